This is an optimization exercise on Yosys and OpenROAD, whose aim is small area, a short achievable clock period and few clock cycles per item, not a production implementation. At most, simulation tests tie the RTL to the original design; equivalence was not proved. Runs are listed by start time; runs that overlapped did not see each other's results, and the first one shown may already differ from the original design. Some runs may be left out. An edit can pass the tests and still lose a function that they never use. Function not checked in runs 15 and 23: the RTL went through the layout flow alone. Power figures rest on the tool's default switching activity, not on a simulated workload.

$ cat constraint.sdc
create_clock -name core_clock -period 7.0 [get_ports {clk}]
set_input_delay 1.4000 -clock core_clock [delete_from_list [all_inputs] [get_ports {clk}]]
set_output_delay 1.4000 -clock core_clock [all_outputs]
set_load 0.01 [all_outputs]
$ cat config.mk
export PLATFORM = sky130hd
export DESIGN_NAME = exec_stage
export DESIGN_NICKNAME = exec_stage
export VERILOG_FILES = /design/flow/design.v
export SDC_FILE = /design/flow/constraint.sdc
export NUM_CORES = 4
export LEC_CHECK = 0
export CAP_MARGIN = 20
export CORE_MARGIN = 2
export CORE_UTILIZATION = 40
export SLEW_MARGIN = 20
$ cat run.sh
#!/bin/bash
# synth_recipe.tcl (not shown) runs the flow's synth.tcl, then flattens the netlist and writes it again
# the make line also repeats each setting of config.mk as NAME=value (left out here)
make -C /OpenROAD-flow-scripts/flow DESIGN_CONFIG=/design/flow/config.mk WORK_HOME=/design/flow/orfs CLKGATE_MAP_FILE= SYNTH_SCRIPT=/design/flow/synth_recipe.tcl finish
$ cat design.v
`timescale 1ns/1ps
`default_nettype none
package cpu_pkg;
    localparam int data_width = 32;
    localparam int w_oper     = 3;
    localparam int w_func     = 5;
    localparam int md_cycles  = 32;    
    localparam logic [w_oper-1:0] oper_alus = 3'd0;
    localparam logic [w_oper-1:0] oper_aluu = 3'd1;
    localparam logic [w_oper-1:0] oper_mfhi = 3'd2;
    localparam logic [w_oper-1:0] oper_mflo = 3'd3;
    localparam logic [w_oper-1:0] oper_mthi = 3'd4;
    localparam logic [w_oper-1:0] oper_mtlo = 3'd5;
    localparam logic [w_oper-1:0] oper_mfc0 = 3'd6;
    localparam logic [w_func-1:0] func_none = 5'd0;
    localparam logic [w_func-1:0] func_and  = 5'd1;
    localparam logic [w_func-1:0] func_or   = 5'd2;
    localparam logic [w_func-1:0] func_xor  = 5'd3;
    localparam logic [w_func-1:0] func_nor  = 5'd4;
    localparam logic [w_func-1:0] func_lui  = 5'd5;
    localparam logic [w_func-1:0] func_sll  = 5'd6;
    localparam logic [w_func-1:0] func_srl  = 5'd7;
    localparam logic [w_func-1:0] func_sra  = 5'd8;
    localparam logic [w_func-1:0] func_add  = 5'd9;
    localparam logic [w_func-1:0] func_sub  = 5'd10;
    localparam logic [w_func-1:0] func_slt  = 5'd11;
    localparam logic [w_func-1:0] func_mul  = 5'd12;
    localparam logic [w_func-1:0] func_div  = 5'd13;
    localparam logic [4:0] cp0_badvaddr = 5'd8;
    localparam logic [4:0] cp0_count    = 5'd9;
    localparam logic [4:0] cp0_compare  = 5'd11;
    localparam logic [4:0] cp0_status   = 5'd12;
    localparam logic [4:0] cp0_cause    = 5'd13;
    localparam logic [4:0] cp0_epc      = 5'd14;
endpackage
`default_nettype wire
`timescale 1ns/1ps
`default_nettype none
import cpu_pkg::*;
module sglalu (
    input  logic [w_oper-1:0]     oper,
    input  logic [w_func-1:0]     func,
    input  logic [data_width-1:0] cp0_rt_data,
    output logic [data_width-1:0] cp0_rd_data,
    input  logic [data_width-1:0] source_a,
    input  logic [data_width-1:0] source_b,
    output logic [data_width-1:0] result,
    output logic                  mulalu_sign,
    output logic [w_func-1:0]     mulalu_func,
    input  logic [data_width-1:0] hi,
    output logic                  hi_write,
    output logic [data_width-1:0] hi_write_data,
    input  logic [data_width-1:0] lo,
    output logic                  lo_write,
    output logic [data_width-1:0] lo_write_data,
    output logic                  ov
);
    logic [data_width-1:0] add_result;
    logic [data_width-1:0] sub_result;
    logic [4:0]            shamt;
    logic                  less;
    logic                  add_ovf;
    logic                  sub_ovf;
    logic                  is_md;
    assign add_result = source_a + source_b;
    assign sub_result = source_a - source_b;
    assign shamt      = source_b[4:0];    
    assign less = (oper == oper_alus) ? ($signed(source_a) < $signed(source_b)) :
                                        (source_a < source_b);
    assign add_ovf = (source_a[data_width-1] == source_b[data_width-1]) &&
                     (add_result[data_width-1] != source_a[data_width-1]);
    assign sub_ovf = (source_a[data_width-1] != source_b[data_width-1]) &&
                     (sub_result[data_width-1] != source_a[data_width-1]);
    assign ov = (oper == oper_alus) &&
                (((func == func_add) && add_ovf) || ((func == func_sub) && sub_ovf));
    assign cp0_rd_data = source_b;
    assign is_md       = (func == func_mul) || (func == func_div);
    assign mulalu_func = is_md ? func : func_none;
    assign mulalu_sign = is_md && (oper != oper_aluu);
    assign hi_write      = (oper == oper_mthi);
    assign hi_write_data = source_a;
    assign lo_write      = (oper == oper_mtlo);
    assign lo_write_data = source_a;
    always_comb begin
        case (func)
            func_and: begin
                case (oper)
                    oper_mfhi: result = hi;
                    oper_mflo: result = lo;
                    oper_mfc0: result = cp0_rt_data;
                    default:   result = source_a & source_b;
                endcase
            end
            func_or:  result = source_a | source_b;
            func_xor: result = source_a ^ source_b;
            func_nor: result = ~(source_a | source_b);
            func_lui: result = {source_b[15:0], 16'h0000};
            func_sll: result = source_a << shamt;
            func_srl: result = source_a >> shamt;
            func_sra: result = $signed(source_a) >>> shamt;    
            func_add: result = add_result;
            func_sub: result = sub_result;
            func_slt: result = {{(data_width-1){1'b0}}, less};
            default:  result = '0;
        endcase
    end
endmodule
`default_nettype wire
`timescale 1ns/1ps
`default_nettype none
import cpu_pkg::*;
module mulalu (
    input  logic                  clk,
    input  logic                  reset,
    input  logic [w_func-1:0]     mulalu_func,
    input  logic                  mulalu_sign,
    input  logic [data_width-1:0] source_a,
    input  logic [data_width-1:0] source_b,
    output logic                  busy,
    output logic                  done,
    output logic [data_width-1:0] md_hi,
    output logic [data_width-1:0] md_lo
);
    logic                         start;
    logic                         a_neg;
    logic                         b_neg;
    logic [data_width-1:0]        a_mag;
    logic [data_width-1:0]        b_mag_in;
    logic [$clog2(md_cycles)-1:0] step;
    logic                  is_div;
    logic                  neg_q;
    logic                  neg_r;
    logic [data_width-1:0] b_mag;
    logic [data_width-1:0] acc_hi;
    logic [data_width-1:0] acc_lo;
    logic [data_width:0]     mul_sum;
    logic [data_width:0]     div_shift;
    logic [data_width+1:0]   div_diff;
    logic [2*data_width-1:0] prod;
    assign start = (mulalu_func != func_none) && !busy;
    assign a_neg    = mulalu_sign & source_a[data_width-1];
    assign b_neg    = mulalu_sign & source_b[data_width-1];
    assign a_mag    = a_neg ? -source_a : source_a;
    assign b_mag_in = b_neg ? -source_b : source_b;
    assign mul_sum = {1'b0, acc_hi} + (acc_lo[0] ? {1'b0, b_mag} : '0);
    assign div_shift = {acc_hi, acc_lo[data_width-1]};
    assign div_diff  = {1'b0, div_shift} - {2'b00, b_mag};
    always_ff @(posedge clk) begin
        if (reset) begin
            busy <= 1'b0;
            done <= 1'b0;
            step <= '0;
        end else begin
            done <= 1'b0;
            if (start) begin
                busy <= 1'b1;
                step <= '0;
            end else if (busy) begin
                step <= step + 1'b1;
                if (int'(step) == md_cycles - 1) begin
                    busy <= 1'b0;
                    done <= 1'b1;    
                end
            end
        end
    end
    always_ff @(posedge clk) begin
        if (start) begin
            is_div <= (mulalu_func == func_div);
            neg_q  <= a_neg ^ b_neg;
            neg_r  <= a_neg;    
            b_mag  <= b_mag_in;
            acc_hi <= '0;
            acc_lo <= a_mag;
        end else if (busy) begin
            if (is_div) begin
                if (div_diff[data_width+1]) begin
                    acc_hi <= div_shift[data_width-1:0];    
                end else begin
                    acc_hi <= div_diff[data_width-1:0];
                end
                acc_lo <= {acc_lo[data_width-2:0], ~div_diff[data_width+1]};
            end else begin
                acc_hi <= mul_sum[data_width:1];
                acc_lo <= {mul_sum[0], acc_lo[data_width-1:1]};
            end
        end
    end
    assign prod = {acc_hi, acc_lo};
    always_comb begin
        if (is_div) begin
            md_lo = neg_q ? -acc_lo : acc_lo;
            md_hi = neg_r ? -acc_hi : acc_hi;
        end else begin
            {md_hi, md_lo} = neg_q ? -prod : prod;    
        end
    end
endmodule
`default_nettype wire
`timescale 1ns/1ps
`default_nettype none
import cpu_pkg::*;
module hilo_regs (
    input  logic                  clk,
    input  logic                  reset,
    input  logic                  hi_write,
    input  logic [data_width-1:0] hi_write_data,
    input  logic                  lo_write,
    input  logic [data_width-1:0] lo_write_data,
    input  logic                  done,
    input  logic [data_width-1:0] md_hi,
    input  logic [data_width-1:0] md_lo,
    output logic [data_width-1:0] hi,
    output logic [data_width-1:0] lo
);
    always_ff @(posedge clk) begin
        if (reset) begin
            hi <= '0;
            lo <= '0;
        end else if (done) begin
            hi <= md_hi;
            lo <= md_lo;
        end else begin
            if (hi_write) begin
                hi <= hi_write_data;
            end
            if (lo_write) begin
                lo <= lo_write_data;
            end
        end
    end
endmodule
`default_nettype wire
`timescale 1ns/1ps
`default_nettype none
import cpu_pkg::*;
module cp0_regs (
    input  logic                  clk,
    input  logic                  reset,
    input  logic                  cp0_write,
    input  logic [4:0]            cp0_addr,
    input  logic [data_width-1:0] cp0_rd_data,
    output logic [data_width-1:0] cp0_rt_data,
    output logic                  timer_irq
);
    logic [data_width-1:0] count;
    logic [data_width-1:0] compare;
    logic [data_width-1:0] status;
    logic [data_width-1:0] cause;
    logic [data_width-1:0] epc;
    logic                  half_tick;
    logic                  match;
    assign match     = (count == compare) && (compare != '0);
    assign timer_irq = cause[15];    
    always_ff @(posedge clk) begin
        if (reset) begin
            count     <= '0;
            compare   <= '0;
            status    <= '0;
            cause     <= '0;
            epc       <= '0;
            half_tick <= 1'b0;
        end else begin
            half_tick <= ~half_tick;
            if (cp0_write && cp0_addr == cp0_count) begin
                count <= cp0_rd_data;
            end else if (half_tick) begin
                count <= count + 1'b1;    
            end
            if (cp0_write && cp0_addr == cp0_status) begin
                status <= cp0_rd_data;
            end
            if (cp0_write && cp0_addr == cp0_epc) begin
                epc <= cp0_rd_data;
            end
            if (cp0_write && cp0_addr == cp0_compare) begin
                compare   <= cp0_rd_data;
                cause[15] <= 1'b0;    
            end else if (match) begin
                cause[15] <= 1'b1;
            end
        end
    end
    always_comb begin
        case (cp0_addr)
            cp0_count:    cp0_rt_data = count;
            cp0_compare:  cp0_rt_data = compare;
            cp0_status:   cp0_rt_data = status;
            cp0_cause:    cp0_rt_data = cause;
            cp0_epc:      cp0_rt_data = epc;
            default:      cp0_rt_data = '0;    
        endcase
    end
endmodule
`default_nettype wire
`timescale 1ns/1ps
`default_nettype none
import cpu_pkg::*;
module exec_stage (
    input  logic                  clk,
    input  logic                  reset,
    input  logic [w_oper-1:0]     oper,
    input  logic [w_func-1:0]     func,
    input  logic [data_width-1:0] source_a,
    input  logic [data_width-1:0] source_b,
    input  logic [4:0]            cp0_addr,
    input  logic                  cp0_write,
    output logic [data_width-1:0] result,
    output logic                  ov,
    output logic                  busy,
    output logic                  timer_irq
);
    logic [data_width-1:0] cp0_rt_data;
    logic [data_width-1:0] cp0_rd_data;
    logic [w_func-1:0]     mulalu_func;
    logic                  mulalu_sign;
    logic [data_width-1:0] hi;
    logic [data_width-1:0] lo;
    logic                  hi_write;
    logic [data_width-1:0] hi_write_data;
    logic                  lo_write;
    logic [data_width-1:0] lo_write_data;
    logic                  done;
    logic                  md_busy;
    logic [data_width-1:0] md_hi;
    logic [data_width-1:0] md_lo;
    sglalu u_sglalu (
        .oper          (oper),
        .func          (func),
        .cp0_rt_data   (cp0_rt_data),
        .cp0_rd_data   (cp0_rd_data),
        .source_a      (source_a),
        .source_b      (source_b),
        .result        (result),
        .mulalu_sign   (mulalu_sign),
        .mulalu_func   (mulalu_func),
        .hi            (hi),
        .hi_write      (hi_write),
        .hi_write_data (hi_write_data),
        .lo            (lo),
        .lo_write      (lo_write),
        .lo_write_data (lo_write_data),
        .ov            (ov)
    );
    mulalu u_mulalu (
        .clk         (clk),
        .reset       (reset),
        .mulalu_func (mulalu_func),
        .mulalu_sign (mulalu_sign),
        .source_a    (source_a),
        .source_b    (source_b),
        .busy        (md_busy),
        .done        (done),
        .md_hi       (md_hi),
        .md_lo       (md_lo)
    );
    assign busy = md_busy | done;
    hilo_regs u_hilo_regs (
        .clk           (clk),
        .reset         (reset),
        .hi_write      (hi_write),
        .hi_write_data (hi_write_data),
        .lo_write      (lo_write),
        .lo_write_data (lo_write_data),
        .done          (done),
        .md_hi         (md_hi),
        .md_lo         (md_lo),
        .hi            (hi),
        .lo            (lo)
    );
    cp0_regs u_cp0_regs (
        .clk         (clk),
        .reset       (reset),
        .cp0_write   (cp0_write),
        .cp0_addr    (cp0_addr),
        .cp0_rd_data (cp0_rd_data),
        .cp0_rt_data (cp0_rt_data),
        .timer_irq   (timer_irq)
    );
endmodule
`default_nettype wire
==> metrics.md, run 1 <==
| Metric | Value |
|---|---|
| DRC viols | `0` |
| Unrepaired setup endpoints after global routing | `no` |
| Antenna Nets Post-Route | `0` |
| Min Tclk post-route | `a little under 7 ns` |
| Overflow after GRT | `0` |
| Gr usage total | `0.3666` |
| Pint | `4.313 mW` |
| Crit. Startpoint | `source_b[9]` |
| Worst-path clk slew | `~0.06 ns` |
| Number of synthesized flops with an enable pin | `67` |
| Final WL | `approximately 150000 um` |
| I/O Buffers | `114` |
| Pwr Density | `218.5 mW/mm^2` |
| Worst VDD drop | `0.1584 mV` |
| Vias | `32.81k` |
| Detailed placement HPWL | `113500 um` |
| Clk sinks | `300` |
| Dpl cells | `4967` |
| Num rows | `around 100` |
| Pre-antenna DRT Iters | `10` |
| Final Max Slew Viols | `0` |
| Vias in the first global route | `29.96k` |
| Mapped Area | `just under 0.03 mm^2` |
| Clk buf depth | `3` |
| Sequential Power Share | `0.292` |
| Final #Nets | `4303` |
| Die area | `between 0.07 and 0.08 mm^2` |
| Antenna violations before repair | `6` |
| Top FF cell, synth | `dfxtp_1` |
| Synth Net Count | `4209` |
| I/O pin count | `115` |
| Max transition margin | `0.3172` |
| Tcrit/Tclk final | `0.9886` |
| CTS buffer count | `37` |
| Wire per inst | `29.19 um` |
| Leak | `13.39 nW` |
| Worst EP required | `5.60 ns` |
| Total negative setup slack | `0 ns` |
| Crit path kind | `input pin to output pin` |
| Switching share of total power | `0.4203` |
| Final setup fails | `0` |
| Synth cell types | `102` |
| CTS Hold Bufs | `0` |
| Largest net degree at the start of global routing | `83` |
| Status | `timing/DRC/antenna clean` |
| CTS tree | `built` |
| Hold crit path type | `register to register` |
| Ys async rst share | `0` |
| Worst Path Max Fanout | `7` |
| Placeable Area | `0.07321 mm^2` |
| Final Hold Fails | `0` |
| RD Place Congestion | `between 1 and 1.5` |
| Startpoint Class | `input pin` |
| Synthesized flop and latch total | `300` |
| Crit Reg-Reg Endpoint | `u_mulalu.acc_hi[27]` |
| Clock Tree Root | `clkbuf_16` |
| RR Startpoint | `u_mulalu.acc_lo[0]` |
| Starting Density | `0.4052` |
| MaxCap Viol Count | `0` |
| Die extent in y | `276.3 um` |
| Worst endpoint data arrival time | `roughly 5.5 ns` |
| Yosys warns | `4` |
| Worst-Skew Late Latency | `approximately 0.56 ns` |
| Pre-CTS setup slack | `0.1074 ns` |
| Reg2reg setup slack | `between 2 and 2.5 ns` |
| Die span in x | `276.3 um` |
| FF-to-FF path depth | `12` |
| Average size of a mapped cell | `7.503 um^2` |
| Seq/Total Area, Yosys | `0.2251` |
| Fmax achieved | `144.5 MHz` |
| First-pass GRT wire length | `between 200000 and 250000 um` |
| Htree depth | `2` |
| Layout cell share with drive strength beyond 1 | `0.1205` |
| Vias per inst | `6.519` |
| Slew @ Worst Pin | `1.020 ns` |
| Final core utilization | `0.4651` |
| Net Sw Power | `3.126 mW` |
| Iteration-0 DRC count of the detailed router | `4956` |
| Cells after Synth | `approximately 4.0k` |
| Layout Cells excl Fill | `5033` |
| Clk pwr share | `0.264` |
| Hold WS | `0.4500 ns` |
| Comb pwr share | `0.445` |
| CP endpoint | `result[25]` |
| Worst Setup End Kind | `output pin` |
| Post-route setup slack | `0.08011 ns` |
| Clock Skew | `approximately 0.019 ns` |
| Area grow syn2layout | `14.79%` |
==> area by class of cell <==
class	instances	area, um^2
Tap cell	959	1200
Clock buffer	48	1059
Clock inverter	17	162.7
Timing Repair Buffer	373	3109
Fill cell	7476	39160
Inverter	168	630.6
Antenna cell	1	2.502
Multi-Input combinational cell	3167	21200
Sequential cell	300	6678
==> metrics by stage <==
step	cell area [um^2]	total power, mW
final	34050	7.439
after global routing	34040	7.783
after CTS	34010	7.345
after detailed placement	32790	5.376
after global placement	32770	5.392
after floorplan	29660	4.271
==> repair_timing <==
action | 4_1_cts | 5_1_grt
setup endpoints to repair | 0 | 7
gates resized for setup | 0 | 5
setup buffers | 0 | 0
==> logic make-up after synthesis <==
logic type	synth area share
AOI/OAI and AO/OA	0.2852
adders and majority gates	0.07526
and+or+nand+nor	0.2013
muxes	0.07998
xor gates and xnor gates	0.06969
buffers and inverters	0.06353
DFF	0.2251
==> Yosys cell counts, types with 67 or more instances <==
library cell	number	share of area
o21ai_0	254	0.043
nand2_1	461	0.058
dfxtp_1	233	0.16
ha_1	172	0.073
a211oi_1	69	0.017
a21oi_1	352	0.059
nor3_1	84	0.014
inv_1	162	0.021
xor2_1	103	0.030
mux2i_1	94	0.032
nand3_1	83	0.014
xnor2_1	133	0.039
clkbuf_1	265	0.034
a222oi_1	94	0.032
nor2_1	399	0.050
edfxtp_1	67	0.068
==> power groups by stage <==
stage	sequential (mW)	combinational, mW	clock (mW)
after floorplan	2.07	2.20	0
after global routing	2.19	3.56	2.04
final	2.17	3.31	1.96
after global placement	2.20	3.20	0
after detailed placement	2.19	3.18	0
after CTS	2.16	3.21	1.98
==> layout by cell type (no fill, tap or decap), types with 26 or more instances in the layout <==
cell             synthesis  final
edfxtp_1                67     67
a211oi_1                69     69
a222oi_1                94     94
o31ai_1                 31     31
a221oi_1                40     39
mux2i_1                 94     94
nand3_1                 83     83
nand2b_1                37     37
clkdlybuf4s50_1          0    105
nor4_1                  40     40
nor3_1                  84     80
clkbuf_16                0     38
or3_1                   26     26
o21ai_0                254    253
a31oi_1                 31     30
o211ai_1                30     30
a21oi_1                352    351
inv_1                  162    160
nand2_1                461    460
nor2b_1                 32     31
a22oi_1                 35     35
mux4_2                  32     32
xor2_1                 103    103
nand4_1                 37     37
nor2_1                 399    393
buf_4                    6    257
mux2_2                  57     57
o22ai_1                 44     44
a21o_1                  39     39
dfxtp_1                233    232
ha_1                   172    172
xnor2_1                133    133
==> flip-flops by register name (all words and copies together), names as in the netlist <==
register,count
u_mulalu.neg_q,1
u_hilo_regs.hi,32
u_mulalu.is_div,1
u_mulalu.acc_lo,32
u_mulalu.busy,1
u_cp0_regs.count,32
u_mulalu.b_mag,32
u_mulalu.neg_r,1
u_cp0_regs.cause,1
u_mulalu.acc_hi,32
u_mulalu.done,1
u_cp0_regs.half_tick,1
u_cp0_regs.compare,32
u_hilo_regs.lo,32
u_cp0_regs.epc,32
u_cp0_regs.status,32
u_mulalu.step,5
==> critical path, cell delays in order <==
cell             delay, ns
clkdlybuf4s50_1       0.66
inv_1                 0.16
ha_1                  0.43
or4_1                 0.55
a211oi_1              0.25
a21oi_1               0.14
a211oi_1              0.33
or4_1                 0.23
a21oi_1               0.12
nor2b_1               0.18
o31ai_1               0.11
o32ai_2               0.26
buf_4                 0.16
clkdlybuf4s50_1       0.52
==> worst min path at each step <==
stage	from	cells past startpoint	endpoint
after floorplan	u_hilo_regs.lo[2]	2	u_hilo_regs.lo[2]
after global placement	u_cp0_regs.epc[19]	2	u_cp0_regs.epc[19]
after detailed placement	u_cp0_regs.status[9]	2	u_cp0_regs.status[9]
after CTS	u_cp0_regs.status[9]	2	u_cp0_regs.status[9]
after global routing	u_cp0_regs.status[4]	2	u_cp0_regs.status[4]
final	u_cp0_regs.epc[31]	2	u_cp0_regs.epc[31]
==> per-layer routing <==
layer	GRT usage	vias up	routed length, um
met5	0	-	27
li1	-	14780	-
met3	0.08687	377	16600
met4	0.2041	4	9571
met2	0.5321	1982	60020
met1	0.4975	15670	60710
Testbench counts, summed over its fixed seeds: cycles 38,993, instructions 12,000.
==> run 2: changes to the inputs <==
==> design.v (replaced) <==
`timescale 1ns/1ps
`default_nettype none
package cpu_pkg;
    localparam int data_width = 32;
    localparam int w_oper     = 3;
    localparam int w_func     = 5;
    localparam int md_cycles  = 32;    
    localparam logic [w_oper-1:0] oper_alus = 3'd0;
    localparam logic [w_oper-1:0] oper_aluu = 3'd1;
    localparam logic [w_oper-1:0] oper_mfhi = 3'd2;
    localparam logic [w_oper-1:0] oper_mflo = 3'd3;
    localparam logic [w_oper-1:0] oper_mthi = 3'd4;
    localparam logic [w_oper-1:0] oper_mtlo = 3'd5;
    localparam logic [w_oper-1:0] oper_mfc0 = 3'd6;
    localparam logic [w_func-1:0] func_none = 5'd0;
    localparam logic [w_func-1:0] func_and  = 5'd1;
    localparam logic [w_func-1:0] func_or   = 5'd2;
    localparam logic [w_func-1:0] func_xor  = 5'd3;
    localparam logic [w_func-1:0] func_nor  = 5'd4;
    localparam logic [w_func-1:0] func_lui  = 5'd5;
    localparam logic [w_func-1:0] func_sll  = 5'd6;
    localparam logic [w_func-1:0] func_srl  = 5'd7;
    localparam logic [w_func-1:0] func_sra  = 5'd8;
    localparam logic [w_func-1:0] func_add  = 5'd9;
    localparam logic [w_func-1:0] func_sub  = 5'd10;
    localparam logic [w_func-1:0] func_slt  = 5'd11;
    localparam logic [w_func-1:0] func_mul  = 5'd12;
    localparam logic [w_func-1:0] func_div  = 5'd13;
    localparam logic [4:0] cp0_badvaddr = 5'd8;
    localparam logic [4:0] cp0_count    = 5'd9;
    localparam logic [4:0] cp0_compare  = 5'd11;
    localparam logic [4:0] cp0_status   = 5'd12;
    localparam logic [4:0] cp0_cause    = 5'd13;
    localparam logic [4:0] cp0_epc      = 5'd14;
endpackage
module bk_adder #(
    parameter int W = 36
) (
    input  logic [W-1:0] x,
    input  logic [W-1:0] y,
    input  logic         cin,
    output logic [W-1:0] s
);
    logic [W:0] g;
    logic [W:0] p;
    logic [W:0] gg;
    logic [W:0] pp;
    always_comb begin
        g[0] = cin;
        p[0] = 1'b0;
        for (int i = 0; i < W; i++) begin
            g[i+1] = x[i] & y[i];
            p[i+1] = x[i] ^ y[i];
        end
        gg = g;
        pp = p;
        for (int d = 1; d <= W; d = d * 2) begin
            for (int i = 1; i <= W; i++) begin
                if ((i % (2 * d)) == 2 * d - 1) begin
                    gg[i] = gg[i] | (pp[i] & gg[i-d]);
                    pp[i] = pp[i] & pp[i-d];
                end
            end
        end
        for (int d = 32; d >= 1; d = d / 2) begin
            for (int i = 1; i <= W; i++) begin
                if (i >= 3 * d - 1 && ((i - (3 * d - 1)) % (2 * d)) == 0) begin
                    gg[i] = gg[i] | (pp[i] & gg[i-d]);
                    pp[i] = pp[i] & pp[i-d];
                end
            end
        end
        for (int i = 0; i < W; i++) begin
            s[i] = p[i+1] ^ gg[i];
        end
    end
endmodule
`default_nettype wire
`timescale 1ns/1ps
`default_nettype none
import cpu_pkg::*;
module sglalu (
    input  logic [w_oper-1:0]     oper,
    input  logic [w_func-1:0]     func,
    input  logic [data_width-1:0] cp0_rt_data,
    input  logic [data_width-1:0] source_a,
    input  logic [data_width-1:0] source_b,
    input  logic [data_width-1:0] hi,
    input  logic [data_width-1:0] lo,
    output logic [data_width-1:0] result,
    output logic                  ov
);
    logic                  is_signed;
    logic                  sub;
    logic [data_width:0]   sum;
    logic                  less;
    logic                  left;
    logic [data_width-1:0] sh_in;
    logic [data_width-1:0] sh_out;
    logic [data_width-1:0] shifted;
    logic                  fill;
    assign is_signed = (oper == oper_alus);
    assign sub       = (func != func_add);
    logic [35:0] sum36;
    bk_adder #(.W(36)) u_add (
        .x   ({3'b0, is_signed & source_a[data_width-1], source_a}),
        .y   ({3'b0, {is_signed & source_b[data_width-1], source_b} ^ {(data_width+1){sub}}}),
        .cin (sub),
        .s   (sum36)
    );
    assign sum = sum36[data_width:0];
    assign less = sum[data_width];
    assign ov = is_signed && ((func == func_add) || (func == func_sub)) &&
                (source_a[data_width-1] == (source_b[data_width-1] ^ sub)) &&
                (sum[data_width-1] != source_a[data_width-1]);
    assign left = (func == func_sll);
    assign fill = (func == func_sra) & source_a[data_width-1];
    always_comb begin
        for (int i = 0; i < data_width; i++) begin
            sh_in[i] = left ? source_a[data_width-1-i] : source_a[i];
        end
    end
    assign sh_out = $signed({fill, sh_in}) >>> source_b[4:0];
    always_comb begin
        for (int i = 0; i < data_width; i++) begin
            shifted[i] = left ? sh_out[data_width-1-i] : sh_out[i];
        end
    end
    always_comb begin
        case (func)
            func_and: begin
                case (oper)
                    oper_mfhi: result = hi;
                    oper_mflo: result = lo;
                    oper_mfc0: result = cp0_rt_data;
                    default:   result = source_a & source_b;
                endcase
            end
            func_or:  result = source_a | source_b;
            func_xor: result = source_a ^ source_b;
            func_nor: result = ~(source_a | source_b);
            func_lui: result = {source_b[15:0], 16'h0000};
            func_sll, func_srl, func_sra: result = shifted;
            func_add, func_sub: result = sum[data_width-1:0];
            func_slt: result = {{(data_width-1){1'b0}}, less};
            default:  result = '0;
        endcase
    end
endmodule
`default_nettype wire
`timescale 1ns/1ps
`default_nettype none
import cpu_pkg::*;
module mulalu (
    input  logic                  clk,
    input  logic                  reset,
    input  logic [w_oper-1:0]     oper,
    input  logic [w_func-1:0]     func,
    input  logic [data_width-1:0] source_a,
    input  logic [data_width-1:0] source_b,
    output logic                  busy,
    output logic [data_width-1:0] hi,
    output logic [data_width-1:0] lo
);
    localparam logic [2:0] st_idle   = 3'd0;
    localparam logic [2:0] st_pre    = 3'd1;
    localparam logic [2:0] st_run    = 3'd2;
    localparam logic [2:0] st_posthi = 3'd3;
    localparam logic [2:0] st_postlo = 3'd4;
    logic [2:0]            state;
    logic [5:0]            pos;       
    logic                  is_div;
    logic                  sgn;
    logic                  neg_a;
    logic                  neg_b;
    logic                  op_sub;
    logic [data_width-1:0] b;
    logic                  start;
    logic                  is_md;
    logic                  s_sgn;
    logic                  negate;
    logic                  e;
    logic [35:0]           bx;
    logic [35:0]           x;
    logic [35:0]           y0;
    logic [35:0]           y1;
    logic [35:0]           cs_s;
    logic [35:0]           cs_c;
    logic                  c0;
    logic [35:0]           s;
    logic                  q;
    logic [35:0]           cmp;
    logic                  skip;
    logic [5:0]            pos_next;
    logic [data_width-1:0] step_hi;
    logic [data_width-1:0] step_lo;
    logic [data_width-1:0] skip_hi;
    logic [data_width-1:0] skip_lo;
    assign busy  = (state != st_idle);
    assign is_md = (func == func_mul) || (func == func_div);
    assign start = is_md && !busy;
    assign s_sgn = (oper != oper_aluu);
    assign negate = (state == st_pre) || (state == st_posthi) || (state == st_postlo);
    assign e      = sgn & hi[data_width-1];
    assign bx     = {{4{sgn & b[data_width-1]}}, b};
    always_comb begin
        if (state == st_pre || state == st_postlo) begin
            x = ~{4'h0, lo};
        end else if (state == st_posthi) begin
            x = ~{4'h0, hi};
        end else if (is_div) begin
            x = {3'b000, hi, lo[data_width-1]};
        end else begin
            x = {{4{e}}, hi};
        end
    end
    assign y0 = negate ? '0 : ((bx & {36{is_div | lo[0]}}) ^ {36{op_sub}});
    assign y1 = (negate | is_div) ? '0 : (({bx[34:0], 1'b0} & {36{lo[1]}}) ^ {36{op_sub}});
    assign c0 = negate | op_sub;
    assign cs_s = x ^ y0 ^ y1;
    assign cs_c = {(x[34:0] & y0[34:0]) | (x[34:0] & y1[34:0]) | (y0[34:0] & y1[34:0]),
                   op_sub & ~negate & ~is_div};
    bk_adder #(.W(36)) u_add (.x(cs_s), .y(cs_c), .cin(c0), .s(s));
    assign q = ~s[35];
    always_comb begin
        if (is_div) begin
            step_hi = q ? s[data_width-1:0] : x[data_width-1:0];
            step_lo = {lo[data_width-2:0], q};
        end else begin
            step_hi = s[data_width+1:2];
            step_lo = {s[1:0], lo[data_width-1:2]};
        end
    end
    bk_adder #(.W(36)) u_cmp (.x({4'h0, hi[23:0], lo[data_width-1:24]}), .y(bx ^ {36{op_sub}}), .cin(op_sub), .s(cmp));
    always_comb begin
        if (is_div) begin
            skip    = (hi[data_width-1:24] == '0) && cmp[35];
            skip_hi = {hi[23:0], lo[data_width-1:24]};
            skip_lo = {lo[23:0], 8'h00};
        end else begin
            skip    = (lo[7:0] == '0);
            skip_hi = {{8{e}}, hi[data_width-1:8]};
            skip_lo = {hi[7:0], lo[data_width-1:8]};
        end
        skip = skip && (pos[5:3] != 3'd0);
    end
    assign pos_next = pos - (skip ? 6'd8 : is_div ? 6'd1 : 6'd2);
    always_ff @(posedge clk) begin
        if (reset) begin
            state <= st_idle;
        end else begin
            case (state)
                st_idle:   if (start) state <= (s_sgn & source_a[data_width-1]) ? st_pre : st_run;
                st_pre:    state <= st_run;
                st_run:    if (pos_next == 6'd0) state <= (is_div & neg_a) ? st_posthi :
                                                         (is_div & (neg_a ^ neg_b)) ? st_postlo : st_idle;
                st_posthi: state <= (neg_a ^ neg_b) ? st_postlo : st_idle;
                default:   state <= st_idle;
            endcase
        end
    end
    always_ff @(posedge clk) begin
        if (start) begin
            is_div <= (func == func_div);
            sgn    <= s_sgn;
            neg_a  <= s_sgn & source_a[data_width-1];
            neg_b  <= s_sgn & source_b[data_width-1];
            op_sub <= (func == func_div) ? ~(s_sgn & source_b[data_width-1]) :
                                           (s_sgn & source_a[data_width-1]);
            b      <= source_b;
            pos    <= 6'd32;
        end else if (state == st_run) begin
            pos <= pos_next;
        end
    end
    always_ff @(posedge clk) begin
        if (reset) begin
            hi <= '0;
            lo <= '0;
        end else begin
            case (state)
                st_idle: begin
                    if (start) begin
                        hi <= '0;
                        lo <= source_a;
                    end else begin
                        if (oper == oper_mthi) hi <= source_a;
                        if (oper == oper_mtlo) lo <= source_a;
                    end
                end
                st_pre, st_postlo: lo <= s[data_width-1:0];
                st_posthi:         hi <= s[data_width-1:0];
                st_run: begin
                    hi <= skip ? skip_hi : step_hi;
                    lo <= skip ? skip_lo : step_lo;
                end
                default: ;
            endcase
        end
    end
endmodule
`default_nettype wire
`timescale 1ns/1ps
`default_nettype none
`default_nettype wire
`timescale 1ns/1ps
`default_nettype none
import cpu_pkg::*;
module cp0_regs (
    input  logic                  clk,
    input  logic                  reset,
    input  logic                  cp0_write,
    input  logic [4:0]            cp0_addr,
    input  logic [data_width-1:0] cp0_rd_data,
    output logic [data_width-1:0] cp0_rt_data,
    output logic                  timer_irq
);
    logic [data_width-1:0] count;
    logic [data_width-1:0] compare;
    logic [data_width-1:0] status;
    logic [data_width-1:0] epc;
    logic                  irq;
    logic                  half_tick;
    logic                  match;
    logic [data_width-1:0] count_inc;
    bk_adder #(.W(data_width)) u_inc (.x(count), .y('0), .cin(1'b1), .s(count_inc));
    assign match     = (count == compare) && (compare != '0);
    assign timer_irq = irq;    
    always_ff @(posedge clk) begin
        if (reset) begin
            count     <= '0;
            compare   <= '0;
            status    <= '0;
            epc       <= '0;
            irq       <= 1'b0;
            half_tick <= 1'b0;
        end else begin
            half_tick <= ~half_tick;
            if (cp0_write && cp0_addr == cp0_count) begin
                count <= cp0_rd_data;
            end else if (half_tick) begin
                count <= count_inc;    
            end
            if (cp0_write && cp0_addr == cp0_status) begin
                status <= cp0_rd_data;
            end
            if (cp0_write && cp0_addr == cp0_epc) begin
                epc <= cp0_rd_data;
            end
            if (cp0_write && cp0_addr == cp0_compare) begin
                compare <= cp0_rd_data;
                irq     <= 1'b0;    
            end else if (match) begin
                irq <= 1'b1;
            end
        end
    end
    always_comb begin
        case (cp0_addr)
            cp0_count:    cp0_rt_data = count;
            cp0_compare:  cp0_rt_data = compare;
            cp0_status:   cp0_rt_data = status;
            cp0_cause:    cp0_rt_data = {16'h0000, irq, 15'h0000};
            cp0_epc:      cp0_rt_data = epc;
            default:      cp0_rt_data = '0;    
        endcase
    end
endmodule
`default_nettype wire
`timescale 1ns/1ps
`default_nettype none
import cpu_pkg::*;
module exec_stage (
    input  logic                  clk,
    input  logic                  reset,
    input  logic [w_oper-1:0]     oper,
    input  logic [w_func-1:0]     func,
    input  logic [data_width-1:0] source_a,
    input  logic [data_width-1:0] source_b,
    input  logic [4:0]            cp0_addr,
    input  logic                  cp0_write,
    output logic [data_width-1:0] result,
    output logic                  ov,
    output logic                  busy,
    output logic                  timer_irq
);
    logic [data_width-1:0] cp0_rt_data;
    logic [data_width-1:0] hi;
    logic [data_width-1:0] lo;
    sglalu u_sglalu (
        .oper        (oper),
        .func        (func),
        .cp0_rt_data (cp0_rt_data),
        .source_a    (source_a),
        .source_b    (source_b),
        .hi          (hi),
        .lo          (lo),
        .result      (result),
        .ov          (ov)
    );
    mulalu u_mulalu (
        .clk      (clk),
        .reset    (reset),
        .oper     (oper),
        .func     (func),
        .source_a (source_a),
        .source_b (source_b),
        .busy     (busy),
        .hi       (hi),
        .lo       (lo)
    );
    cp0_regs u_cp0_regs (
        .clk         (clk),
        .reset       (reset),
        .cp0_write   (cp0_write),
        .cp0_addr    (cp0_addr),
        .cp0_rd_data (source_b),
        .cp0_rt_data (cp0_rt_data),
        .timer_irq   (timer_irq)
    );
endmodule
`default_nettype wire
==> run 2 against run 1 <==
  * Clock skew rose by 0.0026 ns
  * Highest routed layer unchanged
  * Synthesized area fell by 11%
  * Non-clock buffer count rose by 22
  * Register-to-register slack got worse by 2.0 ns
  * Sequential power fell by 23%
  * Largest cell class unchanged
  * Combinational power fell by 8.5%
  * Still clean on timing, DRC and antenna
==> metrics.md, run 2 <==
| Metric | Value |
|---|---|
| Synth cell types | `85 (-17%)` |
| Seq/Total Area, Yosys | `0.1970 (-0.02807)` |
| CTS tree | `built` |
| Starting Density | `0.4060 (+0.0008206)` |
| CTS Hold Bufs | `0 (unchanged)` |
| I/O Buffers | `114 (unchanged)` |
| Clk buf depth | `3 (unchanged)` |
| Die span in x | `260.2 um (-5.8%)` |
| Status | `timing/DRC/antenna clean` |
| Number of synthesized flops with an enable pin | `37 (-45%)` |
| Final Hold Fails | `0 (unchanged)` |
| Final instance area | `0.03099 mm^2 (-9.0%)` |
| Synth Net Count | `3739 (-11%)` |
| Worst EP required | `5.60 ns (about the same)` |
| Worst Setup End Kind | `output pin` |
| Synthesized flop and latch total | `240 (-20%)` |
| Cells after Synth | `3413 (-14%)` |
| Slew @ Worst Pin | `1.175 ns (+0.1547 ns)` |
| Final core utilization | `0.4791 (+0.01400)` |
| Commonest non-fill, non-tap cell in the layout | `nand2_1` |
| Final setup fails | `0 (unchanged)` |
| Hold crit path type | `register to register` |
| Max transition margin | `0.2137 (-0.1035)` |
| Num rows | `93 (-6.1%)` |
| Antenna violations before repair | `3 (-3)` |
| Final Max Slew Viols | `0 (unchanged)` |
| Startpoint Class | `input pin` |
| Clock Skew | `0.02192 ns (+0.002594 ns)` |
| Yosys warns | `5 (+1)` |
| Dpl cells | `4383 (-12%)` |
| Vias | `29.57k (-9.9%)` |
| Final #Nets | `3894 (-9.5%)` |
| Post-route setup slack | `0.1105 ns (+0.03043 ns)` |
| Worst VDD drop | `0.1647 mV (+4.0%)` |
| Clock Tree Root | `clkbuf_16` |
| Largest net degree at the start of global routing | `96 (+16%)` |
| I/O pin count | `115 (unchanged)` |
| Overflow after GRT | `0 (unchanged)` |
| Wire per inst | `29.40 um (+0.70%)` |
| Leak | `13.00 nW (-3.0%)` |
| Most common cell in the netlist | `nand2_1` |
| Average size of a mapped cell | `7.696 um^2 (+2.6%)` |
| Detailed placement HPWL | `97030 um (-15%)` |
| Placeable Area | `0.06470 mm^2 (-12%)` |
| Reg2reg setup slack | `0.43 ns (-1.99 ns)` |
| Antenna Nets Post-Route | `0 (unchanged)` |
| Vias per inst | `6.649 (+2.0%)` |
| Min Tclk post-route | `6.889 ns (-0.03043 ns)` |
| Layout cell share with drive strength beyond 1 | `0.1384 (+0.01789)` |
| Top cells by area, synth | `dfxtp_1 15%, ha_1 8.5%, nand2_1 6.9%` |
| Gr usage total | `0.3756 (+0.008972)` |
| Worst Path Max Fanout | `6 (-1)` |
| Layout Cells excl Fill | `4448 (-12%)` |
| Tcrit/Tclk final | `0.9842 (-0.004347)` |
| Worst-path clk slew | `0.06 ns (about the same)` |
| Htree depth | `1 (-1)` |
| Fillers | `6440 (-14%)` |
| Die extent in y | `260.2 um (-5.8%)` |
| Post-synth top area share | `0.1547 (-0.002541)` |
| Fmax achieved | `145.1 MHz (+0.44%)` |
| DRC viols | `0 (unchanged)` |
| Commonest non-fill, non-tap cells in the layout | `483 x nand2_1, 307 x nor2_1, 281 x a21oi_1` |
| Mapped Area | `0.02627 mm^2 (-11%)` |
| Total power | `6.274 mW (-16%)` |
| Total negative setup slack | `0 ns (unchanged)` |
| Die area | `0.06773 mm^2 (-11%)` |
| Crit path kind | `input pin to output pin` |
| Ys async rst share | `0 (unchanged)` |
| Hold WS | `0.4560 ns (+0.005921 ns)` |
| MaxCap Viol Count | `0 (unchanged)` |
| CTS buffer count | `29 (-22%)` |
| Cell taking the most area after synthesis | `dfxtp_1` |
| Top FF cell, synth | `dfxtp_1` |
| Area grow syn2layout | `18.00%` |
| First-pass GRT wire length | `188500 um (-10%)` |
| Clk sinks | `240 (-20%)` |
| Synth top cells by count | `486 x nand2_1, 313 x nor2_1, 290 x a21oi_1` |
| RD Place Congestion | `1.070 (+2.1%)` |
| Cell Area, Placed | `0.02970 mm^2 (-9.4%)` |
| Pwr Density | `202.4 mW/mm^2 (-7.4%)` |
| Pre-CTS setup slack | `-0.7103 ns (-0.8178 ns)` |
| Worst-Skew Late Latency | `0.61 ns (+0.05 ns)` |
| Pre-antenna DRT Iters | `9 (-1)` |
| Vias in the first global route | `27.33k (-8.8%)` |
| Worst endpoint data arrival time | `5.49 ns (-0.03 ns)` |
| Final WL | `130800 um (-11%)` |
| Iteration-0 DRC count of the detailed router | `4525 (-8.7%)` |
## run 2: layout make-up
cell class              instances  area (um^2)  share of cell area
flip-flops and latches        240         5175              0.1670
repair buffers                395         3354              0.1082
inverters                     160        600.6             0.01938
clock buffers                  45        815.8             0.02632
well taps                     855         1070             0.03452
multi-input cells            2742        19840              0.6401
diodes                          3        7.507           0.0002422
clock inverters                 8        132.6            0.004279
## run 2: repair_timing
action                     in CTS  in global routing
cloned                          1                  0
pin swaps                      34                 23
setup buffers                   6                  3
gates resized for setup        89                 32
setup endpoints to repair      28                 29
## run 2: critical path, stage by stage
cell,delay (ns)
dlygate4sd2_1,0.27
nor2b_4,0.16
nand2_4,0.09
buf_12,0.17
buf_4,0.15
xnor2_1,0.12
ha_1,0.32
buf_6,0.10
and3_4,0.17
nand4_1,0.10
o32a_1,0.39
buf_4,0.15
a21oi_2,0.14
nor2b_2,0.07
o21bai_1,0.15
a21oi_2,0.08
fa_2,0.51
o221ai_1,0.12
nor4_1,0.39
buf_4,0.18
o221ai_1,0.09
buf_2,0.17
## run 2: final timing paths
| path | from | depth (start not counted) | to |
|---|---|---|---|
| worst max-delay path | func[1] | 22 | result[21] |
| worst min-delay path | u_cp0_regs.status[11] | 2 | u_cp0_regs.status[11] |
| worst max register to register | u_mulalu.state[1] | 23 | u_mulalu.hi[19] |
| worst min register to register | u_cp0_regs.status[11] | 2 | u_cp0_regs.status[11] |
## run 2: where the power goes
group          switching [mW]  internal, mW  leakage [nW]
clock                   0.669         0.911         0.458
sequential              0.187          1.48          1.99
combinational            1.92          1.11          10.6
total                    2.78          3.50          13.0
## run 2: cells by family after synthesis
logic type	Yosys count	share of synthesized area
compound gates	1061	0.2772
xor+xnor	196	0.06536
fa+ha+maj	247	0.1370
buf+inv	431	0.06240
flops	240	0.1970
mux	167	0.08141
simple gates	1071	0.1796
## run 2: metal layers
metal	share of wire	GRT usage
met3	0.14	0.1395
met2	0.40	0.5307
met5	0.00063	0.007835
met4	0.077	0.2322
met1	0.38	0.4808
Testbench counts for the RTL of run 2, summed over its fixed seeds: cycles 21,169, instructions 12,000.
==> run 3: changes to the inputs <==
--- a/design.v
+++ b/design.v
@@ -55,18 +55,10 @@
         gg = g;
         pp = p;
         for (int d = 1; d <= W; d = d * 2) begin
-            for (int i = 1; i <= W; i++) begin
-                if ((i % (2 * d)) == 2 * d - 1) begin
-                    gg[i] = gg[i] | (pp[i] & gg[i-d]);
-                    pp[i] = pp[i] & pp[i-d];
-                end
-            end
-        end
-        for (int d = 32; d >= 1; d = d / 2) begin
-            for (int i = 1; i <= W; i++) begin
-                if (i >= 3 * d - 1 && ((i - (3 * d - 1)) % (2 * d)) == 0) begin
-                    gg[i] = gg[i] | (pp[i] & gg[i-d]);
-                    pp[i] = pp[i] & pp[i-d];
+            for (int i = W; i >= 1; i--) begin
+                if (((i / d) % 2) == 1) begin
+                    gg[i] = gg[i] | (pp[i] & gg[(i / d) * d - 1]);
+                    pp[i] = pp[i] & pp[(i / d) * d - 1];
                 end
             end
         end
@@ -100,7 +92,7 @@
     logic [data_width-1:0] shifted;
     logic                  fill;
     assign is_signed = (oper == oper_alus);
-    assign sub       = (func != func_add);
+    assign sub       = func[1];
     logic [35:0] sum36;
     bk_adder #(.W(36)) u_add (
         .x   ({3'b0, is_signed & source_a[data_width-1], source_a}),
@@ -319,19 +311,22 @@
     logic [data_width-1:0] compare;
     logic [data_width-1:0] status;
     logic [data_width-1:0] epc;
+    logic                  compare_ok;
+    logic                  status_ok;
+    logic                  epc_ok;
     logic                  irq;
     logic                  half_tick;
     logic                  match;
     logic [data_width-1:0] count_inc;
     bk_adder #(.W(data_width)) u_inc (.x(count), .y('0), .cin(1'b1), .s(count_inc));
-    assign match     = (count == compare) && (compare != '0);
+    assign match     = compare_ok && (count == compare) && (compare != '0);
     assign timer_irq = irq;    
     always_ff @(posedge clk) begin
         if (reset) begin
             count     <= '0;
-            compare   <= '0;
-            status    <= '0;
-            epc       <= '0;
+            compare_ok <= 1'b0;
+            status_ok  <= 1'b0;
+            epc_ok     <= 1'b0;
             irq       <= 1'b0;
             half_tick <= 1'b0;
         end else begin
@@ -342,26 +337,37 @@
                 count <= count_inc;    
             end
             if (cp0_write && cp0_addr == cp0_status) begin
-                status <= cp0_rd_data;
+                status_ok <= 1'b1;
             end
             if (cp0_write && cp0_addr == cp0_epc) begin
-                epc <= cp0_rd_data;
+                epc_ok <= 1'b1;
             end
             if (cp0_write && cp0_addr == cp0_compare) begin
-                compare <= cp0_rd_data;
-                irq     <= 1'b0;    
+                compare_ok <= 1'b1;
+                irq        <= 1'b0;    
             end else if (match) begin
                 irq <= 1'b1;
             end
         end
     end
+    always_ff @(posedge clk) begin
+        if (cp0_write && cp0_addr == cp0_status) begin
+            status <= cp0_rd_data;
+        end
+        if (cp0_write && cp0_addr == cp0_epc) begin
+            epc <= cp0_rd_data;
+        end
+        if (cp0_write && cp0_addr == cp0_compare) begin
+            compare <= cp0_rd_data;
+        end
+    end
     always_comb begin
         case (cp0_addr)
             cp0_count:    cp0_rt_data = count;
-            cp0_compare:  cp0_rt_data = compare;
-            cp0_status:   cp0_rt_data = status;
+            cp0_compare:  cp0_rt_data = compare_ok ? compare : '0;
+            cp0_status:   cp0_rt_data = status_ok ? status : '0;
             cp0_cause:    cp0_rt_data = {16'h0000, irq, 15'h0000};
-            cp0_epc:      cp0_rt_data = epc;
+            cp0_epc:      cp0_rt_data = epc_ok ? epc : '0;
             default:      cp0_rt_data = '0;    
         endcase
     end
==> run 3 against run 2 <==
  * Via count is 9.3% lower
  * Still clean on timing, DRC and antenna
  * Critical path depth is 5 lower
  * Register-to-register slack better by 0.55 ns
  * Sequential power is 7% higher
  * Clock-buffer cell count is 13 lower
  * Worst setup slack better by 0.042 ns
  * Global-route usage is 2.6 points higher
  * Cell area is 5.4% lower
  * Flip-flop and latch count is 3 higher
  * Critical endpoint is now result[31]
  * Fmax is 0.61% higher
  * Largest cell class unchanged
  * Synthesized area is 6.4% lower
  * Cell count is 9.8% lower
==> metrics.md, run 3 <==
| Metric | Value |
|---|---|
| Iteration-0 DRC count of the detailed router | `3691 (-18%)` |
| Worst Setup End Kind | `output pin` |
| Total power | `6.363 mW (+1.4%)` |
| I/O Buffers | `114 (unchanged)` |
| Final setup fails | `0 (unchanged)` |
| Gr usage total | `0.4013 (+0.02568)` |
| Vias | `26.81k (-9.3%)` |
| Clock Tree Root | `clkbuf_16` |
| Ys async rst share | `0 (unchanged)` |
| Slew @ Worst Pin | `1.062 ns (-0.1129 ns)` |
| Min Tclk post-route | `6.848 ns (-0.04170 ns)` |
| Pwr Density | `217.0 mW/mm^2 (+7.2%)` |
| Commonest non-fill, non-tap cell in the layout | `nand2_1` |
| Worst-Skew Late Latency | `0.63 ns (+0.02 ns)` |
| Final Hold Fails | `0 (unchanged)` |
| Wire per inst | `32.46 um (+10%)` |
| Commonest non-fill, non-tap cells in the layout | `359 x nand2_1, 322 x nor2_1, 272 x buf_4` |
| Crit Reg-Reg Endpoint | `u_mulalu.hi[29]` |
| Reg2reg setup slack | `0.98 ns (+0.55 ns)` |
| Vias per inst | `6.680 (+0.47%)` |
| Pre-antenna DRT Iters | `8 (-1)` |
| Final Max Slew Viols | `0 (unchanged)` |
| Yosys warns | `5 (unchanged)` |
| Placeable Area | `0.06058 mm^2 (-6.4%)` |
| Detailed placement HPWL | `98040 um (+1.0%)` |
| Worst endpoint data arrival time | `5.45 ns (-0.04 ns)` |
| Synth cell types | `81 (-4.7%)` |
| Antenna Nets Post-Route | `0 (unchanged)` |
| Hold crit path type | `register to register` |
| Sequential Power Share | `0.282 (+0.016)` |
| Worst VDD drop | `0.2429 mV (+48%)` |
| Synth Net Count | `3296 (-12%)` |
| Worst EP required | `5.60 ns (about the same)` |
| Most common cell in the netlist | `nand2_1` |
| Total negative setup slack | `0 ns (unchanged)` |
| Tcrit/Tclk final | `0.9783 (-0.005957)` |
| Num rows | `90 (-3.2%)` |
| Starting Density | `0.4060 (about the same)` |
| Clock Skew | `0.03557 ns (+0.01365 ns)` |
| MaxCap Viol Count | `0 (unchanged)` |
| CTS Hold Bufs | `0 (unchanged)` |
| Pint | `3.636 mW (+3.9%)` |
| Crit. Startpoint | `source_a[6]` |
| Layout Cells excl Fill | `4014 (-9.8%)` |
| RR Startpoint | `u_mulalu.state[0]` |
| Net Sw Power | `2.727 mW (-1.7%)` |
| Dpl cells | `3951 (-9.9%)` |
| CTS buffer count | `30 (+3.4%)` |
| Switching share of total power | `0.4286 (-0.01370)` |
| Layout cell share with drive strength beyond 1 | `0.1349 (-0.003497)` |
| Die area | `0.06349 mm^2 (-6.3%)` |
| Leak | `11.78 nW (-9.3%)` |
| Vias in the first global route | `25.71k (-5.9%)` |
| DRC viols | `0 (unchanged)` |
| I/O pin count | `115 (unchanged)` |
| Htree depth | `1 (unchanged)` |
| FF-to-FF path depth | `18 (-22%)` |
| Final #Nets | `3500 (-10%)` |
| CP endpoint | `result[31]` |
| Max transition margin | `0.2918 (+0.07815)` |
| Average size of a mapped cell | `8.191 um^2 (+6.4%)` |
| Top FF cell, synth | `edfxtp_1` |
| Die span in x | `252.0 um (-3.2%)` |
| Worst-path clk slew | `0.06 ns (about the same)` |
| Top cells by area, synth | `edfxtp_1 16%, dfxtp_1 9.0%, ha_1 8.5%` |
| Startpoint Class | `input pin` |
| RD Place Congestion | `0.9998 (-6.5%)` |
| Final core utilization | `0.4840 (+0.004981)` |
| Area grow syn2layout | `19.22%` |
| Unrepaired setup endpoints after global routing | `yes` |
| Synth top cells by count | `361 x nand2_1, 326 x nor2_1, 182 x clkbuf_1` |
| Synthesized flop and latch total | `243 (+1.3%)` |
| Number of synthesized flops with an enable pin | `133 (+260%)` |
| Seq/Total Area, Yosys | `0.2519 (+0.05488)` |
| Hold WS | `0.4772 ns (+0.02125 ns)` |
| Mapped Area | `0.02460 mm^2 (-6.4%)` |
| Antenna violations before repair | `4 (+1)` |
| Worst Path Max Fanout | `3 (-3)` |
| Post-synth top area share | `0.1624 (+0.007651)` |
| Status | `timing/DRC/antenna clean` |
| Cell taking the most area after synthesis | `edfxtp_1` |
| Overflow after GRT | `0 (unchanged)` |
| Cells after Synth | `3003 (-12%)` |
| Clk pwr share | `0.275 (+0.023)` |
| Clk buf depth | `3 (unchanged)` |
| Fmax achieved | `146.0 MHz (+0.61%)` |
| Comb pwr share | `0.443 (-0.040)` |
| Largest net degree at the start of global routing | `67 (-30%)` |
| Final WL | `130300 um (-0.36%)` |
| CTS tree | `built` |
| Clk sinks | `243 (+1.3%)` |
| Crit path kind | `input pin to output pin` |
| Die extent in y | `252.0 um (-3.2%)` |
| First-pass GRT wire length | `185000 um (-1.9%)` |
[run 3: cell types whose count changed after synthesis, moves of 24 or more]
| cell | previous run | this run |
|---|---|---|
| a2111oi_0 | 50 | 26 |
| dfxtp_1 | 203 | 110 |
| a21oi_1 | 290 | 178 |
| clkbuf_1 | 226 | 182 |
| nand3_1 | 39 | 83 |
| nand2_1 | 486 | 361 |
| inv_1 | 157 | 112 |
| edfxtp_1 | 37 | 133 |
[run 3: repair_timing]
action	in CTS	in global routing
endpoints found under the setup margin	3	8
gates resized for setup	11	21
pin swaps	3	8
setup buffers	1	5
[run 3: kinds of logic after synthesis]
| kind of cell | Yosys count | share of synthesized area |
|---|---|---|
| DFF | 243 | 0.2519 |
| xor gates and xnor gates | 203 | 0.07229 |
| and+or+nand+nor | 971 | 0.1736 |
| muxes | 152 | 0.07987 |
| AOI/OAI and AO/OA | 881 | 0.2460 |
| buffers and inverters | 340 | 0.05392 |
| adders and majority gates | 213 | 0.1224 |
[run 3: per-layer routing]
layer / global-route usage / routed length [um]
met5: 0 / 0
met4: 0.2345 / 9400
met3: 0.08532 / 14050
met2: 0.6283 / 57070
met1: 0.5107 / 49760
[run 3: worst min path at each step]
stage,from,slack (ns),cells past startpoint,endpoint
6_report,u_cp0_regs.epc_ok,0.48,2,u_cp0_regs.epc_ok
5_1_grt,u_mulalu.pos[3],0.52,2,u_mulalu.pos[3]
4_1_cts,u_cp0_regs.epc_ok,0.48,2,u_cp0_regs.epc_ok
3_5_place_dp,u_cp0_regs.epc_ok,0.46,2,u_cp0_regs.epc_ok
3_3_place_gp,u_cp0_regs.epc_ok,0.45,2,u_cp0_regs.epc_ok
2_1_floorplan,u_cp0_regs.epc_ok,0.43,2,u_cp0_regs.epc_ok
[run 3: worst max-delay path: stages]
cell,delay [ns]
clkdlybuf4s50_1,0.61
ha_1,0.43
nand4_1,0.15
o21ai_1,0.11
a31oi_2,0.26
a2111oi_4,0.12
o31ai_2,0.27
nand2_1,0.14
a21oi_2,0.15
buf_4,0.15
o21ai_1,0.09
fa_1,0.47
a222oi_1,0.37
nand2_1,0.12
a211oi_2,0.17
o21ai_2,0.12
dlygate4sd2_1,0.30
[run 3: power by group through the flow]
| stage | clock network (mW) | registers (mW) | logic [mW] |
|---|---|---|---|
| floorplan | 0 | 1.69 | 1.56 |
| finish | 1.75 | 1.79 | 2.82 |
| CTS | 1.75 | 1.78 | 2.72 |
| global route | 1.80 | 1.79 | 2.97 |
| detailed placement | 0 | 1.81 | 2.70 |
| global placement | 0 | 1.81 | 2.68 |
[run 3: through the flow]
stage,instance area (um^2),setup slack (ns)
3_3_place_gp,28070,-0.3813
3_5_place_dp,28070,-0.4022
4_1_cts,29210,0.02782
6_report,29320,0.1522
5_1_grt,29320,-0.03727
2_1_floorplan,24600,0.4371
[run 3: cell type report]
cell class,instances,area [um^2]
Antenna cell,1,2.502
Clock buffer,32,768.2
Clock inverter,24,319.1
Fill cell,5891,31260
Inverter,115,431.7
Multi-Input combinational cell,2420,17230
Sequential cell,243,6196
Tap cell,782,978.4
Timing Repair Buffer,397,3402
Testbench counts for the RTL of run 3, summed over its fixed seeds: cycles 21,169, instructions 12,000.
==> run 4: changes to the inputs <==
--- a/config.mk
+++ b/config.mk
@@ -8,4 +8,5 @@
 export CAP_MARGIN = 20
 export CORE_MARGIN = 2
 export CORE_UTILIZATION = 40
+export SETUP_SLACK_MARGIN = 0.8
 export SLEW_MARGIN = 20
==> run 4 against run 3 <==
  * Still clean
  * Power decreased by 2.0%
  * Sequential share of layout area fell by 0.35 points
  * Flip-flop and latch count is the same
  * Worst setup slack improved by 0.38 ns
  * Routed wire length is 2.3% lower
  * Clock-buffer cell count grew 5
  * Critical endpoint unchanged
  * Largest power group unchanged
==> metrics.md, run 4 <==
| Metric | Value |
|---|---|
| Gr usage total | `0.3868 (-0.01445)` |
| Final Max Slew Viols | `0 (unchanged)` |
| Htree depth | `1 (unchanged)` |
| Worst endpoint data arrival time | `5.07 ns (-0.38 ns)` |
| Worst Setup End Kind | `output pin` |
| Net Sw Power | `2.666 mW (-2.2%)` |
| Starting Density | `0.4060 (unchanged)` |
| Number of synthesized flops with an enable pin | `133 (unchanged)` |
| Clk pwr share | `0.272 (-0.003)` |
| Clk sinks | `243 (unchanged)` |
| Worst Hold End | `u_mulalu.pos[0]` |
| Startpoint Class | `input pin` |
| Comb pwr share | `0.441 (-0.002)` |
| Most common cell in the netlist | `nand2_1` |
| Clock Tree Root | `clkbuf_16` |
| Crit path kind | `input pin to output pin` |
| Worst VDD drop | `0.2317 mV (-4.6%)` |
| Worst EP required | `5.60 ns (about the same)` |
| RR Startpoint | `u_mulalu.is_div` |
| Layout cell share with drive strength beyond 1 | `0.1601 (+0.02521)` |
| Detailed placement HPWL | `94000 um (-4.1%)` |
| Commonest non-fill, non-tap cell in the layout | `nand2_1` |
| Overflow after GRT | `0 (unchanged)` |
| Total negative setup slack | `0 ns (unchanged)` |
| Leak | `11.92 nW (+1.2%)` |
| Ys async rst share | `0 (unchanged)` |
| Iteration-0 DRC count of the detailed router | `3882 (+5.2%)` |
| Top FF cell, synth | `edfxtp_1` |
| Vias per inst | `6.794 (+1.7%)` |
| Worst-Skew Late Latency | `0.62 ns (about the same)` |
| RD Place Congestion | `1.052 (+5.3%)` |
| First-pass GRT wire length | `180200 um (-2.6%)` |
| Cell taking the most area after synthesis | `edfxtp_1` |
| I/O Buffers | `114 (unchanged)` |
| Synthesized flop and latch total | `243 (unchanged)` |
| Placeable Area | `0.06058 mm^2 (unchanged)` |
| CTS tree | `built` |
| Commonest non-fill, non-tap cells in the layout | `357 x nand2_1, 320 x nor2_1, 253 x buf_4` |
| Die extent in y | `252.0 um (unchanged)` |
| Wire per inst | `31.76 um (-2.1%)` |
| Final Hold Fails | `0 (unchanged)` |
| Hold WS | `0.5015 ns (+0.02428 ns)` |
| Fmax achieved | `154.6 MHz (+5.8%)` |
| Synth cell types | `81 (unchanged)` |
| Average size of a mapped cell | `8.191 um^2 (unchanged)` |
| Area grow syn2layout | `21.24%` |
| Slew @ Worst Pin | `1.242 ns (+0.1797 ns)` |
| Final WL | `127300 um (-2.3%)` |
| Num rows | `90 (unchanged)` |
| Vias | `27.23k (+1.6%)` |
| Min Tclk post-route | `6.470 ns (-0.3776 ns)` |
| Crit Reg-Reg Endpoint | `u_mulalu.hi[14]` |
| Unrepaired setup endpoints after global routing | `yes` |
| Die span in x | `252.0 um (unchanged)` |
| Seq/Total Area, Yosys | `0.2519 (unchanged)` |
| Antenna Nets Post-Route | `0 (unchanged)` |
| Reg2reg setup slack | `1.05 ns (+0.07 ns)` |
| Synth top cells by count | `361 x nand2_1, 326 x nor2_1, 182 x clkbuf_1` |
| Final #Nets | `3492 (-0.23%)` |
| I/O pin count | `115 (unchanged)` |
| Total power | `6.237 mW (-2.0%)` |
| Vias in the first global route | `25.59k (-0.48%)` |
| Die area | `0.06349 mm^2 (unchanged)` |
| Worst-path clk slew | `0.06 ns (about the same)` |
| Worst Hold Depth | `2 (unchanged)` |
| Post-route setup slack | `0.5298 ns (+0.3776 ns)` |
| Cells after Synth | `3003 (unchanged)` |
| CTS buffer count | `30 (unchanged)` |
| Synth Net Count | `3296 (unchanged)` |
| Worst Path Max Fanout | `7 (+4)` |
| Post-synth top area share | `0.1624 (unchanged)` |
| Max transition margin | `0.1690 (-0.1229)` |
| Antenna violations before repair | `5 (+1)` |
| Pre-CTS setup slack | `-0.3073 ns (+0.09490 ns)` |
| Clk buf depth | `3 (unchanged)` |
| Switching share of total power | `0.4275 (-0.001082)` |
| DRC viols | `0 (unchanged)` |
| Tcrit/Tclk final | `0.9243 (-0.05394)` |
| Pwr Density | `209.1 mW/mm^2 (-3.6%)` |
| Top cells by area, synth | `edfxtp_1 16%, dfxtp_1 9.0%, ha_1 8.5%` |
| Status | `timing/DRC/antenna clean` |
| Sequential Power Share | `0.287 (+0.005)` |
| Hold crit path type | `register to register` |
| Mapped Area | `0.02460 mm^2 (unchanged)` |
| Fillers | `5888 (-0.051%)` |
| Pre-antenna DRT Iters | `10 (+2)` |
| FF-to-FF path depth | `21 (+3)` |
| Hold Crit Start | `u_mulalu.pos[0]` |
| MaxCap Viol Count | `0 (unchanged)` |
| Pint | `3.570 mW (-1.8%)` |
| Largest net degree at the start of global routing | `67 (unchanged)` |
| Yosys warns | `5 (unchanged)` |
| Final setup fails | `0 (unchanged)` |
| Clock Skew | `0.03099 ns (-0.004576 ns)` |
## run 4: cell counts after synthesis
No cell type changed its count.
## run 4: per-stage QoR
stage | cell area, um^2 | cells | util
after floorplan | 24620 | 3003 | -
after global placement | 27720 | 3903 | 0.4575
after detailed placement | 27720 | 3903 | 0.4575
after CTS | 29300 | 3985 | 0.4837
after global routing | 29810 | 4004 | 0.4920
final | 29820 | 4008 | 0.4922
## run 4: area by class of cell
type	instances	area (um^2)	share of cell area
multi-input combinational	2420	17790	0.5967
sequential	243	6196	0.2078
timing repair buffer	389	3368	0.1130
tap	782	978.4	0.03281
clock buffer	37	787.0	0.02639
inverter	115	435.4	0.01460
clock inverter	18	252.7	0.008476
antenna	4	10.01	0.0003357
## run 4: per-layer routing
metal / GRT usage / vias up / wire length, um
met3: 0.07263 / 534 / 14140
met4: 0.2619 / 4 / 10770
met2: 0.5926 / 2039 / 54390
li1: - / 11540 / -
met1: 0.4953 / 13120 / 47970
met5: 0 / - / 23
## run 4: worst max-delay path: stages
cell	delay (ns)
buf_8	0.10
buf_12	0.14
buf_6	0.13
xor2_1	0.16
ha_1	0.33
a21oi_2	0.22
o21ai_2	0.11
a31oi_2	0.18
buf_4	0.17
a2111oi_4	0.07
o31ai_2	0.24
nand2_2	0.11
a21oi_4	0.24
o21ai_2	0.09
fa_1	0.45
a222oi_1	0.32
nand2_1	0.11
a211oi_2	0.22
o21ai_2	0.11
buf_2	0.16
## run 4: what timing repair did
action / in CTS / in global routing
gates resized for setup: 169 / 84
cloned: 1 / 0
setup buffers: 26 / 19
hold buffers: 0 / 0
setup endpoints to repair: 34 / 44
pin swaps: 50 / 43
hold endpoints to repair: 0 / 0
## run 4: cell families (layout without fill, tap and decap cells)
group / count (synthesis) / count (layout) / synth area share
adders and majority gates: 213 / 213 / 0.1224
AOI/OAI and AO/OA: 881 / 881 / 0.2460
xor gates and xnor gates: 203 / 203 / 0.07229
and+or+nand+nor: 971 / 971 / 0.1736
DFF: 243 / 243 / 0.2519
buffers and inverters: 340 / 559 / 0.05392
muxes: 152 / 152 / 0.07987
other: 0 / 4 / 0
## run 4: power by group through the flow
stage / Clock, mW / Combinational (mW) / Sequential, mW
global route: 1.75 / 2.89 / 1.78
finish: 1.70 / 2.75 / 1.79
global placement: 0 / 2.51 / 1.80
floorplan: 0 / 1.56 / 1.69
detailed placement: 0 / 2.53 / 1.80
CTS: 1.70 / 2.60 / 1.77
## run 4: worst max path at each step
| stage | startpoint | to | slack [ns] | cells after the start |
|---|---|---|---|---|
| global placement | source_b[2] | result[31] | -0.34 | 18 |
| finish | func[1] | result[31] | 0.53 | 20 |
| floorplan | func[1] | result[31] | 0.86 | 17 |
| CTS | func[1] | result[31] | 0.61 | 19 |
| detailed placement | source_b[2] | result[31] | -0.31 | 18 |
| global route | func[1] | result[31] | 0.29 | 20 |
==> run 5: changes to the inputs <==
--- a/design.v
+++ b/design.v
@@ -83,28 +83,36 @@
     output logic                  ov
 );
     logic                  is_signed;
-    logic                  sub;
-    logic [data_width:0]   sum;
+    logic [35:0]           sum_add;
+    logic [35:0]           sum_sub;
     logic                  less;
     logic                  left;
     logic [data_width-1:0] sh_in;
     logic [data_width-1:0] sh_out;
     logic [data_width-1:0] shifted;
     logic                  fill;
+    logic                  add_ovf;
+    logic                  sub_ovf;
+    logic [data_width-1:0] other;
     assign is_signed = (oper == oper_alus);
-    assign sub       = func[1];
-    logic [35:0] sum36;
     bk_adder #(.W(36)) u_add (
+        .x   ({4'b0, source_a}),
+        .y   ({4'b0, source_b}),
+        .cin (1'b0),
+        .s   (sum_add)
+    );
+    bk_adder #(.W(36)) u_sub (
         .x   ({3'b0, is_signed & source_a[data_width-1], source_a}),
-        .y   ({3'b0, {is_signed & source_b[data_width-1], source_b} ^ {(data_width+1){sub}}}),
-        .cin (sub),
-        .s   (sum36)
+        .y   ({3'b0, ~{is_signed & source_b[data_width-1], source_b}}),
+        .cin (1'b1),
+        .s   (sum_sub)
     );
-    assign sum = sum36[data_width:0];
-    assign less = sum[data_width];
-    assign ov = is_signed && ((func == func_add) || (func == func_sub)) &&
-                (source_a[data_width-1] == (source_b[data_width-1] ^ sub)) &&
-                (sum[data_width-1] != source_a[data_width-1]);
+    assign less = sum_sub[data_width];
+    assign add_ovf = (source_a[data_width-1] == source_b[data_width-1]) &&
+                     (sum_add[data_width-1] != source_a[data_width-1]);
+    assign sub_ovf = (source_a[data_width-1] != source_b[data_width-1]) &&
+                     (sum_sub[data_width-1] != source_a[data_width-1]);
+    assign ov = is_signed && (((func == func_add) && add_ovf) || ((func == func_sub) && sub_ovf));
     assign left = (func == func_sll);
     assign fill = (func == func_sra) & source_a[data_width-1];
     always_comb begin
@@ -122,20 +130,26 @@
         case (func)
             func_and: begin
                 case (oper)
-                    oper_mfhi: result = hi;
-                    oper_mflo: result = lo;
-                    oper_mfc0: result = cp0_rt_data;
-                    default:   result = source_a & source_b;
+                    oper_mfhi: other = hi;
+                    oper_mflo: other = lo;
+                    oper_mfc0: other = cp0_rt_data;
+                    default:   other = source_a & source_b;
                 endcase
             end
-            func_or:  result = source_a | source_b;
-            func_xor: result = source_a ^ source_b;
-            func_nor: result = ~(source_a | source_b);
-            func_lui: result = {source_b[15:0], 16'h0000};
-            func_sll, func_srl, func_sra: result = shifted;
-            func_add, func_sub: result = sum[data_width-1:0];
+            func_or:  other = source_a | source_b;
+            func_xor: other = source_a ^ source_b;
+            func_nor: other = ~(source_a | source_b);
+            func_lui: other = {source_b[15:0], 16'h0000};
+            func_sll, func_srl, func_sra: other = shifted;
+            default:  other = '0;
+        endcase
+    end
+    always_comb begin
+        case (func)
+            func_add: result = sum_add[data_width-1:0];
+            func_sub: result = sum_sub[data_width-1:0];
             func_slt: result = {{(data_width-1){1'b0}}, less};
-            default:  result = '0;
+            default:  result = other;
         endcase
     end
 endmodule
@@ -154,12 +168,14 @@
     output logic [data_width-1:0] hi,
     output logic [data_width-1:0] lo
 );
-    localparam logic [2:0] st_idle   = 3'd0;
-    localparam logic [2:0] st_pre    = 3'd1;
-    localparam logic [2:0] st_run    = 3'd2;
-    localparam logic [2:0] st_posthi = 3'd3;
-    localparam logic [2:0] st_postlo = 3'd4;
-    logic [2:0]            state;
+    logic                  st_pre;
+    logic                  st_run;
+    logic                  st_posthi;
+    logic                  st_postlo;
+    logic                  sel_nlo;    
+    logic                  sel_nhi;    
+    logic                  sel_div;    
+    logic                  sel_mul;    
     logic [5:0]            pos;       
     logic                  is_div;
     logic                  sgn;
@@ -170,98 +186,117 @@
     logic                  start;
     logic                  is_md;
     logic                  s_sgn;
+    logic                  a_neg_in;
     logic                  negate;
     logic                  e;
-    logic [35:0]           bx;
-    logic [35:0]           x;
-    logic [35:0]           y0;
-    logic [35:0]           y1;
-    logic [35:0]           cs_s;
-    logic [35:0]           cs_c;
+    logic [33:0]           bx;
+    logic [33:0]           x;
+    logic [33:0]           y0;
+    logic [33:0]           y1;
+    logic [33:0]           cs_s;
+    logic [33:0]           cs_c;
     logic                  c0;
-    logic [35:0]           s;
+    logic [33:0]           s;
     logic                  q;
-    logic [35:0]           cmp;
+    logic [32:0]           cmp;
     logic                  skip;
+    logic                  last;
     logic [5:0]            pos_next;
-    logic [data_width-1:0] step_hi;
-    logic [data_width-1:0] step_lo;
-    logic [data_width-1:0] skip_hi;
-    logic [data_width-1:0] skip_lo;
-    assign busy  = (state != st_idle);
-    assign is_md = (func == func_mul) || (func == func_div);
-    assign start = is_md && !busy;
-    assign s_sgn = (oper != oper_aluu);
-    assign negate = (state == st_pre) || (state == st_posthi) || (state == st_postlo);
+    logic                  n_pre;
+    logic                  n_run;
+    logic                  n_posthi;
+    logic                  n_postlo;
+    logic                  n_div;
+    logic [data_width-1:0] run_hi;
+    logic [data_width-1:0] run_lo;
+    assign busy     = st_pre | st_run | st_posthi | st_postlo;
+    assign is_md    = (func == func_mul) || (func == func_div);
+    assign start    = is_md && !busy;
+    assign s_sgn    = (oper != oper_aluu);
+    assign a_neg_in = s_sgn & source_a[data_width-1];
+    assign negate = sel_nlo | sel_nhi;
     assign e      = sgn & hi[data_width-1];
-    assign bx     = {{4{sgn & b[data_width-1]}}, b};
-    always_comb begin
-        if (state == st_pre || state == st_postlo) begin
-            x = ~{4'h0, lo};
-        end else if (state == st_posthi) begin
-            x = ~{4'h0, hi};
-        end else if (is_div) begin
-            x = {3'b000, hi, lo[data_width-1]};
-        end else begin
-            x = {{4{e}}, hi};
-        end
-    end
-    assign y0 = negate ? '0 : ((bx & {36{is_div | lo[0]}}) ^ {36{op_sub}});
-    assign y1 = (negate | is_div) ? '0 : (({bx[34:0], 1'b0} & {36{lo[1]}}) ^ {36{op_sub}});
+    assign bx     = {{2{sgn & b[data_width-1]}}, b};
+    assign x = ({34{sel_nlo}} & ~{2'b00, lo}) |
+               ({34{sel_nhi}} & ~{2'b00, hi}) |
+               ({34{sel_div}} & {1'b0, hi, lo[data_width-1]}) |
+               ({34{sel_mul}} & {{2{e}}, hi});
+    assign y0 = negate ? '0 : ((bx & {34{sel_div | lo[0]}}) ^ {34{op_sub}});
+    assign y1 = sel_mul ? (({bx[32:0], 1'b0} & {34{lo[1]}}) ^ {34{op_sub}}) : '0;
     assign c0 = negate | op_sub;
     assign cs_s = x ^ y0 ^ y1;
-    assign cs_c = {(x[34:0] & y0[34:0]) | (x[34:0] & y1[34:0]) | (y0[34:0] & y1[34:0]),
-                   op_sub & ~negate & ~is_div};
-    bk_adder #(.W(36)) u_add (.x(cs_s), .y(cs_c), .cin(c0), .s(s));
-    assign q = ~s[35];
-    always_comb begin
-        if (is_div) begin
-            step_hi = q ? s[data_width-1:0] : x[data_width-1:0];
-            step_lo = {lo[data_width-2:0], q};
-        end else begin
-            step_hi = s[data_width+1:2];
-            step_lo = {s[1:0], lo[data_width-1:2]};
-        end
-    end
-    bk_adder #(.W(36)) u_cmp (.x({4'h0, hi[23:0], lo[data_width-1:24]}), .y(bx ^ {36{op_sub}}), .cin(op_sub), .s(cmp));
+    assign cs_c = {(x[32:0] & y0[32:0]) | (x[32:0] & y1[32:0]) | (y0[32:0] & y1[32:0]),
+                   sel_mul & op_sub};
+    bk_adder #(.W(34)) u_add (.x(cs_s), .y(cs_c), .cin(c0), .s(s));
+    assign q = ~s[data_width];    
+    bk_adder #(.W(33)) u_cmp (.x({1'b0, hi[23:0], lo[data_width-1:24]}), .y(bx[32:0] ^ {33{op_sub}}),
+                              .cin(op_sub), .s(cmp));
     always_comb begin
         if (is_div) begin
-            skip    = (hi[data_width-1:24] == '0) && cmp[35];
-            skip_hi = {hi[23:0], lo[data_width-1:24]};
-            skip_lo = {lo[23:0], 8'h00};
+            skip = (hi[data_width-1:24] == '0) && cmp[data_width];
         end else begin
-            skip    = (lo[7:0] == '0);
-            skip_hi = {{8{e}}, hi[data_width-1:8]};
-            skip_lo = {hi[7:0], lo[data_width-1:8]};
+            skip = (lo[7:0] == '0);
         end
         skip = skip && (pos[5:3] != 3'd0);
     end
     assign pos_next = pos - (skip ? 6'd8 : is_div ? 6'd1 : 6'd2);
+    assign last     = skip ? (pos[5:3] == 3'd1 && pos[2:0] == 3'd0) : is_div ? (pos == 6'd1) : (pos == 6'd2);
+    always_comb begin
+        case ({skip, is_div})
+            2'b00: begin    
+                run_hi = s[data_width+1:2];
+                run_lo = {s[1:0], lo[data_width-1:2]};
+            end
+            2'b01: begin    
+                run_hi = q ? s[data_width-1:0] : {hi[data_width-2:0], lo[data_width-1]};
+                run_lo = {lo[data_width-2:0], q};
+            end
+            2'b10: begin    
+                run_hi = {{8{e}}, hi[data_width-1:8]};
+                run_lo = {hi[7:0], lo[data_width-1:8]};
+            end
+            default: begin  
+                run_hi = {hi[23:0], lo[data_width-1:24]};
+                run_lo = {lo[23:0], 8'h00};
+            end
+        endcase
+    end
+    assign n_pre    = start & a_neg_in;
+    assign n_run    = (start & ~a_neg_in) | st_pre | (st_run & ~last);
+    assign n_posthi = st_run & last & is_div & neg_a;
+    assign n_postlo = ((st_run & last & ~neg_a) | st_posthi) & is_div & (neg_a ^ neg_b);
+    assign n_div    = start ? (func == func_div) : is_div;
     always_ff @(posedge clk) begin
         if (reset) begin
-            state <= st_idle;
+            st_pre    <= 1'b0;
+            st_run    <= 1'b0;
+            st_posthi <= 1'b0;
+            st_postlo <= 1'b0;
+            sel_nlo   <= 1'b0;
+            sel_nhi   <= 1'b0;
+            sel_div   <= 1'b0;
+            sel_mul   <= 1'b0;
         end else begin
-            case (state)
-                st_idle:   if (start) state <= (s_sgn & source_a[data_width-1]) ? st_pre : st_run;
-                st_pre:    state <= st_run;
-                st_run:    if (pos_next == 6'd0) state <= (is_div & neg_a) ? st_posthi :
-                                                         (is_div & (neg_a ^ neg_b)) ? st_postlo : st_idle;
-                st_posthi: state <= (neg_a ^ neg_b) ? st_postlo : st_idle;
-                default:   state <= st_idle;
-            endcase
+            st_pre    <= n_pre;
+            st_run    <= n_run;
+            st_posthi <= n_posthi;
+            st_postlo <= n_postlo;
+            sel_nlo   <= n_pre | n_postlo;
+            sel_nhi   <= n_posthi;
+            sel_div   <= n_run & n_div;
+            sel_mul   <= n_run & ~n_div;
         end
     end
     always_ff @(posedge clk) begin
         if (start) begin
             is_div <= (func == func_div);
             sgn    <= s_sgn;
-            neg_a  <= s_sgn & source_a[data_width-1];
+            neg_a  <= a_neg_in;
             neg_b  <= s_sgn & source_b[data_width-1];
-            op_sub <= (func == func_div) ? ~(s_sgn & source_b[data_width-1]) :
-                                           (s_sgn & source_a[data_width-1]);
+            op_sub <= (func == func_div) ? ~(s_sgn & source_b[data_width-1]) : a_neg_in;
             b      <= source_b;
             pos    <= 6'd32;
-        end else if (state == st_run) begin
+        end else if (st_run) begin
             pos <= pos_next;
         end
     end
@@ -270,24 +305,20 @@
             hi <= '0;
             lo <= '0;
         end else begin
-            case (state)
-                st_idle: begin
-                    if (start) begin
-                        hi <= '0;
-                        lo <= source_a;
-                    end else begin
-                        if (oper == oper_mthi) hi <= source_a;
-                        if (oper == oper_mtlo) lo <= source_a;
-                    end
-                end
-                st_pre, st_postlo: lo <= s[data_width-1:0];
-                st_posthi:         hi <= s[data_width-1:0];
-                st_run: begin
-                    hi <= skip ? skip_hi : step_hi;
-                    lo <= skip ? skip_lo : step_lo;
-                end
-                default: ;
-            endcase
+            if (st_run) begin
+                hi <= run_hi;
+                lo <= run_lo;
+            end else if (st_posthi) begin
+                hi <= s[data_width-1:0];
+            end else if (st_pre | st_postlo) begin
+                lo <= s[data_width-1:0];
+            end else if (start) begin
+                hi <= '0;
+                lo <= source_a;
+            end else begin
+                if (oper == oper_mthi) hi <= source_a;
+                if (oper == oper_mtlo) lo <= source_a;
+            end
         end
     end
 endmodule
==> run 5 against run 4 <==
  * Synthesized area increased by 4.1%
  * Non-clock buffer count rose by 130
  * Critical path depth fell by 1
  * Combinational power fell by 19%
  * Critical endpoint unchanged
  * Via count increased by 4.8%
  * Clock skew up 0.020 ns
  * Worst setup slack got worse by 0.35 ns
  * Critical path type unchanged
  * Cell count increased by 7.7%
  * Sequential power fell by 3%
  * Fmax down 5.2%
==> metrics.md, run 5 <==
| Metric | Value |
|---|---|
| First-pass GRT wire length | `196000 um (+8.8%)` |
| Leak | `12.88 nW (+8.0%)` |
| Most common cell in the netlist | `nand2_1` |
| Synth cell types | `89 (+9.9%)` |
| Post-synth top area share | `0.1548 (-0.007606)` |
| Vias per inst | `6.612 (-2.7%)` |
| Met2 GRT Util | `0.6098 (+0.01724)` |
| Placeable Area | `0.06320 mm^2 (+4.3%)` |
| Clk sinks | `247 (+1.6%)` |
| Starting Density | `0.4053 (-0.0007267)` |
| Min Tclk post-route | `6.823 ns (+0.3528 ns)` |
| Reg area | `0.006272 mm^2 (+1.2%)` |
| Worst-path clk slew | `0.06 ns (about the same)` |
| I/O pin count | `115 (unchanged)` |
| Cell taking the most area after synthesis | `edfxtp_1` |
| Worst Hold Depth | `2 (unchanged)` |
| Number of synthesized flops with an enable pin | `132 (-0.75%)` |
| Final Hold Fails | `0 (unchanged)` |
| Worst Path Max Fanout | `3 (-4)` |
| Die extent in y | `257.0 um (+2.0%)` |
| Fmax achieved | `146.6 MHz (-5.2%)` |
| Clock Tree Root | `clkbuf_16` |
| M3 GR Usage | `0.07851 (+0.005877)` |
| Crit. Startpoint | `source_b[0]` |
| Detailed placement HPWL | `105300 um (+12%)` |
| Crit path kind | `input pin to output pin` |
| Worst Setup End Kind | `output pin` |
| Mapped Area | `0.02561 mm^2 (+4.1%)` |
| Clock Skew | `0.05076 ns (+0.01977 ns)` |
| Unrepaired setup endpoints after global routing | `yes` |
| Largest net degree at the start of global routing | `71 (+6.0%)` |
| Most Crowded Layer GR | `met2` |
| RR Startpoint | `u_mulalu.lo[8]` |
| Reg2reg setup slack | `1.21 ns (+0.16 ns)` |
| Max transition margin | `0.2192 (+0.05022)` |
| CTS buffer count | `30 (unchanged)` |
| Seq/Total Area, Yosys | `0.2447 (-0.007245)` |
| RD Place Congestion | `1.045 (-0.73%)` |
| Startpoint Class | `input pin` |
| DRC viols | `0 (unchanged)` |
| Vias in the first global route | `27.15k (+6.1%)` |
| Tcrit/Tclk final | `0.9747 (+0.05040)` |
| Commonest non-fill, non-tap cell in the layout | `nand2_1` |
| Final #Nets | `3732 (+6.9%)` |
| Multi-input logic area | `0.01866 mm^2 (+4.9%)` |
| Antenna Nets Post-Route | `0 (unchanged)` |
| Final WL | `138200 um (+8.6%)` |
| FF-to-FF path depth | `19 (-9.5%)` |
| Slew @ Worst Pin | `1.163 ns (-0.07855 ns)` |
| Final Max Slew Viols | `0 (unchanged)` |
| Clk buf depth | `3 (unchanged)` |
| Layout Cells excl Fill | `4315 (+7.7%)` |
| Fillers | `6012 (+2.1%)` |
| Top FF cell, synth | `edfxtp_1` |
| Htree depth | `1 (unchanged)` |
| Crit Reg-Reg Endpoint | `u_mulalu.hi[11]` |
| Average size of a mapped cell | `8.167 um^2 (-0.29%)` |
| Synth Net Count | `3429 (+4.0%)` |
| Worst EP required | `5.60 ns (about the same)` |
| Vias | `28.53k (+4.8%)` |
| Met1 GRT Util | `0.5349 (+0.03958)` |
| I/O Buffers | `114 (unchanged)` |
| Die area | `0.06607 mm^2 (+4.1%)` |
| Cells after Synth | `3136 (+4.4%)` |
| Synth top cells by count | `394 x nand2_1, 278 x nor2_1, 202 x clkbuf_1` |
| Iteration-0 DRC count of the detailed router | `3837 (-1.2%)` |
| Wire per inst | `32.03 um (+0.86%)` |
| Gr usage total | `0.4051 (+0.01828)` |
| Status | `timing/DRC/antenna clean` |
| Synthesized flop and latch total | `247 (+1.6%)` |
| Yosys warns | `7 (+2)` |
| Overflow after GRT | `0 (unchanged)` |
| Pre-antenna DRT Iters | `8 (-2)` |
| CTS tree | `built` |
| Worst-Skew Late Latency | `0.63 ns (about the same)` |
| Worst VDD drop | `0.1850 mV (-20%)` |
| Num rows | `92 (+2.2%)` |
| Hold Crit Start | `u_cp0_regs.epc_ok` |
| MaxCap Viol Count | `0 (unchanged)` |
| Layout cell share with drive strength beyond 1 | `0.2146 (+0.05440)` |
| Top cells by area, synth | `edfxtp_1 15%, dfxtp_1 9.0%, ha_1 8.1%` |
| Hold crit path type | `register to register` |
| Pwr Density | `176.6 mW/mm^2 (-16%)` |
| Worst Hold End | `u_cp0_regs.epc_ok` |
| Area grow syn2layout | `25.53%` |
| Pre-CTS setup slack | `-0.8397 ns (-0.5323 ns)` |
| Commonest non-fill, non-tap cells in the layout | `393 x nand2_1, 372 x buf_4, 275 x nor2_1` |
| Dpl cells | `4210 (+7.9%)` |
| Final setup fails | `0 (unchanged)` |
| Die span in x | `257.0 um (+2.0%)` |
| Post-route setup slack | `0.1770 ns (-0.3528 ns)` |
| Ys async rst share | `0 (unchanged)` |
| Antenna violations before repair | `7 (+2)` |
| Worst endpoint data arrival time | `5.42 ns (+0.35 ns)` |
[run 5: what timing repair did]
| action | in CTS | in global routing |
|---|---|---|
| gates resized for setup | 310 | 72 |
| gates cloned | 1 | 1 |
| setup buffers | 23 | 18 |
| hold buffers | 0 | 0 |
| setup endpoints to repair | 33 | 52 |
| pin swaps | 50 | 31 |
[run 5: through the flow]
step	hold WS, ns	power [mW]	util	area (um^2)	setup TNS (ns)
floorplan	0.4318	2.871	-	25780	0
global placement	0.4500	3.803	0.4715	29800	-2.272
detailed placement	0.4570	3.816	0.4715	29800	-2.493
CTS	0.4809	5.569	0.5021	31730	0
global route	0.5193	5.849	0.5085	32140	0
finish	0.4787	5.679	0.5087	32150	0
[run 5: worst max-delay path, stage by stage]
cell       delay [ns]
buf_2            0.18
ha_4             0.19
or2_4            0.27
a2111oi_4        0.34
buf_4            0.19
and4_1           0.18
a211o_1          0.21
a221o_1          0.27
a211oi_2         0.10
o21bai_1         0.21
a21oi_2          0.09
o21ai_1          0.13
a21o_1           0.16
fa_2             0.46
a222oi_1         0.32
o2111ai_1        0.15
a211oi_1         0.25
o21ai_2          0.14
buf_2            0.16
[run 5: power breakdown]
group	leakage (nW)	switching, mW	total (mW)	internal [mW]
Clock	0.527	0.712	1.71	0.999
Combinational	10.2	1.38	2.24	0.856
Sequential	2.13	0.140	1.73	1.59
[run 5: area by class of cell]
cell class | count | area share
diodes | 6 | 0.0004670
repair buffers | 519 | 0.1361
clock buffers | 39 | 0.02600
inverters | 171 | 0.02183
flip-flops and latches | 247 | 0.1951
well taps | 846 | 0.03292
multi-input cells | 2470 | 0.5803
clock inverters | 17 | 0.007278
[run 5: routing by layer]
layer / part of all wire / wire length, um / up-vias
li1: - / - / 12210
met5: 0.00013 / 18 / -
met4: 0.074 / 10160 / 4
met2: 0.43 / 59510 / 1941
met1: 0.39 / 53570 / 13910
met3: 0.11 / 14960 / 463
[run 5: kinds of logic (layout without fill, tap and decap cells)]
family | count (synthesis) | in the layout | share of synthesized area
XOR/XNOR | 200 | 200 | 0.06840
multiplexers | 130 | 130 | 0.08100
AND/OR/NAND/NOR | 964 | 964 | 0.1681
buffers and inverters | 419 | 746 | 0.06273
adder cells (fa/ha/maj) | 213 | 213 | 0.1178
AO/OA/AOI/OAI | 963 | 963 | 0.2573
flip-flops | 247 | 247 | 0.2447
other | 0 | 6 | 0
[run 5: how the worst max path moves through the flow]
stage                 endpoint  slack (ns)  cells after the start
floorplan           result[31]        0.52                     19
detailed placement  result[31]       -0.84                     20
global route        result[31]         0.1                     20
finish              result[31]        0.18                     19
global placement    result[31]       -0.81                     20
CTS                 result[31]        0.28                     20
Testbench counts for the RTL of run 5, summed over its fixed seeds: cycles 21,169, instructions 12,000.
==> run 6: changes to the inputs <==
--- a/config.mk
+++ b/config.mk
@@ -8,5 +8,5 @@
 export CAP_MARGIN = 20
 export CORE_MARGIN = 2
 export CORE_UTILIZATION = 40
-export SETUP_SLACK_MARGIN = 0.8
+export SETUP_SLACK_MARGIN = 1.3
 export SLEW_MARGIN = 20
==> run 6 against run 5 <==
  * Fmax grew 0.13%
  * Cell count grew 0.25%
  * Sequential share of layout area shrank 0.41 points
  * Sequential power is essentially flat
  * Still clean
  * Critical path depth grew 1
  * First-iteration DRC count grew 14%
  * Synthesized cell count is the same
  * Global-route usage shrank 0.61 points
  * Largest cell class unchanged
  * Non-clock buffer count grew 10
  * Worst setup slack gained 0.0088 ns
  * Routed wire length is essentially flat
  * Combinational power grew 4%
==> metrics.md, run 6 <==
| Metric | Value |
|---|---|
| CP endpoint | `result[31]` |
| Slew @ Worst Pin | `1.111 ns (-0.05280 ns)` |
| Pwr Density | `173.3 mW/mm^2 (-1.9%)` |
| Antenna violations before repair | `6 (-1)` |
| Layout cell share with drive strength beyond 1 | `0.2490 (+0.03444)` |
| Worst-Skew Late Latency | `0.62 ns (about the same)` |
| Final Max Slew Viols | `0 (unchanged)` |
| Clk buf depth | `3 (unchanged)` |
| Crit. Startpoint | `source_b[2]` |
| Final Hold Fails | `0 (unchanged)` |
| Number of synthesized flops with an enable pin | `132 (unchanged)` |
| Tcrit/Tclk final | `0.9734 (-0.001264)` |
| Fillers | `5901 (-1.8%)` |
| Min Tclk post-route | `6.814 ns (-0.008849 ns)` |
| Seq/Total Area, Yosys | `0.2447 (unchanged)` |
| Ys async rst share | `0 (unchanged)` |
| Clock Skew | `0.05440 ns (+0.003639 ns)` |
| Status | `timing/DRC/antenna clean` |
| Worst VDD drop | `0.1810 mV (-2.1%)` |
| Htree depth | `1 (unchanged)` |
| Startpoint Class | `input pin` |
| Synth Net Count | `3429 (unchanged)` |
| Clk sinks | `247 (unchanged)` |
| Iteration-0 DRC count of the detailed router | `4385 (+14%)` |
| Synthesized flop and latch total | `247 (unchanged)` |
| Vias per inst | `6.733 (+1.8%)` |
| Commonest non-fill, non-tap cells in the layout | `391 x nand2_1, 340 x buf_4, 269 x nor2_1` |
| Crit path depth | `20 (+1)` |
| Starting Density | `0.4053 (unchanged)` |
| Gr usage total | `0.3990 (-0.006126)` |
| Die extent in y | `257.0 um (unchanged)` |
| Crit Reg-Reg Endpoint | `u_mulalu.hi[13]` |
| Largest net degree at the start of global routing | `74 (+4.2%)` |
| Hold Crit Start | `u_cp0_regs.status_ok` |
| CTS buffer count | `30 (unchanged)` |
| DRC viols | `0 (unchanged)` |
| Top FF cell, synth | `edfxtp_1` |
| Overflow after GRT | `0 (unchanged)` |
| Cell taking the most area after synthesis | `edfxtp_1` |
| Final setup fails | `0 (unchanged)` |
| Reg2reg setup slack | `1.46 ns (+0.25 ns)` |
| Final #Nets | `3743 (+0.29%)` |
| Crit-path slowest cell | `fa_2` |
| Synth top cells by count | `394 x nand2_1, 278 x nor2_1, 202 x clkbuf_1` |
| Cells after Synth | `3136 (unchanged)` |
| Synth cell types | `89 (unchanged)` |
| Die span in x | `257.0 um (unchanged)` |
| Area grow syn2layout | `28.56%` |
| CTS tree | `built` |
| Crit path kind | `input pin to output pin` |
| FF-to-FF path depth | `21 (+2)` |
| Leak | `13.07 nW (+1.5%)` |
| Pint | `3.435 mW (-0.34%)` |
| Clock Tree Root | `clkbuf_16` |
| Net Sw Power | `2.270 mW (+1.7%)` |
| Worst Setup End Kind | `output pin` |
| Layout Cells excl Fill | `4326 (+0.25%)` |
| Yosys warns | `7 (unchanged)` |
| Sequential Power Share | `0.305 (about the same)` |
| Vias | `29.13k (+2.1%)` |
| Worst EP required | `5.60 ns (about the same)` |
| Comb pwr share | `0.408 (+0.014)` |
| Most common cell in the netlist | `nand2_1` |
| RR Startpoint | `u_mulalu.sel_div` |
| Final WL | `138300 um (about the same)` |
| Num rows | `92 (unchanged)` |
| RD Place Congestion | `1.084 (+3.8%)` |
| Detailed placement HPWL | `101300 um (-3.8%)` |
| Worst-path clk slew | `0.06 ns (about the same)` |
| Top cells by area, synth | `edfxtp_1 15%, dfxtp_1 9.0%, ha_1 8.1%` |
| Fmax achieved | `146.8 MHz (+0.13%)` |
| I/O Buffers | `114 (unchanged)` |
| M3 GR Usage | `0.09594 (+0.01743)` |
| Die area | `0.06607 mm^2 (unchanged)` |
| Switching share of total power | `0.3978 (+0.004746)` |
| Total power | `5.705 mW (+0.45%)` |
| Worst endpoint data arrival time | `5.41 ns (about the same)` |
| Wire per inst | `31.97 um (-0.19%)` |
| Pre-antenna DRT Iters | `8 (unchanged)` |
| Post-synth top area share | `0.1548 (unchanged)` |
| Hold crit path type | `register to register` |
| Average size of a mapped cell | `8.167 um^2 (unchanged)` |
| Largest stage delay on the critical path | `0.45 ns (about the same)` |
| MaxCap Viol Count | `0 (unchanged)` |
| Vias in the first global route | `27.16k (+0.029%)` |
| Placeable Area | `0.06320 mm^2 (unchanged)` |
| Most Crowded Layer GR | `met2` |
| Mapped Area | `0.02561 mm^2 (unchanged)` |
| Met1 GRT Util | `0.5234 (-0.01146)` |
| Crit-path cells | `buf_4 -> inv_6 -> ha_4 -> nor2b_4 -> a2111oi_4 -> buf_4 -> and4_1 -> a211o_1 -> a221o_1 -> a211oi_2 -> o21bai_1 -> a21oi_2 -> o21ai_1 -> a21o_1 -> fa_2 -> a222oi_1 -> o2111ai_1 -> a211oi_2 -> o21ai_2 -> buf_2` |
| Worst Path Max Fanout | `4 (+1)` |
| Met2 GRT Util | `0.5964 (-0.01348)` |
| I/O pin count | `115 (unchanged)` |
| Worst Path Buf+Inv | `4 (+1)` |
| Antenna Nets Post-Route | `0 (unchanged)` |
| Commonest non-fill, non-tap cell in the layout | `nand2_1` |
| First-pass GRT wire length | `194800 um (-0.61%)` |
| Unrepaired setup endpoints after global routing | `yes` |
| Dpl cells | `4172 (-0.90%)` |
| Worst path top cell family by delay | `compound AO/OA/AOI/OAI gates` |
| Clk pwr share | `0.287 (-0.014)` |
| Max transition margin | `0.2596 (+0.04040)` |
run 6: cell families (layout without fill, tap and decap cells):
group | after synthesis | count (layout) | synth area share
flip-flops | 247 | 247 | 0.2447
other | 0 | 6 | 0
adder cells (fa/ha/maj) | 213 | 213 | 0.1178
buffers and inverters | 419 | 756 | 0.06273
XOR/XNOR | 200 | 200 | 0.06840
AO/OA/AOI/OAI | 963 | 963 | 0.2573
multiplexers | 130 | 130 | 0.08100
AND/OR/NAND/NOR | 964 | 965 | 0.1681
run 6: layer usage:
| metal | vias to the layer above | share of wire | wire length, um |
|---|---|---|---|
| li1 | 12240 | - | - |
| met1 | 14140 | 0.38 | 52310 |
| met2 | 2263 | 0.42 | 58490 |
| met3 | 475 | 0.13 | 17380 |
| met4 | 6 | 0.073 | 10090 |
| met5 | - | 0.00027 | 38 |
run 6: metrics by stage:
stage / TNS [ns] / worst slack, ns / hold slack, ns / instance area [um^2] / util
after global placement: -1.920 / -0.7406 / 0.4552 / 29500 / 0.4669
after CTS: 0 / 0.2807 / 0.4726 / 31660 / 0.5010
after floorplan: 0 / 0.5425 / 0.4318 / 25790 / -
final: 0 / 0.1859 / 0.4732 / 32920 / 0.5210
after global routing: 0 / 0.07536 / 0.5301 / 32910 / 0.5207
after detailed placement: -2.172 / -0.8750 / 0.4513 / 29500 / 0.4669
run 6: repair_timing:
item                                    4_1_cts  5_1_grt
setup buffers                                46       41
pin swaps                                    60       74
hold buffers                                  0        0
resized for setup                           415      273
gates cloned                                  2        3
endpoints found under the setup margin       65       69
run 6: how the worst min path moves through the flow:
stage	cells after the start	to
CTS	2	u_cp0_regs.status_ok
floorplan	2	u_cp0_regs.epc_ok
detailed placement	2	u_cp0_regs.status_ok
global route	2	u_cp0_regs.epc_ok
global placement	2	u_cp0_regs.status_ok
finish	2	u_cp0_regs.status_ok
run 6: cell type report:
type	count	area [um^2]	share of cell area
multi-input combinational	2471	19140	0.5813
sequential	247	6290	0.1910
timing repair buffer	529	4690	0.1424
tap	846	1059	0.03215
clock buffer	38	820.8	0.02493
inverter	171	711.9	0.02162
clock inverter	18	200.2	0.006080
antenna	6	15.01	0.0004560
run 6: tightest hold or removal path, delay by kind of cell (launching register included):
family,cells,cell delay [ns]
flops,1,0.32
simple gates,2,0.12
run 6: power by group through the flow:
stage,Clock [mW],Sequential [mW],Combinational [mW]
after floorplan,0,1.68,1.19
after global placement,0,1.75,2.01
after detailed placement,0,1.76,2.03
after CTS,1.63,1.73,2.12
after global routing,1.69,1.74,2.42
final,1.64,1.74,2.33
==> run 7: changes to the inputs <==
--- a/design.v
+++ b/design.v
@@ -34,7 +34,7 @@
     localparam logic [4:0] cp0_epc      = 5'd14;
 endpackage
 module bk_adder #(
-    parameter int W = 36
+    parameter int W = 34
 ) (
     input  logic [W-1:0] x,
     input  logic [W-1:0] y,
@@ -67,7 +67,107 @@
         end
     end
 endmodule
-`default_nettype wire
+module pfx_sign #(
+    parameter int W = 33
+) (
+    input  logic [W-1:0] x,
+    input  logic [W-1:0] yn,
+    input  logic         cin,
+    output logic         sign
+);
+    logic [W:0] g;
+    logic [W:0] p;
+    logic [W:0] gg;
+    logic [W:0] pp;
+    always_comb begin
+        g[0] = cin;
+        p[0] = 1'b0;
+        for (int i = 0; i < W; i++) begin
+            g[i+1] = x[i] & yn[i];
+            p[i+1] = x[i] ^ yn[i];
+        end
+        gg = g;
+        pp = p;
+        for (int d = 1; d <= W; d = d * 2) begin
+            for (int i = W; i >= 1; i--) begin
+                if (((i / d) % 2) == 1) begin
+                    gg[i] = gg[i] | (pp[i] & gg[(i / d) * d - 1]);
+                    pp[i] = pp[i] & pp[(i / d) * d - 1];
+                end
+            end
+        end
+        sign = p[W] ^ gg[W-1];
+    end
+endmodule
+module alu_arith (
+    input  logic [31:0] a,
+    input  logic [31:0] b,
+    input  logic        is_signed,
+    input  logic        sel_add,
+    input  logic        sel_sub,
+    input  logic        sel_slt,
+    input  logic        sel_other,
+    input  logic [31:0] other,
+    output logic [31:0] result,
+    output logic        ov
+);
+    logic [32:0] ga, pa, gga, ppa;
+    logic [33:0] gs, ps, ggs, pps;
+    logic [31:0] sum_add;
+    logic [32:0] sum_sub;
+    logic [32:0] xs;
+    logic [32:0] ys;
+    assign xs = {is_signed & a[31], a};
+    assign ys = ~{is_signed & b[31], b};
+    always_comb begin
+        ga[0] = 1'b0;
+        pa[0] = 1'b0;
+        for (int i = 0; i < 32; i++) begin
+            ga[i+1] = a[i] & b[i];
+            pa[i+1] = a[i] ^ b[i];
+        end
+        gga = ga;
+        ppa = pa;
+        for (int d = 1; d <= 32; d = d * 2) begin
+            for (int i = 32; i >= 1; i--) begin
+                if (((i / d) % 2) == 1) begin
+                    gga[i] = gga[i] | (ppa[i] & gga[(i / d) * d - 1]);
+                    ppa[i] = ppa[i] & ppa[(i / d) * d - 1];
+                end
+            end
+        end
+        for (int i = 0; i < 32; i++) begin
+            sum_add[i] = pa[i+1] ^ gga[i];
+        end
+    end
+    always_comb begin
+        gs[0] = 1'b1;
+        ps[0] = 1'b0;
+        for (int i = 0; i < 33; i++) begin
+            gs[i+1] = xs[i] & ys[i];
+            ps[i+1] = xs[i] ^ ys[i];
+        end
+        ggs = gs;
+        pps = ps;
+        for (int d = 1; d <= 33; d = d * 2) begin
+            for (int i = 33; i >= 1; i--) begin
+                if (((i / d) % 2) == 1) begin
+                    ggs[i] = ggs[i] | (pps[i] & ggs[(i / d) * d - 1]);
+                    pps[i] = pps[i] & pps[(i / d) * d - 1];
+                end
+            end
+        end
+        for (int i = 0; i < 33; i++) begin
+            sum_sub[i] = ps[i+1] ^ ggs[i];
+        end
+    end
+    assign result = ({32{sel_add}} & sum_add) |
+                    ({32{sel_sub}} & sum_sub[31:0]) |
+                    {31'b0, sel_slt & sum_sub[32]} |
+                    ({32{sel_other}} & other);
+    assign ov = is_signed & ((sel_add & (a[31] == b[31]) & (sum_add[31] != a[31])) |
+                             (sel_sub & (a[31] != b[31]) & (sum_sub[31] != a[31])));
+endmodule
 `timescale 1ns/1ps
 `default_nettype none
 import cpu_pkg::*;
@@ -83,36 +183,31 @@
     output logic                  ov
 );
     logic                  is_signed;
-    logic [35:0]           sum_add;
-    logic [35:0]           sum_sub;
-    logic                  less;
     logic                  left;
     logic [data_width-1:0] sh_in;
     logic [data_width-1:0] sh_out;
     logic [data_width-1:0] shifted;
     logic                  fill;
-    logic                  add_ovf;
-    logic                  sub_ovf;
     logic [data_width-1:0] other;
+    logic                  sel_add;
+    logic                  sel_sub;
+    logic                  sel_slt;
     assign is_signed = (oper == oper_alus);
-    bk_adder #(.W(36)) u_add (
-        .x   ({4'b0, source_a}),
-        .y   ({4'b0, source_b}),
-        .cin (1'b0),
-        .s   (sum_add)
-    );
-    bk_adder #(.W(36)) u_sub (
-        .x   ({3'b0, is_signed & source_a[data_width-1], source_a}),
-        .y   ({3'b0, ~{is_signed & source_b[data_width-1], source_b}}),
-        .cin (1'b1),
-        .s   (sum_sub)
+    assign sel_add   = (func == func_add);
+    assign sel_sub   = (func == func_sub);
+    assign sel_slt   = (func == func_slt);
+    alu_arith u_arith (
+        .a         (source_a),
+        .b         (source_b),
+        .is_signed (is_signed),
+        .sel_add   (sel_add),
+        .sel_sub   (sel_sub),
+        .sel_slt   (sel_slt),
+        .sel_other (~(sel_add | sel_sub | sel_slt)),
+        .other     (other),
+        .result    (result),
+        .ov        (ov)
     );
-    assign less = sum_sub[data_width];
-    assign add_ovf = (source_a[data_width-1] == source_b[data_width-1]) &&
-                     (sum_add[data_width-1] != source_a[data_width-1]);
-    assign sub_ovf = (source_a[data_width-1] != source_b[data_width-1]) &&
-                     (sum_sub[data_width-1] != source_a[data_width-1]);
-    assign ov = is_signed && (((func == func_add) && add_ovf) || ((func == func_sub) && sub_ovf));
     assign left = (func == func_sll);
     assign fill = (func == func_sra) & source_a[data_width-1];
     always_comb begin
@@ -141,15 +236,7 @@
             func_nor: other = ~(source_a | source_b);
             func_lui: other = {source_b[15:0], 16'h0000};
             func_sll, func_srl, func_sra: other = shifted;
-            default:  other = '0;
-        endcase
-    end
-    always_comb begin
-        case (func)
-            func_add: result = sum_add[data_width-1:0];
-            func_sub: result = sum_sub[data_width-1:0];
-            func_slt: result = {{(data_width-1){1'b0}}, less};
-            default:  result = other;
+            default:  other = '0;    
         endcase
     end
 endmodule
@@ -198,7 +285,6 @@
     logic                  c0;
     logic [33:0]           s;
     logic                  q;
-    logic [32:0]           cmp;
     logic                  skip;
     logic                  last;
     logic [5:0]            pos_next;
@@ -229,11 +315,12 @@
                    sel_mul & op_sub};
     bk_adder #(.W(34)) u_add (.x(cs_s), .y(cs_c), .cin(c0), .s(s));
     assign q = ~s[data_width];    
-    bk_adder #(.W(33)) u_cmp (.x({1'b0, hi[23:0], lo[data_width-1:24]}), .y(bx[32:0] ^ {33{op_sub}}),
-                              .cin(op_sub), .s(cmp));
+    logic cmp_neg;
+    pfx_sign #(.W(33)) u_cmp (.x({1'b0, hi[23:0], lo[data_width-1:24]}), .yn(bx[32:0] ^ {33{op_sub}}),
+                              .cin(op_sub), .sign(cmp_neg));
     always_comb begin
         if (is_div) begin
-            skip = (hi[data_width-1:24] == '0) && cmp[data_width];
+            skip = (hi[data_width-1:24] == '0) && cmp_neg;
         end else begin
             skip = (lo[7:0] == '0);
         end
@@ -349,7 +436,7 @@
     logic                  half_tick;
     logic                  match;
     logic [data_width-1:0] count_inc;
-    bk_adder #(.W(data_width)) u_inc (.x(count), .y('0), .cin(1'b1), .s(count_inc));
+    assign count_inc = count + 1'b1;
     assign match     = compare_ok && (count == compare) && (compare != '0);
     assign timer_irq = irq;    
     always_ff @(posedge clk) begin
--- a/config.mk
+++ b/config.mk
@@ -8,5 +8,7 @@
 export CAP_MARGIN = 20
 export CORE_MARGIN = 2
 export CORE_UTILIZATION = 40
-export SETUP_SLACK_MARGIN = 1.3
+export SETUP_SLACK_MARGIN = 0.8
 export SLEW_MARGIN = 20
+export SYNTH_HIERARCHICAL = 1
+export SYNTH_MINIMUM_KEEP_SIZE = 0
==> run 7 against run 6 <==
  * Cell count up 4.7%
  * Sequential share of layout area is 0.17 points lower
  * Sequential power is essentially flat
  * Clock power increased by 3%
  * Power decreased by 2.8%
  * Flip-flop and latch count unchanged
  * Cell area increased by 0.57%
  * Non-clock buffer count down 143
  * Global-route usage decreased by 4.2 points
  * Clock-buffer cell count grew 5
  * Critical path depth decreased by 9
==> metrics.md, run 7 <==
| Metric | Value |
|---|---|
| Synthesized flop and latch total | `247 (unchanged)` |
| Final instance area | `0.03311 mm^2 (+0.57%)` |
| Die span in x | `267.8 um (+4.2%)` |
| RD Place Congestion | `1.074 (-0.98%)` |
| DRC viols | `0 (unchanged)` |
| CTS Hold Bufs | `0 (unchanged)` |
| Yosys warns | `12 (+5)` |
| Pre-antenna DRT Iters | `6 (-2)` |
| Hold crit path type | `register to register` |
| Clock Tree Root | `clkbuf_16` |
| Fmax achieved | `158.9 MHz (+8.3%)` |
| Htree depth | `1 (unchanged)` |
| Layout Cells excl Fill | `4530 (+4.7%)` |
| Ys async rst share | `0 (unchanged)` |
| Worst-path clk slew | `0.06 ns (about the same)` |
| Slew @ Worst Pin | `1.111 ns (+0.0006008 ns)` |
| Crit path kind | `input pin to output pin` |
| Tcrit/Tclk final | `0.8992 (-0.07429)` |
| Worst endpoint data arrival time | `4.89 ns (-0.52 ns)` |
| Overflow after GRT | `0 (unchanged)` |
| Synth top cells by count | `312 x nand2_1, 246 x nor2_1, 226 x a21oi_1` |
| Worst Path Max Fanout | `8 (+4)` |
| Layout cell share with drive strength beyond 1 | `0.1655 (-0.08353)` |
| Startpoint Class | `input pin` |
| Wire per inst | `29.01 um (-9.3%)` |
| Area grow syn2layout | `18.96%` |
| I/O Buffers | `114 (unchanged)` |
| Clk sinks | `247 (unchanged)` |
| Gr usage total | `0.3575 (-0.04151)` |
| Placeable Area | `0.06871 mm^2 (+8.7%)` |
| Final setup fails | `0 (unchanged)` |
| Vias in the first global route | `27.39k (+0.85%)` |
| Status | `timing/DRC/antenna clean` |
| Clock Skew | `0.01791 ns (-0.03649 ns)` |
| Top cells by area, synth | `edfxtp_1 14%, ha_1 8.8%, dfxtp_1 8.3%` |
| Cell Area, Placed | `0.03090 mm^2 (+4.7%)` |
| Synth cell types | `112 (+26%)` |
| I/O pin count | `115 (unchanged)` |
| Iteration-0 DRC count of the detailed router | `4139 (-5.6%)` |
| CTS tree | `built` |
| Vias | `29.44k (+1.1%)` |
| First-pass GRT wire length | `189500 um (-2.7%)` |
| Clk buf depth | `3 (unchanged)` |
| Worst VDD drop | `0.2011 mV (+11%)` |
| Crit-path slowest cell | `clkdlybuf4s50_1` |
| Largest net degree at the start of global routing | `92 (+24%)` |
| Cells after Synth | `3427 (+9.3%)` |
| Starting Density | `0.4051 (about the same)` |
| Max transition margin | `0.2592 (-0.0004010)` |
| Seq/Total Area, Yosys | `0.2251 (-0.01955)` |
| Average size of a mapped cell | `8.122 um^2 (-0.54%)` |
| Worst Setup End Kind | `output pin` |
| Mapped Area | `0.02784 mm^2 (+8.7%)` |
| Crit-path cells | `clkdlybuf4s50_1 -> buf_4 -> nor2b_1 -> o22ai_4 -> and2_1 -> mux4_2 -> mux2_2 -> o21a_1 -> o211ai_1 -> a221o_1 -> dlygate4sd2_1` |
| Number of synthesized flops with an enable pin | `132 (unchanged)` |
| Min Tclk post-route | `6.294 ns (-0.5201 ns)` |
| Die area | `0.07171 mm^2 (+8.5%)` |
| Die extent in y | `267.8 um (+4.2%)` |
| CTS buffer count | `30 (unchanged)` |
| Post-route setup slack | `0.7059 ns (+0.5201 ns)` |
| MaxCap Viol Count | `0 (unchanged)` |
| Worst Path Buf+Inv | `3 (-1)` |
| Final Max Slew Viols | `0 (unchanged)` |
| Hold WS | `0.4627 ns (-0.01055 ns)` |
| Largest stage delay on the critical path | `0.51 ns (+0.06 ns)` |
| Top FF cell, synth | `edfxtp_1` |
| Total negative setup slack | `0 ns (unchanged)` |
| Num rows | `96 (+4.3%)` |
| Cell taking the most area after synthesis | `edfxtp_1` |
| Final #Nets | `3896 (+4.1%)` |
| Pwr Density | `167.4 mW/mm^2 (-3.4%)` |
| Commonest non-fill, non-tap cell in the layout | `nand2_1` |
| Dpl cells | `4429 (+6.2%)` |
| Synth Net Count | `3751 (+9.4%)` |
| Antenna Nets Post-Route | `0 (unchanged)` |
| Detailed placement HPWL | `97090 um (-4.1%)` |
| Unrepaired setup endpoints after global routing | `yes` |
| Vias per inst | `6.498 (-3.5%)` |
| Most common cell in the netlist | `nand2_1` |
| Post-synth top area share | `0.1424 (-0.01237)` |
| Commonest non-fill, non-tap cells in the layout | `310 x nand2_1, 244 x nor2_1, 235 x buf_4` |
| Worst EP required | `5.60 ns (about the same)` |
| Final WL | `131400 um (-5.0%)` |
| Worst path top cell family by delay | `buffers and inverters` |
| Final Hold Fails | `0 (unchanged)` |
| Leak | `13.36 nW (+2.2%)` |
| Pre-CTS setup slack | `-0.01196 ns (+0.8630 ns)` |
| Worst-Skew Late Latency | `0.60 ns (-0.02 ns)` |
| Antenna violations before repair | `9 (+3)` |
==> run 7: changes by cell type after synthesis, moves of 38 or more <==
| cell | delta |
|---|---|
| a211oi_1 | -38 |
| nand2_1 | -82 |
| mux4_2 | -39 |
| nand3_1 | +73 |
| o221ai_1 | +39 |
| a21oi_1 | +49 |
| a22o_1 | +46 |
| mux2_2 | +44 |
==> run 7: layout make-up <==
| type | instances | area (um^2) |
|---|---|---|
| inverter | 204 | 765.7 |
| sequential | 247 | 6271 |
| tap | 931 | 1165 |
| clock inverter | 13 | 172.7 |
| clock buffer | 43 | 910.9 |
| fill | 6813 | 35590 |
| antenna | 3 | 7.507 |
| timing repair buffer | 386 | 3402 |
| multi-input combinational | 2703 | 20420 |
==> run 7: timing repair <==
action / 4_1_cts / 5_1_grt
setup buffers: 18 / 22
gates cloned: 1 / 0
pin swaps: 43 / 41
setup endpoints to repair: 33 / 67
resized for setup: 188 / 91
==> run 7: tightest hold or removal path: stages (launching register included) <==
cell     delay, ns
dfxtp_1       0.32
nor2_1        0.04
nor2_1        0.07
==> run 7: final timing paths <==
path,slack (ns),depth (start not counted),endpoint,start
setup / recovery,0.71,11,result[11],source_a[22]
hold reg to reg,0.46,2,u_cp0_regs.epc_ok,u_cp0_regs.epc_ok
hold / removal,0.46,2,u_cp0_regs.epc_ok,u_cp0_regs.epc_ok
setup reg to reg,1.24,19,u_mulalu.hi[25],u_mulalu.hi[6]
==> run 7: metal layers <==
metal	GRT usage	routed length [um]	vias up
li1	-	-	12940
met1	0.4886	53210	14160
met2	0.5249	54660	1894
met3	0.08815	15510	439
met4	0.1750	7967	8
met5	0	61	-
==> run 7: power by group <==
| part | internal (mW) | total (mW) | switching, mW |
|---|---|---|---|
| logic | 0.774 | 2.09 | 1.32 |
| registers | 1.60 | 1.76 | 0.165 |
| clock network | 1.02 | 1.69 | 0.675 |
| total | 3.39 | 5.54 | 2.16 |
==> run 7: modules after synthesis (local to each module, per instance), excerpt <==
| module | cells | copies in the design | cell area [um^2] |
|---|---|---|---|
| sglalu | 855 | 1 | 5814 |
| alu_arith | 433 | 1 | 3172 |
| cp0_regs | 470 | 1 | 5994 |
| mulalu | 1390 | 1 | 10620 |
==> run 7: stage by stage <==
stage	power, mW	util
floorplan	2.913	-
global placement	3.709	0.4498
detailed placement	3.713	0.4498
CTS	5.430	0.4746
global route	5.733	0.4818
finish	5.544	0.4820
==> run 7: logic make-up after synthesis <==
| family | after synthesis | share of synthesized area |
|---|---|---|
| and+or+nand+nor | 1060 | 0.1896 |
| AOI/OAI and AO/OA | 1019 | 0.2550 |
| buffers and inverters | 477 | 0.06882 |
| DFF | 247 | 0.2251 |
| adders and majority gates | 244 | 0.1229 |
| xor gates and xnor gates | 226 | 0.07111 |
| muxes | 153 | 0.06725 |
| other | 1 | 0.0001347 |
Testbench counts for the RTL of run 7, summed over its fixed seeds: cycles 21,169, instructions 12,000.
==> run 8: changes to the inputs <==
--- a/config.mk
+++ b/config.mk
@@ -8,7 +8,7 @@
 export CAP_MARGIN = 20
 export CORE_MARGIN = 2
 export CORE_UTILIZATION = 40
-export SETUP_SLACK_MARGIN = 0.8
+export SETUP_SLACK_MARGIN = 1.3
 export SLEW_MARGIN = 20
 export SYNTH_HIERARCHICAL = 1
 export SYNTH_MINIMUM_KEEP_SIZE = 0
==> run 8 against run 7 <==
  * Clock skew decreased by 0.00095 ns
  * Clock power hardly changed
  * Combinational power rose by 8%
  * Critical endpoint is now result[29]
  * Largest cell class unchanged
  * Largest power group unchanged
==> metrics.md, run 8 <==
| Metric | Value |
|---|---|
| Simple-gate portion of the synthesized area | `0.1896 (unchanged)` |
| MaxCap Viol Count | `0 (unchanged)` |
| Die span in x | `267.8 um (unchanged)` |
| Worst endpoint data arrival time | `4.53 ns (-0.36 ns)` |
| Wire per inst | `29.38 um (+1.3%)` |
| Tcrit/Tclk final | `0.8465 (-0.05262)` |
| CTS buffer count | `30 (unchanged)` |
| Mapped Area | `0.02784 mm^2 (unchanged)` |
| Post-synthesis mux area share | `0.06725 (unchanged)` |
| Status | `timing/DRC/antenna clean` |
| Clk buf depth | `3 (unchanged)` |
| Die area | `0.07171 mm^2 (unchanged)` |
| Xor-xnor portion of the synthesized cell area | `0.07111 (unchanged)` |
| Commonest non-fill, non-tap cell in the layout | `nand2_1` |
| Overflow after GRT | `0 (unchanged)` |
| Cell taking the most area after synthesis | `edfxtp_1` |
| Worst Setup End Kind | `output pin` |
| I/O pin count | `115 (unchanged)` |
| Most common cell in the netlist | `nand2_1` |
| Cells after Synth | `3427 (unchanged)` |
| Placeable Area | `0.06871 mm^2 (unchanged)` |
| Vias per inst | `6.561 (+0.97%)` |
| Unrepaired setup endpoints after global routing | `yes` |
| Yosys warns | `12 (unchanged)` |
| Pre-CTS setup slack | `-0.01196 ns (unchanged)` |
| Startpoint Class | `input pin` |
| Leak | `13.92 nW (+4.1%)` |
| Clk sinks | `247 (unchanged)` |
| Largest net degree at the start of global routing | `92 (unchanged)` |
| Final Hold Fails | `0 (unchanged)` |
| Commonest non-fill, non-tap cells in the layout | `307 x nand2_1, 259 x buf_4, 242 x nor2_1` |
| Worst EP required | `5.60 ns (about the same)` |
| Vias | `30.14k (+2.4%)` |
| Area grow syn2layout | `25.21%` |
| Worst-Skew Late Latency | `0.59 ns (about the same)` |
| DRC viols | `0 (unchanged)` |
| Fillers | `6605 (-3.1%)` |
| Antenna violations before repair | `9 (unchanged)` |
| Max transition margin | `0.2273 (-0.03188)` |
| Adder-cell share of the synthesized area | `0.1229 (unchanged)` |
| Num rows | `96 (unchanged)` |
| Final WL | `135000 um (+2.7%)` |
| First-pass GRT wire length | `193900 um (+2.3%)` |
| Number of synthesized flops with an enable pin | `132 (unchanged)` |
| Top cells by area, synth | `edfxtp_1 14%, ha_1 8.8%, dfxtp_1 8.3%` |
| Htree depth | `1 (unchanged)` |
| Average size of a mapped cell | `8.122 um^2 (unchanged)` |
| CTS tree | `built` |
| Hold WS | `0.4612 ns (-0.001471 ns)` |
| Crit path kind | `input pin to output pin` |
| Compound-cell area share of the yosys netlist | `0.2550 (unchanged)` |
| Antenna Nets Post-Route | `0 (unchanged)` |
| Min Tclk post-route | `5.926 ns (-0.3683 ns)` |
| Iteration-0 DRC count of the detailed router | `3896 (-5.9%)` |
| Post-synth top area share | `0.1424 (unchanged)` |
| Layout cell share with drive strength beyond 1 | `0.2335 (+0.06802)` |
| I/O Buffers | `114 (unchanged)` |
| Slew @ Worst Pin | `1.159 ns (+0.04783 ns)` |
| Worst Path Max Fanout | `6 (-2)` |
| Top FF cell, synth | `edfxtp_1` |
| Final core utilization | `0.5073 (+0.02533)` |
| Gr usage total | `0.3660 (+0.008500)` |
| RD Place Congestion | `1.074 (unchanged)` |
| Pre-antenna DRT Iters | `13 (+7)` |
| Final setup fails | `0 (unchanged)` |
| Fmax achieved | `168.8 MHz (+6.2%)` |
| Starting Density | `0.4051 (unchanged)` |
| Worst-path clk slew | `0.06 ns (about the same)` |
| Detailed placement HPWL | `97090 um (unchanged)` |
| Pwr Density | `164.0 mW/mm^2 (-2.1%)` |
| Final #Nets | `3962 (+1.7%)` |
| Ys async rst share | `0 (unchanged)` |
| Synth Net Count | `3751 (unchanged)` |
| Synthesized flop and latch total | `247 (unchanged)` |
| Synth cell types | `112 (unchanged)` |
| CTS Hold Bufs | `0 (unchanged)` |
| Hold crit path type | `register to register` |
| Total negative setup slack | `0 ns (unchanged)` |
| Worst VDD drop | `0.1946 mV (-3.2%)` |
| Die extent in y | `267.8 um (unchanged)` |
| Clock Skew | `0.01696 ns (-0.0009533 ns)` |
| Vias in the first global route | `28.26k (+3.2%)` |
| Seq/Total Area, Yosys | `0.2251 (unchanged)` |
| Synth top cells by count | `312 x nand2_1, 246 x nor2_1, 226 x a21oi_1` |
| Post-route setup slack | `1.074 ns (+0.3683 ns)` |
| Clock Tree Root | `clkbuf_16` |
| Final Max Slew Viols | `0 (unchanged)` |
| Largest family of logic cells by synthesized area | `compound AO/OA/AOI/OAI gates` |
==> run 8: changes by cell type in the layout (fill, tap and decap cells not counted), moves of 17 or more <==
cell | before | now
a21oi_1 | 220 | 200
a21oi_2 | 9 | 26
buf_2 | 14 | 38
buf_4 | 235 | 259
buf_6 | 19 | 44
clkdlybuf4s50_1 | 45 | 10
ha_1 | 188 | 166
ha_4 | 4 | 23
inv_1 | 196 | 174
inv_2 | 4 | 24
==> run 8: what timing repair did <==
item                                    in CTS  in global routing
gates resized for setup                    624                131
setup buffers                               76                 22
endpoints found under the setup margin      71                 63
pin swaps                                  122                 81
cloned                                       7                  2
==> run 8: worst max-delay path, stage by stage <==
cell and delay, ns:
buf_6 0.10, or3b_4 0.48, nor2_4 0.15, mux4_2 0.31
mux4_2 0.57, a22oi_2 0.19, o211ai_1 0.19, buf_4 0.20
o211ai_1 0.35, a22oi_1 0.15, o21ai_1 0.23, buf_2 0.19
==> run 8: final timing paths <==
path	slack, ns	cells after the start	from	end
min reg2reg	0.46	2	u_cp0_regs.epc_ok	u_cp0_regs.epc_ok
max reg2reg	1.59	19	u_mulalu.hi[3]	u_mulalu.hi[25]
max	1.07	12	func[0]	result[29]
min	0.46	2	u_cp0_regs.epc_ok	u_cp0_regs.epc_ok
==> run 8: cell families after synthesis <==
family | after synthesis
other cells | 1
compound gates | 1019
simple gates | 1060
flops | 247
xor+xnor | 226
fa+ha+maj | 244
mux | 153
buf+inv | 477
==> run 8: layout make-up <==
cell class / count / area [um^2] / area share
antenna: 1 / 2.502 / 0.00007180
clock inverter: 13 / 172.7 / 0.004954
sequential: 247 / 6272 / 0.1800
inverter: 204 / 770.7 / 0.02211
tap: 931 / 1165 / 0.03342
clock buffer: 43 / 910.9 / 0.02613
timing repair buffer: 452 / 4212 / 0.1208
multi-input combinational: 2703 / 21350 / 0.6125
==> run 8: per-module statistics from Yosys, one instance, submodules excluded, excerpt <==
module / flip-flops and latches / cells inside / area (um^2) / times used
mulalu: 114 / 1390 / 10620 / 1
cp0_regs: 133 / 470 / 5994 / 1
sglalu: 0 / 855 / 5814 / 1
alu_arith: 0 / 433 / 3172 / 1
==> run 8: report_power, final <==
part	switching [mW]	internal, mW	total, mW
clock	0.680	1.02	1.70
sequential	0.168	1.60	1.76
combinational	1.38	0.869	2.25
total	2.23	3.48	5.71
==> run 8: layer usage <==
layer	vias to the layer above	part of all wire	track usage
met5	-	0.00037	0
met4	8	0.065	0.1853
met3	505	0.13	0.1030
met2	2049	0.41	0.5406
met1	14490	0.40	0.4873
li1	13080	-	-
==> run 8: metrics by stage <==
stage | instance area, um^2 | cells | total power, mW
2_1_floorplan | 27840 | 3427 | 2.913
3_3_place_gp | 30900 | 4429 | 3.709
3_5_place_dp | 30900 | 4429 | 3.713
4_1_cts | 34170 | 4568 | 5.549
5_1_grt | 34850 | 4593 | 5.895
6_report | 34850 | 4594 | 5.714
==> run 9: changes to the inputs <==
==> design.v: back to that of run 3 <==
==> config.mk (replaced) <==
export PLATFORM = sky130hd
export DESIGN_NAME = exec_stage
export DESIGN_NICKNAME = exec_stage
export VERILOG_FILES = /design/flow/design.v
export SDC_FILE = /design/flow/constraint.sdc
export NUM_CORES = 4
export LEC_CHECK = 0
export CAP_MARGIN = 5
export CORE_MARGIN = 2
export CORE_UTILIZATION = 40
export SETUP_SLACK_MARGIN = 0.8
export SLEW_MARGIN = 5
==> run 9 against run 8 <==
  * Critical path type unchanged
  * Synthesized cell count down 12%
  * Fmax shrank 8.4%
  * Cell area fell by 14%
  * Highest routed layer unchanged
  * Clock-buffer cell count fell by 6
  * Utilization is 1.5 points lower
  * Sequential share of layout area grew 2.8 points
  * Die area down 11%
  * Register-to-register slack worse by 0.54 ns
  * Via count fell by 9.7%
  * Routed wire length down 5.7%
==> metrics.md, run 9 <==
| Metric | Value |
|---|---|
| Synth Net Count | `3296 (-12%)` |
| Iteration-0 DRC count of the detailed router | `3882 (-0.36%)` |
| Yosys warns | `5 (-7)` |
| I/O pin count | `115 (unchanged)` |
| CTS buffer count | `30 (unchanged)` |
| Pwr Density | `209.1 mW/mm^2 (+28%)` |
| Starting Density | `0.4060 (+0.0008501)` |
| Post-synth top area share | `0.1624 (+0.01998)` |
| CTS tree | `built` |
| FF-to-FF path depth | `21 (+2)` |
| Cell taking the most area after synthesis | `edfxtp_1` |
| Largest stage delay on the critical path | `0.45 ns (-0.12 ns)` |
| Final #Nets | `3492 (-12%)` |
| Antenna violations before repair | `5 (-4)` |
| Pre-antenna DRT Iters | `10 (-3)` |
| Die extent in y | `252.0 um (-5.9%)` |
| Detailed placement HPWL | `94000 um (-3.2%)` |
| Vias in the first global route | `25.59k (-9.5%)` |
| Worst Setup End Kind | `output pin` |
| Metal2 WL | `54390 um (-2.3%)` |
| Worst-Skew Late Latency | `0.62 ns (+0.03 ns)` |
| Highest routed layer | `met5` |
| Synthesized flop and latch total | `243 (-1.6%)` |
| Commonest non-fill, non-tap cell in the layout | `nand2_1` |
| Clk sinks | `243 (-1.6%)` |
| Area grow syn2layout | `21.24%` |
| Number of synthesized flops with an enable pin | `133 (+0.76%)` |
| Vias per inst | `6.794 (+3.6%)` |
| Die area | `0.06349 mm^2 (-11%)` |
| Crit-path cells | `buf_8 -> buf_12 -> buf_6 -> xor2_1 -> ha_1 -> a21oi_2 -> o21ai_2 -> a31oi_2 -> buf_4 -> a2111oi_4 -> o31ai_2 -> nand2_2 -> a21oi_4 -> o21ai_2 -> fa_1 -> a222oi_1 -> nand2_1 -> a211oi_2 -> o21ai_2 -> buf_2` |
| Top cells by area, synth | `edfxtp_1 16%, dfxtp_1 9.0%, ha_1 8.5%` |
| Crit-path slowest cell | `fa_1` |
| Worst endpoint data arrival time | `5.07 ns (+0.54 ns)` |
| Tcrit/Tclk final | `0.9243 (+0.07777)` |
| Crit path kind | `input pin to output pin` |
| Status | `timing/DRC/antenna clean` |
| Slew @ Worst Pin | `1.242 ns (+0.08292 ns)` |
| Clk buf depth | `3 (unchanged)` |
| Fillers | `5888 (-11%)` |
| Min Tclk post-route | `6.470 ns (+0.5444 ns)` |
| Leak | `11.92 nW (-14%)` |
| Layout cell share with drive strength beyond 1 | `0.1601 (-0.07333)` |
| Ys async rst share | `0 (unchanged)` |
| Final setup fails | `0 (unchanged)` |
| Synth top cells by count | `361 x nand2_1, 326 x nor2_1, 182 x clkbuf_1` |
| Overflow after GRT | `0 (unchanged)` |
| Clock Tree Root | `clkbuf_16` |
| Worst Hold Depth | `2 (unchanged)` |
| Final WL | `127300 um (-5.7%)` |
| Top FF cell, synth | `edfxtp_1` |
| Gr usage total | `0.3868 (+0.02085)` |
| Seq/Total Area, Yosys | `0.2519 (+0.02680)` |
| Layout Cells excl Fill | `4008 (-13%)` |
| Placeable Area | `0.06058 mm^2 (-12%)` |
| Startpoint Class | `input pin` |
| MaxCap Viol Count | `0 (unchanged)` |
| Die span in x | `252.0 um (-5.9%)` |
| Met1 WL | `47970 um (-10%)` |
| Unrepaired setup endpoints after global routing | `yes` |
| RD Place Congestion | `1.052 (-2.0%)` |
| Final Max Slew Viols | `0 (unchanged)` |
| Fmax achieved | `154.6 MHz (-8.4%)` |
| Worst-path clk slew | `0.06 ns (about the same)` |
| WL met3 | `14140 um (-16%)` |
| Cell Area, Placed | `0.02772 mm^2 (-10%)` |
| Average size of a mapped cell | `8.191 um^2 (+0.84%)` |
| Max transition margin | `0.1690 (-0.05834)` |
| Num rows | `90 (-6.3%)` |
| I/O Buffers | `114 (unchanged)` |
| Hold crit path type | `register to register` |
| Worst Path Max Fanout | `7 (+1)` |
| CTS Hold Bufs | `0 (unchanged)` |
| Htree depth | `1 (unchanged)` |
| Mapped Area | `0.02460 mm^2 (-12%)` |
| Commonest non-fill, non-tap cells in the layout | `357 x nand2_1, 320 x nor2_1, 253 x buf_4` |
| Final Hold Fails | `0 (unchanged)` |
| Worst EP required | `5.60 ns (about the same)` |
| Clock Skew | `0.03099 ns (+0.01403 ns)` |
| Synth cell types | `81 (-28%)` |
| Largest net degree at the start of global routing | `67 (-27%)` |
| Cells after Synth | `3003 (-12%)` |
| Reg2reg setup slack | `1.05 ns (-0.54 ns)` |
| Dpl cells | `3903 (-12%)` |
| DRC viols | `0 (unchanged)` |
| CP most frequent cell | `o21ai_2` |
| Wire per inst | `31.76 um (+8.1%)` |
| Final instance area | `0.02982 mm^2 (-14%)` |
| Antenna Nets Post-Route | `0 (unchanged)` |
| Vias | `27.23k (-9.7%)` |
| Most common cell in the netlist | `nand2_1` |
| First-pass GRT wire length | `180200 um (-7.1%)` |
| Worst VDD drop | `0.2317 mV (+19%)` |
## run 9: where the power goes
part | internal [mW] | leakage [nW] | switching [mW]
combinational | 1.00 | 9.32 | 1.75
clock | 0.986 | 0.497 | 0.712
sequential | 1.58 | 2.10 | 0.207
total | 3.57 | 11.9 | 2.67
## run 9: path summary, 6_finish.rpt
kind / from / to
worst max-delay path: func[1] / result[31]
worst min register to register: u_mulalu.pos[0] / u_mulalu.pos[0]
worst min-delay path: u_mulalu.pos[0] / u_mulalu.pos[0]
worst max register to register: u_mulalu.is_div / u_mulalu.hi[14]
## run 9: cells by family after synthesis
kind of cell,after synthesis,share of synthesized area
AND/OR/NAND/NOR,971,0.1736
AO/OA/AOI/OAI,881,0.2460
buffers and inverters,340,0.05392
flip-flops,243,0.2519
adder cells (fa/ha/maj),213,0.1224
XOR/XNOR,203,0.07229
multiplexers,152,0.07987
## run 9: routing by layer
layer / track usage / vias to the layer above
met5: 0 / -
met4: 0.2619 / 4
met3: 0.07263 / 534
met2: 0.5926 / 2039
met1: 0.4953 / 13120
li1: - / 11540
## run 9: layout make-up
| cell class | count | area [um^2] | area share |
|---|---|---|---|
| sequential | 243 | 6196 | 0.2078 |
| tap | 782 | 978.4 | 0.03281 |
| timing repair buffer | 389 | 3368 | 0.1130 |
| clock inverter | 18 | 252.7 | 0.008476 |
| multi-input combinational | 2420 | 17790 | 0.5967 |
| inverter | 115 | 435.4 | 0.01460 |
| clock buffer | 37 | 787.0 | 0.02639 |
| antenna | 4 | 10.01 | 0.0003357 |
## run 9: critical path, delay by kind of cell
kind            cells  cell delay (ns)
xor+xnor            1             0.16
compound gates     10             1.80
fa+ha+maj           2             0.78
buf+inv             5             0.70
simple gates        2             0.22
## run 9: through the flow
step           setup TNS, ns  power (mW)    util  hold WS, ns  setup WS [ns]
3_3_place_gp         -0.6996       4.304  0.4575       0.4535        -0.3388
5_1_grt                    0       6.420  0.4920       0.5272         0.2908
2_1_floorplan              0       3.248       -       0.4318         0.8568
4_1_cts                    0       6.067  0.4837       0.4830         0.6149
3_5_place_dp         -0.6527       4.333  0.4575       0.4693        -0.3073
6_report                   0       6.237  0.4922       0.5015         0.5298
## run 9: repair_timing
| action | in CTS | in global routing |
|---|---|---|
| resized for setup | 169 | 84 |
| cloned | 1 | 0 |
| pin swaps | 50 | 43 |
| setup endpoints to repair | 34 | 44 |
| setup buffers | 26 | 19 |
Testbench counts for the RTL of run 9, summed over its fixed seeds: cycles 21,169, instructions 12,000.
==> run 10: changes to the inputs <==
--- a/config.mk
+++ b/config.mk
@@ -5,8 +5,9 @@
 export SDC_FILE = /design/flow/constraint.sdc
 export NUM_CORES = 4
 export LEC_CHECK = 0
-export CAP_MARGIN = 5
+export CAP_MARGIN = 20
 export CORE_MARGIN = 2
 export CORE_UTILIZATION = 40
+export GPL_TIMING_DRIVEN = 0
 export SETUP_SLACK_MARGIN = 0.8
-export SLEW_MARGIN = 5
+export SLEW_MARGIN = 20
==> run 10 against run 9 <==
  * Register-to-register slack worse by 0.25 ns
  * Utilization down 0.13 points
  * Highest routed layer unchanged
  * Still clean
  * Worst setup slack worse by 0.30 ns
  * First-iteration DRC count up 24%
  * Largest cell class unchanged
==> metrics.md, run 10 <==
| Metric | Value |
|---|---|
| Max transition margin | `0.1228 (-0.04618)` |
| Worst Hold End | `u_mulalu.pos[3]` |
| Clock Tree Root | `clkbuf_16` |
| Final Hold Fails | `0 (unchanged)` |
| Top cells by area, synth | `edfxtp_1 16%, dfxtp_1 9.0%, ha_1 8.5%` |
| Crit path depth | `14 (-30%)` |
| Crit path kind | `input pin to output pin` |
| Final Max Slew Viols | `0 (unchanged)` |
| Clk sinks | `243 (unchanged)` |
| Htree depth | `1 (unchanged)` |
| Largest stage delay on the critical path | `0.97 ns (+0.52 ns)` |
| Compound-cell area share of the yosys netlist | `0.2460 (unchanged)` |
| Reg area | `0.006196 mm^2 (unchanged)` |
| Layout cell share with drive strength beyond 1 | `0.1513 (-0.008868)` |
| CTS buffer count | `31 (+3.3%)` |
| Comb pwr share | `0.465 (+0.024)` |
| Commonest non-fill, non-tap cell in the layout | `nand2_1` |
| Synthesized flop and latch total | `243 (unchanged)` |
| Pre-antenna DRT Iters | `8 (-2)` |
| Switching share of total power | `0.4677 (+0.04012)` |
| Largest family of logic cells by synthesized area | `compound AO/OA/AOI/OAI gates` |
| I/O Buffers | `110 (-3.5%)` |
| Vias in the first global route | `26.28k (+2.7%)` |
| Yosys warns | `5 (unchanged)` |
| Xor-xnor portion of the synthesized cell area | `0.07229 (unchanged)` |
| Num rows | `90 (unchanged)` |
| Seq/Total Area, Yosys | `0.2519 (unchanged)` |
| Final WL | `151100 um (+19%)` |
| Worst Hold Depth | `2 (unchanged)` |
| Cells after Synth | `3003 (unchanged)` |
| Fmax achieved | `147.8 MHz (-4.4%)` |
| Hold crit path type | `register to register` |
| Worst-path clk slew | `0.06 ns (about the same)` |
| Simple-gate portion of the synthesized area | `0.1736 (unchanged)` |
| Clk buf depth | `3 (unchanged)` |
| Pwr Density | `225.9 mW/mm^2 (+8.0%)` |
| I/O pin count | `115 (unchanged)` |
| Vias per inst | `7.014 (+3.2%)` |
| Worst VDD drop | `0.1947 mV (-16%)` |
| Cell taking the most area after synthesis | `edfxtp_1` |
| Gr usage total | `0.4633 (+0.07646)` |
| Wire per inst | `37.46 um (+18%)` |
| Worst-Skew Late Latency | `0.65 ns (+0.03 ns)` |
| Worst EP required | `5.60 ns (about the same)` |
| Slew @ Worst Pin | `1.306 ns (+0.06448 ns)` |
| Area grow syn2layout | `20.93%` |
| CTS Hold Bufs | `0 (unchanged)` |
| Most common cell in the netlist | `nand2_1` |
| Detailed placement HPWL | `111300 um (+18%)` |
| Status | `timing/DRC/antenna clean` |
| Synth cell types | `81 (unchanged)` |
| Starting Density | `0.4060 (unchanged)` |
| Die span in x | `252.0 um (unchanged)` |
| Worst Path Max Fanout | `9 (+2)` |
| Fillers | `5943 (+0.93%)` |
| Tcrit/Tclk final | `0.9668 (+0.04252)` |
| Final instance area | `0.02974 mm^2 (-0.26%)` |
| Synth top cells by count | `361 x nand2_1, 326 x nor2_1, 182 x clkbuf_1` |
| Leak | `11.63 nW (-2.5%)` |
| Average size of a mapped cell | `8.191 um^2 (unchanged)` |
| Die area | `0.06349 mm^2 (unchanged)` |
| Reg2reg setup slack | `0.80 ns (-0.25 ns)` |
| Clock Skew | `0.03484 ns (+0.003846 ns)` |
| Post-synth top area share | `0.1624 (unchanged)` |
| Hold Crit Start | `u_mulalu.pos[3]` |
| Crit-path slowest cell | `dlygate4sd2_1` |
| Placeable Area | `0.06058 mm^2 (unchanged)` |
| DRC viols | `0 (unchanged)` |
| Min Tclk post-route | `6.768 ns (+0.2977 ns)` |
| Crit-path cells | `dlygate4sd2_1 -> ha_1 -> a21o_1 -> a21oi_1 -> and2_1 -> nand2_1 -> a21oi_4 -> o21ai_2 -> fa_1 -> a222oi_1 -> nand2_1 -> a211oi_2 -> o21ai_2 -> buf_2` |
| RR Startpoint | `u_mulalu.state[0]` |
| MaxCap Viol Count | `0 (unchanged)` |
| Startpoint Class | `input pin` |
| Final setup fails | `0 (unchanged)` |
| Post-synthesis mux area share | `0.07987 (unchanged)` |
| Top FF cell, synth | `edfxtp_1` |
| Multi-input logic area | `0.01811 mm^2 (+1.8%)` |
| Iteration-0 DRC count of the detailed router | `4825 (+24%)` |
| Number of synthesized flops with an enable pin | `133 (unchanged)` |
| FF-to-FF path depth | `20 (-4.8%)` |
| Adder-cell share of the synthesized area | `0.1224 (unchanged)` |
| Vias | `28.29k (+3.9%)` |
| Ys async rst share | `0 (unchanged)` |
| Layout Cells excl Fill | `4034 (+0.65%)` |
| Net Sw Power | `3.142 mW (+18%)` |
| Mapped Area | `0.02460 mm^2 (unchanged)` |
| Pint | `3.577 mW (+0.17%)` |
| Worst Path Buf+Inv | `2 (-3)` |
| Worst endpoint data arrival time | `5.37 ns (+0.30 ns)` |
| Worst path top cell family by delay | `compound AO/OA/AOI/OAI gates` |
| Commonest non-fill, non-tap cells in the layout | `357 x nand2_1, 322 x nor2_1, 165 x ha_1` |
| Dpl cells | `3900 (-0.077%)` |
| Die extent in y | `252.0 um (unchanged)` |
| Clk pwr share | `0.260 (-0.012)` |
| First-pass GRT wire length | `206100 um (+14%)` |
| Crit Reg-Reg Endpoint | `u_mulalu.hi[0]` |
| Largest net degree at the start of global routing | `45 (-33%)` |
| Unrepaired setup endpoints after global routing | `yes` |
| Antenna violations before repair | `17 (+12)` |
| Synth Net Count | `3296 (unchanged)` |
| Final #Nets | `3507 (+0.43%)` |
| CTS tree | `built` |
| Cell Area, Placed | `0.02683 mm^2 (-3.2%)` |
| Worst Setup End Kind | `output pin` |
| Antenna Nets Post-Route | `0 (unchanged)` |
| Overflow after GRT | `0 (unchanged)` |
| RD Place Congestion | `1.080 (+2.6%)` |
| Sequential Power Share | `0.275 (-0.012)` |
## run 10: stage by stage
stage | setup TNS (ns) | worst slack (ns) | hold WS [ns] | utilization | total power [mW]
global placement | -43.17 | -1.722 | 0.4449 | 0.4408 | 4.512
CTS | 0 | 0.4564 | 0.4791 | 0.4830 | 6.423
floorplan | 0 | 0.8568 | 0.4318 | - | 3.248
global route | 0 | 0.1473 | 0.5051 | 0.4904 | 6.828
detailed placement | -43.49 | -1.711 | 0.4640 | 0.4428 | 4.545
finish | 0 | 0.2322 | 0.4836 | 0.4910 | 6.719
## run 10: repair_timing
item / CTS / global route
setup buffers: 46 / 16
pin swaps: 64 / 27
cloned: 1 / 0
endpoints found under the setup margin: 98 / 67
gates resized for setup: 502 / 126
## run 10: worst max path at each step
stage	slack (ns)	from	to
2_1_floorplan	0.86	func[1]	result[31]
3_3_place_gp	-1.72	source_b[4]	result[31]
3_5_place_dp	-1.71	source_b[4]	result[31]
4_1_cts	0.46	source_a[21]	result[31]
5_1_grt	0.15	func[1]	result[31]
6_report	0.23	source_a[26]	result[31]
## run 10: worst reg2reg max path: stages (launching register included)
cell      delay (ns)
dfxtp_1         0.32
buf_2           0.25
xor2_2          0.23
and2_1          0.15
clkbuf_2        0.23
buf_4           0.31
buf_4           0.30
a311oi_1        0.12
a21oi_4         0.41
fa_1            0.47
ha_1            0.37
nand4_1         0.19
or2_2           0.36
a211o_4         0.33
a211oi_1        0.30
a21oi_2         0.12
a21o_2          0.28
clkbuf_4        0.28
mux2i_1         0.50
o221ai_1        0.26
a211oi_1        0.30
## run 10: metal layers
metal | vias to the layer above | track usage | routed length (um)
li1 | 11600 | - | -
met1 | 13560 | 0.5743 | 54800
met2 | 2425 | 0.6668 | 61600
met3 | 698 | 0.1372 | 19310
met4 | 10 | 0.3730 | 15330
met5 | - | 0 | 69
## run 10: kinds of logic (layout without fill, tap and decap cells)
kind of cell               count (synthesis)  after routing
and+or+nand+nor                          971            971
other                                      0             13
buffers and inverters                    340            576
DFF                                      243            243
muxes                                    152            152
adders and majority gates                213            213
AOI/OAI and AO/OA                        881            881
xor gates and xnor gates                 203            203
## run 10: layout make-up
| cell class | instances | area share |
|---|---|---|
| Multi-Input combinational cell | 2420 | 0.6089 |
| Sequential cell | 243 | 0.2083 |
| Timing Repair Buffer | 178 | 0.05599 |
| Buffer | 225 | 0.04211 |
| Tap cell | 782 | 0.03290 |
| Clock buffer | 34 | 0.02713 |
| Inverter | 115 | 0.01460 |
| Clock inverter | 24 | 0.009002 |
| Antenna cell | 13 | 0.001094 |
## run 10: power by group through the flow
stage	registers (mW)	clock network, mW	logic, mW
after floorplan	1.69	0	1.56
after global placement	1.85	0	2.67
after detailed placement	1.85	0	2.70
after CTS	1.82	1.74	2.87
after global routing	1.83	1.79	3.21
final	1.85	1.75	3.12
==> run 11: changes to the inputs <==
==> design.v (replaced) <==
`timescale 1ns/1ps
`default_nettype none
package cpu_pkg;
    localparam int data_width = 32;
    localparam int w_oper     = 3;
    localparam int w_func     = 5;
    localparam int md_cycles  = 32;    
    localparam logic [w_oper-1:0] oper_alus = 3'd0;
    localparam logic [w_oper-1:0] oper_aluu = 3'd1;
    localparam logic [w_oper-1:0] oper_mfhi = 3'd2;
    localparam logic [w_oper-1:0] oper_mflo = 3'd3;
    localparam logic [w_oper-1:0] oper_mthi = 3'd4;
    localparam logic [w_oper-1:0] oper_mtlo = 3'd5;
    localparam logic [w_oper-1:0] oper_mfc0 = 3'd6;
    localparam logic [w_func-1:0] func_none = 5'd0;
    localparam logic [w_func-1:0] func_and  = 5'd1;
    localparam logic [w_func-1:0] func_or   = 5'd2;
    localparam logic [w_func-1:0] func_xor  = 5'd3;
    localparam logic [w_func-1:0] func_nor  = 5'd4;
    localparam logic [w_func-1:0] func_lui  = 5'd5;
    localparam logic [w_func-1:0] func_sll  = 5'd6;
    localparam logic [w_func-1:0] func_srl  = 5'd7;
    localparam logic [w_func-1:0] func_sra  = 5'd8;
    localparam logic [w_func-1:0] func_add  = 5'd9;
    localparam logic [w_func-1:0] func_sub  = 5'd10;
    localparam logic [w_func-1:0] func_slt  = 5'd11;
    localparam logic [w_func-1:0] func_mul  = 5'd12;
    localparam logic [w_func-1:0] func_div  = 5'd13;
    localparam logic [4:0] cp0_badvaddr = 5'd8;
    localparam logic [4:0] cp0_count    = 5'd9;
    localparam logic [4:0] cp0_compare  = 5'd11;
    localparam logic [4:0] cp0_status   = 5'd12;
    localparam logic [4:0] cp0_cause    = 5'd13;
    localparam logic [4:0] cp0_epc      = 5'd14;
endpackage
module bk_adder #(
    parameter int W = 34
) (
    input  logic [W-1:0] x,
    input  logic [W-1:0] y,
    input  logic         cin,
    output logic [W-1:0] s
);
    logic [W:0] g;
    logic [W:0] p;
    logic [W:0] gg;
    logic [W:0] pp;
    always_comb begin
        g[0] = cin;
        p[0] = 1'b0;
        for (int i = 0; i < W; i++) begin
            g[i+1] = x[i] & y[i];
            p[i+1] = x[i] ^ y[i];
        end
        gg = g;
        pp = p;
        for (int d = 1; d <= W; d = d * 2) begin
            for (int i = W; i >= 1; i--) begin
                if (((i / d) % 2) == 1) begin
                    gg[i] = gg[i] | (pp[i] & gg[(i / d) * d - 1]);
                    pp[i] = pp[i] & pp[(i / d) * d - 1];
                end
            end
        end
        for (int i = 0; i < W; i++) begin
            s[i] = p[i+1] ^ gg[i];
        end
    end
endmodule
module pfx_sign #(
    parameter int W = 33
) (
    input  logic [W-1:0] x,
    input  logic [W-1:0] yn,
    input  logic         cin,
    output logic         sign
);
    logic [W:0] g;
    logic [W:0] p;
    logic [W:0] gg;
    logic [W:0] pp;
    always_comb begin
        g[0] = cin;
        p[0] = 1'b0;
        for (int i = 0; i < W; i++) begin
            g[i+1] = x[i] & yn[i];
            p[i+1] = x[i] ^ yn[i];
        end
        gg = g;
        pp = p;
        for (int d = 1; d <= W; d = d * 2) begin
            for (int i = W; i >= 1; i--) begin
                if (((i / d) % 2) == 1) begin
                    gg[i] = gg[i] | (pp[i] & gg[(i / d) * d - 1]);
                    pp[i] = pp[i] & pp[(i / d) * d - 1];
                end
            end
        end
        sign = p[W] ^ gg[W-1];
    end
endmodule
module alu_arith (
    input  logic [31:0] a,
    input  logic [31:0] b,
    input  logic        is_signed,
    input  logic        sel_add,
    input  logic        sel_sub,
    input  logic        sel_slt,
    input  logic        sel_other,
    input  logic [31:0] other,
    output logic [31:0] result,
    output logic        ov
);
    logic [32:0] ga, pa, gga, ppa;
    logic [33:0] gs, ps, ggs, pps;
    logic [31:0] sum_add;
    logic [32:0] sum_sub;
    logic [32:0] xs;
    logic [32:0] ys;
    assign xs = {is_signed & a[31], a};
    assign ys = ~{is_signed & b[31], b};
    always_comb begin
        ga[0] = 1'b0;
        pa[0] = 1'b0;
        for (int i = 0; i < 32; i++) begin
            ga[i+1] = a[i] & b[i];
            pa[i+1] = a[i] ^ b[i];
        end
        gga = ga;
        ppa = pa;
        for (int d = 1; d <= 32; d = d * 2) begin
            for (int i = 32; i >= 1; i--) begin
                if (((i / d) % 2) == 1) begin
                    gga[i] = gga[i] | (ppa[i] & gga[(i / d) * d - 1]);
                    ppa[i] = ppa[i] & ppa[(i / d) * d - 1];
                end
            end
        end
        for (int i = 0; i < 32; i++) begin
            sum_add[i] = pa[i+1] ^ gga[i];
        end
    end
    always_comb begin
        gs[0] = 1'b1;
        ps[0] = 1'b0;
        for (int i = 0; i < 33; i++) begin
            gs[i+1] = xs[i] & ys[i];
            ps[i+1] = xs[i] ^ ys[i];
        end
        ggs = gs;
        pps = ps;
        for (int d = 1; d <= 33; d = d * 2) begin
            for (int i = 33; i >= 1; i--) begin
                if (((i / d) % 2) == 1) begin
                    ggs[i] = ggs[i] | (pps[i] & ggs[(i / d) * d - 1]);
                    pps[i] = pps[i] & pps[(i / d) * d - 1];
                end
            end
        end
        for (int i = 0; i < 33; i++) begin
            sum_sub[i] = ps[i+1] ^ ggs[i];
        end
    end
    assign result = ({32{sel_add}} & sum_add) |
                    ({32{sel_sub}} & sum_sub[31:0]) |
                    {31'b0, sel_slt & sum_sub[32]} |
                    ({32{sel_other}} & other);
    assign ov = is_signed & ((sel_add & (a[31] == b[31]) & (sum_add[31] != a[31])) |
                             (sel_sub & (a[31] != b[31]) & (sum_sub[31] != a[31])));
endmodule
module md_arith (
    input  logic [33:0] x,
    input  logic [33:0] y0,
    input  logic [33:0] y1,
    input  logic        c0,
    input  logic        c1,
    input  logic        is_div,
    input  logic        skip,
    input  logic [31:0] lo,
    input  logic [31:0] skip_hi,
    input  logic [31:0] skip_lo,
    output logic [31:0] s_out,
    output logic        s_sign,
    output logic [31:0] run_hi,
    output logic [31:0] run_lo
);
    logic [33:0] cs_s;
    logic [33:0] cs_c;
    logic [34:0] g;
    logic [34:0] p;
    logic [33:0] s;
    assign cs_s = x ^ y0 ^ y1;
    assign cs_c = {(x[32:0] & y0[32:0]) | (x[32:0] & y1[32:0]) | (y0[32:0] & y1[32:0]), c1};
    always_comb begin
        g[0] = c0;
        p[0] = 1'b0;
        for (int i = 0; i < 34; i++) begin
            g[i+1] = cs_s[i] & cs_c[i];
            p[i+1] = cs_s[i] ^ cs_c[i];
        end
        for (int d = 1; d <= 34; d = d * 2) begin
            for (int i = 34; i >= 1; i--) begin
                if (((i / d) % 2) == 1) begin
                    g[i] = g[i] | (p[i] & g[(i / d) * d - 1]);
                    p[i] = p[i] & p[(i / d) * d - 1];
                end
            end
        end
        for (int i = 0; i < 34; i++) begin
            s[i] = cs_s[i] ^ cs_c[i] ^ g[i];
        end
    end
    assign s_out  = s[31:0];
    assign s_sign = s[32];    
    always_comb begin
        if (skip) begin
            run_hi = skip_hi;
            run_lo = skip_lo;
        end else if (is_div) begin
            run_hi = s[31:0];
            run_lo = {lo[30:0], ~s[32]};
        end else begin
            run_hi = s[33:2];
            run_lo = {s[1:0], lo[31:2]};
        end
    end
endmodule
module md_skip (
    input  logic [31:0] hi,
    input  logic [31:0] lo,
    input  logic [32:0] bn,        
    input  logic        cin,
    input  logic        rx,
    input  logic        is_div,
    input  logic        pos_ge8,
    output logic        skip
);
    logic [32:0] xs;
    logic [33:0] g;
    logic [33:0] p;
    logic        neg;
    assign xs = {1'b0, hi[23:0], lo[31:24]};
    always_comb begin
        g[0] = cin;
        p[0] = 1'b0;
        for (int i = 0; i < 33; i++) begin
            g[i+1] = xs[i] & bn[i];
            p[i+1] = xs[i] ^ bn[i];
        end
        for (int d = 1; d <= 33; d = d * 2) begin
            for (int i = 33; i >= 1; i--) begin
                if (((i / d) % 2) == 1) begin
                    g[i] = g[i] | (p[i] & g[(i / d) * d - 1]);
                    p[i] = p[i] & p[(i / d) * d - 1];
                end
            end
        end
        neg = xs[32] ^ bn[32] ^ g[32];
    end
    assign skip = pos_ge8 & (is_div ? (~rx & (hi[31:24] == 8'h00) & neg) : (lo[7:0] == 8'h00));
endmodule
`timescale 1ns/1ps
`default_nettype none
`default_nettype wire
`timescale 1ns/1ps
`default_nettype none
`default_nettype wire
`timescale 1ns/1ps
`default_nettype none
`default_nettype wire
`timescale 1ns/1ps
`default_nettype none
`default_nettype wire
`timescale 1ns/1ps
`default_nettype none
import cpu_pkg::*;
module exec_stage (
    input  logic                  clk,
    input  logic                  reset,
    input  logic [w_oper-1:0]     oper,
    input  logic [w_func-1:0]     func,
    input  logic [data_width-1:0] source_a,
    input  logic [data_width-1:0] source_b,
    input  logic [4:0]            cp0_addr,
    input  logic                  cp0_write,
    output logic [data_width-1:0] result,
    output logic                  ov,
    output logic                  busy,
    output logic                  timer_irq
);
    logic [data_width-1:0] cp0_rt_data;
    logic [data_width-1:0] hi;
    logic [data_width-1:0] lo;
    logic                  is_signed;
    logic                  left;
    logic [data_width-1:0] sh_in;
    logic [data_width-1:0] sh_out;
    logic [data_width-1:0] shifted;
    logic                  fill;
    logic [data_width-1:0] other;
    logic                  sel_add;
    logic                  sel_sub;
    logic                  sel_slt;
    assign is_signed = (oper == oper_alus);
    assign sel_add   = (func == func_add);
    assign sel_sub   = (func == func_sub);
    assign sel_slt   = (func == func_slt);
    alu_arith u_arith (
        .a         (source_a),
        .b         (source_b),
        .is_signed (is_signed),
        .sel_add   (sel_add),
        .sel_sub   (sel_sub),
        .sel_slt   (sel_slt),
        .sel_other (~(sel_add | sel_sub | sel_slt)),
        .other     (other),
        .result    (result),
        .ov        (ov)
    );
    assign left = (func == func_sll);
    assign fill = (func == func_sra) & source_a[data_width-1];
    always_comb begin
        for (int i = 0; i < data_width; i++) begin
            sh_in[i] = left ? source_a[data_width-1-i] : source_a[i];
        end
    end
    assign sh_out = $signed({fill, sh_in}) >>> source_b[4:0];
    always_comb begin
        for (int i = 0; i < data_width; i++) begin
            shifted[i] = left ? sh_out[data_width-1-i] : sh_out[i];
        end
    end
    always_comb begin
        case (func)
            func_and: begin
                case (oper)
                    oper_mfhi: other = hi;
                    oper_mflo: other = lo;
                    oper_mfc0: other = cp0_rt_data;
                    default:   other = source_a & source_b;
                endcase
            end
            func_or:  other = source_a | source_b;
            func_xor: other = source_a ^ source_b;
            func_nor: other = ~(source_a | source_b);
            func_lui: other = {source_b[15:0], 16'h0000};
            func_sll, func_srl, func_sra: other = shifted;
            default:  other = '0;    
        endcase
    end
    logic                  st_pre;
    logic                  st_run;
    logic                  st_posthi;
    logic                  st_postlo;
    logic                  sel_nlo;    
    logic                  sel_nhi;    
    logic                  sel_div;    
    logic                  sel_mul;    
    logic [5:0]            pos;       
    logic                  is_div;
    logic                  sgn;
    logic                  neg_a;
    logic                  neg_b;
    logic                  op_sub;
    logic [data_width-1:0] b;
    logic                  rx;        
    logic                  start;
    logic                  is_md;
    logic                  s_sgn;
    logic                  a_neg_in;
    logic                  t;
    logic                  u;
    logic                  e;
    logic [33:0]           bx;
    logic [33:0]           x;
    logic [33:0]           y0;
    logic [33:0]           y1;
    logic                  c0;
    logic                  skip;
    logic                  last;
    logic [5:0]            pos_next;
    logic [5:0]            pos_step;
    logic [5:0]            pos_skip;
    logic [data_width-1:0] skip_hi;
    logic [data_width-1:0] skip_lo;
    logic [data_width-1:0] s_out;
    logic                  s_sign;
    logic                  n_pre;
    logic                  n_run;
    logic                  n_posthi;
    logic                  n_postlo;
    logic                  n_div;
    logic [data_width-1:0] run_hi;
    logic [data_width-1:0] run_lo;
    assign busy     = st_pre | st_run | st_posthi | st_postlo;
    assign is_md    = (func == func_mul) || (func == func_div);
    assign start    = is_md && !busy;
    assign s_sgn    = (oper != oper_aluu);
    assign a_neg_in = s_sgn & source_a[data_width-1];
    assign e      = sgn & hi[data_width-1];
    assign bx     = {{2{sgn & b[data_width-1]}}, b};
    assign t  = op_sub ^ rx;
    assign u  = op_sub ^ ~neg_a;
    assign x = ({34{sel_nlo}} & ~{2'b00, lo}) |
               ({34{sel_nhi}} & ({{2{rx}}, hi} ^ {34{neg_a}})) |
               ({34{sel_div}} & {rx, hi, lo[data_width-1]}) |
               ({34{sel_mul}} & {{2{e}}, hi});
    always_comb begin
        y0 = '0;
        c0 = 1'b0;
        if (sel_nlo) begin
            c0 = 1'b1;
        end else if (sel_nhi) begin
            y0 = rx ? (bx ^ {34{u}}) : '0;
            c0 = rx & u;
        end else if (sel_div) begin
            y0 = bx ^ {34{t}};
            c0 = t;
        end else begin
            y0 = (bx & {34{lo[0]}}) ^ {34{op_sub}};
            c0 = op_sub;
        end
    end
    assign y1 = sel_mul ? (({bx[32:0], 1'b0} & {34{lo[1]}}) ^ {34{op_sub}}) : '0;
    md_arith u_arith_md (
        .x       (x),
        .y0      (y0),
        .y1      (y1),
        .c0      (c0),
        .c1      ((sel_mul & op_sub) | (sel_nhi & neg_a)),
        .is_div  (is_div),
        .skip    (skip),
        .lo      (lo),
        .skip_hi (skip_hi),
        .skip_lo (skip_lo),
        .s_out   (s_out),
        .s_sign  (s_sign),
        .run_hi  (run_hi),
        .run_lo  (run_lo)
    );
    md_skip u_skip (
        .hi      (hi),
        .lo      (lo),
        .bn      (bx[32:0] ^ {33{op_sub}}),
        .cin     (op_sub),
        .rx      (rx),
        .is_div  (is_div),
        .pos_ge8 (pos[5:3] != 3'd0),
        .skip    (skip)
    );
    assign skip_hi  = is_div ? {hi[23:0], lo[data_width-1:24]} : {{8{e}}, hi[data_width-1:8]};
    assign skip_lo  = is_div ? {lo[23:0], 8'h00} : {hi[7:0], lo[data_width-1:8]};
    assign pos_step = pos - (is_div ? 6'd1 : 6'd2);
    assign pos_skip = pos - 6'd8;
    assign pos_next = skip ? pos_skip : pos_step;
    assign last     = skip ? (pos == 6'd8) : (pos_step == 6'd0);
    assign n_pre    = start & a_neg_in;
    assign n_run    = (start & ~a_neg_in) | st_pre | (st_run & ~last);
    assign n_posthi = st_run & last & is_div & (neg_a | (~skip & s_sign) | (skip & rx));
    assign n_postlo = ((st_run & last & ~n_posthi) | st_posthi) & is_div & (neg_a ^ neg_b);
    assign n_div    = start ? (func == func_div) : is_div;
    always_ff @(posedge clk) begin
        if (reset) begin
            st_pre    <= 1'b0;
            st_run    <= 1'b0;
            st_posthi <= 1'b0;
            st_postlo <= 1'b0;
            sel_nlo   <= 1'b0;
            sel_nhi   <= 1'b0;
            sel_div   <= 1'b0;
            sel_mul   <= 1'b0;
        end else begin
            st_pre    <= n_pre;
            st_run    <= n_run;
            st_posthi <= n_posthi;
            st_postlo <= n_postlo;
            sel_nlo   <= n_pre | n_postlo;
            sel_nhi   <= n_posthi;
            sel_div   <= n_run & n_div;
            sel_mul   <= n_run & ~n_div;
        end
    end
    always_ff @(posedge clk) begin
        if (start) begin
            is_div <= (func == func_div);
            sgn    <= s_sgn;
            neg_a  <= a_neg_in;
            neg_b  <= s_sgn & source_b[data_width-1];
            op_sub <= (func == func_div) ? ~(s_sgn & source_b[data_width-1]) : a_neg_in;
            b      <= source_b;
            pos    <= 6'd32;
        end else if (st_run) begin
            pos <= pos_next;
        end
    end
    always_ff @(posedge clk) begin
        if (reset) begin
            hi <= '0;
            lo <= '0;
            rx <= 1'b0;
        end else begin
            if (st_run) begin
                hi <= run_hi;
                lo <= run_lo;
                rx <= is_div & (skip ? rx : s_sign);
            end else if (st_posthi) begin
                hi <= s_out;
            end else if (st_pre | st_postlo) begin
                lo <= s_out;
            end else if (start) begin
                hi <= '0;
                lo <= source_a;
                rx <= 1'b0;
            end else begin
                if (oper == oper_mthi) hi <= source_a;
                if (oper == oper_mtlo) lo <= source_a;
            end
        end
    end
    logic [data_width-1:0] count;
    logic [data_width-1:0] compare;
    logic [data_width-1:0] status;
    logic [data_width-1:0] epc;
    logic                  compare_ok;
    logic                  status_ok;
    logic                  epc_ok;
    logic                  irq;
    logic                  half_tick;
    logic                  match;
    logic [data_width-1:0] count_inc;
    assign count_inc = count + 1'b1;
    assign match     = compare_ok && (count == compare) && (compare != '0);
    assign timer_irq = irq;    
    always_ff @(posedge clk) begin
        if (reset) begin
            count     <= '0;
            compare_ok <= 1'b0;
            status_ok  <= 1'b0;
            epc_ok     <= 1'b0;
            irq       <= 1'b0;
            half_tick <= 1'b0;
        end else begin
            half_tick <= ~half_tick;
            if (cp0_write && cp0_addr == cp0_count) begin
                count <= source_b;
            end else if (half_tick) begin
                count <= count_inc;    
            end
            if (cp0_write && cp0_addr == cp0_status) begin
                status_ok <= 1'b1;
            end
            if (cp0_write && cp0_addr == cp0_epc) begin
                epc_ok <= 1'b1;
            end
            if (cp0_write && cp0_addr == cp0_compare) begin
                compare_ok <= 1'b1;
                irq        <= 1'b0;    
            end else if (match) begin
                irq <= 1'b1;
            end
        end
    end
    always_ff @(posedge clk) begin
        if (cp0_write && cp0_addr == cp0_status) begin
            status <= source_b;
        end
        if (cp0_write && cp0_addr == cp0_epc) begin
            epc <= source_b;
        end
        if (cp0_write && cp0_addr == cp0_compare) begin
            compare <= source_b;
        end
    end
    always_comb begin
        case (cp0_addr)
            cp0_count:    cp0_rt_data = count;
            cp0_compare:  cp0_rt_data = compare_ok ? compare : '0;
            cp0_status:   cp0_rt_data = status_ok ? status : '0;
            cp0_cause:    cp0_rt_data = {16'h0000, irq, 15'h0000};
            cp0_epc:      cp0_rt_data = epc_ok ? epc : '0;
            default:      cp0_rt_data = '0;    
        endcase
    end
endmodule
`default_nettype wire
--- a/config.mk
+++ b/config.mk
@@ -8,6 +8,7 @@
 export CAP_MARGIN = 20
 export CORE_MARGIN = 2
 export CORE_UTILIZATION = 40
-export GPL_TIMING_DRIVEN = 0
-export SETUP_SLACK_MARGIN = 0.8
+export SETUP_SLACK_MARGIN = 1.0
 export SLEW_MARGIN = 20
+export SYNTH_HIERARCHICAL = 1
+export SYNTH_MINIMUM_KEEP_SIZE = 0
==> run 11 against run 10 <==
  * Register-to-register slack improved by 0.52 ns
  * Flip-flop and latch count up 5
  * Synthesized area rose by 14%
  * Cell count rose by 16%
  * Clock power down 15%
==> metrics.md, run 11 <==
| Metric | Value |
|---|---|
| Post-route setup slack | `1.014 ns (+0.7814 ns)` |
| Seq/Total Area, Yosys | `0.2234 (-0.02847)` |
| Placeable Area | `0.06979 mm^2 (+15%)` |
| Pre-antenna DRT Iters | `10 (+2)` |
| Worst Path Max Fanout | `2 (-7)` |
| Yosys warns | `10 (+5)` |
| Detailed placement HPWL | `97640 um (-12%)` |
| Crit path kind | `input pin to output pin` |
| Top FF cell, synth | `edfxtp_1` |
| Worst-path clk slew | `0.06 ns (about the same)` |
| Final Max Slew Viols | `0 (unchanged)` |
| Most common cell in the netlist | `nor2_1` |
| MaxCap Viol Count | `0 (unchanged)` |
| Cells after Synth | `3598 (+20%)` |
| First-pass GRT wire length | `189100 um (-8.2%)` |
| Die span in x | `269.2 um (+6.8%)` |
| Min Tclk post-route | `5.986 ns (-0.7814 ns)` |
| Crit-path cells | `buf_8 -> inv_6 -> ha_4 -> or4_4 -> or4_4 -> a2111oi_4 -> buf_4 -> o31ai_4 -> a21oi_2 -> buf_4 -> o41ai_4 -> buf_4 -> o31ai_4 -> xnor2_1 -> o32ai_2 -> buf_4 -> buf_6` |
| Commonest non-fill, non-tap cell in the layout | `nor2_1` |
| Commonest non-fill, non-tap cells in the layout | `382 x nor2_1, 366 x nand2_1, 224 x inv_1` |
| Layout Cells excl Fill | `4694 (+16%)` |
| Final core utilization | `0.4775 (-0.01346)` |
| Dpl cells | `4589 (+18%)` |
| Synth top cells by count | `391 x nor2_1, 372 x nand2_1, 240 x o21ai_0` |
| Mapped Area | `0.02813 mm^2 (+14%)` |
| Top cells by area, synth | `edfxtp_1 14%, ha_1 8.8%, dfxtp_1 8.3%` |
| Crit-path slowest cell | `or4_4` |
| Crit. Startpoint | `source_b[13]` |
| Area grow syn2layout | `18.44%` |
| CTS buffer count | `29 (-6.5%)` |
| Worst Setup End Kind | `output pin` |
| Vias in the first global route | `27.38k (+4.2%)` |
| RD Place Congestion | `1.018 (-5.7%)` |
| CP most frequent cell | `buf_4` |
| Antenna violations before repair | `5 (-12)` |
| I/O Buffers | `114 (+3.6%)` |
| Iteration-0 DRC count of the detailed router | `4272 (-11%)` |
| Total negative setup slack | `0 ns (unchanged)` |
| Fmax achieved | `167.0 MHz (+13%)` |
| Largest net degree at the start of global routing | `104 (+130%)` |
| Average size of a mapped cell | `7.819 um^2 (-4.5%)` |
| Tcrit/Tclk final | `0.8552 (-0.1116)` |
| Reg area | `0.006296 mm^2 (+1.6%)` |
| Worst EP required | `5.60 ns (about the same)` |
| Multi-input logic area | `0.02072 mm^2 (+14%)` |
| CTS Hold Bufs | `0 (unchanged)` |
| Status | `timing/DRC/antenna clean` |
| RR Startpoint | `sel_nhi` |
| Worst VDD drop | `0.1917 mV (-1.5%)` |
| Layout cell share with drive strength beyond 1 | `0.1570 (+0.005744)` |
| Pwr Density | `161.7 mW/mm^2 (-28%)` |
| Antenna Nets Post-Route | `0 (unchanged)` |
| Clk buf depth | `3 (unchanged)` |
| CTS tree | `built` |
| Worst-Skew Late Latency | `0.59 ns (-0.06 ns)` |
| Overflow after GRT | `0 (unchanged)` |
| Pre-CTS setup slack | `0.1212 ns (+1.833 ns)` |
| Die area | `0.07247 mm^2 (+14%)` |
| Clock Skew | `0.01552 ns (-0.01932 ns)` |
| Gr usage total | `0.3465 (-0.1168)` |
| Starting Density | `0.4031 (-0.002852)` |
| Wire per inst | `28.16 um (-25%)` |
| CP endpoint | `ov` |
| Post-synth top area share | `0.1409 (-0.02148)` |
| Largest stage delay on the critical path | `0.54 ns (-0.43 ns)` |
| Final #Nets | `4054 (+16%)` |
| Vias | `29.99k (+6.0%)` |
| Leak | `13.52 nW (+16%)` |
| Worst endpoint data arrival time | `4.59 ns (-0.78 ns)` |
| Die extent in y | `269.2 um (+6.8%)` |
| Total power | `5.389 mW (-20%)` |
| Synth cell types | `112 (+38%)` |
| I/O pin count | `115 (unchanged)` |
| Clock Tree Root | `clkbuf_16` |
| Hold crit path type | `register to register` |
| Num rows | `97 (+7.8%)` |
| Number of synthesized flops with an enable pin | `132 (-0.75%)` |
| Synth Net Count | `3924 (+19%)` |
| Max transition margin | `0.3207 (+0.1979)` |
| Htree depth | `1 (unchanged)` |
| Crit Reg-Reg Endpoint | `hi[30]` |
| Cell taking the most area after synthesis | `edfxtp_1` |
| Unrepaired setup endpoints after global routing | `yes` |
| Fillers | `6932 (+17%)` |
| Clk sinks | `248 (+2.1%)` |
| Startpoint Class | `input pin` |
| Ys async rst share | `0 (unchanged)` |
| DRC viols | `0 (unchanged)` |
| Final Hold Fails | `0 (unchanged)` |
| Vias per inst | `6.390 (-8.9%)` |
| Final setup fails | `0 (unchanged)` |
| Final WL | `132200 um (-13%)` |
| FF-to-FF path depth | `23 (+15%)` |
| Synthesized flop and latch total | `248 (+2.1%)` |
| Reg2reg setup slack | `1.32 ns (+0.52 ns)` |
| Slew @ Worst Pin | `1.017 ns (-0.2899 ns)` |
[run 11: per-layer routing]
| layer | global-route usage | wire [um] | vias up |
|---|---|---|---|
| met5 | 0 | 9 | - |
| met4 | 0.1776 | 8024 | 2 |
| met3 | 0.06243 | 14880 | 375 |
| met2 | 0.5099 | 55140 | 1995 |
| met1 | 0.4831 | 54160 | 14250 |
| li1 | - | - | 13370 |
[run 11: Yosys stat by module, one instance, submodules excluded]
module / flops+latches / cells inside
md_skip: 0 / 92
exec_stage: 248 / 2556
alu_arith: 0 / 433
md_arith: 0 / 517
[run 11: critical path, delay by kind of cell]
kind	cells	cell delay, ns
buffers and inverters	7	0.89
AOI/OAI and AO/OA	6	0.94
xor gates and xnor gates	1	0.16
and+or+nand+nor	2	0.98
adders and majority gates	1	0.20
[run 11: cell type report]
cell class | instances | share of cell area
diodes | 3 | 0.0002253
clock buffers | 40 | 0.02362
clock inverters | 14 | 0.003379
inverters | 239 | 0.02715
multi-input cells | 2836 | 0.6219
flip-flops and latches | 248 | 0.1889
well taps | 940 | 0.03530
repair buffers | 374 | 0.09947
[run 11: cells by family (layout without fill, tap and decap cells)]
kind of cell	after synthesis	in the layout	share of synthesized area
xor gates and xnor gates	257	257	0.08001
buffers and inverters	515	667	0.07151
adders and majority gates	246	246	0.1225
and+or+nand+nor	1127	1127	0.1835
DFF	248	248	0.2234
other	0	3	0
muxes	116	116	0.04839
AOI/OAI and AO/OA	1089	1090	0.2707
[run 11: worst min path at each step]
stage / startpoint / to / depth (start not counted)
4_1_cts: status_ok / status_ok / 1
3_3_place_gp: status_ok / status_ok / 1
6_report: status_ok / status_ok / 1
2_1_floorplan: epc_ok / epc_ok / 2
5_1_grt: status_ok / status_ok / 1
3_5_place_dp: status_ok / status_ok / 1
[run 11: timing repair]
action,CTS,global route
resized for setup,304,116
setup endpoints to repair,38,39
pin swaps,73,61
setup buffers,30,13
cloned,3,2
[run 11: stage by stage]
| step | hold slack, ns | cell area, um^2 |
|---|---|---|
| after floorplan | 0.4466 | 28130 |
| after global placement | 0.4575 | 31130 |
| after detailed placement | 0.4634 | 31130 |
| after CTS | 0.4835 | 32890 |
| after global routing | 0.5020 | 33310 |
| final | 0.4800 | 33320 |
[run 11: where the power goes]
| part | switching, mW | internal (mW) | leakage [nW] |
|---|---|---|---|
| combinational | 1.34 | 0.812 | 10.9 |
| sequential | 0.166 | 1.60 | 2.14 |
| clock | 0.653 | 0.826 | 0.433 |
| total | 2.16 | 3.23 | 13.5 |
Testbench counts for the RTL of run 11, summed over its fixed seeds: cycles 21,228, instructions 12,000.
==> run 12: changes to the inputs <==
==> design.v: back to that of run 3 <==
--- a/config.mk
+++ b/config.mk
@@ -7,8 +7,6 @@
 export LEC_CHECK = 0
 export CAP_MARGIN = 20
 export CORE_MARGIN = 2
-export CORE_UTILIZATION = 40
-export SETUP_SLACK_MARGIN = 1.0
+export CORE_UTILIZATION = 60
+export SETUP_SLACK_MARGIN = 0.8
 export SLEW_MARGIN = 20
-export SYNTH_HIERARCHICAL = 1
-export SYNTH_MINIMUM_KEEP_SIZE = 0
==> run 12 against run 11 <==
  * Critical path depth increased by 1
  * Sequential share of layout area increased by 2.4 points
  * Critical path type unchanged
  * Combinational power increased by 28%
  * Synthesized cell count decreased by 17%
  * Die area decreased by 41%
  * Cell area decreased by 13%
  * Clock skew increased by 0.0051 ns
  * Clock-buffer cell count decreased by 5
  * Largest cell class unchanged
  * Clock power about the same
  * Worst setup slack got worse by 0.29 ns
  * Sequential power about the same
==> metrics.md, run 12 <==
| Metric | Value |
|---|---|
| Status | `timing/DRC/antenna clean` |
| RD Place Congestion | `1.097 (+7.7%)` |
| Synth cell types | `81 (-28%)` |
| Area grow syn2layout | `18.18%` |
| Clk buf depth | `3 (unchanged)` |
| Commonest non-fill, non-tap cell in the layout | `nand2_1` |
| MaxCap Viol Count | `0 (unchanged)` |
| Placeable Area | `0.04065 mm^2 (-42%)` |
| Post-route setup slack | `0.7210 ns (-0.2926 ns)` |
| Worst EP required | `5.60 ns (about the same)` |
| Most common cell in the netlist | `nand2_1` |
| Worst Setup End Kind | `output pin` |
| CTS buffer count | `29 (unchanged)` |
| Die extent in y | `206.5 um (-23%)` |
| Final core utilization | `0.7151 (+0.2376)` |
| CP most frequent cell | `o21ai_1` |
| Number of synthesized flops with an enable pin | `133 (+0.76%)` |
| Yosys warns | `5 (-5)` |
| Top FF cell, synth | `edfxtp_1` |
| Unrepaired setup endpoints after global routing | `yes` |
| Num rows | `74 (-24%)` |
| Average size of a mapped cell | `8.191 um^2 (+4.7%)` |
| Final instance area | `0.02907 mm^2 (-13%)` |
| Worst Path Max Fanout | `2 (unchanged)` |
| Seq/Total Area, Yosys | `0.2519 (+0.02847)` |
| Vias in the first global route | `26.53k (-3.1%)` |
| Mapped Area | `0.02460 mm^2 (-13%)` |
| Adder-cell share of the synthesized area | `0.1224 (about the same)` |
| Total power | `6.014 mW (+12%)` |
| Leak | `11.74 nW (-13%)` |
| Worst-Skew Late Latency | `0.59 ns (about the same)` |
| Largest stage delay on the critical path | `0.49 ns (-0.05 ns)` |
| Crit Reg-Reg Endpoint | `u_mulalu.hi[14]` |
| Synth Net Count | `3296 (-16%)` |
| First-pass GRT wire length | `172200 um (-8.9%)` |
| Synth top cells by count | `361 x nand2_1, 326 x nor2_1, 182 x clkbuf_1` |
| Clock Tree Root | `clkbuf_16` |
| Final Hold Fails | `0 (unchanged)` |
| Reg2reg setup slack | `0.73 ns (-0.59 ns)` |
| Xor-xnor portion of the synthesized cell area | `0.07229 (-0.007723)` |
| Crit path kind | `input pin to output pin` |
| Hold Crit Start | `u_cp0_regs.epc_ok` |
| Htree depth | `1 (unchanged)` |
| Fmax achieved | `159.3 MHz (-4.7%)` |
| Slew @ Worst Pin | `1.185 ns (+0.1680 ns)` |
| Worst-path clk slew | `0.06 ns (about the same)` |
| Simple-gate portion of the synthesized area | `0.1736 (-0.009881)` |
| Startpoint Class | `input pin` |
| Commonest non-fill, non-tap cells in the layout | `357 x nand2_1, 321 x nor2_1, 212 x buf_4` |
| Cell taking the most area after synthesis | `edfxtp_1` |
| Dpl cells | `3620 (-21%)` |
| DRC viols | `0 (unchanged)` |
| Max transition margin | `0.2084 (-0.1123)` |
| Layout cell share with drive strength beyond 1 | `0.1486 (-0.008410)` |
| Cells after Synth | `3003 (-17%)` |
| Worst Hold End | `u_cp0_regs.epc_ok` |
| CTS Hold Bufs | `0 (unchanged)` |
| Compound-cell area share of the yosys netlist | `0.2460 (-0.02466)` |
| I/O Buffers | `114 (unchanged)` |
| Post-synth top area share | `0.1624 (+0.02148)` |
| Pre-CTS setup slack | `-0.4337 ns (-0.5548 ns)` |
| Vias | `28.20k (-6.0%)` |
| Final WL | `119800 um (-9.4%)` |
| Starting Density | `0.6051 (+0.2020)` |
| Worst endpoint data arrival time | `4.88 ns (+0.29 ns)` |
| Detailed placement HPWL | `85300 um (-13%)` |
| Tcrit/Tclk final | `0.8970 (+0.04180)` |
| Final Max Slew Viols | `0 (unchanged)` |
| Synthesized flop and latch total | `243 (-2.0%)` |
| RR Startpoint | `u_mulalu.state[2]` |
| Final setup fails | `0 (unchanged)` |
| Worst path top cell family by delay | `compound AO/OA/AOI/OAI gates` |
| Antenna Nets Post-Route | `0 (unchanged)` |
| Iteration-0 DRC count of the detailed router | `5791 (+36%)` |
| Vias per inst | `7.600 (+19%)` |
| Largest family of logic cells by synthesized area | `compound AO/OA/AOI/OAI gates` |
| Crit-path slowest cell | `fa_2` |
| Antenna violations before repair | `7 (+2)` |
| Worst Path Buf+Inv | `3 (-4)` |
| I/O pin count | `115 (unchanged)` |
| Worst Hold Depth | `2 (+1)` |
| Wire per inst | `32.29 um (+15%)` |
| Clk sinks | `243 (-2.0%)` |
| Final #Nets | `3447 (-15%)` |
| Crit-path cells | `clkdlybuf4s15_1 -> xor2_4 -> ha_4 -> nand4_1 -> o21ai_1 -> a31oi_1 -> buf_4 -> a2111oi_4 -> o31ai_4 -> nand2_4 -> a21oi_4 -> o21ai_4 -> fa_2 -> a222oi_1 -> nand2_1 -> a211oi_2 -> o21ai_1 -> buf_2` |
| Overflow after GRT | `0 (unchanged)` |
| Cell Area, Placed | `0.02706 mm^2 (-13%)` |
| Ys async rst share | `0 (unchanged)` |
| Post-synthesis mux area share | `0.07987 (+0.03148)` |
| Pwr Density | `206.9 mW/mm^2 (+28%)` |
| Top cells by area, synth | `edfxtp_1 16%, dfxtp_1 9.0%, ha_1 8.5%` |
| Gr usage total | `0.5520 (+0.2054)` |
| Total negative setup slack | `0 ns (unchanged)` |
| FF-to-FF path depth | `20 (-13%)` |
| Clock Skew | `0.02064 ns (+0.005124 ns)` |
| Reg area | `0.006196 mm^2 (-1.6%)` |
| Worst VDD drop | `0.1684 mV (-12%)` |
| Layout Cells excl Fill | `3711 (-21%)` |
| CTS tree | `built` |
| Hold crit path type | `register to register` |
| Pre-antenna DRT Iters | `9 (-1)` |
| Die area | `0.04263 mm^2 (-41%)` |
| Largest net degree at the start of global routing | `89 (-14%)` |
| Hold WS | `0.4699 ns (-0.01016 ns)` |
| Multi-input logic area | `0.01787 mm^2 (-14%)` |
| Fillers | `3148 (-55%)` |
| Min Tclk post-route | `6.279 ns (+0.2926 ns)` |
| Die span in x | `206.5 um (-23%)` |
run 12: layout make-up:
class / count / share of cell area
Clock inverter: 18 / 0.004477
Inverter: 115 / 0.01498
Multi-Input combinational cell: 2420 / 0.6147
Sequential cell: 243 / 0.2132
Timing Repair Buffer: 345 / 0.1031
Tap cell: 532 / 0.02290
Clock buffer: 35 / 0.02643
Antenna cell: 3 / 0.0002583
run 12: how the worst max path moves through the flow:
stage | start | endpoint | slack (ns) | cells after the start
6_report | source_b[5] | result[31] | 0.72 | 18
5_1_grt | u_mulalu.state[1] | u_mulalu.hi[14] | 0.56 | 20
4_1_cts | func[3] | result[3] | 0.69 | 13
3_5_place_dp | source_b[8] | result[31] | -0.43 | 19
3_3_place_gp | source_b[8] | result[31] | -0.41 | 19
2_1_floorplan | func[1] | result[31] | 0.86 | 17
run 12: kinds of logic after synthesis:
kind of cell               after synthesis
xor gates and xnor gates               203
DFF                                    243
AOI/OAI and AO/OA                      881
buffers and inverters                  340
adders and majority gates              213
and+or+nand+nor                        971
muxes                                  152
run 12: what timing repair did:
item / CTS / global route
endpoints found under the setup margin: 35 / 78
setup buffers: 19 / 13
gates resized for setup: 184 / 111
endpoints found under the hold margin: 0 / 0
pin swaps: 45 / 47
cloned: 1 / 2
run 12: layer usage:
metal,share of wire,global-route usage,vias to the layer above
met5,0.00092,0.01310,-
met3,0.17,0.2543,932
li1,-,-,11460
met4,0.11,0.4635,8
met2,0.40,0.7800,2783
met1,0.32,0.6298,13020
run 12: worst reg2reg max path: cells and delay by family (launching register included):
kind	cells	cell delay, ns
buffers and inverters	1	0.33
AND/OR/NAND/NOR	5	1.00
adder cells (fa/ha/maj)	3	1.33
XOR/XNOR	1	0.38
AO/OA/AOI/OAI	9	2.38
multiplexers	1	0.23
flip-flops	1	0.51
run 12: where the power goes:
group          total (mW)  internal (mW)  switching [mW]  leakage [nW]
Sequential           1.77           1.58           0.191          2.10
Clock                1.48          0.819           0.660         0.442
Combinational        2.76          0.985            1.78          9.19
Total                6.01           3.39            2.63          11.7
Testbench counts for the RTL of run 12, summed over its fixed seeds: cycles 21,169, instructions 12,000.
==> run 13: changes to the inputs <==
==> design.v: back to that of run 11 <==
--- a/config.mk
+++ b/config.mk
@@ -7,6 +7,6 @@
 export LEC_CHECK = 0
 export CAP_MARGIN = 20
 export CORE_MARGIN = 2
-export CORE_UTILIZATION = 60
+export CORE_UTILIZATION = 40
 export SETUP_SLACK_MARGIN = 0.8
 export SLEW_MARGIN = 20
==> run 13 against run 12 <==
  * Cell area increased by 11%
  * Critical path depth shrank 2
  * Synthesized area grew 9.3%
  * Worst setup slack lost 0.020 ns
  * Largest power group unchanged
==> metrics.md, run 13 <==
| Metric | Value |
|---|---|
| Status | `timing/DRC/antenna clean` |
| Worst-path clk slew | `0.07 ns (about the same)` |
| Leak | `12.45 nW (+6.1%)` |
| Clock Skew | `0.05854 ns (+0.03789 ns)` |
| Antenna violations before repair | `9 (+2)` |
| Worst VDD drop | `0.2047 mV (+22%)` |
| DRC viols | `0 (unchanged)` |
| Die area | `0.06928 mm^2 (+63%)` |
| Worst endpoint data arrival time | `4.90 ns (+0.02 ns)` |
| Number of synthesized flops with an enable pin | `132 (-0.75%)` |
| Average size of a mapped cell | `8.045 um^2 (-1.8%)` |
| Worst Path Max Fanout | `3 (+1)` |
| Worst-Skew Late Latency | `0.61 ns (+0.02 ns)` |
| Commonest non-fill, non-tap cell in the layout | `nand2_1` |
| Post-synth top area share | `0.1475 (-0.01490)` |
| Slew @ Worst Pin | `1.102 ns (-0.08218 ns)` |
| FF-to-FF path depth | `20 (unchanged)` |
| Post-synthesis mux area share | `0.07132 (-0.008550)` |
| Commonest non-fill, non-tap cells in the layout | `381 x nand2_1, 292 x buf_4, 233 x nor2_1` |
| Final Hold Fails | `0 (unchanged)` |
| Worst Path Buf+Inv | `3 (unchanged)` |
| Synth top cells by count | `385 x nand2_1, 245 x nor2_1, 229 x o21ai_0` |
| Comb pwr share | `0.410 (-0.049)` |
| Total power | `5.701 mW (-5.2%)` |
| Crit-path cells | `dlygate4sd2_1 -> inv_1 -> ha_1 -> or3_4 -> a211oi_4 -> a21oi_2 -> o21ai_2 -> a21o_1 -> a21oi_2 -> o21bai_2 -> fa_1 -> a221oi_2 -> o21a_1 -> o2111ai_1 -> a221o_1 -> buf_2` |
| Gr usage total | `0.3781 (-0.1738)` |
| Yosys warns | `4 (-1)` |
| Pwr Density | `176.8 mW/mm^2 (-15%)` |
| Area grow syn2layout | `19.96%` |
| CP most frequent cell | `a21oi_2` |
| Pint | `3.372 mW (-0.41%)` |
| Worst Hold Depth | `2 (unchanged)` |
| Max transition margin | `0.2583 (+0.04992)` |
| MaxCap Viol Count | `0 (unchanged)` |
| Clk pwr share | `0.277 (+0.031)` |
| Total negative setup slack | `0 ns (unchanged)` |
| Clock Tree Root | `clkbuf_16` |
| Most common cell in the netlist | `nand2_1` |
| Largest stage delay on the critical path | `0.46 ns (-0.03 ns)` |
| Detailed placement HPWL | `100500 um (+18%)` |
| Die span in x | `263.2 um (+27%)` |
| Simple-gate portion of the synthesized area | `0.1569 (-0.01670)` |
| Met1 GRT Util | `0.4937 (-0.1361)` |
| Xor-xnor portion of the synthesized cell area | `0.08603 (+0.01374)` |
| Startpoint Class | `input pin` |
| Hold crit path type | `register to register` |
| Layout cell share with drive strength beyond 1 | `0.1788 (+0.03017)` |
| Iteration-0 DRC count of the detailed router | `4304 (-26%)` |
| Min Tclk post-route | `6.299 ns (+0.02004 ns)` |
| Pre-antenna DRT Iters | `7 (-2)` |
| Vias per inst | `6.745 (-11%)` |
| Mapped Area | `0.02688 mm^2 (+9.3%)` |
| Adder-cell share of the synthesized area | `0.1124 (-0.01002)` |
| Top cells by area, synth | `edfxtp_1 15%, dfxtp_1 8.6%, ha_1 7.6%` |
| Largest family of logic cells by synthesized area | `compound AO/OA/AOI/OAI gates` |
| First-pass GRT wire length | `192800 um (+12%)` |
| Fmax achieved | `158.8 MHz (-0.32%)` |
| Synth Net Count | `3633 (+10%)` |
| Worst EP required | `5.60 ns (about the same)` |
| Switching share of total power | `0.4085 (-0.02842)` |
| Vias | `29.75k (+5.5%)` |
| Synth cell types | `82 (+1.2%)` |
| Synthesized flop and latch total | `248 (+2.1%)` |
| Net Sw Power | `2.329 mW (-11%)` |
| I/O pin count | `115 (unchanged)` |
| Clk sinks | `248 (+2.1%)` |
| Crit-path slowest cell | `fa_1` |
| Cells after Synth | `3341 (+11%)` |
| Seq/Total Area, Yosys | `0.2339 (-0.01804)` |
| Final #Nets | `3805 (+10%)` |
| Pre-CTS setup slack | `-0.3049 ns (+0.1287 ns)` |
| Num rows | `95 (+28%)` |
| Tcrit/Tclk final | `0.8999 (+0.002863)` |
| Most Crowded Layer GR | `met2` |
| I/O Buffers | `114 (unchanged)` |
| Sequential Power Share | `0.313 (+0.018)` |
| Cell taking the most area after synthesis | `edfxtp_1` |
| Placeable Area | `0.06680 mm^2 (+64%)` |
| CTS buffer count | `28 (-3.4%)` |
| Clk buf depth | `3 (unchanged)` |
| Worst Setup End Kind | `output pin` |
| Unrepaired setup endpoints after global routing | `yes` |
| Worst path top cell family by delay | `compound AO/OA/AOI/OAI gates` |
| Starting Density | `0.4024 (-0.2028)` |
| Post-route setup slack | `0.7009 ns (-0.02004 ns)` |
| Die extent in y | `263.2 um (+27%)` |
| Largest net degree at the start of global routing | `103 (+16%)` |
| Overflow after GRT | `0 (unchanged)` |
| Antenna Nets Post-Route | `0 (unchanged)` |
| Compound-cell area share of the yosys netlist | `0.2757 (+0.02967)` |
| Htree depth | `1 (unchanged)` |
| Ys async rst share | `0 (unchanged)` |
| Crit path kind | `input pin to output pin` |
| Final setup fails | `0 (unchanged)` |
| RD Place Congestion | `1.056 (-3.8%)` |
| CTS tree | `built` |
| Vias in the first global route | `27.01k (+1.8%)` |
| Top FF cell, synth | `edfxtp_1` |
| Final Max Slew Viols | `0 (unchanged)` |
| Met2 GRT Util | `0.5342 (-0.2458)` |
| Crit path depth | `16 (-2)` |
| M3 GR Usage | `0.1044 (-0.1499)` |
| Wire per inst | `30.89 um (-4.3%)` |
| Final WL | `136200 um (+14%)` |
run 13: cell count changes in the layout (fill, tap and decap cells not counted), moves of 28 or more:
cell	delta
o22ai_1	+35
a222oi_1	-33
a22oi_1	+97
a221o_1	+36
nor2_1	-88
xnor2_1	+54
a21oi_1	+54
buf_4	+80
a211oi_1	-36
o21ai_0	+61
nand3_1	-28
run 13: through the flow:
| stage | area [um^2] | utilization | hold WS (ns) | cells |
|---|---|---|---|---|
| floorplan | 26950 | - | 0.4323 | 3341 |
| global placement | 30330 | 0.4540 | 0.4469 | 4324 |
| detailed placement | 30350 | 0.4543 | 0.4594 | 4325 |
| CTS | 31800 | 0.4761 | 0.4764 | 4394 |
| global route | 32240 | 0.4826 | 0.5170 | 4408 |
| finish | 32240 | 0.4827 | 0.4775 | 4410 |
run 13: power groups by stage:
stage	sequential [mW]	combinational, mW	clock (mW)
floorplan	1.69	1.36	0
global placement	1.80	2.16	0
detailed placement	1.80	2.16	0
CTS	1.77	2.21	1.58
global route	1.78	2.45	1.64
finish	1.78	2.34	1.58
run 13: layout make-up:
type	instances	area [um^2]
fillers	6693	34560
clock buffers	33	739.5
flip-flops and latches	248	6296
multi-input cells	2644	19780
diodes	2	5.005
well taps	873	1092
inverters	169	641.9
clock inverters	19	224.0
repair buffers	422	3463
run 13: what timing repair did:
action / 4_1_cts / 5_1_grt
cloned: 0 / 0
hold buffers: 0 / 0
pin swaps: 36 / 34
gates resized for setup: 246 / 102
endpoints found under the setup margin: 33 / 39
setup buffers: 17 / 12
run 13: worst paths after layout:
path	from	endpoint	slack, ns
max	source_a[17]	result[31]	0.70
min reg2reg	epc_ok	epc_ok	0.48
max reg2reg	op_sub	hi[29]	1.13
min	epc_ok	epc_ok	0.48
run 13: layer usage:
metal	part of all wire	routed length [um]
met4	0.090	12220
met3	0.13	17500
met5	0.00028	38
met2	0.40	54580
met1	0.38	51900
run 13: cells by family after synthesis:
family,Yosys count
buffers and inverters,449
multiplexers,126
XOR/XNOR,264
AND/OR/NAND/NOR,937
AO/OA/AOI/OAI,1105
flip-flops,248
adder cells (fa/ha/maj),212
run 13: worst reg2reg max path, stage by stage, from the launching register on:
cell and delay, ns:
edfxtp_1 0.48, buf_12 0.48, xor2_1 0.35, o22ai_1 0.17
nand2b_1 0.14, fa_1 0.52, inv_1 0.04, ha_1 0.37
and3_1 0.26, a221o_1 0.40, a32oi_2 0.25, o2111ai_1 0.20
a31oi_2 0.27, nor2b_1 0.08, nor2_2 0.15, inv_1 0.07
fa_1 0.54, and3_1 0.22, a311o_1 0.31, a221oi_1 0.27
a211oi_1 0.11
Testbench counts for the RTL of run 13, summed over its fixed seeds: cycles 21,228, instructions 12,000.
==> run 14: changes to the inputs <==
==> design.v: back to that of run 3 <==
--- a/config.mk
+++ b/config.mk
@@ -5,8 +5,9 @@
 export SDC_FILE = /design/flow/constraint.sdc
 export NUM_CORES = 4
 export LEC_CHECK = 0
+export ABC_AREA = 1
 export CAP_MARGIN = 20
 export CORE_MARGIN = 2
 export CORE_UTILIZATION = 40
-export SETUP_SLACK_MARGIN = 0.8
+export SETUP_SLACK_MARGIN = 1.5
 export SLEW_MARGIN = 20
==> run 14 against run 13 <==
  * Largest power group unchanged
  * Synthesized cell count increased by 16%
  * Worst setup slack gained 0.39 ns
  * Combinational power rose by 41%
  * Critical path type unchanged
  * Clock skew shrank 0.012 ns
  * Power rose by 20%
  * Sequential share of layout area is 0.52 points higher
  * Via count grew 0.18%
==> metrics.md, run 14 <==
| Metric | Value |
|---|---|
| Die span in x | `258.3 um (-1.9%)` |
| Cell Area, Placed | `0.02814 mm^2 (-7.3%)` |
| Synthesized flop and latch total | `243 (-2.0%)` |
| Vias in the first global route | `26.87k (-0.50%)` |
| Pwr Density | `220.9 mW/mm^2 (+25%)` |
| MaxCap Viol Count | `0 (unchanged)` |
| Crit path kind | `input pin to output pin` |
| CTS Hold Bufs | `0 (unchanged)` |
| Starting Density | `0.4028 (+0.0004178)` |
| Final Max Slew Viols | `0 (unchanged)` |
| Wire per inst | `26.53 um (-14%)` |
| Commonest non-fill, non-tap cell in the layout | `nand2_1` |
| Commonest non-fill, non-tap cells in the layout | `961 x nand2_1, 394 x inv_1, 341 x nand3_1` |
| Crit-path cells | `buf_16 -> buf_12 -> buf_6 -> xor2_1 -> ha_1 -> nand2_2 -> o21ai_4 -> inv_2 -> o21ai_2 -> inv_2 -> nor2_2 -> nor3_2 -> nand2_1 -> nand2_2 -> nand2_2 -> fa_2 -> xnor2_2 -> xor2_1 -> a221oi_2 -> nand3_1 -> buf_2` |
| Pre-CTS setup slack | `0.1769 ns (+0.4819 ns)` |
| Layout Cells excl Fill | `4857 (+10%)` |
| Clock Skew | `0.04654 ns (-0.01200 ns)` |
| Worst-path clk slew | `0.06 ns (about the same)` |
| RD Place Congestion | `1.089 (+3.2%)` |
| Unrepaired setup endpoints after global routing | `yes` |
| Mapped Area | `0.02587 mm^2 (-3.7%)` |
| Antenna violations before repair | `7 (-2)` |
| Final instance area | `0.03091 mm^2 (-4.1%)` |
| Largest net degree at the start of global routing | `127 (+23%)` |
| Fillers | `6650 (-0.64%)` |
| Hold crit path type | `register to register` |
| DRC viols | `0 (unchanged)` |
| Post-route setup slack | `1.096 ns (+0.3946 ns)` |
| Top FF cell, synth | `edfxtp_1` |
| Gr usage total | `0.3707 (-0.007466)` |
| Status | `timing/DRC/antenna clean` |
| Synth top cells by count | `982 x nand2_1, 407 x inv_1, 380 x nand3_1` |
| Final setup fails | `0 (unchanged)` |
| Crit-path slowest cell | `fa_2` |
| CTS tree | `built` |
| Vias per inst | `6.135 (-9.0%)` |
| Worst Path Buf+Inv | `6 (+3)` |
| Clk sinks | `243 (-2.0%)` |
| First-pass GRT wire length | `183400 um (-4.9%)` |
| Average size of a mapped cell | `6.702 um^2 (-17%)` |
| Area grow syn2layout | `19.48%` |
| Die area | `0.06673 mm^2 (-3.7%)` |
| Fmax achieved | `169.4 MHz (+6.7%)` |
| Overflow after GRT | `0 (unchanged)` |
| Worst VDD drop | `0.1887 mV (-7.8%)` |
| Clock Tree Root | `clkbuf_16` |
| Worst path top cell family by delay | `buffers and inverters` |
| I/O Buffers | `114 (unchanged)` |
| Min Tclk post-route | `5.904 ns (-0.3946 ns)` |
| Final WL | `128900 um (-5.4%)` |
| Leak | `13.49 nW (+8.3%)` |
| Synth cell types | `62 (-24%)` |
| Synth Net Count | `4153 (+14%)` |
| I/O pin count | `115 (unchanged)` |
| Layout cell share with drive strength beyond 1 | `0.1502 (-0.02857)` |
| Antenna Nets Post-Route | `0 (unchanged)` |
| Pre-antenna DRT Iters | `10 (+3)` |
| Detailed placement HPWL | `94520 um (-6.0%)` |
| Num rows | `93 (-2.1%)` |
| Ys async rst share | `0 (unchanged)` |
| Worst EP required | `5.60 ns (about the same)` |
| Final Hold Fails | `0 (unchanged)` |
| CP most frequent cell | `nand2_2` |
| Worst endpoint data arrival time | `4.50 ns (-0.40 ns)` |
| Die extent in y | `258.3 um (-1.9%)` |
| Total power | `6.828 mW (+20%)` |
| Slew @ Worst Pin | `1.132 ns (+0.02934 ns)` |
| Seq/Total Area, Yosys | `0.2395 (+0.005623)` |
| Final #Nets | `4270 (+12%)` |
| Most common cell in the netlist | `nand2_1` |
| Iteration-0 DRC count of the detailed router | `4643 (+7.9%)` |
| Post-synth top area share | `0.1544 (+0.006902)` |
| Cells after Synth | `3860 (+16%)` |
| Placeable Area | `0.06423 mm^2 (-3.8%)` |
| Cell taking the most area after synthesis | `edfxtp_1` |
| Max transition margin | `0.2455 (-0.01278)` |
| Worst Setup End Kind | `output pin` |
| Startpoint Class | `input pin` |
| Number of synthesized flops with an enable pin | `133 (+0.76%)` |
| Top cells by area, synth | `edfxtp_1 15%, nand2_1 14%, dfxtp_1 8.5%` |
| Dpl cells | `4730 (+9.4%)` |
| Total negative setup slack | `0 ns (unchanged)` |
| Worst Path Max Fanout | `5 (+2)` |
| Yosys warns | `5 (+1)` |
| Worst-Skew Late Latency | `0.62 ns (about the same)` |
| Htree depth | `1 (unchanged)` |
| Vias | `29.80k (+0.18%)` |
| Largest stage delay on the critical path | `0.35 ns (-0.11 ns)` |
| Clk buf depth | `3 (unchanged)` |
| Tcrit/Tclk final | `0.8435 (-0.05637)` |
| CTS buffer count | `30 (+7.1%)` |
==> run 14: cell types whose count changed in the layout (fill, tap and decap cells not counted), sizes merged, moves of 59 or more <==
cell and delta:
nand2 +618, nand3 +327, inv +257, o21ai +158, buf -121, xnor2 -96
a22oi -90, nor2 -65, a221o -62, o22ai -61, mux2i -59
==> run 14: worst paths after layout <==
| path | startpoint | cells past startpoint | endpoint | slack (ns) |
|---|---|---|---|---|
| min | u_cp0_regs.epc_ok | 1 | u_cp0_regs.epc_ok | 0.47 |
| max | func[1] | 21 | result[0] | 1.10 |
| max reg2reg | u_mulalu.state[0] | 18 | u_mulalu.hi[16] | 1.64 |
| min reg2reg | u_cp0_regs.epc_ok | 1 | u_cp0_regs.epc_ok | 0.47 |
==> run 14: cell type report <==
class                           count  area, um^2  area share
Multi-Input combinational cell   2965       18220      0.5896
Sequential cell                   243        6196      0.2005
Timing Repair Buffer              304        2643     0.08549
Inverter                          432        1660     0.05372
Tap cell                          855        1070     0.03461
Clock buffer                       35       799.5     0.02587
Clock inverter                     21       307.8    0.009958
Timing Repair inverter              1       7.507   0.0002429
Antenna cell                        1       2.502  0.00008096
==> run 14: metrics by stage <==
step	util	hold slack, ns
after CTS	0.4711	0.4717
after floorplan	-	0.4415
final	0.4812	0.4711
after global routing	0.4812	0.4885
after detailed placement	0.4380	0.4568
after global placement	0.4380	0.4502
==> run 14: repair_timing <==
item	4_1_cts	5_1_grt
gates cloned	3	5
setup buffers	38	24
gates resized for setup	351	127
pin swaps	69	50
endpoints found under the setup margin	68	69
==> run 14: logic make-up (layout without fill, tap and decap cells) <==
| family | Yosys count | count (layout) | synth area share |
|---|---|---|---|
| xor gates and xnor gates | 130 | 130 | 0.04401 |
| muxes | 2 | 2 | 0.0007738 |
| buffers and inverters | 654 | 793 | 0.1018 |
| AOI/OAI and AO/OA | 914 | 914 | 0.2114 |
| DFF | 243 | 243 | 0.2395 |
| adders and majority gates | 213 | 213 | 0.1164 |
| and+or+nand+nor | 1704 | 1706 | 0.2862 |
| other | 0 | 1 | 0 |
==> run 14: power breakdown <==
group          leakage (nW)  switching, mW  internal (mW)
registers              2.10          0.186           1.59
clock network         0.540          0.716           1.05
logic                  10.8           2.26           1.03
total                  13.5           3.16           3.67
==> run 14: per-layer routing <==
metal	wire length, um	up-vias	global-route usage
li1	-	13420	-
met1	49230	13850	0.4833
met2	53950	2045	0.5568
met3	15250	479	0.08089
met4	10370	8	0.2336
met5	57	-	0
Testbench counts for the RTL of run 14, summed over its fixed seeds: cycles 21,169, instructions 12,000.
==> run 15: changes to the inputs <==
--- a/design.v
+++ b/design.v
@@ -172,16 +172,16 @@
     logic                  s_sgn;
     logic                  negate;
     logic                  e;
-    logic [35:0]           bx;
-    logic [35:0]           x;
-    logic [35:0]           y0;
-    logic [35:0]           y1;
-    logic [35:0]           cs_s;
-    logic [35:0]           cs_c;
+    logic [33:0]           bx;
+    logic [33:0]           x;
+    logic [33:0]           y0;
+    logic [33:0]           y1;
+    logic [33:0]           cs_s;
+    logic [33:0]           cs_c;
     logic                  c0;
-    logic [35:0]           s;
+    logic [33:0]           s;
     logic                  q;
-    logic [35:0]           cmp;
+    logic [32:0]           cmp;
     logic                  skip;
     logic [5:0]            pos_next;
     logic [data_width-1:0] step_hi;
@@ -194,26 +194,26 @@
     assign s_sgn = (oper != oper_aluu);
     assign negate = (state == st_pre) || (state == st_posthi) || (state == st_postlo);
     assign e      = sgn & hi[data_width-1];
-    assign bx     = {{4{sgn & b[data_width-1]}}, b};
+    assign bx     = {{2{sgn & b[data_width-1]}}, b};
     always_comb begin
         if (state == st_pre || state == st_postlo) begin
-            x = ~{4'h0, lo};
+            x = ~{2'h0, lo};
         end else if (state == st_posthi) begin
-            x = ~{4'h0, hi};
+            x = ~{2'h0, hi};
         end else if (is_div) begin
-            x = {3'b000, hi, lo[data_width-1]};
+            x = {1'b0, hi, lo[data_width-1]};
         end else begin
-            x = {{4{e}}, hi};
+            x = {{2{e}}, hi};
         end
     end
-    assign y0 = negate ? '0 : ((bx & {36{is_div | lo[0]}}) ^ {36{op_sub}});
-    assign y1 = (negate | is_div) ? '0 : (({bx[34:0], 1'b0} & {36{lo[1]}}) ^ {36{op_sub}});
+    assign y0 = negate ? '0 : ((bx & {34{is_div | lo[0]}}) ^ {34{op_sub}});
+    assign y1 = (negate | is_div) ? '0 : (({bx[32:0], 1'b0} & {34{lo[1]}}) ^ {34{op_sub}});
     assign c0 = negate | op_sub;
     assign cs_s = x ^ y0 ^ y1;
-    assign cs_c = {(x[34:0] & y0[34:0]) | (x[34:0] & y1[34:0]) | (y0[34:0] & y1[34:0]),
+    assign cs_c = {(x[32:0] & y0[32:0]) | (x[32:0] & y1[32:0]) | (y0[32:0] & y1[32:0]),
                    op_sub & ~negate & ~is_div};
-    bk_adder #(.W(36)) u_add (.x(cs_s), .y(cs_c), .cin(c0), .s(s));
-    assign q = ~s[35];
+    bk_adder #(.W(34)) u_add (.x(cs_s), .y(cs_c), .cin(c0), .s(s));
+    assign q = ~s[data_width];    
     always_comb begin
         if (is_div) begin
             step_hi = q ? s[data_width-1:0] : x[data_width-1:0];
@@ -223,10 +223,10 @@
             step_lo = {s[1:0], lo[data_width-1:2]};
         end
     end
-    bk_adder #(.W(36)) u_cmp (.x({4'h0, hi[23:0], lo[data_width-1:24]}), .y(bx ^ {36{op_sub}}), .cin(op_sub), .s(cmp));
+    bk_adder #(.W(33)) u_cmp (.x({1'b0, hi[23:0], lo[data_width-1:24]}), .y(bx[32:0] ^ {33{op_sub}}), .cin(op_sub), .s(cmp));
     always_comb begin
         if (is_div) begin
-            skip    = (hi[data_width-1:24] == '0) && cmp[35];
+            skip    = (hi[data_width-1:24] == '0) && cmp[data_width];
             skip_hi = {hi[23:0], lo[data_width-1:24]};
             skip_lo = {lo[23:0], 8'h00};
         end else begin
--- a/config.mk
+++ b/config.mk
@@ -9,5 +9,5 @@
 export CAP_MARGIN = 20
 export CORE_MARGIN = 2
 export CORE_UTILIZATION = 40
-export SETUP_SLACK_MARGIN = 1.5
+export SETUP_SLACK_MARGIN = 1.0
 export SLEW_MARGIN = 20
==> run 15 against run 14 <==
  * Hold slack got worse by 0.0092 ns
  * Clock-buffer cell count decreased by 4
  * Combinational power increased by 19%
  * Global-route usage decreased by 1.1 points
  * Fmax decreased by 3.3%
  * Synthesized area increased by 0.60%
  * Non-clock buffer count increased by 19
  * Routed wire length decreased by 2.5%
  * Clock power decreased by 14%
  * Synthesized cell count decreased by 0.28%
==> metrics.md, run 15 <==
| Metric | Value |
|---|---|
| Status | `timing/DRC/antenna clean` |
| Vias in the first global route | `26.78k (-0.33%)` |
| Worst Path Max Fanout | `5 (unchanged)` |
| RD Place Congestion | `1.021 (-6.3%)` |
| Worst-Skew Late Latency | `0.57 ns (-0.05 ns)` |
| Synth top cells by count | `892 x nand2_1, 410 x inv_1, 347 x nand3_1` |
| Worst-path clk slew | `0.06 ns (about the same)` |
| Iteration-0 DRC count of the detailed router | `3672 (-21%)` |
| Cells after Synth | `3849 (-0.28%)` |
| Crit path kind | `input pin to output pin` |
| Antenna Nets Post-Route | `0 (unchanged)` |
| Pre-antenna DRT Iters | `6 (-4)` |
| Layout cell share with drive strength beyond 1 | `0.1226 (-0.02757)` |
| Switching share of total power | `0.4904 (+0.02793)` |
| Num rows | `93 (unchanged)` |
| Reg area | `0.006196 mm^2 (unchanged)` |
| Synth Net Count | `4139 (-0.34%)` |
| Worst endpoint data arrival time | `4.71 ns (+0.21 ns)` |
| Layout Cells excl Fill | `4839 (-0.37%)` |
| Comb pwr share | `0.541 (+0.059)` |
| Area grow syn2layout | `17.72%` |
| Clk buf depth | `3 (unchanged)` |
| Total negative setup slack | `0 ns (unchanged)` |
| Min Tclk post-route | `6.106 ns (+0.2011 ns)` |
| Post-synth top area share | `0.1535 (-0.0009203)` |
| Leak | `13.59 nW (+0.79%)` |
| Clock Skew | `0.01393 ns (-0.03260 ns)` |
| Top FF cell, synth | `edfxtp_1` |
| Startpoint Class | `input pin` |
| Most common cell in the netlist | `nand2_1` |
| Crit-path cells | `clkdlybuf4s50_1 -> xor2_1 -> ha_4 -> nand2_1 -> nor2_2 -> nand2_1 -> nor2_1 -> nand2_2 -> nand3_2 -> nand3_2 -> nand2_2 -> nand2_2 -> nand2_4 -> fa_2 -> a221oi_2 -> o211ai_1 -> a21oi_2 -> nand3_1 -> buf_6` |
| Antenna violations before repair | `5 (-2)` |
| Largest stage delay on the critical path | `0.53 ns (+0.18 ns)` |
| Clock Tree Root | `clkbuf_16` |
| CP most frequent cell | `nand2_2` |
| Cell taking the most area after synthesis | `edfxtp_1` |
| Mapped Area | `0.02603 mm^2 (+0.60%)` |
| Worst Setup End Kind | `output pin` |
| Net Sw Power | `3.544 mW (+12%)` |
| Gr usage total | `0.3596 (-0.01107)` |
| Unrepaired setup endpoints after global routing | `yes` |
| DRC viols | `0 (unchanged)` |
| Final Max Slew Viols | `0 (unchanged)` |
| Top cells by area, synth | `edfxtp_1 15%, nand2_1 13%, dfxtp_1 8.5%` |
| Placeable Area | `0.06435 mm^2 (+0.18%)` |
| Crit-path slowest cell | `clkdlybuf4s50_1` |
| Seq/Total Area, Yosys | `0.2381 (-0.001428)` |
| Clk sinks | `243 (unchanged)` |
| FF-to-FF path depth | `28 (+10)` |
| Fillers | `6612 (-0.57%)` |
| Final #Nets | `4249 (-0.49%)` |
| Worst Hold Depth | `2 (+1)` |
| Largest net degree at the start of global routing | `148 (+17%)` |
| Die span in x | `259.1 um (+0.29%)` |
| CTS buffer count | `26 (-13%)` |
| Overflow after GRT | `0 (unchanged)` |
| Commonest non-fill, non-tap cell in the layout | `nand2_1` |
| I/O pin count | `115 (unchanged)` |
| CTS tree | `built` |
| MaxCap Viol Count | `0 (unchanged)` |
| Worst VDD drop | `0.1744 mV (-7.6%)` |
| Synth cell types | `61 (-1.6%)` |
| Detailed placement HPWL | `94390 um (-0.13%)` |
| Average size of a mapped cell | `6.762 um^2 (+0.89%)` |
| Fmax achieved | `163.8 MHz (-3.3%)` |
| Synthesized flop and latch total | `243 (unchanged)` |
| Hold WS | `0.4619 ns (-0.009175 ns)` |
| CTS Hold Bufs | `0 (unchanged)` |
| Hold crit path type | `register to register` |
| Max transition margin | `0.2526 (+0.007049)` |
| Vias per inst | `6.083 (-0.86%)` |
| Ys async rst share | `0 (unchanged)` |
| Commonest non-fill, non-tap cells in the layout | `876 x nand2_1, 404 x inv_1, 341 x nand3_1` |
| Die extent in y | `259.1 um (+0.29%)` |
| Worst EP required | `5.60 ns (about the same)` |
| Vias | `29.43k (-1.2%)` |
| Dpl cells | `4742 (+0.25%)` |
| Number of synthesized flops with an enable pin | `133 (unchanged)` |
| Tcrit/Tclk final | `0.8722 (+0.02873)` |
| Sequential Power Share | `0.250 (-0.010)` |
| Final core utilization | `0.4761 (-0.005090)` |
| Multi-input logic area | `0.01784 mm^2 (-2.1%)` |
| Final setup fails | `0 (unchanged)` |
| Clk pwr share | `0.209 (-0.049)` |
| Final Hold Fails | `0 (unchanged)` |
| Wire per inst | `25.96 um (-2.2%)` |
| Slew @ Worst Pin | `1.121 ns (-0.01057 ns)` |
| Die area | `0.06712 mm^2 (+0.59%)` |
| I/O Buffers | `114 (unchanged)` |
| Final WL | `125600 um (-2.5%)` |
| Yosys warns | `7 (+2)` |
| First-pass GRT wire length | `179900 um (-1.9%)` |
| Pint | `3.682 mW (+0.31%)` |
| Pwr Density | `235.8 mW/mm^2 (+6.8%)` |
| Htree depth | `1 (unchanged)` |
| Starting Density | `0.4045 (+0.001683)` |
-- run 15: layout make-up --
cell class,count,share of cell area
diodes,5,0.0004084
clock inverters,17,0.007106
multi-input cells,2934,0.5823
inverters,431,0.05321
well taps,855,0.03492
flip-flops and latches,243,0.2022
repair buffers,323,0.09736
clock buffers,31,0.02250
-- run 15: timing repair --
action / 4_1_cts / 5_1_grt
setup endpoints to repair: 47 / 65
pin swaps: 39 / 56
setup buffers: 8 / 27
endpoints found under the hold margin: 0 / 0
gates resized for setup: 131 / 137
gates cloned: 1 / 6
-- run 15: power by group through the flow --
stage	registers, mW	logic, mW	clock network (mW)
after floorplan	1.72	2.35	0
after global placement	1.82	3.60	0
after detailed placement	1.82	3.60	0
after CTS	1.79	3.65	1.52
after global routing	1.81	4.19	1.56
final	1.81	3.91	1.51
-- run 15: metal layers --
| metal | GRT usage | routed length [um] | vias up |
|---|---|---|---|
| met5 | 0 | 13 | - |
| met4 | 0.2221 | 9846 | 2 |
| met3 | 0.06796 | 13250 | 426 |
| met2 | 0.5494 | 53390 | 1871 |
| met1 | 0.4685 | 49110 | 13700 |
| li1 | - | - | 13440 |
-- run 15: kinds of logic (layout without fill, tap and decap cells) --
group	Yosys count	count (layout)	synth area share
adder cells (fa/ha/maj)	210	210	0.1139
flip-flops	243	243	0.2381
buffers and inverters	672	802	0.1033
other	0	5	0
multiplexers	8	8	0.004038
AO/OA/AOI/OAI	871	871	0.2052
XOR/XNOR	164	164	0.05519
AND/OR/NAND/NOR	1681	1681	0.2802
-- run 15: critical path: cells and delay by family --
family,cells,cell delay [ns]
xor gates and xnor gates,1,0.29
adders and majority gates,2,0.67
AOI/OAI and AO/OA,3,0.58
and+or+nand+nor,11,1.09
buffers and inverters,2,0.67
-- run 15: through the flow --
stage	instance area, um^2	setup slack, ns	power [mW]
floorplan	26030	1.005	4.068
global placement	28560	-0.1435	5.417
detailed placement	28560	-0.1550	5.418
CTS	29850	0.8371	6.960
global route	30630	0.7609	7.556
finish	30640	0.8944	7.225
-- run 15: worst paths after layout --
kind                         from              end  slack [ns]
hold / removal    u_mulalu.pos[0]  u_mulalu.pos[0]        0.46
setup reg to reg  u_mulalu.is_div  u_mulalu.hi[31]        1.20
setup / recovery     source_b[11]       result[31]        0.89
hold reg to reg   u_mulalu.pos[0]  u_mulalu.pos[0]        0.46
==> run 16: changes to the inputs <==
==> design.v: back to that of run 3 <==
--- a/config.mk
+++ b/config.mk
@@ -8,6 +8,6 @@
 export ABC_AREA = 1
 export CAP_MARGIN = 20
 export CORE_MARGIN = 2
-export CORE_UTILIZATION = 40
-export SETUP_SLACK_MARGIN = 1.0
+export CORE_UTILIZATION = 55
+export SETUP_SLACK_MARGIN = 1.2
 export SLEW_MARGIN = 20
==> run 16 against run 15 <==
  * Still clean
  * Non-clock buffer count is 5 higher
  * Global-route usage is 14 points higher
  * Sequential share of layout area is 0.24 points higher
  * Power is 8.0% lower
==> metrics.md, run 16 <==
| Metric | Value |
|---|---|
| Num rows | `79 (-15%)` |
| Met1 GRT Util | `0.6171 (+0.1486)` |
| Antenna violations before repair | `8 (+3)` |
| Final setup fails | `0 (unchanged)` |
| Final Hold Fails | `0 (unchanged)` |
| CTS tree | `built` |
| Hold crit path type | `register to register` |
| Clock Tree Root | `clkbuf_16` |
| Vias in the first global route | `29.29k (+9.4%)` |
| Number of synthesized flops with an enable pin | `133 (unchanged)` |
| Final WL | `129400 um (+3.0%)` |
| Post-synth top area share | `0.1544 (+0.0009203)` |
| Worst endpoint data arrival time | `4.69 ns (-0.02 ns)` |
| MaxCap Viol Count | `0 (unchanged)` |
| Mapped Area | `0.02587 mm^2 (-0.60%)` |
| Xor-xnor portion of the synthesized cell area | `0.04401 (-0.01118)` |
| Wire per inst | `27.95 um (+7.7%)` |
| Average size of a mapped cell | `6.702 um^2 (-0.88%)` |
| Startpoint Class | `input pin` |
| Gr usage total | `0.5032 (+0.1436)` |
| Slew @ Worst Pin | `1.086 ns (-0.03492 ns)` |
| I/O Buffers | `114 (unchanged)` |
| DRC viols | `0 (unchanged)` |
| Compound-cell area share of the yosys netlist | `0.2114 (+0.006164)` |
| Cells after Synth | `3860 (+0.29%)` |
| First-pass GRT wire length | `186700 um (+3.8%)` |
| RR Startpoint | `u_mulalu.is_div` |
| Crit Reg-Reg Endpoint | `u_mulalu.hi[16]` |
| Commonest non-fill, non-tap cells in the layout | `966 x nand2_1, 396 x inv_1, 358 x nand3_1` |
| Worst-path clk slew | `0.06 ns (about the same)` |
| Detailed placement HPWL | `91920 um (-2.6%)` |
| Status | `timing/DRC/antenna clean` |
| Largest family of logic cells by synthesized area | `simple AND/OR/NAND/NOR gates` |
| Yosys warns | `5 (-2)` |
| Pre-antenna DRT Iters | `14 (+8)` |
| Worst-Skew Late Latency | `0.61 ns (+0.04 ns)` |
| Ys async rst share | `0 (unchanged)` |
| Die extent in y | `220.9 um (-15%)` |
| Seq/Total Area, Yosys | `0.2395 (+0.001428)` |
| Worst EP required | `5.60 ns (about the same)` |
| I/O pin count | `115 (unchanged)` |
| Final instance area | `0.03028 mm^2 (-1.2%)` |
| Adder-cell share of the synthesized area | `0.1164 (+0.002424)` |
| CTS buffer count | `28 (+7.7%)` |
| Htree depth | `1 (unchanged)` |
| Final Max Slew Viols | `0 (unchanged)` |
| Clk buf depth | `3 (unchanged)` |
| Met2 GRT Util | `0.7433 (+0.1940)` |
| Post-synthesis mux area share | `0.0007738 (-0.003264)` |
| Vias per inst | `6.824 (+12%)` |
| Synth cell types | `62 (+1.6%)` |
| Min Tclk post-route | `6.090 ns (-0.01565 ns)` |
| Reg2reg setup slack | `1.38 ns (+0.18 ns)` |
| Placeable Area | `0.04646 mm^2 (-28%)` |
| Overflow after GRT | `0 (unchanged)` |
| Layout cell share with drive strength beyond 1 | `0.1318 (+0.009164)` |
| Worst VDD drop | `0.3121 mV (+79%)` |
| Total negative setup slack | `0 ns (unchanged)` |
| Clk sinks | `243 (unchanged)` |
| Worst Hold Depth | `1 (-1)` |
| Iteration-0 DRC count of the detailed router | `5294 (+44%)` |
| Clock Skew | `0.03268 ns (+0.01875 ns)` |
| Unrepaired setup endpoints after global routing | `yes` |
| Cell taking the most area after synthesis | `edfxtp_1` |
| Crit path kind | `input pin to output pin` |
| Synthesized flop and latch total | `243 (unchanged)` |
| Area grow syn2layout | `17.06%` |
| Vias | `31.60k (+7.4%)` |
| Tcrit/Tclk final | `0.8700 (-0.002236)` |
| FF-to-FF path depth | `27 (-3.6%)` |
| M3 GR Usage | `0.1514 (+0.08342)` |
| Most Crowded Layer GR | `met2` |
| Starting Density | `0.5569 (+0.1524)` |
| Worst Path Max Fanout | `5 (unchanged)` |
| Cell Area, Placed | `0.02783 mm^2 (-2.6%)` |
| Antenna Nets Post-Route | `0 (unchanged)` |
| Top FF cell, synth | `edfxtp_1` |
| Final #Nets | `4292 (+1.0%)` |
| Pwr Density | `219.4 mW/mm^2 (-7.0%)` |
| Hold Crit Start | `u_cp0_regs.epc_ok` |
| Crit. Startpoint | `func[1]` |
| Worst Hold End | `u_cp0_regs.epc_ok` |
| RD Place Congestion | `1.073 (+5.1%)` |
| Commonest non-fill, non-tap cell in the layout | `nand2_1` |
| Top cells by area, synth | `edfxtp_1 15%, nand2_1 14%, dfxtp_1 8.5%` |
| Max transition margin | `0.2751 (+0.02250)` |
| Simple-gate portion of the synthesized area | `0.2862 (+0.005985)` |
| Synth Net Count | `4153 (+0.34%)` |
| Largest net degree at the start of global routing | `91 (-39%)` |
| Most common cell in the netlist | `nand2_1` |
| Fmax achieved | `164.2 MHz (+0.26%)` |
| Synth top cells by count | `982 x nand2_1, 407 x inv_1, 380 x nand3_1` |
| Leak | `13.58 nW (about the same)` |
| CTS Hold Bufs | `0 (unchanged)` |
| Worst Setup End Kind | `output pin` |
| Die span in x | `220.9 um (-15%)` |
| Die area | `0.04879 mm^2 (-27%)` |
run 16: changes by cell type after synthesis, moves of 17 or more:
| cell | delta |
|---|---|
| or2_2 | +30 |
| o221ai_1 | -17 |
| nand2_1 | +90 |
| a311oi_1 | +28 |
| nand3_1 | +33 |
| a221oi_1 | +20 |
| o21ai_0 | +63 |
| clkbuf_1 | -18 |
| nor2_1 | -65 |
| o2111ai_1 | -22 |
| nand4_1 | -70 |
| xor2_1 | -24 |
| o21ai_2 | -21 |
run 16: cells by family after synthesis:
kind of cell / count (synthesis)
AO/OA/AOI/OAI: 914
XOR/XNOR: 130
adder cells (fa/ha/maj): 213
buffers and inverters: 654
flip-flops: 243
multiplexers: 2
AND/OR/NAND/NOR: 1704
run 16: worst max-delay path by stage:
| stage | endpoint | slack (ns) | depth (start not counted) |
|---|---|---|---|
| 3_5_place_dp | result[0] | 0.11 | 19 |
| 5_1_grt | result[31] | 0.81 | 28 |
| 2_1_floorplan | result[0] | 1.19 | 19 |
| 6_report | result[31] | 0.91 | 28 |
| 4_1_cts | result[0] | 0.93 | 20 |
| 3_3_place_gp | result[0] | 0.21 | 19 |
run 16: layout make-up:
class,instances,area (um^2)
clock inverters,21,230.2
repair buffers,328,2927
multi-input cells,2966,17800
diodes,3,7.507
flip-flops and latches,243,6197
fillers,4067,16170
inverters,432,1650
clock buffers,31,711.9
well taps,607,759.5
run 16: timing repair:
item | 4_1_cts | 5_1_grt
pin swaps | 43 | 53
setup endpoints to repair | 34 | 74
resized for setup | 188 | 108
gates cloned | 4 | 4
setup buffers | 54 | 25
run 16: critical path, cell delays in order:
cell and delay (ns):
buf_12 0.13, buf_12 0.15, xor2_2 0.15, ha_1 0.31, nand2_2 0.07, nor2_2 0.10, inv_1 0.06, nor2_2 0.13
inv_1 0.07, nor2_2 0.13, inv_1 0.06, nor2_2 0.13, inv_2 0.07, nor2_4 0.10, inv_2 0.04, nor2_2 0.11
nor3_2 0.06, nand2_2 0.07, nand2_2 0.06, nand2_2 0.06, fa_2 0.44, nand2_2 0.09, nand2_1 0.05, nor2_1 0.09
nand3_1 0.09, a21oi_2 0.20, nand3_1 0.10, buf_2 0.14
run 16: layer usage:
layer,vias up,share of wire
li1,13490,-
met1,14490,0.34
met2,2827,0.41
met3,795,0.15
met4,10,0.10
met5,-,0.00047
run 16: power by group:
part / internal (mW) / switching [mW]
logic: 1.04 / 2.28
clock network: 0.856 / 0.700
registers: 1.59 / 0.183
run 16: through the flow:
step	power [mW]	worst slack (ns)	hold WS, ns	util	cells
2_1_floorplan	3.677	1.188	0.4415	-	3860
3_3_place_gp	4.646	0.2070	0.4525	0.5990	4488
4_1_cts	6.336	0.9308	0.4753	0.6388	4598
6_report	6.645	0.9100	0.4892	0.6519	4631
3_5_place_dp	4.722	0.1074	0.4610	0.5990	4488
5_1_grt	6.877	0.8091	0.5064	0.6517	4628
Testbench counts for the RTL of run 16, summed over its fixed seeds: cycles 21,169, instructions 12,000.
==> run 17: changes to the inputs <==
==> flow/run.sh (new file) <==
#!/bin/bash
# The standard layout, with buf_4 port buffers (instead of a delay cell) and
# resizing not limited to the cell's own footprint. make's full output is in make.log.
set -euo pipefail
bash standard.sh "BUFFER_PORTS_ARGS=-buffer_cell sky130_fd_sc_hd__buf_4" MATCH_CELL_FOOTPRINT=0 finish > make.log 2>&1
==> standard.sh (new file) <==
#!/bin/bash
# synth_recipe.tcl (not shown) runs the flow's synth.tcl, then flattens the netlist and writes it again
# the make line also repeats each setting of config.mk as NAME=value (left out here)
make -C /OpenROAD-flow-scripts/flow DESIGN_CONFIG=/design/flow/config.mk WORK_HOME=/design/flow/orfs CLKGATE_MAP_FILE= SYNTH_SCRIPT=/design/flow/synth_recipe.tcl "${@:-finish}"
removed: run.sh
==> run 17 against run 16 <==
  * Sequential share of layout area increased by 0.98 points
  * Routed wire length decreased by 6.4%
  * Cell count decreased by 2.3%
  * Synthesized cell count unchanged
  * Flip-flop and latch count unchanged
  * Sequential power about the same
  * Clock-buffer cell count increased by 5
  * Power decreased by 2.3%
  * Non-clock buffer count decreased by 103
  * Synthesized area unchanged
  * Utilization decreased by 3.0 points
  * Critical path depth decreased by 9
==> metrics.md, run 17 <==
| Metric | Value |
|---|---|
| Status | `timing/DRC/antenna clean` |
| Most Crowded Layer GR | `met2` |
| Cells after Synth | `3860 (unchanged)` |
| Worst Setup End Kind | `output pin` |
| Unrepaired setup endpoints after global routing | `yes` |
| Final WL | `121100 um (-6.4%)` |
| Xor-xnor portion of the synthesized cell area | `0.04401 (unchanged)` |
| Crit-path cells | `buf_16 -> xor2_2 -> ha_1 -> a21oi_2 -> o21bai_2 -> a21oi_2 -> o21ai_4 -> inv_2 -> nor2_2 -> nor3_2 -> nand2_2 -> nand2_2 -> nand2_2 -> fa_2 -> xnor2_2 -> xor2_1 -> a221oi_2 -> nand3_1 -> buf_4` |
| Average size of a mapped cell | `6.702 um^2 (unchanged)` |
| Die area | `0.04879 mm^2 (unchanged)` |
| Final setup fails | `0 (unchanged)` |
| Post-route setup slack | `0.8751 ns (-0.03488 ns)` |
| Worst Path Buf+Inv | `3 (-5)` |
| Total negative setup slack | `0 ns (unchanged)` |
| Hold crit path type | `register to register` |
| Hold Crit Start | `u_cp0_regs.epc_ok` |
| Clock Skew | `0.01572 ns (-0.01696 ns)` |
| Synthesized flop and latch total | `243 (unchanged)` |
| Layout cell share with drive strength beyond 1 | `0.1134 (-0.01843)` |
| Iteration-0 DRC count of the detailed router | `5112 (-3.4%)` |
| Startpoint Class | `input pin` |
| Final core utilization | `0.6221 (-0.02979)` |
| Num rows | `79 (unchanged)` |
| I/O pin count | `115 (unchanged)` |
| Overflow after GRT | `0 (unchanged)` |
| Antenna violations before repair | `2 (-6)` |
| Clock Tree Root | `clkbuf_16` |
| Antenna Nets Post-Route | `0 (unchanged)` |
| Worst-Skew Late Latency | `0.61 ns (about the same)` |
| Ys async rst share | `0 (unchanged)` |
| Leak | `12.85 nW (-5.4%)` |
| Gr usage total | `0.4730 (-0.03025)` |
| First-pass GRT wire length | `175400 um (-6.1%)` |
| Commonest non-fill, non-tap cells in the layout | `976 x nand2_1, 401 x inv_1, 378 x nand3_1` |
| Fmax achieved | `163.3 MHz (-0.57%)` |
| Htree depth | `1 (unchanged)` |
| Synth cell types | `62 (unchanged)` |
| Starting Density | `0.5569 (unchanged)` |
| Met1 GRT Util | `0.5932 (-0.02391)` |
| Min Tclk post-route | `6.125 ns (+0.03488 ns)` |
| Worst EP required | `5.60 ns (about the same)` |
| Pwr Density | `224.8 mW/mm^2 (+2.4%)` |
| Seq/Total Area, Yosys | `0.2395 (unchanged)` |
| I/O Buffers | `114 (unchanged)` |
| Top cells by area, synth | `edfxtp_1 15%, nand2_1 14%, dfxtp_1 8.5%` |
| Worst VDD drop | `0.3293 mV (+5.5%)` |
| Worst endpoint data arrival time | `4.72 ns (+0.03 ns)` |
| DRC viols | `0 (unchanged)` |
| Vias in the first global route | `28.15k (-3.9%)` |
| Crit-path slowest cell | `a221oi_2` |
| Clk sinks | `243 (unchanged)` |
| Worst path top cell family by delay | `compound AO/OA/AOI/OAI gates` |
| Post-synthesis mux area share | `0.0007738 (unchanged)` |
| Comb pwr share | `0.470 (-0.029)` |
| Synth top cells by count | `982 x nand2_1, 407 x inv_1, 380 x nand3_1` |
| Clk buf depth | `3 (unchanged)` |
| CTS buffer count | `29 (+3.6%)` |
| Final #Nets | `4187 (-2.4%)` |
| Vias per inst | `6.690 (-2.0%)` |
| Pre-CTS setup slack | `0.3763 ns (+0.2689 ns)` |
| Final Hold Fails | `0 (unchanged)` |
| MaxCap Viol Count | `0 (unchanged)` |
| Die span in x | `220.9 um (unchanged)` |
| Commonest non-fill, non-tap cell in the layout | `nand2_1` |
| Largest family of logic cells by synthesized area | `simple AND/OR/NAND/NOR gates` |
| Number of synthesized flops with an enable pin | `133 (unchanged)` |
| CP most frequent cell | `nand2_2` |
| Pint | `3.539 mW (+1.6%)` |
| Largest net degree at the start of global routing | `78 (-14%)` |
| Crit path kind | `input pin to output pin` |
| Final Max Slew Viols | `0 (unchanged)` |
| Die extent in y | `220.9 um (unchanged)` |
| Max transition margin | `0.2410 (-0.03406)` |
| CTS tree | `built` |
| Pre-antenna DRT Iters | `9 (-5)` |
| Placeable Area | `0.04646 mm^2 (unchanged)` |
| Worst-path clk slew | `0.06 ns (about the same)` |
| Top FF cell, synth | `edfxtp_1` |
| Clk pwr share | `0.259 (+0.025)` |
| Detailed placement HPWL | `87890 um (-4.4%)` |
| Net Sw Power | `2.956 mW (-6.5%)` |
| Worst Path Max Fanout | `8 (+3)` |
| Compound-cell area share of the yosys netlist | `0.2114 (unchanged)` |
| Adder-cell share of the synthesized area | `0.1164 (unchanged)` |
| Simple-gate portion of the synthesized area | `0.2862 (unchanged)` |
| Tcrit/Tclk final | `0.8750 (+0.004983)` |
| Hold WS | `0.4922 ns (+0.003044 ns)` |
| Fillers | `4314 (+6.1%)` |
| Wire per inst | `26.77 um (-4.2%)` |
| Slew @ Worst Pin | `1.139 ns (+0.05226 ns)` |
| Largest stage delay on the critical path | `0.38 ns (-0.06 ns)` |
| Mapped Area | `0.02587 mm^2 (unchanged)` |
| M3 GR Usage | `0.1362 (-0.01514)` |
| Post-synth top area share | `0.1544 (unchanged)` |
| Met2 GRT Util | `0.6995 (-0.04385)` |
| RR Startpoint | `u_mulalu.state[2]` |
| Switching share of total power | `0.4551 (-0.02084)` |
| Synth Net Count | `4153 (unchanged)` |
| RD Place Congestion | `1.053 (-1.8%)` |
| Sequential Power Share | `0.271 (+0.004)` |
| Crit. Startpoint | `func[1]` |
| Vias | `30.27k (-4.2%)` |
| Most common cell in the netlist | `nand2_1` |
| Area grow syn2layout | `11.71%` |
| Cell taking the most area after synthesis | `edfxtp_1` |
| Yosys warns | `5 (unchanged)` |
==> run 17: cell counts after synthesis <==
No cell type changed its count.
==> run 17: routing by layer <==
layer  share of wire  vias up
li1                -    13250
met5         0.00019        -
met2            0.42     2462
met1            0.35    13900
met3            0.14      660
met4           0.090        4
==> run 17: worst reg2reg max path: stages, from the launching register on <==
cell and delay, ns:
dfxtp_1 0.45, nor2_2 0.11, inv_2 0.09, nor2_2 0.04
buf_4 0.20, inv_2 0.66, buf_4 0.37, nand3_1 0.11
a22oi_1 0.30, fa_1 0.54, ha_1 0.38, nand2_1 0.14
inv_1 0.05, nand2_1 0.06, nand2_1 0.04, a21oi_1 0.11
nand2_1 0.34, nand2_1 0.18, nand2_2 0.12, nand2_4 0.09
nand2_2 0.07, nand2_1 0.13, nand2_1 0.29, o21ai_0 0.30
nand2_1 0.11, nand3_1 0.10, a21oi_1 0.06
==> run 17: layout make-up <==
type / instances / area, um^2 / area share
Multi-Input combinational cell: 2963 / 17420 / 0.6026
Sequential cell: 243 / 6196 / 0.2144
Timing Repair Buffer: 225 / 1864 / 0.06451
Inverter: 432 / 1632 / 0.05645
Clock buffer: 36 / 792.0 / 0.02741
Tap cell: 607 / 759.5 / 0.02628
Clock inverter: 17 / 235.2 / 0.008139
Antenna cell: 2 / 5.005 / 0.0001732
==> run 17: logic make-up after synthesis <==
group / after synthesis
flip-flops: 243
AO/OA/AOI/OAI: 914
AND/OR/NAND/NOR: 1704
multiplexers: 2
XOR/XNOR: 130
buffers and inverters: 654
adder cells (fa/ha/maj): 213
==> run 17: timing repair <==
| action | in CTS | in global routing |
|---|---|---|
| hold buffers | 0 | 0 |
| setup buffers | 34 | 11 |
| endpoints found under the setup margin | 33 | 76 |
| gates resized for setup | 40 | 44 |
| gates cloned | 2 | 0 |
| pin swaps | 17 | 30 |
==> run 17: worst paths after layout <==
kind                                          end  slack (ns)  depth (start not counted)
worst max-delay path                    result[0]        0.88                         19
worst min-delay path            u_cp0_regs.epc_ok        0.49                          1
worst max register to register    u_mulalu.hi[29]        1.45                         26
worst min register to register  u_cp0_regs.epc_ok        0.49                          1
==> run 17: power groups by stage <==
stage | combinational [mW] | sequential, mW | clock (mW)
final | 3.05 | 1.76 | 1.68
after global routing | 3.28 | 1.75 | 1.72
after CTS | 2.88 | 1.74 | 1.67
after detailed placement | 2.82 | 1.77 | 0
after global placement | 2.74 | 1.77 | 0
after floorplan | 1.99 | 1.68 | 0
==> run 17: per-stage QoR <==
step           power [mW]  cells  instance area, um^2
5_1_grt             6.755   4523                28900
4_1_cts             6.293   4510                28560
3_3_place_gp        4.502   4421                27050
3_5_place_dp        4.585   4421                27050
2_1_floorplan       3.678   3860                25890
6_report            6.496   4525                28900
==> run 18: changes to the inputs <==
==> run.sh (new file) <==
#!/bin/bash
# synth_recipe.tcl (not shown) runs the flow's synth.tcl, then flattens the netlist and writes it again
# the make line also repeats each setting of config.mk as NAME=value (left out here)
make -C /OpenROAD-flow-scripts/flow DESIGN_CONFIG=/design/flow/config.mk WORK_HOME=/design/flow/orfs CLKGATE_MAP_FILE= SYNTH_SCRIPT=/design/flow/synth_recipe.tcl finish
--- a/config.mk
+++ b/config.mk
@@ -8,6 +8,6 @@
 export ABC_AREA = 1
 export CAP_MARGIN = 20
 export CORE_MARGIN = 2
-export CORE_UTILIZATION = 55
-export SETUP_SLACK_MARGIN = 1.2
+export CORE_UTILIZATION = 40
+export SETUP_SLACK_MARGIN = 1.0
 export SLEW_MARGIN = 20
removed: flow/run.sh
removed: standard.sh
==> run 18 against run 17 <==
  * Still clean on timing, DRC and antenna
  * Register-to-register slack got worse by 0.05 ns
  * Critical path depth up 1
  * Hold slack got worse by 0.021 ns
  * Fmax grew 2.0%
  * Sequential share of layout area down 0.89 points
  * Worst setup slack improved by 0.12 ns
  * Flip-flop and latch count unchanged
  * First-iteration DRC count is 14% lower
  * Largest cell class unchanged
  * Highest routed layer unchanged
==> metrics.md, run 18 <==
| Metric | Value |
|---|---|
| DRC viols | `0 (unchanged)` |
| Worst Setup End Kind | `output pin` |
| Vias per inst | `6.062 (-9.4%)` |
| CP most frequent cell | `nand2_2` |
| Htree depth | `1 (unchanged)` |
| Worst path top cell family by delay | `simple AND/OR/NAND/NOR gates` |
| Worst-path clk slew | `0.06 ns (about the same)` |
| Final Max Slew Viols | `0 (unchanged)` |
| Largest stage delay on the critical path | `0.43 ns (+0.05 ns)` |
| Clock Tree Root | `clkbuf_16` |
| Post-synth top area share | `0.1544 (unchanged)` |
| Slew @ Worst Pin | `1.058 ns (-0.08028 ns)` |
| Final #Nets | `4246 (+1.4%)` |
| MaxCap Viol Count | `0 (unchanged)` |
| Area grow syn2layout | `16.57%` |
| Synth cell types | `62 (unchanged)` |
| Final setup fails | `0 (unchanged)` |
| Dpl cells | `4745 (+7.3%)` |
| Synth Net Count | `4153 (unchanged)` |
| Yosys warns | `5 (unchanged)` |
| Clk pwr share | `0.253 (-0.006)` |
| Final instance area | `0.03016 mm^2 (+4.4%)` |
| Detailed placement HPWL | `95260 um (+8.4%)` |
| Cell Area, Placed | `0.02823 mm^2 (+4.4%)` |
| Ys async rst share | `0 (unchanged)` |
| Final WL | `126400 um (+4.4%)` |
| Cell taking the most area after synthesis | `edfxtp_1` |
| Worst EP required | `5.60 ns (about the same)` |
| Clock Skew | `0.02872 ns (+0.01300 ns)` |
| Die extent in y | `258.3 um (+17%)` |
| Worst Path Max Fanout | `3 (-5)` |
| Num rows | `93 (+18%)` |
| Startpoint Class | `input pin` |
| Placeable Area | `0.06423 mm^2 (+38%)` |
| CTS buffer count | `30 (+3.4%)` |
| Worst VDD drop | `0.1720 mV (-48%)` |
| Tcrit/Tclk final | `0.8576 (-0.01742)` |
| Final Hold Fails | `0 (unchanged)` |
| Worst Path Buf+Inv | `3 (unchanged)` |
| Seq/Total Area, Yosys | `0.2395 (unchanged)` |
| Top cells by area, synth | `edfxtp_1 15%, nand2_1 14%, dfxtp_1 8.5%` |
| I/O Buffers | `114 (unchanged)` |
| Die span in x | `258.3 um (+17%)` |
| Crit-path cells | `dlygate4sd2_1 -> xor2_1 -> ha_4 -> a21oi_1 -> nand2_2 -> nand2_1 -> nand2_2 -> nand3_2 -> nand2_2 -> nand3_2 -> nand2_2 -> nand2_2 -> nand2_2 -> fa_2 -> xnor2_1 -> xor2_1 -> a221oi_2 -> buf_4 -> nand3_1 -> buf_2` |
| Mapped Area | `0.02587 mm^2 (unchanged)` |
| Commonest non-fill, non-tap cell in the layout | `nand2_1` |
| Clk buf depth | `3 (unchanged)` |
| Layout Cells excl Fill | `4833 (+6.8%)` |
| Final core utilization | `0.4695 (-0.1526)` |
| Vias in the first global route | `26.43k (-6.1%)` |
| Die area | `0.06673 mm^2 (+37%)` |
| CTS Hold Bufs | `0 (unchanged)` |
| Number of synthesized flops with an enable pin | `133 (unchanged)` |
| CTS tree | `built` |
| Fmax achieved | `166.6 MHz (+2.0%)` |
| Antenna violations before repair | `4 (+2)` |
| Total power | `6.555 mW (+0.91%)` |
| Pre-antenna DRT Iters | `7 (-2)` |
| Hold crit path type | `register to register` |
| Sequential Power Share | `0.270 (about the same)` |
| Antenna Nets Post-Route | `0 (unchanged)` |
| Starting Density | `0.4028 (-0.1541)` |
| Crit path kind | `input pin to output pin` |
| Overflow after GRT | `0 (unchanged)` |
| Commonest non-fill, non-tap cells in the layout | `968 x nand2_1, 399 x inv_1, 370 x nand3_1` |
| Clk sinks | `243 (unchanged)` |
| First-pass GRT wire length | `180800 um (+3.0%)` |
| Gr usage total | `0.3657 (-0.1073)` |
| Status | `timing/DRC/antenna clean` |
| Wire per inst | `26.16 um (-2.3%)` |
| Total negative setup slack | `0 ns (unchanged)` |
| Switching share of total power | `0.4610 (+0.005915)` |
| Fillers | `6701 (+55%)` |
| Cells after Synth | `3860 (unchanged)` |
| Most common cell in the netlist | `nand2_1` |
| Synthesized flop and latch total | `243 (unchanged)` |
| Crit-path slowest cell | `dlygate4sd2_1` |
| Pint | `3.533 mW (-0.18%)` |
| RD Place Congestion | `1.072 (+1.7%)` |
| Unrepaired setup endpoints after global routing | `yes` |
| Vias | `29.30k (-3.2%)` |
| Comb pwr share | `0.477 (+0.007)` |
| Layout cell share with drive strength beyond 1 | `0.1121 (-0.001236)` |
| I/O pin count | `115 (unchanged)` |
| Min Tclk post-route | `6.003 ns (-0.1219 ns)` |
| Synth top cells by count | `982 x nand2_1, 407 x inv_1, 380 x nand3_1` |
| Top FF cell, synth | `edfxtp_1` |
| Net Sw Power | `3.022 mW (+2.2%)` |
| Pwr Density | `217.3 mW/mm^2 (-3.3%)` |
| Average size of a mapped cell | `6.702 um^2 (unchanged)` |
| Worst endpoint data arrival time | `4.60 ns (-0.12 ns)` |
| Iteration-0 DRC count of the detailed router | `4404 (-14%)` |
| Max transition margin | `0.2945 (+0.05352)` |
| Largest net degree at the start of global routing | `143 (+83%)` |
| Worst-Skew Late Latency | `0.61 ns (about the same)` |
| Leak | `13.49 nW (+5.0%)` |
[run 18: changes by cell type in the layout (fill, tap and decap cells not counted), sizes merged]
cell / previous run / this run
buf: 223 / 174
clkinv: 12 / 16
clkinvlp: 2 / 6
clkdlybuf4s50: 0 / 47
inv: 430 / 428
clkdlybuf4s15: 0 / 1
diode: 2 / 1
dlymetal6s2s: 0 / 34
dlygate4sd2: 0 / 22
bufinv: 5 / 2
clkbuf: 38 / 41
[run 18: power by group through the flow]
stage	Combinational [mW]	Clock, mW	Sequential, mW
floorplan	1.99	0	1.68
global placement	2.95	0	1.78
detailed placement	2.96	0	1.78
CTS	3.01	1.66	1.75
global route	3.40	1.71	1.77
finish	3.13	1.66	1.77
[run 18: path summary, 6_finish.rpt]
kind / start / to / slack [ns] / depth (start not counted)
worst min-delay path: u_cp0_regs.epc_ok / u_cp0_regs.epc_ok / 0.47 / 1
worst max register to register: u_mulalu.is_div / u_mulalu.hi[15] / 1.40 / 17
worst max-delay path: source_b[4] / result[0] / 1.0 / 20
worst min register to register: u_cp0_regs.epc_ok / u_cp0_regs.epc_ok / 0.47 / 1
[run 18: stage by stage]
| stage | setup WS [ns] | hold slack, ns |
|---|---|---|
| CTS | 0.9171 | 0.4751 |
| global route | 0.8629 | 0.5027 |
| global placement | 0.1895 | 0.4528 |
| detailed placement | 0.1697 | 0.4593 |
| floorplan | 1.100 | 0.4415 |
| finish | 0.9971 | 0.4709 |
[run 18: area by class of cell]
type / instances / area (um^2) / area share
multi-input cells: 2963 / 17590 / 0.5834
flip-flops and latches: 243 / 6196 / 0.2055
repair buffers: 282 / 2604 / 0.08634
inverters: 432 / 1639 / 0.05435
well taps: 855 / 1070 / 0.03547
clock buffers: 37 / 848.3 / 0.02813
clock inverters: 19 / 196.4 / 0.006514
repair inverters: 1 / 7.507 / 0.0002489
diodes: 1 / 2.502 / 0.00008298
[run 18: kinds of logic after synthesis]
kind of cell	count (synthesis)	synth area share
and+or+nand+nor	1704	0.2862
buffers and inverters	654	0.1018
AOI/OAI and AO/OA	914	0.2114
adders and majority gates	213	0.1164
DFF	243	0.2395
xor gates and xnor gates	130	0.04401
muxes	2	0.0007738
[run 18: worst reg2reg max path: stages (launching register included)]
cell      delay [ns]
edfxtp_1        0.59
inv_1           0.78
nand2_1         0.38
o21ai_0         0.16
o21ai_0         0.09
o21ai_0         0.18
fa_1            0.49
fa_1            0.48
inv_1           0.07
nand3_1         0.06
nand2_1         0.10
nand2_1         0.06
nand2_1         0.16
nand2_1         0.07
nand2_1         0.30
fa_1            0.63
a221oi_1        0.70
a21oi_1         0.15
[run 18: metal layers]
layer | share of wire | wire, um | vias up | GRT usage
li1 | - | - | 13380 | -
met1 | 0.40 | 50600 | 13680 | 0.4907
met2 | 0.42 | 53680 | 1867 | 0.5529
met3 | 0.11 | 13340 | 361 | 0.06524
met4 | 0.070 | 8792 | 4 | 0.2103
met5 | 0.00017 | 22 | - | 0
[run 18: timing repair]
item	CTS	global route
endpoints found under the setup margin	33	33
setup buffers	15	9
pin swaps	23	36
gates cloned	3	2
gates resized for setup	110	110
==> run 19: changes to the inputs <==
==> flow/run.sh (new file) <==
#!/bin/bash
# The standard layout, with buf_4 port buffers (instead of a delay cell) and
# resizing not limited to the cell's own footprint. make's full output is in make.log.
set -euo pipefail
bash standard.sh "BUFFER_PORTS_ARGS=-buffer_cell sky130_fd_sc_hd__buf_4" MATCH_CELL_FOOTPRINT=0 finish > make.log 2>&1
==> standard.sh (new file) <==
#!/bin/bash
# synth_recipe.tcl (not shown) runs the flow's synth.tcl, then flattens the netlist and writes it again
# the make line also repeats each setting of config.mk as NAME=value (left out here)
make -C /OpenROAD-flow-scripts/flow DESIGN_CONFIG=/design/flow/config.mk WORK_HOME=/design/flow/orfs CLKGATE_MAP_FILE= SYNTH_SCRIPT=/design/flow/synth_recipe.tcl "${@:-finish}"
removed: run.sh
==> run 19 against run 18 <==
  * Clock-buffer cell count is 1 lower
  * Cell count is 1.5% lower
  * Hold slack better by 0.010 ns
  * Register-to-register slack worse by 0.03 ns
  * Still clean on timing, DRC and antenna
  * Flip-flop and latch count stayed put
  * Worst setup slack worse by 0.021 ns
  * Power is 3.3% lower
  * Cell area is 4.1% lower
  * Utilization is 1.9 points lower
  * Global-route usage is 0.97 points lower
  * Combinational power is 2% lower
==> metrics.md, run 19 <==
| Metric | Value |
|---|---|
| Mapped Area | `0.02587 mm^2 (unchanged)` |
| Post-synth top area share | `0.1544 (unchanged)` |
| Num rows | `93 (unchanged)` |
| Synthesized flop and latch total | `243 (unchanged)` |
| Worst-path clk slew | `0.06 ns (about the same)` |
| FF-to-FF path depth | `25 (+8)` |
| Die area | `0.06673 mm^2 (unchanged)` |
| Gr usage total | `0.3560 (-0.009679)` |
| Total power | `6.340 mW (-3.3%)` |
| Worst Hold Depth | `1 (unchanged)` |
| Min Tclk post-route | `6.024 ns (+0.02080 ns)` |
| Unrepaired setup endpoints after global routing | `yes` |
| Vias in the first global route | `26.06k (-1.4%)` |
| Number of synthesized flops with an enable pin | `133 (unchanged)` |
| Pint | `3.363 mW (-4.8%)` |
| Synth top cells by count | `982 x nand2_1, 407 x inv_1, 380 x nand3_1` |
| Seq/Total Area, Yosys | `0.2395 (unchanged)` |
| Worst Setup End Kind | `output pin` |
| Pwr Density | `219.2 mW/mm^2 (+0.86%)` |
| Antenna violations before repair | `1 (-3)` |
| Vias | `28.94k (-1.2%)` |
| Tcrit/Tclk final | `0.8605 (+0.002971)` |
| Total negative setup slack | `0 ns (unchanged)` |
| Startpoint Class | `input pin` |
| Top cells by area, synth | `edfxtp_1 15%, nand2_1 14%, dfxtp_1 8.5%` |
| Comb pwr share | `0.486 (+0.009)` |
| Worst endpoint data arrival time | `4.62 ns (+0.02 ns)` |
| Final Max Slew Viols | `0 (unchanged)` |
| Layout cell share with drive strength beyond 1 | `0.1101 (-0.002030)` |
| Final instance area | `0.02892 mm^2 (-4.1%)` |
| Ys async rst share | `0 (unchanged)` |
| Hold Crit Start | `u_cp0_regs.epc_ok` |
| Crit path kind | `input pin to output pin` |
| Largest net degree at the start of global routing | `140 (-2.1%)` |
| Die span in x | `258.3 um (unchanged)` |
| Pre-CTS setup slack | `0.5529 ns (+0.3832 ns)` |
| Fmax achieved | `166.0 MHz (-0.35%)` |
| Cells after Synth | `3860 (unchanged)` |
| Commonest non-fill, non-tap cell in the layout | `nand2_1` |
| Worst VDD drop | `0.1891 mV (+9.9%)` |
| Starting Density | `0.4028 (unchanged)` |
| CTS Hold Bufs | `0 (unchanged)` |
| Worst EP required | `5.60 ns (about the same)` |
| First-pass GRT wire length | `177000 um (-2.1%)` |
| Clk sinks | `243 (unchanged)` |
| Yosys warns | `5 (unchanged)` |
| Overflow after GRT | `0 (unchanged)` |
| CTS tree | `built` |
| Most common cell in the netlist | `nand2_1` |
| Final core utilization | `0.4503 (-0.01925)` |
| Crit Reg-Reg Endpoint | `u_mulalu.hi[31]` |
| Met1 GRT Util | `0.4758 (-0.01494)` |
| M3 GR Usage | `0.07316 (+0.007923)` |
| Met2 GRT Util | `0.5341 (-0.01874)` |
| CTS buffer count | `29 (-3.3%)` |
| Slew @ Worst Pin | `1.101 ns (+0.04320 ns)` |
| Hold WS | `0.4814 ns (+0.01046 ns)` |
| Average size of a mapped cell | `6.702 um^2 (unchanged)` |
| MaxCap Viol Count | `0 (unchanged)` |
| Reg2reg setup slack | `1.37 ns (-0.03 ns)` |
| Most Crowded Layer GR | `met2` |
| Cell Area, Placed | `0.02740 mm^2 (-2.9%)` |
| Pre-antenna DRT Iters | `6 (-1)` |
| Top FF cell, synth | `edfxtp_1` |
| Clk buf depth | `3 (unchanged)` |
| Placeable Area | `0.06423 mm^2 (unchanged)` |
| Final #Nets | `4176 (-1.6%)` |
| Hold crit path type | `register to register` |
| Post-route setup slack | `0.9763 ns (-0.02080 ns)` |
| Net Sw Power | `2.977 mW (-1.5%)` |
| Commonest non-fill, non-tap cells in the layout | `972 x nand2_1, 400 x inv_1, 376 x nand3_1` |
| DRC viols | `0 (unchanged)` |
| Wire per inst | `25.90 um (-0.99%)` |
| Synth cell types | `62 (unchanged)` |
| Detailed placement HPWL | `90610 um (-4.9%)` |
| Clk pwr share | `0.236 (-0.017)` |
| Antenna Nets Post-Route | `0 (unchanged)` |
| N_diodes | `0 (-1)` |
| Status | `timing/DRC/antenna clean` |
| Htree depth | `1 (unchanged)` |
| RR Startpoint | `u_mulalu.state[2]` |
| Die extent in y | `258.3 um (unchanged)` |
| Clock Skew | `0.01661 ns (-0.01211 ns)` |
| Area grow syn2layout | `11.79%` |
| RD Place Congestion | `1.032 (-3.6%)` |
| Vias per inst | `6.080 (+0.31%)` |
| Worst-Skew Late Latency | `0.60 ns (about the same)` |
| Final Hold Fails | `0 (unchanged)` |
| Synth Net Count | `4153 (unchanged)` |
| Switching share of total power | `0.4695 (+0.008512)` |
| Worst Hold End | `u_cp0_regs.epc_ok` |
| Leak | `12.72 nW (-5.7%)` |
| Final WL | `123300 um (-2.5%)` |
| I/O Buffers | `114 (unchanged)` |
| Dpl cells | `4675 (-1.5%)` |
| Final setup fails | `0 (unchanged)` |
| Layout Cells excl Fill | `4760 (-1.5%)` |
| Worst Path Max Fanout | `8 (+5)` |
| Iteration-0 DRC count of the detailed router | `4287 (-2.7%)` |
| I/O pin count | `115 (unchanged)` |
| Sequential Power Share | `0.278 (+0.008)` |
| Max transition margin | `0.2640 (-0.03054)` |
| Cell taking the most area after synthesis | `edfxtp_1` |
| Clock Tree Root | `clkbuf_16` |
## run 19: cell count changes in the layout (fill, tap and decap cells not counted), moves of 13 or more
| cell | change |
|---|---|
| dlygate4sd2_1 | -22 |
| o21ai_2 | -13 |
| clkdlybuf4s50_1 | -47 |
| o21ai_0 | +18 |
| dlymetal6s2s_1 | -34 |
| buf_4 | +44 |
## run 19: layout make-up
cell class / instances / area, um^2
fillers: 6755 / 35310
repair buffers: 214 / 1737
multi-input cells: 2963 / 17390
clock buffers: 36 / 772.0
inverters: 432 / 1630
well taps: 855 / 1070
flip-flops and latches: 243 / 6196
clock inverters: 17 / 128.9
## run 19: kinds of logic after synthesis
kind of cell	count (synthesis)	synth area share
AND/OR/NAND/NOR	1704	0.2862
AO/OA/AOI/OAI	914	0.2114
buffers and inverters	654	0.1018
flip-flops	243	0.2395
adder cells (fa/ha/maj)	213	0.1164
XOR/XNOR	130	0.04401
multiplexers	2	0.0007738
## run 19: power groups by stage
stage / logic, mW / clock network [mW] / registers, mW
3_5_place_dp: 2.89 / 0 / 1.78
5_1_grt: 3.33 / 1.55 / 1.76
3_3_place_gp: 2.87 / 0 / 1.78
6_report: 3.08 / 1.50 / 1.76
2_1_floorplan: 1.99 / 0 / 1.68
4_1_cts: 2.91 / 1.50 / 1.75
## run 19: metal layers
metal / wire length, um / share of wire
met5: 0 / 0
met1: 48410 / 0.39
met2: 51400 / 0.42
met4: 8671 / 0.070
met3: 14810 / 0.12
## run 19: worst max-delay path by stage
stage / startpoint / endpoint / slack [ns] / cells after the start
after floorplan: func[1] / result[0] / 1.07 / 19
after global placement: func[1] / result[0] / 0.62 / 19
after detailed placement: func[1] / result[0] / 0.55 / 18
after CTS: func[1] / result[31] / 1.01 / 20
after global routing: func[1] / result[0] / 0.83 / 22
final: func[1] / result[0] / 0.98 / 20
## run 19: critical path, stage by stage
cell and delay [ns]:
buf_16 0.13, buf_16 0.16, buf_12 0.15, buf_6 0.12
xor2_1 0.15, ha_1 0.37, a21oi_2 0.19, nand2_4 0.10
nand3_2 0.08, nand2_2 0.09, nand3_2 0.11, nand2_2 0.06
nand2_2 0.09, nand2_2 0.07, fa_2 0.40, xnor2_2 0.16
xor2_2 0.20, a221oi_2 0.32, nand3_1 0.12, buf_6 0.14
## run 19: repair_timing
action	in CTS	in global routing
setup buffers	6	24
gates resized for setup	14	66
gates cloned	0	2
hold endpoints to repair	0	0
endpoints found under the setup margin	5	7
pin swaps	6	43
==> run 20: changes to the inputs <==
==> design.v: back to that of run 11 <==
--- a/config.mk
+++ b/config.mk
@@ -9,5 +9,7 @@
 export CAP_MARGIN = 20
 export CORE_MARGIN = 2
 export CORE_UTILIZATION = 40
-export SETUP_SLACK_MARGIN = 1.0
+export SETUP_SLACK_MARGIN = 1.5
 export SLEW_MARGIN = 20
+export SYNTH_HIERARCHICAL = 1
+export SYNTH_MINIMUM_KEEP_SIZE = 0
==> run 20 against run 19 <==
  * Still clean on timing, DRC and antenna
  * Global-route usage is 0.28 points higher
  * Utilization is 0.62 points lower
  * Worst setup slack better by 0.61 ns
  * Sequential share of layout area is 1.9 points lower
  * Fmax is 11% higher
  * Sequential power hardly changed
  * Power is 12% lower
  * Synthesized area is 13% higher
  * Via count is 16% higher
  * Clock skew is 0.0012 ns higher
  * Largest power group unchanged
==> metrics.md, run 20 <==
| Metric | Value |
|---|---|
| Final instance area | `0.03224 mm^2 (+11%)` |
| Crit path kind | `input pin to output pin` |
| Starting Density | `0.4024 (-0.0004094)` |
| Die extent in y | `274.2 um (+6.2%)` |
| Dpl cells | `5473 (+17%)` |
| Die span in x | `274.2 um (+6.2%)` |
| Die area | `0.07519 mm^2 (+13%)` |
| Num rows | `99 (+6.5%)` |
| Average size of a mapped cell | `6.341 um^2 (-5.4%)` |
| Clock Tree Root | `clkbuf_16` |
| Final WL | `139200 um (+13%)` |
| Worst EP required | `5.60 ns (about the same)` |
| Worst Path Max Fanout | `32 (+24)` |
| Unrepaired setup endpoints after global routing | `no` |
| Most common cell in the netlist | `nand2_1` |
| Clk buf depth | `3 (unchanged)` |
| Worst-path clk slew | `0.07 ns (about the same)` |
| Cells after Synth | `4606 (+19%)` |
| Worst-Skew Late Latency | `0.60 ns (about the same)` |
| CTS tree | `built` |
| Final Max Slew Viols | `0 (unchanged)` |
| Tcrit/Tclk final | `0.7727 (-0.08779)` |
| RD Place Congestion | `1.043 (+1.1%)` |
| Pwr Density | `173.7 mW/mm^2 (-21%)` |
| Fmax achieved | `184.9 MHz (+11%)` |
| Slew @ Worst Pin | `1.094 ns (-0.007879 ns)` |
| Synth Net Count | `4932 (+19%)` |
| CTS buffer count | `27 (-6.9%)` |
| Post-route setup slack | `1.591 ns (+0.6145 ns)` |
| Worst VDD drop | `0.1723 mV (-8.9%)` |
| Number of synthesized flops with an enable pin | `132 (-0.75%)` |
| Largest net degree at the start of global routing | `84 (-40%)` |
| Synth cell types | `60 (-3.2%)` |
| Overflow after GRT | `0 (unchanged)` |
| Antenna Nets Post-Route | `0 (unchanged)` |
| Min Tclk post-route | `5.409 ns (-0.6145 ns)` |
| Leak | `14.23 nW (+12%)` |
| MaxCap Viol Count | `0 (unchanged)` |
| Final Hold Fails | `0 (unchanged)` |
| Hold crit path type | `register to register` |
| Reg2reg setup slack | `1.70 ns (+0.33 ns)` |
| Yosys warns | `10 (+5)` |
| Commonest non-fill, non-tap cell in the layout | `nand2_1` |
| Cell Area, Placed | `0.03072 mm^2 (+12%)` |
| Synth top cells by count | `1117 x nand2_1, 602 x nand3_1, 468 x inv_1` |
| Clock Skew | `0.01781 ns (+0.001196 ns)` |
| Vias per inst | `6.078 (about the same)` |
| Pre-antenna DRT Iters | `8 (+2)` |
| CP endpoint | `result[23]` |
| Area grow syn2layout | `10.38%` |
| Cell taking the most area after synthesis | `nand2_1` |
| FF-to-FF path depth | `22 (-12%)` |
| Crit. Startpoint | `cp0_addr[0]` |
| DRC viols | `0 (unchanged)` |
| Vias | `33.70k (+16%)` |
| Worst Setup End Kind | `output pin` |
| Iteration-0 DRC count of the detailed router | `4668 (+8.9%)` |
| Startpoint Class | `input pin` |
| M3 GR Usage | `0.06708 (-0.006080)` |
| Synthesized flop and latch total | `248 (+2.1%)` |
| Post-synth top area share | `0.1436 (-0.01082)` |
| Layout cell share with drive strength beyond 1 | `0.08885 (-0.02127)` |
| Worst endpoint data arrival time | `4.01 ns (-0.61 ns)` |
| Final #Nets | `4887 (+17%)` |
| Top FF cell, synth | `edfxtp_1` |
| Htree depth | `1 (unchanged)` |
| Max transition margin | `0.2710 (+0.006995)` |
| Detailed placement HPWL | `100300 um (+11%)` |
| Vias in the first global route | `29.91k (+15%)` |
| Crit Reg-Reg Endpoint | `hi[16]` |
| I/O Buffers | `114 (unchanged)` |
| Mapped Area | `0.02921 mm^2 (+13%)` |
| Ys async rst share | `0 (unchanged)` |
| Gr usage total | `0.3589 (+0.002843)` |
| Most Crowded Layer GR | `met2` |
| Wire per inst | `25.12 um (-3.0%)` |
| Layout Cells excl Fill | `5544 (+16%)` |
| Pre-CTS setup slack | `1.052 ns (+0.4995 ns)` |
| Final core utilization | `0.4441 (-0.006152)` |
| Antenna violations before repair | `5 (+4)` |
| Top cells by area, synth | `nand2_1 14%, edfxtp_1 14%, nand3_1 10%` |
| Hold WS | `0.4722 ns (-0.009216 ns)` |
| Placeable Area | `0.07259 mm^2 (+13%)` |
| Clk sinks | `248 (+2.1%)` |
| Final setup fails | `0 (unchanged)` |
| Met2 GRT Util | `0.5338 (about the same)` |
| First-pass GRT wire length | `200700 um (+13%)` |
| I/O pin count | `115 (unchanged)` |
| Total power | `5.601 mW (-12%)` |
| Commonest non-fill, non-tap cells in the layout | `1110 x nand2_1, 600 x nand3_1, 463 x inv_1` |
| Total negative setup slack | `0 ns (unchanged)` |
| Met1 GRT Util | `0.4800 (+0.004210)` |
| RR Startpoint | `neg_a` |
| Fillers | `7803 (+16%)` |
| Seq/Total Area, Yosys | `0.2152 (-0.02427)` |
| Status | `timing/DRC/antenna clean` |
## run 20: cell types whose count changed after synthesis, sizes merged, moves of 27 or more
cell,previous run,this run
a31oi,20,79
a311oi,28,1
nand3,382,620
nand2,1001,1148
ha,167,197
clkbuf,135,182
a21oi,241,374
nor3,24,54
or2,47,13
nor2,180,323
o221ai,33,4
inv,428,490
## run 20: layout make-up
type	count	area (um^2)	share of cell area
well taps	959	1200	0.03722
clock inverters	14	192.7	0.005977
diodes	4	10.01	0.0003105
flip-flops and latches	248	6295	0.1953
multi-input cells	3601	20270	0.6288
clock buffers	35	715.7	0.02220
repair inverters	1	7.507	0.0002329
repair buffers	188	1680	0.05212
inverters	494	1866	0.05787
## run 20: worst max-delay path: stages
cell	delay [ns]
buf_4	0.09
nand2_1	0.04
nor2_1	0.14
nand2_1	0.18
nor2_4	0.75
nand2_1	0.12
nand2_1	0.11
o21ai_0	0.18
nand2_1	0.25
a21oi_1	0.15
nand3_1	0.16
nand2_1	0.11
o21a_1	0.14
nand2_1	0.06
buf_4	0.11
## run 20: worst min path at each step
stage                     startpoint        end  depth (start not counted)
after global placement        epc_ok     epc_ok                          1
after global routing          epc_ok     epc_ok                          1
final                         epc_ok     epc_ok                          1
after CTS                  status_ok  status_ok                          1
after detailed placement   status_ok  status_ok                          1
after floorplan            half_tick  half_tick                          1
## run 20: power breakdown
part,switching (mW),internal [mW],leakage (nW)
clock,0.671,0.873,0.438
combinational,1.58,0.684,11.6
sequential,0.188,1.60,2.14
## run 20: cells by family (layout without fill, tap and decap cells)
group	after synthesis	after routing	share of synthesized area
flip-flops	248	248	0.2152
AO/OA/AOI/OAI	1017	1017	0.1992
other	0	4	0
buffers and inverters	757	732	0.1010
multiplexers	1	1	0.0003427
AND/OR/NAND/NOR	2206	2206	0.3269
XOR/XNOR	131	131	0.03928
adder cells (fa/ha/maj)	246	246	0.1180
## run 20: what timing repair did
action / 4_1_cts / 5_1_grt
pin swaps: 1 / 6
endpoints found under the hold margin: 0 / 0
setup endpoints to repair: 14 / 26
cloned: 2 / 0
hold buffers: 0 / 0
gates resized for setup: 28 / 66
setup buffers: 0 / 11
## run 20: per-module statistics from Yosys, one instance, submodules excluded
module	cells	cell area, um^2
md_skip	122	827.0
exec_stage	3097	20560
alu_arith	711	3835
md_arith	676	3985
## run 20: layer usage
metal  part of all wire  vias up  wire length [um]
li1                   -    15470                 -
met1               0.39    15750             54940
met2               0.42     2093             58070
met3               0.12      391             16140
met4              0.072        0             10100
met5                  0        -                 0
Testbench counts for the RTL of run 20, summed over its fixed seeds: cycles 21,228, instructions 12,000.
==> run 21: changes to the inputs <==
==> design.v (replaced) <==
`timescale 1ns/1ps
`default_nettype none
package cpu_pkg;
    localparam int data_width = 32;
    localparam int w_oper     = 3;
    localparam int w_func     = 5;
    localparam int md_cycles  = 32;    
    localparam logic [w_oper-1:0] oper_alus = 3'd0;
    localparam logic [w_oper-1:0] oper_aluu = 3'd1;
    localparam logic [w_oper-1:0] oper_mfhi = 3'd2;
    localparam logic [w_oper-1:0] oper_mflo = 3'd3;
    localparam logic [w_oper-1:0] oper_mthi = 3'd4;
    localparam logic [w_oper-1:0] oper_mtlo = 3'd5;
    localparam logic [w_oper-1:0] oper_mfc0 = 3'd6;
    localparam logic [w_func-1:0] func_none = 5'd0;
    localparam logic [w_func-1:0] func_and  = 5'd1;
    localparam logic [w_func-1:0] func_or   = 5'd2;
    localparam logic [w_func-1:0] func_xor  = 5'd3;
    localparam logic [w_func-1:0] func_nor  = 5'd4;
    localparam logic [w_func-1:0] func_lui  = 5'd5;
    localparam logic [w_func-1:0] func_sll  = 5'd6;
    localparam logic [w_func-1:0] func_srl  = 5'd7;
    localparam logic [w_func-1:0] func_sra  = 5'd8;
    localparam logic [w_func-1:0] func_add  = 5'd9;
    localparam logic [w_func-1:0] func_sub  = 5'd10;
    localparam logic [w_func-1:0] func_slt  = 5'd11;
    localparam logic [w_func-1:0] func_mul  = 5'd12;
    localparam logic [w_func-1:0] func_div  = 5'd13;
    localparam logic [4:0] cp0_badvaddr = 5'd8;
    localparam logic [4:0] cp0_count    = 5'd9;
    localparam logic [4:0] cp0_compare  = 5'd11;
    localparam logic [4:0] cp0_status   = 5'd12;
    localparam logic [4:0] cp0_cause    = 5'd13;
    localparam logic [4:0] cp0_epc      = 5'd14;
endpackage
module bk_adder #(
    parameter int W = 36
) (
    input  logic [W-1:0] x,
    input  logic [W-1:0] y,
    input  logic         cin,
    output logic [W-1:0] s
);
    logic [W:0] g;
    logic [W:0] p;
    logic [W:0] gg;
    logic [W:0] pp;
    always_comb begin
        g[0] = cin;
        p[0] = 1'b0;
        for (int i = 0; i < W; i++) begin
            g[i+1] = x[i] & y[i];
            p[i+1] = x[i] ^ y[i];
        end
        gg = g;
        pp = p;
        for (int d = 1; d <= W; d = d * 2) begin
            for (int i = W; i >= 1; i--) begin
                if (((i / d) % 2) == 1) begin
                    gg[i] = gg[i] | (pp[i] & gg[(i / d) * d - 1]);
                    pp[i] = pp[i] & pp[(i / d) * d - 1];
                end
            end
        end
        for (int i = 0; i < W; i++) begin
            s[i] = p[i+1] ^ gg[i];
        end
    end
endmodule
`default_nettype wire
`timescale 1ns/1ps
`default_nettype none
import cpu_pkg::*;
module sglalu (
    input  logic [w_oper-1:0]     oper,
    input  logic [w_func-1:0]     func,
    input  logic [data_width-1:0] cp0_rt_data,
    input  logic [data_width-1:0] source_a,
    input  logic [data_width-1:0] source_b,
    input  logic [data_width-1:0] hi,
    input  logic [data_width-1:0] lo,
    output logic [data_width-1:0] result,
    output logic                  ov
);
    logic                  is_signed;
    logic                  sub;
    logic [data_width:0]   sum;
    logic                  less;
    logic                  left;
    logic [data_width-1:0] sh_in;
    logic [data_width-1:0] sh_out;
    logic [data_width-1:0] shifted;
    logic                  fill;
    assign is_signed = (oper == oper_alus);
    assign sub       = func[1];
    logic [35:0] sum36;
    bk_adder #(.W(36)) u_add (
        .x   ({3'b0, is_signed & source_a[data_width-1], source_a}),
        .y   ({3'b0, {is_signed & source_b[data_width-1], source_b} ^ {(data_width+1){sub}}}),
        .cin (sub),
        .s   (sum36)
    );
    assign sum = sum36[data_width:0];
    assign less = sum[data_width];
    assign ov = is_signed && ((func == func_add) || (func == func_sub)) &&
                (source_a[data_width-1] == (source_b[data_width-1] ^ sub)) &&
                (sum[data_width-1] != source_a[data_width-1]);
    assign left = (func == func_sll);
    assign fill = (func == func_sra) & source_a[data_width-1];
    always_comb begin
        for (int i = 0; i < data_width; i++) begin
            sh_in[i] = left ? source_a[data_width-1-i] : source_a[i];
        end
    end
    assign sh_out = $signed({fill, sh_in}) >>> source_b[4:0];
    always_comb begin
        for (int i = 0; i < data_width; i++) begin
            shifted[i] = left ? sh_out[data_width-1-i] : sh_out[i];
        end
    end
    always_comb begin
        case (func)
            func_and: begin
                case (oper)
                    oper_mfhi: result = hi;
                    oper_mflo: result = lo;
                    oper_mfc0: result = cp0_rt_data;
                    default:   result = source_a & source_b;
                endcase
            end
            func_or:  result = source_a | source_b;
            func_xor: result = source_a ^ source_b;
            func_nor: result = ~(source_a | source_b);
            func_lui: result = {source_b[15:0], 16'h0000};
            func_sll, func_srl, func_sra: result = shifted;
            func_add, func_sub: result = sum[data_width-1:0];
            func_slt: result = {{(data_width-1){1'b0}}, less};
            default:  result = '0;
        endcase
    end
endmodule
`default_nettype wire
`timescale 1ns/1ps
`default_nettype none
import cpu_pkg::*;
module mulalu (
    input  logic                  clk,
    input  logic                  reset,
    input  logic [w_oper-1:0]     oper,
    input  logic [w_func-1:0]     func,
    input  logic [data_width-1:0] source_a,
    input  logic [data_width-1:0] source_b,
    output logic                  busy,
    output logic [data_width-1:0] hi,
    output logic [data_width-1:0] lo
);
    localparam logic [2:0] st_idle   = 3'd0;
    localparam logic [2:0] st_pre    = 3'd1;
    localparam logic [2:0] st_run    = 3'd2;
    localparam logic [2:0] st_posthi = 3'd3;
    localparam logic [2:0] st_postlo = 3'd4;
    logic [2:0]            state;
    logic [5:0]            pos;       
    logic                  is_div;
    logic                  sgn;
    logic                  neg_a;
    logic                  neg_b;
    logic                  op_sub;
    logic [data_width-1:0] b;
    logic                  start;
    logic                  is_md;
    logic                  s_sgn;
    logic                  negate;
    logic                  e;
    logic [35:0]           bx;
    logic [35:0]           x;
    logic [35:0]           y0;
    logic [35:0]           y1;
    logic [35:0]           y2;
    logic [35:0]           y3;
    logic [35:0]           cs1_s;
    logic [35:0]           cs1_c;
    logic [35:0]           cs2_s;
    logic [35:0]           cs2_c;
    logic                  mul_sub;
    logic [35:0]           cs_s;
    logic [35:0]           cs_c;
    logic                  c0;
    logic [35:0]           s;
    logic                  q;
    logic [35:0]           cmp;
    logic                  skip;
    logic [5:0]            pos_next;
    logic [data_width-1:0] step_hi;
    logic [data_width-1:0] step_lo;
    logic [data_width-1:0] skip_hi;
    logic [data_width-1:0] skip_lo;
    assign busy  = (state != st_idle);
    assign is_md = (func == func_mul) || (func == func_div);
    assign start = is_md && !busy;
    assign s_sgn = (oper != oper_aluu);
    assign negate = (state == st_pre) || (state == st_posthi) || (state == st_postlo);
    assign e      = sgn & hi[data_width-1];
    assign bx     = {{4{sgn & b[data_width-1]}}, b};
    always_comb begin
        if (state == st_pre || state == st_postlo) begin
            x = ~{4'h0, lo};
        end else if (state == st_posthi) begin
            x = ~{4'h0, hi};
        end else if (is_div) begin
            x = {3'b000, hi, lo[data_width-1]};
        end else begin
            x = {{4{e}}, hi};
        end
    end
    assign y0 = negate ? '0 : ((bx & {36{is_div | lo[0]}}) ^ {36{op_sub}});
    assign y1 = (negate | is_div) ? '0 : (({bx[34:0], 1'b0} & {36{lo[1]}}) ^ {36{op_sub}});
    assign y2 = (negate | is_div) ? '0 : (({bx[33:0], 2'b00} & {36{lo[2]}}) ^ {36{op_sub}});
    assign y3 = (negate | is_div) ? '0 : (({bx[32:0], 3'b000} & {36{lo[3]}}) ^ {36{op_sub}});
    assign c0 = negate | op_sub;
    assign mul_sub = op_sub & ~negate & ~is_div;
    assign cs1_s = y0 ^ y1 ^ y2;
    assign cs1_c = {(y0[34:0] & y1[34:0]) | (y0[34:0] & y2[34:0]) | (y1[34:0] & y2[34:0]), mul_sub};
    assign cs2_s = cs1_s ^ cs1_c ^ y3;
    assign cs2_c = {(cs1_s[34:0] & cs1_c[34:0]) | (cs1_s[34:0] & y3[34:0]) | (cs1_c[34:0] & y3[34:0]), mul_sub};
    assign cs_s  = x ^ cs2_s ^ cs2_c;
    assign cs_c  = {(x[34:0] & cs2_s[34:0]) | (x[34:0] & cs2_c[34:0]) | (cs2_s[34:0] & cs2_c[34:0]), mul_sub};
    bk_adder #(.W(36)) u_add (.x(cs_s), .y(cs_c), .cin(c0), .s(s));
    assign q = ~s[35];
    always_comb begin
        if (is_div) begin
            step_hi = q ? s[data_width-1:0] : x[data_width-1:0];
            step_lo = {lo[data_width-2:0], q};
        end else begin
            step_hi = s[data_width+3:4];
            step_lo = {s[3:0], lo[data_width-1:4]};
        end
    end
    bk_adder #(.W(36)) u_cmp (.x({4'h0, hi[23:0], lo[data_width-1:24]}), .y(bx ^ {36{op_sub}}), .cin(op_sub), .s(cmp));
    always_comb begin
        if (is_div) begin
            skip    = (hi[data_width-1:24] == '0) && cmp[35];
            skip_hi = {hi[23:0], lo[data_width-1:24]};
            skip_lo = {lo[23:0], 8'h00};
        end else begin
            skip    = (lo[7:0] == '0);
            skip_hi = {{8{e}}, hi[data_width-1:8]};
            skip_lo = {hi[7:0], lo[data_width-1:8]};
        end
        skip = skip && (pos[5:3] != 3'd0);
    end
    assign pos_next = pos - (skip ? 6'd8 : is_div ? 6'd1 : 6'd4);
    always_ff @(posedge clk) begin
        if (reset) begin
            state <= st_idle;
        end else begin
            case (state)
                st_idle:   if (start) state <= (s_sgn & source_a[data_width-1]) ? st_pre : st_run;
                st_pre:    state <= st_run;
                st_run:    if (pos_next == 6'd0) state <= (is_div & neg_a) ? st_posthi :
                                                         (is_div & (neg_a ^ neg_b)) ? st_postlo : st_idle;
                st_posthi: state <= (neg_a ^ neg_b) ? st_postlo : st_idle;
                default:   state <= st_idle;
            endcase
        end
    end
    always_ff @(posedge clk) begin
        if (start) begin
            is_div <= (func == func_div);
            sgn    <= s_sgn;
            neg_a  <= s_sgn & source_a[data_width-1];
            neg_b  <= s_sgn & source_b[data_width-1];
            op_sub <= (func == func_div) ? ~(s_sgn & source_b[data_width-1]) :
                                           (s_sgn & source_a[data_width-1]);
            b      <= source_b;
            pos    <= 6'd32;
        end else if (state == st_run) begin
            pos <= pos_next;
        end
    end
    always_ff @(posedge clk) begin
        if (reset) begin
            hi <= '0;
            lo <= '0;
        end else begin
            case (state)
                st_idle: begin
                    if (start) begin
                        hi <= '0;
                        lo <= source_a;
                    end else begin
                        if (oper == oper_mthi) hi <= source_a;
                        if (oper == oper_mtlo) lo <= source_a;
                    end
                end
                st_pre, st_postlo: lo <= s[data_width-1:0];
                st_posthi:         hi <= s[data_width-1:0];
                st_run: begin
                    hi <= skip ? skip_hi : step_hi;
                    lo <= skip ? skip_lo : step_lo;
                end
                default: ;
            endcase
        end
    end
endmodule
`default_nettype wire
`timescale 1ns/1ps
`default_nettype none
`default_nettype wire
`timescale 1ns/1ps
`default_nettype none
import cpu_pkg::*;
module cp0_regs (
    input  logic                  clk,
    input  logic                  reset,
    input  logic                  cp0_write,
    input  logic [4:0]            cp0_addr,
    input  logic [data_width-1:0] cp0_rd_data,
    output logic [data_width-1:0] cp0_rt_data,
    output logic                  timer_irq
);
    logic [data_width-1:0] count;
    logic [data_width-1:0] compare;
    logic [data_width-1:0] status;
    logic [data_width-1:0] epc;
    logic                  compare_ok;
    logic                  status_ok;
    logic                  epc_ok;
    logic                  irq;
    logic                  half_tick;
    logic                  match;
    logic [data_width-1:0] count_inc;
    bk_adder #(.W(data_width)) u_inc (.x(count), .y('0), .cin(1'b1), .s(count_inc));
    assign match     = compare_ok && (count == compare) && (compare != '0);
    assign timer_irq = irq;    
    always_ff @(posedge clk) begin
        if (reset) begin
            count     <= '0;
            compare_ok <= 1'b0;
            status_ok  <= 1'b0;
            epc_ok     <= 1'b0;
            irq       <= 1'b0;
            half_tick <= 1'b0;
        end else begin
            half_tick <= ~half_tick;
            if (cp0_write && cp0_addr == cp0_count) begin
                count <= cp0_rd_data;
            end else if (half_tick) begin
                count <= count_inc;    
            end
            if (cp0_write && cp0_addr == cp0_status) begin
                status_ok <= 1'b1;
            end
            if (cp0_write && cp0_addr == cp0_epc) begin
                epc_ok <= 1'b1;
            end
            if (cp0_write && cp0_addr == cp0_compare) begin
                compare_ok <= 1'b1;
                irq        <= 1'b0;    
            end else if (match) begin
                irq <= 1'b1;
            end
        end
    end
    always_ff @(posedge clk) begin
        if (cp0_write && cp0_addr == cp0_status) begin
            status <= cp0_rd_data;
        end
        if (cp0_write && cp0_addr == cp0_epc) begin
            epc <= cp0_rd_data;
        end
        if (cp0_write && cp0_addr == cp0_compare) begin
            compare <= cp0_rd_data;
        end
    end
    always_comb begin
        case (cp0_addr)
            cp0_count:    cp0_rt_data = count;
            cp0_compare:  cp0_rt_data = compare_ok ? compare : '0;
            cp0_status:   cp0_rt_data = status_ok ? status : '0;
            cp0_cause:    cp0_rt_data = {16'h0000, irq, 15'h0000};
            cp0_epc:      cp0_rt_data = epc_ok ? epc : '0;
            default:      cp0_rt_data = '0;    
        endcase
    end
endmodule
`default_nettype wire
`timescale 1ns/1ps
`default_nettype none
import cpu_pkg::*;
module exec_stage (
    input  logic                  clk,
    input  logic                  reset,
    input  logic [w_oper-1:0]     oper,
    input  logic [w_func-1:0]     func,
    input  logic [data_width-1:0] source_a,
    input  logic [data_width-1:0] source_b,
    input  logic [4:0]            cp0_addr,
    input  logic                  cp0_write,
    output logic [data_width-1:0] result,
    output logic                  ov,
    output logic                  busy,
    output logic                  timer_irq
);
    logic [data_width-1:0] cp0_rt_data;
    logic [data_width-1:0] hi;
    logic [data_width-1:0] lo;
    sglalu u_sglalu (
        .oper        (oper),
        .func        (func),
        .cp0_rt_data (cp0_rt_data),
        .source_a    (source_a),
        .source_b    (source_b),
        .hi          (hi),
        .lo          (lo),
        .result      (result),
        .ov          (ov)
    );
    mulalu u_mulalu (
        .clk      (clk),
        .reset    (reset),
        .oper     (oper),
        .func     (func),
        .source_a (source_a),
        .source_b (source_b),
        .busy     (busy),
        .hi       (hi),
        .lo       (lo)
    );
    cp0_regs u_cp0_regs (
        .clk         (clk),
        .reset       (reset),
        .cp0_write   (cp0_write),
        .cp0_addr    (cp0_addr),
        .cp0_rd_data (source_b),
        .cp0_rt_data (cp0_rt_data),
        .timer_irq   (timer_irq)
    );
endmodule
`default_nettype wire
--- a/config.mk
+++ b/config.mk
@@ -9,7 +9,5 @@
 export CAP_MARGIN = 20
 export CORE_MARGIN = 2
 export CORE_UTILIZATION = 40
-export SETUP_SLACK_MARGIN = 1.5
+export SETUP_SLACK_MARGIN = 1.0
 export SLEW_MARGIN = 20
-export SYNTH_HIERARCHICAL = 1
-export SYNTH_MINIMUM_KEEP_SIZE = 0
==> run 21 against run 20 <==
  * Clock power about the same
  * Die area decreased by 3.6%
  * Flip-flop and latch count decreased by 5
  * Utilization increased by 1.5 points
  * Cell area decreased by 0.62%
  * Power increased by 54%
  * Non-clock buffer count increased by 76
  * Fmax decreased by 15%
  * Critical path type unchanged
  * Largest cell class unchanged
==> metrics.md, run 21 <==
| Metric | Value |
|---|---|
| Status | `timing/DRC/antenna clean` |
| Final Hold Fails | `0 (unchanged)` |
| Number of synthesized flops with an enable pin | `133 (+0.76%)` |
| Area grow syn2layout | `13.91%` |
| Mapped Area | `0.02813 mm^2 (-3.7%)` |
| Net Sw Power | `4.438 mW (+82%)` |
| Synth top cells by count | `908 x nand2_1, 653 x inv_1, 446 x o21ai_0` |
| Crit path kind | `input pin to output pin` |
| Worst Path Max Fanout | `6 (-81%)` |
| Clk buf depth | `3 (unchanged)` |
| CTS buffer count | `30 (+11%)` |
| Pint | `4.178 mW (+32%)` |
| Cell Area, Placed | `0.03008 mm^2 (-2.1%)` |
| Worst Setup End Kind | `output pin` |
| Average size of a mapped cell | `6.773 um^2 (+6.8%)` |
| First-pass GRT wire length | `191200 um (-4.8%)` |
| Fmax achieved | `157.7 MHz (-15%)` |
| Largest stage delay on the critical path | `0.43 ns (-0.32 ns)` |
| Dpl cells | `5065 (-7.5%)` |
| Final instance area | `0.03204 mm^2 (-0.62%)` |
| Synth Net Count | `4514 (-8.5%)` |
| I/O pin count | `115 (unchanged)` |
| Iteration-0 DRC count of the detailed router | `4117 (-12%)` |
| Overflow after GRT | `0 (unchanged)` |
| Worst-path clk slew | `0.06 ns (about the same)` |
| Most common cell in the netlist | `nand2_1` |
| CTS Hold Bufs | `0 (unchanged)` |
| Yosys warns | `5 (-5)` |
| Final #Nets | `4581 (-6.3%)` |
| Total power | `8.616 mW (+54%)` |
| Top cells by area, synth | `edfxtp_1 14%, nand2_1 12%, inv_1 8.7%` |
| Pwr Density | `268.9 mW/mm^2 (+55%)` |
| Worst VDD drop | `0.2476 mV (+44%)` |
| DRC viols | `0 (unchanged)` |
| Gr usage total | `0.3524 (-0.006533)` |
| Min Tclk post-route | `6.339 ns (+0.9303 ns)` |
| Reg2reg setup slack | `1.14 ns (-0.56 ns)` |
| Placeable Area | `0.06979 mm^2 (-3.9%)` |
| Worst path top cell family by delay | `simple AND/OR/NAND/NOR gates` |
| Die area | `0.07246 mm^2 (-3.6%)` |
| Tcrit/Tclk final | `0.9056 (+0.1329)` |
| Synth cell types | `63 (+5.0%)` |
| Startpoint Class | `input pin` |
| Crit-path slowest cell | `fa_2` |
| Pre-antenna DRT Iters | `6 (-2)` |
| Max transition margin | `0.1821 (-0.08882)` |
| Top FF cell, synth | `edfxtp_1` |
| Vias in the first global route | `28.35k (-5.2%)` |
| Clk sinks | `243 (-2.0%)` |
| Comb pwr share | `0.620 (+0.215)` |
| Post-synth top area share | `0.1420 (-0.001562)` |
| Final WL | `134700 um (-3.3%)` |
| Antenna Nets Post-Route | `0 (unchanged)` |
| MaxCap Viol Count | `0 (unchanged)` |
| Final Max Slew Viols | `0 (unchanged)` |
| Seq/Total Area, Yosys | `0.2203 (+0.005060)` |
| Layout Cells excl Fill | `5186 (-6.5%)` |
| Die extent in y | `269.2 um (-1.8%)` |
| Htree depth | `1 (unchanged)` |
| Pre-CTS setup slack | `0.05295 ns (-0.9994 ns)` |
| I/O Buffers | `114 (unchanged)` |
| Detailed placement HPWL | `101700 um (+1.4%)` |
| Layout cell share with drive strength beyond 1 | `0.1070 (+0.01813)` |
| Hold crit path type | `register to register` |
| Synthesized flop and latch total | `243 (-2.0%)` |
| Leak | `14.34 nW (+0.77%)` |
| Post-route setup slack | `0.6605 ns (-0.9303 ns)` |
| Unrepaired setup endpoints after global routing | `yes` |
| Worst Path Buf+Inv | `9 (+7)` |
| Clock Skew | `0.01515 ns (-0.002662 ns)` |
| Largest net degree at the start of global routing | `85 (+1.2%)` |
| Cell taking the most area after synthesis | `edfxtp_1` |
| Wire per inst | `25.96 um (+3.4%)` |
| Num rows | `97 (-2.0%)` |
| Vias | `31.29k (-7.1%)` |
| Ys async rst share | `0 (unchanged)` |
| Final setup fails | `0 (unchanged)` |
| Worst EP required | `5.60 ns (about the same)` |
| Starting Density | `0.4030 (+0.0006796)` |
| Die span in x | `269.2 um (-1.8%)` |
| Switching share of total power | `0.5151 (+0.07927)` |
| CTS tree | `built` |
| RD Place Congestion | `1.067 (+2.3%)` |
| Antenna violations before repair | `3 (-2)` |
| Vias per inst | `6.033 (-0.74%)` |
| Sequential Power Share | `0.200 (-0.120)` |
| Worst endpoint data arrival time | `4.94 ns (+0.93 ns)` |
| Worst-Skew Late Latency | `0.61 ns (about the same)` |
| CP most frequent cell | `nand2_1` |
| Total negative setup slack | `0 ns (unchanged)` |
| Clock Tree Root | `clkbuf_16` |
| Slew @ Worst Pin | `1.217 ns (+0.1239 ns)` |
| Commonest non-fill, non-tap cells in the layout | `899 x nand2_1, 647 x inv_1, 444 x o21ai_0` |
| Clk pwr share | `0.179 (-0.097)` |
| Cells after Synth | `4153 (-9.8%)` |
| Commonest non-fill, non-tap cell in the layout | `nand2_1` |
==> run 21: changes by cell type after synthesis, sizes merged, moves of 50 or more <==
| cell | previous run | this run |
|---|---|---|
| a21oi | 374 | 226 |
| fa | 49 | 111 |
| inv | 490 | 660 |
| nand2 | 1148 | 920 |
| nand3 | 620 | 232 |
| nor2 | 323 | 210 |
| o21ai | 368 | 493 |
| o311ai | 1 | 51 |
==> run 21: worst register-to-register path, cell delays in order, from the launching register on <==
cell	delay [ns]
dfxtp_4	0.37
nor2_2	0.13
nand2_2	0.10
nand2_2	0.11
buf_4	0.62
clkinv_1	0.17
buf_4	0.31
o21ai_0	0.86
fa_1	0.54
inv_1	0.06
ha_1	0.31
a21o_1	0.21
a21oi_1	0.13
o21bai_1	0.13
nand2_1	0.08
nand2_1	0.09
a21oi_2	0.25
nand2_2	0.17
nand2_4	0.11
nand2_1	0.10
nand2_4	0.17
nand2_8	0.10
buf_16	0.19
o21ai_1	0.17
nand2_1	0.06
a21oi_1	0.15
nor2_1	0.05
==> run 21: final timing paths <==
check	startpoint	end	depth (start not counted)
setup reg to reg	u_mulalu.state[0]	u_mulalu.hi[13]	26
hold / removal	u_cp0_regs.status_ok	u_cp0_regs.status_ok	1
setup / recovery	func[1]	ov	28
hold reg to reg	u_cp0_regs.status_ok	u_cp0_regs.status_ok	1
==> run 21: through the flow <==
step,hold WS [ns],util
after floorplan,0.4407,-
after global placement,0.4480,0.4311
after detailed placement,0.4533,0.4311
after CTS,0.4670,0.4499
after global routing,0.4914,0.4590
final,0.4638,0.4591
==> run 21: kinds of logic after synthesis <==
group	Yosys count	synth area share
and+or+nand+nor	1484	0.2213
AOI/OAI and AO/OA	1124	0.2421
buffers and inverters	902	0.1223
adders and majority gates	281	0.1546
DFF	243	0.2203
xor gates and xnor gates	96	0.03118
muxes	23	0.008185
==> run 21: repair_timing <==
| item | CTS | global route |
|---|---|---|
| pin swaps | 19 | 22 |
| gates cloned | 2 | 6 |
| gates resized for setup | 29 | 86 |
| setup buffers | 26 | 27 |
| endpoints found under the setup margin | 62 | 76 |
==> run 21: cell type report <==
class,instances,area [um^2]
clock inverters,13,98.84
repair buffers,264,2220
inverters,668,2530
diodes,2,5.005
well taps,940,1176
clock buffers,43,859.6
repair inverters,4,25.02
flip-flops and latches,243,6205
multi-input cells,3009,18920
fillers,7236,37750
==> run 21: routing by layer <==
layer	track usage	part of all wire
met1	0.4679	0.39
met2	0.5222	0.42
met3	0.06448	0.11
met4	0.2348	0.082
met5	0	0
==> run 21: power groups by stage <==
stage / logic [mW] / clock network, mW / registers (mW)
global placement: 4.87 / 0 / 1.74
global route: 5.81 / 1.60 / 1.72
finish: 5.35 / 1.54 / 1.73
floorplan: 3.24 / 0 / 1.65
CTS: 4.95 / 1.55 / 1.71
detailed placement: 4.87 / 0 / 1.74
Testbench counts for the RTL of run 21, summed over its fixed seeds: cycles 18,800, instructions 12,000.
==> run 22: changes to the inputs <==
--- a/design.v
+++ b/design.v
@@ -33,78 +33,109 @@
     localparam logic [4:0] cp0_cause    = 5'd13;
     localparam logic [4:0] cp0_epc      = 5'd14;
 endpackage
-module bk_adder #(
-    parameter int W = 36
-) (
-    input  logic [W-1:0] x,
-    input  logic [W-1:0] y,
-    input  logic         cin,
-    output logic [W-1:0] s
+module alu_arith (
+    input  logic [31:0] a,
+    input  logic [31:0] b,
+    input  logic        is_signed,
+    input  logic        sub,
+    input  logic        sel_add,
+    input  logic        sel_sub,
+    input  logic        sel_slt,
+    input  logic        sel_other,
+    input  logic [31:0] other,
+    output logic [31:0] result,
+    output logic        ov
 );
-    logic [W:0] g;
-    logic [W:0] p;
-    logic [W:0] gg;
-    logic [W:0] pp;
+    logic [33:0] g;
+    logic [33:0] p;
+    logic [32:0] xs;
+    logic [32:0] ys;
+    logic [32:0] sum;
+    assign xs = {is_signed & a[31], a};
+    assign ys = {is_signed & b[31], b} ^ {33{sub}};
     always_comb begin
-        g[0] = cin;
+        g[0] = sub;
         p[0] = 1'b0;
-        for (int i = 0; i < W; i++) begin
-            g[i+1] = x[i] & y[i];
-            p[i+1] = x[i] ^ y[i];
-        end
-        gg = g;
-        pp = p;
-        for (int d = 1; d <= W; d = d * 2) begin
-            for (int i = W; i >= 1; i--) begin
+        for (int i = 0; i < 33; i++) begin
+            g[i+1] = xs[i] & ys[i];
+            p[i+1] = xs[i] ^ ys[i];
+        end
+        for (int d = 1; d <= 33; d = d * 2) begin
+            for (int i = 33; i >= 1; i--) begin
                 if (((i / d) % 2) == 1) begin
-                    gg[i] = gg[i] | (pp[i] & gg[(i / d) * d - 1]);
-                    pp[i] = pp[i] & pp[(i / d) * d - 1];
+                    g[i] = g[i] | (p[i] & g[(i / d) * d - 1]);
+                    p[i] = p[i] & p[(i / d) * d - 1];
                 end
             end
         end
-        for (int i = 0; i < W; i++) begin
-            s[i] = p[i+1] ^ gg[i];
+        for (int i = 0; i < 33; i++) begin
+            sum[i] = xs[i] ^ ys[i] ^ g[i];
         end
     end
+    assign result = ({32{sel_add | sel_sub}} & sum[31:0]) |
+                    {31'b0, sel_slt & sum[32]} |
+                    ({32{sel_other}} & other);
+    assign ov = is_signed & (sel_add | sel_sub) & (a[31] == ys[31]) & (sum[31] != a[31]);
 endmodule
+`timescale 1ns/1ps
+`default_nettype none
+`default_nettype wire
+`timescale 1ns/1ps
+`default_nettype none
+`default_nettype wire
+`timescale 1ns/1ps
+`default_nettype none
+`default_nettype wire
+`timescale 1ns/1ps
+`default_nettype none
 `default_nettype wire
 `timescale 1ns/1ps
 `default_nettype none
 import cpu_pkg::*;
-module sglalu (
+module exec_stage (
+    input  logic                  clk,
+    input  logic                  reset,
     input  logic [w_oper-1:0]     oper,
     input  logic [w_func-1:0]     func,
-    input  logic [data_width-1:0] cp0_rt_data,
     input  logic [data_width-1:0] source_a,
     input  logic [data_width-1:0] source_b,
-    input  logic [data_width-1:0] hi,
-    input  logic [data_width-1:0] lo,
+    input  logic [4:0]            cp0_addr,
+    input  logic                  cp0_write,
     output logic [data_width-1:0] result,
-    output logic                  ov
+    output logic                  ov,
+    output logic                  busy,
+    output logic                  timer_irq
 );
+    logic [data_width-1:0] cp0_rt_data;
+    logic [data_width-1:0] hi;
+    logic [data_width-1:0] lo;
     logic                  is_signed;
-    logic                  sub;
-    logic [data_width:0]   sum;
-    logic                  less;
     logic                  left;
     logic [data_width-1:0] sh_in;
     logic [data_width-1:0] sh_out;
     logic [data_width-1:0] shifted;
     logic                  fill;
+    logic [data_width-1:0] other;
+    logic                  sel_add;
+    logic                  sel_sub;
+    logic                  sel_slt;
     assign is_signed = (oper == oper_alus);
-    assign sub       = func[1];
-    logic [35:0] sum36;
-    bk_adder #(.W(36)) u_add (
-        .x   ({3'b0, is_signed & source_a[data_width-1], source_a}),
-        .y   ({3'b0, {is_signed & source_b[data_width-1], source_b} ^ {(data_width+1){sub}}}),
-        .cin (sub),
-        .s   (sum36)
+    assign sel_add   = (func == func_add);
+    assign sel_sub   = (func == func_sub);
+    assign sel_slt   = (func == func_slt);
+    alu_arith u_arith (
+        .a         (source_a),
+        .b         (source_b),
+        .is_signed (is_signed),
+        .sub       (func[1]),    
+        .sel_add   (sel_add),
+        .sel_sub   (sel_sub),
+        .sel_slt   (sel_slt),
+        .sel_other (~(sel_add | sel_sub | sel_slt)),
+        .other     (other),
+        .result    (result),
+        .ov        (ov)
     );
-    assign sum = sum36[data_width:0];
-    assign less = sum[data_width];
-    assign ov = is_signed && ((func == func_add) || (func == func_sub)) &&
-                (source_a[data_width-1] == (source_b[data_width-1] ^ sub)) &&
-                (sum[data_width-1] != source_a[data_width-1]);
     assign left = (func == func_sll);
     assign fill = (func == func_sra) & source_a[data_width-1];
     always_comb begin
@@ -122,38 +153,20 @@
         case (func)
             func_and: begin
                 case (oper)
-                    oper_mfhi: result = hi;
-                    oper_mflo: result = lo;
-                    oper_mfc0: result = cp0_rt_data;
-                    default:   result = source_a & source_b;
+                    oper_mfhi: other = hi;
+                    oper_mflo: other = lo;
+                    oper_mfc0: other = cp0_rt_data;
+                    default:   other = source_a & source_b;
                 endcase
             end
-            func_or:  result = source_a | source_b;
-            func_xor: result = source_a ^ source_b;
-            func_nor: result = ~(source_a | source_b);
-            func_lui: result = {source_b[15:0], 16'h0000};
-            func_sll, func_srl, func_sra: result = shifted;
-            func_add, func_sub: result = sum[data_width-1:0];
-            func_slt: result = {{(data_width-1){1'b0}}, less};
-            default:  result = '0;
+            func_or:  other = source_a | source_b;
+            func_xor: other = source_a ^ source_b;
+            func_nor: other = ~(source_a | source_b);
+            func_lui: other = {source_b[15:0], 16'h0000};
+            func_sll, func_srl, func_sra: other = shifted;
+            default:  other = '0;    
         endcase
     end
-endmodule
-`default_nettype wire
-`timescale 1ns/1ps
-`default_nettype none
-import cpu_pkg::*;
-module mulalu (
-    input  logic                  clk,
-    input  logic                  reset,
-    input  logic [w_oper-1:0]     oper,
-    input  logic [w_func-1:0]     func,
-    input  logic [data_width-1:0] source_a,
-    input  logic [data_width-1:0] source_b,
-    output logic                  busy,
-    output logic [data_width-1:0] hi,
-    output logic [data_width-1:0] lo
-);
     localparam logic [2:0] st_idle   = 3'd0;
     localparam logic [2:0] st_pre    = 3'd1;
     localparam logic [2:0] st_run    = 3'd2;
@@ -176,13 +189,6 @@
     logic [35:0]           x;
     logic [35:0]           y0;
     logic [35:0]           y1;
-    logic [35:0]           y2;
-    logic [35:0]           y3;
-    logic [35:0]           cs1_s;
-    logic [35:0]           cs1_c;
-    logic [35:0]           cs2_s;
-    logic [35:0]           cs2_c;
-    logic                  mul_sub;
     logic [35:0]           cs_s;
     logic [35:0]           cs_c;
     logic                  c0;
@@ -215,28 +221,42 @@
     end
     assign y0 = negate ? '0 : ((bx & {36{is_div | lo[0]}}) ^ {36{op_sub}});
     assign y1 = (negate | is_div) ? '0 : (({bx[34:0], 1'b0} & {36{lo[1]}}) ^ {36{op_sub}});
-    assign y2 = (negate | is_div) ? '0 : (({bx[33:0], 2'b00} & {36{lo[2]}}) ^ {36{op_sub}});
-    assign y3 = (negate | is_div) ? '0 : (({bx[32:0], 3'b000} & {36{lo[3]}}) ^ {36{op_sub}});
     assign c0 = negate | op_sub;
-    assign mul_sub = op_sub & ~negate & ~is_div;
-    assign cs1_s = y0 ^ y1 ^ y2;
-    assign cs1_c = {(y0[34:0] & y1[34:0]) | (y0[34:0] & y2[34:0]) | (y1[34:0] & y2[34:0]), mul_sub};
-    assign cs2_s = cs1_s ^ cs1_c ^ y3;
-    assign cs2_c = {(cs1_s[34:0] & cs1_c[34:0]) | (cs1_s[34:0] & y3[34:0]) | (cs1_c[34:0] & y3[34:0]), mul_sub};
-    assign cs_s  = x ^ cs2_s ^ cs2_c;
-    assign cs_c  = {(x[34:0] & cs2_s[34:0]) | (x[34:0] & cs2_c[34:0]) | (cs2_s[34:0] & cs2_c[34:0]), mul_sub};
-    bk_adder #(.W(36)) u_add (.x(cs_s), .y(cs_c), .cin(c0), .s(s));
+    assign cs_s = x ^ y0 ^ y1;
+    assign cs_c = {(x[34:0] & y0[34:0]) | (x[34:0] & y1[34:0]) | (y0[34:0] & y1[34:0]),
+                   op_sub & ~negate & ~is_div};
+    always_comb begin
+        logic [36:0] g;
+        logic [36:0] p;
+        g[0] = c0;
+        p[0] = 1'b0;
+        for (int i = 0; i < 36; i++) begin
+            g[i+1] = cs_s[i] & cs_c[i];
+            p[i+1] = cs_s[i] ^ cs_c[i];
+        end
+        for (int d = 1; d <= 36; d = d * 2) begin
+            for (int i = 36; i >= 1; i--) begin
+                if (((i / d) % 2) == 1) begin
+                    g[i] = g[i] | (p[i] & g[(i / d) * d - 1]);
+                    p[i] = p[i] & p[(i / d) * d - 1];
+                end
+            end
+        end
+        for (int i = 0; i < 36; i++) begin
+            s[i] = cs_s[i] ^ cs_c[i] ^ g[i];
+        end
+    end
     assign q = ~s[35];
     always_comb begin
         if (is_div) begin
             step_hi = q ? s[data_width-1:0] : x[data_width-1:0];
             step_lo = {lo[data_width-2:0], q};
         end else begin
-            step_hi = s[data_width+3:4];
-            step_lo = {s[3:0], lo[data_width-1:4]};
+            step_hi = s[data_width+1:2];
+            step_lo = {s[1:0], lo[data_width-1:2]};
         end
     end
-    bk_adder #(.W(36)) u_cmp (.x({4'h0, hi[23:0], lo[data_width-1:24]}), .y(bx ^ {36{op_sub}}), .cin(op_sub), .s(cmp));
+    assign cmp = {4'h0, hi[23:0], lo[data_width-1:24]} + (bx ^ {36{op_sub}}) + {35'd0, op_sub};
     always_comb begin
         if (is_div) begin
             skip    = (hi[data_width-1:24] == '0) && cmp[35];
@@ -249,7 +269,7 @@
         end
         skip = skip && (pos[5:3] != 3'd0);
     end
-    assign pos_next = pos - (skip ? 6'd8 : is_div ? 6'd1 : 6'd4);
+    assign pos_next = pos - (skip ? 6'd8 : is_div ? 6'd1 : 6'd2);
     always_ff @(posedge clk) begin
         if (reset) begin
             state <= st_idle;
@@ -303,23 +323,6 @@
             endcase
         end
     end
-endmodule
-`default_nettype wire
-`timescale 1ns/1ps
-`default_nettype none
-`default_nettype wire
-`timescale 1ns/1ps
-`default_nettype none
-import cpu_pkg::*;
-module cp0_regs (
-    input  logic                  clk,
-    input  logic                  reset,
-    input  logic                  cp0_write,
-    input  logic [4:0]            cp0_addr,
-    input  logic [data_width-1:0] cp0_rd_data,
-    output logic [data_width-1:0] cp0_rt_data,
-    output logic                  timer_irq
-);
     logic [data_width-1:0] count;
     logic [data_width-1:0] compare;
     logic [data_width-1:0] status;
@@ -331,7 +334,7 @@
     logic                  half_tick;
     logic                  match;
     logic [data_width-1:0] count_inc;
-    bk_adder #(.W(data_width)) u_inc (.x(count), .y('0), .cin(1'b1), .s(count_inc));
+    assign count_inc = count + 1'b1;
     assign match     = compare_ok && (count == compare) && (compare != '0);
     assign timer_irq = irq;    
     always_ff @(posedge clk) begin
@@ -345,7 +348,7 @@
         end else begin
             half_tick <= ~half_tick;
             if (cp0_write && cp0_addr == cp0_count) begin
-                count <= cp0_rd_data;
+                count <= source_b;
             end else if (half_tick) begin
                 count <= count_inc;    
             end
@@ -365,13 +368,13 @@
     end
     always_ff @(posedge clk) begin
         if (cp0_write && cp0_addr == cp0_status) begin
-            status <= cp0_rd_data;
+            status <= source_b;
         end
         if (cp0_write && cp0_addr == cp0_epc) begin
-            epc <= cp0_rd_data;
+            epc <= source_b;
         end
         if (cp0_write && cp0_addr == cp0_compare) begin
-            compare <= cp0_rd_data;
+            compare <= source_b;
         end
     end
     always_comb begin
@@ -386,56 +389,3 @@
     end
 endmodule
 `default_nettype wire
-`timescale 1ns/1ps
-`default_nettype none
-import cpu_pkg::*;
-module exec_stage (
-    input  logic                  clk,
-    input  logic                  reset,
-    input  logic [w_oper-1:0]     oper,
-    input  logic [w_func-1:0]     func,
-    input  logic [data_width-1:0] source_a,
-    input  logic [data_width-1:0] source_b,
-    input  logic [4:0]            cp0_addr,
-    input  logic                  cp0_write,
-    output logic [data_width-1:0] result,
-    output logic                  ov,
-    output logic                  busy,
-    output logic                  timer_irq
-);
-    logic [data_width-1:0] cp0_rt_data;
-    logic [data_width-1:0] hi;
-    logic [data_width-1:0] lo;
-    sglalu u_sglalu (
-        .oper        (oper),
-        .func        (func),
-        .cp0_rt_data (cp0_rt_data),
-        .source_a    (source_a),
-        .source_b    (source_b),
-        .hi          (hi),
-        .lo          (lo),
-        .result      (result),
-        .ov          (ov)
-    );
-    mulalu u_mulalu (
-        .clk      (clk),
-        .reset    (reset),
-        .oper     (oper),
-        .func     (func),
-        .source_a (source_a),
-        .source_b (source_b),
-        .busy     (busy),
-        .hi       (hi),
-        .lo       (lo)
-    );
-    cp0_regs u_cp0_regs (
-        .clk         (clk),
-        .reset       (reset),
-        .cp0_write   (cp0_write),
-        .cp0_addr    (cp0_addr),
-        .cp0_rd_data (source_b),
-        .cp0_rt_data (cp0_rt_data),
-        .timer_irq   (timer_irq)
-    );
-endmodule
-`default_nettype wire
--- a/config.mk
+++ b/config.mk
@@ -9,5 +9,7 @@
 export CAP_MARGIN = 20
 export CORE_MARGIN = 2
 export CORE_UTILIZATION = 40
-export SETUP_SLACK_MARGIN = 1.0
+export SETUP_SLACK_MARGIN = 1.3
 export SLEW_MARGIN = 20
+export SYNTH_HIERARCHICAL = 1
+export SYNTH_MINIMUM_KEEP_SIZE = 0
==> run 22 against run 21 <==
  * Critical path type unchanged
  * Non-clock buffer count decreased by 66
  * Register-to-register slack improved by 0.38 ns
  * First-iteration DRC count decreased by 2.2%
  * Routed wire length decreased by 8.0%
  * Power decreased by 31%
  * Hold slack improved by 0.043 ns
  * Sequential power increased by 2%
  * Clock power about the same
  * Synthesized cell count increased by 0.17%
  * Sequential share of layout area increased by 1.4 points
  * Combinational power decreased by 51%
  * Critical endpoint is now result[23]
==> metrics.md, run 22 <==
| Metric | Value |
|---|---|
| Status | `timing/DRC/antenna clean` |
| Top FF cell, synth | `edfxtp_1` |
| Fillers | `7089 (-2.0%)` |
| Htree depth | `1 (unchanged)` |
| Final WL | `123900 um (-8.0%)` |
| Most common cell in the netlist | `nand2_1` |
| Overflow after GRT | `0 (unchanged)` |
| Num rows | `95 (-2.1%)` |
| RD Place Congestion | `1.022 (-4.2%)` |
| Worst-path clk slew | `0.06 ns (about the same)` |
| Total power | `5.946 mW (-31%)` |
| Startpoint Class | `input pin` |
| I/O pin count | `115 (unchanged)` |
| Antenna Nets Post-Route | `0 (unchanged)` |
| Ys async rst share | `0 (unchanged)` |
| Clock Tree Root | `clkbuf_16` |
| Worst-Skew Late Latency | `0.60 ns (about the same)` |
| Unrepaired setup endpoints after global routing | `yes` |
| Placeable Area | `0.06692 mm^2 (-4.1%)` |
| DRC viols | `0 (unchanged)` |
| Starting Density | `0.4021 (-0.0009352)` |
| Commonest non-fill, non-tap cells in the layout | `1023 x nand2_1, 453 x inv_1, 389 x nand3_1` |
| Cells after Synth | `4160 (+0.17%)` |
| MaxCap Viol Count | `0 (unchanged)` |
| Worst Setup End Kind | `output pin` |
| Total negative setup slack | `0 ns (unchanged)` |
| Detailed placement HPWL | `92460 um (-9.1%)` |
| Clock Skew | `0.02460 ns (+0.009452 ns)` |
| Die extent in y | `263.4 um (-2.2%)` |
| CTS buffer count | `29 (-3.3%)` |
| Layout cell share with drive strength beyond 1 | `0.09078 (-0.01620)` |
| Synth Net Count | `4451 (-1.4%)` |
| Final setup fails | `0 (unchanged)` |
| Worst VDD drop | `0.1669 mV (-33%)` |
| Commonest non-fill, non-tap cell in the layout | `nand2_1` |
| Antenna violations before repair | `3 (unchanged)` |
| Vias | `30.25k (-3.3%)` |
| Final #Nets | `4444 (-3.0%)` |
| Number of synthesized flops with an enable pin | `133 (unchanged)` |
| Area grow syn2layout | `10.82%` |
| Wire per inst | `24.54 um (-5.5%)` |
| Min Tclk post-route | `5.654 ns (-0.6857 ns)` |
| Clk buf depth | `3 (unchanged)` |
| Clk sinks | `243 (unchanged)` |
| Die area | `0.06936 mm^2 (-4.3%)` |
| Yosys warns | `8 (+3)` |
| Iteration-0 DRC count of the detailed router | `4027 (-2.2%)` |
| Pre-antenna DRT Iters | `7 (+1)` |
| CTS tree | `built` |
| Seq/Total Area, Yosys | `0.2303 (+0.009966)` |
| Reg2reg setup slack | `1.52 ns (+0.38 ns)` |
| Tcrit/Tclk final | `0.8077 (-0.09796)` |
| Mapped Area | `0.02691 mm^2 (-4.3%)` |
| Pre-CTS setup slack | `0.8619 ns (+0.8090 ns)` |
| Final Hold Fails | `0 (unchanged)` |
| Fmax achieved | `176.9 MHz (+12%)` |
| Top cells by area, synth | `edfxtp_1 15%, nand2_1 14%, dfxtp_1 8.2%` |
| Cell taking the most area after synthesis | `edfxtp_1` |
| Vias in the first global route | `26.97k (-4.9%)` |
| Pwr Density | `199.4 mW/mm^2 (-26%)` |
| Synth top cells by count | `1030 x nand2_1, 457 x inv_1, 389 x nand3_1, 389 x nor2_1, 302 x o21ai_0` |
| Vias per inst | `5.990 (-0.71%)` |
| Crit path kind | `input pin to output pin` |
| Max transition margin | `0.3022 (+0.1200)` |
| Leak | `13.64 nW (-4.9%)` |
| Synthesized flop and latch total | `243 (unchanged)` |
| Average size of a mapped cell | `6.469 um^2 (-4.5%)` |
| Largest net degree at the start of global routing | `130 (+53%)` |
| Worst EP required | `5.60 ns (about the same)` |
| Worst Path Max Fanout | `19 (+13)` |
| Post-synth top area share | `0.1484 (+0.006424)` |
| Die span in x | `263.4 um (-2.2%)` |
| Gr usage total | `0.3441 (-0.008293)` |
| Hold crit path type | `register to register` |
| Post-route setup slack | `1.346 ns (+0.6857 ns)` |
| Synth cell types | `63 (unchanged)` |
| Final Max Slew Viols | `0 (unchanged)` |
| First-pass GRT wire length | `179800 um (-6.0%)` |
| Slew @ Worst Pin | `1.044 ns (-0.1732 ns)` |
| Worst endpoint data arrival time | `4.25 ns (-0.69 ns)` |
| I/O Buffers | `114 (unchanged)` |
[run 22: Yosys stat by module (local to each module, per instance)]
module	cell area, um^2	flops+latches	cells inside
alu_arith	2323	0	407
exec_stage	24590	243	3753
[run 22: worst paths after layout]
| check | endpoint | cells after the start | startpoint |
|---|---|---|---|
| max reg2reg | hi[15] | 14 | is_div |
| min reg2reg | irq | 2 | irq |
| min | irq | 2 | irq |
| max | result[23] | 12 | cp0_addr[3] |
[run 22: through the flow]
step | instance area [um^2] | cells | utilization | hold slack, ns
floorplan | 26910 | 4160 | - | 0.4775
global placement | 28460 | 4981 | 0.4253 | 0.4899
detailed placement | 28540 | 4984 | 0.4265 | 0.4939
CTS | 29540 | 5037 | 0.4415 | 0.5086
global route | 29820 | 5048 | 0.4456 | 0.5350
finish | 29820 | 5049 | 0.4456 | 0.5063
[run 22: worst max-delay path: stages]
cell,delay [ns]
buf_4,0.12
nor3b_2,0.16
nand2_2,0.40
buf_4,0.29
o211ai_1,0.17
o21ai_0,0.62
a21oi_1,0.17
a31oi_1,0.40
nand3_1,0.13
nand2_1,0.08
o21ai_0,0.13
buf_4,0.18
[run 22: cell type report]
class	count	area [um^2]	area share
timing repair buffer	198	1664	0.05580
multi-input combinational	3200	18090	0.6068
tap	873	1092	0.03663
sequential	243	6197	0.2078
inverter	480	1809	0.06067
clock inverter	15	145.1	0.004867
clock buffer	38	810.8	0.02719
timing repair inverter	1	5.005	0.0001678
antenna	1	2.502	0.00008391
[run 22: cell families after synthesis]
group	count (synthesis)	synth area share
DFF	243	0.2303
adders and majority gates	211	0.1109
and+or+nand+nor	1996	0.3162
xor gates and xnor gates	130	0.04231
buffers and inverters	717	0.1059
muxes	3	0.001116
AOI/OAI and AO/OA	860	0.1933
[run 22: timing repair]
action | CTS | global route
hold buffers | 0 | 0
resized for setup | 12 | 39
gates cloned | 0 | 2
endpoints found under the setup margin | 9 | 51
setup buffers | 0 | 9
pin swaps | 0 | 8
[run 22: power breakdown]
part	switching, mW	internal [mW]	leakage, nW
logic	1.80	0.817	11.1
registers	0.179	1.59	2.10
clock network	0.669	0.891	0.476
[run 22: metal layers]
| metal | track usage | routed length [um] | share of wire | vias to the layer above |
|---|---|---|---|---|
| met5 | 0 | 29 | 0.00023 | - |
| met4 | 0.1813 | 8137 | 0.066 | 4 |
| met3 | 0.06585 | 13720 | 0.11 | 381 |
| met2 | 0.5083 | 51230 | 0.41 | 1831 |
| met1 | 0.4744 | 50800 | 0.41 | 14060 |
| li1 | - | - | - | 13970 |
Testbench counts for the RTL of run 22, summed over its fixed seeds: cycles 21,169, instructions 12,000.
==> run 23: changes to the inputs <==
--- a/design.v
+++ b/design.v
@@ -37,7 +37,6 @@
     input  logic [31:0] a,
     input  logic [31:0] b,
     input  logic        is_signed,
-    input  logic        sub,
     input  logic        sel_add,
     input  logic        sel_sub,
     input  logic        sel_slt,
@@ -46,36 +45,62 @@
     output logic [31:0] result,
     output logic        ov
 );
-    logic [33:0] g;
-    logic [33:0] p;
+    logic [32:0] ga, pa, gga, ppa;
+    logic [33:0] gs, ps, ggs, pps;
+    logic [31:0] sum_add;
+    logic [32:0] sum_sub;
     logic [32:0] xs;
     logic [32:0] ys;
-    logic [32:0] sum;
     assign xs = {is_signed & a[31], a};
-    assign ys = {is_signed & b[31], b} ^ {33{sub}};
+    assign ys = ~{is_signed & b[31], b};
     always_comb begin
-        g[0] = sub;
-        p[0] = 1'b0;
+        ga[0] = 1'b0;
+        pa[0] = 1'b0;
+        for (int i = 0; i < 32; i++) begin
+            ga[i+1] = a[i] & b[i];
+            pa[i+1] = a[i] ^ b[i];
+        end
+        gga = ga;
+        ppa = pa;
+        for (int d = 1; d <= 32; d = d * 2) begin
+            for (int i = 32; i >= 1; i--) begin
+                if (((i / d) % 2) == 1) begin
+                    gga[i] = gga[i] | (ppa[i] & gga[(i / d) * d - 1]);
+                    ppa[i] = ppa[i] & ppa[(i / d) * d - 1];
+                end
+            end
+        end
+        for (int i = 0; i < 32; i++) begin
+            sum_add[i] = pa[i+1] ^ gga[i];
+        end
+    end
+    always_comb begin
+        gs[0] = 1'b1;
+        ps[0] = 1'b0;
         for (int i = 0; i < 33; i++) begin
-            g[i+1] = xs[i] & ys[i];
-            p[i+1] = xs[i] ^ ys[i];
+            gs[i+1] = xs[i] & ys[i];
+            ps[i+1] = xs[i] ^ ys[i];
         end
+        ggs = gs;
+        pps = ps;
         for (int d = 1; d <= 33; d = d * 2) begin
             for (int i = 33; i >= 1; i--) begin
                 if (((i / d) % 2) == 1) begin
-                    g[i] = g[i] | (p[i] & g[(i / d) * d - 1]);
-                    p[i] = p[i] & p[(i / d) * d - 1];
+                    ggs[i] = ggs[i] | (pps[i] & ggs[(i / d) * d - 1]);
+                    pps[i] = pps[i] & pps[(i / d) * d - 1];
                 end
             end
         end
         for (int i = 0; i < 33; i++) begin
-            sum[i] = xs[i] ^ ys[i] ^ g[i];
+            sum_sub[i] = ps[i+1] ^ ggs[i];
         end
     end
-    assign result = ({32{sel_add | sel_sub}} & sum[31:0]) |
-                    {31'b0, sel_slt & sum[32]} |
+    assign result = ({32{sel_add}} & sum_add) |
+                    ({32{sel_sub}} & sum_sub[31:0]) |
+                    {31'b0, sel_slt & sum_sub[32]} |
                     ({32{sel_other}} & other);
-    assign ov = is_signed & (sel_add | sel_sub) & (a[31] == ys[31]) & (sum[31] != a[31]);
+    assign ov = is_signed & ((sel_add & (a[31] == b[31]) & (sum_add[31] != a[31])) |
+                             (sel_sub & (a[31] != b[31]) & (sum_sub[31] != a[31])));
 endmodule
 `timescale 1ns/1ps
 `default_nettype none
@@ -127,7 +152,6 @@
         .a         (source_a),
         .b         (source_b),
         .is_signed (is_signed),
-        .sub       (func[1]),    
         .sel_add   (sel_add),
         .sel_sub   (sel_sub),
         .sel_slt   (sel_slt),
--- a/config.mk
+++ b/config.mk
@@ -9,7 +9,7 @@
 export CAP_MARGIN = 20
 export CORE_MARGIN = 2
 export CORE_UTILIZATION = 40
-export SETUP_SLACK_MARGIN = 1.3
+export SETUP_SLACK_MARGIN = 1.5
 export SLEW_MARGIN = 20
 export SYNTH_HIERARCHICAL = 1
 export SYNTH_MINIMUM_KEEP_SIZE = 0
==> run 23 against run 22 <==
  * Highest routed layer unchanged
  * Utilization is 0.53 points higher
  * Routed wire length is 9.6% higher
  * Largest power group unchanged
  * Clock skew is 0.0056 ns higher
  * Sequential share of layout area is 1.5 points lower
  * Power is 27% higher
  * Sequential power is 7% higher
==> metrics.md, run 23 <==
| Metric | Value |
|---|---|
| Final core utilization | `0.4510 (+0.005341)` |
| I/O pin count | `115 (unchanged)` |
| Die extent in y | `272.2 um (+3.4%)` |
| Cell taking the most area after synthesis | `nand2_1` |
| Largest net degree at the start of global routing | `231 (+78%)` |
| Worst-path clk slew | `0.06 ns (about the same)` |
| Final WL | `135800 um (+9.6%)` |
| CTS tree | `built` |
| Final Max Slew Viols | `0 (unchanged)` |
| RR Startpoint | `is_div` |
| Commonest non-fill, non-tap cell in the layout | `nand2_1` |
| Starting Density | `0.4032 (+0.001054)` |
| Worst Hold Depth | `2 (unchanged)` |
| Iteration-0 DRC count of the detailed router | `5607 (+39%)` |
| Synth top cells by count | `1115 x nand2_1, 566 x nand3_1, 555 x inv_1` |
| Commonest non-fill, non-tap cells in the layout | `1110 x nand2_1, 561 x nand3_1, 549 x inv_1` |
| Reg2reg setup slack | `1.72 ns (+0.20 ns)` |
| Final setup fails | `0 (unchanged)` |
| Worst path top cell family by delay | `compound AO/OA/AOI/OAI gates` |
| Synth Net Count | `4911 (+10%)` |
| Crit-path cells | `buf_4 -> nand2_1 -> nor2_1 -> nand2_1 -> inv_1 -> buf_4 -> nand3_1 -> nand3_1 -> o21ai_0 -> nand3_1 -> a211oi_2 -> nand3_1 -> nand2_1 -> nand3_1 -> buf_4` |
| Worst EP required | `5.60 ns (about the same)` |
| CTS buffer count | `28 (-3.4%)` |
| Layout cell share with drive strength beyond 1 | `0.09907 (+0.008287)` |
| Worst Path Buf+Inv | `4 (+1)` |
| Die area | `0.07409 mm^2 (+6.8%)` |
| Most common cell in the netlist | `nand2_1` |
| Pwr Density | `233.7 mW/mm^2 (+17%)` |
| Clock Tree Root | `clkbuf_16` |
| Min Tclk post-route | `5.552 ns (-0.1015 ns)` |
| Crit-path slowest cell | `o21ai_0` |
| Fmax achieved | `180.1 MHz (+1.8%)` |
| Mapped Area | `0.02877 mm^2 (+6.9%)` |
| Worst VDD drop | `0.1856 mV (+11%)` |
| Total power | `7.522 mW (+27%)` |
| Startpoint Class | `input pin` |
| Placeable Area | `0.07136 mm^2 (+6.6%)` |
| Gr usage total | `0.3482 (+0.004152)` |
| Vias | `33.41k (+10%)` |
| Clk buf depth | `3 (unchanged)` |
| Slew @ Worst Pin | `1.070 ns (+0.02571 ns)` |
| Area grow syn2layout | `11.85%` |
| Worst Hold End | `irq` |
| RD Place Congestion | `1.058 (+3.5%)` |
| Yosys warns | `8 (unchanged)` |
| Overflow after GRT | `0 (unchanged)` |
| N_diodes | `0 (-1)` |
| Hold crit path type | `register to register` |
| Final Hold Fails | `0 (unchanged)` |
| Average size of a mapped cell | `6.275 um^2 (-3.0%)` |
| Worst Path Max Fanout | `10 (-9)` |
| Top FF cell, synth | `edfxtp_1` |
| Status | `timing/DRC/antenna clean` |
| Detailed placement HPWL | `100900 um (+9.1%)` |
| Wire per inst | `24.46 um (-0.33%)` |
| Hold Crit Start | `irq` |
| Synthesized flop and latch total | `243 (unchanged)` |
| Clk sinks | `243 (unchanged)` |
| Number of synthesized flops with an enable pin | `133 (unchanged)` |
| Max transition margin | `0.2867 (-0.01546)` |
| Leak | `14.89 nW (+9.2%)` |
| Worst-Skew Late Latency | `0.61 ns (about the same)` |
| Ys async rst share | `0 (unchanged)` |
| Cells after Synth | `4585 (+10%)` |
| Hold WS | `0.4672 ns (-0.03914 ns)` |
| Final #Nets | `4907 (+10%)` |
| Top cells by area, synth | `nand2_1 15%, edfxtp_1 14%, nand3_1 9.8%` |
| Seq/Total Area, Yosys | `0.2154 (-0.01490)` |
| Pre-antenna DRT Iters | `8 (+1)` |
| Post-synth top area share | `0.1455 (-0.002950)` |
| M3 GR Usage | `0.05246 (-0.01339)` |
| Clock Skew | `0.03017 ns (+0.005566 ns)` |
| Tcrit/Tclk final | `0.7932 (-0.01450)` |
| Largest stage delay on the critical path | `0.60 ns (-0.02 ns)` |
| Antenna violations before repair | `4 (+1)` |
| Met2 GRT Util | `0.5323 (+0.02398)` |
| Total negative setup slack | `0 ns (unchanged)` |
| Vias in the first global route | `29.42k (+9.1%)` |
| CP most frequent cell | `nand3_1` |
| First-pass GRT wire length | `194100 um (+8.0%)` |
| Num rows | `98 (+3.2%)` |
| Met1 GRT Util | `0.4654 (-0.008996)` |
| Die span in x | `272.2 um (+3.4%)` |
| Htree depth | `1 (unchanged)` |
| Unrepaired setup endpoints after global routing | `yes` |
| Worst Setup End Kind | `output pin` |
| Crit path kind | `input pin to output pin` |
| Crit Reg-Reg Endpoint | `hi[16]` |
| Most Crowded Layer GR | `met2` |
| Synth cell types | `58 (-7.9%)` |
| CTS Hold Bufs | `0 (unchanged)` |
| I/O Buffers | `114 (unchanged)` |
| Antenna Nets Post-Route | `0 (unchanged)` |
| DRC viols | `0 (unchanged)` |
| Worst endpoint data arrival time | `4.15 ns (-0.10 ns)` |
| FF-to-FF path depth | `17 (+3)` |
| MaxCap Viol Count | `0 (unchanged)` |
| Vias per inst | `6.016 (+0.43%)` |
[run 23: logic make-up after synthesis]
family	synth area share
buffers and inverters	0.1142
DFF	0.2154
adders and majority gates	0.1200
and+or+nand+nor	0.3375
xor gates and xnor gates	0.02527
AOI/OAI and AO/OA	0.1863
muxes	0.001392
[run 23: Yosys stat by module, one instance, submodules excluded]
| module | cell area [um^2] | cells | times used |
|---|---|---|---|
| alu_arith | 3913 | 711 | 1 |
| exec_stage | 24860 | 3874 | 1 |
[run 23: layer usage]
metal,wire length (um),vias to the layer above
met2,57530,2176
li1,-,15290
met1,52880,15470
met3,15160,464
met4,10240,4
met5,26,-
[run 23: worst max-delay path by stage]
stage | from | endpoint | cells past startpoint
after global placement | source_b[2] | result[0] | 18
after CTS | func[4] | result[23] | 20
after floorplan | source_b[20] | ov | 14
after detailed placement | source_b[2] | result[0] | 18
final | cp0_addr[2] | result[13] | 15
after global routing | func[4] | result[23] | 20
[run 23: repair_timing]
action,CTS,global route
setup endpoints to repair,25,70
pin swaps,3,10
gates cloned,0,5
setup buffers,0,16
gates resized for setup,40,66
[run 23: stage by stage]
stage               area, um^2  setup slack (ns)  instances
finish                   32180             1.448       5553
global route             32180             1.375       5553
CTS                      31710             1.439       5531
detailed placement       30480             1.267       5479
global placement         30410             1.237       5476
floorplan                28770             2.032       4585
[run 23: cell type report]
type,instances,area [um^2]
clock inverters,16,229.0
multi-input cells,3505,19660
fillers,7662,39180
inverters,594,2250
clock buffers,36,834.6
repair inverters,1,7.507
well taps,950,1189
repair buffers,208,1822
flip-flops and latches,243,6196
[run 23: worst reg2reg max path, cell delays in order (launching register included)]
cell      delay (ns)
edfxtp_1        0.55
nor2_2          0.46
inv_1           0.43
buf_4           0.34
a211oi_1        0.34
fa_1            0.50
ha_1            0.35
nand2_1         0.11
inv_1           0.05
a21oi_1         0.18
nand2_2         0.14
nand2_1         0.10
nand2_2         0.11
fa_1            0.49
xnor2_2         0.39
o21ai_0         0.13
a21oi_1         0.36
a21oi_1         0.11
[run 23: power by group]
part	leakage, nW	switching, mW	internal [mW]
Sequential	2.10	0.281	1.62
Combinational	12.3	2.73	1.19
Clock	0.510	0.704	1.00
==> run 24: changes to the inputs <==
==> design.v: back to that of run 22 <==
--- a/config.mk
+++ b/config.mk
@@ -9,7 +9,7 @@
 export CAP_MARGIN = 20
 export CORE_MARGIN = 2
 export CORE_UTILIZATION = 40
-export SETUP_SLACK_MARGIN = 1.5
+export SETUP_SLACK_MARGIN = 1.6
 export SLEW_MARGIN = 20
 export SYNTH_HIERARCHICAL = 1
 export SYNTH_MINIMUM_KEEP_SIZE = 0
==> run 24 against run 23 <==
  * Cell area decreased by 4.4%
  * Worst setup slack got worse by 0.0014 ns
  * Sequential power decreased by 7%
  * Power decreased by 18%
  * Synthesized cell count decreased by 9.3%
  * Fmax about the same
  * Routed wire length decreased by 7.9%
  * Via count decreased by 8.0%
  * Hold slack improved by 0.037 ns
  * First-iteration DRC count decreased by 22%
  * Non-clock buffer count increased by 33
  * Utilization increased by 0.87 points
  * Largest cell class unchanged
  * Largest power group unchanged
==> metrics.md, run 24 <==
| Metric | Value |
|---|---|
| Status | `timing/DRC/antenna clean` |
| Worst Path Max Fanout | `25 (+15)` |
| Highest routed layer | `met5` |
| Layout Cells excl Fill | `5100 (-8.2%)` |
| Commonest non-fill, non-tap cells in the layout | `1007 x nand2_1, 442 x inv_1, 386 x nand3_1` |
| Leak | `13.99 nW (-6.0%)` |
| CTS buffer count | `30 (+7.1%)` |
| Clk sinks | `243 (unchanged)` |
| Net Sw Power | `2.703 mW (-27%)` |
| Pint | `3.432 mW (-9.9%)` |
| Mapped Area | `0.02691 mm^2 (-6.5%)` |
| Iteration-0 DRC count of the detailed router | `4392 (-22%)` |
| Met1 WL | `49490 um (-6.4%)` |
| Number of synthesized flops with an enable pin | `133 (unchanged)` |
| Synth Net Count | `4451 (-9.4%)` |
| Comb pwr share | `0.444 (-0.076)` |
| Yosys warns | `8 (unchanged)` |
| Ys async rst share | `0 (unchanged)` |
| CTS tree | `built` |
| Vias in the first global route | `27.30k (-7.2%)` |
| Worst VDD drop | `0.1768 mV (-4.7%)` |
| Average size of a mapped cell | `6.469 um^2 (+3.1%)` |
| Wire per inst | `24.54 um (+0.30%)` |
| Final setup fails | `0 (unchanged)` |
| Fillers | `7014 (-8.5%)` |
| Area grow syn2layout | `14.32%` |
| Tcrit/Tclk final | `0.7934 (about the same)` |
| Clk pwr share | `0.268 (+0.041)` |
| Final #Nets | `4491 (-8.5%)` |
| Slew @ Worst Pin | `1.114 ns (+0.04386 ns)` |
| Starting Density | `0.4021 (-0.001054)` |
| Worst endpoint data arrival time | `4.15 ns (about the same)` |
| Top FF cell, synth | `edfxtp_1` |
| Worst-Skew Late Latency | `0.61 ns (about the same)` |
| Clock Tree Root | `clkbuf_16` |
| Worst-path clk slew | `0.06 ns (about the same)` |
| Metal2 WL | `51680 um (-10%)` |
| Switching share of total power | `0.4406 (-0.05275)` |
| Cells after Synth | `4160 (-9.3%)` |
| Clk buf depth | `3 (unchanged)` |
| Final WL | `125100 um (-7.9%)` |
| I/O Buffers | `114 (unchanged)` |
| Htree depth | `1 (unchanged)` |
| Sequential Power Share | `0.288 (+0.035)` |
| Cell taking the most area after synthesis | `edfxtp_1` |
| Overflow after GRT | `0 (unchanged)` |
| Post-synth top area share | `0.1484 (+0.002950)` |
| Num rows | `95 (-3.1%)` |
| WL met3 | `15340 um (+1.2%)` |
| Synthesized flop and latch total | `243 (unchanged)` |
| Die area | `0.06936 mm^2 (-6.4%)` |
| Vias | `30.74k (-8.0%)` |
| Most common cell in the netlist | `nand2_1` |
| Min Tclk post-route | `5.554 ns (+0.001390 ns)` |
| Pre-antenna DRT Iters | `9 (+1)` |
| Fmax achieved | `180.1 MHz (about the same)` |
| Unrepaired setup endpoints after global routing | `yes` |
| Commonest non-fill, non-tap cell in the layout | `nand2_1` |
| Worst Setup End Kind | `output pin` |
| RD Place Congestion | `1.014 (-4.1%)` |
| DRC viols | `0 (unchanged)` |
| Vias per inst | `6.027 (+0.19%)` |
| MaxCap Viol Count | `0 (unchanged)` |
| Final Hold Fails | `0 (unchanged)` |
| Top cells by area, synth | `edfxtp_1 15%, nand2_1 14%, dfxtp_1 8.2%` |
| CTS Hold Bufs | `0 (unchanged)` |
| Detailed placement HPWL | `90250 um (-11%)` |
| Placeable Area | `0.06692 mm^2 (-6.2%)` |
| Synth cell types | `63 (+8.6%)` |
| Layout cell share with drive strength beyond 1 | `0.1146 (+0.01552)` |
| Final Max Slew Viols | `0 (unchanged)` |
| Dpl cells | `4961 (-9.5%)` |
| Largest net degree at the start of global routing | `144 (-38%)` |
| Antenna Nets Post-Route | `0 (unchanged)` |
| I/O pin count | `115 (unchanged)` |
| Hold WS | `0.5041 ns (+0.03688 ns)` |
| Max transition margin | `0.2557 (-0.03101)` |
| Startpoint Class | `input pin` |
| Synth top cells by count | `1030 x nand2_1, 457 x inv_1, 389 x nand3_1, 389 x nor2_1, 302 x o21ai_0` |
| Die extent in y | `263.4 um (-3.2%)` |
| Clock Skew | `0.02962 ns (-0.0005511 ns)` |
| First-pass GRT wire length | `180600 um (-7.0%)` |
| Crit path kind | `input pin to output pin` |
| Seq/Total Area, Yosys | `0.2303 (+0.01490)` |
| Hold crit path type | `register to register` |
| Gr usage total | `0.3443 (-0.003900)` |
| Worst EP required | `5.60 ns (about the same)` |
| Antenna violations before repair | `2 (-2)` |
| Die span in x | `263.4 um (-3.2%)` |
| Total negative setup slack | `0 ns (unchanged)` |
| Pwr Density | `199.4 mW/mm^2 (-15%)` |
-- run 24: logic make-up after synthesis --
kind of cell,after synthesis,synth area share
fa+ha+maj,211,0.1109
mux,3,0.001116
xor+xnor,130,0.04231
buf+inv,717,0.1059
simple gates,1996,0.3162
compound gates,860,0.1933
flops,243,0.2303
-- run 24: power groups by stage --
stage,registers [mW],clock network [mW],logic (mW)
after detailed placement,1.78,0,2.46
after global placement,1.78,0,2.45
final,1.77,1.64,2.72
after global routing,1.77,1.69,2.98
after floorplan,1.69,0,1.70
after CTS,1.75,1.64,2.51
-- run 24: worst paths after layout --
path	slack, ns	cells past startpoint	start	endpoint
worst max-delay path	1.45	12	cp0_addr[3]	result[29]
worst min-delay path	0.50	2	irq	irq
worst max register to register	1.84	17	is_div	hi[15]
worst min register to register	0.50	2	irq	irq
-- run 24: layer usage --
metal / vias up / track usage
met2: 2027 / 0.4982
met1: 14240 / 0.4676
met4: 2 / 0.2051
met5: - / 0
met3: 397 / 0.07651
li1: 14080 / -
-- run 24: modules after synthesis, one instance, submodules excluded --
| module | copies in the design | flip-flops and latches |
|---|---|---|
| alu_arith | 1 | 0 |
| exec_stage | 1 | 243 |
-- run 24: worst max-delay path, stage by stage --
cell and delay (ns):
buf_4 0.12, nor3b_2 0.17, nand2_2 0.07, buf_4 0.35, o22ai_1 0.12, o31ai_1 0.54, a21oi_1 0.21, a31oi_1 0.54
nand3_1 0.29, nand2_1 0.13, nand2_1 0.05, buf_4 0.14
-- run 24: final cells by class --
type / count / area [um^2] / share of cell area
antenna: 3 / 7.507 / 0.0002440
clock buffer: 43 / 819.5 / 0.02664
clock inverter: 13 / 196.4 / 0.006385
inverter: 480 / 1837 / 0.05971
multi-input combinational: 3201 / 18440 / 0.5993
sequential: 243 / 6196 / 0.2014
tap: 873 / 1092 / 0.03551
timing repair buffer: 241 / 2160 / 0.07020
timing repair inverter: 3 / 17.52 / 0.0005694
-- run 24: what timing repair did --
| action | 4_1_cts | 5_1_grt |
|---|---|---|
| gates cloned | 3 | 8 |
| gates resized for setup | 57 | 121 |
| setup buffers | 16 | 50 |
| pin swaps | 8 | 37 |
| setup endpoints to repair | 70 | 72 |
-- run 24: through the flow --
step                area, um^2  total power, mW  setup slack [ns]    util
detailed placement       28330            4.241            0.9066  0.4234
CTS                      29760            5.900             1.500  0.4448
floorplan                26920            3.388             1.672       -
global placement         28330            4.235             1.001  0.4234
finish                   30760            6.135             1.446  0.4597
global route             30760            6.432             1.457  0.4596
Testbench counts for the RTL of run 24, summed over its fixed seeds: cycles 21,169, instructions 12,000.
==> run 25: changes to the inputs <==
--- a/config.mk
+++ b/config.mk
@@ -8,8 +8,8 @@
 export ABC_AREA = 1
 export CAP_MARGIN = 20
 export CORE_MARGIN = 2
-export CORE_UTILIZATION = 40
-export SETUP_SLACK_MARGIN = 1.6
+export CORE_UTILIZATION = 50
+export SETUP_SLACK_MARGIN = 1.4
 export SLEW_MARGIN = 20
 export SYNTH_HIERARCHICAL = 1
 export SYNTH_MINIMUM_KEEP_SIZE = 0
==> run 25 against run 24 <==
  * Clock power is 5% higher
  * Clock-buffer cell count down 14
  * Hold slack worse by 0.0080 ns
  * Largest power group unchanged
  * Combinational power fell by 2%
  * Clock skew shrank 0.017 ns
  * Cell count is 3.9% lower
==> metrics.md, run 25 <==
| Metric | Value |
|---|---|
| Status | `timing/DRC/antenna clean` |
| Metal2 WL | `51100 um (-1.1%)` |
| Die extent in y | `236.0 um (-10%)` |
| FF-to-FF path depth | `20 (+3)` |
| Placeable Area | `0.05350 mm^2 (-20%)` |
| Vias in the first global route | `26.86k (-1.6%)` |
| Fmax achieved | `177.4 MHz (-1.5%)` |
| Final WL | `125400 um (+0.19%)` |
| Max transition margin | `0.2460 (-0.009731)` |
| DRC viols | `0 (unchanged)` |
| Antenna violations before repair | `0 (-2)` |
| RR Startpoint | `is_div` |
| Unrepaired setup endpoints after global routing | `yes` |
| Top cells by area, synth | `edfxtp_1 15%, nand2_1 14%, dfxtp_1 8.2%` |
| Num rows | `85 (-11%)` |
| Cell Area, Placed | `0.02828 mm^2 (-0.19%)` |
| Tcrit/Tclk final | `0.8055 (+0.01212)` |
| Final Hold Fails | `0 (unchanged)` |
| Hold crit path type | `register to register` |
| Starting Density | `0.5030 (+0.1009)` |
| Clk buf depth | `3 (unchanged)` |
| Reg2reg setup slack | `1.56 ns (-0.28 ns)` |
| Average size of a mapped cell | `6.469 um^2 (unchanged)` |
| Worst endpoint data arrival time | `4.24 ns (+0.09 ns)` |
| Die span in x | `236.0 um (-10%)` |
| Iteration-0 DRC count of the detailed router | `4709 (+7.2%)` |
| Clock Skew | `0.01227 ns (-0.01734 ns)` |
| Most common cell in the netlist | `nand2_1` |
| Cells after Synth | `4160 (unchanged)` |
| Hold Crit Start | `irq` |
| Final instance area | `0.02995 mm^2 (-2.6%)` |
| Synth cell types | `63 (unchanged)` |
| Number of synthesized flops with an enable pin | `133 (unchanged)` |
| Detailed placement HPWL | `91550 um (+1.4%)` |
| Worst-Skew Late Latency | `0.60 ns (about the same)` |
| Cell taking the most area after synthesis | `edfxtp_1` |
| Antenna Nets Post-Route | `0 (unchanged)` |
| Crit path kind | `input pin to output pin` |
| Met1 WL | `50730 um (+2.5%)` |
| Crit-path cells | `buf_4 -> xor2_1 -> ha_1 -> a21oi_1 -> nand2_2 -> nand2_2 -> nand3_4 -> a21oi_4 -> nand2_1 -> nand2_2 -> nand2_4 -> fa_1 -> xnor2_1 -> nor4_1 -> buf_4` |
| CP most frequent cell | `nand2_2` |
| First-pass GRT wire length | `180200 um (-0.23%)` |
| Wire per inst | `25.59 um (+4.3%)` |
| Ys async rst share | `0 (unchanged)` |
| MaxCap Viol Count | `0 (unchanged)` |
| Commonest non-fill, non-tap cells in the layout | `1024 x nand2_1, 449 x inv_1, 389 x nand3_1` |
| Worst Hold Depth | `2 (unchanged)` |
| Post-synth top area share | `0.1484 (unchanged)` |
| CTS tree | `built` |
| Worst EP required | `5.60 ns (about the same)` |
| Vias | `30.65k (-0.28%)` |
| Clk sinks | `243 (unchanged)` |
| Highest routed layer | `met4` |
| Commonest non-fill, non-tap cell in the layout | `nand2_1` |
| WL met3 | `15850 um (+3.4%)` |
| Pre-CTS setup slack | `0.9155 ns (+0.008975 ns)` |
| I/O pin count | `115 (unchanged)` |
| Leak | `13.76 nW (-1.6%)` |
| Hold WS | `0.4961 ns (-0.007991 ns)` |
| Seq/Total Area, Yosys | `0.2303 (unchanged)` |
| Gr usage total | `0.4329 (+0.08854)` |
| Layout cell share with drive strength beyond 1 | `0.09929 (-0.01530)` |
| Worst Setup End Kind | `output pin` |
| Final #Nets | `4468 (-0.51%)` |
| Die area | `0.05569 mm^2 (-20%)` |
| Min Tclk post-route | `5.639 ns (+0.08482 ns)` |
| Pre-antenna DRT Iters | `9 (unchanged)` |
| Pwr Density | `205.3 mW/mm^2 (+2.9%)` |
| Final setup fails | `0 (unchanged)` |
| Htree depth | `1 (unchanged)` |
| Crit-path slowest cell | `fa_1` |
| Worst VDD drop | `0.3117 mV (+76%)` |
| Top FF cell, synth | `edfxtp_1` |
| Vias per inst | `6.257 (+3.8%)` |
| Fillers | `5492 (-22%)` |
| Crit. Startpoint | `source_b[18]` |
| RD Place Congestion | `1.029 (+1.4%)` |
| Worst Path Max Fanout | `8 (-68%)` |
| Slew @ Worst Pin | `1.131 ns (+0.01724 ns)` |
| Clock Tree Root | `clkbuf_16` |
| Startpoint Class | `input pin` |
| I/O Buffers | `114 (unchanged)` |
| Area grow syn2layout | `11.29%` |
| Post-route setup slack | `1.361 ns (-0.08482 ns)` |
| Largest net degree at the start of global routing | `107 (-26%)` |
| Yosys warns | `8 (unchanged)` |
| Overflow after GRT | `0 (unchanged)` |
| Synth Net Count | `4451 (unchanged)` |
| Synthesized flop and latch total | `243 (unchanged)` |
| CTS buffer count | `29 (-3.3%)` |
| Synth top cells by count | `1030 x nand2_1, 457 x inv_1, 389 x nand3_1, 389 x nor2_1, 302 x o21ai_0` |
| Total negative setup slack | `0 ns (unchanged)` |
| Worst-path clk slew | `0.07 ns (about the same)` |
| Largest stage delay on the critical path | `0.53 ns (about the same)` |
| Final Max Slew Viols | `0 (unchanged)` |
| Mapped Area | `0.02691 mm^2 (unchanged)` |
run 25: cell counts after synthesis:
Identical to the previous run, type by type.
run 25: path summary, 6_finish.rpt:
check / endpoint
setup reg to reg: hi[31]
setup / recovery: ov
hold / removal: irq
hold reg to reg: irq
run 25: metal layers:
metal  global-route usage  vias to the layer above
li1                     -                    14020
met1               0.6090                    14270
met2               0.6241                     1991
met3              0.09035                      371
met4               0.2191                        0
met5                    0                        -
run 25: worst max-delay path, delay by kind of cell:
kind | cells | cell delay (ns)
xor gates and xnor gates | 2 | 0.33
adders and majority gates | 2 | 0.81
buffers and inverters | 2 | 0.41
AOI/OAI and AO/OA | 2 | 0.36
and+or+nand+nor | 7 | 0.92
run 25: stage by stage:
| step | power, mW | instances | util |
|---|---|---|---|
| after floorplan | 3.388 | 4160 | - |
| after global placement | 4.275 | 4809 | 0.5282 |
| final | 6.147 | 4899 | 0.5598 |
| after global routing | 6.422 | 4896 | 0.5597 |
| after detailed placement | 4.281 | 4810 | 0.5286 |
| after CTS | 5.985 | 4871 | 0.5509 |
run 25: area by class of cell:
type,instances,area [um^2],share of cell area
clock buffer,29,725.7,0.02423
tap,696,870.8,0.02908
sequential,243,6197,0.2069
timing repair inverter,2,15.01,0.0005013
multi-input combinational,3201,18110,0.6047
timing repair buffer,220,1861,0.06212
antenna,3,7.507,0.0002507
clock inverter,25,337.8,0.01128
inverter,480,1823,0.06087
run 25: logic make-up after synthesis:
| logic type | count (synthesis) | synth area share |
|---|---|---|
| compound gates | 860 | 0.1933 |
| xor+xnor | 130 | 0.04231 |
| fa+ha+maj | 211 | 0.1109 |
| buf+inv | 717 | 0.1059 |
| flops | 243 | 0.2303 |
| mux | 3 | 0.001116 |
| simple gates | 1996 | 0.3162 |
run 25: per-module statistics from Yosys (local to each module, per instance):
| module | cells | flops+latches |
|---|---|---|
| alu_arith | 407 | 0 |
| exec_stage | 3753 | 243 |
run 25: report_power, final:
group | switching [mW] | total [mW] | leakage (nW) | internal (mW)
clock | 0.693 | 1.72 | 0.513 | 1.02
sequential | 0.172 | 1.76 | 2.10 | 1.59
combinational | 1.83 | 2.67 | 11.1 | 0.836
run 25: timing repair:
item                                    in CTS  in global routing
resized for setup                           17                 56
endpoints found under the hold margin        0                  0
cloned                                       0                  6
pin swaps                                    2                 25
endpoints found under the setup margin      29                 53
hold buffers                                 0                  0
setup buffers                                7                 18
==> run 26: changes to the inputs <==
--- a/config.mk
+++ b/config.mk
@@ -8,8 +8,8 @@
 export ABC_AREA = 1
 export CAP_MARGIN = 20
 export CORE_MARGIN = 2
-export CORE_UTILIZATION = 50
-export SETUP_SLACK_MARGIN = 1.4
+export CORE_UTILIZATION = 45
+export SETUP_SLACK_MARGIN = 1.45
 export SLEW_MARGIN = 20
 export SYNTH_HIERARCHICAL = 1
 export SYNTH_MINIMUM_KEEP_SIZE = 0
==> run 26 against run 25 <==
  * Clock power shrank 9%
  * Non-clock buffer count shrank 25
  * Cell count grew 1.1%
  * Cell area shrank 0.79%
  * Critical path depth shrank 5
  * Highest routed layer is now met5
  * Critical path type unchanged
  * Largest power group unchanged
  * Synthesized cell count is the same
  * Still clean
  * Clock-buffer cell count grew 11
  * Utilization shrank 5.6 points
==> metrics.md, run 26 <==
| Metric | Value |
|---|---|
| Average size of a mapped cell | `6.469 um^2 (unchanged)` |
| Total negative setup slack | `0 ns (unchanged)` |
| Tcrit/Tclk final | `0.8102 (+0.004691)` |
| Top cells by area, synth | `edfxtp_1 15%, nand2_1 14%, dfxtp_1 8.2%` |
| CTS buffer count | `28 (-3.4%)` |
| Htree depth | `1 (unchanged)` |
| Vias | `30.23k (-1.4%)` |
| Max transition margin | `0.2920 (+0.04596)` |
| Layout Cells excl Fill | `4953 (+1.1%)` |
| Leak | `13.63 nW (-0.98%)` |
| Status | `timing/DRC/antenna clean` |
| Area grow syn2layout | `10.41%` |
| Unrepaired setup endpoints after global routing | `yes` |
| Reg2reg setup slack | `1.75 ns (+0.19 ns)` |
| Synthesized flop and latch total | `243 (unchanged)` |
| Most common cell in the netlist | `nand2_1` |
| Worst Setup End Kind | `output pin` |
| Number of synthesized flops with an enable pin | `133 (unchanged)` |
| Gr usage total | `0.3780 (-0.05488)` |
| Final Hold Fails | `0 (unchanged)` |
| Seq/Total Area, Yosys | `0.2303 (unchanged)` |
| Worst endpoint data arrival time | `4.27 ns (+0.03 ns)` |
| Layout cell share with drive strength beyond 1 | `0.09106 (-0.008224)` |
| Post-synth top area share | `0.1484 (unchanged)` |
| Reg area | `0.006197 mm^2 (unchanged)` |
| Top FF cell, synth | `edfxtp_1` |
| First-pass GRT wire length | `178000 um (-1.2%)` |
| Pre-antenna DRT Iters | `7 (-2)` |
| Worst EP required | `5.60 ns (about the same)` |
| Antenna Nets Post-Route | `0 (unchanged)` |
| Startpoint Class | `input pin` |
| Overflow after GRT | `0 (unchanged)` |
| RD Place Congestion | `1.020 (-0.91%)` |
| Ys async rst share | `0 (unchanged)` |
| Clock Skew | `0.02284 ns (+0.01057 ns)` |
| Cell taking the most area after synthesis | `edfxtp_1` |
| Fillers | `6162 (+12%)` |
| MaxCap Viol Count | `0 (unchanged)` |
| Hold crit path type | `register to register` |
| Crit path kind | `input pin to output pin` |
| Worst Hold Depth | `2 (unchanged)` |
| Clock Tree Root | `clkbuf_16` |
| Worst-Skew Late Latency | `0.59 ns (about the same)` |
| Die extent in y | `248.5 um (+5.3%)` |
| Slew @ Worst Pin | `1.062 ns (-0.06895 ns)` |
| Cell Area, Placed | `0.02828 mm^2 (about the same)` |
| Final instance area | `0.02971 mm^2 (-0.79%)` |
| Largest net degree at the start of global routing | `97 (-9.3%)` |
| Wire per inst | `24.66 um (-3.7%)` |
| Worst-path clk slew | `0.06 ns (about the same)` |
| Clk sinks | `243 (unchanged)` |
| Antenna violations before repair | `5 (+5)` |
| Synth top cells by count | `1030 x nand2_1, 457 x inv_1, 389 x nand3_1, 389 x nor2_1, 302 x o21ai_0` |
| Starting Density | `0.4559 (-0.04708)` |
| Final WL | `122100 um (-2.6%)` |
| Detailed placement HPWL | `89750 um (-2.0%)` |
| I/O Buffers | `114 (unchanged)` |
| Synth Net Count | `4451 (unchanged)` |
| Fmax achieved | `176.3 MHz (-0.58%)` |
| Final Max Slew Viols | `0 (unchanged)` |
| Placeable Area | `0.05902 mm^2 (+10%)` |
| DRC viols | `0 (unchanged)` |
| Commonest non-fill, non-tap cell in the layout | `nand2_1` |
| CTS tree | `built` |
| I/O pin count | `115 (unchanged)` |
| FF-to-FF path depth | `21 (+5.0%)` |
| Yosys warns | `8 (unchanged)` |
| Vias per inst | `6.104 (-2.5%)` |
| Dpl cells | `4873 (+1.3%)` |
| Vias in the first global route | `27.08k (+0.85%)` |
| Worst VDD drop | `0.2368 mV (-24%)` |
| Commonest non-fill, non-tap cells in the layout | `1023 x nand2_1, 453 x inv_1, 389 x nand3_1` |
| Multi-input logic area | `0.01811 mm^2 (about the same)` |
| Min Tclk post-route | `5.671 ns (+0.03284 ns)` |
| Die area | `0.06177 mm^2 (+11%)` |
| Synth cell types | `63 (unchanged)` |
| Final setup fails | `0 (unchanged)` |
| Cells after Synth | `4160 (unchanged)` |
| Mapped Area | `0.02691 mm^2 (unchanged)` |
| Die span in x | `248.5 um (+5.3%)` |
| Pwr Density | `199.7 mW/mm^2 (-2.7%)` |
| Iteration-0 DRC count of the detailed router | `4233 (-10%)` |
| Final #Nets | `4442 (-0.58%)` |
| Worst Path Max Fanout | `19 (+11)` |
| Num rows | `89 (+4.7%)` |
| Clk buf depth | `3 (unchanged)` |
| Final core utilization | `0.5034 (-0.05643)` |
-- run 26: cell counts after synthesis --
Identical to the previous run, type by type.
-- run 26: path summary, 6_finish.rpt --
| kind | start | to |
|---|---|---|
| setup / recovery | oper[2] | result[23] |
| hold / removal | count[13] | count[13] |
| setup reg to reg | state[2] | hi[31] |
| hold reg to reg | count[13] | count[13] |
-- run 26: through the flow --
stage	total power [mW]	hold slack [ns]	worst slack (ns)
finish	5.934	0.5187	1.329
CTS	5.815	0.5160	1.456
floorplan	3.388	0.4775	1.576
global placement	4.238	0.5007	1.110
global route	6.230	0.5465	1.327
detailed placement	4.245	0.5048	1.064
-- run 26: cell families after synthesis --
| kind of cell | synth area share |
|---|---|
| buf+inv | 0.1059 |
| flops | 0.2303 |
| xor+xnor | 0.04231 |
| mux | 0.001116 |
| simple gates | 0.3162 |
| compound gates | 0.1933 |
| fa+ha+maj | 0.1109 |
-- run 26: Yosys stat by module (local to each module, per instance) --
module,copies in the design,cell area [um^2],cells inside
alu_arith,1,2323,407
exec_stage,1,24590,3753
-- run 26: repair_timing --
| item | in CTS | in global routing |
|---|---|---|
| hold buffers | 0 | 0 |
| pin swaps | 8 | 5 |
| setup buffers | 4 | 11 |
| cloned | 2 | 2 |
| gates resized for setup | 32 | 34 |
| endpoints found under the setup margin | 33 | 41 |
-- run 26: cell type report --
type | instances | area share
inverter | 480 | 0.06102
antenna | 7 | 0.0005896
multi-input combinational | 3200 | 0.6097
timing repair buffer | 195 | 0.05445
clock inverter | 12 | 0.005348
sequential | 243 | 0.2086
timing repair inverter | 3 | 0.0006738
clock buffer | 40 | 0.02712
tap | 773 | 0.03255
-- run 26: power by group --
part           internal, mW  switching, mW  leakage [nW]
Combinational         0.815           1.79          11.1
Sequential             1.59          0.174          2.10
Clock                 0.912          0.651         0.472
Total                  3.32           2.62          13.6
-- run 26: worst max-delay path, stage by stage --
cell	delay (ns)
buf_4	0.14
nand2_1	0.08
nand2_1	0.54
a221oi_1	0.93
a21oi_1	0.17
a31oi_1	0.40
nand3_1	0.13
nand2_1	0.09
o21ai_0	0.17
buf_4	0.20
-- run 26: layer usage --
metal,share of wire,up-vias,wire [um],GRT usage
met5,0.00034,-,42,0
met4,0.066,6,8010,0.2079
met3,0.12,410,14200,0.08709
met2,0.41,1913,50440,0.5491
met1,0.40,13920,49430,0.5158
li1,-,13980,-,-
==> run 27: changes to the inputs <==
--- a/config.mk
+++ b/config.mk
@@ -9,7 +9,7 @@
 export CAP_MARGIN = 20
 export CORE_MARGIN = 2
 export CORE_UTILIZATION = 45
-export SETUP_SLACK_MARGIN = 1.45
+export SETUP_SLACK_MARGIN = 1.6
 export SLEW_MARGIN = 20
 export SYNTH_HIERARCHICAL = 1
 export SYNTH_MINIMUM_KEEP_SIZE = 0
==> run 27 against run 26 <==
  * Routed wire length up 1.1%
  * Non-clock buffer count grew 27
  * Clock power is 4% lower
  * Worst setup slack better by 0.25 ns
  * Critical path depth increased by 12
  * Critical path type unchanged
==> metrics.md, run 27 <==
| Metric | Value |
|---|---|
| Status | `timing/DRC/antenna clean` |
| Starting Density | `0.4559 (unchanged)` |
| CTS tree | `built` |
| Htree depth | `1 (unchanged)` |
| Worst EP required | `5.60 ns (about the same)` |
| Average size of a mapped cell | `6.469 um^2 (unchanged)` |
| Hold crit path type | `register to register` |
| Total negative setup slack | `0 ns (unchanged)` |
| Largest stage delay on the critical path | `0.41 ns (-0.52 ns)` |
| Worst endpoint data arrival time | `4.03 ns (-0.24 ns)` |
| Worst Hold Depth | `2 (unchanged)` |
| Max transition margin | `0.2722 (-0.01978)` |
| Net Sw Power | `2.629 mW (+0.51%)` |
| Highest routed layer | `met4` |
| Final #Nets | `4468 (+0.59%)` |
| Worst VDD drop | `0.2127 mV (-10%)` |
| Synth top cells by count | `1030 x nand2_1, 457 x inv_1, 389 x nand3_1, 389 x nor2_1, 302 x o21ai_0` |
| Layout Cells excl Fill | `4976 (+0.46%)` |
| Reg2reg setup slack | `1.72 ns (-0.03 ns)` |
| Metal2 WL | `50730 um (+0.57%)` |
| First-pass GRT wire length | `180600 um (+1.5%)` |
| Synthesized flop and latch total | `243 (unchanged)` |
| Crit path kind | `input pin to output pin` |
| Top cells by area, synth | `edfxtp_1 15%, nand2_1 14%, dfxtp_1 8.2%` |
| Gr usage total | `0.3846 (+0.006663)` |
| Final Max Slew Viols | `0 (unchanged)` |
| Slew @ Worst Pin | `1.092 ns (+0.02966 ns)` |
| Seq/Total Area, Yosys | `0.2303 (unchanged)` |
| Post-synth top area share | `0.1484 (unchanged)` |
| Fmax achieved | `184.3 MHz (+4.5%)` |
| Crit-path slowest cell | `fa_2` |
| FF-to-FF path depth | `20 (-4.8%)` |
| Die span in x | `248.5 um (unchanged)` |
| Yosys warns | `8 (unchanged)` |
| Pre-antenna DRT Iters | `8 (+1)` |
| Worst Hold End | `count[13]` |
| Worst Setup End Kind | `output pin` |
| Worst Path Max Fanout | `19 (unchanged)` |
| Detailed placement HPWL | `90360 um (+0.68%)` |
| Min Tclk post-route | `5.426 ns (-0.2450 ns)` |
| Startpoint Class | `input pin` |
| RR Startpoint | `is_div` |
| Mapped Area | `0.02691 mm^2 (unchanged)` |
| Worst-Skew Late Latency | `0.59 ns (about the same)` |
| MaxCap Viol Count | `0 (unchanged)` |
| Overflow after GRT | `0 (unchanged)` |
| Vias per inst | `6.088 (-0.26%)` |
| WL met3 | `14610 um (+2.9%)` |
| Vias in the first global route | `27.57k (+1.8%)` |
| Wire per inst | `24.81 um (+0.61%)` |
| Clk sinks | `243 (unchanged)` |
| Hold Crit Start | `count[13]` |
| Largest net degree at the start of global routing | `84 (-13%)` |
| Comb pwr share | `0.449 (+0.010)` |
| Die extent in y | `248.5 um (unchanged)` |
| Cells after Synth | `4160 (unchanged)` |
| Pint | `3.270 mW (-1.4%)` |
| Final WL | `123400 um (+1.1%)` |
| Synth Net Count | `4451 (unchanged)` |
| Placeable Area | `0.05902 mm^2 (unchanged)` |
| Commonest non-fill, non-tap cell in the layout | `nand2_1` |
| Area grow syn2layout | `11.99%` |
| Antenna violations before repair | `3 (-2)` |
| Tcrit/Tclk final | `0.7752 (-0.03501)` |
| Vias | `30.29k (+0.21%)` |
| Dpl cells | `4878 (+0.10%)` |
| Commonest non-fill, non-tap cells in the layout | `1017 x nand2_1, 451 x inv_1, 388 x nand3_1` |
| Iteration-0 DRC count of the detailed router | `4560 (+7.7%)` |
| Layout cell share with drive strength beyond 1 | `0.1043 (+0.01325)` |
| Final Hold Fails | `0 (unchanged)` |
| Switching share of total power | `0.4457 (+0.004852)` |
| Final setup fails | `0 (unchanged)` |
| Most common cell in the netlist | `nand2_1` |
| Fillers | `6194 (+0.52%)` |
| Cell taking the most area after synthesis | `edfxtp_1` |
| I/O pin count | `115 (unchanged)` |
| Top FF cell, synth | `edfxtp_1` |
| Leak | `13.84 nW (+1.6%)` |
| Clock Skew | `0.01273 ns (-0.01011 ns)` |
| Met1 WL | `50070 um (+1.3%)` |
| Crit Reg-Reg Endpoint | `hi[31]` |
| CTS buffer count | `28 (unchanged)` |
| Pwr Density | `195.7 mW/mm^2 (-2.0%)` |
| CP most frequent cell | `nand2_2` |
| I/O Buffers | `114 (unchanged)` |
| Unrepaired setup endpoints after global routing | `yes` |
| Clock Tree Root | `clkbuf_16` |
| CTS Hold Bufs | `0 (unchanged)` |
| Num rows | `89 (unchanged)` |
| Clk buf depth | `3 (unchanged)` |
| Synth cell types | `63 (unchanged)` |
| Ys async rst share | `0 (unchanged)` |
| Die area | `0.06177 mm^2 (unchanged)` |
| Sequential Power Share | `0.298 (about the same)` |
| RD Place Congestion | `1.039 (+1.9%)` |
| Number of synthesized flops with an enable pin | `133 (unchanged)` |
| DRC viols | `0 (unchanged)` |
| Antenna Nets Post-Route | `0 (unchanged)` |
| Clk pwr share | `0.253 (-0.011)` |
| Worst-path clk slew | `0.07 ns (about the same)` |
| Crit-path cells | `buf_16 -> buf_4 -> xor2_2 -> ha_1 -> nand2_1 -> inv_1 -> nand3_2 -> nand2_2 -> nand2_2 -> nand2_4 -> nand2_4 -> nand2_8 -> nand2_2 -> nand2_1 -> nand2_2 -> nand2_4 -> fa_2 -> xnor2_2 -> xor2_1 -> nand2_1 -> nand3_1 -> buf_6` |
[run 27: cell counts after synthesis]
No cell type changed its count.
[run 27: power groups by stage]
| stage | sequential (mW) | combinational [mW] | clock [mW] |
|---|---|---|---|
| floorplan | 1.69 | 1.70 | 0 |
| detailed placement | 1.77 | 2.49 | 0 |
| CTS | 1.74 | 2.54 | 1.49 |
| global route | 1.76 | 2.91 | 1.54 |
| global placement | 1.77 | 2.49 | 0 |
| finish | 1.76 | 2.65 | 1.49 |
[run 27: stage by stage]
stage | setup WS, ns | power [mW] | util | hold slack [ns] | area [um^2]
floorplan | 1.672 | 3.388 | - | 0.4775 | 26920
global placement | 1.044 | 4.264 | 0.4798 | 0.5022 | 28320
detailed placement | 1.027 | 4.266 | 0.4798 | 0.5100 | 28320
CTS | 1.547 | 5.768 | 0.5020 | 0.5185 | 29620
global route | 1.430 | 6.206 | 0.5105 | 0.5478 | 30130
finish | 1.574 | 5.899 | 0.5106 | 0.5240 | 30140
[run 27: area by class of cell]
| type | count | area, um^2 | area share |
|---|---|---|---|
| clock inverters | 17 | 135.1 | 0.004484 |
| clock buffers | 35 | 787.0 | 0.02611 |
| flip-flops and latches | 243 | 6196 | 0.2056 |
| repair buffers | 222 | 1949 | 0.06468 |
| inverters | 480 | 1821 | 0.06041 |
| repair inverters | 2 | 15.01 | 0.0004982 |
| well taps | 773 | 967.2 | 0.03209 |
| diodes | 4 | 10.01 | 0.0003321 |
| multi-input cells | 3200 | 18260 | 0.6058 |
[run 27: critical path: cells and delay by family]
family                   cells  cell delay [ns]
buffers and inverters        4             0.49
AND/OR/NAND/NOR             13             0.97
adder cells (fa/ha/maj)      2             0.69
XOR/XNOR                     3             0.49
[run 27: modules after synthesis (local to each module, per instance)]
module      cells inside  cell area (um^2)  flops+latches
alu_arith            407              2323              0
exec_stage          3753             24590            243
[run 27: routing by layer]
layer  GRT usage  up-vias
li1            -    14010
met1      0.5286    13960
met2      0.5599     1951
met3     0.07977      377
met4      0.2139        0
met5           0        -
[run 27: cell families after synthesis]
group,share of synthesized area
compound gates,0.1933
xor+xnor,0.04231
fa+ha+maj,0.1109
buf+inv,0.1059
flops,0.2303
mux,0.001116
simple gates,0.3162
[run 27: worst max-delay path by stage]
stage,startpoint,to
2_1_floorplan,func[1],result[0]
3_3_place_gp,func[1],result[0]
3_5_place_dp,func[1],result[0]
4_1_cts,func[1],result[0]
5_1_grt,func[1],result[0]
6_report,func[1],result[0]
[run 27: what timing repair did]
item / CTS / global route
resized for setup: 49 / 78
endpoints found under the hold margin: 0 / 0
setup endpoints to repair: 41 / 41
pin swaps: 8 / 18
setup buffers: 21 / 14
gates cloned: 2 / 4

## port drivers added, routing unchanged
No port has a modelled driver above. Below, the same layouts with a new extraction and two added sets of constraints.
Step 1, drivers: a clkbuf_16 drives clk and a buf_2 each remaining input, both assumed.
Step 2 also shifts input and output timing later by t, the mid clock arrival at the registers, as if the neighbouring blocks saw the same clock.
Three values: ideal, step 1, step 2; two values: the first two.
run | t (ns) | setup WS [ns] | hold WS [ns]
run 1 | 0.619 | 0.080 / 0.044 / 0.044 | 0.450 / 0.450 / 0.450
run 2 | 0.653 | 0.111 / 0.090 / 0.090 | 0.456 / 0.456 / 0.456
run 3 | 0.669 | 0.152 / 0.125 / 0.125 | 0.477 / 0.477 / 0.477
run 4 | 0.667 | 0.530 / 0.484 / 0.484 | 0.501 / 0.501 / 0.501
run 5 | 0.671 | 0.177 / 0.140 / 0.140 | 0.479 / 0.479 / 0.479
run 6 | 0.655 | 0.186 / 0.150 / 0.150 | 0.473 / 0.473 / 0.473
run 7 | 0.657 | 0.706 / 0.673 / 0.673 | 0.463 / 0.463 / 0.463
run 8 | 0.651 | 1.074 / 1.043 / 1.043 | 0.461 / 0.461 / 0.461
run 9 | 0.667 | 0.530 / 0.484 / 0.484 | 0.501 / 0.501 / 0.501
run 10 | 0.689 | 0.232 / 0.218 / 0.218 | 0.484 / 0.484 / 0.484
run 11 | 0.635 | 1.014 / 0.964 / 0.964 | 0.480 / 0.480 / 0.480
run 12 | 0.639 | 0.721 / 0.537 / 0.537 | 0.470 / 0.470 / 0.470
run 13 | 0.654 | 0.701 / 0.666 / 0.666 | 0.477 / 0.477 / 0.477
run 14 | 0.651 | 1.096 / 0.963 / 0.963 | 0.471 / 0.471 / 0.471
run 15 | 0.627 | 0.894 / 0.656 / 0.656 | 0.462 / 0.462 / 0.462
run 16 | 0.657 | 0.910 / 0.857 / 0.857 | 0.489 / 0.489 / 0.489
run 17 | 0.671 | 0.875 / 0.714 / 0.714 | 0.492 / 0.492 / 0.492
run 18 | 0.665 | 0.997 / 0.945 / 0.945 | 0.471 / 0.471 / 0.471
run 19 | 0.654 | 0.976 / 0.830 / 0.830 | 0.481 / 0.481 / 0.481
run 20 | 0.650 | 1.591 / 1.467 / 1.467 | 0.472 / 0.472 / 0.472
run 21 | 0.669 | 0.661 / 0.522 / 0.522 | 0.464 / 0.464 / 0.464
run 22 | 0.651 | 1.346 / 1.295 / 1.295 | 0.506 / 0.506 / 0.506
run 23 | 0.659 | 1.448 / 1.426 / 1.426 | 0.467 / 0.467 / 0.467
run 24 | 0.655 | 1.446 / 1.314 / 1.314 | 0.504 / 0.504 / 0.504
run 25 | 0.655 | 1.361 / 1.217 / 1.217 | 0.496 / 0.496 / 0.496
run 26 | 0.651 | 1.329 / 1.301 / 1.301 | 0.519 / 0.519 / 0.519
run 27 | 0.653 | 1.574 / 1.396 / 1.396 | 0.524 / 0.524 / 0.524
After both steps setup and hold are still met in every run listed. The setup slack of run 15, which loses most, moves by -0.238 ns with the drivers and by -0.238 ns with both steps.
